This is an optimization exercise on Yosys and OpenROAD, whose aim is small area, a short achievable clock period and few clock cycles, not a production implementation. RTL that was checked went through simulation tests only; none was proved equivalent to the original. Order is by start time. A run may have started before the one above it ended, and the first run may already hold edits. The series may have gaps, and a smaller design here may also do less where the tests do not look. Function not checked in runs 2, 5, 11 to 15, 17, 20, 21, 24, 30 and 31: the RTL went through the layout flow alone. No activity file was given, so power comes from the tool's default toggle rates.

`design.v`:
```
package mac_pkg;
    localparam int MAC_DW = 8;
    localparam int PW = 2 * MAC_DW + 2;
    typedef enum logic {
        IDLE,
        ACC
    } acc_state_e;
    function automatic logic signed [PW-1:0] mul_ext(
        input logic [MAC_DW-1:0] a,
        input logic              a_sgn,
        input logic [MAC_DW-1:0] w,
        input logic              w_sgn
    );
        logic signed [MAC_DW:0] ax;
        logic signed [MAC_DW:0] wx;
        ax = $signed({a_sgn & a[MAC_DW-1], a});
        wx = $signed({w_sgn & w[MAC_DW-1], w});
        mul_ext = ax * wx;
    endfunction
endpackage
module mac_lane #(
    parameter int ACCW = 2 * mac_pkg::MAC_DW + 8
) (
    input  logic              clk,
    input  logic              rst_n,
    input  logic              en,
    input  logic [mac_pkg::MAC_DW-1:0] a,
    input  logic [mac_pkg::MAC_DW-1:0] w,
    input  logic              a_sgn,
    input  logic              w_sgn,
    input  logic              beat,
    input  logic              start,
    input  logic              last,
    output logic [ACCW-1:0]   q,
    output logic              ovf
);
    logic signed [mac_pkg::PW-1:0]   prod;
    logic signed [ACCW-1:0] acc;
    logic signed [ACCW-1:0] pext;
    logic signed [ACCW-1:0] base;
    logic signed [ACCW-1:0] acc_nx;
    always_ff @(posedge clk or negedge rst_n) begin
        if (!rst_n) begin
            prod <= '0;
        end else if (en) begin
            prod <= mac_pkg::mul_ext(a, a_sgn, w, w_sgn);
        end
    end
    assign pext = ACCW'(prod);
    assign base = start ? '0 : acc;
    logic signed [ACCW:0] sum;
    logic                 clamp;
    logic                 ovf_acc;
    logic                 ovf_nx;
    assign sum   = {base[ACCW-1], base} + {pext[ACCW-1], pext};
    assign clamp = sum[ACCW] != sum[ACCW-1];
    assign acc_nx = !clamp ? sum[ACCW-1:0]
                  : sum[ACCW] ? {1'b1, {(ACCW-1){1'b0}}}
                  : {1'b0, {(ACCW-1){1'b1}}};
    assign ovf_nx = (start ? 1'b0 : ovf_acc) | clamp;
    always_ff @(posedge clk or negedge rst_n) begin
        if (!rst_n) begin
            ovf_acc <= 1'b0;
            ovf     <= 1'b0;
        end else if (en && beat) begin
            ovf_acc <= ovf_nx;
            if (last) begin
                ovf <= ovf_nx;
            end
        end
    end
    always_ff @(posedge clk or negedge rst_n) begin
        if (!rst_n) begin
            acc <= '0;
            q   <= '0;
        end else if (en && beat) begin
            acc <= acc_nx;
            if (last) begin
                q <= acc_nx;
            end
        end
    end
endmodule
module mac_acc_array #(
    parameter int DW    = mac_pkg::MAC_DW,
    parameter int LANES = 8,
    parameter int ACCW  = 2 * DW + 8
) (
    input  logic                  clk,
    input  logic                  rst_n,
    input  logic                  in_valid,
    output logic                  in_ready,
    input  logic [LANES*DW-1:0]   A,
    input  logic [LANES*DW-1:0]   W,
    input  logic                  Asigned,
    input  logic                  Wsigned,
    input  logic                  acc_clr,
    input  logic                  acc_last,
    output logic                  out_valid,
    input  logic                  out_ready,
    output logic [LANES*ACCW-1:0] Q,
    output logic [LANES-1:0]      ovf
);
    logic                en;
    logic                v1;
    logic                v2;
    logic                as1;
    logic                ws1;
    logic                clr1;
    logic                clr2;
    logic                last1;
    logic                last2;
    logic [LANES*DW-1:0] a1;
    logic [LANES*DW-1:0] w1;
    logic                start;
    mac_pkg::acc_state_e          state;
    mac_pkg::acc_state_e          state_nx;
    assign en       = !(out_valid && !out_ready);
    assign in_ready = en;
    always_ff @(posedge clk or negedge rst_n) begin
        if (!rst_n) begin
            v1    <= 1'b0;
            a1    <= '0;
            w1    <= '0;
            as1   <= 1'b0;
            ws1   <= 1'b0;
            clr1  <= 1'b0;
            last1 <= 1'b0;
            v2    <= 1'b0;
            clr2  <= 1'b0;
            last2 <= 1'b0;
        end else if (en) begin
            v1    <= in_valid;
            a1    <= A;
            w1    <= W;
            as1   <= Asigned;
            ws1   <= Wsigned;
            clr1  <= acc_clr;
            last1 <= acc_last;
            v2    <= v1;
            clr2  <= clr1;
            last2 <= last1;
        end
    end
    always_ff @(posedge clk or negedge rst_n) begin
        if (!rst_n) begin
            state <= mac_pkg::IDLE;
        end else begin
            state <= state_nx;
        end
    end
    always_comb begin
        state_nx = state;
        start    = v2 && (clr2 || state == mac_pkg::IDLE);
        if (en && v2) begin
            state_nx = last2 ? mac_pkg::IDLE : mac_pkg::ACC;
        end
    end
    always_ff @(posedge clk or negedge rst_n) begin
        if (!rst_n) begin
            out_valid <= 1'b0;
        end else if (en) begin
            out_valid <= v2 && last2;
        end
    end
    for (genvar i = 0; i < LANES; i++) begin : g_lane
        mac_lane #(
            .ACCW(ACCW)
        ) u_lane (
            .clk  (clk),
            .rst_n(rst_n),
            .en   (en),
            .a    (a1[i*DW +: DW]),
            .w    (w1[i*DW +: DW]),
            .a_sgn(as1),
            .w_sgn(ws1),
            .beat (v2),
            .start(start),
            .last (last2),
            .q    (Q[i*ACCW +: ACCW]),
            .ovf  (ovf[i])
        );
    end
endmodule
```
`run.sh`:
```
#!/bin/bash
# synth_recipe.tcl (not shown) runs the flow's synth.tcl, then flattens the netlist and writes it again
# the make line also repeats each setting of config.mk as NAME=value (left out here)
make -C /OpenROAD-flow-scripts/flow DESIGN_CONFIG=/design/flow/config.mk WORK_HOME=/design/flow/orfs CLKGATE_MAP_FILE= SYNTH_SCRIPT=/design/flow/synth_recipe.tcl finish
```
`config.mk`:
```
export PLATFORM = sky130hd
export DESIGN_NAME = mac_acc_array
export DESIGN_NICKNAME = mac_acc_array
export VERILOG_FILES = /design/flow/design.v
export SDC_FILE = /design/flow/constraint.sdc
export NUM_CORES = 4
export LEC_CHECK = 0
export CAP_MARGIN = 20
export CORE_MARGIN = 2
export CORE_UTILIZATION = 40
export SLEW_MARGIN = 20
```
`constraint.sdc`:
```
create_clock -name core_clock -period 5.6 [get_ports {clk}]
set_input_delay 1.1200 -clock core_clock [delete_from_list [all_inputs] [get_ports {clk}]]
set_output_delay 1.1200 -clock core_clock [all_outputs]
set_load 0.01 [all_outputs]
```
==> results of run 1 <==
through the flow:
| step | hold slack, ps | setup slack, ps |
|---|---|---|
| finish | 468 | 285 |
| global route | 489 | 4.71 |
| CTS | 473 | 89.1 |
| detailed placement | 461 | 75.2 |
| global placement | 443 | 156 |
| floorplan | 430 | 264 |
worst paths after layout:
check / start / endpoint / slack, ps
min reg2reg: g_lane[4].u_lane.acc[19] / g_lane[4].u_lane.acc[19] / 470
max in group asynchronous: rst_n / w1[7] / 3850
max: w1[9] / g_lane[1].u_lane.prod[17] / 280
max reg2reg: w1[9] / g_lane[1].u_lane.prod[17] / 280
min in group asynchronous: rst_n / w1[16] / 510
min: g_lane[4].u_lane.acc[19] / g_lane[4].u_lane.acc[19] / 470
synth_stat cells, types with 7 or more instances:
| cell | instances | area, um^2 |
|---|---|---|
| sky130_fd_sc_hd__a21o_1 | 90 | 676 |
| sky130_fd_sc_hd__clkbuf_1 | 288 | 1080 |
| sky130_fd_sc_hd__nor3b_1 | 8 | 60.1 |
| sky130_fd_sc_hd__mux2_2 | 46 | 518 |
| sky130_fd_sc_hd__or2_2 | 34 | 213 |
| sky130_fd_sc_hd__a21oi_1 | 401 | 2010 |
| sky130_fd_sc_hd__o311a_1 | 7 | 70.1 |
| sky130_fd_sc_hd__inv_1 | 746 | 2800 |
| sky130_fd_sc_hd__nor2b_1 | 32 | 200 |
| sky130_fd_sc_hd__maj3_1 | 18 | 180 |
| sky130_fd_sc_hd__nor2_1 | 386 | 1450 |
| sky130_fd_sc_hd__fa_1 | 572 | 11500 |
| sky130_fd_sc_hd__xor2_1 | 110 | 963 |
| sky130_fd_sc_hd__buf_2 | 16 | 80.1 |
| sky130_fd_sc_hd__dfrtp_1 | 682 | 17100 |
| sky130_fd_sc_hd__nand4_1 | 10 | 62.6 |
| sky130_fd_sc_hd__xnor2_1 | 185 | 1620 |
| sky130_fd_sc_hd__o22ai_1 | 15 | 93.8 |
| sky130_fd_sc_hd__a21boi_0 | 20 | 150 |
| sky130_fd_sc_hd__and2_1 | 435 | 2720 |
| sky130_fd_sc_hd__ha_1 | 492 | 6160 |
| sky130_fd_sc_hd__a31oi_1 | 33 | 206 |
| sky130_fd_sc_hd__a22o_1 | 55 | 482 |
| sky130_fd_sc_hd__nor3_1 | 36 | 180 |
| sky130_fd_sc_hd__o2111ai_1 | 9 | 78.8 |
| sky130_fd_sc_hd__o211a_1 | 10 | 100 |
| sky130_fd_sc_hd__o21ai_1 | 8 | 40.0 |
| sky130_fd_sc_hd__o31ai_1 | 19 | 143 |
| sky130_fd_sc_hd__or3_1 | 27 | 169 |
| sky130_fd_sc_hd__a211o_1 | 12 | 105 |
| sky130_fd_sc_hd__o21ai_0 | 345 | 1730 |
| sky130_fd_sc_hd__and3_1 | 30 | 188 |
| sky130_fd_sc_hd__o21bai_1 | 17 | 128 |
| sky130_fd_sc_hd__o41ai_1 | 7 | 61.3 |
| sky130_fd_sc_hd__a211oi_1 | 22 | 165 |
| sky130_fd_sc_hd__a41oi_1 | 7 | 61.3 |
| sky130_fd_sc_hd__buf_4 | 12 | 90.1 |
| sky130_fd_sc_hd__o21a_1 | 28 | 210 |
| sky130_fd_sc_hd__buf_1 | 12 | 45.0 |
| sky130_fd_sc_hd__nand3_1 | 66 | 330 |
| sky130_fd_sc_hd__o211ai_1 | 38 | 285 |
| sky130_fd_sc_hd__nand2b_1 | 56 | 350 |
| sky130_fd_sc_hd__nand2_1 | 1309 | 4910 |
cells by family (layout without fill, tap and decap cells):
family,count (synthesis),after routing,synth area share
xor+xnor,295,295,0.0426
compound gates,1214,1214,0.124
fa+ha+maj,1084,1084,0.294
simple gates,2451,2451,0.181
flops,682,682,0.281
mux,51,51,0.00958
buf+inv,1075,1369,0.0676
layer usage:
| metal | vias up | track usage | wire [um] |
|---|---|---|---|
| li1 | 22600 | - | - |
| met1 | 22900 | 0.287 | 75100 |
| met2 | 758 | 0.344 | 74600 |
| met3 | 182 | 0.0293 | 6710 |
| met4 | 0 | 0.0586 | 3880 |
| met5 | - | 0 | 0 |
state kept, by name, summed over array words and instances (netlist names), 8 cells and up:
signal	count
a1	64
g_lane.u_lane.acc	192
g_lane.u_lane.ovf	8
g_lane.u_lane.ovf_acc	8
g_lane.u_lane.prod	144
g_lane.u_lane.q	192
w1	64
layout make-up:
| class | count | share of cell area |
|---|---|---|
| Tap cell | 2016 | 0.0363 |
| Clock inverter | 46 | 0.00988 |
| Inverter | 746 | 0.0404 |
| Sequential cell | 682 | 0.246 |
| Multi-Input combinational cell | 5095 | 0.569 |
| Timing Repair Buffer | 467 | 0.0652 |
| Clock buffer | 110 | 0.0339 |
timing repair:
action	in CTS	in global routing
setup endpoints to repair	0	11
gates resized for setup	0	16
setup buffers	0	1
hold buffers	0	0
critical path, stage by stage (launching register included):
cell and delay [ps]:
sky130_fd_sc_hd__dfrtp_1 550, sky130_fd_sc_hd__nand2_1 130, sky130_fd_sc_hd__fa_1 550, sky130_fd_sc_hd__inv_1 50, sky130_fd_sc_hd__fa_1 490, sky130_fd_sc_hd__fa_1 510, sky130_fd_sc_hd__fa_1 490, sky130_fd_sc_hd__inv_1 50
sky130_fd_sc_hd__fa_1 490, sky130_fd_sc_hd__inv_1 50, sky130_fd_sc_hd__ha_1 280, sky130_fd_sc_hd__o21ai_0 100, sky130_fd_sc_hd__a21boi_0 150, sky130_fd_sc_hd__o21ai_1 190, sky130_fd_sc_hd__a21oi_1 120, sky130_fd_sc_hd__a41o_1 270
sky130_fd_sc_hd__o41ai_1 300, sky130_fd_sc_hd__xnor2_1 130, sky130_fd_sc_hd__mux2_2 280
==> results.txt, run 1 <==
Worst setup path:
- The data required time at the worst endpoint is 6180 ps.
- The worst setup path is captured at a flop.
- The maximum fanout count along the critical path is 10.
- The setup path with the least slack is of type reg2reg.
- STA classifies the critical path startpoint as a flop.
- The critical path data arrival time is 5890 ps.
- The logic depth of the worst register-to-register path is 18.

Layout:
- The layout has 14,400 filler cells.
- The final non-filler cell area is 69,500 um^2.
- Compared with the post-synthesis result, the final layout area differs by 14.7%.
- In the final layout, the share of cells above drive strength 1 is 0.0564.
- In the layout the commonest cells are 1,307 x sky130_fd_sc_hd__nand2_1, 745 x sky130_fd_sc_hd__inv_1, 679 x sky130_fd_sc_hd__dfrtp_1.
- The end-of-flow core utilization is 0.463.
- The most common library cell in the layout ignoring fill and taps is sky130_fd_sc_hd__nand2_1.
- The number of nets in the finished design is 8,276.
- Across the whole layout, storage elements account for 17,100 um^2.
- The number of standard cells in the layout, taps in and fillers out is 9,162.
- The multi-input combinational cells in the finished layout cover a total of 39,500 um^2.
- The antenna diode count is 0.

Global route:
- The via count of the first global-routing pass is 48,500.
- The initial antenna violation count is 1.
- Entering global routing, the biggest net connects 131 pins.
- The total grt overflow is 0.
- In the global route stage, overall resource usage came out at 0.209.
- The first-pass GRT wire length is 263 mm.

STA:
- The achievable frequency is 0.188 GHz.
- The tightest slew margin relative to the limit is 0.347.
- The number of failing hold endpoints at the final stage is 0.
- The max-slew violation count is 0.
- Dividing the final minimum period by the clock period gives 0.949.
- Setup violations remaining at the end of the flow were counted as 0.
- At the pin with the least slew margin, the transition time is 979 ps.
- Setup repair after global routing left no endpoint under its margin.
- Clock skew on the completed layout was measured at 22.3 ps.
- The shortest period the worst path allows is 5320 ps.
- The accumulated negative setup slack is 0 ps.

Floorplan:
- The die is 393 um wide.
- The starting density of the core is 0.404.
- The die height is 393 um.
- The die footprint is 155,000 um^2.
- The placeable core region is 150,000 um^2.
- The total number of placement rows is 142.
- The boundary pin count is 338.

Route:
- For this run, design rule violations remaining after detail routing come to 0.
- Using the TritonRoute via totals, the vias-per-cell ratio works out to 5.07.
- Dividing the detail-routed wire length by the instance count gives 17.5 um.
- For this run, the detailed router's first-pass iteration total came to 7.
- The count of nets left with antenna violations after detail routing is 0.
- The via count is 46,500.
- The iteration-0 DRC count of the detailed router is 2,506.
- The post-detailed-routing wire length is 160 mm.

Outcome:
- The flow ran to the end and the layout has no timing, DRC or antenna violations.

Clocking:
- CTS built an H-tree with a depth of 3.
- TritonCTS built the clock tree.
- The longest clock path from root to sink contains 3 buffers.
- The number of buffers created by CTS is 84.
- CTS placed an instance of sky130_fd_sc_hd__clkbuf_16 at the clock tree root.
- The later-pin clock latency in the skew report is 700 ps.
- After clock tree synthesis, the clock-pin slew on the worst setup and hold paths is 60 ps.
- Clock tree synthesis found a total of 682 sinks.

Yosys:
- The number of register bits inferred by synthesis is 682.
- The synthesized design contains 0 enable-type register cells.
- The cell area that synthesis handed to floorplanning was 60,600 um^2.
- The cell count after synthesis came out at 6,852.
- Among all flip-flop cells after synthesis, the most frequent one is sky130_fd_sc_hd__dfrtp_1.
- In this run, distinct cell masters in the synthesized netlist total 83.
- The post-synthesis async set-or-reset flop share is 1.00.
- The number of nets produced by synthesis is 8,052.
- During synthesis, Yosys emitted a total of 2 warnings.
- The average cell area after synthesis is 8.85 um^2.
- The post-synthesis sequential area ratio is 0.281.

Worst hold path:
- The min-delay analysis places its worst path in the category reg2reg.
- The number of cells on the worst hold path is 2.

Run:
- Max-cap violations in this run came to 0.

Placement:
- Buffers placed on the I/O ports in this run total 337.
- Detailed placement ended at an HPWL of 124 mm.
- After detailed placement, the design holds a cell count of 9,005.
- After detailed placement, the total cell area comes to 66,400 um^2.
- The congestion estimate from routability-driven global placement came to 0.886.
Testbench counts, summed over its fixed seeds: cycles 30,991.
Power of run 1 is left out: the tool's default activity adds up to more than one toggle a clock period on the data nets, which glitch-free logic cannot reach.
==> inputs of run 2 (changes only) <==
==> design.v (replaced) <==
package mac_pkg;
    localparam int MAC_DW = 8;
    localparam int PW = 2 * MAC_DW + 2;
    typedef enum logic {
        IDLE,
        ACC
    } acc_state_e;
    function automatic logic signed [PW-1:0] mul_ext(
        input logic [MAC_DW-1:0] a,
        input logic              a_sgn,
        input logic [MAC_DW-1:0] w,
        input logic              w_sgn
    );
        logic signed [MAC_DW:0] ax;
        logic signed [MAC_DW:0] wx;
        ax = $signed({a_sgn & a[MAC_DW-1], a});
        wx = $signed({w_sgn & w[MAC_DW-1], w});
        mul_ext = ax * wx;
    endfunction
endpackage
module mac_lane (
    input  logic        clk,
    input  logic [7:0]  a,
    input  logic [7:0]  w,
    input  logic        a_sgn,
    input  logic        w_sgn,
    input  logic        start,    
    output logic [23:0] q,
    output logic        ovf
);
    logic       sa, sw, ss;
    logic [7:0] pp [8];
    logic [7:0] nw, na;
    assign sa = a_sgn & a[7];
    assign sw = w_sgn & w[7];
    assign ss = sa & sw;
    for (genvar i = 0; i < 8; i++) begin : g_pp
        assign pp[i] = w & {8{a[i]}};
        assign nw[i] = ~(sa & w[i]);
        assign na[i] = ~(sw & a[i]);
    end
    logic n1, n2, n3, n4, n5, n6, n7, n8, n9, n10, n11, n12, n13, n14, n15, n16, n17, n18, n19, n20, n21, n22, n23, n24, n25, n26, n27, n28, n29, n30, n31, n32, n33, n34, n35, n36, n37, n38, n39, n40, n41, n42, n43, n44, n45, n46, n47, n48, n49, n50, n51, n52, n53, n54, n55, n56, n57, n58, n59, n60, n61, n62, n63, n64, n65, n66, n67, n68, n69, n70, n71, n72, n73, n74, n75, n76, n77, n78, n79, n80, n81, n82, n83, n84, n85, n86, n87, n88, n89, n90, n91, n92, n93, n94, n95, n96, n97, n98, n99, n100, n101, n102, n103, n104, n105, n106, n107, n108, n109, n110, n111, n112;
    assign n1 = pp[0][6] ^ pp[1][5];
    assign n2 = pp[0][6] & pp[1][5];
    assign n3 = pp[0][7] ^ pp[1][6] ^ pp[2][5];
    assign n4 = (pp[0][7] & pp[1][6]) | (pp[0][7] & pp[2][5]) | (pp[1][6] & pp[2][5]);
    assign n5 = pp[3][4] ^ pp[4][3];
    assign n6 = pp[3][4] & pp[4][3];
    assign n7 = pp[1][7] ^ pp[2][6] ^ pp[3][5];
    assign n8 = (pp[1][7] & pp[2][6]) | (pp[1][7] & pp[3][5]) | (pp[2][6] & pp[3][5]);
    assign n9 = pp[4][4] ^ pp[5][3] ^ pp[6][2];
    assign n10 = (pp[4][4] & pp[5][3]) | (pp[4][4] & pp[6][2]) | (pp[5][3] & pp[6][2]);
    assign n11 = pp[7][1] ^ nw[0];
    assign n12 = pp[7][1] & nw[0];
    assign n13 = pp[2][7] ^ pp[3][6] ^ pp[4][5];
    assign n14 = (pp[2][7] & pp[3][6]) | (pp[2][7] & pp[4][5]) | (pp[3][6] & pp[4][5]);
    assign n15 = pp[5][4] ^ pp[6][3] ^ pp[7][2];
    assign n16 = (pp[5][4] & pp[6][3]) | (pp[5][4] & pp[7][2]) | (pp[6][3] & pp[7][2]);
    assign n17 = nw[1] ^ na[1] ^ 1'b1;
    assign n18 = (nw[1] & na[1]) | (nw[1] & 1'b1) | (na[1] & 1'b1);
    assign n19 = pp[3][7] ^ pp[4][6] ^ pp[5][5];
    assign n20 = (pp[3][7] & pp[4][6]) | (pp[3][7] & pp[5][5]) | (pp[4][6] & pp[5][5]);
    assign n21 = pp[6][4] ^ pp[7][3] ^ nw[2];
    assign n22 = (pp[6][4] & pp[7][3]) | (pp[6][4] & nw[2]) | (pp[7][3] & nw[2]);
    assign n23 = pp[4][7] ^ pp[5][6] ^ pp[6][5];
    assign n24 = (pp[4][7] & pp[5][6]) | (pp[4][7] & pp[6][5]) | (pp[5][6] & pp[6][5]);
    assign n25 = pp[0][4] ^ pp[1][3];
    assign n26 = pp[0][4] & pp[1][3];
    assign n27 = pp[0][5] ^ pp[1][4] ^ pp[2][3];
    assign n28 = (pp[0][5] & pp[1][4]) | (pp[0][5] & pp[2][3]) | (pp[1][4] & pp[2][3]);
    assign n29 = pp[3][2] ^ pp[4][1];
    assign n30 = pp[3][2] & pp[4][1];
    assign n31 = pp[2][4] ^ pp[3][3] ^ pp[4][2];
    assign n32 = (pp[2][4] & pp[3][3]) | (pp[2][4] & pp[4][2]) | (pp[3][3] & pp[4][2]);
    assign n33 = pp[5][1] ^ pp[6][0] ^ n1;
    assign n34 = (pp[5][1] & pp[6][0]) | (pp[5][1] & n1) | (pp[6][0] & n1);
    assign n35 = pp[5][2] ^ pp[6][1] ^ pp[7][0];
    assign n36 = (pp[5][2] & pp[6][1]) | (pp[5][2] & pp[7][0]) | (pp[6][1] & pp[7][0]);
    assign n37 = n3 ^ n5 ^ n2;
    assign n38 = (n3 & n5) | (n3 & n2) | (n5 & n2);
    assign n39 = na[0] ^ n7 ^ n9;
    assign n40 = (na[0] & n7) | (na[0] & n9) | (n7 & n9);
    assign n41 = n11 ^ n4 ^ n6;
    assign n42 = (n11 & n4) | (n11 & n6) | (n4 & n6);
    assign n43 = n13 ^ n15 ^ n17;
    assign n44 = (n13 & n15) | (n13 & n17) | (n15 & n17);
    assign n45 = n8 ^ n10 ^ n12;
    assign n46 = (n8 & n10) | (n8 & n12) | (n10 & n12);
    assign n47 = na[2] ^ n19 ^ n21;
    assign n48 = (na[2] & n19) | (na[2] & n21) | (n19 & n21);
    assign n49 = n14 ^ n16 ^ n18;
    assign n50 = (n14 & n16) | (n14 & n18) | (n16 & n18);
    assign n51 = pp[7][4] ^ nw[3] ^ na[3];
    assign n52 = (pp[7][4] & nw[3]) | (pp[7][4] & na[3]) | (nw[3] & na[3]);
    assign n53 = n23 ^ n20 ^ n22;
    assign n54 = (n23 & n20) | (n23 & n22) | (n20 & n22);
    assign n55 = pp[5][7] ^ pp[6][6] ^ pp[7][5];
    assign n56 = (pp[5][7] & pp[6][6]) | (pp[5][7] & pp[7][5]) | (pp[6][6] & pp[7][5]);
    assign n57 = nw[4] ^ na[4] ^ n24;
    assign n58 = (nw[4] & na[4]) | (nw[4] & n24) | (na[4] & n24);
    assign n59 = pp[6][7] ^ pp[7][6] ^ nw[5];
    assign n60 = (pp[6][7] & pp[7][6]) | (pp[6][7] & nw[5]) | (pp[7][6] & nw[5]);
    assign n61 = pp[0][3] ^ pp[1][2];
    assign n62 = pp[0][3] & pp[1][2];
    assign n63 = pp[2][2] ^ pp[3][1] ^ pp[4][0];
    assign n64 = (pp[2][2] & pp[3][1]) | (pp[2][2] & pp[4][0]) | (pp[3][1] & pp[4][0]);
    assign n65 = pp[5][0] ^ n27 ^ n29;
    assign n66 = (pp[5][0] & n27) | (pp[5][0] & n29) | (n27 & n29);
    assign n67 = n31 ^ n33 ^ n28;
    assign n68 = (n31 & n33) | (n31 & n28) | (n33 & n28);
    assign n69 = n35 ^ n37 ^ n32;
    assign n70 = (n35 & n37) | (n35 & n32) | (n37 & n32);
    assign n71 = n39 ^ n41 ^ n36;
    assign n72 = (n39 & n41) | (n39 & n36) | (n41 & n36);
    assign n73 = n43 ^ n45 ^ n40;
    assign n74 = (n43 & n45) | (n43 & n40) | (n45 & n40);
    assign n75 = n47 ^ n49 ^ n44;
    assign n76 = (n47 & n49) | (n47 & n44) | (n49 & n44);
    assign n77 = n51 ^ n53 ^ n48;
    assign n78 = (n51 & n53) | (n51 & n48) | (n53 & n48);
    assign n79 = n55 ^ n57 ^ n52;
    assign n80 = (n55 & n57) | (n55 & n52) | (n57 & n52);
    assign n81 = na[5] ^ n59 ^ n56;
    assign n82 = (na[5] & n59) | (na[5] & n56) | (n59 & n56);
    assign n83 = pp[7][7] ^ nw[6] ^ na[6];
    assign n84 = (pp[7][7] & nw[6]) | (pp[7][7] & na[6]) | (nw[6] & na[6]);
    assign n85 = pp[0][2] ^ pp[1][1];
    assign n86 = pp[0][2] & pp[1][1];
    assign n87 = pp[2][1] ^ pp[3][0] ^ n61;
    assign n88 = (pp[2][1] & pp[3][0]) | (pp[2][1] & n61) | (pp[3][0] & n61);
    assign n89 = n25 ^ n63 ^ n62;
    assign n90 = (n25 & n63) | (n25 & n62) | (n63 & n62);
    assign n91 = n26 ^ n65 ^ n64;
    assign n92 = (n26 & n65) | (n26 & n64) | (n65 & n64);
    assign n93 = n30 ^ n67 ^ n66;
    assign n94 = (n30 & n67) | (n30 & n66) | (n67 & n66);
    assign n95 = n34 ^ n69 ^ n68;
    assign n96 = (n34 & n69) | (n34 & n68) | (n69 & n68);
    assign n97 = n38 ^ n71 ^ n70;
    assign n98 = (n38 & n71) | (n38 & n70) | (n71 & n70);
    assign n99 = n42 ^ n73 ^ n72;
    assign n100 = (n42 & n73) | (n42 & n72) | (n73 & n72);
    assign n101 = n46 ^ n75 ^ n74;
    assign n102 = (n46 & n75) | (n46 & n74) | (n75 & n74);
    assign n103 = n50 ^ n77 ^ n76;
    assign n104 = (n50 & n77) | (n50 & n76) | (n77 & n76);
    assign n105 = n54 ^ n79 ^ n78;
    assign n106 = (n54 & n79) | (n54 & n78) | (n79 & n78);
    assign n107 = n58 ^ n81 ^ n80;
    assign n108 = (n58 & n81) | (n58 & n80) | (n81 & n80);
    assign n109 = n60 ^ n83 ^ n82;
    assign n110 = (n60 & n83) | (n60 & n82) | (n83 & n82);
    assign n111 = nw[7] ^ na[7] ^ n84;
    assign n112 = (nw[7] & na[7]) | (nw[7] & n84) | (na[7] & n84);
    logic [32:0] rows_d, rows_q;
    assign rows_d = {n112, ss, n110, n111, n108, n109, n106, n107, n104, n105, n102, n103, n100, n101, n98, n99, n96, n97, n94, n95, n92, n93, n90, n91, n88, n89, n86, n87, n85, pp[2][0], pp[1][0], pp[0][1], pp[0][0]};
    always_ff @(posedge clk) rows_q <= rows_d;
    logic [17:0] r0, r1, r2, s, c, t;
    assign r0 = {1'b1, rows_q[31], rows_q[29], rows_q[27], rows_q[25], rows_q[23], rows_q[21], rows_q[19], rows_q[17], rows_q[15], rows_q[13], rows_q[11], rows_q[9], rows_q[7], rows_q[5], rows_q[3], rows_q[1], rows_q[0]};
    assign r1 = {1'b0, rows_q[32], rows_q[30], rows_q[28], rows_q[26], rows_q[24], rows_q[22], rows_q[20], rows_q[18], rows_q[16], rows_q[14], rows_q[12], rows_q[10], rows_q[8], rows_q[6], rows_q[4], rows_q[2], 1'b0};
    assign r2 = {2'b00, start ? 16'd0 : q[15:0]};
    assign s = r0 ^ r1 ^ r2;
    assign c = (r0 & r1) | (r0 & r2) | (r1 & r2);
    assign t = s + {c[16:0], 1'b0};
    logic [7:0]  hi, hi_nx;
    logic        up, dn, pos, neg;
    logic [23:0] sum;
    assign hi    = start ? 8'd0 : q[23:16];
    assign up    = !t[17] && t[16];
    assign dn    = t[17];
    assign hi_nx = up ? hi + 8'd1 : dn ? hi - 8'd1 : hi;
    assign pos   = up && hi == 8'h7f;
    assign neg   = dn && hi == 8'h80;
    assign sum   = {hi_nx, t[15:0]};
    always_ff @(posedge clk) begin
        q   <= {(sum[23] & !pos) | neg, (sum[22:0] | {23{pos}}) & ~{23{neg}}};
        ovf <= (!start & ovf) | pos | neg;
    end
endmodule
module mac_acc_array #(
    parameter int DW    = mac_pkg::MAC_DW,
    parameter int LANES = 8,
    parameter int ACCW  = 2 * DW + 8
) (
    input  logic                  clk,
    input  logic                  rst_n,
    input  logic                  in_valid,
    output logic                  in_ready,
    input  logic [LANES*DW-1:0]   A,
    input  logic [LANES*DW-1:0]   W,
    input  logic                  Asigned,
    input  logic                  Wsigned,
    input  logic                  acc_clr,
    input  logic                  acc_last,
    output logic                  out_valid,
    input  logic                  out_ready,
    output logic [LANES*ACCW-1:0] Q,
    output logic [LANES-1:0]      ovf
);
    logic                take;
    logic                v1;
    logic                v2;
    logic                as1;
    logic                ws1;
    logic                clr1;
    logic                clr2;
    logic                last1;
    logic                last2;
    logic [LANES*DW-1:0] a1;
    logic [LANES*DW-1:0] w1;
    logic                start;
    logic                in_burst;
    assign in_ready = !(v1 && last1) && !(v2 && last2) && (!out_valid || out_ready);
    assign take     = in_valid && in_ready;
    assign start    = v2 && (clr2 || !in_burst);
    always_ff @(posedge clk or negedge rst_n) begin
        if (!rst_n) begin
            v1        <= 1'b0;
            v2        <= 1'b0;
            in_burst  <= 1'b0;
            out_valid <= 1'b0;
        end else begin
            v1        <= take;
            v2        <= v1;
            out_valid <= (v2 && last2) || (out_valid && !out_ready);
            if (v2) begin
                in_burst <= !last2;
            end
        end
    end
    always_ff @(posedge clk) begin
        a1    <= take ? A : '0;
        w1    <= W;
        as1   <= Asigned;
        ws1   <= Wsigned;
        clr1  <= acc_clr;
        last1 <= acc_last;
        clr2  <= clr1;
        last2 <= last1;
    end
    for (genvar i = 0; i < LANES; i++) begin : g_lane
        mac_lane u_lane (
            .clk  (clk),
            .a    (a1[i*DW +: DW]),
            .w    (w1[i*DW +: DW]),
            .a_sgn(as1),
            .w_sgn(ws1),
            .start(start),
            .q    (Q[i*ACCW +: ACCW]),
            .ovf  (ovf[i])
        );
    end
endmodule
==> run 2 against run 1 <==
Compared with the run above: via count fell by 33%; critical path depth fell by 1; first-iteration DRC count fell by 28%; count of clock-buffer cells in the layout fell by 15.
==> results.txt, run 2 <==
Floorplan:
- The total number of placement rows is 118 (was 142).
- The placeable core region is 103,000 um^2 (was 150,000 um^2).
- The die width is 326 um (was 393 um).
- The starting density of the core is 0.402 (was 0.404).
- The die height is 326 um (was 393 um).
- The boundary pin count came to 338 (unchanged).
- The die footprint came to 106,000 um^2 (was 155,000 um^2).

Yosys:
- The average cell area after synthesis is 9.16 um^2 (was 8.85 um^2).
- The mapped cell area is 41,500 um^2 (was 60,600 um^2).
- The post-synthesis cell type with the largest combined area was sky130_fd_sc_hd__dfxtp_1 (was sky130_fd_sc_hd__dfrtp_1).
- The post-synthesis sequential area ratio is 0.291 (was 0.281).
- The number of nets produced by synthesis was 5,403 (was 8,052).
- The most used flip-flop cell after synthesis was sky130_fd_sc_hd__dfxtp_1 (was sky130_fd_sc_hd__dfrtp_1).
- Top cells by area, synth: sky130_fd_sc_hd__dfxtp_1 29%, sky130_fd_sc_hd__fa_1 25%, sky130_fd_sc_hd__inv_1 8.1%, sky130_fd_sc_hd__ha_1 6.8%, sky130_fd_sc_hd__and2_1 6.7% (was sky130_fd_sc_hd__dfrtp_1 28%, sky130_fd_sc_hd__fa_1 19%, sky130_fd_sc_hd__ha_1 10%, sky130_fd_sc_hd__nand2_1 8.1%, sky130_fd_sc_hd__inv_1 4.6%).
- The number of synthesized flops with an enable pin is 0 (unchanged).
- The count of cell types in the netlist was 83 (unchanged).
- The number of register bits inferred by synthesis came to 602 (was 682).
- Most common library cells after synthesis: 895 x sky130_fd_sc_hd__inv_1, 598 x sky130_fd_sc_hd__dfxtp_1, 512 x sky130_fd_sc_hd__fa_1 (was 1,309 x sky130_fd_sc_hd__nand2_1, 746 x sky130_fd_sc_hd__inv_1, 682 x sky130_fd_sc_hd__dfrtp_1).
- The post-synthesis cell count is 4,531 (was 6,852).
- The top-area cell type share of the netlist area was 0.288 (was 0.281).
- The cell with the most instances after synthesis is sky130_fd_sc_hd__inv_1 (was sky130_fd_sc_hd__nand2_1).
- The post-synthesis async set-or-reset flop share came to 0.00664 (was 1.00).
- The number of warnings reported in the yosys synthesis log is 3 (was 2).

Worst setup path:
- The critical path data arrival time was 5710 ps (was 5890 ps).
- The maximum cell stage delay along the critical path is 660 ps (was 550 ps).
- The data required time at the worst endpoint is 6150 ps (was 6180 ps).
- The maximum fanout count along the critical path was 18 (was 10).
- The number of buffer and inverter stages on the critical path is 4 (was 3).
- The cell depth of the worst setup path was 17 (was 18).
- The nature of the critical path endpoint is a flop (unchanged).
- The gate family responsible for the most delay along the worst path is compound AO/OA/AOI/OAI gates (was adder cells).
- The launch point of the worst path is in_burst (was w1[9]).
- The startpoint of the worst-slack reg-to-reg timing path is in_burst (was w1[9]).
- The last element of the critical path was g_lane[2].u_lane.q[3] (was g_lane[1].u_lane.prod[17]).
- Critical Path, Cell by Cell: inv_1, o21ai_4, buf_12, buf_4, nand2_1, fa_1, inv_1, ha_1, o21ai_0, o21a_1, nor3_1, a41o_1, o31ai_1, xnor2_1, and2_1, nand2_1, a21oi_1 (was nand2_1, fa_1, inv_1, fa_1, fa_1, fa_1, inv_1, fa_1, inv_1, ha_1, o21ai_0, a21boi_0, o21ai_1, a21oi_1, a41o_1, o41ai_1, xnor2_1, mux2_2).
- The register-to-register setup slack came to 440 ps (was 280 ps).
- The endpoint of the worst-slack reg-to-reg timing path is g_lane[2].u_lane.q[3] (was g_lane[1].u_lane.prod[17]).
- The logic depth of the worst register-to-register path is 17 (was 18).
- The critical setup path kind is reg2reg (unchanged).
- The sort of element at the start of the critical path is a flop (unchanged).
- The worst-path cell with the longest stage delay was sky130_fd_sc_hd__o21ai_4 (was sky130_fd_sc_hd__dfrtp_1).

Route:
- The via count is 31,100 (was 46,500).
- The post-detailed-routing wire length is 109 mm (was 160 mm).
- The via density per instance is 4.94 (was 5.07).
- The post-route DRC violation count came to 0 (unchanged).
- The number of iterations in the first detailed-routing pass is 5 (was 7).
- The iteration-0 DRC count of the detailed router is 1,809 (was 2,506).
- The count of nets left with antenna violations after detail routing is 0 (unchanged).
- The average routed wire per standard cell is 17.2 um (was 17.5 um).

STA:
- The achievable frequency was 0.194 GHz (was 0.188 GHz).
- The worst-case clock skew is 42.2 ps (was 22.3 ps).
- The tightest slew margin relative to the limit is 0.265 (was 0.347).
- The total setup violations reported at the end of the flow was 0 (unchanged).
- The accumulated negative setup slack came to 0 ps (unchanged).
- The number of failing hold endpoints at the final stage is 0 (unchanged).
- The measured slew at the worst slew-check pin came to 1100 ps (was 979 ps).
- Unrepaired setup endpoints after global routing: no (unchanged).
- The shortest period the worst path allows is 5160 ps (was 5320 ps).
- The max-slew violation count is 0 (unchanged).
- The fraction of the cycle the final worst path needs is 0.921 (was 0.949).

Clocking:
- The later-pin clock latency in the skew report was 640 ps (was 700 ps).
- The post-CTS clock slew at the launch and capture registers of the worst setup and hold paths was 60 ps (about the same).
- The buffer levels on the longest clock path is 3 (unchanged).
- The number of sinks on the clock net came to 602 (was 682).
- The clock tree root buffer cell is sky130_fd_sc_hd__clkbuf_16 (unchanged).
- The TritonCTS clock tree is built (unchanged).
- The number of buffers created by CTS came to 74 (was 84).
- The count of H-tree levels built during CTS is 3 (unchanged).
- The post-CTS repair timing setup buffer count came to 0 (unchanged).
- The post-cts sizing count was 0 (unchanged).

Layout:
- The multi-input logic area was 25,600 um^2 (was 39,500 um^2).
- The area taken by flip-flops and latches is 12,100 um^2 (was 17,100 um^2).
- The final non-filler cell area is 49,100 um^2 (was 69,500 um^2).
- The most common library cell in the layout ignoring fill and taps is sky130_fd_sc_hd__inv_1 (was sky130_fd_sc_hd__nand2_1).
- The number of flip-flops in the largest register is 264.
- Biggest registers after layout: g_lane.u_lane.rows_q (264), g_lane.u_lane.q (192) (was g_lane.u_lane.acc (192), g_lane.u_lane.q (192), g_lane.u_lane.prod (144)).
- The proportion of layout cells with a drive suffix above 1 is 0.0445 (was 0.0564).
- The number of nets in the finished design is 5,739 (was 8,276).
- Most used cells in the layout excluding fill and tap cells: 895 x sky130_fd_sc_hd__inv_1, 596 x sky130_fd_sc_hd__dfxtp_1, 512 x sky130_fd_sc_hd__fa_1 (was 1,307 x sky130_fd_sc_hd__nand2_1, 745 x sky130_fd_sc_hd__inv_1, 679 x sky130_fd_sc_hd__dfrtp_1).
- The antenna diode count is 0 (unchanged).
- The relative area change from synthesis to final layout is 18.3% (was 14.7%).
- The end-of-flow core utilization is 0.476 (was 0.463).
- The register with the highest flop count is g_lane.u_lane.rows_q.
- The count of fill cells added during filler insertion is 9,814 (was 14,400).

Global route:
- The first-pass GRT wire length is 179 mm (was 263 mm).
- The total grt overflow is 0 (unchanged).
- The initial antenna violation count was 2 (was 1).
- The via count of the first global-routing pass is 32,700 (was 48,500).
- The overall global routing resource usage is 0.210 (was 0.209).
- The maximum number of pins on one net before global-route repair is 59 (was 131).

Outcome:
- Outcome: complete, no violations (unchanged).

Placement:
- The placement-stage cell area is 46,500 um^2 (was 66,400 um^2).
- The global placer's final weighted congestion is 0.882 (was 0.886).
- The estimated wirelength of the detail-placed design is 83.6 mm (was 124 mm).
- The count of buffers from port buffering is 337 (unchanged).

Pwr:
- The total power of the final layout is 27,300 uW.
- VDD sags by at most 0.420 mV.
- Dividing total power by cell area gives a power density of 556 nW/um^2.
- The leakage power of the design is 0.0235 uW.

Run:
- The count of max-cap constraint violations is 0 (unchanged).

Worst hold path:
- The type of the most critical hold path is reg2reg (unchanged).
-- run 2: timing repair --
action	in CTS	in global routing
hold endpoints to repair	0	0
hold buffers	0	0
endpoints found under the setup margin	0	1
-- run 2: kinds of logic after synthesis --
kind of cell,Yosys count,share of synthesized area
AND/OR/NAND/NOR,1419,0.179
buffers and inverters,1019,0.0937
adder cells (fa/ha/maj),736,0.315
AO/OA/AOI/OAI,625,0.0942
flip-flops,602,0.291
XOR/XNOR,115,0.0243
multiplexers,15,0.00380
-- run 2: layout make-up --
type,instances,area share
clock inverters,39,0.0104
well taps,1380,0.0352
clock buffers,95,0.0425
repair buffers,383,0.0761
inverters,896,0.0685
multi-input cells,2910,0.521
flip-flops and latches,602,0.246
-- run 2: how the worst min path moves through the flow --
stage	to	slack [ps]	from	cells past startpoint
3_3_place_gp	clr2	320	clr1	0
2_1_floorplan	clr2	310	clr1	0
4_1_cts	clr2	350	clr1	0
6_report	clr2	340	clr1	0
3_5_place_dp	clr2	320	clr1	0
5_1_grt	clr2	360	clr1	0
-- run 2: routing by layer --
metal,up-vias,global-route usage,share of wire
met1,15300,0.284,0.46
li1,14900,-,-
met5,-,0,0
met3,146,0.0326,0.050
met4,0,0.0638,0.025
met2,715,0.348,0.47
-- run 2: stage by stage --
step | hold WS [ps] | setup WS [ps] | instances
2_1_floorplan | 310 | 4.73 | 4531
3_3_place_gp | 319 | 550 | 6171
3_5_place_dp | 315 | 469 | 6171
4_1_cts | 350 | 448 | 6305
5_1_grt | 363 | 5.65 | 6305
6_report | 344 | 443 | 6305
-- run 2: power by group --
group          internal, uW  switching (uW)  leakage (uW)  total, uW
registers              5700            1270       0.00503       6970
logic                  6890            8320        0.0172      15200
clock network          3120            1990       0.00126       5110
total                 15700           11600        0.0235      27300
==> inputs of run 3 (changes only) <==
--- a/design.v
+++ b/design.v
@@ -155,25 +155,150 @@
     logic [32:0] rows_d, rows_q;
     assign rows_d = {n112, ss, n110, n111, n108, n109, n106, n107, n104, n105, n102, n103, n100, n101, n98, n99, n96, n97, n94, n95, n92, n93, n90, n91, n88, n89, n86, n87, n85, pp[2][0], pp[1][0], pp[0][1], pp[0][0]};
     always_ff @(posedge clk) rows_q <= rows_d;
-    logic [17:0] r0, r1, r2, s, c, t;
+    logic [17:0] r0, r1, r2, x, y, g, p, cy, t;
     assign r0 = {1'b1, rows_q[31], rows_q[29], rows_q[27], rows_q[25], rows_q[23], rows_q[21], rows_q[19], rows_q[17], rows_q[15], rows_q[13], rows_q[11], rows_q[9], rows_q[7], rows_q[5], rows_q[3], rows_q[1], rows_q[0]};
     assign r1 = {1'b0, rows_q[32], rows_q[30], rows_q[28], rows_q[26], rows_q[24], rows_q[22], rows_q[20], rows_q[18], rows_q[16], rows_q[14], rows_q[12], rows_q[10], rows_q[8], rows_q[6], rows_q[4], rows_q[2], 1'b0};
     assign r2 = {2'b00, start ? 16'd0 : q[15:0]};
-    assign s = r0 ^ r1 ^ r2;
-    assign c = (r0 & r1) | (r0 & r2) | (r1 & r2);
-    assign t = s + {c[16:0], 1'b0};
-    logic [7:0]  hi, hi_nx;
-    logic        up, dn, pos, neg;
-    logic [23:0] sum;
-    assign hi    = start ? 8'd0 : q[23:16];
-    assign up    = !t[17] && t[16];
-    assign dn    = t[17];
-    assign hi_nx = up ? hi + 8'd1 : dn ? hi - 8'd1 : hi;
-    assign pos   = up && hi == 8'h7f;
-    assign neg   = dn && hi == 8'h80;
-    assign sum   = {hi_nx, t[15:0]};
+    assign x = r0 ^ r1 ^ r2;
+    assign y = {(r0[16:0] & r1[16:0]) | (r0[16:0] & r2[16:0]) | (r1[16:0] & r2[16:0]), 1'b0};
+    assign g = x & y;
+    assign p = x ^ y;
+    logic gk0_1, pk0_1;
+    assign gk0_1 = g[1] | (p[1] & g[0]);
+    assign pk0_1 = p[1] & p[0];
+    logic gk0_3, pk0_3;
+    assign gk0_3 = g[3] | (p[3] & g[2]);
+    assign pk0_3 = p[3] & p[2];
+    logic gk0_5, pk0_5;
+    assign gk0_5 = g[5] | (p[5] & g[4]);
+    assign pk0_5 = p[5] & p[4];
+    logic gk0_7, pk0_7;
+    assign gk0_7 = g[7] | (p[7] & g[6]);
+    assign pk0_7 = p[7] & p[6];
+    logic gk0_9, pk0_9;
+    assign gk0_9 = g[9] | (p[9] & g[8]);
+    assign pk0_9 = p[9] & p[8];
+    logic gk0_11, pk0_11;
+    assign gk0_11 = g[11] | (p[11] & g[10]);
+    assign pk0_11 = p[11] & p[10];
+    logic gk0_13, pk0_13;
+    assign gk0_13 = g[13] | (p[13] & g[12]);
+    assign pk0_13 = p[13] & p[12];
+    logic gk0_15, pk0_15;
+    assign gk0_15 = g[15] | (p[15] & g[14]);
+    assign pk0_15 = p[15] & p[14];
+    logic gk0_17, pk0_17;
+    assign gk0_17 = g[17] | (p[17] & g[16]);
+    assign pk0_17 = p[17] & p[16];
+    logic gk1_2, pk1_2;
+    assign gk1_2 = g[2] | (p[2] & gk0_1);
+    assign pk1_2 = p[2] & pk0_1;
+    logic gk1_3, pk1_3;
+    assign gk1_3 = gk0_3 | (pk0_3 & gk0_1);
+    assign pk1_3 = pk0_3 & pk0_1;
+    logic gk1_6, pk1_6;
+    assign gk1_6 = g[6] | (p[6] & gk0_5);
+    assign pk1_6 = p[6] & pk0_5;
+    logic gk1_7, pk1_7;
+    assign gk1_7 = gk0_7 | (pk0_7 & gk0_5);
+    assign pk1_7 = pk0_7 & pk0_5;
+    logic gk1_10, pk1_10;
+    assign gk1_10 = g[10] | (p[10] & gk0_9);
+    assign pk1_10 = p[10] & pk0_9;
+    logic gk1_11, pk1_11;
+    assign gk1_11 = gk0_11 | (pk0_11 & gk0_9);
+    assign pk1_11 = pk0_11 & pk0_9;
+    logic gk1_14, pk1_14;
+    assign gk1_14 = g[14] | (p[14] & gk0_13);
+    assign pk1_14 = p[14] & pk0_13;
+    logic gk1_15, pk1_15;
+    assign gk1_15 = gk0_15 | (pk0_15 & gk0_13);
+    assign pk1_15 = pk0_15 & pk0_13;
+    logic gk2_4, pk2_4;
+    assign gk2_4 = g[4] | (p[4] & gk1_3);
+    assign pk2_4 = p[4] & pk1_3;
+    logic gk2_5, pk2_5;
+    assign gk2_5 = gk0_5 | (pk0_5 & gk1_3);
+    assign pk2_5 = pk0_5 & pk1_3;
+    logic gk2_6, pk2_6;
+    assign gk2_6 = gk1_6 | (pk1_6 & gk1_3);
+    assign pk2_6 = pk1_6 & pk1_3;
+    logic gk2_7, pk2_7;
+    assign gk2_7 = gk1_7 | (pk1_7 & gk1_3);
+    assign pk2_7 = pk1_7 & pk1_3;
+    logic gk2_12, pk2_12;
+    assign gk2_12 = g[12] | (p[12] & gk1_11);
+    assign pk2_12 = p[12] & pk1_11;
+    logic gk2_13, pk2_13;
+    assign gk2_13 = gk0_13 | (pk0_13 & gk1_11);
+    assign pk2_13 = pk0_13 & pk1_11;
+    logic gk2_14, pk2_14;
+    assign gk2_14 = gk1_14 | (pk1_14 & gk1_11);
+    assign pk2_14 = pk1_14 & pk1_11;
+    logic gk2_15, pk2_15;
+    assign gk2_15 = gk1_15 | (pk1_15 & gk1_11);
+    assign pk2_15 = pk1_15 & pk1_11;
+    logic gk3_8, pk3_8;
+    assign gk3_8 = g[8] | (p[8] & gk2_7);
+    assign pk3_8 = p[8] & pk2_7;
+    logic gk3_9, pk3_9;
+    assign gk3_9 = gk0_9 | (pk0_9 & gk2_7);
+    assign pk3_9 = pk0_9 & pk2_7;
+    logic gk3_10, pk3_10;
+    assign gk3_10 = gk1_10 | (pk1_10 & gk2_7);
+    assign pk3_10 = pk1_10 & pk2_7;
+    logic gk3_11, pk3_11;
+    assign gk3_11 = gk1_11 | (pk1_11 & gk2_7);
+    assign pk3_11 = pk1_11 & pk2_7;
+    logic gk3_12, pk3_12;
+    assign gk3_12 = gk2_12 | (pk2_12 & gk2_7);
+    assign pk3_12 = pk2_12 & pk2_7;
+    logic gk3_13, pk3_13;
+    assign gk3_13 = gk2_13 | (pk2_13 & gk2_7);
+    assign pk3_13 = pk2_13 & pk2_7;
+    logic gk3_14, pk3_14;
+    assign gk3_14 = gk2_14 | (pk2_14 & gk2_7);
+    assign pk3_14 = pk2_14 & pk2_7;
+    logic gk3_15, pk3_15;
+    assign gk3_15 = gk2_15 | (pk2_15 & gk2_7);
+    assign pk3_15 = pk2_15 & pk2_7;
+    logic gk4_16, pk4_16;
+    assign gk4_16 = g[16] | (p[16] & gk3_15);
+    assign pk4_16 = p[16] & pk3_15;
+    logic gk4_17, pk4_17;
+    assign gk4_17 = gk0_17 | (pk0_17 & gk3_15);
+    assign pk4_17 = pk0_17 & pk3_15;
+    assign cy[0] = g[0];
+    assign cy[1] = gk0_1;
+    assign cy[2] = gk1_2;
+    assign cy[3] = gk1_3;
+    assign cy[4] = gk2_4;
+    assign cy[5] = gk2_5;
+    assign cy[6] = gk2_6;
+    assign cy[7] = gk2_7;
+    assign cy[8] = gk3_8;
+    assign cy[9] = gk3_9;
+    assign cy[10] = gk3_10;
+    assign cy[11] = gk3_11;
+    assign cy[12] = gk3_12;
+    assign cy[13] = gk3_13;
+    assign cy[14] = gk3_14;
+    assign cy[15] = gk3_15;
+    assign cy[16] = gk4_16;
+    assign cy[17] = gk4_17;
+    assign t = p ^ {cy[16:0], 1'b0};
+    logic [7:0]  hi, hi_up, hi_dn, hi_nx;
+    logic        is_max, is_min, pos, neg;
+    assign hi     = start ? 8'd0 : q[23:16];
+    assign is_max = hi == 8'h7f;
+    assign is_min = hi == 8'h80;
+    assign hi_up  = is_max ? 8'h7f : hi + 8'd1;
+    assign hi_dn  = is_min ? 8'h80 : hi - 8'd1;
+    assign hi_nx  = t[17] ? hi_dn : t[16] ? hi_up : hi;
+    assign pos    = !t[17] && t[16] && is_max;
+    assign neg    = t[17] && is_min;
     always_ff @(posedge clk) begin
-        q   <= {(sum[23] & !pos) | neg, (sum[22:0] | {23{pos}}) & ~{23{neg}}};
+        q   <= {hi_nx, (t[15:0] & ~{16{neg}}) | {16{pos}}};
         ovf <= (!start & ovf) | pos | neg;
     end
 endmodule
@@ -203,7 +328,6 @@
     logic                as1;
     logic                ws1;
     logic                clr1;
-    logic                clr2;
     logic                last1;
     logic                last2;
     logic [LANES*DW-1:0] a1;
@@ -212,16 +336,17 @@
     logic                in_burst;
     assign in_ready = !(v1 && last1) && !(v2 && last2) && (!out_valid || out_ready);
     assign take     = in_valid && in_ready;
-    assign start    = v2 && (clr2 || !in_burst);
     always_ff @(posedge clk or negedge rst_n) begin
         if (!rst_n) begin
             v1        <= 1'b0;
             v2        <= 1'b0;
+            start     <= 1'b0;
             in_burst  <= 1'b0;
             out_valid <= 1'b0;
         end else begin
             v1        <= take;
             v2        <= v1;
+            start     <= v1 && (clr1 || (v2 ? last2 : !in_burst));
             out_valid <= (v2 && last2) || (out_valid && !out_ready);
             if (v2) begin
                 in_burst <= !last2;
@@ -235,7 +360,6 @@
         ws1   <= Wsigned;
         clr1  <= acc_clr;
         last1 <= acc_last;
-        clr2  <= clr1;
         last2 <= last1;
     end
     for (genvar i = 0; i < LANES; i++) begin : g_lane
--- a/config.mk
+++ b/config.mk
@@ -8,4 +8,5 @@
 export CAP_MARGIN = 20
 export CORE_MARGIN = 2
 export CORE_UTILIZATION = 40
+export SETUP_SLACK_MARGIN = 2.5
 export SLEW_MARGIN = 20
==> run 3 against run 2 <==
Compared with the run above: area after synthesis is 1.9% lower; clock skew is 18 ps lower; wire length is 3.6% higher; cell count is 1.3% higher; power is 15% higher; worst setup slack better by 460 ps; combinational power is 28% higher; first-iteration DRC count is 14% lower; synthesized cell count is 4.5% lower; flip-flop and latch count stayed put; still clean on timing, DRC and antenna; die area is 1.9% lower; hold slack better by 42 ps; critical endpoint is now g_lane[3].u_lane.q[23].
==> results.txt, run 3 <==
Global route:
- The maximum number of pins on one net before global-route repair is 66 (was 59).
- The total grt overflow is 0 (unchanged).
- The overall global routing resource usage is 0.214 (was 0.210).
- The via count of the first global-routing pass is 31,100 (was 32,700).
- The initial antenna violation count is 3 (was 2).
- The first-pass GRT wire length is 174 mm (was 179 mm).

Yosys:
- The average cell area after synthesis was 9.40 um^2 (was 9.16 um^2).
- The mapped cell area is 40,700 um^2 (was 41,500 um^2).
- The number of synthesized flops with an enable pin came to 0 (unchanged).
- The top-area cell type share of the netlist area came to 0.294 (was 0.288).
- The post-synthesis sequential area ratio was 0.297 (was 0.291).
- The post-synthesis cell count is 4,329 (was 4,531).
- Most common library cells after synthesis: 921 x sky130_fd_sc_hd__inv_1, 597 x sky130_fd_sc_hd__dfxtp_1, 536 x sky130_fd_sc_hd__fa_1 (was 895 x sky130_fd_sc_hd__inv_1, 598 x sky130_fd_sc_hd__dfxtp_1, 512 x sky130_fd_sc_hd__fa_1).
- The post-synthesis async set-or-reset flop share was 0.00831 (was 0.00664).
- The number of register bits inferred by synthesis was 602 (unchanged).
- The count of cell types in the netlist is 88 (was 83).
- The most used flip-flop cell after synthesis is sky130_fd_sc_hd__dfxtp_1 (unchanged).
- The post-synthesis cell type with the largest combined area is sky130_fd_sc_hd__dfxtp_1 (unchanged).
- The number of nets produced by synthesis is 5,217 (was 5,403).
- The number of warnings reported in the yosys synthesis log came to 3 (unchanged).
- Top cells by area, synth: sky130_fd_sc_hd__dfxtp_1 29%, sky130_fd_sc_hd__fa_1 26%, sky130_fd_sc_hd__inv_1 8.5%, sky130_fd_sc_hd__ha_1 6.6%, sky130_fd_sc_hd__and2_1 6.5% (was sky130_fd_sc_hd__dfxtp_1 29%, sky130_fd_sc_hd__fa_1 25%, sky130_fd_sc_hd__inv_1 8.1%, sky130_fd_sc_hd__ha_1 6.8%, sky130_fd_sc_hd__and2_1 6.7%).
- The cell with the most instances after synthesis is sky130_fd_sc_hd__inv_1 (unchanged).

Worst setup path:
- The worst-path cell with the longest stage delay is sky130_fd_sc_hd__dfrtp_4 (was sky130_fd_sc_hd__o21ai_4).
- The register-to-register setup slack was 900 ps (was 440 ps).
- The maximum cell stage delay along the critical path is 520 ps (was 660 ps).
- The nature of the critical path endpoint is a flop (unchanged).
- The maximum fanout count along the critical path is 6 (was 18).
- The data required time at the worst endpoint is 6120 ps (was 6150 ps).
- The critical path data arrival time is 5220 ps (was 5710 ps).
- The sort of element at the start of the critical path is a flop (unchanged).
- The most numerous cell type found on the critical path is sky130_fd_sc_hd__buf_6.
- The gate family responsible for the most delay along the worst path is simple AND/OR/NAND/NOR gates (was compound AO/OA/AOI/OAI gates).
- The critical setup path kind is reg2reg (unchanged).
- The number of buffer and inverter stages on the critical path is 9 (was 4).

Floorplan:
- The boundary pin count is 338 (unchanged).
- The total number of placement rows is 117 (was 118).
- The die footprint is 104,000 um^2 (was 106,000 um^2).
- The placeable core region is 101,000 um^2 (was 103,000 um^2).
- The starting density of the core came to 0.402 (about the same).
- The die height is 323 um (was 326 um).
- The die width came to 323 um (was 326 um).

STA:
- The total setup violations reported at the end of the flow was 0 (unchanged).
- The fraction of the cycle the final worst path needs is 0.839 (was 0.921).
- The number of failing hold endpoints at the final stage is 0 (unchanged).
- The final worst slack came to 899 ps (was 443 ps).
- The worst-case clock skew is 24.3 ps (was 42.2 ps).
- The achievable frequency is 0.213 GHz (was 0.194 GHz).
- The shortest period the worst path allows is 4700 ps (was 5160 ps).
- The measured slew at the worst slew-check pin was 795 ps (was 1100 ps).
- The accumulated negative setup slack is 0 ps (unchanged).
- The max-slew violation count came to 0 (unchanged).
- The tightest slew margin relative to the limit came to 0.470 (was 0.265).
- Unrepaired setup endpoints after global routing: yes (was no).

Layout:
- The proportion of layout cells with a drive suffix above 1 is 0.184 (was 0.0445).
- Most used cells in the layout excluding fill and tap cells: 896 x sky130_fd_sc_hd__inv_1, 588 x sky130_fd_sc_hd__dfxtp_1, 526 x sky130_fd_sc_hd__fa_1 (was 895 x sky130_fd_sc_hd__inv_1, 596 x sky130_fd_sc_hd__dfxtp_1, 512 x sky130_fd_sc_hd__fa_1).
- The count of fill cells added during filler insertion is 8,917 (was 9,814).
- The most common library cell in the layout ignoring fill and taps is sky130_fd_sc_hd__inv_1 (unchanged).
- The area taken by flip-flops and latches is 12,100 um^2 (about the same).
- The number of flip-flops in the largest register was 264 (unchanged).
- The number of nets in the finished design is 5,851 (was 5,739).
- The multi-input logic area is 27,700 um^2 (was 25,600 um^2).
- Biggest registers after layout: g_lane.u_lane.rows_q (264), g_lane.u_lane.q (192) (unchanged).
- The end-of-flow core utilization is 0.537 (was 0.476).
- The register with the highest flop count is g_lane.u_lane.rows_q (unchanged).
- The relative area change from synthesis to final layout is 33.7% (was 18.3%).

Pwr:
- The share of power burned in registers is 0.222 (was 0.256).
- The net switching component of the power came to 12,800 uW (was 11,600 uW).
- The combinational group share of total power came to 0.621 (was 0.557).
- The power density over cell area is 577 nW/um^2 (was 556 nW/um^2).
- The leakage power of the design was 0.0252 uW (was 0.0235 uW).
- The maximum vdd ir drop was 0.354 mV (was 0.420 mV).
- The internal power summed over all cells is 18,600 uW (was 15,700 uW).
- The share of total power consumed by net switching was 0.409 (was 0.425).
- The share of total power in the clock network is 0.157 (was 0.187).

Clocking:
- The TritonCTS clock tree is built (unchanged).
- The buffer levels on the longest clock path is 3 (unchanged).
- The count of H-tree levels built during CTS came to 3 (unchanged).
- The number of sinks on the clock net is 602 (unchanged).
- The number of buffers created by CTS is 71 (was 74).
- The post-CTS clock slew at the launch and capture registers of the worst setup and hold paths is 60 ps (about the same).
- The later-pin clock latency in the skew report is 650 ps (was 640 ps).
- The clock tree root buffer cell is sky130_fd_sc_hd__clkbuf_16 (unchanged).
- The number of hold buffers added after cts is 0 (unchanged).

Route:
- The iteration-0 DRC count of the detailed router came to 1,552 (was 1,809).
- The via density per instance is 4.76 (was 4.94).
- The count of nets left with antenna violations after detail routing was 0 (unchanged).
- The average routed wire per standard cell came to 17.6 um (was 17.2 um).
- The number of iterations in the first detailed-routing pass is 5 (unchanged).
- The via count came to 30,400 (was 31,100).
- The post-detailed-routing wire length is 113 mm (was 109 mm).
- The post-route DRC violation count came to 0 (unchanged).

Placement:
- The count of buffers from port buffering is 337 (unchanged).
- The worst setup slack after placement is 363 ps (was 469 ps).
- The estimated wirelength of the detail-placed design is 76.2 mm (was 83.6 mm).
- The global placer's final weighted congestion is 0.850 (was 0.882).

Worst hold path:
- The type of the most critical hold path is reg2reg (unchanged).

Outcome:
- Outcome: complete, no violations (unchanged).

Run:
- The count of max-cap constraint violations is 0 (unchanged).
[run 3: worst register-to-register path, cell delays in order (launching register included)]
cell	delay, ps
sky130_fd_sc_hd__dfrtp_4	520
sky130_fd_sc_hd__inv_12	100
sky130_fd_sc_hd__buf_16	140
sky130_fd_sc_hd__buf_6	100
sky130_fd_sc_hd__buf_6	80
sky130_fd_sc_hd__buf_6	90
sky130_fd_sc_hd__buf_12	100
sky130_fd_sc_hd__buf_8	110
sky130_fd_sc_hd__nand2_4	40
sky130_fd_sc_hd__fa_1	490
sky130_fd_sc_hd__inv_2	50
sky130_fd_sc_hd__ha_4	300
sky130_fd_sc_hd__nand3_4	90
sky130_fd_sc_hd__nor4b_4	350
sky130_fd_sc_hd__o21ai_2	110
sky130_fd_sc_hd__nand3b_1	160
sky130_fd_sc_hd__a21oi_2	80
sky130_fd_sc_hd__nor2b_1	160
sky130_fd_sc_hd__nor2_2	60
sky130_fd_sc_hd__fa_2	480
sky130_fd_sc_hd__nor2b_4	160
sky130_fd_sc_hd__nand3_4	100
sky130_fd_sc_hd__nor4_4	320
sky130_fd_sc_hd__buf_4	180
sky130_fd_sc_hd__nor3_2	50
sky130_fd_sc_hd__o32a_1	170
[run 3: repair_timing]
| action | in CTS | in global routing |
|---|---|---|
| endpoints found under the setup margin | 291 | 219 |
| hold endpoints to repair | 0 | 0 |
| gates resized for setup | 488 | 216 |
| setup buffers | 229 | 52 |
| cloned | 22 | 2 |
| pin swaps | 157 | 91 |
[run 3: final cells by class]
class	instances	share of cell area
antenna	1	0.0000460
clock inverter	34	0.00867
tap	1368	0.0315
inverter	923	0.0639
timing repair buffer	663	0.127
sequential	602	0.222
clock buffer	94	0.0368
timing repair inverter	1	0.000299
multi-input combinational	2701	0.509
[run 3: per-stage QoR]
stage	cells	instance area (um^2)	hold WS [ps]	power, uW
6_report	6387	54400	386	31400
5_1_grt	6386	54400	392	33800
4_1_cts	6332	52900	389	29500
3_5_place_dp	5953	45900	381	20700
3_3_place_gp	5953	45900	375	20400
2_1_floorplan	4329	41100	331	16400
[run 3: per-layer routing]
metal / GRT usage / vias to the layer above / wire length (um)
li1: - / 14600 / -
met2: 0.351 / 707 / 53400
met1: 0.274 / 14900 / 48100
met4: 0.0841 / 2 / 4320
met5: 0 / - / 13
met3: 0.0482 / 212 / 6770
[run 3: cell families after synthesis]
| family | share of synthesized area |
|---|---|
| multiplexers | 0.00172 |
| adder cells (fa/ha/maj) | 0.330 |
| XOR/XNOR | 0.0297 |
| buffers and inverters | 0.0970 |
| flip-flops | 0.297 |
| AND/OR/NAND/NOR | 0.173 |
| AO/OA/AOI/OAI | 0.0719 |
[run 3: path summary, 6_finish.rpt]
check	start	to	cells after the start
worst max-delay path	start	g_lane[3].u_lane.q[23]	25
worst min-delay path	last1	last2	0
worst max register to register	start	g_lane[3].u_lane.q[23]	25
worst min register to register	last1	last2	0
max in group asynchronous	rst_n	start	1
min in group asynchronous	rst_n	v1	1
[run 3: power by group through the flow]
stage / Combinational (uW) / Sequential, uW / Clock (uW)
final: 19500 / 6970 / 4930
after global routing: 21400 / 7110 / 5220
after CTS: 17500 / 6950 / 5050
after detailed placement: 13700 / 7000 / 0
after global placement: 13400 / 7030 / 0
after floorplan: 9700 / 6700 / 0
Testbench counts for the RTL of run 3, summed over its fixed seeds: cycles 33,535.
==> inputs of run 4 (changes only) <==
--- a/config.mk
+++ b/config.mk
@@ -8,5 +8,4 @@
 export CAP_MARGIN = 20
 export CORE_MARGIN = 2
 export CORE_UTILIZATION = 40
-export SETUP_SLACK_MARGIN = 2.5
 export SLEW_MARGIN = 20
==> run 4 against run 3 <==
Compared with the run above: count of clock-buffer cells in the layout grew 1; first-iteration DRC count shrank 11%; power shrank 20%; flip-flop and latch count is the same; global-route usage shrank 1.7 points; worst setup slack lost 510 ps; critical path depth shrank 5; non-clock buffer count shrank 289; utilization shrank 6.1 points; cell count shrank 4.6%; critical path type unchanged; critical endpoint is now g_lane[6].u_lane.q[23]; largest cell class unchanged.
==> results.txt, run 4 <==
Outcome:
- Outcome: complete, no violations (unchanged).

Route:
- The number of iterations in the first detailed-routing pass was 5 (unchanged).
- The via count came to 28,700 (was 30,400).
- The iteration-0 DRC count of the detailed router is 1,383 (was 1,552).
- The via density per instance was 4.71 (was 4.76).
- The post-detailed-routing wire length was 101 mm (was 113 mm).
- The average routed wire per standard cell is 16.6 um (was 17.6 um).
- The count of nets left with antenna violations after detail routing is 0 (unchanged).
- The post-route DRC violation count is 0 (unchanged).

Worst hold path:
- The number of cells on the worst hold path was 0 (unchanged).
- The type of the most critical hold path is reg2reg (unchanged).

Clocking:
- The number of sinks on the clock net is 602 (unchanged).
- The number of buffers created by CTS was 74 (was 71).
- The post-CTS repair timing setup buffer count came to 0 (was 229).
- The count of H-tree levels built during CTS is 3 (unchanged).
- The clock tree root buffer cell is sky130_fd_sc_hd__clkbuf_16 (unchanged).
- The TritonCTS clock tree is built (unchanged).
- The buffer levels on the longest clock path is 3 (unchanged).
- The post-CTS clock slew at the launch and capture registers of the worst setup and hold paths was 60 ps (about the same).
- The later-pin clock latency in the skew report was 650 ps (about the same).
- The post-cts sizing count was 0 (was 488).
- The number of hold buffers added after cts was 0 (unchanged).

Worst setup path:
- The logic depth of the worst register-to-register path is 20 (was 25).
- The launch point of the worst path was start (unchanged).
- The nature of the critical path endpoint is a flop (unchanged).
- The startpoint of the worst-slack reg-to-reg timing path was start (unchanged).
- The endpoint of the worst-slack reg-to-reg timing path is g_lane[6].u_lane.q[23] (was g_lane[3].u_lane.q[23]).
- The register-to-register setup slack was 390 ps (was 900 ps).
- The critical setup path kind is reg2reg (unchanged).
- The critical path data arrival time is 5740 ps (was 5220 ps).
- The sort of element at the start of the critical path is a flop (unchanged).
- The data required time at the worst endpoint was 6130 ps (was 6120 ps).
- The maximum fanout count along the critical path is 33 (was 6).
- The last element of the critical path is g_lane[6].u_lane.q[23] (was g_lane[3].u_lane.q[23]).

Yosys:
- The top-area cell type share of the netlist area came to 0.294 (unchanged).
- The most used flip-flop cell after synthesis is sky130_fd_sc_hd__dfxtp_1 (unchanged).
- The count of cell types in the netlist came to 88 (unchanged).
- The post-synthesis cell count is 4,329 (unchanged).
- Top cells by area, synth: sky130_fd_sc_hd__dfxtp_1 29%, sky130_fd_sc_hd__fa_1 26%, sky130_fd_sc_hd__inv_1 8.5%, sky130_fd_sc_hd__ha_1 6.6%, sky130_fd_sc_hd__and2_1 6.5% (unchanged).
- The number of synthesized flops with an enable pin came to 0 (unchanged).
- The mapped cell area is 40,700 um^2 (unchanged).
- Most common library cells after synthesis: 921 x sky130_fd_sc_hd__inv_1, 597 x sky130_fd_sc_hd__dfxtp_1, 536 x sky130_fd_sc_hd__fa_1 (unchanged).
- The number of nets produced by synthesis is 5,217 (unchanged).
- The post-synthesis async set-or-reset flop share was 0.00831 (unchanged).
- The post-synthesis sequential area ratio is 0.297 (unchanged).
- The post-synthesis cell type with the largest combined area is sky130_fd_sc_hd__dfxtp_1 (unchanged).
- The average cell area after synthesis is 9.40 um^2 (unchanged).
- The number of warnings reported in the yosys synthesis log is 3 (unchanged).
- The cell with the most instances after synthesis is sky130_fd_sc_hd__inv_1 (unchanged).
- The number of register bits inferred by synthesis was 602 (unchanged).

Floorplan:
- The total number of placement rows came to 117 (unchanged).
- The die footprint is 104,000 um^2 (unchanged).
- The boundary pin count is 338 (unchanged).
- The placeable core region came to 101,000 um^2 (unchanged).
- The die width came to 323 um (unchanged).
- The die height came to 323 um (unchanged).
- The starting density of the core is 0.402 (unchanged).

Placement:
- The global placer's final weighted congestion is 0.874 (was 0.850).
- The worst setup slack after placement came to 175 ps (was 363 ps).
- The count of buffers from port buffering is 337 (unchanged).
- The placement-stage cell area was 45,600 um^2 (was 45,900 um^2).
- The estimated wirelength of the detail-placed design is 77.8 mm (was 76.2 mm).

Global route:
- The initial antenna violation count is 5 (was 3).
- The via count of the first global-routing pass is 29,600 (was 31,100).
- The first-pass GRT wire length came to 162 mm (was 174 mm).
- The overall global routing resource usage is 0.197 (was 0.214).
- The total grt overflow was 0 (unchanged).
- The maximum number of pins on one net before global-route repair was 66 (unchanged).

Pwr:
- The power density over cell area is 524 nW/um^2 (was 577 nW/um^2).
- The maximum vdd ir drop is 0.263 mV (was 0.354 mV).
- The leakage power of the design is 0.0229 uW (was 0.0252 uW).

Layout:
- The proportion of layout cells with a drive suffix above 1 was 0.0461 (was 0.184).
- The final non-filler cell area was 48,200 um^2 (was 54,400 um^2).
- The relative area change from synthesis to final layout was 18.5% (was 33.7%).
- The most common library cell in the layout ignoring fill and taps is sky130_fd_sc_hd__inv_1 (unchanged).
- The number of flip-flops in the largest register came to 264 (unchanged).
- The number of nets in the finished design is 5,555 (was 5,851).
- Most used cells in the layout excluding fill and tap cells: 921 x sky130_fd_sc_hd__inv_1, 595 x sky130_fd_sc_hd__dfxtp_1, 535 x sky130_fd_sc_hd__fa_1 (was 896 x sky130_fd_sc_hd__inv_1, 588 x sky130_fd_sc_hd__dfxtp_1, 526 x sky130_fd_sc_hd__fa_1).
- The count of fill cells added during filler insertion is 9,641 (was 8,917).
- Biggest registers after layout: g_lane.u_lane.rows_q (264), g_lane.u_lane.q (192) (unchanged).
- The register with the highest flop count is g_lane.u_lane.rows_q (unchanged).

STA:
- The tightest slew margin relative to the limit is 0.376 (was 0.470).
- The number of failing hold endpoints at the final stage is 0 (unchanged).
- The measured slew at the worst slew-check pin came to 933 ps (was 795 ps).
- Unrepaired setup endpoints after global routing: no (was yes).
- The fraction of the cycle the final worst path needs was 0.931 (was 0.839).
- The shortest period the worst path allows is 5210 ps (was 4700 ps).
- The max-slew violation count is 0 (unchanged).
- The accumulated negative setup slack is 0 ps (unchanged).
- The final worst slack came to 388 ps (was 899 ps).
- The achievable frequency is 0.192 GHz (was 0.213 GHz).
- The total setup violations reported at the end of the flow came to 0 (unchanged).
- The worst-case clock skew is 31.5 ps (was 24.3 ps).

Run:
- The count of max-cap constraint violations is 0 (unchanged).
-- run 4: cell counts after synthesis --
Identical to the previous run, type by type.
-- run 4: cells by family (layout without fill, tap and decap cells) --
family	count (synthesis)	after routing	synth area share
AOI/OAI and AO/OA	472	472	0.0719
xor gates and xnor gates	138	138	0.0297
adders and majority gates	752	752	0.330
buffers and inverters	1035	1431	0.0970
DFF	602	602	0.297
muxes	7	7	0.00172
other	0	3	0
and+or+nand+nor	1323	1323	0.173
-- run 4: worst max-delay path: stages, from the launching register on --
cell and delay (ps):
sky130_fd_sc_hd__dfrtp_4 510, sky130_fd_sc_hd__inv_8 230, sky130_fd_sc_hd__nand2_1 110, sky130_fd_sc_hd__fa_1 490, sky130_fd_sc_hd__inv_1 60, sky130_fd_sc_hd__ha_1 300, sky130_fd_sc_hd__a211oi_2 210, sky130_fd_sc_hd__o21a_1 180
sky130_fd_sc_hd__o21ai_1 120, sky130_fd_sc_hd__o311a_1 370, sky130_fd_sc_hd__a31oi_2 320, sky130_fd_sc_hd__nor2_1 90, sky130_fd_sc_hd__a211oi_1 350, sky130_fd_sc_hd__fa_2 620, sky130_fd_sc_hd__and4b_1 330, sky130_fd_sc_hd__nand4_1 160
sky130_fd_sc_hd__nor2_1 150, sky130_fd_sc_hd__mux2i_1 210, sky130_fd_sc_hd__o21ai_1 70, sky130_fd_sc_hd__o31ai_1 70, sky130_fd_sc_hd__o21ai_0 110
-- run 4: area by class of cell --
type / instances / area, um^2 / share of cell area
Clock buffer: 95 / 2100 / 0.0436
Sequential cell: 602 / 12100 / 0.251
Multi-Input combinational cell: 2692 / 24700 / 0.512
Inverter: 923 / 3470 / 0.0720
Antenna cell: 3 / 7.51 / 0.000156
Timing Repair Buffer: 374 / 3680 / 0.0764
Clock inverter: 39 / 445 / 0.00924
Tap cell: 1368 / 1710 / 0.0355
-- run 4: worst min path at each step --
| stage | endpoint | startpoint |
|---|---|---|
| 2_1_floorplan | last2 | last1 |
| 3_3_place_gp | last2 | last1 |
| 3_5_place_dp | last2 | last1 |
| 4_1_cts | last2 | last1 |
| 5_1_grt | last2 | last1 |
| 6_report | last2 | last1 |
-- run 4: power by group --
part           leakage [uW]  internal, uW  switching [uW]
Sequential          0.00503          5700            1200
Clock               0.00125          3000            1980
Combinational        0.0166          6250            7130
-- run 4: metrics by stage --
| stage | power, uW | hold WS (ps) | std cells | util |
|---|---|---|---|---|
| after floorplan | 16000 | 331 | 4329 | - |
| after global placement | 20100 | 378 | 5959 | 0.450 |
| after detailed placement | 20400 | 389 | 5959 | 0.450 |
| after CTS | 25500 | 396 | 6093 | 0.476 |
| after global routing | 27700 | 404 | 6095 | 0.476 |
| final | 25300 | 395 | 6096 | 0.476 |
-- run 4: per-layer routing --
layer | up-vias | global-route usage | routed length, um
li1 | 14000 | - | -
met1 | 14000 | 0.270 | 47500
met2 | 594 | 0.314 | 45500
met3 | 158 | 0.0413 | 5670
met4 | 6 | 0.0566 | 2670
met5 | - | 0 | 44
==> inputs of run 5 (changes only) <==
--- a/design.v
+++ b/design.v
@@ -20,6 +20,7 @@
 endpackage
 module mac_lane (
     input  logic        clk,
+    input  logic        take,     
     input  logic [7:0]  a,
     input  logic [7:0]  w,
     input  logic        a_sgn,
@@ -154,7 +155,7 @@
     assign n112 = (nw[7] & na[7]) | (nw[7] & n84) | (na[7] & n84);
     logic [32:0] rows_d, rows_q;
     assign rows_d = {n112, ss, n110, n111, n108, n109, n106, n107, n104, n105, n102, n103, n100, n101, n98, n99, n96, n97, n94, n95, n92, n93, n90, n91, n88, n89, n86, n87, n85, pp[2][0], pp[1][0], pp[0][1], pp[0][0]};
-    always_ff @(posedge clk) rows_q <= rows_d;
+    always_ff @(posedge clk) rows_q <= take ? rows_d : '0;
     logic [17:0] r0, r1, r2, x, y, g, p, cy, t;
     assign r0 = {1'b1, rows_q[31], rows_q[29], rows_q[27], rows_q[25], rows_q[23], rows_q[21], rows_q[19], rows_q[17], rows_q[15], rows_q[13], rows_q[11], rows_q[9], rows_q[7], rows_q[5], rows_q[3], rows_q[1], rows_q[0]};
     assign r1 = {1'b0, rows_q[32], rows_q[30], rows_q[28], rows_q[26], rows_q[24], rows_q[22], rows_q[20], rows_q[18], rows_q[16], rows_q[14], rows_q[12], rows_q[10], rows_q[8], rows_q[6], rows_q[4], rows_q[2], 1'b0};
@@ -324,51 +325,37 @@
 );
     logic                take;
     logic                v1;
-    logic                v2;
-    logic                as1;
-    logic                ws1;
-    logic                clr1;
     logic                last1;
-    logic                last2;
-    logic [LANES*DW-1:0] a1;
-    logic [LANES*DW-1:0] w1;
     logic                start;
     logic                in_burst;
-    assign in_ready = !(v1 && last1) && !(v2 && last2) && (!out_valid || out_ready);
+    assign in_ready = !(v1 && last1) && (!out_valid || out_ready);
     assign take     = in_valid && in_ready;
     always_ff @(posedge clk or negedge rst_n) begin
         if (!rst_n) begin
             v1        <= 1'b0;
-            v2        <= 1'b0;
             start     <= 1'b0;
             in_burst  <= 1'b0;
             out_valid <= 1'b0;
         end else begin
             v1        <= take;
-            v2        <= v1;
-            start     <= v1 && (clr1 || (v2 ? last2 : !in_burst));
-            out_valid <= (v2 && last2) || (out_valid && !out_ready);
-            if (v2) begin
-                in_burst <= !last2;
+            start     <= take && (acc_clr || (v1 ? last1 : !in_burst));
+            out_valid <= (v1 && last1) || (out_valid && !out_ready);
+            if (v1) begin
+                in_burst <= !last1;
             end
         end
     end
     always_ff @(posedge clk) begin
-        a1    <= take ? A : '0;
-        w1    <= W;
-        as1   <= Asigned;
-        ws1   <= Wsigned;
-        clr1  <= acc_clr;
         last1 <= acc_last;
-        last2 <= last1;
     end
     for (genvar i = 0; i < LANES; i++) begin : g_lane
         mac_lane u_lane (
             .clk  (clk),
-            .a    (a1[i*DW +: DW]),
-            .w    (w1[i*DW +: DW]),
-            .a_sgn(as1),
-            .w_sgn(ws1),
+            .take (take),
+            .a    (A[i*DW +: DW]),
+            .w    (W[i*DW +: DW]),
+            .a_sgn(Asigned),
+            .w_sgn(Wsigned),
             .start(start),
             .q    (Q[i*ACCW +: ACCW]),
             .ovf  (ovf[i])
==> run 5 against run 4 <==
Compared with the run above: global-route usage increased by 0.67 points; still clean on timing, DRC and antenna; non-clock buffer count up 3; critical endpoint is now g_lane[1].u_lane.q[22]; critical path type unchanged; sequential share of layout area decreased by 4.3 points; clock power shrank 22%; synthesized cell count decreased by 0.12%; hold slack gained 78 ps; cell count shrank 2.6%; power shrank 23%; critical path depth down 1.
==> results.txt, run 5 <==
Floorplan:
- The boundary pin count is 338 (unchanged).
- The placeable core region is 96,300 um^2 (was 101,000 um^2).
- The die footprint is 99,300 um^2 (was 104,000 um^2).
- The starting density of the core is 0.402 (about the same).
- The die height is 315 um (was 323 um).
- The die width is 315 um (was 323 um).
- The total number of placement rows came to 114 (was 117).

Worst setup path:
- The nature of the critical path endpoint was a flop (unchanged).
- The number of buffer and inverter stages on the critical path came to 5 (was 2).
- The critical setup path kind is reg2reg (unchanged).
- The sort of element at the start of the critical path is a flop (unchanged).
- The gate family responsible for the most delay along the worst path is adder cells (was compound AO/OA/AOI/OAI gates).
- The maximum cell stage delay along the critical path was 530 ps (was 620 ps).
- The worst-path cell with the longest stage delay is sky130_fd_sc_hd__xor2_1 (was sky130_fd_sc_hd__fa_2).
- Critical Path, Cell by Cell: inv_6, buf_12, buf_4, buf_4, nand2_1, fa_1, inv_1, ha_1, a21oi_1, nor2_1, o21ai_0, a211oi_2, a31oi_1, nor2b_1, nor2_1, fa_1, xor2_1, nand2_1, o32ai_1 (was inv_8, nand2_1, fa_1, inv_1, ha_1, a211oi_2, o21a_1, o21ai_1, o311a_1, a31oi_2, nor2_1, a211oi_1, fa_2, and4b_1, nand4_1, nor2_1, mux2i_1, o21ai_1, o31ai_1, o21ai_0).
- The critical path data arrival time is 5700 ps (was 5740 ps).
- The maximum fanout count along the critical path is 36 (was 33).
- The data required time at the worst endpoint is 6120 ps (was 6130 ps).

Global route:
- The overall global routing resource usage is 0.204 (was 0.197).
- The first-pass GRT wire length was 161 mm (was 162 mm).
- The initial antenna violation count is 2 (was 5).
- The maximum number of pins on one net before global-route repair was 112 (was 66).
- The total grt overflow is 0 (unchanged).
- The via count of the first global-routing pass was 29,300 (was 29,600).

Yosys:
- Top cells by area, synth: sky130_fd_sc_hd__fa_1 28%, sky130_fd_sc_hd__dfxtp_1 24%, sky130_fd_sc_hd__inv_1 8.9%, sky130_fd_sc_hd__ha_1 7.0%, sky130_fd_sc_hd__and2_1 6.2% (was sky130_fd_sc_hd__dfxtp_1 29%, sky130_fd_sc_hd__fa_1 26%, sky130_fd_sc_hd__inv_1 8.5%, sky130_fd_sc_hd__ha_1 6.6%, sky130_fd_sc_hd__and2_1 6.5%).
- The count of cell types in the netlist came to 84 (was 88).
- The number of register bits inferred by synthesis is 469 (was 602).
- Most common library cells after synthesis: 916 x sky130_fd_sc_hd__inv_1, 536 x sky130_fd_sc_hd__fa_1, 465 x sky130_fd_sc_hd__dfxtp_1 (was 921 x sky130_fd_sc_hd__inv_1, 597 x sky130_fd_sc_hd__dfxtp_1, 536 x sky130_fd_sc_hd__fa_1).
- The post-synthesis sequential area ratio is 0.243 (was 0.297).
- The post-synthesis cell type with the largest combined area is sky130_fd_sc_hd__fa_1 (was sky130_fd_sc_hd__dfxtp_1).
- The post-synthesis async set-or-reset flop share is 0.00853 (was 0.00831).
- The average cell area after synthesis was 8.95 um^2 (was 9.40 um^2).
- The post-synthesis cell count is 4,324 (was 4,329).
- The number of warnings reported in the yosys synthesis log was 3 (unchanged).
- The most used flip-flop cell after synthesis was sky130_fd_sc_hd__dfxtp_1 (unchanged).
- The number of synthesized flops with an enable pin was 0 (unchanged).
- The cell with the most instances after synthesis is sky130_fd_sc_hd__inv_1 (unchanged).
- The top-area cell type share of the netlist area is 0.277 (was 0.294).
- The mapped cell area is 38,700 um^2 (was 40,700 um^2).
- The number of nets produced by synthesis is 5,212 (was 5,217).

Pwr:
- The power density over cell area is 428 nW/um^2 (was 524 nW/um^2).
- The combinational group share of total power is 0.520 (was 0.530).
- The leakage power of the design is 0.0220 uW (was 0.0229 uW).
- The maximum vdd ir drop is 0.207 mV (was 0.263 mV).
- The share of power burned in registers is 0.282 (was 0.273).
- The internal power summed over all cells is 11,500 uW (was 14,900 uW).
- The share of total power in the clock network is 0.199 (was 0.197).
- The share of total power consumed by net switching is 0.407 (was 0.408).
- The net switching component of the power came to 7910 uW (was 10,300 uW).

STA:
- The tightest slew margin relative to the limit came to 0.326 (was 0.376).
- The achievable frequency is 0.193 GHz (was 0.192 GHz).
- The measured slew at the worst slew-check pin is 1010 ps (was 933 ps).
- The worst-case clock skew is 25.1 ps (was 31.5 ps).
- The accumulated negative setup slack was 0 ps (unchanged).
- The total setup violations reported at the end of the flow is 0 (unchanged).
- The fraction of the cycle the final worst path needs is 0.925 (was 0.931).
- Unrepaired setup endpoints after global routing: no (unchanged).
- The shortest period the worst path allows is 5180 ps (was 5210 ps).
- The number of failing hold endpoints at the final stage came to 0 (unchanged).
- The max-slew violation count was 0 (unchanged).

Clocking:
- The post-cts sizing count is 0 (unchanged).
- The buffer levels on the longest clock path is 3 (unchanged).
- The TritonCTS clock tree is built (unchanged).
- The number of buffers created by CTS is 57 (was 74).
- The number of sinks on the clock net is 469 (was 602).
- The later-pin clock latency in the skew report is 640 ps (was 650 ps).
- The number of hold buffers added after cts came to 0 (unchanged).
- The post-CTS clock slew at the launch and capture registers of the worst setup and hold paths is 60 ps (about the same).
- The clock tree root buffer cell is sky130_fd_sc_hd__clkbuf_16 (unchanged).
- The post-CTS repair timing setup buffer count is 0 (unchanged).
- The count of H-tree levels built during CTS came to 2 (was 3).

Route:
- The iteration-0 DRC count of the detailed router is 1,464 (was 1,383).
- The post-detailed-routing wire length is 100 mm (was 101 mm).
- The average routed wire per standard cell is 16.9 um (was 16.6 um).
- The count of nets left with antenna violations after detail routing was 0 (unchanged).
- The via count is 28,800 (was 28,700).
- The via density per instance is 4.86 (was 4.71).
- The number of iterations in the first detailed-routing pass is 5 (unchanged).
- The post-route DRC violation count was 0 (unchanged).

Placement:
- The count of buffers from port buffering came to 337 (unchanged).
- The global placer's final weighted congestion was 0.859 (was 0.874).
- The estimated wirelength of the detail-placed design came to 76.1 mm (was 77.8 mm).
- The placement-stage cell area is 43,400 um^2 (was 45,600 um^2).

Layout:
- The register with the highest flop count is g_lane.u_lane.rows_q (unchanged).
- Most used cells in the layout excluding fill and tap cells: 915 x sky130_fd_sc_hd__inv_1, 536 x sky130_fd_sc_hd__fa_1, 465 x sky130_fd_sc_hd__dfxtp_1 (was 921 x sky130_fd_sc_hd__inv_1, 595 x sky130_fd_sc_hd__dfxtp_1, 535 x sky130_fd_sc_hd__fa_1).
- The most common library cell in the layout ignoring fill and taps is sky130_fd_sc_hd__inv_1 (unchanged).
- The number of flip-flops in the largest register was 264 (unchanged).
- The relative area change from synthesis to final layout is 17.2% (was 18.5%).
- Biggest registers after layout: g_lane.u_lane.rows_q (264), g_lane.u_lane.q (192), g_lane.u_lane.ovf (8) (was g_lane.u_lane.rows_q (264), g_lane.u_lane.q (192)).
- The final non-filler cell area is 45,400 um^2 (was 48,200 um^2).
- The proportion of layout cells with a drive suffix above 1 was 0.0406 (was 0.0461).
- The number of nets in the finished design came to 5,502 (was 5,555).

Worst hold path:
- The type of the most critical hold path is reg2reg (unchanged).

Outcome:
- Outcome: complete, no violations (unchanged).

Run:
- The count of max-cap constraint violations came to 0 (unchanged).
run 5: changes by cell type after synthesis, sizes merged, moves of 17 or more:
cell    delta
nor2b     -17
dfxtp    -132
and2      -42
clkbuf    +37
xnor2     +21
and3     +184
run 5: power by group through the flow:
stage,clock network [uW],logic [uW],registers (uW)
after floorplan,0,6600,5380
after global placement,0,9940,5580
after detailed placement,0,10200,5540
after CTS,3970,10200,5500
after global routing,4110,11600,5610
final,3860,10100,5470
run 5: area by class of cell:
class	instances	area (um^2)
flip-flops and latches	469	9410
clock inverters	26	278
repair buffers	377	3710
clock buffers	78	1680
fillers	9326	50900
inverters	917	3450
diodes	2	5.00
multi-input cells	2792	25300
well taps	1276	1600
run 5: metrics by stage:
stage,worst slack (ps),std cells,util,power (uW),hold WS [ps]
6_report,420,5937,0.471,19400,473
5_1_grt,12.5,5937,0.471,21300,498
4_1_cts,274,5935,0.471,19700,478
3_5_place_dp,285,5831,0.451,15700,458
3_3_place_gp,379,5831,0.451,15500,454
2_1_floorplan,312,4324,-,12000,430
run 5: kinds of logic (layout without fill, tap and decap cells):
group | after synthesis | after routing | share of synthesized area
AND/OR/NAND/NOR | 1411 | 1411 | 0.196
buffers and inverters | 1063 | 1398 | 0.105
adder cells (fa/ha/maj) | 752 | 752 | 0.347
AO/OA/AOI/OAI | 470 | 470 | 0.0731
flip-flops | 469 | 469 | 0.243
XOR/XNOR | 154 | 154 | 0.0348
multiplexers | 5 | 5 | 0.00132
other | 0 | 2 | 0
run 5: path summary, 6_finish.rpt:
| path | slack (ps) | cells after the start | to | start |
|---|---|---|---|---|
| max in group asynchronous | 4670 | 1 | start | rst_n |
| worst max register to register | 420 | 19 | g_lane[1].u_lane.q[22] | start |
| worst max-delay path | 420 | 19 | g_lane[1].u_lane.q[22] | start |
| min in group asynchronous | 720 | 1 | out_valid | rst_n |
| worst min register to register | 470 | 2 | g_lane[0].u_lane.ovf | g_lane[0].u_lane.ovf |
| worst min-delay path | 470 | 2 | g_lane[0].u_lane.ovf | g_lane[0].u_lane.ovf |
run 5: per-layer routing:
layer  vias up  wire, um  GRT usage
met5         -         0          0
met4         0      2490     0.0553
met3       133      5670     0.0365
met2       681     44800      0.320
met1     14100     47500      0.288
li1      13900         -          -
run 5: worst register-to-register path, stage by stage (launching register included):
cell	delay [ps]
sky130_fd_sc_hd__dfrtp_4	490
sky130_fd_sc_hd__inv_6	270
sky130_fd_sc_hd__buf_12	270
sky130_fd_sc_hd__buf_4	240
sky130_fd_sc_hd__buf_4	160
sky130_fd_sc_hd__nand2_1	70
sky130_fd_sc_hd__fa_1	470
sky130_fd_sc_hd__inv_1	60
sky130_fd_sc_hd__ha_1	270
sky130_fd_sc_hd__a21oi_1	80
sky130_fd_sc_hd__nor2_1	130
sky130_fd_sc_hd__o21ai_0	180
sky130_fd_sc_hd__a211oi_2	360
sky130_fd_sc_hd__a31oi_1	180
sky130_fd_sc_hd__nor2b_1	140
sky130_fd_sc_hd__nor2_1	70
sky130_fd_sc_hd__fa_1	460
sky130_fd_sc_hd__xor2_1	530
sky130_fd_sc_hd__nand2_1	330
sky130_fd_sc_hd__o32ai_1	330
==> inputs of run 6 (changes only) <==
--- a/design.v
+++ b/design.v
@@ -21,11 +21,12 @@
 module mac_lane (
     input  logic        clk,
     input  logic        take,     
+    input  logic        v,        
     input  logic [7:0]  a,
     input  logic [7:0]  w,
     input  logic        a_sgn,
     input  logic        w_sgn,
-    input  logic        start,    
+    input  logic        clr,      
     output logic [23:0] q,
     output logic        ovf
 );
@@ -156,14 +157,14 @@
     logic [32:0] rows_d, rows_q;
     assign rows_d = {n112, ss, n110, n111, n108, n109, n106, n107, n104, n105, n102, n103, n100, n101, n98, n99, n96, n97, n94, n95, n92, n93, n90, n91, n88, n89, n86, n87, n85, pp[2][0], pp[1][0], pp[0][1], pp[0][0]};
     always_ff @(posedge clk) rows_q <= take ? rows_d : '0;
-    logic [17:0] r0, r1, r2, x, y, g, p, cy, t;
-    assign r0 = {1'b1, rows_q[31], rows_q[29], rows_q[27], rows_q[25], rows_q[23], rows_q[21], rows_q[19], rows_q[17], rows_q[15], rows_q[13], rows_q[11], rows_q[9], rows_q[7], rows_q[5], rows_q[3], rows_q[1], rows_q[0]};
+    logic [17:0] r0, r1, x, y;
+    logic [15:0] g, p, cy, t;
+    assign r0 = {v, rows_q[31], rows_q[29], rows_q[27], rows_q[25], rows_q[23], rows_q[21], rows_q[19], rows_q[17], rows_q[15], rows_q[13], rows_q[11], rows_q[9], rows_q[7], rows_q[5], rows_q[3], rows_q[1], rows_q[0]};
     assign r1 = {1'b0, rows_q[32], rows_q[30], rows_q[28], rows_q[26], rows_q[24], rows_q[22], rows_q[20], rows_q[18], rows_q[16], rows_q[14], rows_q[12], rows_q[10], rows_q[8], rows_q[6], rows_q[4], rows_q[2], 1'b0};
-    assign r2 = {2'b00, start ? 16'd0 : q[15:0]};
-    assign x = r0 ^ r1 ^ r2;
-    assign y = {(r0[16:0] & r1[16:0]) | (r0[16:0] & r2[16:0]) | (r1[16:0] & r2[16:0]), 1'b0};
-    assign g = x & y;
-    assign p = x ^ y;
+    assign x = {r0[17:16] ^ r1[17:16], r0[15:0] ^ r1[15:0] ^ q[15:0]};
+    assign y = {(r0[16:0] & r1[16:0]) | ({1'b0, r0[15:0]} & {1'b0, q[15:0]}) | ({1'b0, r1[15:0]} & {1'b0, q[15:0]}), 1'b0};
+    assign g = x[15:0] & y[15:0];
+    assign p = x[15:0] ^ y[15:0];
     logic gk0_1, pk0_1;
     assign gk0_1 = g[1] | (p[1] & g[0]);
     assign pk0_1 = p[1] & p[0];
@@ -188,9 +189,6 @@
     logic gk0_15, pk0_15;
     assign gk0_15 = g[15] | (p[15] & g[14]);
     assign pk0_15 = p[15] & p[14];
-    logic gk0_17, pk0_17;
-    assign gk0_17 = g[17] | (p[17] & g[16]);
-    assign pk0_17 = p[17] & p[16];
     logic gk1_2, pk1_2;
     assign gk1_2 = g[2] | (p[2] & gk0_1);
     assign pk1_2 = p[2] & pk0_1;
@@ -263,12 +261,6 @@
     logic gk3_15, pk3_15;
     assign gk3_15 = gk2_15 | (pk2_15 & gk2_7);
     assign pk3_15 = pk2_15 & pk2_7;
-    logic gk4_16, pk4_16;
-    assign gk4_16 = g[16] | (p[16] & gk3_15);
-    assign pk4_16 = p[16] & pk3_15;
-    logic gk4_17, pk4_17;
-    assign gk4_17 = gk0_17 | (pk0_17 & gk3_15);
-    assign pk4_17 = pk0_17 & pk3_15;
     assign cy[0] = g[0];
     assign cy[1] = gk0_1;
     assign cy[2] = gk1_2;
@@ -285,22 +277,34 @@
     assign cy[13] = gk3_13;
     assign cy[14] = gk3_14;
     assign cy[15] = gk3_15;
-    assign cy[16] = gk4_16;
-    assign cy[17] = gk4_17;
-    assign t = p ^ {cy[16:0], 1'b0};
-    logic [7:0]  hi, hi_up, hi_dn, hi_nx;
-    logic        is_max, is_min, pos, neg;
-    assign hi     = start ? 8'd0 : q[23:16];
+    assign t = p ^ {cy[14:0], 1'b0};
+    logic [7:0]  hi, hi_up, hi_dn, h0, h1, hi_nx;
+    logic [1:0]  u0, u1;
+    logic        is_max, is_min, pos0, pos1, neg0, neg1, pos, neg;
+    assign hi     = q[23:16];
     assign is_max = hi == 8'h7f;
     assign is_min = hi == 8'h80;
     assign hi_up  = is_max ? 8'h7f : hi + 8'd1;
     assign hi_dn  = is_min ? 8'h80 : hi - 8'd1;
-    assign hi_nx  = t[17] ? hi_dn : t[16] ? hi_up : hi;
-    assign pos    = !t[17] && t[16] && is_max;
-    assign neg    = t[17] && is_min;
+    assign u0     = x[17:16] + y[17:16];
+    assign u1     = x[17:16] + y[17:16] + 2'd1;
+    assign h0     = u0[1] ? hi_dn : u0[0] ? hi_up : hi;
+    assign h1     = u1[1] ? hi_dn : u1[0] ? hi_up : hi;
+    assign pos0   = u0 == 2'b01 && is_max;
+    assign pos1   = u1 == 2'b01 && is_max;
+    assign neg0   = u0[1] && is_min;
+    assign neg1   = u1[1] && is_min;
+    assign hi_nx  = cy[15] ? h1 : h0;
+    assign pos    = cy[15] ? pos1 : pos0;
+    assign neg    = cy[15] ? neg1 : neg0;
     always_ff @(posedge clk) begin
-        q   <= {hi_nx, (t[15:0] & ~{16{neg}}) | {16{pos}}};
-        ovf <= (!start & ovf) | pos | neg;
+        if (clr) begin
+            q   <= '0;
+            ovf <= 1'b0;
+        end else begin
+            q   <= {hi_nx, (t & ~{16{neg}}) | {16{pos}}};
+            ovf <= ovf | pos | neg;
+        end
     end
 endmodule
 module mac_acc_array #(
@@ -323,22 +327,21 @@
     output logic [LANES*ACCW-1:0] Q,
     output logic [LANES-1:0]      ovf
 );
-    logic                take;
-    logic                v1;
-    logic                last1;
-    logic                start;
-    logic                in_burst;
+    logic take;
+    logic v1;
+    logic last1;
+    logic in_burst;
+    logic clr;
     assign in_ready = !(v1 && last1) && (!out_valid || out_ready);
     assign take     = in_valid && in_ready;
+    assign clr = take && (acc_clr || !(v1 || in_burst));
     always_ff @(posedge clk or negedge rst_n) begin
         if (!rst_n) begin
             v1        <= 1'b0;
-            start     <= 1'b0;
             in_burst  <= 1'b0;
             out_valid <= 1'b0;
         end else begin
             v1        <= take;
-            start     <= take && (acc_clr || (v1 ? last1 : !in_burst));
             out_valid <= (v1 && last1) || (out_valid && !out_ready);
             if (v1) begin
                 in_burst <= !last1;
@@ -352,11 +355,12 @@
         mac_lane u_lane (
             .clk  (clk),
             .take (take),
+            .v    (v1),
+            .clr  (clr),
             .a    (A[i*DW +: DW]),
             .w    (W[i*DW +: DW]),
             .a_sgn(Asigned),
             .w_sgn(Wsigned),
-            .start(start),
             .q    (Q[i*ACCW +: ACCW]),
             .ovf  (ovf[i])
         );
==> flow/run.sh (new file) <==
#!/bin/bash
# Own layout flow: the standard flow with two changes.
#  1. After the standard synthesis, full-adder cells are rewired to their
#     complemented inputs/outputs where that removes inverters
#     (fa_polarity.py; same logic function, same registers).
#  2. Ports are buffered with a small buffer instead of the default delay cell.
# Each tool's output goes to a log file of its own in the work folder.
set -euo pipefail
W=$(pwd)
R=$W/orfs/results/$FLOW_PLATFORM/mac_acc_array/base
bash standard.sh "$R/1_2_yosys.v" > "$W/flow_synth.log" 2>&1
cp "$R/1_2_yosys.v" "$W/1_2_yosys.standard.v"
python3 "$W/flow/fa_polarity.py" "$W/1_2_yosys.standard.v" "$R/1_2_yosys.v" > "$W/flow_fa_polarity.log" 2>&1
touch "$R/1_2_yosys.v" "$R/1_2_yosys.sdc"
BUFFER_PORTS_ARGS="-buffer_cell ${PORT_BUFFER:-sky130_fd_sc_hd__buf_1}" \
  bash standard.sh finish > "$W/flow_layout.log" 2>&1
==> flow/fa_polarity.py (new file) <==
#!/usr/bin/env python3
"""Remove inverters around full-adder cells in a mapped netlist.

A full adder is self-dual: FA(~a, ~b, ~c) = (~sum, ~cout). For each fa cell
this rewires it to the complemented inputs and outputs whenever that leaves
fewer inverters, then drops inverters left without loads. The logic function
of every net that is kept is unchanged.

Usage: fa_polarity.py IN.v OUT.v
"""
import re
import sys

INV = "sky130_fd_sc_hd__inv_1"
cell_re = re.compile(r"^  (sky130_fd_sc_hd__\w+) (\S+)\s+\(\n((?:    \.\w+\([^)]*\),?\n)+)  \);\n", re.M)
pin_re = re.compile(r"\.(\w+)\(([^)]*)\)")
OUTPINS = {"X", "Y", "Q", "Q_N", "COUT", "SUM", "HI", "LO"}

src = open(sys.argv[1]).read()
cells = {}
order = []
spans = []
for m in cell_re.finditer(src):
    typ, name, body = m.group(1), m.group(2), m.group(3)
    pins = dict((p, n.strip()) for p, n in pin_re.findall(body))
    cells[name] = [typ, pins]
    order.append(name)
    spans.append((m.start(), m.end()))
first, last = spans[0][0], spans[-1][1]
head, tail = src[:first], src[last:]
assert "sky130_fd_sc_hd__" not in tail and "sky130_fd_sc_hd__" not in head, "unparsed cells"
assert all(spans[i][1] == spans[i + 1][0] for i in range(len(spans) - 1)), "cells not contiguous"

drv = {}
loads = {}
def rebuild():
    drv.clear(); loads.clear()
    for c, (t, pins) in cells.items():
        for p, n in pins.items():
            if p in OUTPINS:
                drv[n] = (c, p)
            else:
                loads.setdefault(n, []).append((c, p))
rebuild()

# nets that are module ports: their loads include the outside world
ports = set()
for m in re.finditer(r"^\s*(input|output)\s+(?:\[[^\]]*\]\s*)?([^;]+);", head, re.M):
    for n in m.group(2).split(","):
        ports.add(n.strip())
def is_port(n):
    return n in ports or n.split("[")[0].strip() in ports

def inv_driver(n):
    d = drv.get(n)
    if d and cells[d[0]][0] == INV:
        return d[0]
    return None

def inv_from(n):
    for (c, p) in loads.get(n, []):
        if cells[c][0] == INV:
            return c
    return None

newid = [0]
newwires = []
def new_net():
    newid[0] += 1
    n = f"_fapol{newid[0]}_"
    newwires.append(n)
    return n
def new_inv(a, y):
    newid[0] += 1
    c = f"_fapolinv{newid[0]}_"
    cells[c] = [INV, {"A": a, "Y": y}]
    order.append(c)
    drv[y] = (c, "Y")
    loads.setdefault(a, []).append((c, "A"))
    return c

def delta(f):
    t, pins = cells[f]
    ins = [pins["A"], pins["B"], pins["CIN"]]
    if len(set(ins)) < 3:
        return None
    d = 0
    for x in ins:
        i = inv_driver(x)
        if i:
            if len(loads.get(x, [])) == 1 and not is_port(x):
                d -= 1
        elif not inv_from(x):
            d += 1
    for p in ("SUM", "COUT"):
        o = pins[p]
        if is_port(o):
            d += 1
            continue
        ls = loads.get(o, [])
        invs = [c for (c, _) in ls if cells[c][0] == INV and not is_port(cells[c][1]["Y"])]
        d -= len(invs)
        if len(ls) > len(invs):
            d += 1
    return d

def flip(f):
    t, pins = cells[f]
    for p in ("A", "B", "CIN"):
        x = pins[p]
        loads[x].remove((f, p))
        i = inv_driver(x)
        if i:
            y = cells[i][1]["A"]
        else:
            j = inv_from(x)
            if j:
                y = cells[j][1]["Y"]
            else:
                y = new_net()
                new_inv(x, y)
        pins[p] = y
        loads.setdefault(y, []).append((f, p))
    for p in ("SUM", "COUT"):
        o = pins[p]
        on = new_net()
        pins[p] = on
        drv[on] = (f, p)
        del drv[o]
        ls = list(loads.get(o, []))
        rest = []
        for (c, cp) in ls:
            if cells[c][0] == INV and not is_port(cells[c][1]["Y"]):
                z = cells[c][1]["Y"]
                for (c2, p2) in loads.get(z, []):
                    cells[c2][1][p2] = on
                    loads.setdefault(on, []).append((c2, p2))
                loads[z] = []
                del drv[z]
                cells[c][1]["A"] = None  # mark dead
            else:
                rest.append((c, cp))
        loads[o] = []
        if rest or is_port(o):
            loads[o] = rest
            new_inv(on, o)

def sweep():
    # drop inverters whose output has no loads (and is no port)
    removed = 0
    changed = True
    while changed:
        changed = False
        for c in list(cells):
            t, pins = cells[c]
            if t != INV:
                continue
            if pins["A"] is None:
                del cells[c]; removed += 1; changed = True
                continue
            y = pins["Y"]
            if not loads.get(y) and not is_port(y):
                a = pins["A"]
                if (c, "A") in loads.get(a, []):
                    loads[a].remove((c, "A"))
                drv.pop(y, None)
                del cells[c]; removed += 1; changed = True
    return removed

import os
MAXF = int(os.environ.get("MAXFLIPS", "1000000"))
nflips = 0
n_inv0 = sum(1 for c in cells.values() if c[0] == INV)
for it in range(20):
    gain = 0
    for f in [c for c in order if c in cells and cells[c][0].startswith("sky130_fd_sc_hd__fa_")]:
        d = delta(f)
        if d is not None and d < 0 and nflips < MAXF:
            nflips += 1
            flip(f)
            sweep()
            gain += 1
    if not gain:
        break
sweep()
n_inv1 = sum(1 for c in cells.values() if c[0] == INV)

out = [head]
for c in order:
    if c not in cells:
        continue
    t, pins = cells[c]
    body = ",\n".join(f"    .{p}({n}{' ' if n.startswith(chr(92)) else ''})" for p, n in pins.items())
    sp = " " if c.startswith(chr(92)) else ""
    out.append(f"  {t} {c}{sp} (\n{body}\n  );\n")
out.append(tail)
text = "".join(out)
if newwires:
    # declare the new nets right after the module header
    k = text.index(";\n", text.index("module ")) + 2
    text = text[:k] + "".join(f"  wire {n};\n" for n in newwires) + text[k:]
open(sys.argv[2], "w").write(text)
print(f"fa_polarity: inverters {n_inv0} -> {n_inv1}")
==> standard.sh (new file) <==
#!/bin/bash
# synth_recipe.tcl (not shown) runs the flow's synth.tcl, then flattens the netlist and writes it again
# the make line also repeats each setting of config.mk as NAME=value (left out here)
make -C /OpenROAD-flow-scripts/flow DESIGN_CONFIG=/design/flow/config.mk WORK_HOME=/design/flow/orfs CLKGATE_MAP_FILE= SYNTH_SCRIPT=/design/flow/synth_recipe.tcl "${@:-finish}"
removed: run.sh
==> run 6 against run 5 <==
Compared with the run above: first-iteration DRC count increased by 7.5%; area after synthesis is 4.1% lower; synthesized cell count decreased by 13%; power up 1.6%; fmax grew 25%; critical endpoint is now g_lane[2].u_lane.q[19]; count of clock-buffer cells in the layout decreased by 2; non-clock buffer count is 8 lower; largest cell class unchanged.
==> results.txt, run 6 <==
Outcome:
- Outcome: complete, no violations (unchanged).

Placement:
- The estimated wirelength of the detail-placed design is 72.8 mm (was 76.1 mm).
- The cell total after placement is 5,211 (was 5,831).
- The placement-stage cell area was 39,500 um^2 (was 43,400 um^2).
- The count of buffers from port buffering is 337 (unchanged).
- The global placer's final weighted congestion is 0.859 (about the same).

Layout:
- The number of nets in the finished design was 4,941 (was 5,502).
- The proportion of layout cells with a drive suffix above 1 came to 0.0434 (was 0.0406).
- The relative area change from synthesis to final layout came to 12.3% (was 17.2%).
- Biggest registers after layout: g_lane.u_lane.rows_q (264), g_lane.u_lane.q (192), g_lane.u_lane.ovf (8) (unchanged).
- The multi-input logic area is 26,300 um^2 (was 25,300 um^2).
- The number of standard cells in the layout, taps in and fillers out came to 5,322 (was 5,937).
- The number of flip-flops in the largest register is 264 (unchanged).
- The final non-filler cell area is 41,700 um^2 (was 45,400 um^2).
- Most used cells in the layout excluding fill and tap cells: 528 x sky130_fd_sc_hd__fa_1, 465 x sky130_fd_sc_hd__dfxtp_1, 383 x sky130_fd_sc_hd__and2_1 (was 915 x sky130_fd_sc_hd__inv_1, 536 x sky130_fd_sc_hd__fa_1, 465 x sky130_fd_sc_hd__dfxtp_1).
- The most common library cell in the layout ignoring fill and taps is sky130_fd_sc_hd__fa_1 (was sky130_fd_sc_hd__inv_1).
- The area taken by flip-flops and latches is 9380 um^2 (was 9410 um^2).
- The count of fill cells added during filler insertion is 8,860 (was 9,326).
- The register with the highest flop count is g_lane.u_lane.rows_q (unchanged).

Floorplan:
- The boundary pin count was 338 (unchanged).
- The starting density of the core is 0.404 (was 0.402).
- The die width is 309 um (was 315 um).
- The die height is 309 um (was 315 um).
- The placeable core region is 91,800 um^2 (was 96,300 um^2).
- The die footprint is 95,200 um^2 (was 99,300 um^2).
- The total number of placement rows is 111 (was 114).

Clocking:
- The number of sinks on the clock net is 468 (was 469).
- The post-CTS repair timing setup buffer count is 0 (unchanged).
- The post-CTS clock slew at the launch and capture registers of the worst setup and hold paths came to 60 ps (about the same).
- The post-cts sizing count came to 0 (unchanged).
- The count of H-tree levels built during CTS is 2 (unchanged).
- The TritonCTS clock tree is built (unchanged).
- The number of hold buffers added after cts is 0 (unchanged).
- The clock tree root buffer cell was sky130_fd_sc_hd__clkbuf_16 (unchanged).
- The buffer levels on the longest clock path is 3 (unchanged).
- The number of buffers created by CTS is 59 (was 57).
- The later-pin clock latency in the skew report is 650 ps (was 640 ps).

STA:
- The total setup violations reported at the end of the flow came to 0 (unchanged).
- The accumulated negative setup slack is 0 ps (unchanged).
- The achievable frequency came to 0.242 GHz (was 0.193 GHz).
- The minimum hold slack is 295 ps (was 473 ps).
- The tightest slew margin relative to the limit is 0.295 (was 0.326).
- The shortest period the worst path allows is 4130 ps (was 5180 ps).
- The worst-case clock skew is 14.8 ps (was 25.1 ps).
- The number of failing hold endpoints at the final stage was 0 (unchanged).
- The max-slew violation count was 0 (unchanged).
- The fraction of the cycle the final worst path needs is 0.738 (was 0.925).
- Unrepaired setup endpoints after global routing: no (unchanged).
- The measured slew at the worst slew-check pin is 1030 ps (was 1010 ps).

Global route:
- The maximum number of pins on one net before global-route repair is 211 (was 112).
- The total grt overflow is 0 (unchanged).
- The first-pass GRT wire length is 157 mm (was 161 mm).
- The overall global routing resource usage came to 0.208 (was 0.204).
- The via count of the first global-routing pass is 28,100 (was 29,300).
- The initial antenna violation count was 7 (was 2).

Route:
- The average routed wire per standard cell is 18.3 um (was 16.9 um).
- The iteration-0 DRC count of the detailed router is 1,574 (was 1,464).
- The highest metal layer used by the detailed router is met5 (was met4).
- The post-route DRC violation count was 0 (unchanged).
- The via density per instance is 5.20 (was 4.86).
- The number of iterations in the first detailed-routing pass is 5 (unchanged).
- The met3 routed wirelength is 5.53 mm (was 5.67 mm).
- The via count was 27,700 (was 28,800).
- The count of nets left with antenna violations after detail routing is 0 (unchanged).
- The post-detailed-routing wire length is 97.3 mm (was 100 mm).
- The met2 wirelength from detailed routing is 45.0 mm (was 44.8 mm).
- The wire length on met1 is 44.2 mm (was 47.5 mm).

Worst setup path:
- The critical path data arrival time is 4700 ps (was 5700 ps).
- The sort of element at the start of the critical path was a flop (unchanged).
- The data required time at the worst endpoint is 6170 ps (was 6120 ps).
- The nature of the critical path endpoint is a flop (unchanged).
- The maximum fanout count along the critical path was 20 (was 36).
- The launch point of the worst path is g_lane[2].u_lane.q[2] (was start).
- The startpoint of the worst-slack reg-to-reg timing path is g_lane[2].u_lane.q[2] (was start).
- The critical setup path kind is reg2reg (unchanged).

Pwr:
- The share of total power consumed by net switching is 0.418 (was 0.407).
- The maximum vdd ir drop came to 0.268 mV (was 0.207 mV).
- The share of total power in the clock network was 0.211 (was 0.199).
- The internal power summed over all cells is 11,500 uW (about the same).
- The power density over cell area is 474 nW/um^2 (was 428 nW/um^2).
- The share of power burned in registers was 0.279 (was 0.282).
- The combinational group share of total power was 0.511 (was 0.520).
- The net switching component of the power came to 8260 uW (was 7910 uW).
- The leakage power of the design is 0.0190 uW (was 0.0220 uW).

Worst hold path:
- The type of the most critical hold path is in2async (was reg2reg).

Yosys:
- The post-synthesis cell count is 3,778 (was 4,324).
- The number of nets produced by synthesis is 4,690 (was 5,212).
- The mapped cell area is 37,100 um^2 (was 38,700 um^2).
- The average cell area after synthesis is 9.82 um^2 (was 8.95 um^2).
- The number of warnings reported in the yosys synthesis log is 3 (unchanged).

Run:
- The count of max-cap constraint violations is 0 (unchanged).
run 6: cell types whose count changed in the layout (fill, tap and decap cells not counted), sizes merged, moves of 13 or more:
cell / delta
and3: +15
o21ai: -109
nand2b: +14
xor2: -45
clkdlybuf4s50: -334
nand3: +29
ha: +32
a211oi: +13
nor2b: -26
a21oi: +126
inv: -715
buf: +323
mux2i: +29
run 6: through the flow:
step	power (uW)	worst slack (ps)	utilization
after floorplan	13000	1850	-
after global placement	15500	1330	0.431
after detailed placement	15700	1320	0.431
after CTS	20000	1490	0.454
after global routing	21700	1140	0.454
final	19800	1470	0.454
run 6: worst paths after layout:
kind	to	slack, ps	depth (start not counted)
hold reg to reg	g_lane[4].u_lane.ovf	460	2
max in group asynchronous	in_burst	5110	1
min in group core_clock	g_lane[4].u_lane.ovf	460	2
setup reg to reg	g_lane[2].u_lane.q[19]	1470	12
setup / recovery	g_lane[2].u_lane.q[19]	1470	12
hold / removal	out_valid	300	1
run 6: area by class of cell:
cell class,count,share of cell area
antenna,1,0.0000600
clock buffer,76,0.0391
clock inverter,34,0.0119
inverter,197,0.0177
multi-input combinational,2934,0.631
sequential,468,0.225
tap,1243,0.0373
timing repair buffer,369,0.0375
run 6: power groups by stage:
stage / sequential [uW] / clock, uW / combinational [uW]
after global placement: 5590 / 0 / 9890
after detailed placement: 5590 / 0 / 10100
final: 5510 / 4160 / 10100
after floorplan: 5440 / 0 / 7560
after global routing: 5690 / 4420 / 11600
after CTS: 5520 / 4290 / 10200
run 6: worst max-delay path, stage by stage, from the launching register on:
cell and delay [ps]:
sky130_fd_sc_hd__dfxtp_1 330, sky130_fd_sc_hd__fa_1 530, sky130_fd_sc_hd__ha_1 330, sky130_fd_sc_hd__a211oi_1 90, sky130_fd_sc_hd__nor4_1 270, sky130_fd_sc_hd__nor2_1 120, sky130_fd_sc_hd__a21boi_2 290, sky130_fd_sc_hd__a41o_1 380
sky130_fd_sc_hd__mux2i_1 230, sky130_fd_sc_hd__buf_4 250, sky130_fd_sc_hd__nand2b_1 790, sky130_fd_sc_hd__a31oi_1 160, sky130_fd_sc_hd__a311oi_1 270
run 6: metal layers:
layer / up-vias / GRT usage
met2: 628 / 0.333
li1: 13200 / -
met4: 10 / 0.0580
met3: 148 / 0.0395
met5: - / 0
met1: 13700 / 0.286
Testbench counts for the RTL of run 6, summed over its fixed seeds: cycles 32,255.
==> inputs of run 7 (changes only) <==
==> run.sh (new file) <==
#!/bin/bash
# synth_recipe.tcl (not shown) runs the flow's synth.tcl, then flattens the netlist and writes it again
# the make line also repeats each setting of config.mk as NAME=value (left out here)
make -C /OpenROAD-flow-scripts/flow DESIGN_CONFIG=/design/flow/config.mk WORK_HOME=/design/flow/orfs CLKGATE_MAP_FILE= SYNTH_SCRIPT=/design/flow/synth_recipe.tcl finish
removed: flow/run.sh
removed: flow/fa_polarity.py
removed: standard.sh
==> run 7 against run 6 <==
Compared with the run above: sequential power up 2%; still clean; clock power fell by 8.2%; die area up 2.7%; largest cell class unchanged; cell area up 7.1%; critical endpoint is now g_lane[4].u_lane.q[16].
==> results.txt, run 7 <==
Layout:
- Biggest registers after layout: g_lane.u_lane.rows_q (264), g_lane.u_lane.q (192), g_lane.u_lane.ovf (8) (unchanged).
- The most common library cell in the layout ignoring fill and taps is sky130_fd_sc_hd__fa_1 (unchanged).
- The number of nets in the finished design is 5,217 (was 4,941).
- Most used cells in the layout excluding fill and tap cells: 528 x sky130_fd_sc_hd__fa_1, 468 x sky130_fd_sc_hd__inv_1, 465 x sky130_fd_sc_hd__dfxtp_1 (was 528 x sky130_fd_sc_hd__fa_1, 465 x sky130_fd_sc_hd__dfxtp_1, 383 x sky130_fd_sc_hd__and2_1).
- The proportion of layout cells with a drive suffix above 1 is 0.0400 (was 0.0434).
- The register with the highest flop count is g_lane.u_lane.rows_q (unchanged).
- The relative area change from synthesis to final layout is 17.0% (was 12.3%).
- The number of flip-flops in the largest register is 264 (unchanged).
- The final non-filler cell area is 44,600 um^2 (was 41,700 um^2).
- The number of standard cells in the layout, taps in and fillers out is 5,618 (was 5,322).

Global route:
- The first-pass GRT wire length is 168 mm (was 157 mm).
- The overall global routing resource usage is 0.218 (was 0.208).
- The via count of the first global-routing pass is 29,600 (was 28,100).
- The initial antenna violation count is 7 (unchanged).
- The total grt overflow came to 0 (unchanged).
- The maximum number of pins on one net before global-route repair is 95 (was 211).

Route:
- The number of iterations in the first detailed-routing pass is 7 (was 5).
- The post-route DRC violation count is 0 (unchanged).
- The count of nets left with antenna violations after detail routing was 0 (unchanged).
- The via count is 28,800 (was 27,700).
- The iteration-0 DRC count of the detailed router is 1,855 (was 1,574).
- The average routed wire per standard cell is 18.7 um (was 18.3 um).
- The via density per instance is 5.13 (was 5.20).
- The post-detailed-routing wire length is 105 mm (was 97.3 mm).

Worst setup path:
- The maximum cell stage delay along the critical path was 740 ps (was 790 ps).
- The sort of element at the start of the critical path is a flop (unchanged).
- The most repeated library cell on the critical path is sky130_fd_sc_hd__a21oi_1.
- The critical path data arrival time is 4710 ps (was 4700 ps).
- The register-to-register setup slack is 1430 ps (was 1470 ps).
- The worst-path cell with the longest stage delay is sky130_fd_sc_hd__or2_1 (was sky130_fd_sc_hd__nand2b_1).
- Critical Path, Cell by Cell: fa_1, ha_1, a21oi_1, nor2_1, o21ai_1, a21oi_1, a31oi_1, mux2i_1, or2_1, a21oi_1, a311oi_1 (was fa_1, ha_1, a211oi_1, nor4_1, nor2_1, a21boi_2, a41o_1, mux2i_1, buf_4, nand2b_1, a31oi_1, a311oi_1).
- The nature of the critical path endpoint is a flop (unchanged).
- The critical setup path kind is reg2reg (unchanged).
- The maximum fanout count along the critical path is 18 (was 20).
- The data required time at the worst endpoint is 6140 ps (was 6170 ps).

STA:
- The worst-case clock skew is 27.8 ps (was 14.8 ps).
- The achievable frequency came to 0.240 GHz (was 0.242 GHz).
- The measured slew at the worst slew-check pin is 1020 ps (was 1030 ps).
- The total setup violations reported at the end of the flow came to 0 (unchanged).
- The shortest period the worst path allows is 4170 ps (was 4130 ps).
- The tightest slew margin relative to the limit is 0.303 (was 0.295).
- The max-slew violation count was 0 (unchanged).
- The number of failing hold endpoints at the final stage is 0 (unchanged).
- The accumulated negative setup slack is 0 ps (unchanged).
- The minimum hold slack is 462 ps (was 295 ps).
- The fraction of the cycle the final worst path needs is 0.745 (was 0.738).
- Unrepaired setup endpoints after global routing: no (unchanged).
- The final worst slack is 1430 ps (was 1470 ps).

Clocking:
- The post-CTS clock slew at the launch and capture registers of the worst setup and hold paths was 60 ps (about the same).
- The count of H-tree levels built during CTS is 2 (unchanged).
- The number of sinks on the clock net is 468 (unchanged).
- The later-pin clock latency in the skew report is 650 ps (about the same).
- The number of hold buffers added after cts came to 0 (unchanged).
- The post-CTS repair timing setup buffer count is 0 (unchanged).
- The number of buffers created by CTS is 59 (unchanged).
- The clock tree root buffer cell is sky130_fd_sc_hd__clkbuf_16 (unchanged).
- The TritonCTS clock tree is built (unchanged).
- The post-cts sizing count is 0 (unchanged).
- The buffer levels on the longest clock path is 3 (unchanged).

Floorplan:
- The total number of placement rows is 113 (was 111).
- The die height is 313 um (was 309 um).
- The boundary pin count is 338 (unchanged).
- The die footprint was 97,800 um^2 (was 95,200 um^2).
- The die width is 313 um (was 309 um).
- The starting density of the core is 0.403 (was 0.404).
- The placeable core region came to 94,700 um^2 (was 91,800 um^2).

Worst hold path:
- The type of the most critical hold path was reg2reg (was in2async).

Yosys:
- The mapped cell area is 38,100 um^2 (was 37,100 um^2).
- The post-synthesis async set-or-reset flop share is 0.00641.
- Summed over all instances, the cell type with the most area after synthesis is sky130_fd_sc_hd__fa_1.
- Of the post-synthesis cell area, the dominant cell type holds 0.277.
- The average cell area after synthesis is 9.42 um^2 (was 9.82 um^2).
- The most used flip-flop cell after synthesis is sky130_fd_sc_hd__dfxtp_1.
- sky130_fd_sc_hd__fa_1 is the most common cell in the netlist.
- Sorting the synthesized cells by area gives the leading types as sky130_fd_sc_hd__fa_1 28%, sky130_fd_sc_hd__dfxtp_1 24%, sky130_fd_sc_hd__ha_1 8.1%, sky130_fd_sc_hd__and2_1 6.3%, sky130_fd_sc_hd__and3_1 5.2%.
- The post-synthesis sequential area ratio is 0.246.
- In this run, synthesis produced a sequential element count of 468.
- The number of nets produced by synthesis is 4,962 (was 4,690).
- The post-synthesis cell count came to 4,050 (was 3,778).
- The synthesized netlist contains 81 unique library cells.
- The number of warnings reported in the yosys synthesis log is 3 (unchanged).
- The synthesized design contains 0 enable-type register cells.
- By count the netlist is led by 528 x sky130_fd_sc_hd__fa_1, 469 x sky130_fd_sc_hd__inv_1, 465 x sky130_fd_sc_hd__dfxtp_1.

Placement:
- The cell total after placement is 5,509 (was 5,211).
- The worst setup slack after placement was 1120 ps (was 1320 ps).
- The global placer's final weighted congestion was 0.884 (was 0.859).
- The placement-stage cell area is 42,700 um^2 (was 39,500 um^2).
- The count of buffers from port buffering is 337 (unchanged).
- The estimated wirelength of the detail-placed design is 79.1 mm (was 72.8 mm).

Pwr:
- The maximum vdd ir drop is 0.320 mV (was 0.268 mV).
- The combinational group share of total power came to 0.540 (was 0.511).
- The leakage power of the design is 0.0211 uW (was 0.0190 uW).
- The net switching component of the power was 8560 uW (was 8260 uW).
- The power density over cell area is 459 nW/um^2 (was 474 nW/um^2).
- The share of total power in the clock network came to 0.186 (was 0.211).
- The share of total power consumed by net switching is 0.417 (was 0.418).
- The share of power burned in registers is 0.274 (was 0.279).
- The internal power summed over all cells is 11,900 uW (was 11,500 uW).

Outcome:
- Outcome: complete, no violations (unchanged).

Run:
- The count of max-cap constraint violations came to 0 (unchanged).
run 7: cell types whose count changed in the layout (fill, tap and decap cells not counted), sizes merged:
cell           before  now
inv               204  473
buf               366   39
bufinv             11    3
clkdlybuf4s50       0  334
clkinv             13   12
clkinvlp            3    5
clkbuf             79   82
diode               1    3
run 7: power by group through the flow:
stage          sequential, uW  clock [uW]  combinational [uW]
2_1_floorplan            5440           0                7610
3_3_place_gp             5700           0               10900
3_5_place_dp             5690           0               11100
4_1_cts                  5640        3930               11200
5_1_grt                  5790        4040               12600
6_report                 5610        3820               11100
run 7: path summary, 6_finish.rpt:
check	from	end	depth (start not counted)
hold reg to reg	g_lane[2].u_lane.ovf	g_lane[2].u_lane.ovf	2
max in group asynchronous	rst_n	in_burst	1
setup / recovery	g_lane[4].u_lane.q[2]	g_lane[4].u_lane.q[16]	11
min in group asynchronous	rst_n	out_valid	1
hold / removal	g_lane[2].u_lane.ovf	g_lane[2].u_lane.ovf	2
setup reg to reg	g_lane[4].u_lane.q[2]	g_lane[4].u_lane.q[16]	11
run 7: worst max-delay path, delay by kind of cell (launching register included):
family                   cells  cell delay (ps)
flip-flops                   1              340
multiplexers                 1              590
AND/OR/NAND/NOR              2              830
AO/OA/AOI/OAI                6             1470
adder cells (fa/ha/maj)      2              830
run 7: layout make-up:
cell class	count	area (um^2)
flip-flops and latches	468	9380
diodes	3	7.51
multi-input cells	2934	26300
repair buffers	373	3680
inverters	469	1760
clock buffers	82	1680
clock inverters	24	234
well taps	1265	1580
fillers	9050	50100
run 7: cell families (layout without fill, tap and decap cells):
logic type / Yosys count / count (layout) / synth area share
adders and majority gates: 776 / 776 / 0.359
DFF: 468 / 468 / 0.246
other: 0 / 3 / 0
AOI/OAI and AO/OA: 544 / 544 / 0.0888
muxes: 40 / 40 / 0.0107
and+or+nand+nor: 1467 / 1467 / 0.206
xor gates and xnor gates: 107 / 107 / 0.0246
buffers and inverters: 648 / 948 / 0.0656
run 7: layer usage:
| metal | share of wire | vias to the layer above | GRT usage |
|---|---|---|---|
| met2 | 0.47 | 637 | 0.358 |
| li1 | - | 13700 | - |
| met1 | 0.44 | 14300 | 0.290 |
| met4 | 0.028 | 2 | 0.0669 |
| met5 | 0.00012 | - | 0 |
| met3 | 0.057 | 162 | 0.0421 |
run 7: metrics by stage:
step / power [uW] / util
final: 20500 / 0.471
after global routing: 22500 / 0.471
after CTS: 20700 / 0.471
after detailed placement: 16800 / 0.451
after global placement: 16600 / 0.451
after floorplan: 13000 / -
==> inputs of run 8 (changes only) <==
--- a/config.mk
+++ b/config.mk
@@ -8,4 +8,5 @@
 export CAP_MARGIN = 20
 export CORE_MARGIN = 2
 export CORE_UTILIZATION = 40
+export SETUP_SLACK_MARGIN = 2.0
 export SLEW_MARGIN = 20
==> run 8 against run 7 <==
Compared with the run above: critical path type is now in2reg; still clean; power up 2.7%; first-iteration DRC count decreased by 9.3%; highest routed layer unchanged; register-to-register slack improved by 710 ps; flip-flop and latch count stayed put; sequential share of layout area is 0.39 points lower.
==> results.txt, run 8 <==
Worst setup path:
- The critical path data arrival time was 4050 ps (was 4710 ps).
- The maximum fanout count along the critical path is 9 (was 18).
- The launch point of the worst path is W[33] (was g_lane[4].u_lane.q[2]).
- The nature of the critical path endpoint is a flop (unchanged).
- The sort of element at the start of the critical path is an input port (was flop).
- The register-to-register setup slack is 2140 ps (was 1430 ps).
- The startpoint of the worst-slack reg-to-reg timing path is g_lane[3].u_lane.q[9] (was g_lane[4].u_lane.q[2]).
- The data required time at the worst endpoint was 6140 ps (about the same).
- The critical setup path kind is in2reg (was reg2reg).

Route:
- The number of iterations in the first detailed-routing pass is 5 (was 7).
- The via density per instance is 5.14 (was 5.13).
- The post-route DRC violation count came to 0 (unchanged).
- The count of nets left with antenna violations after detail routing is 0 (unchanged).
- The average routed wire per standard cell came to 18.7 um (about the same).
- The post-detailed-routing wire length is 105 mm (about the same).
- The via count is 29,100 (was 28,800).
- The iteration-0 DRC count of the detailed router is 1,683 (was 1,855).

Layout:
- The number of flip-flops in the largest register is 264 (unchanged).
- The proportion of layout cells with a drive suffix above 1 was 0.0680 (was 0.0400).
- The register with the highest flop count is g_lane.u_lane.rows_q (unchanged).
- Most used cells in the layout excluding fill and tap cells: 520 x sky130_fd_sc_hd__fa_1, 463 x sky130_fd_sc_hd__inv_1, 457 x sky130_fd_sc_hd__dfxtp_1 (was 528 x sky130_fd_sc_hd__fa_1, 468 x sky130_fd_sc_hd__inv_1, 465 x sky130_fd_sc_hd__dfxtp_1).
- The count of fill cells added during filler insertion is 8,998 (was 9,050).
- The most common library cell in the layout ignoring fill and taps is sky130_fd_sc_hd__fa_1 (unchanged).
- Biggest registers after layout: g_lane.u_lane.rows_q (264), g_lane.u_lane.q (192), g_lane.u_lane.ovf (8) (unchanged).
- The number of nets in the finished design came to 5,249 (was 5,217).
- The relative area change from synthesis to final layout is 19.4% (was 17.0%).
- The number of standard cells in the layout, taps in and fillers out was 5,652 (was 5,618).

Global route:
- The total grt overflow is 0 (unchanged).
- The via count of the first global-routing pass was 29,500 (was 29,600).
- The initial antenna violation count is 5 (was 7).
- The first-pass GRT wire length came to 168 mm (about the same).
- The overall global routing resource usage is 0.216 (was 0.218).
- The maximum number of pins on one net before global-route repair is 185 (was 95).

Yosys:
- The adder-cell area share of the yosys netlist is 0.359 (unchanged).
- The post-synthesis cell type with the largest combined area was sky130_fd_sc_hd__fa_1 (unchanged).
- The compound-cell area share of the yosys netlist came to 0.0888 (unchanged).
- Most common library cells after synthesis: 528 x sky130_fd_sc_hd__fa_1, 469 x sky130_fd_sc_hd__inv_1, 465 x sky130_fd_sc_hd__dfxtp_1 (unchanged).
- The average cell area after synthesis is 9.42 um^2 (unchanged).
- The top-area cell type share of the netlist area came to 0.277 (unchanged).
- The number of warnings reported in the yosys synthesis log is 3 (unchanged).
- The synthesized-area fraction occupied by and/or/nand/nor cells is 0.206 (unchanged).
- The post-synthesis cell count is 4,050 (unchanged).
- The post-synthesis async set-or-reset flop share came to 0.00641 (unchanged).
- The most used flip-flop cell after synthesis is sky130_fd_sc_hd__dfxtp_1 (unchanged).
- The combinational family with the most area after synthesis is adder cells (unchanged).
- The cell with the most instances after synthesis is sky130_fd_sc_hd__fa_1 (unchanged).
- The mux cell area share after synthesis came to 0.0107 (unchanged).
- The number of nets produced by synthesis is 4,962 (unchanged).
- Top cells by area, synth: sky130_fd_sc_hd__fa_1 28%, sky130_fd_sc_hd__dfxtp_1 24%, sky130_fd_sc_hd__ha_1 8.1%, sky130_fd_sc_hd__and2_1 6.3%, sky130_fd_sc_hd__and3_1 5.2% (unchanged).
- The xor-xnor portion of the synthesized cell area came to 0.0246 (unchanged).
- The post-synthesis sequential area ratio is 0.246 (unchanged).
- The number of synthesized flops with an enable pin is 0 (unchanged).
- The mapped cell area is 38,100 um^2 (unchanged).
- The count of cell types in the netlist is 81 (unchanged).
- The number of register bits inferred by synthesis is 468 (unchanged).

Floorplan:
- The total number of placement rows is 113 (unchanged).
- The die footprint is 97,800 um^2 (unchanged).
- The boundary pin count is 338 (unchanged).
- The starting density of the core came to 0.403 (unchanged).
- The placeable core region came to 94,700 um^2 (unchanged).
- The die height was 313 um (unchanged).
- The die width was 313 um (unchanged).

Clocking:
- The clock tree root buffer cell is sky130_fd_sc_hd__clkbuf_16 (unchanged).
- The post-CTS clock slew at the launch and capture registers of the worst setup and hold paths came to 60 ps (about the same).
- The number of buffers created by CTS came to 58 (was 59).
- The buffer levels on the longest clock path is 3 (unchanged).
- The count of H-tree levels built during CTS is 2 (unchanged).
- The TritonCTS clock tree is built (unchanged).
- The later-pin clock latency in the skew report is 650 ps (about the same).
- The number of sinks on the clock net came to 468 (unchanged).

Pwr:
- The power density over cell area is 462 nW/um^2 (was 459 nW/um^2).
- The maximum vdd ir drop was 0.267 mV (was 0.320 mV).
- The share of total power consumed by net switching is 0.413 (was 0.417).
- The internal power summed over all cells is 12,400 uW (was 11,900 uW).
- The leakage power of the design came to 0.0219 uW (was 0.0211 uW).
- The net switching component of the power is 8690 uW (was 8560 uW).
- The share of total power in the clock network is 0.185 (was 0.186).
- The share of power burned in registers is 0.267 (was 0.274).
- The combinational group share of total power is 0.548 (was 0.540).

Worst hold path:
- The type of the most critical hold path is reg2reg (unchanged).
- The startpoint of the most critical hold path is g_lane[4].u_lane.ovf (was g_lane[2].u_lane.ovf).

Placement:
- The worst setup slack after placement was 1160 ps (was 1120 ps).
- The cell total after placement is 5,502 (was 5,509).
- The estimated wirelength of the detail-placed design is 77.8 mm (was 79.1 mm).
- The count of buffers from port buffering is 337 (unchanged).
- The global placer's final weighted congestion is 0.847 (was 0.884).

STA:
- Unrepaired setup endpoints after global routing: yes (was no).
- The shortest period the worst path allows is 3510 ps (was 4170 ps).
- The total setup violations reported at the end of the flow is 0 (unchanged).
- The measured slew at the worst slew-check pin is 1070 ps (was 1020 ps).
- The final worst slack is 2090 ps (was 1430 ps).
- The tightest slew margin relative to the limit is 0.280 (was 0.303).
- The max-slew violation count is 0 (unchanged).
- The number of failing hold endpoints at the final stage is 0 (unchanged).
- The worst-case clock skew was 24.6 ps (was 27.8 ps).
- The achievable frequency is 0.285 GHz (was 0.240 GHz).
- The accumulated negative setup slack is 0 ps (unchanged).
- The fraction of the cycle the final worst path needs is 0.627 (was 0.745).

Outcome:
- Outcome: complete, no violations (unchanged).

Run:
- The count of max-cap constraint violations is 0 (unchanged).
-- run 8: area by class of cell --
type / instances / area, um^2 / area share
antenna: 2 / 5.00 / 0.000110
clock buffer: 82 / 1700 / 0.0374
clock inverter: 26 / 272 / 0.00596
inverter: 469 / 1760 / 0.0387
multi-input combinational: 2935 / 26800 / 0.588
sequential: 468 / 9390 / 0.206
tap: 1265 / 1580 / 0.0348
timing repair buffer: 405 / 4030 / 0.0885
-- run 8: power groups by stage --
stage                     Combinational, uW  Clock, uW  Sequential [uW]
after detailed placement              11100          0             5700
after floorplan                        7630          0             5440
after global placement                10900          0             5700
final                                 11500       3890             5620
after global routing                  13100       4130             5790
after CTS                             11300       4010             5640
-- run 8: logic make-up after synthesis --
family                     Yosys count
and+or+nand+nor                   1467
adders and majority gates          776
buffers and inverters              648
AOI/OAI and AO/OA                  544
DFF                                468
xor gates and xnor gates           107
muxes                               40
-- run 8: per-layer routing --
metal / wire length [um] / part of all wire / GRT usage / vias to the layer above
li1: - / - / - / 13800
met1: 47500 / 0.45 / 0.299 / 14500
met2: 50500 / 0.48 / 0.359 / 656
met3: 5370 / 0.051 / 0.0270 / 130
met4: 2100 / 0.020 / 0.0524 / 2
met5: 13 / 0.00012 / 0 / -
-- run 8: worst paths after layout --
path	to	cells after the start
min in group asynchronous	out_valid	1
setup reg to reg	g_lane[3].u_lane.q[23]	10
max in group asynchronous	v1	1
setup / recovery	g_lane[4].u_lane.rows_q[17]	10
hold reg to reg	g_lane[4].u_lane.ovf	2
hold / removal	g_lane[4].u_lane.ovf	2
-- run 8: worst max-delay path: stages --
cell and delay, ps:
sky130_fd_sc_hd__clkdlybuf4s50_1 610, sky130_fd_sc_hd__and3_1 310, sky130_fd_sc_hd__ha_4 270, sky130_fd_sc_hd__inv_2 30, sky130_fd_sc_hd__fa_1 520, sky130_fd_sc_hd__inv_1 50
sky130_fd_sc_hd__fa_1 480, sky130_fd_sc_hd__inv_1 60, sky130_fd_sc_hd__fa_1 430, sky130_fd_sc_hd__and3_1 160
-- run 8: metrics by stage --
stage / total power (uW) / hold WS (ps) / instance area, um^2 / utilization
detailed placement: 16800 / 460 / 42800 / 0.451
global placement: 16600 / 452 / 42800 / 0.451
finish: 21100 / 465 / 45500 / 0.481
floorplan: 13100 / 410 / 38400 / -
global route: 23000 / 507 / 45500 / 0.481
CTS: 21000 / 468 / 45000 / 0.475
-- run 8: what timing repair did --
item,4_1_cts,5_1_grt
gates resized for setup,109,98
hold buffers,0,0
setup buffers,11,26
pin swaps,7,15
gates cloned,1,2
endpoints found under the setup margin,247,199
==> inputs of run 9 (changes only) <==
==> flow/run.sh (new file) <==
#!/bin/bash
# Own layout flow: the standard flow with two changes.
#  1. After the standard synthesis, full-adder cells are rewired to their
#     complemented inputs/outputs where that removes inverters
#     (fa_polarity.py; same logic function, same registers).
#  2. Ports are buffered with a small buffer instead of the default delay cell.
# Each tool's output goes to a log file of its own in the work folder.
set -euo pipefail
W=$(pwd)
R=$W/orfs/results/$FLOW_PLATFORM/mac_acc_array/base
bash standard.sh "$R/1_2_yosys.v" > "$W/flow_synth.log" 2>&1
cp "$R/1_2_yosys.v" "$W/1_2_yosys.standard.v"
python3 "$W/flow/fa_polarity.py" "$W/1_2_yosys.standard.v" "$R/1_2_yosys.v" > "$W/flow_fa_polarity.log" 2>&1
touch "$R/1_2_yosys.v" "$R/1_2_yosys.sdc"
BUFFER_PORTS_ARGS="-buffer_cell ${PORT_BUFFER:-sky130_fd_sc_hd__buf_1}" \
  bash standard.sh finish > "$W/flow_layout.log" 2>&1
==> flow/fa_polarity.py: back to that of run 6 <==
==> standard.sh (new file) <==
#!/bin/bash
# synth_recipe.tcl (not shown) runs the flow's synth.tcl, then flattens the netlist and writes it again
# the make line also repeats each setting of config.mk as NAME=value (left out here)
make -C /OpenROAD-flow-scripts/flow DESIGN_CONFIG=/design/flow/config.mk WORK_HOME=/design/flow/orfs CLKGATE_MAP_FILE= SYNTH_SCRIPT=/design/flow/synth_recipe.tcl "${@:-finish}"
--- a/config.mk
+++ b/config.mk
@@ -8,5 +8,5 @@
 export CAP_MARGIN = 20
 export CORE_MARGIN = 2
 export CORE_UTILIZATION = 40
-export SETUP_SLACK_MARGIN = 2.0
+export SETUP_SLACK_MARGIN = 2.6
 export SLEW_MARGIN = 20
removed: run.sh
==> run 9 against run 8 <==
Compared with the run above: clock skew fell by 3.0 ps; clock power up 11%; cell count decreased by 0.96%; count of clock-buffer cells in the layout is the same; synthesized cell count down 6.7%; critical path depth is 8 higher; fmax is 5.4% higher; sequential power decreased by 0.7%; sequential share of layout area shrank 1.3 points; critical path type is now reg2reg; critical endpoint is now g_lane[1].u_lane.q[10]; largest cell class unchanged.
==> results.txt, run 9 <==
Pwr:
- The combinational group share of total power is 0.593 (was 0.548).
- The internal power summed over all cells is 14,300 uW (was 12,400 uW).
- The share of total power in the clock network was 0.178 (was 0.185).
- The leakage power of the design was 0.0215 uW (was 0.0219 uW).
- The share of total power consumed by net switching came to 0.413 (about the same).
- The maximum vdd ir drop was 0.346 mV (was 0.267 mV).
- The power density over cell area is 498 nW/um^2 (was 462 nW/um^2).
- The share of power burned in registers is 0.229 (was 0.267).
- The net switching component of the power is 10,100 uW (was 8690 uW).

Yosys:
- The number of warnings reported in the yosys synthesis log was 3 (unchanged).
- The mapped cell area is 37,100 um^2 (was 38,100 um^2).
- The post-synthesis cell count is 3,778 (was 4,050).
- The number of nets produced by synthesis was 4,690 (was 4,962).
- The average cell area after synthesis is 9.82 um^2 (was 9.42 um^2).

Floorplan:
- The boundary pin count is 338 (unchanged).
- The starting density of the core came to 0.404 (was 0.403).
- The die width is 309 um (was 313 um).
- The die footprint came to 95,200 um^2 (was 97,800 um^2).
- The die height is 309 um (was 313 um).
- The total number of placement rows is 111 (was 113).
- The placeable core region is 91,800 um^2 (was 94,700 um^2).

Global route:
- The first-pass GRT wire length is 175 mm (was 168 mm).
- The overall global routing resource usage is 0.234 (was 0.216).
- The via count of the first global-routing pass is 30,700 (was 29,500).
- The total grt overflow is 0 (unchanged).
- The maximum number of pins on one net before global-route repair came to 110 (was 185).
- The initial antenna violation count is 6 (was 5).

Layout:
- The number of nets in the finished design is 5,207 (was 5,249).
- The proportion of layout cells with a drive suffix above 1 is 0.282 (was 0.0680).
- The number of standard cells in the layout, taps in and fillers out is 5,598 (was 5,652).
- Biggest registers after layout: g_lane.u_lane.rows_q (264), g_lane.u_lane.q (192), g_lane.u_lane.ovf (8) (unchanged).
- The relative area change from synthesis to final layout was 31.8% (was 19.4%).
- The count of fill cells added during filler insertion is 8,068 (was 8,998).
- The number of flip-flops in the largest register is 264 (unchanged).
- The most common library cell in the layout ignoring fill and taps is sky130_fd_sc_hd__fa_1 (unchanged).
- Most used cells in the layout excluding fill and tap cells: 430 x sky130_fd_sc_hd__fa_1, 410 x sky130_fd_sc_hd__dfxtp_1, 326 x sky130_fd_sc_hd__and2_1 (was 520 x sky130_fd_sc_hd__fa_1, 463 x sky130_fd_sc_hd__inv_1, 457 x sky130_fd_sc_hd__dfxtp_1).
- The register with the highest flop count is g_lane.u_lane.rows_q (unchanged).

Placement:
- The estimated wirelength of the detail-placed design is 74.9 mm (was 77.8 mm).
- The global placer's final weighted congestion is 0.874 (was 0.847).
- The cell total after placement is 5,212 (was 5,502).
- The count of buffers from port buffering came to 337 (unchanged).

Clocking:
- The number of sinks on the clock net is 468 (unchanged).
- The number of buffers created by CTS came to 58 (unchanged).
- The count of H-tree levels built during CTS is 2 (unchanged).
- The post-CTS clock slew at the launch and capture registers of the worst setup and hold paths was 60 ps (about the same).
- The later-pin clock latency in the skew report is 660 ps (was 650 ps).
- The TritonCTS clock tree is built (unchanged).
- The clock tree root buffer cell is sky130_fd_sc_hd__clkbuf_16 (unchanged).
- The buffer levels on the longest clock path is 3 (unchanged).

STA:
- The minimum hold slack was 335 ps (was 465 ps).
- The achievable frequency is 0.300 GHz (was 0.285 GHz).
- The worst-case clock skew is 21.6 ps (was 24.6 ps).
- The max-slew violation count is 0 (unchanged).
- The fraction of the cycle the final worst path needs is 0.594 (was 0.627).
- The accumulated negative setup slack is 0 ps (unchanged).
- The shortest period the worst path allows came to 3330 ps (was 3510 ps).
- The measured slew at the worst slew-check pin is 1240 ps (was 1070 ps).
- The number of failing hold endpoints at the final stage is 0 (unchanged).
- The total setup violations reported at the end of the flow is 0 (unchanged).
- The tightest slew margin relative to the limit is 0.166 (was 0.280).
- Unrepaired setup endpoints after global routing: yes (unchanged).

Worst setup path:
- The startpoint of the worst-slack reg-to-reg timing path is g_lane[1].u_lane.rows_q[13] (was g_lane[3].u_lane.q[9]).
- The nature of the critical path endpoint is a flop (unchanged).
- The sort of element at the start of the critical path is a flop (was input port).
- The launch point of the worst path is g_lane[1].u_lane.rows_q[13] (was W[33]).
- The maximum fanout count along the critical path was 4 (was 9).
- The data required time at the worst endpoint came to 6180 ps (was 6140 ps).
- The critical path data arrival time came to 3910 ps (was 4050 ps).
- The critical setup path kind is reg2reg (was in2reg).

Route:
- The iteration-0 DRC count of the detailed router came to 1,838 (was 1,683).
- The count of nets left with antenna violations after detail routing is 0 (unchanged).
- The average routed wire per standard cell came to 20.2 um (was 18.7 um).
- The post-detailed-routing wire length is 113 mm (was 105 mm).
- The post-route DRC violation count is 0 (unchanged).
- The number of iterations in the first detailed-routing pass came to 7 (was 5).
- The via density per instance came to 5.35 (was 5.14).
- The via count was 29,900 (was 29,100).

Outcome:
- Outcome: complete, no violations (unchanged).

Run:
- The count of max-cap constraint violations is 0 (unchanged).

Worst hold path:
- The type of the most critical hold path is in2async (was reg2reg).
-- run 9: cell types whose count changed in the layout (fill, tap and decap cells not counted), moves of 61 or more --
cell / delta
sky130_fd_sc_hd__inv_1: -280
sky130_fd_sc_hd__clkdlybuf4s50_1: -220
sky130_fd_sc_hd__buf_1: +216
sky130_fd_sc_hd__buf_6: +139
sky130_fd_sc_hd__buf_4: +130
sky130_fd_sc_hd__nand2_1: -109
sky130_fd_sc_hd__a21oi_1: -90
sky130_fd_sc_hd__fa_1: -90
sky130_fd_sc_hd__fa_2: +90
sky130_fd_sc_hd__a21oi_2: +84
sky130_fd_sc_hd__nand2_2: +79
sky130_fd_sc_hd__dlygate4sd2_1: -71
sky130_fd_sc_hd__ha_1: -66
sky130_fd_sc_hd__ha_4: +61
-- run 9: cell type report --
type	count	area [um^2]	area share
antenna	10	25.0	0.000511
timing repair buffer	624	5250	0.107
clock buffer	82	1730	0.0353
inverter	197	739	0.0151
sequential	468	9460	0.193
tap	1243	1560	0.0318
multi-input combinational	2946	29700	0.607
clock inverter	28	465	0.00951
-- run 9: final timing paths --
path	to	slack, ps	cells past startpoint
min	out_valid	330	1
max	g_lane[1].u_lane.q[10]	2270	18
min reg2reg	g_lane[4].u_lane.ovf	470	2
min in group core_clock	g_lane[4].u_lane.ovf	470	2
max reg2reg	g_lane[1].u_lane.q[10]	2270	18
max in group asynchronous	v1	4990	1
-- run 9: per-stage QoR --
step                power (uW)   util  area, um^2  setup WS [ps]
CTS                      22900  0.508       46600           2300
detailed placement       16000  0.438       40200           1250
floorplan                13300      -       38200           2040
finish                   24400  0.533       48900           2270
global route             26300  0.533       48900           2120
global placement         15800  0.438       40200           1280
-- run 9: repair_timing --
action,4_1_cts,5_1_grt
gates resized for setup,641,488
setup buffers,174,58
cloned,29,4
hold buffers,0,0
pin swaps,322,267
setup endpoints to repair,329,272
-- run 9: power groups by stage --
stage / combinational (uW) / sequential (uW) / clock [uW]
final: 14400 / 5580 / 4330
after global routing: 16000 / 5730 / 4550
after floorplan: 7900 / 5440 / 0
after CTS: 12900 / 5550 / 4410
after global placement: 10200 / 5600 / 0
after detailed placement: 10400 / 5600 / 0
-- run 9: per-layer routing --
metal | vias up | GRT usage | part of all wire
li1 | 13800 | - | -
met5 | - | 0 | 0
met1 | 15100 | 0.319 | 0.44
met3 | 178 | 0.0445 | 0.065
met2 | 854 | 0.377 | 0.47
met4 | 0 | 0.0733 | 0.031
-- run 9: critical path: stages, from the launching register on --
cell and delay [ps]:
sky130_fd_sc_hd__dfxtp_1 320, sky130_fd_sc_hd__fa_1 530, sky130_fd_sc_hd__ha_4 320, sky130_fd_sc_hd__nand3_1 120, sky130_fd_sc_hd__nor4_2 260, sky130_fd_sc_hd__nor2_2 100, sky130_fd_sc_hd__buf_4 150, sky130_fd_sc_hd__buf_4 120
sky130_fd_sc_hd__buf_4 120, sky130_fd_sc_hd__buf_4 120, sky130_fd_sc_hd__buf_4 120, sky130_fd_sc_hd__buf_4 120, sky130_fd_sc_hd__buf_4 120, sky130_fd_sc_hd__buf_4 120, sky130_fd_sc_hd__buf_4 130, sky130_fd_sc_hd__buf_4 120
sky130_fd_sc_hd__nand3b_1 100, sky130_fd_sc_hd__nand3b_1 110, sky130_fd_sc_hd__a21oi_1 140
==> inputs of run 10 (changes only) <==
--- a/config.mk
+++ b/config.mk
@@ -8,5 +8,5 @@
 export CAP_MARGIN = 20
 export CORE_MARGIN = 2
 export CORE_UTILIZATION = 40
-export SETUP_SLACK_MARGIN = 2.6
+export SETUP_SLACK_MARGIN = 2.0
 export SLEW_MARGIN = 20
==> run 10 against run 9 <==
Compared with the run above: register-to-register slack worse by 160 ps; via count fell by 6.8%; critical endpoint is now g_lane[1].u_lane.q[23]; flip-flop and latch count unchanged; clock power is 12% lower.
==> results.txt, run 10 <==
Outcome:
- Outcome: complete, no violations (unchanged).

STA:
- The final worst slack is 2110 ps (was 2270 ps).
- The number of failing hold endpoints at the final stage is 0 (unchanged).
- The shortest period the worst path allows is 3490 ps (was 3330 ps).
- The total setup violations reported at the end of the flow is 0 (unchanged).
- The measured slew at the worst slew-check pin was 1040 ps (was 1240 ps).
- Unrepaired setup endpoints after global routing: no (was yes).
- The worst-case clock skew came to 25.0 ps (was 21.6 ps).
- The max-slew violation count is 0 (unchanged).
- The fraction of the cycle the final worst path needs is 0.624 (was 0.594).
- The achievable frequency is 0.286 GHz (was 0.300 GHz).
- The minimum hold slack is 343 ps (was 335 ps).
- The tightest slew margin relative to the limit is 0.307 (was 0.166).
- The accumulated negative setup slack is 0 ps (unchanged).

Floorplan:
- The die width is 309 um (unchanged).
- The die height is 309 um (unchanged).
- The die footprint is 95,200 um^2 (unchanged).
- The boundary pin count is 338 (unchanged).
- The starting density of the core came to 0.404 (unchanged).
- The total number of placement rows is 111 (unchanged).
- The placeable core region is 91,800 um^2 (unchanged).

Yosys:
- The post-synthesis cell count is 3,778 (unchanged).
- The average cell area after synthesis is 9.82 um^2 (unchanged).
- The number of nets produced by synthesis is 4,690 (unchanged).
- The mapped cell area came to 37,100 um^2 (unchanged).
- The number of warnings reported in the yosys synthesis log is 3 (unchanged).

Global route:
- The via count of the first global-routing pass is 28,100 (was 30,700).
- The maximum number of pins on one net before global-route repair was 134 (was 110).
- The total grt overflow is 0 (unchanged).
- The first-pass GRT wire length is 158 mm (was 175 mm).
- The overall global routing resource usage is 0.209 (was 0.234).
- The initial antenna violation count is 2 (was 6).

Layout:
- The register with the highest flop count is g_lane.u_lane.rows_q (unchanged).
- The proportion of layout cells with a drive suffix above 1 was 0.0595 (was 0.282).
- The number of nets in the finished design is 4,964 (was 5,207).
- The relative area change from synthesis to final layout is 13.3% (was 31.8%).
- Biggest registers after layout: g_lane.u_lane.rows_q (264), g_lane.u_lane.q (192), g_lane.u_lane.ovf (8) (unchanged).
- Most used cells in the layout excluding fill and tap cells: 528 x sky130_fd_sc_hd__fa_1, 464 x sky130_fd_sc_hd__dfxtp_1, 383 x sky130_fd_sc_hd__and2_1 (was 430 x sky130_fd_sc_hd__fa_1, 410 x sky130_fd_sc_hd__dfxtp_1, 326 x sky130_fd_sc_hd__and2_1).
- The most common library cell in the layout ignoring fill and taps is sky130_fd_sc_hd__fa_1 (unchanged).
- The end-of-flow core utilization is 0.458 (was 0.533).
- The number of flip-flops in the largest register is 264 (unchanged).

Clocking:
- The number of hold buffers added after cts is 0 (unchanged).
- The count of H-tree levels built during CTS is 2 (unchanged).
- The number of buffers created by CTS came to 57 (was 58).
- The later-pin clock latency in the skew report came to 640 ps (was 660 ps).
- The number of sinks on the clock net is 468 (unchanged).
- The clock tree root buffer cell is sky130_fd_sc_hd__clkbuf_16 (unchanged).
- The post-CTS clock slew at the launch and capture registers of the worst setup and hold paths was 60 ps (about the same).
- The TritonCTS clock tree was built (unchanged).
- The buffer levels on the longest clock path is 3 (unchanged).

Worst setup path:
- The critical setup path kind is reg2reg (unchanged).
- The worst-path cell with the longest stage delay is sky130_fd_sc_hd__fa_1 (unchanged).
- The maximum fanout count along the critical path is 6 (was 4).
- The nature of the critical path endpoint is a flop (unchanged).
- The sort of element at the start of the critical path is a flop (unchanged).
- Critical Path, Cell by Cell: fa_1, ha_4, a21o_1, a221o_1, a21o_1, a41oi_4, mux2i_1, buf_4, or4_1, a21oi_2, o2bb2ai_1 (was fa_1, ha_4, nand3_1, nor4_2, nor2_2, buf_4, buf_4, buf_4, buf_4, buf_4, buf_4, buf_4, buf_4, buf_4, buf_4, nand3b_1, nand3b_1, a21oi_1).
- The number of buffer and inverter stages on the critical path came to 1 (was 10).
- The data required time at the worst endpoint was 6130 ps (was 6180 ps).
- The gate family responsible for the most delay along the worst path is compound AO/OA/AOI/OAI gates (was buffers and inverters).
- The maximum cell stage delay along the critical path is 590 ps (was 530 ps).
- The most repeated library cell on the critical path was sky130_fd_sc_hd__a21o_1 (was sky130_fd_sc_hd__buf_4).
- The critical path data arrival time is 4030 ps (was 3910 ps).

Pwr:
- The maximum vdd ir drop came to 0.297 mV (was 0.346 mV).
- The total power of the final layout is 19,800 uW (was 24,400 uW).
- The power density over cell area is 472 nW/um^2 (was 498 nW/um^2).
- The leakage power of the design is 0.0191 uW (was 0.0215 uW).

Route:
- The via count is 27,900 (was 29,900).
- The count of nets left with antenna violations after detail routing is 0 (unchanged).
- The post-detailed-routing wire length is 98.7 mm (was 113 mm).
- The post-route DRC violation count was 0 (unchanged).
- The iteration-0 DRC count of the detailed router is 1,756 (was 1,838).
- The average routed wire per standard cell is 18.5 um (was 20.2 um).
- The via density per instance is 5.22 (was 5.35).
- The number of iterations in the first detailed-routing pass is 6 (was 7).

Placement:
- The count of buffers from port buffering is 337 (unchanged).
- The global placer's final weighted congestion is 0.855 (was 0.874).
- The estimated wirelength of the detail-placed design came to 73.0 mm (was 74.9 mm).
- The worst setup slack after placement is 1120 ps (was 1250 ps).

Worst hold path:
- The type of the most critical hold path is in2async (unchanged).

Run:
- The count of max-cap constraint violations is 0 (unchanged).
[run 10: cell types whose count changed in the layout (fill, tap and decap cells not counted), moves of 89 or more]
| cell | before | now |
|---|---|---|
| sky130_fd_sc_hd__nand2_1 | 262 | 370 |
| sky130_fd_sc_hd__fa_2 | 98 | 0 |
| sky130_fd_sc_hd__buf_6 | 146 | 6 |
| sky130_fd_sc_hd__a21oi_1 | 159 | 254 |
| sky130_fd_sc_hd__fa_1 | 430 | 528 |
| sky130_fd_sc_hd__a21oi_2 | 93 | 4 |
| sky130_fd_sc_hd__buf_1 | 216 | 333 |
| sky130_fd_sc_hd__buf_4 | 182 | 42 |
[run 10: timing repair]
item	CTS	global route
setup endpoints to repair	189	172
setup buffers	1	22
resized for setup	28	42
gates cloned	1	3
pin swaps	2	15
[run 10: through the flow]
step,instance area (um^2),instances
after floorplan,37300,3778
after global placement,39500,5209
after detailed placement,39500,5209
after CTS,41600,5317
after global routing,42100,5344
final,42100,5344
[run 10: layout make-up]
cell class                      instances  area (um^2)
Clock buffer                           75         1600
Inverter                              197          739
Clock inverter                         31          337
Fill cell                            8873        49700
Multi-Input combinational cell       2936        26700
Sequential cell                       468         9390
Timing Repair Buffer                  392         1780
Tap cell                             1243         1560
Antenna cell                            2         5.00
[run 10: layer usage]
| metal | GRT usage | up-vias | wire [um] |
|---|---|---|---|
| li1 | - | 13200 | - |
| met1 | 0.303 | 13900 | 46600 |
| met3 | 0.0348 | 129 | 5750 |
| met2 | 0.321 | 664 | 43800 |
| met4 | 0.0605 | 0 | 2520 |
| met5 | 0 | - | 0 |
[run 10: final timing paths]
path | startpoint | endpoint | slack, ps | cells past startpoint
worst max register to register | g_lane[1].u_lane.q[11] | g_lane[1].u_lane.q[23] | 2110 | 11
min in group core_clock | last1 | in_burst | 460 | 1
worst min register to register | last1 | in_burst | 460 | 1
worst max-delay path | g_lane[1].u_lane.q[11] | g_lane[1].u_lane.q[23] | 2110 | 11
max in group asynchronous | rst_n | v1 | 5010 | 1
worst min-delay path | rst_n | out_valid | 340 | 1
[run 10: power by group]
group          internal [uW]  leakage [uW]  switching, uW
combinational           4790        0.0143           5730
sequential              4390       0.00389           1120
clock                   2250      0.000948           1570
total                  11400        0.0191           8420
==> inputs of run 11 (changes only) <==
--- a/design.v
+++ b/design.v
@@ -58,8 +58,8 @@
     assign n14 = (pp[2][7] & pp[3][6]) | (pp[2][7] & pp[4][5]) | (pp[3][6] & pp[4][5]);
     assign n15 = pp[5][4] ^ pp[6][3] ^ pp[7][2];
     assign n16 = (pp[5][4] & pp[6][3]) | (pp[5][4] & pp[7][2]) | (pp[6][3] & pp[7][2]);
-    assign n17 = nw[1] ^ na[1] ^ 1'b1;
-    assign n18 = (nw[1] & na[1]) | (nw[1] & 1'b1) | (na[1] & 1'b1);
+    assign n17 = 1'b1 ^ nw[1] ^ na[1];
+    assign n18 = (1'b1 & nw[1]) | (1'b1 & na[1]) | (nw[1] & na[1]);
     assign n19 = pp[3][7] ^ pp[4][6] ^ pp[5][5];
     assign n20 = (pp[3][7] & pp[4][6]) | (pp[3][7] & pp[5][5]) | (pp[4][6] & pp[5][5]);
     assign n21 = pp[6][4] ^ pp[7][3] ^ nw[2];
@@ -78,24 +78,24 @@
     assign n34 = (pp[5][1] & pp[6][0]) | (pp[5][1] & n1) | (pp[6][0] & n1);
     assign n35 = pp[5][2] ^ pp[6][1] ^ pp[7][0];
     assign n36 = (pp[5][2] & pp[6][1]) | (pp[5][2] & pp[7][0]) | (pp[6][1] & pp[7][0]);
-    assign n37 = n3 ^ n5 ^ n2;
-    assign n38 = (n3 & n5) | (n3 & n2) | (n5 & n2);
-    assign n39 = na[0] ^ n7 ^ n9;
-    assign n40 = (na[0] & n7) | (na[0] & n9) | (n7 & n9);
-    assign n41 = n11 ^ n4 ^ n6;
-    assign n42 = (n11 & n4) | (n11 & n6) | (n4 & n6);
-    assign n43 = n13 ^ n15 ^ n17;
-    assign n44 = (n13 & n15) | (n13 & n17) | (n15 & n17);
-    assign n45 = n8 ^ n10 ^ n12;
-    assign n46 = (n8 & n10) | (n8 & n12) | (n10 & n12);
-    assign n47 = na[2] ^ n19 ^ n21;
-    assign n48 = (na[2] & n19) | (na[2] & n21) | (n19 & n21);
-    assign n49 = n14 ^ n16 ^ n18;
-    assign n50 = (n14 & n16) | (n14 & n18) | (n16 & n18);
+    assign n37 = n2 ^ n5 ^ n3;
+    assign n38 = (n2 & n5) | (n2 & n3) | (n5 & n3);
+    assign n39 = na[0] ^ n6 ^ n4;
+    assign n40 = (na[0] & n6) | (na[0] & n4) | (n6 & n4);
+    assign n41 = n7 ^ n9 ^ n11;
+    assign n42 = (n7 & n9) | (n7 & n11) | (n9 & n11);
+    assign n43 = n8 ^ n10 ^ n13;
+    assign n44 = (n8 & n10) | (n8 & n13) | (n10 & n13);
+    assign n45 = n15 ^ n12 ^ n17;
+    assign n46 = (n15 & n12) | (n15 & n17) | (n12 & n17);
+    assign n47 = na[2] ^ n14 ^ n16;
+    assign n48 = (na[2] & n14) | (na[2] & n16) | (n14 & n16);
+    assign n49 = n19 ^ n18 ^ n21;
+    assign n50 = (n19 & n18) | (n19 & n21) | (n18 & n21);
     assign n51 = pp[7][4] ^ nw[3] ^ na[3];
     assign n52 = (pp[7][4] & nw[3]) | (pp[7][4] & na[3]) | (nw[3] & na[3]);
-    assign n53 = n23 ^ n20 ^ n22;
-    assign n54 = (n23 & n20) | (n23 & n22) | (n20 & n22);
+    assign n53 = n20 ^ n23 ^ n22;
+    assign n54 = (n20 & n23) | (n20 & n22) | (n23 & n22);
     assign n55 = pp[5][7] ^ pp[6][6] ^ pp[7][5];
     assign n56 = (pp[5][7] & pp[6][6]) | (pp[5][7] & pp[7][5]) | (pp[6][6] & pp[7][5]);
     assign n57 = nw[4] ^ na[4] ^ n24;
@@ -106,46 +106,46 @@
     assign n62 = pp[0][3] & pp[1][2];
     assign n63 = pp[2][2] ^ pp[3][1] ^ pp[4][0];
     assign n64 = (pp[2][2] & pp[3][1]) | (pp[2][2] & pp[4][0]) | (pp[3][1] & pp[4][0]);
-    assign n65 = pp[5][0] ^ n27 ^ n29;
-    assign n66 = (pp[5][0] & n27) | (pp[5][0] & n29) | (n27 & n29);
-    assign n67 = n31 ^ n33 ^ n28;
-    assign n68 = (n31 & n33) | (n31 & n28) | (n33 & n28);
-    assign n69 = n35 ^ n37 ^ n32;
-    assign n70 = (n35 & n37) | (n35 & n32) | (n37 & n32);
-    assign n71 = n39 ^ n41 ^ n36;
-    assign n72 = (n39 & n41) | (n39 & n36) | (n41 & n36);
-    assign n73 = n43 ^ n45 ^ n40;
-    assign n74 = (n43 & n45) | (n43 & n40) | (n45 & n40);
-    assign n75 = n47 ^ n49 ^ n44;
-    assign n76 = (n47 & n49) | (n47 & n44) | (n49 & n44);
-    assign n77 = n51 ^ n53 ^ n48;
-    assign n78 = (n51 & n53) | (n51 & n48) | (n53 & n48);
-    assign n79 = n55 ^ n57 ^ n52;
-    assign n80 = (n55 & n57) | (n55 & n52) | (n57 & n52);
-    assign n81 = na[5] ^ n59 ^ n56;
-    assign n82 = (na[5] & n59) | (na[5] & n56) | (n59 & n56);
+    assign n65 = pp[5][0] ^ n26 ^ n29;
+    assign n66 = (pp[5][0] & n26) | (pp[5][0] & n29) | (n26 & n29);
+    assign n67 = n30 ^ n28 ^ n31;
+    assign n68 = (n30 & n28) | (n30 & n31) | (n28 & n31);
+    assign n69 = n32 ^ n35 ^ n34;
+    assign n70 = (n32 & n35) | (n32 & n34) | (n35 & n34);
+    assign n71 = n36 ^ n39 ^ n38;
+    assign n72 = (n36 & n39) | (n36 & n38) | (n39 & n38);
+    assign n73 = n40 ^ n43 ^ n42;
+    assign n74 = (n40 & n43) | (n40 & n42) | (n43 & n42);
+    assign n75 = n47 ^ n44 ^ n46;
+    assign n76 = (n47 & n44) | (n47 & n46) | (n44 & n46);
+    assign n77 = n51 ^ n48 ^ n53;
+    assign n78 = (n51 & n48) | (n51 & n53) | (n48 & n53);
+    assign n79 = n55 ^ n52 ^ n57;
+    assign n80 = (n55 & n52) | (n55 & n57) | (n52 & n57);
+    assign n81 = na[5] ^ n56 ^ n59;
+    assign n82 = (na[5] & n56) | (na[5] & n59) | (n56 & n59);
     assign n83 = pp[7][7] ^ nw[6] ^ na[6];
     assign n84 = (pp[7][7] & nw[6]) | (pp[7][7] & na[6]) | (nw[6] & na[6]);
     assign n85 = pp[0][2] ^ pp[1][1];
     assign n86 = pp[0][2] & pp[1][1];
     assign n87 = pp[2][1] ^ pp[3][0] ^ n61;
     assign n88 = (pp[2][1] & pp[3][0]) | (pp[2][1] & n61) | (pp[3][0] & n61);
-    assign n89 = n25 ^ n63 ^ n62;
-    assign n90 = (n25 & n63) | (n25 & n62) | (n63 & n62);
-    assign n91 = n26 ^ n65 ^ n64;
-    assign n92 = (n26 & n65) | (n26 & n64) | (n65 & n64);
-    assign n93 = n30 ^ n67 ^ n66;
-    assign n94 = (n30 & n67) | (n30 & n66) | (n67 & n66);
-    assign n95 = n34 ^ n69 ^ n68;
-    assign n96 = (n34 & n69) | (n34 & n68) | (n69 & n68);
-    assign n97 = n38 ^ n71 ^ n70;
-    assign n98 = (n38 & n71) | (n38 & n70) | (n71 & n70);
-    assign n99 = n42 ^ n73 ^ n72;
-    assign n100 = (n42 & n73) | (n42 & n72) | (n73 & n72);
-    assign n101 = n46 ^ n75 ^ n74;
-    assign n102 = (n46 & n75) | (n46 & n74) | (n75 & n74);
-    assign n103 = n50 ^ n77 ^ n76;
-    assign n104 = (n50 & n77) | (n50 & n76) | (n77 & n76);
+    assign n89 = n62 ^ n25 ^ n63;
+    assign n90 = (n62 & n25) | (n62 & n63) | (n25 & n63);
+    assign n91 = n64 ^ n27 ^ n65;
+    assign n92 = (n64 & n27) | (n64 & n65) | (n27 & n65);
+    assign n93 = n66 ^ n33 ^ n67;
+    assign n94 = (n66 & n33) | (n66 & n67) | (n33 & n67);
+    assign n95 = n68 ^ n37 ^ n69;
+    assign n96 = (n68 & n37) | (n68 & n69) | (n37 & n69);
+    assign n97 = n41 ^ n70 ^ n71;
+    assign n98 = (n41 & n70) | (n41 & n71) | (n70 & n71);
+    assign n99 = n45 ^ n72 ^ n73;
+    assign n100 = (n45 & n72) | (n45 & n73) | (n72 & n73);
+    assign n101 = n49 ^ n74 ^ n75;
+    assign n102 = (n49 & n74) | (n49 & n75) | (n74 & n75);
+    assign n103 = n50 ^ n76 ^ n77;
+    assign n104 = (n50 & n76) | (n50 & n77) | (n76 & n77);
     assign n105 = n54 ^ n79 ^ n78;
     assign n106 = (n54 & n79) | (n54 & n78) | (n79 & n78);
     assign n107 = n58 ^ n81 ^ n80;
@@ -332,16 +332,19 @@
     logic last1;
     logic in_burst;
     logic clr;
-    assign in_ready = !(v1 && last1) && (!out_valid || out_ready);
-    assign take     = in_valid && in_ready;
+    logic blk;
+    assign in_ready = !blk && (!out_valid || out_ready);
+    assign take     = in_valid && !(v1 && last1) && (!out_valid || out_ready);
     assign clr = take && (acc_clr || !(v1 || in_burst));
     always_ff @(posedge clk or negedge rst_n) begin
         if (!rst_n) begin
             v1        <= 1'b0;
+            blk       <= 1'b0;
             in_burst  <= 1'b0;
             out_valid <= 1'b0;
         end else begin
             v1        <= take;
+            blk       <= take && acc_last;
             out_valid <= (v1 && last1) || (out_valid && !out_ready);
             if (v1) begin
                 in_burst <= !last1;
--- a/config.mk
+++ b/config.mk
@@ -8,5 +8,5 @@
 export CAP_MARGIN = 20
 export CORE_MARGIN = 2
 export CORE_UTILIZATION = 40
-export SETUP_SLACK_MARGIN = 2.0
+export SETUP_SLACK_MARGIN = 2.2
 export SLEW_MARGIN = 20
==> run 11 against run 10 <==
Compared with the run above: still clean on timing, DRC and antenna; synthesized cell count up 1.9%; sequential power is essentially flat; flip-flop and latch count rose by 1; worst setup slack improved by 29 ps; critical path type unchanged; highest routed layer is now met5.
==> results.txt, run 11 <==
Layout:
- The number of nets in the finished design is 5,074 (was 4,964).
- The count of fill cells added during filler insertion is 8,699 (was 8,873).
- The number of flip-flops in the largest register is 264 (unchanged).
- The proportion of layout cells with a drive suffix above 1 is 0.105 (was 0.0595).
- The register with the highest flop count was g_lane.u_lane.rows_q (unchanged).
- The end-of-flow core utilization is 0.472 (was 0.458).
- The most common library cell in the layout ignoring fill and taps is sky130_fd_sc_hd__fa_1 (unchanged).
- Biggest registers after layout: g_lane.u_lane.rows_q (264), g_lane.u_lane.q (192), g_lane.u_lane.ovf (8) (unchanged).
- The number of standard cells in the layout, taps in and fillers out is 5,452 (was 5,344).
- Most used cells in the layout excluding fill and tap cells: 477 x sky130_fd_sc_hd__fa_1, 458 x sky130_fd_sc_hd__dfxtp_1, 450 x sky130_fd_sc_hd__nand2_1 (was 528 x sky130_fd_sc_hd__fa_1, 464 x sky130_fd_sc_hd__dfxtp_1, 383 x sky130_fd_sc_hd__and2_1).
- The relative area change from synthesis to final layout is 16.6% (was 13.3%).

STA:
- Unrepaired setup endpoints after global routing: yes (was no).
- The max-slew violation count was 0 (unchanged).
- The accumulated negative setup slack was 0 ps (unchanged).
- The shortest period the worst path allows is 3460 ps (was 3490 ps).
- The number of failing hold endpoints at the final stage was 0 (unchanged).
- The achievable frequency is 0.289 GHz (was 0.286 GHz).
- The worst-case clock skew is 20.4 ps (was 25.0 ps).
- The measured slew at the worst slew-check pin is 1010 ps (was 1040 ps).
- The fraction of the cycle the final worst path needs is 0.618 (was 0.624).
- The tightest slew margin relative to the limit is 0.328 (was 0.307).
- The total setup violations reported at the end of the flow is 0 (unchanged).

Yosys:
- The mapped cell area is 37,200 um^2 (was 37,100 um^2).
- The average cell area after synthesis is 9.66 um^2 (was 9.82 um^2).
- The post-synthesis cell count is 3,848 (was 3,778).
- The number of nets produced by synthesis is 4,760 (was 4,690).
- The number of warnings reported in the yosys synthesis log is 3 (unchanged).

Route:
- The via density per instance is 5.18 (was 5.22).
- The via count is 28,200 (was 27,900).
- The iteration-0 DRC count of the detailed router is 1,662 (was 1,756).
- The number of iterations in the first detailed-routing pass is 5 (was 6).
- The post-route DRC violation count was 0 (unchanged).
- The average routed wire per standard cell is 18.4 um (was 18.5 um).
- The post-detailed-routing wire length is 100 mm (was 98.7 mm).
- The count of nets left with antenna violations after detail routing came to 0 (unchanged).

Floorplan:
- The die height is 309 um (about the same).
- The placeable core region is 91,800 um^2 (unchanged).
- The boundary pin count was 338 (unchanged).
- The total number of placement rows came to 111 (unchanged).
- The starting density of the core was 0.405 (was 0.404).
- The die width was 309 um (about the same).
- The die footprint is 95,300 um^2 (was 95,200 um^2).

Clocking:
- The number of buffers created by CTS is 58 (was 57).
- The buffer levels on the longest clock path was 3 (unchanged).
- The number of hold buffers added after cts came to 0 (unchanged).
- The post-CTS clock slew at the launch and capture registers of the worst setup and hold paths was 60 ps (about the same).
- The TritonCTS clock tree is built (unchanged).
- The number of sinks on the clock net is 469 (was 468).
- The clock tree root buffer cell is sky130_fd_sc_hd__clkbuf_16 (unchanged).
- The count of H-tree levels built during CTS is 2 (unchanged).
- The later-pin clock latency in the skew report is 620 ps (was 640 ps).

Pwr:
- The share of total power consumed by net switching is 0.420 (was 0.424).
- The leakage power of the design is 0.0197 uW (was 0.0191 uW).
- The share of total power in the clock network is 0.194 (was 0.193).
- The net switching component of the power was 8700 uW (was 8420 uW).
- The power density over cell area is 478 nW/um^2 (was 472 nW/um^2).
- The share of power burned in registers is 0.267 (was 0.278).
- The internal power summed over all cells was 12,000 uW (was 11,400 uW).
- The combinational group share of total power is 0.539 (was 0.530).
- The maximum vdd ir drop is 0.211 mV (was 0.297 mV).

Outcome:
- Outcome: complete, no violations (unchanged).

Run:
- The count of max-cap constraint violations is 0 (unchanged).

Worst setup path:
- The nature of the critical path endpoint is a flop (unchanged).
- The maximum fanout count along the critical path came to 5 (was 6).
- The data required time at the worst endpoint came to 6110 ps (was 6130 ps).
- The logic depth of the worst register-to-register path is 11 (unchanged).
- The critical setup path kind was reg2reg (unchanged).
- The critical path data arrival time is 3970 ps (was 4030 ps).
- The sort of element at the start of the critical path is a flop (unchanged).

Global route:
- The via count of the first global-routing pass is 28,600 (was 28,100).
- The initial antenna violation count came to 14 (was 2).
- The total grt overflow is 0 (unchanged).
- The overall global routing resource usage is 0.210 (was 0.209).
- The first-pass GRT wire length is 160 mm (was 158 mm).
- The maximum number of pins on one net before global-route repair is 211 (was 134).

Placement:
- The global placer's final weighted congestion came to 0.884 (was 0.855).
- The cell total after placement is 5,280 (was 5,209).
- The count of buffers from port buffering is 337 (unchanged).
- The estimated wirelength of the detail-placed design is 72.8 mm (was 73.0 mm).

Worst hold path:
- The type of the most critical hold path is in2async (unchanged).
run 11: worst paths after layout:
kind	start	end	slack [ps]
max	g_lane[4].u_lane.rows_q[3]	g_lane[4].u_lane.q[20]	2140
min	rst_n	blk	330
max reg2reg	g_lane[4].u_lane.rows_q[3]	g_lane[4].u_lane.q[20]	2140
min reg2reg	g_lane[7].u_lane.ovf	g_lane[7].u_lane.ovf	460
max in group asynchronous	rst_n	v1	5050
min in group core_clock	g_lane[7].u_lane.ovf	g_lane[7].u_lane.ovf	460
run 11: layer usage:
| metal | part of all wire | GRT usage | routed length (um) | vias up |
|---|---|---|---|---|
| li1 | - | - | - | 13400 |
| met1 | 0.45 | 0.282 | 45300 | 14000 |
| met2 | 0.47 | 0.347 | 47100 | 564 |
| met3 | 0.055 | 0.0433 | 5490 | 164 |
| met4 | 0.023 | 0.0532 | 2330 | 26 |
| met5 | 0.0016 | 0 | 162 | - |
run 11: final cells by class:
type	count	area, um^2	share of cell area
multi-input cells	2968	27300	0.629
flip-flops and latches	469	9420	0.217
repair buffers	426	2150	0.0497
clock buffers	80	1640	0.0377
well taps	1243	1560	0.0359
inverters	239	897	0.0207
clock inverters	26	402	0.00927
diodes	1	2.50	0.0000577
run 11: power groups by stage:
stage	Clock (uW)	Combinational, uW	Sequential, uW
after floorplan	0	7570	5460
after global placement	0	9890	5590
after detailed placement	0	10100	5600
after CTS	4160	10500	5530
after global routing	4280	12800	5700
final	4030	11200	5530
run 11: critical path, stage by stage (launching register included):
cell and delay (ps):
sky130_fd_sc_hd__dfxtp_2 320, sky130_fd_sc_hd__fa_1 600, sky130_fd_sc_hd__ha_4 230, sky130_fd_sc_hd__a211oi_4 300, sky130_fd_sc_hd__nor4_4 80, sky130_fd_sc_hd__buf_4 160, sky130_fd_sc_hd__o311ai_4 370, sky130_fd_sc_hd__a21oi_2 160
sky130_fd_sc_hd__and3_1 250, sky130_fd_sc_hd__a221o_2 380, sky130_fd_sc_hd__a311o_1 300, sky130_fd_sc_hd__o211a_1 220
run 11: per-stage QoR:
stage               instance area [um^2]  power [uW]  hold slack [ps]  setup slack (ps)
floorplan                          37800       13000              409              2120
global placement                   39800       15500              448              1150
detailed placement                 39800       15700              451              1090
CTS                                42300       20200              276              2100
global route                       43300       22800              301              2030
finish                             43300       20700              330              2140
run 11: timing repair:
action / CTS / global route
pin swaps: 21 / 52
endpoints found under the setup margin: 286 / 182
cloned: 6 / 6
setup buffers: 19 / 34
gates resized for setup: 59 / 139
==> inputs of run 12 (changes only) <==
--- a/config.mk
+++ b/config.mk
@@ -8,5 +8,7 @@
 export CAP_MARGIN = 20
 export CORE_MARGIN = 2
 export CORE_UTILIZATION = 40
-export SETUP_SLACK_MARGIN = 2.2
+export CTS_CLUSTER_DIAMETER = 100
+export CTS_CLUSTER_SIZE = 30
+export SETUP_SLACK_MARGIN = 2.0
 export SLEW_MARGIN = 20
==> run 12 against run 11 <==
Compared with the run above: first-iteration DRC count decreased by 1.6%; non-clock buffer count decreased by 42; cell count decreased by 1.8%; clock power decreased by 33%; sequential power about the same; via count decreased by 1.5%; largest power group unchanged; largest cell class unchanged; synthesized cell count unchanged; cell area decreased by 5.0%; die area unchanged; clock skew increased by 16 ps.
==> results.txt, run 12 <==
Yosys:
- The mapped cell area is 37,200 um^2 (unchanged).
- The number of nets produced by synthesis was 4,760 (unchanged).
- The average cell area after synthesis is 9.66 um^2 (unchanged).
- The post-synthesis cell count was 3,848 (unchanged).
- The number of warnings reported in the yosys synthesis log is 3 (unchanged).

Worst setup path:
- The endpoint of the worst-slack reg-to-reg timing path was g_lane[5].u_lane.q[19] (was g_lane[4].u_lane.q[20]).
- The maximum cell stage delay along the critical path is 570 ps (was 600 ps).
- The logic depth of the worst register-to-register path is 12 (was 11).
- The critical path data arrival time was 4130 ps (was 3970 ps).
- The register-to-register setup slack is 2050 ps (was 2140 ps).
- The nature of the critical path endpoint is a flop (unchanged).
- The maximum fanout count along the critical path is 5 (unchanged).
- The worst-path cell with the longest stage delay was sky130_fd_sc_hd__fa_1 (unchanged).
- The data required time at the worst endpoint is 6180 ps (was 6110 ps).
- Critical Path, Cell by Cell: fa_1, ha_1, and3_4, a2111oi_4, nand3_2, a41oi_4, a21oi_2, mux2i_2, buf_6, mux2_2, or3_1, a21oi_1 (was fa_1, ha_4, a211oi_4, nor4_4, buf_4, o311ai_4, a21oi_2, and3_1, a221o_2, a311o_1, o211a_1).
- The startpoint of the worst-slack reg-to-reg timing path was g_lane[5].u_lane.q[4] (was g_lane[4].u_lane.rows_q[3]).
- The sort of element at the start of the critical path is a flop (unchanged).
- The critical setup path kind is reg2reg (unchanged).

Placement:
- The count of buffers from port buffering is 337 (unchanged).
- The global placer's final weighted congestion came to 0.858 (was 0.884).
- The estimated wirelength of the detail-placed design is 72.5 mm (was 72.8 mm).

Floorplan:
- The total number of placement rows was 111 (unchanged).
- The die width is 309 um (unchanged).
- The starting density of the core is 0.405 (unchanged).
- The boundary pin count is 338 (unchanged).
- The die footprint is 95,300 um^2 (unchanged).
- The die height is 309 um (unchanged).
- The placeable core region is 91,800 um^2 (unchanged).

Pwr:
- The leakage power of the design is 0.0189 uW (was 0.0197 uW).
- The maximum vdd ir drop is 0.330 mV (was 0.211 mV).
- The total power of the final layout is 18,700 uW (was 20,700 uW).
- The power density over cell area is 453 nW/um^2 (was 478 nW/um^2).

STA:
- The tightest slew margin relative to the limit is 0.310 (was 0.328).
- The measured slew at the worst slew-check pin is 1030 ps (was 1010 ps).
- Unrepaired setup endpoints after global routing: yes (unchanged).
- The max-slew violation count is 0 (unchanged).
- The worst-case clock skew came to 36.6 ps (was 20.4 ps).
- The number of failing hold endpoints at the final stage is 0 (unchanged).
- The fraction of the cycle the final worst path needs was 0.634 (was 0.618).
- The achievable frequency was 0.282 GHz (was 0.289 GHz).
- The shortest period the worst path allows came to 3550 ps (was 3460 ps).
- The accumulated negative setup slack was 0 ps (unchanged).
- The total setup violations reported at the end of the flow is 0 (unchanged).

Global route:
- The first-pass GRT wire length was 157 mm (was 160 mm).
- The initial antenna violation count came to 4 (was 14).
- The overall global routing resource usage is 0.206 (was 0.210).
- The total grt overflow is 0 (unchanged).
- The via count of the first global-routing pass is 27,900 (was 28,600).
- The maximum number of pins on one net before global-route repair came to 211 (unchanged).

Route:
- The via density per instance is 5.19 (was 5.18).
- The average routed wire per standard cell is 18.3 um (was 18.4 um).
- The post-route DRC violation count is 0 (unchanged).
- The iteration-0 DRC count of the detailed router was 1,635 (was 1,662).
- The post-detailed-routing wire length is 98.2 mm (was 100 mm).
- The via count is 27,800 (was 28,200).
- The count of nets left with antenna violations after detail routing was 0 (unchanged).
- The number of iterations in the first detailed-routing pass is 5 (unchanged).

Clocking:
- The number of hold buffers added after cts came to 0 (unchanged).
- The buffer levels on the longest clock path is 3 (unchanged).
- The later-pin clock latency in the skew report is 660 ps (was 620 ps).
- The TritonCTS clock tree is built (unchanged).
- The count of H-tree levels built during CTS is 1 (was 2).
- The number of buffers created by CTS was 30 (was 58).
- The number of sinks on the clock net is 469 (unchanged).
- The clock tree root buffer cell is sky130_fd_sc_hd__clkbuf_16 (unchanged).
- The post-CTS clock slew at the launch and capture registers of the worst setup and hold paths was 100 ps (was 60 ps).

Worst hold path:
- The type of the most critical hold path is in2async (unchanged).

Layout:
- Biggest registers after layout: g_lane.u_lane.rows_q (264), g_lane.u_lane.q (192), g_lane.u_lane.ovf (8) (unchanged).
- The antenna diode count is 0 (was 1).
- Most used cells in the layout excluding fill and tap cells: 528 x sky130_fd_sc_hd__fa_1, 491 x sky130_fd_sc_hd__nand2_1, 465 x sky130_fd_sc_hd__dfxtp_1 (was 477 x sky130_fd_sc_hd__fa_1, 458 x sky130_fd_sc_hd__dfxtp_1, 450 x sky130_fd_sc_hd__nand2_1).
- The number of nets in the finished design is 5,000 (was 5,074).
- The register with the highest flop count is g_lane.u_lane.rows_q (unchanged).
- The relative area change from synthesis to final layout is 10.8% (was 16.6%).
- The most common library cell in the layout ignoring fill and taps is sky130_fd_sc_hd__fa_1 (unchanged).
- The proportion of layout cells with a drive suffix above 1 came to 0.0440 (was 0.105).
- The number of flip-flops in the largest register came to 264 (unchanged).

Run:
- The count of max-cap constraint violations is 0 (unchanged).

Outcome:
- Outcome: complete, no violations (unchanged).
-- run 12: area by class of cell --
cell class	instances	area, um^2
clock inverters	22	342
inverters	239	897
flip-flops and latches	469	9410
fillers	8933	50600
clock buffers	34	817
multi-input cells	2964	26400
repair buffers	384	1700
well taps	1243	1560
-- run 12: worst max-delay path by stage --
stage / cells after the start / to / from
CTS: 11 / g_lane[6].u_lane.q[20] / g_lane[6].u_lane.q[3]
finish: 12 / g_lane[5].u_lane.q[19] / g_lane[5].u_lane.q[4]
floorplan: 8 / g_lane[0].u_lane.rows_q[17] / A[3]
detailed placement: 8 / g_lane[0].u_lane.rows_q[17] / Asigned
global route: 12 / g_lane[5].u_lane.q[19] / g_lane[5].u_lane.q[4]
global placement: 8 / g_lane[0].u_lane.rows_q[17] / Asigned
-- run 12: where the power goes --
part	switching [uW]	total [uW]	internal, uW
clock	1480	2720	1240
combinational	5740	10400	4700
sequential	1130	5510	4380
total	8350	18700	10300
-- run 12: critical path: cells and delay by family (launching register included) --
kind            cells  cell delay (ps)
flops               1              340
fa+ha+maj           2              810
buf+inv             1              150
compound gates      4              950
mux                 2              550
simple gates        3              670
-- run 12: stage by stage --
stage,hold WS (ps),worst slack [ps],cells,instance area [um^2],util
finish,283,2050,5355,41200,0.448
global route,272,1830,5355,41200,0.448
CTS,236,2000,5341,40900,0.445
detailed placement,457,1070,5280,39500,0.431
global placement,449,1100,5280,39500,0.431
floorplan,409,2010,3848,37200,-
-- run 12: what timing repair did --
action                     CTS  global route
resized for setup           25            34
gates cloned                 0             4
pin swaps                    5            11
setup buffers                5            10
setup endpoints to repair  187           115
-- run 12: per-layer routing --
metal,track usage,part of all wire,routed length [um]
met5,0,0.00016,16
met4,0.0499,0.024,2400
met3,0.0403,0.061,5990
met2,0.335,0.47,46200
met1,0.282,0.44,43600
==> inputs of run 13 (changes only) <==
--- a/config.mk
+++ b/config.mk
@@ -8,7 +8,5 @@
 export CAP_MARGIN = 20
 export CORE_MARGIN = 2
 export CORE_UTILIZATION = 40
-export CTS_CLUSTER_DIAMETER = 100
-export CTS_CLUSTER_SIZE = 30
 export SETUP_SLACK_MARGIN = 2.0
 export SLEW_MARGIN = 20
==> run 13 against run 12 <==
Compared with the run above: global-route usage grew 0.37 points; largest cell class unchanged; die area is the same; first-iteration DRC count rose by 3.1%; highest routed layer is now met4; still clean; via count up 0.67%; utilization is 0.95 points higher.
==> results.txt, run 13 <==
Outcome:
- Outcome: complete, no violations (unchanged).

Yosys:
- The average cell area after synthesis is 9.66 um^2 (unchanged).
- The mapped cell area is 37,200 um^2 (unchanged).
- The number of nets produced by synthesis is 4,760 (unchanged).
- The post-synthesis cell count is 3,848 (unchanged).
- The number of warnings reported in the yosys synthesis log was 3 (unchanged).

Worst setup path:
- The worst-path cell with the longest stage delay is sky130_fd_sc_hd__fa_1 (unchanged).
- The maximum cell stage delay along the critical path is 490 ps (was 570 ps).
- Critical Path, Cell by Cell: fa_1, ha_1, and3_4, a2111oi_4, nand3_2, a41oi_4, a21oi_2, mux2i_2, buf_6, mux2_2, or3_1, a21oi_1 (unchanged).
- The maximum fanout count along the critical path came to 5 (unchanged).
- The data required time at the worst endpoint is 6190 ps (was 6180 ps).
- The nature of the critical path endpoint was a flop (unchanged).
- The sort of element at the start of the critical path is a flop (unchanged).
- The critical setup path kind is reg2reg (unchanged).
- The critical path data arrival time is 4180 ps (was 4130 ps).

Route:
- The post-route DRC violation count was 0 (unchanged).
- The iteration-0 DRC count of the detailed router is 1,686 (was 1,635).
- The count of nets left with antenna violations after detail routing is 0 (unchanged).
- The number of iterations in the first detailed-routing pass is 5 (unchanged).
- The via density per instance is 5.17 (was 5.19).
- The post-detailed-routing wire length is 99.1 mm (was 98.2 mm).
- The average routed wire per standard cell came to 18.3 um (about the same).
- The via count is 28,000 (was 27,800).

STA:
- The number of failing hold endpoints at the final stage was 0 (unchanged).
- The worst-case clock skew is 29.6 ps (was 36.6 ps).
- The measured slew at the worst slew-check pin is 1040 ps (was 1030 ps).
- The minimum hold slack is 308 ps (was 283 ps).
- The tightest slew margin relative to the limit came to 0.306 (was 0.310).
- The max-slew violation count is 0 (unchanged).
- The accumulated negative setup slack is 0 ps (unchanged).
- The total setup violations reported at the end of the flow is 0 (unchanged).
- The shortest period the worst path allows was 3600 ps (was 3550 ps).
- Unrepaired setup endpoints after global routing: yes (unchanged).
- The achievable frequency was 0.278 GHz (was 0.282 GHz).
- The fraction of the cycle the final worst path needs was 0.642 (was 0.634).

Clocking:
- The count of H-tree levels built during CTS is 2 (was 1).
- The buffer levels on the longest clock path is 3 (unchanged).
- The number of buffers created by CTS is 58 (was 30).
- The number of hold buffers added after cts is 0 (unchanged).
- The later-pin clock latency in the skew report is 660 ps (about the same).
- The post-CTS clock slew at the launch and capture registers of the worst setup and hold paths came to 60 ps (was 100 ps).
- The number of sinks on the clock net is 469 (unchanged).
- The TritonCTS clock tree is built (unchanged).
- The clock tree root buffer cell is sky130_fd_sc_hd__clkbuf_16 (unchanged).

Floorplan:
- The placeable core region is 91,800 um^2 (unchanged).
- The die footprint came to 95,300 um^2 (unchanged).
- The die height is 309 um (unchanged).
- The total number of placement rows is 111 (unchanged).
- The die width came to 309 um (unchanged).
- The starting density of the core is 0.405 (unchanged).
- The boundary pin count was 338 (unchanged).

Layout:
- Biggest registers after layout: g_lane.u_lane.rows_q (264), g_lane.u_lane.q (192), g_lane.u_lane.ovf (8) (unchanged).
- The number of nets in the finished design came to 5,027 (was 5,000).
- The relative area change from synthesis to final layout was 13.1% (was 10.8%).
- The antenna diode count was 0 (unchanged).
- Most used cells in the layout excluding fill and tap cells: 528 x sky130_fd_sc_hd__fa_1, 491 x sky130_fd_sc_hd__nand2_1, 465 x sky130_fd_sc_hd__dfxtp_1 (unchanged).
- The register with the highest flop count is g_lane.u_lane.rows_q (unchanged).
- The number of flip-flops in the largest register is 264 (unchanged).
- The most common library cell in the layout ignoring fill and taps is sky130_fd_sc_hd__fa_1 (unchanged).
- The proportion of layout cells with a drive suffix above 1 is 0.0521 (was 0.0440).

Worst hold path:
- The type of the most critical hold path is in2async (unchanged).

Global route:
- The initial antenna violation count is 2 (was 4).
- The maximum number of pins on one net before global-route repair is 211 (unchanged).
- The overall global routing resource usage is 0.210 (was 0.206).
- The total grt overflow came to 0 (unchanged).
- The via count of the first global-routing pass is 28,300 (was 27,900).
- The first-pass GRT wire length is 160 mm (was 157 mm).

Pwr:
- The power density over cell area is 475 nW/um^2 (was 453 nW/um^2).
- The leakage power of the design is 0.0194 uW (was 0.0189 uW).
- The maximum vdd ir drop came to 0.383 mV (was 0.330 mV).

Placement:
- The count of buffers from port buffering is 337 (unchanged).
- The estimated wirelength of the detail-placed design was 72.5 mm (unchanged).
- The global placer's final weighted congestion was 0.858 (unchanged).

Run:
- The count of max-cap constraint violations is 0 (unchanged).
run 13: routing by layer:
metal | wire length [um] | up-vias | share of wire | global-route usage
li1 | - | 13300 | - | -
met1 | 44300 | 13900 | 0.45 | 0.286
met2 | 46800 | 566 | 0.47 | 0.339
met3 | 5740 | 122 | 0.058 | 0.0401
met4 | 2190 | 0 | 0.022 | 0.0580
met5 | 0 | - | 0 | 0
run 13: through the flow:
step                worst slack, ps  power, uW  utilization  instances  instance area (um^2)
detailed placement             1070      15700        0.431       5280                 39500
finish                         2000      20000        0.458       5407                 42000
global route                   1840      21900        0.458       5407                 42000
CTS                            1990      20000        0.455       5394                 41800
global placement               1100      15500        0.431       5280                 39500
floorplan                      2010      13000            -       3848                 37200
run 13: layout make-up:
type / count / area [um^2]
clock buffer: 88 / 1740
clock inverter: 21 / 334
fill: 8908 / 49800
inverter: 239 / 897
multi-input combinational: 2964 / 26400
sequential: 469 / 9410
tap: 1243 / 1560
timing repair buffer: 383 / 1690
run 13: path summary, 6_finish.rpt:
kind                                             from                endpoint  slack [ps]  cells past startpoint
worst min-delay path                            rst_n                      v1         310                      1
max in group asynchronous                       rst_n               out_valid        5110                      1
worst max register to register  g_lane[5].u_lane.q[5]  g_lane[5].u_lane.q[19]        2000                     12
worst min register to register   g_lane[5].u_lane.ovf    g_lane[5].u_lane.ovf         460                      2
worst max-delay path            g_lane[5].u_lane.q[5]  g_lane[5].u_lane.q[19]        2000                     12
min in group core_clock          g_lane[5].u_lane.ovf    g_lane[5].u_lane.ovf         460                      2
run 13: power by group:
| part | leakage, uW | internal [uW] | switching (uW) |
|---|---|---|---|
| logic | 0.0144 | 4680 | 5730 |
| clock network | 0.00102 | 2500 | 1570 |
| registers | 0.00390 | 4390 | 1120 |
run 13: what timing repair did:
item                       CTS  global route
gates resized for setup     25            29
gates cloned                 0             4
pin swaps                    5            11
setup endpoints to repair  184           124
setup buffers                5             9
run 13: worst max-delay path: cells and delay by family (launching register included):
family,cells,cell delay (ps)
buffers and inverters,1,150
adder cells (fa/ha/maj),2,830
AO/OA/AOI/OAI,4,980
multiplexers,2,550
AND/OR/NAND/NOR,3,680
flip-flops,1,330
==> inputs of run 14 (changes only) <==
--- a/config.mk
+++ b/config.mk
@@ -8,5 +8,7 @@
 export CAP_MARGIN = 20
 export CORE_MARGIN = 2
 export CORE_UTILIZATION = 40
+export CTS_CLUSTER_DIAMETER = 60
+export CTS_CLUSTER_SIZE = 20
 export SETUP_SLACK_MARGIN = 2.0
 export SLEW_MARGIN = 20
==> run 14 against run 13 <==
Compared with the run above: flip-flop and latch count unchanged; worst setup slack better by 56 ps; non-clock buffer count up 3; register-to-register slack better by 60 ps; wire length down 0.21%; count of clock-buffer cells in the layout down 23; cell area up 0.37%; clock power up 2%; critical path type unchanged; largest cell class unchanged; largest power group unchanged.
==> results.txt, run 14 <==
Clocking:
- The number of hold buffers added after cts came to 0 (unchanged).
- The count of H-tree levels built during CTS was 2 (unchanged).
- The later-pin clock latency in the skew report is 670 ps (was 660 ps).
- The number of sinks on the clock net is 469 (unchanged).
- The buffer levels on the longest clock path is 3 (unchanged).
- The number of buffers created by CTS was 61 (was 58).
- The clock tree root buffer cell is sky130_fd_sc_hd__clkbuf_16 (unchanged).
- The post-CTS clock slew at the launch and capture registers of the worst setup and hold paths came to 70 ps (was 60 ps).
- The TritonCTS clock tree is built (unchanged).

Route:
- The iteration-0 DRC count of the detailed router is 1,489 (was 1,686).
- The average routed wire per standard cell is 18.3 um (about the same).
- The met2 wirelength from detailed routing came to 46.3 mm (was 46.8 mm).
- The post-route DRC violation count was 0 (unchanged).
- The met3 routed wirelength is 6.47 mm (was 5.74 mm).
- The post-detailed-routing wire length is 98.8 mm (was 99.1 mm).
- The highest metal layer used by the detailed router is met5 (was met4).
- The number of iterations in the first detailed-routing pass came to 5 (unchanged).
- The count of nets left with antenna violations after detail routing is 0 (unchanged).
- The wire length on met1 is 43.5 mm (was 44.3 mm).
- The via density per instance was 5.16 (was 5.17).
- The via count is 27,900 (was 28,000).

STA:
- The minimum hold slack is 287 ps (was 308 ps).
- The total setup violations reported at the end of the flow is 0 (unchanged).
- The shortest period the worst path allows is 3540 ps (was 3600 ps).
- The fraction of the cycle the final worst path needs is 0.632 (was 0.642).
- The final worst slack is 2060 ps (was 2000 ps).
- The max-slew violation count is 0 (unchanged).
- The number of failing hold endpoints at the final stage is 0 (unchanged).
- Unrepaired setup endpoints after global routing: yes (unchanged).
- The achievable frequency is 0.282 GHz (was 0.278 GHz).
- The measured slew at the worst slew-check pin is 1050 ps (was 1040 ps).
- The tightest slew margin relative to the limit came to 0.297 (was 0.306).
- The accumulated negative setup slack is 0 ps (unchanged).
- The worst-case clock skew is 29.1 ps (was 29.6 ps).

Worst setup path:
- The worst-path cell with the longest stage delay is sky130_fd_sc_hd__fa_1 (unchanged).
- The critical path data arrival time is 4130 ps (was 4180 ps).
- The data required time at the worst endpoint is 6190 ps (about the same).
- The register-to-register setup slack was 2060 ps (was 2000 ps).
- The maximum cell stage delay along the critical path came to 590 ps (was 490 ps).
- The maximum fanout count along the critical path is 6 (was 5).
- Critical Path, Cell by Cell: fa_1, ha_4, and3_4, a2111oi_4, nand3_2, a41oi_4, a21oi_4, mux2i_2, buf_6, mux2_2, or3_1, a21oi_1 (was fa_1, ha_1, and3_4, a2111oi_4, nand3_2, a41oi_4, a21oi_2, mux2i_2, buf_6, mux2_2, or3_1, a21oi_1).
- The nature of the critical path endpoint is a flop (unchanged).
- The sort of element at the start of the critical path is a flop (unchanged).
- The critical setup path kind is reg2reg (unchanged).

Pwr:
- The maximum vdd ir drop is 0.341 mV (was 0.383 mV).
- The power density over cell area is 476 nW/um^2 (was 475 nW/um^2).
- The leakage power of the design came to 0.0194 uW (about the same).

Layout:
- The register with the highest flop count is g_lane.u_lane.rows_q (unchanged).
- The proportion of layout cells with a drive suffix above 1 is 0.0582 (was 0.0521).
- Most used cells in the layout excluding fill and tap cells: 527 x sky130_fd_sc_hd__fa_1, 491 x sky130_fd_sc_hd__nand2_1, 464 x sky130_fd_sc_hd__dfxtp_1 (was 528 x sky130_fd_sc_hd__fa_1, 491 x sky130_fd_sc_hd__nand2_1, 465 x sky130_fd_sc_hd__dfxtp_1).
- The most common library cell in the layout ignoring fill and taps is sky130_fd_sc_hd__fa_1 (unchanged).
- The number of flip-flops in the largest register is 264 (unchanged).
- The relative area change from synthesis to final layout came to 13.6% (was 13.1%).
- The antenna diode count is 0 (unchanged).
- Biggest registers after layout: g_lane.u_lane.rows_q (264), g_lane.u_lane.q (192), g_lane.u_lane.ovf (8) (unchanged).
- The number of nets in the finished design is 5,032 (was 5,027).

Worst hold path:
- The type of the most critical hold path is in2async (unchanged).

Global route:
- The via count of the first global-routing pass came to 28,300 (about the same).
- The total grt overflow is 0 (unchanged).
- The first-pass GRT wire length is 159 mm (was 160 mm).
- The maximum number of pins on one net before global-route repair was 211 (unchanged).
- The initial antenna violation count is 4 (was 2).
- The overall global routing resource usage was 0.209 (was 0.210).

Floorplan:
- The boundary pin count is 338 (unchanged).
- The die width is 309 um (unchanged).
- The die footprint came to 95,300 um^2 (unchanged).
- The starting density of the core is 0.405 (unchanged).
- The total number of placement rows was 111 (unchanged).
- The placeable core region is 91,800 um^2 (unchanged).
- The die height is 309 um (unchanged).

Yosys:
- The number of warnings reported in the yosys synthesis log is 3 (unchanged).
- The mapped cell area is 37,200 um^2 (unchanged).
- The average cell area after synthesis is 9.66 um^2 (unchanged).
- The post-synthesis cell count is 3,848 (unchanged).
- The number of nets produced by synthesis was 4,760 (unchanged).

Placement:
- The count of buffers from port buffering is 337 (unchanged).
- The worst setup slack after placement is 1070 ps (unchanged).
- The estimated wirelength of the detail-placed design is 72.5 mm (unchanged).
- The global placer's final weighted congestion is 0.858 (unchanged).

Outcome:
- Outcome: complete, no violations (unchanged).

Run:
- The count of max-cap constraint violations is 0 (unchanged).
-- run 14: cell types whose count changed in the layout (fill, tap and decap cells not counted), moves of 5 or more --
| cell | before | now |
|---|---|---|
| sky130_fd_sc_hd__inv_6 | 0 | 10 |
| sky130_fd_sc_hd__clkinvlp_4 | 1 | 6 |
| sky130_fd_sc_hd__clkinv_2 | 9 | 3 |
| sky130_fd_sc_hd__clkbuf_8 | 15 | 3 |
| sky130_fd_sc_hd__clkbuf_1 | 14 | 0 |
| sky130_fd_sc_hd__clkinv_8 | 2 | 8 |
| sky130_fd_sc_hd__bufinv_16 | 8 | 2 |
| sky130_fd_sc_hd__inv_8 | 0 | 13 |
-- run 14: worst max-delay path, delay by kind of cell (launching register included) --
| family | cells | cell delay (ps) |
|---|---|---|
| fa+ha+maj | 2 | 810 |
| simple gates | 3 | 650 |
| compound gates | 4 | 940 |
| mux | 2 | 550 |
| buf+inv | 1 | 150 |
| flops | 1 | 340 |
-- run 14: report_power, final --
part           internal [uW]  switching (uW)
Clock                   2280            1860
Combinational           4700            5740
Sequential              4390            1120
-- run 14: cell type report --
cell class                      count  area (um^2)
Multi-Input combinational cell   2963        26400
Tap cell                         1243         1560
Fill cell                        8886        49600
Clock inverter                     50          578
Timing Repair Buffer              386         1720
Inverter                          239          897
Clock buffer                       65         1590
Sequential cell                   469         9410
-- run 14: what timing repair did --
action / 4_1_cts / 5_1_grt
gates cloned: 0 / 3
setup buffers: 3 / 14
endpoints found under the setup margin: 183 / 126
pin swaps: 4 / 15
gates resized for setup: 24 / 36
-- run 14: stage by stage --
step | instance area, um^2 | util | total power [uW] | cells
2_1_floorplan | 37200 | - | 13000 | 3848
3_3_place_gp | 39500 | 0.431 | 15500 | 5280
3_5_place_dp | 39500 | 0.431 | 15700 | 5280
4_1_cts | 41800 | 0.456 | 20100 | 5398
5_1_grt | 42200 | 0.460 | 22100 | 5415
6_report | 42200 | 0.460 | 20100 | 5415
-- run 14: worst paths after layout --
kind | startpoint | endpoint | depth (start not counted)
setup reg to reg | g_lane[5].u_lane.q[5] | g_lane[5].u_lane.q[19] | 12
max in group asynchronous | rst_n | in_burst | 1
min in group core_clock | g_lane[5].u_lane.ovf | g_lane[5].u_lane.ovf | 2
setup / recovery | g_lane[5].u_lane.q[5] | g_lane[5].u_lane.q[19] | 12
hold reg to reg | g_lane[5].u_lane.ovf | g_lane[5].u_lane.ovf | 2
hold / removal | rst_n | v1 | 1
-- run 14: routing by layer --
metal,global-route usage,vias to the layer above
met1,0.282,13800
li1,-,13400
met4,0.0597,2
met3,0.0489,128
met5,0,-
met2,0.335,622
==> inputs of run 15 (changes only) <==
--- a/config.mk
+++ b/config.mk
@@ -7,8 +7,7 @@
 export LEC_CHECK = 0
 export CAP_MARGIN = 20
 export CORE_MARGIN = 2
-export CORE_UTILIZATION = 40
-export CTS_CLUSTER_DIAMETER = 60
-export CTS_CLUSTER_SIZE = 20
+export CORE_UTILIZATION = 60
+export PLACE_DENSITY = 0.75
 export SETUP_SLACK_MARGIN = 2.0
 export SLEW_MARGIN = 20
==> run 15 against run 14 <==
Compared with the run above: flip-flop and latch count unchanged; register-to-register slack got worse by 60 ps; cell count decreased by 8.8%; combinational power hardly changed; largest cell class unchanged; largest power group unchanged.
==> results.txt, run 15 <==
Route:
- The via density per instance is 5.77 (was 5.16).
- The post-detailed-routing wire length is 92.0 mm (was 98.8 mm).
- The post-route DRC violation count is 0 (unchanged).
- The count of nets left with antenna violations after detail routing was 0 (unchanged).
- The number of iterations in the first detailed-routing pass is 5 (unchanged).
- The via count came to 28,500 (was 27,900).
- The iteration-0 DRC count of the detailed router came to 1,929 (was 1,489).
- The average routed wire per standard cell is 18.6 um (was 18.3 um).

STA:
- Unrepaired setup endpoints after global routing: yes (unchanged).
- The shortest period the worst path allows is 3600 ps (was 3540 ps).
- The total setup violations reported at the end of the flow is 0 (unchanged).
- The minimum hold slack came to 343 ps (was 287 ps).
- The max-slew violation count was 0 (unchanged).
- The achievable frequency is 0.278 GHz (was 0.282 GHz).
- The number of failing hold endpoints at the final stage came to 0 (unchanged).
- The measured slew at the worst slew-check pin is 948 ps (was 1050 ps).
- The accumulated negative setup slack is 0 ps (unchanged).
- The worst-case clock skew was 17.9 ps (was 29.1 ps).
- The tightest slew margin relative to the limit is 0.368 (was 0.297).
- The fraction of the cycle the final worst path needs is 0.643 (was 0.632).

Floorplan:
- The die footprint was 63,900 um^2 (was 95,300 um^2).
- The die width is 253 um (was 309 um).
- The starting density of the core is 0.604 (was 0.405).
- The boundary pin count came to 338 (unchanged).
- The die height is 253 um (was 309 um).
- The placeable core region is 61,500 um^2 (was 91,800 um^2).
- The total number of placement rows is 91 (was 111).

Yosys:
- The number of nets produced by synthesis is 4,760 (unchanged).
- The number of warnings reported in the yosys synthesis log was 3 (unchanged).
- The mapped cell area is 37,200 um^2 (unchanged).
- The average cell area after synthesis is 9.66 um^2 (unchanged).
- The post-synthesis cell count was 3,848 (unchanged).

Layout:
- The final non-filler cell area came to 41,100 um^2 (was 42,200 um^2).
- Most used cells in the layout excluding fill and tap cells: 527 x sky130_fd_sc_hd__fa_1, 491 x sky130_fd_sc_hd__nand2_1, 464 x sky130_fd_sc_hd__dfxtp_1 (unchanged).
- The number of flip-flops in the largest register is 264 (unchanged).
- The most common library cell in the layout ignoring fill and taps is sky130_fd_sc_hd__fa_1 (unchanged).
- The number of nets in the finished design is 5,012 (was 5,032).
- The proportion of layout cells with a drive suffix above 1 is 0.0492 (was 0.0582).
- The end-of-flow core utilization is 0.669 (was 0.460).
- The relative area change from synthesis to final layout is 10.7% (was 13.6%).
- The register with the highest flop count is g_lane.u_lane.rows_q (unchanged).
- Biggest registers after layout: g_lane.u_lane.rows_q (264), g_lane.u_lane.q (192), g_lane.u_lane.ovf (8) (unchanged).

Worst setup path:
- The critical setup path kind is reg2reg (unchanged).
- The maximum cell stage delay along the critical path is 520 ps (was 590 ps).
- The data required time at the worst endpoint was 6130 ps (was 6190 ps).
- The critical path data arrival time is 4130 ps (about the same).
- The number of buffer and inverter stages on the critical path is 1 (unchanged).
- The nature of the critical path endpoint is a flop (unchanged).
- The sort of element at the start of the critical path is a flop (unchanged).
- The worst-path cell with the longest stage delay is sky130_fd_sc_hd__fa_1 (unchanged).
- The gate family responsible for the most delay along the worst path is compound AO/OA/AOI/OAI gates (unchanged).
- Critical Path, Cell by Cell: fa_1, ha_1, and3_4, a2111oi_4, nand3_2, a41oi_2, a21oi_4, mux2i_2, buf_6, mux2_4, or3_1, a21oi_1 (was fa_1, ha_4, and3_4, a2111oi_4, nand3_2, a41oi_4, a21oi_4, mux2i_2, buf_6, mux2_2, or3_1, a21oi_1).
- The maximum fanout count along the critical path was 3 (was 6).

Clocking:
- The TritonCTS clock tree is built (unchanged).
- The post-CTS clock slew at the launch and capture registers of the worst setup and hold paths came to 60 ps (was 70 ps).
- The buffer levels on the longest clock path is 3 (unchanged).
- The number of sinks on the clock net came to 469 (unchanged).
- The later-pin clock latency in the skew report is 600 ps (was 670 ps).
- The count of H-tree levels built during CTS was 2 (unchanged).
- The number of buffers created by CTS is 53 (was 61).
- The clock tree root buffer cell is sky130_fd_sc_hd__clkbuf_16 (unchanged).
- The number of hold buffers added after cts came to 0 (unchanged).

Worst hold path:
- The type of the most critical hold path is in2async (unchanged).

Global route:
- The via count of the first global-routing pass is 28,500 (was 28,300).
- The total grt overflow came to 0 (unchanged).
- The first-pass GRT wire length came to 149 mm (was 159 mm).
- The initial antenna violation count is 16 (was 4).
- The maximum number of pins on one net before global-route repair is 211 (unchanged).
- The overall global routing resource usage was 0.290 (was 0.209).

Pwr:
- The share of power burned in registers is 0.281 (was 0.274).
- The leakage power of the design was 0.0192 uW (was 0.0194 uW).
- The share of total power in the clock network came to 0.184 (was 0.206).
- The maximum vdd ir drop is 0.256 mV (was 0.341 mV).
- The internal power summed over all cells is 11,200 uW (was 11,400 uW).
- The net switching component of the power was 8300 uW (was 8730 uW).
- The combinational group share of total power is 0.535 (was 0.519).
- The share of total power consumed by net switching is 0.425 (was 0.434).
- The power density over cell area is 474 nW/um^2 (was 476 nW/um^2).

Outcome:
- Outcome: complete, no violations (unchanged).

Placement:
- The placement-stage cell area is 38,900 um^2 (was 39,500 um^2).
- The global placer's final weighted congestion came to 0.903 (was 0.858).
- The estimated wirelength of the detail-placed design is 67.2 mm (was 72.5 mm).
- The count of buffers from port buffering was 337 (unchanged).

Run:
- The count of max-cap constraint violations is 0 (unchanged).
-- run 15: changes by cell type in the layout (fill, tap and decap cells not counted), moves of 3 or more --
cell                        change
sky130_fd_sc_hd__inv_6          -9
sky130_fd_sc_hd__clkbuf_16      -7
sky130_fd_sc_hd__buf_4         -10
sky130_fd_sc_hd__clkinv_8       -8
sky130_fd_sc_hd__buf_12         -3
sky130_fd_sc_hd__nand2_4        -3
sky130_fd_sc_hd__inv_8         -13
sky130_fd_sc_hd__clkinv_4       -3
sky130_fd_sc_hd__clkinv_2       +5
sky130_fd_sc_hd__diode_2        +4
sky130_fd_sc_hd__clkbuf_1      +13
sky130_fd_sc_hd__clkbuf_8       +9
-- run 15: layout make-up --
class | count | area [um^2]
well taps | 790 | 988
fillers | 4920 | 20300
diodes | 4 | 10.0
clock buffers | 80 | 1590
inverters | 239 | 900
flip-flops and latches | 469 | 9410
multi-input cells | 2964 | 26400
clock inverters | 19 | 215
repair buffers | 373 | 1590
-- run 15: worst paths after layout --
check / cells past startpoint / from / endpoint / slack [ps]
max: 12 / g_lane[5].u_lane.rows_q[7] / g_lane[5].u_lane.q[19] / 2000
min: 1 / rst_n / in_burst / 340
max reg2reg: 12 / g_lane[5].u_lane.rows_q[7] / g_lane[5].u_lane.q[19] / 2000
min reg2reg: 2 / g_lane[1].u_lane.ovf / g_lane[1].u_lane.ovf / 470
max in group asynchronous: 1 / rst_n / v1 / 5070
min in group core_clock: 2 / g_lane[1].u_lane.ovf / g_lane[1].u_lane.ovf / 470
-- run 15: power by group through the flow --
stage	clock network (uW)	registers [uW]	logic (uW)
after floorplan	0	5460	7540
after global placement	0	5530	9700
after detailed placement	0	5540	10000
after CTS	3660	5490	10200
after global routing	3790	5650	11800
final	3590	5490	10400
-- run 15: what timing repair did --
item                       in CTS  in global routing
gates resized for setup        24                 38
setup buffers                   5                  7
cloned                          2                  2
pin swaps                       6                 20
hold endpoints to repair        0                  0
setup endpoints to repair     175                136
-- run 15: metrics by stage --
stage,instances,power [uW],worst slack [ps]
2_1_floorplan,3848,13000,2010
3_3_place_gp,4819,15200,1270
3_5_place_dp,4819,15600,1220
4_1_cts,4925,19400,1980
5_1_grt,4936,21300,1860
6_report,4938,19500,2000
-- run 15: routing by layer --
metal / GRT usage / vias to the layer above / wire length (um)
met1: 0.395 / 14200 / 39400
li1: - / 13300 / -
met2: 0.467 / 828 / 43500
met4: 0.0904 / 26 / 2670
met5: 0 / - / 159
met3: 0.0609 / 174 / 6230
==> inputs of run 16 (changes only) <==
--- a/design.v
+++ b/design.v
@@ -278,25 +278,24 @@
     assign cy[14] = gk3_14;
     assign cy[15] = gk3_15;
     assign t = p ^ {cy[14:0], 1'b0};
-    logic [7:0]  hi, hi_up, hi_dn, h0, h1, hi_nx;
-    logic [1:0]  u0, u1;
-    logic        is_max, is_min, pos0, pos1, neg0, neg1, pos, neg;
+    logic [7:0]  hi, hi_up, hi_dn, hi_nx;
+    logic [1:0]  u0;
+    logic        is_max, is_min, dn0, dn1, up0, up1, sel_dn, sel_up, pos, neg;
     assign hi     = q[23:16];
     assign is_max = hi == 8'h7f;
     assign is_min = hi == 8'h80;
     assign hi_up  = is_max ? 8'h7f : hi + 8'd1;
     assign hi_dn  = is_min ? 8'h80 : hi - 8'd1;
     assign u0     = x[17:16] + y[17:16];
-    assign u1     = x[17:16] + y[17:16] + 2'd1;
-    assign h0     = u0[1] ? hi_dn : u0[0] ? hi_up : hi;
-    assign h1     = u1[1] ? hi_dn : u1[0] ? hi_up : hi;
-    assign pos0   = u0 == 2'b01 && is_max;
-    assign pos1   = u1 == 2'b01 && is_max;
-    assign neg0   = u0[1] && is_min;
-    assign neg1   = u1[1] && is_min;
-    assign hi_nx  = cy[15] ? h1 : h0;
-    assign pos    = cy[15] ? pos1 : pos0;
-    assign neg    = cy[15] ? neg1 : neg0;
+    assign dn0    = u0 == 2'b11;
+    assign dn1    = u0 == 2'b10;
+    assign up0    = u0 == 2'b01;
+    assign up1    = u0 == 2'b00;
+    assign sel_dn = cy[15] ? dn1 : dn0;
+    assign sel_up = cy[15] ? up1 : up0;
+    assign hi_nx  = sel_dn ? hi_dn : sel_up ? hi_up : hi;
+    assign pos    = sel_up && is_max;
+    assign neg    = sel_dn && is_min;
     always_ff @(posedge clk) begin
         if (clr) begin
             q   <= '0;
--- a/config.mk
+++ b/config.mk
@@ -7,7 +7,6 @@
 export LEC_CHECK = 0
 export CAP_MARGIN = 20
 export CORE_MARGIN = 2
-export CORE_UTILIZATION = 60
-export PLACE_DENSITY = 0.75
+export CORE_UTILIZATION = 40
 export SETUP_SLACK_MARGIN = 2.0
 export SLEW_MARGIN = 20
==> run 16 against run 15 <==
Compared with the run above: sequential power down 1%; clock power up 8.1%; critical path depth unchanged; power down 4.4%; still clean on timing, DRC and antenna; hold slack better by 1.3 ps; cell count up 5.2%; fmax up 3.7%; count of clock-buffer cells in the layout down 5; register-to-register slack better by 130 ps; die area up 46%; combinational power down about 10%.
==> results.txt, run 16 <==
Outcome:
- Outcome: complete, no violations (unchanged).

Clocking:
- The buffer levels on the longest clock path was 3 (unchanged).
- The later-pin clock latency in the skew report is 630 ps (was 600 ps).
- The number of sinks on the clock net came to 469 (unchanged).
- The count of H-tree levels built during CTS is 2 (unchanged).
- The number of buffers created by CTS came to 55 (was 53).
- The TritonCTS clock tree is built (unchanged).
- The clock tree root buffer cell is sky130_fd_sc_hd__clkbuf_16 (unchanged).
- The post-CTS clock slew at the launch and capture registers of the worst setup and hold paths is 60 ps (about the same).

Global route:
- The via count of the first global-routing pass came to 27,200 (was 28,500).
- The maximum number of pins on one net before global-route repair came to 108 (was 211).
- The total grt overflow was 0 (unchanged).
- The first-pass GRT wire length came to 154 mm (was 149 mm).
- The initial antenna violation count is 22 (was 16).
- The overall global routing resource usage is 0.209 (was 0.290).

Pwr:
- The leakage power of the design came to 0.0184 uW (was 0.0192 uW).
- The share of total power in the clock network was 0.208 (was 0.184).
- The combinational group share of total power is 0.501 (was 0.535).
- The share of power burned in registers is 0.291 (was 0.281).
- The internal power summed over all cells is 10,700 uW (was 11,200 uW).
- The maximum vdd ir drop came to 0.233 mV (was 0.256 mV).
- The power density over cell area was 457 nW/um^2 (was 474 nW/um^2).
- The share of total power consumed by net switching was 0.426 (was 0.425).
- The net switching component of the power is 7940 uW (was 8300 uW).

Route:
- The via count is 27,100 (was 28,500).
- The number of iterations in the first detailed-routing pass was 6 (was 5).
- The post-route DRC violation count is 0 (unchanged).
- The count of nets left with antenna violations after detail routing was 0 (unchanged).
- The via density per instance is 5.21 (was 5.77).
- The iteration-0 DRC count of the detailed router is 1,668 (was 1,929).
- The average routed wire per standard cell is 18.9 um (was 18.6 um).
- The post-detailed-routing wire length came to 98.3 mm (was 92.0 mm).

Floorplan:
- The boundary pin count was 338 (unchanged).
- The placeable core region is 89,900 um^2 (was 61,500 um^2).
- The die height is 305 um (was 253 um).
- The starting density of the core came to 0.403 (was 0.604).
- The total number of placement rows is 110 (was 91).
- The die footprint is 93,000 um^2 (was 63,900 um^2).
- The die width is 305 um (was 253 um).

STA:
- The tightest slew margin relative to the limit was 0.320 (was 0.368).
- The fraction of the cycle the final worst path needs was 0.620 (was 0.643).
- The max-slew violation count is 0 (unchanged).
- The achievable frequency was 0.288 GHz (was 0.278 GHz).
- The accumulated negative setup slack is 0 ps (unchanged).
- The total setup violations reported at the end of the flow is 0 (unchanged).
- The shortest period the worst path allows is 3470 ps (was 3600 ps).
- The number of failing hold endpoints at the final stage is 0 (unchanged).
- The measured slew at the worst slew-check pin came to 1020 ps (was 948 ps).
- The worst-case clock skew is 18.4 ps (was 17.9 ps).
- Unrepaired setup endpoints after global routing: no (was yes).

Run:
- The count of max-cap constraint violations is 0 (unchanged).

Layout:
- The relative area change from synthesis to final layout is 12.7% (was 10.7%).
- The end-of-flow core utilization was 0.455 (was 0.669).
- Most used cells in the layout excluding fill and tap cells: 528 x sky130_fd_sc_hd__fa_1, 465 x sky130_fd_sc_hd__dfxtp_1, 397 x sky130_fd_sc_hd__nand2_1 (was 527 x sky130_fd_sc_hd__fa_1, 491 x sky130_fd_sc_hd__nand2_1, 464 x sky130_fd_sc_hd__dfxtp_1).
- The most common library cell in the layout ignoring fill and taps is sky130_fd_sc_hd__fa_1 (unchanged).
- The register with the highest flop count is g_lane.u_lane.rows_q (unchanged).
- The number of standard cells in the layout, taps in and fillers out is 5,195 (was 4,938).
- The proportion of layout cells with a drive suffix above 1 came to 0.0504 (was 0.0492).
- The number of nets in the finished design is 4,855 (was 5,012).
- Biggest registers after layout: g_lane.u_lane.rows_q (264), g_lane.u_lane.q (192), g_lane.u_lane.ovf (8) (unchanged).
- The number of flip-flops in the largest register is 264 (unchanged).

Worst setup path:
- The data required time at the worst endpoint is 6130 ps (about the same).
- The worst-path cell with the longest stage delay is sky130_fd_sc_hd__fa_1 (unchanged).
- The sort of element at the start of the critical path was a flop (unchanged).
- The register-to-register setup slack is 2130 ps (was 2000 ps).
- The launch point of the worst path is g_lane[0].u_lane.q[2] (was g_lane[5].u_lane.rows_q[7]).
- The cell that appears most often on the critical path is sky130_fd_sc_hd__buf_4.
- The nature of the critical path endpoint is a flop (unchanged).
- The maximum cell stage delay along the critical path came to 520 ps (about the same).
- The startpoint of the worst-slack reg-to-reg timing path is g_lane[0].u_lane.q[2] (was g_lane[5].u_lane.rows_q[7]).
- The maximum fanout count along the critical path was 11 (was 3).
- The critical path data arrival time came to 4000 ps (was 4130 ps).
- The last element of the critical path is g_lane[0].u_lane.q[13] (was g_lane[5].u_lane.q[19]).
- The critical setup path kind is reg2reg (unchanged).
- The logic depth of the worst register-to-register path is 12 (unchanged).
- Critical Path, Cell by Cell: fa_1, ha_1, a211oi_1, or4_1, a31oi_2, o31a_2, or2_2, a211oi_2, buf_4, o21ai_4, buf_4, o31ai_1 (was fa_1, ha_1, and3_4, a2111oi_4, nand3_2, a41oi_2, a21oi_4, mux2i_2, buf_6, mux2_4, or3_1, a21oi_1).
- The endpoint of the worst-slack reg-to-reg timing path is g_lane[0].u_lane.q[13] (was g_lane[5].u_lane.q[19]).

Placement:
- The global placer's final weighted congestion is 0.890 (was 0.903).
- The count of buffers from port buffering is 337 (unchanged).
- The estimated wirelength of the detail-placed design was 74.6 mm (was 67.2 mm).
- The cell total after placement was 5,065 (was 4,819).

Worst hold path:
- The type of the most critical hold path is in2async (unchanged).

Yosys:
- The average cell area after synthesis came to 9.82 um^2 (was 9.66 um^2).
- The post-synthesis cell count is 3,692 (was 3,848).
- The number of warnings reported in the yosys synthesis log is 3 (unchanged).
- The mapped cell area is 36,200 um^2 (was 37,200 um^2).
- The number of nets produced by synthesis is 4,588 (was 4,760).
-- run 16: final cells by class --
type	count	area [um^2]
Inverter	233	875
Timing Repair Buffer	373	1590
Clock inverter	28	365
Antenna cell	14	35.0
Clock buffer	75	1580
Multi-Input combinational cell	2827	25500
Fill cell	8654	49000
Tap cell	1176	1470
Sequential cell	469	9410
-- run 16: per-layer routing --
layer	part of all wire	up-vias	track usage
met2	0.46	572	0.326
met4	0.029	14	0.0739
met1	0.46	13500	0.288
met5	0.00081	-	0
met3	0.055	143	0.0423
li1	-	12900	-
-- run 16: stage by stage --
step | worst slack [ps] | power [uW] | area (um^2) | hold WS [ps]
floorplan | 1990 | 12000 | 36300 | 409
global placement | 1180 | 14500 | 38600 | 438
detailed placement | 1110 | 14700 | 38600 | 442
CTS | 2000 | 18700 | 40600 | 295
global route | 2020 | 20400 | 40800 | 309
finish | 2130 | 18700 | 40900 | 344
-- run 16: worst min-delay path by stage --
stage	from	to	slack, ps
floorplan	last1	in_burst	410
global placement	g_lane[6].u_lane.ovf	g_lane[6].u_lane.ovf	440
detailed placement	g_lane[6].u_lane.ovf	g_lane[6].u_lane.ovf	440
CTS	rst_n	in_burst	300
global route	rst_n	v1	310
finish	rst_n	v1	340
-- run 16: timing repair --
action                     CTS  global route
pin swaps                    0             7
cloned                       0             2
resized for setup           19            16
hold buffers                 0             0
setup endpoints to repair  134           122
setup buffers                0            11
-- run 16: power by group through the flow --
stage	sequential (uW)	clock [uW]	combinational, uW
5_1_grt	5600	4130	10700
6_report	5430	3880	9340
2_1_floorplan	5400	0	6630
3_3_place_gp	5520	0	8970
4_1_cts	5450	4000	9270
3_5_place_dp	5510	0	9140
-- run 16: worst max-delay path: cells and delay by family (launching register included) --
kind                       cells  cell delay (ps)
buffers and inverters          2              420
adders and majority gates      2              840
and+or+nand+nor                2              530
DFF                            1              330
AOI/OAI and AO/OA              6             1250
Testbench counts for the RTL of run 16, summed over its fixed seeds: cycles 32,255.
==> inputs of run 17 (changes only) <==
--- a/design.v
+++ b/design.v
@@ -20,7 +20,6 @@
 endpackage
 module mac_lane (
     input  logic        clk,
-    input  logic        take,     
     input  logic        v,        
     input  logic [7:0]  a,
     input  logic [7:0]  w,
@@ -156,11 +155,11 @@
     assign n112 = (nw[7] & na[7]) | (nw[7] & n84) | (na[7] & n84);
     logic [32:0] rows_d, rows_q;
     assign rows_d = {n112, ss, n110, n111, n108, n109, n106, n107, n104, n105, n102, n103, n100, n101, n98, n99, n96, n97, n94, n95, n92, n93, n90, n91, n88, n89, n86, n87, n85, pp[2][0], pp[1][0], pp[0][1], pp[0][0]};
-    always_ff @(posedge clk) rows_q <= take ? rows_d : '0;
+    always_ff @(posedge clk) rows_q <= rows_d;
     logic [17:0] r0, r1, x, y;
     logic [15:0] g, p, cy, t;
-    assign r0 = {v, rows_q[31], rows_q[29], rows_q[27], rows_q[25], rows_q[23], rows_q[21], rows_q[19], rows_q[17], rows_q[15], rows_q[13], rows_q[11], rows_q[9], rows_q[7], rows_q[5], rows_q[3], rows_q[1], rows_q[0]};
-    assign r1 = {1'b0, rows_q[32], rows_q[30], rows_q[28], rows_q[26], rows_q[24], rows_q[22], rows_q[20], rows_q[18], rows_q[16], rows_q[14], rows_q[12], rows_q[10], rows_q[8], rows_q[6], rows_q[4], rows_q[2], 1'b0};
+    assign r0 = {v, (rows_q[31] & v), (rows_q[29] & v), (rows_q[27] & v), (rows_q[25] & v), (rows_q[23] & v), (rows_q[21] & v), (rows_q[19] & v), (rows_q[17] & v), (rows_q[15] & v), (rows_q[13] & v), (rows_q[11] & v), (rows_q[9] & v), (rows_q[7] & v), (rows_q[5] & v), (rows_q[3] & v), (rows_q[1] & v), (rows_q[0] & v)};
+    assign r1 = {1'b0, (rows_q[32] & v), (rows_q[30] & v), (rows_q[28] & v), (rows_q[26] & v), (rows_q[24] & v), (rows_q[22] & v), (rows_q[20] & v), (rows_q[18] & v), (rows_q[16] & v), (rows_q[14] & v), (rows_q[12] & v), (rows_q[10] & v), (rows_q[8] & v), (rows_q[6] & v), (rows_q[4] & v), (rows_q[2] & v), 1'b0};
     assign x = {r0[17:16] ^ r1[17:16], r0[15:0] ^ r1[15:0] ^ q[15:0]};
     assign y = {(r0[16:0] & r1[16:0]) | ({1'b0, r0[15:0]} & {1'b0, q[15:0]}) | ({1'b0, r1[15:0]} & {1'b0, q[15:0]}), 1'b0};
     assign g = x[15:0] & y[15:0];
@@ -356,7 +355,6 @@
     for (genvar i = 0; i < LANES; i++) begin : g_lane
         mac_lane u_lane (
             .clk  (clk),
-            .take (take),
             .v    (v1),
             .clr  (clr),
             .a    (A[i*DW +: DW]),
==> run 17 against run 16 <==
Compared with the run above: cell area increased by 8.6%; die area up 1.6%; fmax is 12% lower; worst setup slack got worse by 480 ps; synthesized cell count grew 1.2%; utilization rose by 3.0 points; non-clock buffer count increased by 104; sequential share of layout area shrank 1.8 points.
==> results.txt, run 17 <==
Floorplan:
- The total number of placement rows is 111 (was 110).
- The boundary pin count is 338 (unchanged).
- The die footprint is 94,600 um^2 (was 93,000 um^2).
- The starting density of the core is 0.403 (about the same).
- The placeable core region is 91,500 um^2 (was 89,900 um^2).
- The die width is 308 um (was 305 um).
- The die height is 308 um (was 305 um).

Global route:
- The initial antenna violation count is 10 (was 22).
- The via count of the first global-routing pass came to 27,500 (was 27,200).
- The overall global routing resource usage came to 0.214 (was 0.209).
- The maximum number of pins on one net before global-route repair is 53 (was 108).
- The first-pass GRT wire length is 159 mm (was 154 mm).
- The total grt overflow was 0 (unchanged).

Layout:
- The most common library cell in the layout ignoring fill and taps is sky130_fd_sc_hd__and2_1 (was sky130_fd_sc_hd__fa_1).
- The end-of-flow core utilization is 0.485 (was 0.455).
- The relative area change from synthesis to final layout is 20.4% (was 12.7%).
- Biggest registers after layout: g_lane.u_lane.rows_q (264), g_lane.u_lane.q (192), g_lane.u_lane.ovf (8) (unchanged).
- The register with the highest flop count is g_lane.u_lane.rows_q (unchanged).
- Most used cells in the layout excluding fill and tap cells: 606 x sky130_fd_sc_hd__and2_1, 520 x sky130_fd_sc_hd__fa_1, 465 x sky130_fd_sc_hd__dfxtp_1 (was 528 x sky130_fd_sc_hd__fa_1, 465 x sky130_fd_sc_hd__dfxtp_1, 397 x sky130_fd_sc_hd__nand2_1).
- The proportion of layout cells with a drive suffix above 1 is 0.124 (was 0.0504).
- The number of nets in the finished design is 5,024 (was 4,855).
- The number of standard cells in the layout, taps in and fillers out came to 5,362 (was 5,195).
- The number of flip-flops in the largest register is 264 (unchanged).

Run:
- The count of max-cap constraint violations is 0 (unchanged).

Yosys:
- The number of nets produced by synthesis is 4,633 (was 4,588).
- The number of warnings reported in the yosys synthesis log is 3 (unchanged).
- The post-synthesis cell count is 3,737 (was 3,692).
- The mapped cell area came to 36,900 um^2 (was 36,200 um^2).
- The average cell area after synthesis is 9.86 um^2 (was 9.82 um^2).

Route:
- The post-detailed-routing wire length is 102 mm (was 98.3 mm).
- The average routed wire per standard cell is 19.0 um (was 18.9 um).
- The iteration-0 DRC count of the detailed router is 1,765 (was 1,668).
- The via density per instance was 5.11 (was 5.21).
- The post-route DRC violation count is 0 (unchanged).
- The count of nets left with antenna violations after detail routing came to 0 (unchanged).
- The via count is 27,400 (was 27,100).
- The number of iterations in the first detailed-routing pass is 5 (was 6).

Worst setup path:
- The data required time at the worst endpoint came to 6140 ps (was 6130 ps).
- The critical setup path kind is reg2reg (unchanged).
- The sort of element at the start of the critical path was a flop (unchanged).
- The critical path data arrival time is 4490 ps (was 4000 ps).
- The maximum fanout count along the critical path is 10 (was 11).
- The nature of the critical path endpoint is a flop (unchanged).

STA:
- The number of failing hold endpoints at the final stage is 0 (unchanged).
- The worst-case clock skew is 31.9 ps (was 18.4 ps).
- The achievable frequency was 0.253 GHz (was 0.288 GHz).
- Unrepaired setup endpoints after global routing: yes (was no).
- The fraction of the cycle the final worst path needs is 0.705 (was 0.620).
- The tightest slew margin relative to the limit is 0.289 (was 0.320).
- The accumulated negative setup slack was 0 ps (unchanged).
- The measured slew at the worst slew-check pin came to 1070 ps (was 1020 ps).
- The total setup violations reported at the end of the flow is 0 (unchanged).
- The max-slew violation count is 0 (unchanged).
- The shortest period the worst path allows is 3950 ps (was 3470 ps).

Clocking:
- The clock tree root buffer cell is sky130_fd_sc_hd__clkbuf_16 (unchanged).
- The number of buffers created by CTS is 54 (was 55).
- The later-pin clock latency in the skew report came to 630 ps (about the same).
- The post-CTS clock slew at the launch and capture registers of the worst setup and hold paths is 60 ps (about the same).
- The TritonCTS clock tree is built (unchanged).
- The buffer levels on the longest clock path is 3 (unchanged).
- The number of hold buffers added after cts is 0 (unchanged).
- The count of H-tree levels built during CTS is 2 (unchanged).
- The number of sinks on the clock net is 469 (unchanged).

Placement:
- The count of buffers from port buffering is 337 (unchanged).
- The estimated wirelength of the detail-placed design was 74.0 mm (was 74.6 mm).
- The cell total after placement is 5,124 (was 5,065).
- The global placer's final weighted congestion is 0.837 (was 0.890).

Outcome:
- Outcome: complete, no violations (unchanged).

Pwr:
- The leakage power of the design is 0.0194 uW (was 0.0184 uW).
- The maximum vdd ir drop is 0.213 mV (was 0.233 mV).
- The power density over cell area was 466 nW/um^2 (was 457 nW/um^2).

Worst hold path:
- The type of the most critical hold path is in2async (unchanged).
run 17: changes by cell type in the layout (fill, tap and decap cells not counted), moves of 33 or more:
cell,delta
sky130_fd_sc_hd__a21oi_1,-47
sky130_fd_sc_hd__a21oi_2,+33
sky130_fd_sc_hd__and2_1,+283
sky130_fd_sc_hd__and3_1,-233
sky130_fd_sc_hd__buf_4,+34
sky130_fd_sc_hd__buf_6,+35
sky130_fd_sc_hd__nor2_1,-56
sky130_fd_sc_hd__o21ai_0,-62
sky130_fd_sc_hd__o21ai_2,+34
run 17: through the flow:
stage	power (uW)	hold slack, ps	setup WS, ps	cell area, um^2
2_1_floorplan	12300	409	1620	37100
3_3_place_gp	14700	428	776	39300
3_5_place_dp	14900	431	617	39300
4_1_cts	20100	268	1640	43400
5_1_grt	22400	284	1540	44400
6_report	20600	313	1650	44400
run 17: final cells by class:
class | count | area, um^2
inverters | 263 | 987
well taps | 1186 | 1480
flip-flops and latches | 469 | 9410
repair buffers | 477 | 3020
fillers | 8484 | 47200
multi-input cells | 2863 | 27500
clock buffers | 66 | 1480
diodes | 2 | 5.00
clock inverters | 36 | 442
run 17: timing repair:
| item | 4_1_cts | 5_1_grt |
|---|---|---|
| gates resized for setup | 210 | 162 |
| setup endpoints to repair | 212 | 203 |
| setup buffers | 78 | 20 |
| gates cloned | 28 | 8 |
| hold endpoints to repair | 0 | 0 |
| pin swaps | 102 | 100 |
run 17: critical path, cell delays in order, from the launching register on:
cell and delay [ps]:
sky130_fd_sc_hd__dfrtp_4 560, sky130_fd_sc_hd__buf_12 170, sky130_fd_sc_hd__buf_12 140, sky130_fd_sc_hd__bufbuf_16 270, sky130_fd_sc_hd__and2_4 140, sky130_fd_sc_hd__fa_1 540, sky130_fd_sc_hd__ha_4 210, sky130_fd_sc_hd__a2111o_1 400
sky130_fd_sc_hd__a31oi_1 190, sky130_fd_sc_hd__nor3_2 100, sky130_fd_sc_hd__o41ai_4 220, sky130_fd_sc_hd__buf_6 180, sky130_fd_sc_hd__xor2_4 190, sky130_fd_sc_hd__buf_12 130, sky130_fd_sc_hd__o21ai_4 60, sky130_fd_sc_hd__buf_12 180
sky130_fd_sc_hd__o31ai_1 170
run 17: path summary, 6_finish.rpt:
kind	slack, ps	end	start	depth (start not counted)
max	1650	g_lane[6].u_lane.q[14]	v1	16
min	310	v1	rst_n	1
max reg2reg	1650	g_lane[6].u_lane.q[14]	v1	16
min reg2reg	440	in_burst	last1	1
max in group asynchronous	5080	v1	rst_n	1
min in group core_clock	440	in_burst	last1	1
run 17: layer usage:
metal	wire length [um]	GRT usage
met1	48600	0.308
met2	45600	0.334
met3	5890	0.0427
met4	1810	0.0420
met5	70	0
run 17: where the power goes:
part | switching, uW | internal, uW
Sequential | 1180 | 4620
Combinational | 5970 | 5090
Clock | 1560 | 2230
==> inputs of run 18 (changes only) <==
--- a/design.v
+++ b/design.v
@@ -20,6 +20,7 @@
 endpackage
 module mac_lane (
     input  logic        clk,
+    input  logic        take,     
     input  logic        v,        
     input  logic [7:0]  a,
     input  logic [7:0]  w,
@@ -155,11 +156,11 @@
     assign n112 = (nw[7] & na[7]) | (nw[7] & n84) | (na[7] & n84);
     logic [32:0] rows_d, rows_q;
     assign rows_d = {n112, ss, n110, n111, n108, n109, n106, n107, n104, n105, n102, n103, n100, n101, n98, n99, n96, n97, n94, n95, n92, n93, n90, n91, n88, n89, n86, n87, n85, pp[2][0], pp[1][0], pp[0][1], pp[0][0]};
-    always_ff @(posedge clk) rows_q <= rows_d;
+    always_ff @(posedge clk) rows_q <= take ? rows_d : '0;
     logic [17:0] r0, r1, x, y;
     logic [15:0] g, p, cy, t;
-    assign r0 = {v, (rows_q[31] & v), (rows_q[29] & v), (rows_q[27] & v), (rows_q[25] & v), (rows_q[23] & v), (rows_q[21] & v), (rows_q[19] & v), (rows_q[17] & v), (rows_q[15] & v), (rows_q[13] & v), (rows_q[11] & v), (rows_q[9] & v), (rows_q[7] & v), (rows_q[5] & v), (rows_q[3] & v), (rows_q[1] & v), (rows_q[0] & v)};
-    assign r1 = {1'b0, (rows_q[32] & v), (rows_q[30] & v), (rows_q[28] & v), (rows_q[26] & v), (rows_q[24] & v), (rows_q[22] & v), (rows_q[20] & v), (rows_q[18] & v), (rows_q[16] & v), (rows_q[14] & v), (rows_q[12] & v), (rows_q[10] & v), (rows_q[8] & v), (rows_q[6] & v), (rows_q[4] & v), (rows_q[2] & v), 1'b0};
+    assign r0 = {v, rows_q[31], rows_q[29], rows_q[27], rows_q[25], rows_q[23], rows_q[21], rows_q[19], rows_q[17], rows_q[15], rows_q[13], rows_q[11], rows_q[9], rows_q[7], rows_q[5], rows_q[3], rows_q[1], rows_q[0]};
+    assign r1 = {1'b0, rows_q[32], rows_q[30], rows_q[28], rows_q[26], rows_q[24], rows_q[22], rows_q[20], rows_q[18], rows_q[16], rows_q[14], rows_q[12], rows_q[10], rows_q[8], rows_q[6], rows_q[4], rows_q[2], 1'b0};
     assign x = {r0[17:16] ^ r1[17:16], r0[15:0] ^ r1[15:0] ^ q[15:0]};
     assign y = {(r0[16:0] & r1[16:0]) | ({1'b0, r0[15:0]} & {1'b0, q[15:0]}) | ({1'b0, r1[15:0]} & {1'b0, q[15:0]}), 1'b0};
     assign g = x[15:0] & y[15:0];
@@ -355,6 +356,7 @@
     for (genvar i = 0; i < LANES; i++) begin : g_lane
         mac_lane u_lane (
             .clk  (clk),
+            .take (take),
             .v    (v1),
             .clr  (clr),
             .a    (A[i*DW +: DW]),
--- a/config.mk
+++ b/config.mk
@@ -8,5 +8,5 @@
 export CAP_MARGIN = 20
 export CORE_MARGIN = 2
 export CORE_UTILIZATION = 40
-export SETUP_SLACK_MARGIN = 2.0
+export SETUP_SLACK_MARGIN = 2.6
 export SLEW_MARGIN = 20
==> run 18 against run 17 <==
Compared with the run above: sequential power down 5.9%; utilization increased by 1.2 points; still clean; highest routed layer is now met4; largest cell class unchanged; clock skew hardly changed; area after synthesis fell by 1.6%; fmax increased by 26%; largest power group unchanged; worst setup slack gained 810 ps; critical endpoint is now g_lane[0].u_lane.q[9]; via count increased by 1.3%; sequential share of layout area decreased by 0.11 points; global-route usage up 1.0 points; wire length up 1.8%; cell area grew 0.67%.
==> results.txt, run 18 <==
Route:
- The count of nets left with antenna violations after detail routing is 0 (unchanged).
- The post-route DRC violation count came to 0 (unchanged).
- The iteration-0 DRC count of the detailed router is 1,612 (was 1,765).
- The post-detailed-routing wire length is 104 mm (was 102 mm).
- The number of iterations in the first detailed-routing pass was 5 (unchanged).
- The average routed wire per standard cell is 19.7 um (was 19.0 um).
- The via count is 27,800 (was 27,400).
- The via density per instance was 5.26 (was 5.11).

STA:
- Unrepaired setup endpoints after global routing: yes (unchanged).
- The max-slew violation count is 0 (unchanged).
- The fraction of the cycle the final worst path needs is 0.560 (was 0.705).
- The number of failing hold endpoints at the final stage is 0 (unchanged).
- The accumulated negative setup slack was 0 ps (unchanged).
- The tightest slew margin relative to the limit is 0.329 (was 0.289).
- The worst-case clock skew was 31.7 ps (was 31.9 ps).
- The achievable frequency is 0.319 GHz (was 0.253 GHz).
- The shortest period the worst path allows is 3140 ps (was 3950 ps).
- The total setup violations reported at the end of the flow is 0 (unchanged).
- The measured slew at the worst slew-check pin is 1000 ps (was 1070 ps).
- The minimum hold slack is 301 ps (was 313 ps).

Run:
- The count of max-cap constraint violations is 0 (unchanged).

Yosys:
- The post-synthesis cell count is 3,692 (was 3,737).
- The average cell area after synthesis came to 9.82 um^2 (was 9.86 um^2).
- The mapped cell area was 36,200 um^2 (was 36,900 um^2).
- The number of warnings reported in the yosys synthesis log was 3 (unchanged).
- The number of nets produced by synthesis is 4,588 (was 4,633).

Placement:
- The global placer's final weighted congestion is 0.861 (was 0.837).
- The estimated wirelength of the detail-placed design is 74.7 mm (was 74.0 mm).
- The count of buffers from port buffering is 337 (unchanged).

Layout:
- The number of nets in the finished design was 4,947 (was 5,024).
- Most used cells in the layout excluding fill and tap cells: 450 x sky130_fd_sc_hd__dfxtp_1, 380 x sky130_fd_sc_hd__fa_1, 346 x sky130_fd_sc_hd__nand2_1 (was 606 x sky130_fd_sc_hd__and2_1, 520 x sky130_fd_sc_hd__fa_1, 465 x sky130_fd_sc_hd__dfxtp_1).
- The antenna diode count is 0 (was 2).
- The relative area change from synthesis to final layout is 23.2% (was 20.4%).
- Biggest registers after layout: g_lane.u_lane.rows_q (264), g_lane.u_lane.q (192), g_lane.u_lane.ovf (8) (unchanged).
- The number of flip-flops in the largest register came to 264 (unchanged).
- The proportion of layout cells with a drive suffix above 1 is 0.206 (was 0.124).
- The register with the highest flop count is g_lane.u_lane.rows_q (unchanged).
- The most common library cell in the layout ignoring fill and taps is sky130_fd_sc_hd__dfxtp_1 (was sky130_fd_sc_hd__and2_1).

Floorplan:
- The die width is 305 um (was 308 um).
- The starting density of the core is 0.403 (about the same).
- The die footprint is 93,000 um^2 (was 94,600 um^2).
- The die height is 305 um (was 308 um).
- The total number of placement rows is 110 (was 111).
- The placeable core region was 89,900 um^2 (was 91,500 um^2).
- The boundary pin count is 338 (unchanged).

Clocking:
- The number of hold buffers added after cts is 0 (unchanged).
- The number of sinks on the clock net is 469 (unchanged).
- The buffer levels on the longest clock path is 3 (unchanged).
- The clock tree root buffer cell is sky130_fd_sc_hd__clkbuf_16 (unchanged).
- The post-CTS clock slew at the launch and capture registers of the worst setup and hold paths is 60 ps (about the same).
- The later-pin clock latency in the skew report is 640 ps (was 630 ps).
- The count of H-tree levels built during CTS is 2 (unchanged).
- The number of buffers created by CTS is 58 (was 54).
- The TritonCTS clock tree is built (unchanged).

Global route:
- The total grt overflow is 0 (unchanged).
- The first-pass GRT wire length is 165 mm (was 159 mm).
- The via count of the first global-routing pass came to 28,500 (was 27,500).
- The maximum number of pins on one net before global-route repair came to 211 (was 53).
- The initial antenna violation count is 3 (was 10).
- The overall global routing resource usage was 0.224 (was 0.214).

Worst setup path:
- The critical path data arrival time is 3630 ps (was 4490 ps).
- The data required time at the worst endpoint is 6090 ps (was 6140 ps).
- The nature of the critical path endpoint is a flop (unchanged).
- The critical setup path kind is reg2reg (unchanged).
- The sort of element at the start of the critical path was a flop (unchanged).
- The maximum fanout count along the critical path is 6 (was 10).

Pwr:
- The power density over cell area was 461 nW/um^2 (was 466 nW/um^2).
- The leakage power of the design is 0.0197 uW (was 0.0194 uW).
- The maximum vdd ir drop is 0.268 mV (was 0.213 mV).

Worst hold path:
- The type of the most critical hold path is in2async (unchanged).

Outcome:
- Outcome: complete, no violations (unchanged).
[run 18: layout make-up]
type / instances / area, um^2
fillers: 8174 / 45200
multi-input cells: 2834 / 27500
flip-flops and latches: 469 / 9430
repair buffers: 455 / 3240
clock buffers: 83 / 1700
well taps: 1176 / 1470
inverters: 233 / 875
clock inverters: 26 / 429
[run 18: worst paths after layout]
| kind | start | to | slack, ps | cells past startpoint |
|---|---|---|---|---|
| setup reg to reg | g_lane[0].u_lane.rows_q[15] | g_lane[0].u_lane.q[9] | 2460 | 11 |
| hold / removal | rst_n | out_valid | 300 | 1 |
| min in group core_clock | g_lane[6].u_lane.ovf | g_lane[6].u_lane.ovf | 460 | 2 |
| max in group asynchronous | rst_n | in_burst | 5110 | 1 |
| setup / recovery | g_lane[0].u_lane.rows_q[15] | g_lane[0].u_lane.q[9] | 2460 | 11 |
| hold reg to reg | g_lane[6].u_lane.ovf | g_lane[6].u_lane.ovf | 460 | 2 |
[run 18: through the flow]
stage | total power [uW] | cells | util | cell area [um^2] | worst slack, ps
floorplan | 12100 | 3692 | - | 37400 | 2100
global placement | 14600 | 5066 | 0.436 | 39200 | 1460
detailed placement | 14700 | 5066 | 0.436 | 39200 | 1410
CTS | 19900 | 5225 | 0.478 | 42900 | 2450
global route | 22400 | 5276 | 0.497 | 44600 | 2380
finish | 20600 | 5276 | 0.497 | 44600 | 2460
[run 18: critical path, stage by stage, from the launching register on]
cell	delay, ps
sky130_fd_sc_hd__dfxtp_1	310
sky130_fd_sc_hd__fa_1	540
sky130_fd_sc_hd__ha_4	300
sky130_fd_sc_hd__nand3_1	100
sky130_fd_sc_hd__or4_4	520
sky130_fd_sc_hd__a31oi_4	230
sky130_fd_sc_hd__o31a_4	190
sky130_fd_sc_hd__or2_4	160
sky130_fd_sc_hd__a211oi_4	60
sky130_fd_sc_hd__buf_6	170
sky130_fd_sc_hd__o21ai_2	290
sky130_fd_sc_hd__o21ai_1	130
[run 18: power breakdown]
group	internal, uW	switching [uW]	leakage [uW]
Clock	2610	1540	0.00103
Combinational	5020	5960	0.0147
Sequential	4380	1080	0.00390
Total	12000	8580	0.0197
[run 18: what timing repair did]
item / CTS / global route
pin swaps: 104 / 136
gates resized for setup: 338 / 348
setup buffers: 38 / 48
setup endpoints to repair: 299 / 237
cloned: 12 / 3
[run 18: per-layer routing]
layer	vias to the layer above	GRT usage	part of all wire
li1	13100	-	-
met1	13900	0.298	0.44
met2	681	0.369	0.47
met3	140	0.0448	0.061
met4	0	0.0630	0.029
met5	-	0	0
Testbench counts for the RTL of run 18, summed over its fixed seeds: cycles 32,255.
==> inputs of run 19 (changes only) <==
--- a/config.mk
+++ b/config.mk
@@ -8,5 +8,5 @@
 export CAP_MARGIN = 20
 export CORE_MARGIN = 2
 export CORE_UTILIZATION = 40
-export SETUP_SLACK_MARGIN = 2.6
+export SETUP_SLACK_MARGIN = 2.3
 export SLEW_MARGIN = 20
==> run 19 against run 18 <==
Compared with the run above: clock power fell by 8.9%; die area did not move; combinational power fell by 12%; via count fell by 2.2%; global-route usage fell by 1.8 points; critical endpoint is now g_lane[0].u_lane.rows_q[17]; synthesized cell count did not move; wire length fell by 6.7%.
==> results.txt, run 19 <==
Placement:
- The estimated wirelength of the detail-placed design is 72.6 mm (was 74.7 mm).
- The count of buffers from port buffering is 337 (unchanged).
- The worst setup slack after placement is 1390 ps (was 1410 ps).
- The global placer's final weighted congestion is 0.868 (was 0.861).

STA:
- Unrepaired setup endpoints after global routing: yes (unchanged).
- The achievable frequency is 0.305 GHz (was 0.319 GHz).
- The total setup violations reported at the end of the flow is 0 (unchanged).
- The fraction of the cycle the final worst path needs is 0.586 (was 0.560).
- The minimum hold slack is 369 ps (was 301 ps).
- The measured slew at the worst slew-check pin is 973 ps (was 1000 ps).
- The accumulated negative setup slack is 0 ps (unchanged).
- The number of failing hold endpoints at the final stage came to 0 (unchanged).
- The worst-case clock skew is 23.9 ps (was 31.7 ps).
- The final worst slack came to 2320 ps (was 2460 ps).
- The shortest period the worst path allows is 3280 ps (was 3140 ps).
- The tightest slew margin relative to the limit is 0.346 (was 0.329).
- The max-slew violation count is 0 (unchanged).

Layout:
- The number of nets in the finished design is 4,875 (was 4,947).
- Biggest registers after layout: g_lane.u_lane.rows_q (264), g_lane.u_lane.q (192), g_lane.u_lane.ovf (8) (unchanged).
- Most used cells in the layout excluding fill and tap cells: 464 x sky130_fd_sc_hd__dfxtp_1, 440 x sky130_fd_sc_hd__fa_1, 370 x sky130_fd_sc_hd__nand2_1 (was 450 x sky130_fd_sc_hd__dfxtp_1, 380 x sky130_fd_sc_hd__fa_1, 346 x sky130_fd_sc_hd__nand2_1).
- The number of flip-flops in the largest register is 264 (unchanged).
- The register with the highest flop count is g_lane.u_lane.rows_q (unchanged).
- The most common library cell in the layout ignoring fill and taps was sky130_fd_sc_hd__dfxtp_1 (unchanged).
- The relative area change from synthesis to final layout is 15.2% (was 23.2%).
- The proportion of layout cells with a drive suffix above 1 is 0.110 (was 0.206).

Route:
- The post-detailed-routing wire length is 96.8 mm (was 104 mm).
- The average routed wire per standard cell is 18.6 um (was 19.7 um).
- The number of iterations in the first detailed-routing pass is 5 (unchanged).
- The via count came to 27,100 (was 27,800).
- The count of nets left with antenna violations after detail routing was 0 (unchanged).
- The iteration-0 DRC count of the detailed router is 1,546 (was 1,612).
- The post-route DRC violation count is 0 (unchanged).
- The via density per instance came to 5.22 (was 5.26).

Yosys:
- The post-synthesis cell count is 3,692 (unchanged).
- The number of nets produced by synthesis was 4,588 (unchanged).
- The average cell area after synthesis was 9.82 um^2 (unchanged).
- The mapped cell area is 36,200 um^2 (unchanged).
- The number of warnings reported in the yosys synthesis log came to 3 (unchanged).

Pwr:
- The leakage power of the design came to 0.0187 uW (was 0.0197 uW).
- The share of power burned in registers is 0.287 (was 0.265).
- The combinational group share of total power was 0.513 (was 0.533).
- The internal power summed over all cells was 11,000 uW (was 12,000 uW).
- The share of total power consumed by net switching came to 0.420 (was 0.417).
- The power density over cell area is 453 nW/um^2 (was 461 nW/um^2).
- The maximum vdd ir drop is 0.229 mV (was 0.268 mV).
- The share of total power in the clock network is 0.200 (was 0.202).
- The net switching component of the power is 7930 uW (was 8580 uW).

Worst hold path:
- The type of the most critical hold path is in2async (unchanged).

Clocking:
- The number of sinks on the clock net is 469 (unchanged).
- The later-pin clock latency in the skew report is 610 ps (was 640 ps).
- The number of buffers created by CTS is 57 (was 58).
- The count of H-tree levels built during CTS is 2 (unchanged).
- The post-CTS clock slew at the launch and capture registers of the worst setup and hold paths was 60 ps (about the same).
- The TritonCTS clock tree is built (unchanged).
- The number of hold buffers added after cts is 0 (unchanged).
- The buffer levels on the longest clock path is 3 (unchanged).
- The clock tree root buffer cell is sky130_fd_sc_hd__clkbuf_16 (unchanged).

Global route:
- The total grt overflow is 0 (unchanged).
- The via count of the first global-routing pass came to 27,200 (was 28,500).
- The overall global routing resource usage was 0.205 (was 0.224).
- The first-pass GRT wire length came to 153 mm (was 165 mm).
- The initial antenna violation count came to 15 (was 3).
- The maximum number of pins on one net before global-route repair was 211 (unchanged).

Outcome:
- Outcome: complete, no violations (unchanged).

Worst setup path:
- The nature of the critical path endpoint was a flop (unchanged).
- The gate family responsible for the most delay along the worst path is adder cells (was compound AO/OA/AOI/OAI gates).
- The maximum fanout count along the critical path is 14 (was 6).
- The number of buffer and inverter stages on the critical path is 2 (was 1).
- The data required time at the worst endpoint was 6090 ps (about the same).
- The maximum cell stage delay along the critical path was 580 ps (was 540 ps).
- The worst-path cell with the longest stage delay is sky130_fd_sc_hd__fa_2 (was sky130_fd_sc_hd__fa_1).
- The critical path data arrival time is 3770 ps (was 3630 ps).
- The critical setup path kind is in2reg (was reg2reg).
- The sort of element at the start of the critical path is an input port (was flop).
- The most repeated library cell on the critical path is sky130_fd_sc_hd__fa_2.
- Critical Path, Cell by Cell: clkbuf_8, buf_16, and2_4, nand2_1, ha_1, fa_2, fa_2, fa_2, and3_1 (was fa_1, ha_4, nand3_1, or4_4, a31oi_4, o31a_4, or2_4, a211oi_4, buf_6, o21ai_2, o21ai_1).

Floorplan:
- The die width is 305 um (unchanged).
- The total number of placement rows was 110 (unchanged).
- The die footprint is 93,000 um^2 (unchanged).
- The boundary pin count was 338 (unchanged).
- The starting density of the core is 0.403 (unchanged).
- The placeable core region came to 89,900 um^2 (unchanged).
- The die height is 305 um (unchanged).

Run:
- The count of max-cap constraint violations is 0 (unchanged).
[run 19: power groups by stage]
stage | Clock (uW) | Sequential, uW | Combinational, uW
floorplan | 0 | 5400 | 6700
global placement | 0 | 5510 | 8920
detailed placement | 0 | 5510 | 9100
CTS | 3900 | 5450 | 9410
global route | 4020 | 5600 | 11100
finish | 3780 | 5430 | 9690
[run 19: path summary, 6_finish.rpt]
kind                                       start                           to  slack (ps)  cells past startpoint
min                                        rst_n                     in_burst         370                      1
max                                      Asigned  g_lane[0].u_lane.rows_q[17]        2320                      9
min in group core_clock     g_lane[6].u_lane.ovf         g_lane[6].u_lane.ovf         470                      2
min reg2reg                 g_lane[6].u_lane.ovf         g_lane[6].u_lane.ovf         470                      2
max in group asynchronous                  rst_n                          blk        4990                      1
max reg2reg                g_lane[7].u_lane.q[2]       g_lane[7].u_lane.q[13]        2430                     11
[run 19: layout make-up]
| cell class | instances | area (um^2) |
|---|---|---|
| fillers | 8562 | 48100 |
| multi-input cells | 2829 | 26200 |
| flip-flops and latches | 469 | 9410 |
| repair buffers | 389 | 1870 |
| clock buffers | 84 | 1700 |
| well taps | 1176 | 1470 |
| inverters | 233 | 875 |
| clock inverters | 16 | 214 |
| diodes | 3 | 7.51 |
[run 19: repair_timing]
action / CTS / global route
pin swaps: 5 / 21
setup buffers: 10 / 14
endpoints found under the setup margin: 250 / 189
gates cloned: 0 / 5
gates resized for setup: 58 / 87
[run 19: metrics by stage]
stage	instances	instance area (um^2)	util	power (uW)
after global placement	5067	39000	0.433	14400
final	5199	41700	0.464	18900
after CTS	5177	41200	0.459	18800
after floorplan	3692	37100	-	12100
after global routing	5198	41700	0.464	20700
after detailed placement	5067	39000	0.433	14600
[run 19: routing by layer]
metal,part of all wire,global-route usage
met2,0.45,0.327
met1,0.46,0.286
met3,0.058,0.0396
met4,0.027,0.0549
met5,0.0012,0
## Run 20: large edit since run 19, in outline
design.v: 370 -> 345 lines; modules unchanged: 1
  mac_lane: edited, 288 -> 263 lines, shown in part
==> module mac_lane, changes in run 20, first 27 of 235 lines <==
@@ -10,137 +10,112 @@
     output logic [23:0] q,
     output logic        ovf
 );
-    logic       sa, sw, ss;
     logic [7:0] pp [8];
-    logic [7:0] nw, na;
-    assign sa = a_sgn & a[7];
-    assign sw = w_sgn & w[7];
-    assign ss = sa & sw;
+    logic [6:0] px, py;
+    logic       pz, km, kf, ke;
     for (genvar i = 0; i < 8; i++) begin : g_pp
         assign pp[i] = w & {8{a[i]}};
-        assign nw[i] = ~(sa & w[i]);
-        assign na[i] = ~(sw & a[i]);
     end
-    logic n1, n2, n3, n4, n5, n6, n7, n8, n9, n10, n11, n12, n13, n14, n15, n16, n17, n18, n19, n20, n21, n22, n23, n24, n25, n26, n27, n28, n29, n30, n31, n32, n33, n34, n35, n36, n37, n38, n39, n40, n41, n42, n43, n44, n45, n46, n47, n48, n49, n50, n51, n52, n53, n54, n55, n56, n57, n58, n59, n60, n61, n62, n63, n64, n65, n66, n67, n68, n69, n70, n71, n72, n73, n74, n75, n76, n77, n78, n79, n80, n81, n82, n83, n84, n85, n86, n87, n88, n89, n90, n91, n92, n93, n94, n95, n96, n97, n98, n99, n100, n101, n102, n103, n104, n105, n106, n107, n108, n109, n110, n111, n112;
+    for (genvar i = 0; i < 7; i++) begin : g_px
+        assign px[i] = (a[7] & w[i]) ^ a_sgn;
+        assign py[i] = (a[i] & w[7]) ^ w_sgn;
+    end
+    assign pz = (a[7] & w[7]) ^ a_sgn ^ w_sgn;
+    assign km = a_sgn ^ w_sgn;
+    assign kf = a_sgn & w_sgn;
+    assign ke = a_sgn | w_sgn;
+    logic n1, n2, n3, n4, n5, n6, n7, n8, n9, n10, n11, n12, n13, n14, n15, n16, n17, n18, n19, n20, n21, n22, n23, n24, n25, n26, n27, n28, n29, n30, n31, n32, n33, n34, n35, n36, n37, n38, n39, n40, n41, n42, n43, n44, n45, n46, n47, n48, n49, n50, n51, n52, n53, n54, n55, n56, n57, n58, n59, n60, n61, n62, n63, n64, n65, n66, n67, n68, n69, n70, n71, n72, n73, n74, n75, n76, n77, n78, n79, n80, n81, n82, n83, n84;
==> run 20 against run 19 <==
Compared with the run above: wire length increased by 3.1%; cell count decreased by 1.7%; synthesized cell count decreased by 5.1%; register-to-register slack got worse by 350 ps; cell area increased by 1.2%; count of clock-buffer cells in the layout decreased by 14; clock skew increased by 20 ps; non-clock buffer count increased by 130; die area decreased by 6.1%; largest power group unchanged; highest routed layer unchanged.
==> results.txt, run 20 <==
Worst setup path:
- The register-to-register setup slack was 2080 ps (was 2430 ps).
- The critical path data arrival time is 4090 ps (was 3770 ps).
- The worst-path cell with the longest stage delay is sky130_fd_sc_hd__fa_2 (unchanged).
- The nature of the critical path endpoint is a flop (unchanged).
- The data required time at the worst endpoint is 6170 ps (was 6090 ps).
- The critical setup path kind is reg2reg (was in2reg).
- The sort of element at the start of the critical path is a flop (was input port).
- Critical Path, Cell by Cell: fa_2, ha_4, a211oi_4, o21ai_4, a31o_4, a41oi_4, inv_2, a21oi_4, ha_4, buf_12, o41ai_4, or4_1, a21oi_2, a2111oi_2, nor2_1 (was clkbuf_8, buf_16, and2_4, nand2_1, ha_1, fa_2, fa_2, fa_2, and3_1).
- The maximum fanout count along the critical path is 7 (was 14).
- The gate family responsible for the most delay along the worst path is compound AO/OA/AOI/OAI gates (was adder cells).
- The number of buffer and inverter stages on the critical path was 2 (unchanged).
- The most repeated library cell on the critical path was sky130_fd_sc_hd__ha_4 (was sky130_fd_sc_hd__fa_2).
- The maximum cell stage delay along the critical path is 600 ps (was 580 ps).

Layout:
- The relative area change from synthesis to final layout is 24.3% (was 15.2%).
- The number of flip-flops in the largest register is 233 (was 264).
- The area taken by flip-flops and latches is 8840 um^2 (was 9410 um^2).
- Biggest registers after layout: g_lane.u_lane.rows_q (233), g_lane.u_lane.q (192), g_lane.u_lane.ovf (8) (was g_lane.u_lane.rows_q (264), g_lane.u_lane.q (192), g_lane.u_lane.ovf (8)).
- The proportion of layout cells with a drive suffix above 1 came to 0.190 (was 0.110).
- The number of nets in the finished design is 4,707 (was 4,875).
- The final non-filler cell area came to 42,300 um^2 (was 41,700 um^2).
- Most used cells in the layout excluding fill and tap cells: 482 x sky130_fd_sc_hd__and2_1, 398 x sky130_fd_sc_hd__dfxtp_1, 368 x sky130_fd_sc_hd__fa_1 (was 464 x sky130_fd_sc_hd__dfxtp_1, 440 x sky130_fd_sc_hd__fa_1, 370 x sky130_fd_sc_hd__nand2_1).
- The multi-input logic area is 26,300 um^2 (was 26,200 um^2).
- The most common library cell in the layout ignoring fill and taps is sky130_fd_sc_hd__and2_1 (was sky130_fd_sc_hd__dfxtp_1).
- The count of fill cells added during filler insertion is 7,639 (was 8,562).
- The register with the highest flop count is g_lane.u_lane.rows_q (unchanged).
- The number of standard cells in the layout, taps in and fillers out is 5,111 (was 5,199).

STA:
- The total setup violations reported at the end of the flow is 0 (unchanged).
- The minimum hold slack is 333 ps (was 369 ps).
- The measured slew at the worst slew-check pin is 986 ps (was 973 ps).
- Unrepaired setup endpoints after global routing: yes (unchanged).
- The number of failing hold endpoints at the final stage was 0 (unchanged).
- The shortest period the worst path allows is 3520 ps (was 3280 ps).
- The accumulated negative setup slack is 0 ps (unchanged).
- The achievable frequency is 0.284 GHz (was 0.305 GHz).
- The worst-case clock skew is 44.1 ps (was 23.9 ps).
- The tightest slew margin relative to the limit is 0.343 (was 0.346).
- The max-slew violation count is 0 (unchanged).
- The fraction of the cycle the final worst path needs came to 0.629 (was 0.586).

Route:
- The via density per instance is 5.22 (about the same).
- The post-route DRC violation count is 0 (unchanged).
- The post-detailed-routing wire length was 99.8 mm (was 96.8 mm).
- The count of nets left with antenna violations after detail routing is 0 (unchanged).
- The iteration-0 DRC count of the detailed router is 1,665 (was 1,546).
- The number of iterations in the first detailed-routing pass is 7 (was 5).
- The average routed wire per standard cell is 19.5 um (was 18.6 um).
- The via count is 26,700 (was 27,100).

Placement:
- The placement-stage cell area is 36,700 um^2 (was 39,000 um^2).
- The cell total after placement is 4,848 (was 5,067).
- The estimated wirelength of the detail-placed design is 72.2 mm (was 72.6 mm).
- The global placer's final weighted congestion is 0.869 (was 0.868).
- The count of buffers from port buffering was 337 (unchanged).

Global route:
- The maximum number of pins on one net before global-route repair is 111 (was 211).
- The initial antenna violation count is 16 (was 15).
- The total grt overflow is 0 (unchanged).
- The first-pass GRT wire length came to 152 mm (was 153 mm).
- The via count of the first global-routing pass is 26,300 (was 27,200).
- The overall global routing resource usage is 0.222 (was 0.205).

Pwr:
- The share of total power consumed by net switching was 0.426 (was 0.420).
- The share of total power in the clock network is 0.175 (was 0.200).
- The share of power burned in registers is 0.251 (was 0.287).
- The net switching component of the power is 8850 uW (was 7930 uW).
- The leakage power of the design is 0.0177 uW (was 0.0187 uW).
- The maximum vdd ir drop is 0.308 mV (was 0.229 mV).
- The total power of the final layout is 20,800 uW (was 18,900 uW).
- The internal power summed over all cells is 11,900 uW (was 11,000 uW).
- The power density over cell area is 492 nW/um^2 (was 453 nW/um^2).
- The combinational group share of total power is 0.574 (was 0.513).

Outcome:
- Outcome: complete, no violations (unchanged).

Clocking:
- The number of sinks on the clock net was 438 (was 469).
- The clock tree root buffer cell is sky130_fd_sc_hd__clkbuf_16 (unchanged).
- The TritonCTS clock tree is built (unchanged).
- The number of buffers created by CTS is 54 (was 57).
- The later-pin clock latency in the skew report is 640 ps (was 610 ps).
- The post-CTS clock slew at the launch and capture registers of the worst setup and hold paths is 60 ps (about the same).
- The buffer levels on the longest clock path came to 3 (unchanged).
- The count of H-tree levels built during CTS is 2 (unchanged).

Floorplan:
- The placeable core region is 84,000 um^2 (was 89,900 um^2).
- The total number of placement rows came to 106 (was 110).
- The die footprint is 87,300 um^2 (was 93,000 um^2).
- The die width came to 296 um (was 305 um).
- The die height is 296 um (was 305 um).
- The starting density of the core is 0.405 (was 0.403).
- The boundary pin count is 338 (unchanged).

Yosys:
- The mapped cell area is 34,000 um^2 (was 36,200 um^2).
- The number of nets produced by synthesis is 4,281 (was 4,588).
- The post-synthesis cell count is 3,503 (was 3,692).
- The number of warnings reported in the yosys synthesis log was 3 (unchanged).
- The average cell area after synthesis came to 9.70 um^2 (was 9.82 um^2).

Run:
- The count of max-cap constraint violations is 0 (unchanged).

Worst hold path:
- The type of the most critical hold path is in2async (unchanged).
[run 20: worst register-to-register path, cell delays in order, from the launching register on]
cell and delay [ps]:
sky130_fd_sc_hd__dfxtp_2 330, sky130_fd_sc_hd__fa_2 600, sky130_fd_sc_hd__ha_4 220, sky130_fd_sc_hd__a211oi_4 270
sky130_fd_sc_hd__o21ai_4 100, sky130_fd_sc_hd__a31o_4 270, sky130_fd_sc_hd__a41oi_4 150, sky130_fd_sc_hd__inv_2 70
sky130_fd_sc_hd__a21oi_4 240, sky130_fd_sc_hd__ha_4 280, sky130_fd_sc_hd__buf_12 130, sky130_fd_sc_hd__o41ai_4 60
sky130_fd_sc_hd__or4_1 420, sky130_fd_sc_hd__a21oi_2 170, sky130_fd_sc_hd__a2111oi_2 60, sky130_fd_sc_hd__nor2_1 110
[run 20: power groups by stage]
stage | Clock, uW | Sequential, uW | Combinational [uW]
6_report | 3640 | 5210 | 11900
3_3_place_gp | 0 | 5210 | 9250
5_1_grt | 3860 | 5350 | 13300
4_1_cts | 3730 | 5180 | 10400
3_5_place_dp | 0 | 5220 | 9380
2_1_floorplan | 0 | 5080 | 6980
[run 20: layer usage]
metal | vias to the layer above | share of wire | wire (um) | GRT usage
met2 | 704 | 0.46 | 45700 | 0.349
met3 | 137 | 0.060 | 5980 | 0.0446
met1 | 13200 | 0.46 | 45800 | 0.314
met4 | 22 | 0.021 | 2100 | 0.0508
met5 | - | 0.0014 | 142 | 0
li1 | 12600 | - | - | -
[run 20: metrics by stage]
step	setup slack [ps]	utilization
after floorplan	2090	-
after global placement	1280	0.437
after detailed placement	1270	0.437
after CTS	2110	0.480
after global routing	1920	0.503
final	2080	0.503
[run 20: final cells by class]
class | instances | share of cell area
Clock buffer | 70 | 0.0363
Multi-Input combinational cell | 2717 | 0.623
Antenna cell | 3 | 0.000178
Timing Repair Buffer | 519 | 0.0708
Sequential cell | 438 | 0.209
Inverter | 199 | 0.0190
Tap cell | 1134 | 0.0336
Clock inverter | 31 | 0.00793
[run 20: repair_timing]
action                                  4_1_cts  5_1_grt
setup buffers                                93       64
hold buffers                                  0        0
resized for setup                           202      306
cloned                                        2        0
endpoints found under the setup margin      225      161
pin swaps                                   111      202
endpoints found under the hold margin         0        0
[run 20: final timing paths]
check                                                 from                     end  depth (start not counted)
worst max register to register  g_lane[4].u_lane.rows_q[3]  g_lane[4].u_lane.q[19]                         15
min in group core_clock                              last1                in_burst                          1
worst max-delay path            g_lane[4].u_lane.rows_q[3]  g_lane[4].u_lane.q[19]                         15
worst min-delay path                                 rst_n                     blk                          1
worst min register to register                       last1                in_burst                          1
max in group asynchronous                            rst_n               out_valid                          1
--- run 21: outline of the changes from run 20 ---
design.v: 345 -> 370 lines; modules unchanged: 1
  mac_lane: edited, 263 -> 288 lines, shown in part
==> module mac_lane, changes in run 21, first 27 of 244 lines <==
@@ -10,112 +10,137 @@
     output logic [23:0] q,
     output logic        ovf
 );
+    logic       sa, sw, ss;
     logic [7:0] pp [8];
-    logic [6:0] px, py;
-    logic       pz, km, kf, ke;
+    logic [7:0] nw, na;
+    assign sa = a_sgn & a[7];
+    assign sw = w_sgn & w[7];
+    assign ss = sa & sw;
     for (genvar i = 0; i < 8; i++) begin : g_pp
         assign pp[i] = w & {8{a[i]}};
+        assign nw[i] = ~(sa & w[i]);
+        assign na[i] = ~(sw & a[i]);
     end
-    for (genvar i = 0; i < 7; i++) begin : g_px
-        assign px[i] = (a[7] & w[i]) ^ a_sgn;
-        assign py[i] = (a[i] & w[7]) ^ w_sgn;
-    end
-    assign pz = (a[7] & w[7]) ^ a_sgn ^ w_sgn;
-    assign km = a_sgn ^ w_sgn;
-    assign kf = a_sgn & w_sgn;
-    assign ke = a_sgn | w_sgn;
-    logic n1, n2, n3, n4, n5, n6, n7, n8, n9, n10, n11, n12, n13, n14, n15, n16, n17, n18, n19, n20, n21, n22, n23, n24, n25, n26, n27, n28, n29, n30, n31, n32, n33, n34, n35, n36, n37, n38, n39, n40, n41, n42, n43, n44, n45, n46, n47, n48, n49, n50, n51, n52, n53, n54, n55, n56, n57, n58, n59, n60, n61, n62, n63, n64, n65, n66, n67, n68, n69, n70, n71, n72, n73, n74, n75, n76, n77, n78, n79, n80, n81, n82, n83, n84;
+    logic n1, n2, n3, n4, n5, n6, n7, n8, n9, n10, n11, n12, n13, n14, n15, n16, n17, n18, n19, n20, n21, n22, n23, n24, n25, n26, n27, n28, n29, n30, n31, n32, n33, n34, n35, n36, n37, n38, n39, n40, n41, n42, n43, n44, n45, n46, n47, n48, n49, n50, n51, n52, n53, n54, n55, n56, n57, n58, n59, n60, n61, n62, n63, n64, n65, n66, n67, n68, n69, n70, n71, n72, n73, n74, n75, n76, n77, n78, n79, n80, n81, n82, n83, n84, n85, n86, n87, n88, n89, n90, n91, n92, n93, n94, n95, n96, n97, n98, n99, n100, n101, n102, n103, n104, n105, n106, n107, n108, n109, n110, n111, n112;
==> run 21 against run 20 <==
Compared with the run above: clock power rose by 6.9%; first-iteration DRC count rose by 5.5%; synthesized cell count rose by 5.9%; critical path type is now in2reg; largest cell class unchanged; largest power group unchanged; highest routed layer is now met4.
==> results.txt, run 21 <==
STA:
- The accumulated negative setup slack is 0 ps (unchanged).
- The minimum hold slack is 327 ps (was 333 ps).
- The max-slew violation count is 0 (unchanged).
- The fraction of the cycle the final worst path needs is 0.587 (was 0.629).
- The worst-case clock skew is 15.2 ps (was 44.1 ps).
- The tightest slew margin relative to the limit came to 0.330 (was 0.343).
- The achievable frequency is 0.304 GHz (was 0.284 GHz).
- The number of failing hold endpoints at the final stage is 0 (unchanged).
- Unrepaired setup endpoints after global routing: yes (unchanged).
- The measured slew at the worst slew-check pin is 999 ps (was 986 ps).
- The shortest period the worst path allows is 3290 ps (was 3520 ps).
- The total setup violations reported at the end of the flow was 0 (unchanged).

Yosys:
- The number of nets produced by synthesis is 4,606 (was 4,281).
- The number of warnings reported in the yosys synthesis log is 3 (unchanged).
- The average cell area after synthesis was 9.83 um^2 (was 9.70 um^2).
- The post-synthesis cell count is 3,710 (was 3,503).
- The mapped cell area was 36,500 um^2 (was 34,000 um^2).

Floorplan:
- The starting density of the core is 0.405 (about the same).
- The die footprint is 93,600 um^2 (was 87,300 um^2).
- The boundary pin count is 338 (unchanged).
- The die height is 306 um (was 296 um).
- The placeable core region is 90,100 um^2 (was 84,000 um^2).
- The die width is 306 um (was 296 um).
- The total number of placement rows is 110 (was 106).

Layout:
- The number of flip-flops in the largest register is 264 (was 233).
- The relative area change from synthesis to final layout is 15.0% (was 24.3%).
- The most common library cell in the layout ignoring fill and taps is sky130_fd_sc_hd__dfxtp_1 (was sky130_fd_sc_hd__and2_1).
- Most used cells in the layout excluding fill and tap cells: 464 x sky130_fd_sc_hd__dfxtp_1, 460 x sky130_fd_sc_hd__fa_1, 344 x sky130_fd_sc_hd__nand2_1 (was 482 x sky130_fd_sc_hd__and2_1, 398 x sky130_fd_sc_hd__dfxtp_1, 368 x sky130_fd_sc_hd__fa_1).
- Biggest registers after layout: g_lane.u_lane.rows_q (264), g_lane.u_lane.q (192), g_lane.u_lane.ovf (8) (was g_lane.u_lane.rows_q (233), g_lane.u_lane.q (192), g_lane.u_lane.ovf (8)).
- The register with the highest flop count is g_lane.u_lane.rows_q (unchanged).
- The proportion of layout cells with a drive suffix above 1 is 0.0989 (was 0.190).
- The number of nets in the finished design is 4,894 (was 4,707).

Clocking:
- The number of buffers created by CTS is 56 (was 54).
- The TritonCTS clock tree is built (unchanged).
- The number of sinks on the clock net is 469 (was 438).
- The count of H-tree levels built during CTS is 2 (unchanged).
- The clock tree root buffer cell was sky130_fd_sc_hd__clkbuf_16 (unchanged).
- The buffer levels on the longest clock path was 3 (unchanged).
- The number of hold buffers added after cts is 0 (unchanged).
- The later-pin clock latency in the skew report is 620 ps (was 640 ps).
- The post-CTS clock slew at the launch and capture registers of the worst setup and hold paths is 60 ps (about the same).

Global route:
- The first-pass GRT wire length is 157 mm (was 152 mm).
- The maximum number of pins on one net before global-route repair came to 211 (was 111).
- The overall global routing resource usage is 0.209 (was 0.222).
- The initial antenna violation count is 6 (was 16).
- The total grt overflow is 0 (unchanged).
- The via count of the first global-routing pass came to 27,800 (was 26,300).

Worst hold path:
- The type of the most critical hold path is in2async (unchanged).

Worst setup path:
- The startpoint of the worst-slack reg-to-reg timing path was g_lane[2].u_lane.q[2] (was g_lane[4].u_lane.rows_q[3]).
- The most repeated library cell on the critical path is sky130_fd_sc_hd__fa_2 (was sky130_fd_sc_hd__ha_4).
- The nature of the critical path endpoint is a flop (unchanged).
- The last element of the critical path is g_lane[5].u_lane.rows_q[17] (was g_lane[4].u_lane.q[19]).
- The maximum fanout count along the critical path came to 9 (was 7).
- The critical setup path kind is in2reg (was reg2reg).
- The logic depth of the worst register-to-register path is 11 (was 15).
- The sort of element at the start of the critical path is an input port (was flop).
- The worst-path cell with the longest stage delay is sky130_fd_sc_hd__fa_1 (was sky130_fd_sc_hd__fa_2).
- The critical path data arrival time is 3790 ps (was 4090 ps).
- The data required time at the worst endpoint was 6100 ps (was 6170 ps).
- Critical Path, Cell by Cell: buf_1, and2_4, fa_2, fa_2, fa_1, fa_2, and3_1 (was fa_2, ha_4, a211oi_4, o21ai_4, a31o_4, a41oi_4, inv_2, a21oi_4, ha_4, buf_12, o41ai_4, or4_1, a21oi_2, a2111oi_2, nor2_1).
- The launch point of the worst path is A[41] (was g_lane[4].u_lane.rows_q[3]).
- The cell depth of the worst setup path came to 7 (was 15).
- The gate family responsible for the most delay along the worst path was adder cells (was compound AO/OA/AOI/OAI gates).
- The number of buffer and inverter stages on the critical path is 1 (was 2).
- The maximum cell stage delay along the critical path is 560 ps (was 600 ps).
- The endpoint of the worst-slack reg-to-reg timing path is g_lane[2].u_lane.q[5] (was g_lane[4].u_lane.q[19]).
- The register-to-register setup slack is 2380 ps (was 2080 ps).

Run:
- The count of max-cap constraint violations is 0 (unchanged).

Pwr:
- The internal power summed over all cells came to 11,000 uW (was 11,900 uW).
- The leakage power of the design is 0.0189 uW (was 0.0177 uW).
- The share of total power in the clock network was 0.205 (was 0.175).
- The combinational group share of total power came to 0.512 (was 0.574).
- The maximum vdd ir drop was 0.245 mV (was 0.308 mV).
- The share of total power consumed by net switching is 0.423 (was 0.426).
- The share of power burned in registers is 0.283 (was 0.251).
- The net switching component of the power is 8050 uW (was 8850 uW).
- The power density over cell area is 453 nW/um^2 (was 492 nW/um^2).

Route:
- The number of iterations in the first detailed-routing pass was 7 (unchanged).
- The via density per instance is 5.22 (about the same).
- The post-detailed-routing wire length is 97.9 mm (was 99.8 mm).
- The average routed wire per standard cell is 18.7 um (was 19.5 um).
- The via count was 27,300 (was 26,700).
- The iteration-0 DRC count of the detailed router came to 1,756 (was 1,665).
- The count of nets left with antenna violations after detail routing is 0 (unchanged).
- The post-route DRC violation count is 0 (unchanged).

Outcome:
- Outcome: complete, no violations (unchanged).

Placement:
- The count of buffers from port buffering is 337 (unchanged).
- The global placer's final weighted congestion is 0.859 (was 0.869).
- The estimated wirelength of the detail-placed design is 72.6 mm (was 72.2 mm).
## run 21: cell type report
cell class	count	area [um^2]
tap	1176	1470
timing repair buffer	390	1870
clock inverter	31	390
inverter	250	938
sequential	469	9410
clock buffer	73	1580
antenna	7	17.5
multi-input combinational	2831	26300
fill	8563	48200
## run 21: worst reg2reg max path, cell delays in order (launching register included)
cell                       delay [ps]
sky130_fd_sc_hd__dfxtp_1          330
sky130_fd_sc_hd__fa_1             590
sky130_fd_sc_hd__ha_1             250
sky130_fd_sc_hd__a21o_1           210
sky130_fd_sc_hd__a21oi_4          170
sky130_fd_sc_hd__o211ai_1         150
sky130_fd_sc_hd__a21o_1           240
sky130_fd_sc_hd__a2111o_1         440
sky130_fd_sc_hd__o211a_4          220
sky130_fd_sc_hd__o31ai_4          230
sky130_fd_sc_hd__buf_12           190
sky130_fd_sc_hd__o21ai_0          100
## run 21: worst min path at each step
stage | end | slack [ps]
after CTS | out_valid | 280
after global placement | g_lane[3].u_lane.ovf | 450
final | out_valid | 330
after detailed placement | g_lane[3].u_lane.ovf | 450
after floorplan | in_burst | 410
after global routing | out_valid | 310
## run 21: power by group through the flow
stage | combinational, uW | clock [uW] | sequential, uW
5_1_grt | 11100 | 4150 | 5550
4_1_cts | 9500 | 4020 | 5400
3_3_place_gp | 8970 | 0 | 5460
3_5_place_dp | 9130 | 0 | 5460
6_report | 9740 | 3890 | 5380
2_1_floorplan | 6700 | 0 | 5350
## run 21: through the flow
| step | cells | setup WS, ps | area (um^2) | utilization | total power, uW |
|---|---|---|---|---|---|
| floorplan | 3710 | 2140 | 37100 | - | 12100 |
| global placement | 5078 | 1350 | 39000 | 0.433 | 14400 |
| detailed placement | 5078 | 1280 | 39000 | 0.433 | 14600 |
| CTS | 5201 | 2300 | 41500 | 0.460 | 18900 |
| global route | 5225 | 2250 | 41900 | 0.465 | 20800 |
| finish | 5227 | 2310 | 41900 | 0.465 | 19000 |
## run 21: what timing repair did
action,4_1_cts,5_1_grt
gates resized for setup,42,84
gates cloned,1,4
endpoints found under the setup margin,246,194
pin swaps,11,19
hold endpoints to repair,0,0
setup buffers,18,15
## run 21: per-layer routing
layer / global-route usage / up-vias / share of wire
met5: 0 / - / 0
met4: 0.0560 / 0 / 0.023
met3: 0.0314 / 131 / 0.046
met2: 0.337 / 560 / 0.46
met1: 0.294 / 13600 / 0.47
li1: - / 13000 / -
## Run 22: large edit since run 21, in outline
design.v: 370 -> 345 lines; modules unchanged: 1
  mac_lane: edited, 288 -> 263 lines, shown in part
==> module mac_lane, changes in run 22, first 27 of 235 lines <==
@@ -10,137 +10,112 @@
     output logic [23:0] q,
     output logic        ovf
 );
-    logic       sa, sw, ss;
     logic [7:0] pp [8];
-    logic [7:0] nw, na;
-    assign sa = a_sgn & a[7];
-    assign sw = w_sgn & w[7];
-    assign ss = sa & sw;
+    logic [6:0] px, py;
+    logic       pz, km, kf, ke;
     for (genvar i = 0; i < 8; i++) begin : g_pp
         assign pp[i] = w & {8{a[i]}};
-        assign nw[i] = ~(sa & w[i]);
-        assign na[i] = ~(sw & a[i]);
     end
-    logic n1, n2, n3, n4, n5, n6, n7, n8, n9, n10, n11, n12, n13, n14, n15, n16, n17, n18, n19, n20, n21, n22, n23, n24, n25, n26, n27, n28, n29, n30, n31, n32, n33, n34, n35, n36, n37, n38, n39, n40, n41, n42, n43, n44, n45, n46, n47, n48, n49, n50, n51, n52, n53, n54, n55, n56, n57, n58, n59, n60, n61, n62, n63, n64, n65, n66, n67, n68, n69, n70, n71, n72, n73, n74, n75, n76, n77, n78, n79, n80, n81, n82, n83, n84, n85, n86, n87, n88, n89, n90, n91, n92, n93, n94, n95, n96, n97, n98, n99, n100, n101, n102, n103, n104, n105, n106, n107, n108, n109, n110, n111, n112;
+    for (genvar i = 0; i < 7; i++) begin : g_px
+        assign px[i] = (a[7] & w[i]) ^ a_sgn;
+        assign py[i] = (a[i] & w[7]) ^ w_sgn;
+    end
+    assign pz = (a[7] & w[7]) ^ a_sgn ^ w_sgn;
+    assign km = a_sgn ^ w_sgn;
+    assign kf = a_sgn & w_sgn;
+    assign ke = a_sgn | w_sgn;
+    logic n1, n2, n3, n4, n5, n6, n7, n8, n9, n10, n11, n12, n13, n14, n15, n16, n17, n18, n19, n20, n21, n22, n23, n24, n25, n26, n27, n28, n29, n30, n31, n32, n33, n34, n35, n36, n37, n38, n39, n40, n41, n42, n43, n44, n45, n46, n47, n48, n49, n50, n51, n52, n53, n54, n55, n56, n57, n58, n59, n60, n61, n62, n63, n64, n65, n66, n67, n68, n69, n70, n71, n72, n73, n74, n75, n76, n77, n78, n79, n80, n81, n82, n83, n84;
==> run 22 against run 21 <==
Compared with the run above: non-clock buffer count grew 21; largest power group unchanged; first-iteration DRC count fell by 32%; still clean; highest routed layer is now met5; via count down 9.6%; area after synthesis decreased by 8.7%.
==> results.txt, run 22 <==
STA:
- The worst-case clock skew is 12.3 ps (was 15.2 ps).
- The accumulated negative setup slack came to 0 ps (unchanged).
- The tightest slew margin relative to the limit is 0.316 (was 0.330).
- The fraction of the cycle the final worst path needs was 0.580 (was 0.587).
- The max-slew violation count is 0 (unchanged).
- The shortest period the worst path allows is 3250 ps (was 3290 ps).
- The total setup violations reported at the end of the flow is 0 (unchanged).
- The measured slew at the worst slew-check pin came to 1020 ps (was 999 ps).
- The number of failing hold endpoints at the final stage is 0 (unchanged).
- The achievable frequency is 0.308 GHz (was 0.304 GHz).
- Unrepaired setup endpoints after global routing: yes (unchanged).

Floorplan:
- The die width is 292 um (was 306 um).
- The total number of placement rows was 105 (was 110).
- The boundary pin count is 338 (unchanged).
- The die footprint is 85,500 um^2 (was 93,600 um^2).
- The placeable core region is 82,200 um^2 (was 90,100 um^2).
- The starting density of the core is 0.405 (about the same).
- The die height is 292 um (was 306 um).

Layout:
- The register with the highest flop count is g_lane.u_lane.rows_q (unchanged).
- The end-of-flow core utilization came to 0.469 (was 0.465).
- Biggest registers after layout: g_lane.u_lane.rows_q (233), g_lane.u_lane.q (192), g_lane.u_lane.ovf (8) (was g_lane.u_lane.rows_q (264), g_lane.u_lane.q (192), g_lane.u_lane.ovf (8)).
- The proportion of layout cells with a drive suffix above 1 is 0.0970 (was 0.0989).
- The relative area change from synthesis to final layout is 15.9% (was 15.0%).
- The number of standard cells in the layout, taps in and fillers out is 4,868 (was 5,227).
- Most used cells in the layout excluding fill and tap cells: 471 x sky130_fd_sc_hd__and2_1, 423 x sky130_fd_sc_hd__dfxtp_1, 378 x sky130_fd_sc_hd__fa_1 (was 464 x sky130_fd_sc_hd__dfxtp_1, 460 x sky130_fd_sc_hd__fa_1, 344 x sky130_fd_sc_hd__nand2_1).
- The number of nets in the finished design was 4,531 (was 4,894).
- The final non-filler cell area is 38,600 um^2 (was 41,900 um^2).
- The most common library cell in the layout ignoring fill and taps is sky130_fd_sc_hd__and2_1 (was sky130_fd_sc_hd__dfxtp_1).
- The number of flip-flops in the largest register came to 233 (was 264).

Worst setup path:
- The endpoint of the worst-slack reg-to-reg timing path is g_lane[2].u_lane.q[13] (was g_lane[2].u_lane.q[5]).
- The maximum fanout count along the critical path is 5 (was 9).
- The maximum cell stage delay along the critical path is 580 ps (was 560 ps).
- The logic depth of the worst register-to-register path came to 13 (was 11).
- The register-to-register setup slack is 2350 ps (was 2380 ps).
- The nature of the critical path endpoint was a flop (unchanged).
- Critical Path, Cell by Cell: fa_1, ha_4, a21oi_2, o21ai_2, or3_1, a31oi_1, o21bai_1, a21oi_1, ha_2, nand4_1, and3_1, mux2i_1, nand2_1 (was buf_1, and2_4, fa_2, fa_2, fa_1, fa_2, and3_1).
- The sort of element at the start of the critical path is a flop (was input port).
- The startpoint of the worst-slack reg-to-reg timing path is g_lane[2].u_lane.rows_q[17] (was g_lane[2].u_lane.q[2]).
- The critical setup path kind is reg2reg (was in2reg).
- The worst-path cell with the longest stage delay is sky130_fd_sc_hd__fa_1 (unchanged).
- The critical path data arrival time came to 3720 ps (was 3790 ps).
- The data required time at the worst endpoint is 6070 ps (was 6100 ps).

Clocking:
- The later-pin clock latency in the skew report is 580 ps (was 620 ps).
- The post-CTS clock slew at the launch and capture registers of the worst setup and hold paths is 60 ps (about the same).
- The number of hold buffers added after cts was 0 (unchanged).
- The count of H-tree levels built during CTS is 2 (unchanged).
- The number of sinks on the clock net is 438 (was 469).
- The TritonCTS clock tree is built (unchanged).
- The clock tree root buffer cell is sky130_fd_sc_hd__clkbuf_16 (unchanged).
- The buffer levels on the longest clock path is 3 (unchanged).
- The number of buffers created by CTS is 52 (was 56).

Route:
- The post-detailed-routing wire length is 88.3 mm (was 97.9 mm).
- The iteration-0 DRC count of the detailed router is 1,196 (was 1,756).
- The via count was 24,700 (was 27,300).
- The number of iterations in the first detailed-routing pass came to 5 (was 7).
- The average routed wire per standard cell is 18.1 um (was 18.7 um).
- The via density per instance was 5.07 (was 5.22).
- The count of nets left with antenna violations after detail routing is 0 (unchanged).
- The post-route DRC violation count is 0 (unchanged).

Global route:
- The maximum number of pins on one net before global-route repair came to 83 (was 211).
- The total grt overflow is 0 (unchanged).
- The overall global routing resource usage is 0.206 (was 0.209).
- The first-pass GRT wire length is 141 mm (was 157 mm).
- The initial antenna violation count is 6 (unchanged).
- The via count of the first global-routing pass came to 24,800 (was 27,800).

Placement:
- The placement-stage cell area is 35,700 um^2 (was 39,000 um^2).
- The global placer's final weighted congestion is 0.827 (was 0.859).
- The count of buffers from port buffering is 337 (unchanged).
- The cell total after placement is 4,711 (was 5,078).
- The estimated wirelength of the detail-placed design is 65.9 mm (was 72.6 mm).

Pwr:
- The leakage power of the design is 0.0169 uW (was 0.0189 uW).
- The maximum vdd ir drop came to 0.191 mV (was 0.245 mV).
- The power density over cell area is 462 nW/um^2 (was 453 nW/um^2).
- The total power of the final layout came to 17,800 uW (was 19,000 uW).

Yosys:
- The post-synthesis cell count is 3,432 (was 3,710).
- The mapped cell area came to 33,300 um^2 (was 36,500 um^2).
- The number of warnings reported in the yosys synthesis log is 3 (unchanged).
- The number of nets produced by synthesis is 4,210 (was 4,606).
- The average cell area after synthesis came to 9.70 um^2 (was 9.83 um^2).

Run:
- The count of max-cap constraint violations is 0 (unchanged).

Outcome:
- Outcome: complete, no violations (unchanged).

Worst hold path:
- The type of the most critical hold path is in2async (unchanged).
## run 22: final cells by class
type	instances	area, um^2
fill	7875	43700
multi-input combinational	2672	24100
sequential	438	8800
timing repair buffer	411	1910
clock buffer	79	1560
tap	1070	1340
inverter	178	709
clock inverter	16	170
antenna	4	10.0
## run 22: timing repair
item,CTS,global route
setup endpoints to repair,233,150
gates resized for setup,65,89
setup buffers,30,27
pin swaps,15,65
cloned,1,0
## run 22: where the power goes
group | leakage, uW | internal (uW) | switching, uW | total [uW]
clock | 0.000850 | 2060 | 1380 | 3440
sequential | 0.00364 | 4090 | 1050 | 5130
combinational | 0.0124 | 4200 | 5060 | 9270
## run 22: stage by stage
| stage | worst slack [ps] | hold WS [ps] |
|---|---|---|
| 2_1_floorplan | 2080 | 410 |
| 3_3_place_gp | 1520 | 443 |
| 3_5_place_dp | 1480 | 456 |
| 4_1_cts | 2280 | 324 |
| 5_1_grt | 2220 | 359 |
| 6_report | 2350 | 366 |
## run 22: routing by layer
metal,track usage,up-vias,routed length (um)
met3,0.0299,107,4020
met4,0.0565,4,2240
met2,0.333,479,40700
li1,-,12000,-
met1,0.288,12100,41200
met5,0,-,27
## run 22: worst max-delay path by stage
stage,start,endpoint,slack (ps),cells past startpoint
2_1_floorplan,Wsigned,g_lane[2].u_lane.rows_q[17],2080,10
3_3_place_gp,Asigned,g_lane[4].u_lane.rows_q[15],1520,8
3_5_place_dp,Asigned,g_lane[0].u_lane.rows_q[15],1480,8
4_1_cts,g_lane[3].u_lane.q[9],g_lane[3].u_lane.q[21],2280,15
5_1_grt,g_lane[2].u_lane.rows_q[17],g_lane[2].u_lane.q[13],2220,13
6_report,g_lane[2].u_lane.rows_q[17],g_lane[2].u_lane.q[13],2350,13
## run 22: worst max-delay path: cells and delay by family (launching register included)
kind	cells	cell delay, ps
AND/OR/NAND/NOR	4	880
multiplexers	1	130
AO/OA/AOI/OAI	5	730
adder cells (fa/ha/maj)	3	1080
flip-flops	1	320
Testbench counts for the RTL of run 22, summed over its fixed seeds: cycles 32,255.
==> inputs of run 23 (changes only) <==
--- a/config.mk
+++ b/config.mk
@@ -8,5 +8,5 @@
 export CAP_MARGIN = 20
 export CORE_MARGIN = 2
 export CORE_UTILIZATION = 40
-export SETUP_SLACK_MARGIN = 2.3
+export SETUP_SLACK_MARGIN = 2.6
 export SLEW_MARGIN = 20
==> run 23 against run 22 <==
Compared with the run above: global-route usage grew 0.63 points; register-to-register slack gained 50 ps; clock skew grew 12 ps; sequential power grew 1%; die area is the same; via count grew 3.2%; worst setup slack gained 54 ps; critical endpoint is now g_lane[6].u_lane.q[15].
==> results.txt, run 23 <==
Layout:
- The number of nets in the finished design is 4,630 (was 4,531).
- The proportion of layout cells with a drive suffix above 1 is 0.236 (was 0.0970).
- The final non-filler cell area is 42,000 um^2 (was 38,600 um^2).
- The number of flip-flops in the largest register is 233 (unchanged).
- Biggest registers after layout: g_lane.u_lane.rows_q (233), g_lane.u_lane.q (192), g_lane.u_lane.ovf (8) (unchanged).
- Most used cells in the layout excluding fill and tap cells: 435 x sky130_fd_sc_hd__and2_1, 407 x sky130_fd_sc_hd__dfxtp_1, 346 x sky130_fd_sc_hd__fa_1 (was 471 x sky130_fd_sc_hd__and2_1, 423 x sky130_fd_sc_hd__dfxtp_1, 378 x sky130_fd_sc_hd__fa_1).
- The count of fill cells added during filler insertion is 7,477 (was 7,875).
- The relative area change from synthesis to final layout is 26.1% (was 15.9%).
- The register with the highest flop count is g_lane.u_lane.rows_q (unchanged).
- The most common library cell in the layout ignoring fill and taps is sky130_fd_sc_hd__and2_1 (unchanged).

Route:
- The post-detailed-routing wire length came to 92.8 mm (was 88.3 mm).
- The iteration-0 DRC count of the detailed router is 1,363 (was 1,196).
- The number of iterations in the first detailed-routing pass is 5 (unchanged).
- The via count is 25,500 (was 24,700).
- The count of nets left with antenna violations after detail routing is 0 (unchanged).
- The average routed wire per standard cell is 18.7 um (was 18.1 um).
- The via density per instance is 5.12 (was 5.07).
- The post-route DRC violation count is 0 (unchanged).

Worst setup path:
- The maximum cell stage delay along the critical path was 560 ps (was 580 ps).
- The logic depth of the worst register-to-register path is 16 (was 13).
- Critical Path, Cell by Cell: fa_1, ha_1, a21o_1, a21oi_2, a21oi_2, o41ai_4, o21ai_2, a21oi_2, ha_4, inv_4, buf_6, nor2_4, buf_4, nor3_2, nand2_1, o211ai_1 (was fa_1, ha_4, a21oi_2, o21ai_2, or3_1, a31oi_1, o21bai_1, a21oi_1, ha_2, nand4_1, and3_1, mux2i_1, nand2_1).
- The gate family responsible for the most delay along the worst path is compound AO/OA/AOI/OAI gates (was adder cells).
- The cell depth of the worst setup path came to 16 (was 13).
- The startpoint of the worst-slack reg-to-reg timing path is g_lane[6].u_lane.rows_q[7] (was g_lane[2].u_lane.rows_q[17]).
- The data required time at the worst endpoint is 6070 ps (about the same).
- The nature of the critical path endpoint is a flop (unchanged).
- The sort of element at the start of the critical path is a flop (unchanged).
- The number of buffer and inverter stages on the critical path is 3 (was 0).
- Among the stages of the critical path, the cell type that occurs most often is sky130_fd_sc_hd__a21oi_2.
- The critical setup path kind is reg2reg (unchanged).
- The critical path data arrival time is 3670 ps (was 3720 ps).
- The register-to-register setup slack was 2410 ps (was 2350 ps).
- The endpoint of the worst-slack reg-to-reg timing path is g_lane[6].u_lane.q[15] (was g_lane[2].u_lane.q[13]).
- The worst-path cell with the longest stage delay is sky130_fd_sc_hd__fa_1 (unchanged).
- The maximum fanout count along the critical path is 6 (was 5).

Outcome:
- Outcome: complete, no violations (unchanged).

STA:
- Unrepaired setup endpoints after global routing: yes (unchanged).
- The accumulated negative setup slack is 0 ps (unchanged).
- The total setup violations reported at the end of the flow is 0 (unchanged).
- The number of failing hold endpoints at the final stage is 0 (unchanged).
- The minimum hold slack is 343 ps (was 366 ps).
- The worst-case clock skew was 24.6 ps (was 12.3 ps).
- The tightest slew margin relative to the limit is 0.358 (was 0.316).
- The max-slew violation count is 0 (unchanged).
- The achievable frequency was 0.313 GHz (was 0.308 GHz).
- The fraction of the cycle the final worst path needs is 0.570 (was 0.580).
- The shortest period the worst path allows is 3190 ps (was 3250 ps).
- The measured slew at the worst slew-check pin is 956 ps (was 1020 ps).

Floorplan:
- The total number of placement rows is 105 (unchanged).
- The boundary pin count is 338 (unchanged).
- The die width is 292 um (unchanged).
- The starting density of the core is 0.405 (unchanged).
- The die footprint is 85,500 um^2 (unchanged).
- The die height is 292 um (unchanged).
- The placeable core region is 82,200 um^2 (unchanged).

Global route:
- The via count of the first global-routing pass is 25,600 (was 24,800).
- The maximum number of pins on one net before global-route repair is 97 (was 83).
- The total grt overflow is 0 (unchanged).
- The first-pass GRT wire length is 144 mm (was 141 mm).
- The overall global routing resource usage came to 0.212 (was 0.206).
- The initial antenna violation count came to 6 (unchanged).

Placement:
- The estimated wirelength of the detail-placed design is 67.3 mm (was 65.9 mm).
- The placement-stage cell area is 36,000 um^2 (was 35,700 um^2).
- The global placer's final weighted congestion came to 0.835 (was 0.827).
- The count of buffers from port buffering came to 337 (unchanged).

Pwr:
- The leakage power of the design came to 0.0184 uW (was 0.0169 uW).
- The total power of the final layout is 19,900 uW (was 17,800 uW).
- The maximum vdd ir drop is 0.236 mV (was 0.191 mV).
- The power density over cell area came to 475 nW/um^2 (was 462 nW/um^2).

Yosys:
- The mapped cell area is 33,300 um^2 (unchanged).
- The post-synthesis cell count is 3,432 (unchanged).
- The number of nets produced by synthesis is 4,210 (unchanged).
- The average cell area after synthesis was 9.70 um^2 (unchanged).
- The number of warnings reported in the yosys synthesis log is 3 (unchanged).

Clocking:
- The later-pin clock latency in the skew report came to 600 ps (was 580 ps).
- The clock tree root buffer cell is sky130_fd_sc_hd__clkbuf_16 (unchanged).
- The buffer levels on the longest clock path is 3 (unchanged).
- The number of buffers created by CTS was 54 (was 52).
- The count of H-tree levels built during CTS is 2 (unchanged).
- The TritonCTS clock tree is built (unchanged).
- The post-CTS clock slew at the launch and capture registers of the worst setup and hold paths was 60 ps (about the same).
- The number of sinks on the clock net is 438 (unchanged).

Worst hold path:
- The type of the most critical hold path is in2async (unchanged).

Run:
- The count of max-cap constraint violations is 0 (unchanged).
[run 23: routing by layer]
layer,part of all wire,GRT usage,vias up
met5,0.00014,0,-
met4,0.029,0.0652,2
met3,0.045,0.0260,137
met2,0.47,0.344,564
met1,0.46,0.296,12600
li1,-,-,12200
[run 23: layout make-up]
type                       count  area (um^2)  area share
sequential                   438         8830       0.210
clock inverter                24          304     0.00725
multi-input combinational   2673        25800       0.614
clock buffer                  75         1590      0.0379
timing repair inverter         1         8.76    0.000209
timing repair buffer         506         3410      0.0813
antenna                        4         10.0    0.000239
tap                         1070         1340      0.0319
inverter                     178          716      0.0171
[run 23: power by group]
group / leakage, uW / switching (uW) / internal (uW)
Combinational: 0.0138 / 5760 / 5270
Sequential: 0.00365 / 1110 / 4100
Clock: 0.000925 / 1440 / 2260
[run 23: worst max path at each step]
| stage | start | endpoint | slack, ps |
|---|---|---|---|
| after floorplan | Wsigned | g_lane[2].u_lane.rows_q[17] | 2080 |
| after global placement | Asigned | g_lane[0].u_lane.rows_q[15] | 1290 |
| after detailed placement | Asigned | g_lane[0].u_lane.rows_q[15] | 1280 |
| after CTS | g_lane[6].u_lane.rows_q[4] | g_lane[6].u_lane.q[18] | 2420 |
| after global routing | g_lane[6].u_lane.rows_q[7] | g_lane[6].u_lane.q[15] | 2260 |
| final | g_lane[6].u_lane.rows_q[7] | g_lane[6].u_lane.q[15] | 2410 |
[run 23: stage by stage]
| stage | setup WS [ps] | util | cells |
|---|---|---|---|
| after floorplan | 2080 | - | 3432 |
| after global placement | 1290 | 0.438 | 4713 |
| after detailed placement | 1280 | 0.438 | 4713 |
| after CTS | 2420 | 0.483 | 4902 |
| after global routing | 2260 | 0.510 | 4969 |
| final | 2410 | 0.510 | 4969 |
[run 23: repair_timing]
| action | CTS | global route |
|---|---|---|
| gates resized for setup | 304 | 459 |
| cloned | 3 | 5 |
| pin swaps | 130 | 238 |
| endpoints found under the setup margin | 290 | 235 |
| setup buffers | 87 | 58 |
| hold buffers | 0 | 0 |
==> inputs of run 24 (changes only) <==
--- a/design.v
+++ b/design.v
@@ -268,17 +268,16 @@
     assign up1    = u0 == 2'b00;
     assign sel_dn = cy[15] ? dn1 : dn0;
     assign sel_up = cy[15] ? up1 : up0;
-    assign hi_nx  = ({8{sel_dn}} & hi_dn) | ({8{sel_up}} & hi_up) | ({8{!(sel_dn || sel_up)}} & hi);
+    logic        keep, zero, ones;
+    assign keep   = !(sel_dn || sel_up || clr);
+    assign hi_nx  = ({8{sel_dn && !clr}} & hi_dn) | ({8{sel_up && !clr}} & hi_up) | ({8{keep}} & hi);
     assign pos    = sel_up && is_max;
     assign neg    = sel_dn && is_min;
+    assign zero   = neg || clr;
+    assign ones   = pos && !clr;
     always_ff @(posedge clk) begin
-        if (clr) begin
-            q   <= '0;
-            ovf <= 1'b0;
-        end else begin
-            q   <= {hi_nx, (t & ~{16{neg}}) | {16{pos}}};
-            ovf <= ovf | pos | neg;
-        end
+        q   <= {hi_nx, (t & ~{16{zero}}) | {16{ones}}};
+        ovf <= !clr && (ovf || pos || neg);
     end
 endmodule
 module mac_acc_array #(
--- a/config.mk
+++ b/config.mk
@@ -8,5 +8,5 @@
 export CAP_MARGIN = 20
 export CORE_MARGIN = 2
 export CORE_UTILIZATION = 40
-export SETUP_SLACK_MARGIN = 2.6
+export SETUP_SLACK_MARGIN = 2.3
 export SLEW_MARGIN = 20
==> run 24 against run 23 <==
Compared with the run above: critical path type unchanged; wire length shrank 1.9%; combinational power shrank 18%; sequential share of layout area up 1.7 points; power is 11% lower; highest routed layer unchanged; first-iteration DRC count shrank 11%; die area decreased by 0.88%; sequential power about the same; global-route usage increased by 0.21 points; worst setup slack got worse by 140 ps; clock power shrank 3%; count of clock-buffer cells in the layout down 9.
==> results.txt, run 24 <==
Route:
- The via count is 24,400 (was 25,500).
- The post-detailed-routing wire length is 91.0 mm (was 92.8 mm).
- The average routed wire per standard cell is 19.0 um (was 18.7 um).
- The post-route DRC violation count came to 0 (unchanged).
- The iteration-0 DRC count of the detailed router is 1,207 (was 1,363).
- The count of nets left with antenna violations after detail routing was 0 (unchanged).
- The via density per instance is 5.09 (was 5.12).
- The number of iterations in the first detailed-routing pass is 5 (unchanged).

Layout:
- Most used cells in the layout excluding fill and tap cells: 448 x sky130_fd_sc_hd__and2_1, 421 x sky130_fd_sc_hd__dfxtp_1, 378 x sky130_fd_sc_hd__fa_1 (was 435 x sky130_fd_sc_hd__and2_1, 407 x sky130_fd_sc_hd__dfxtp_1, 346 x sky130_fd_sc_hd__fa_1).
- The number of nets in the finished design is 4,464 (was 4,630).
- Biggest registers after layout: g_lane.u_lane.rows_q (233), g_lane.u_lane.q (192), g_lane.u_lane.ovf (8) (unchanged).
- The final non-filler cell area is 38,700 um^2 (was 42,000 um^2).
- The most common library cell in the layout ignoring fill and taps is sky130_fd_sc_hd__and2_1 (unchanged).
- The count of fill cells added during filler insertion is 7,805 (was 7,477).
- The register with the highest flop count is g_lane.u_lane.rows_q (unchanged).
- The relative area change from synthesis to final layout is 17.3% (was 26.1%).
- The number of flip-flops in the largest register came to 233 (unchanged).
- The proportion of layout cells with a drive suffix above 1 is 0.114 (was 0.236).
- The number of standard cells in the layout, taps in and fillers out was 4,792 (was 4,969).

Global route:
- The maximum number of pins on one net before global-route repair was 117 (was 97).
- The first-pass GRT wire length came to 143 mm (was 144 mm).
- The overall global routing resource usage is 0.214 (was 0.212).
- The via count of the first global-routing pass is 25,300 (was 25,600).
- The initial antenna violation count is 3 (was 6).
- The total grt overflow came to 0 (unchanged).

Worst setup path:
- The data required time at the worst endpoint was 6150 ps (was 6070 ps).
- The worst-path cell with the longest stage delay was sky130_fd_sc_hd__fa_1 (unchanged).
- The maximum cell stage delay along the critical path is 600 ps (was 560 ps).
- The endpoint of the worst-slack reg-to-reg timing path is g_lane[2].u_lane.q[22] (was g_lane[6].u_lane.q[15]).
- The logic depth of the worst register-to-register path was 11 (was 16).
- The sort of element at the start of the critical path is a flop (unchanged).
- The critical setup path kind is reg2reg (unchanged).
- The register-to-register setup slack is 2270 ps (was 2410 ps).
- The startpoint of the worst-slack reg-to-reg timing path is g_lane[2].u_lane.rows_q[4] (was g_lane[6].u_lane.rows_q[7]).
- The critical path data arrival time is 3890 ps (was 3670 ps).
- Critical Path, Cell by Cell: fa_1, ha_4, a211oi_2, o21bai_2, o41a_1, or2_4, a31oi_4, mux2i_4, buf_6, mux2i_1, o22a_1 (was fa_1, ha_1, a21o_1, a21oi_2, a21oi_2, o41ai_4, o21ai_2, a21oi_2, ha_4, inv_4, buf_6, nor2_4, buf_4, nor3_2, nand2_1, o211ai_1).
- The nature of the critical path endpoint is a flop (unchanged).
- The maximum fanout count along the critical path was 5 (was 6).

STA:
- The accumulated negative setup slack is 0 ps (unchanged).
- The fraction of the cycle the final worst path needs is 0.595 (was 0.570).
- The max-slew violation count came to 0 (unchanged).
- Unrepaired setup endpoints after global routing: yes (unchanged).
- The worst-case clock skew is 30.6 ps (was 24.6 ps).
- The measured slew at the worst slew-check pin is 1000 ps (was 956 ps).
- The shortest period the worst path allows is 3330 ps (was 3190 ps).
- The total setup violations reported at the end of the flow is 0 (unchanged).
- The achievable frequency is 0.300 GHz (was 0.313 GHz).
- The number of failing hold endpoints at the final stage is 0 (unchanged).
- The minimum hold slack is 338 ps (was 343 ps).
- The tightest slew margin relative to the limit is 0.333 (was 0.358).

Clocking:
- The number of buffers created by CTS came to 54 (unchanged).
- The count of H-tree levels built during CTS is 2 (unchanged).
- The post-CTS clock slew at the launch and capture registers of the worst setup and hold paths is 60 ps (about the same).
- The later-pin clock latency in the skew report is 610 ps (was 600 ps).
- The clock tree root buffer cell is sky130_fd_sc_hd__clkbuf_16 (unchanged).
- The TritonCTS clock tree is built (unchanged).
- The number of sinks on the clock net is 438 (unchanged).
- The number of hold buffers added after cts was 0 (unchanged).
- The buffer levels on the longest clock path is 3 (unchanged).

Floorplan:
- The die height was 291 um (was 292 um).
- The boundary pin count came to 338 (unchanged).
- The die footprint is 84,800 um^2 (was 85,500 um^2).
- The starting density of the core is 0.403 (was 0.405).
- The die width is 291 um (was 292 um).
- The total number of placement rows is 105 (unchanged).
- The placeable core region was 81,800 um^2 (was 82,200 um^2).

Yosys:
- The average cell area after synthesis was 9.88 um^2 (was 9.70 um^2).
- The number of warnings reported in the yosys synthesis log came to 3 (unchanged).
- The number of nets produced by synthesis is 4,125 (was 4,210).
- The post-synthesis cell count is 3,339 (was 3,432).
- The mapped cell area is 33,000 um^2 (was 33,300 um^2).

Placement:
- The cell total after placement is 4,642 (was 4,713).
- The placement-stage cell area came to 35,500 um^2 (was 36,000 um^2).
- The global placer's final weighted congestion came to 0.888 (was 0.835).
- The estimated wirelength of the detail-placed design is 69.2 mm (was 67.3 mm).
- The count of buffers from port buffering is 337 (unchanged).

Run:
- The count of max-cap constraint violations is 0 (unchanged).

Outcome:
- Outcome: complete, no violations (unchanged).

Pwr:
- The power density over cell area is 459 nW/um^2 (was 475 nW/um^2).
- The leakage power of the design is 0.0169 uW (was 0.0184 uW).
- The maximum vdd ir drop is 0.221 mV (was 0.236 mV).
- The total power of the final layout is 17,800 uW (was 19,900 uW).

Worst hold path:
- The type of the most critical hold path is in2async (unchanged).
## run 24: final cells by class
| cell class | instances | area (um^2) | area share |
|---|---|---|---|
| sequential | 438 | 8800 | 0.228 |
| clock buffer | 66 | 1450 | 0.0374 |
| timing repair buffer | 398 | 1820 | 0.0471 |
| tap | 1070 | 1340 | 0.0346 |
| multi-input combinational | 2590 | 24100 | 0.623 |
| inverter | 196 | 778 | 0.0201 |
| clock inverter | 32 | 379 | 0.00980 |
| antenna | 2 | 5.00 | 0.000129 |
## run 24: how the worst max path moves through the flow
stage / endpoint / start / cells after the start
floorplan: g_lane[0].u_lane.rows_q[17] / Wsigned / 10
finish: g_lane[2].u_lane.q[22] / g_lane[2].u_lane.rows_q[4] / 11
detailed placement: g_lane[4].u_lane.q[3] / out_ready / 9
global route: g_lane[2].u_lane.q[22] / g_lane[2].u_lane.rows_q[4] / 11
global placement: g_lane[1].u_lane.rows_q[13] / Asigned / 9
CTS: g_lane[2].u_lane.q[22] / g_lane[2].u_lane.rows_q[3] / 11
## run 24: power by group
part / internal, uW / switching (uW) / total (uW)
registers: 4110 / 1050 / 5170
logic: 3990 / 5000 / 8990
clock network: 2130 / 1480 / 3600
## run 24: per-stage QoR
step                      utilization  worst slack (ps)
final                           0.473              2270
after global routing            0.473              2190
after CTS                       0.464              2220
after detailed placement        0.434              1400
after global placement          0.434              1420
after floorplan                     -              2090
## run 24: what timing repair did
action,CTS,global route
setup buffers,24,23
resized for setup,103,139
pin swaps,33,58
endpoints found under the setup margin,228,219
gates cloned,2,1
## run 24: worst max-delay path, delay by kind of cell (launching register included)
family                   cells  cell delay, ps
adder cells (fa/ha/maj)      2             830
buffers and inverters        1             160
AO/OA/AOI/OAI                5            1110
multiplexers                 2             600
flip-flops                   1             320
AND/OR/NAND/NOR              1             260
## run 24: layer usage
metal,vias up,GRT usage,part of all wire
met1,12000,0.291,0.45
met5,-,0,0.00044
li1,11600,-,-
met3,155,0.0364,0.051
met4,6,0.0614,0.027
met2,554,0.351,0.47
==> inputs of run 25 (changes only) <==
--- a/design.v
+++ b/design.v
@@ -268,16 +268,17 @@
     assign up1    = u0 == 2'b00;
     assign sel_dn = cy[15] ? dn1 : dn0;
     assign sel_up = cy[15] ? up1 : up0;
-    logic        keep, zero, ones;
-    assign keep   = !(sel_dn || sel_up || clr);
-    assign hi_nx  = ({8{sel_dn && !clr}} & hi_dn) | ({8{sel_up && !clr}} & hi_up) | ({8{keep}} & hi);
+    assign hi_nx  = ({8{sel_dn}} & hi_dn) | ({8{sel_up}} & hi_up) | ({8{!(sel_dn || sel_up)}} & hi);
     assign pos    = sel_up && is_max;
     assign neg    = sel_dn && is_min;
-    assign zero   = neg || clr;
-    assign ones   = pos && !clr;
     always_ff @(posedge clk) begin
-        q   <= {hi_nx, (t & ~{16{zero}}) | {16{ones}}};
-        ovf <= !clr && (ovf || pos || neg);
+        if (clr) begin
+            q   <= '0;
+            ovf <= 1'b0;
+        end else begin
+            q   <= {hi_nx, (t & ~{16{neg}}) | {16{pos}}};
+            ovf <= ovf | pos | neg;
+        end
     end
 endmodule
 module mac_acc_array #(
--- a/config.mk
+++ b/config.mk
@@ -8,5 +8,7 @@
 export CAP_MARGIN = 20
 export CORE_MARGIN = 2
 export CORE_UTILIZATION = 40
+export CTS_CLUSTER_DIAMETER = 80
+export CTS_CLUSTER_SIZE = 25
 export SETUP_SLACK_MARGIN = 2.3
 export SLEW_MARGIN = 20
==> run 25 against run 24 <==
Compared with the run above: cell area is 1.6% lower; non-clock buffer count is 12 higher; cell count is 0.83% higher; critical path type unchanged; critical path depth is 2 higher; first-iteration DRC count is 7.7% lower; utilization is 0.96 points lower.
==> results.txt, run 25 <==
Layout:
- Most used cells in the layout excluding fill and tap cells: 471 x sky130_fd_sc_hd__and2_1, 419 x sky130_fd_sc_hd__dfxtp_1, 377 x sky130_fd_sc_hd__fa_1 (was 448 x sky130_fd_sc_hd__and2_1, 421 x sky130_fd_sc_hd__dfxtp_1, 378 x sky130_fd_sc_hd__fa_1).
- The register with the highest flop count is g_lane.u_lane.rows_q (unchanged).
- The proportion of layout cells with a drive suffix above 1 was 0.0944 (was 0.114).
- The number of nets in the finished design is 4,512 (was 4,464).
- The relative area change from synthesis to final layout is 14.5% (was 17.3%).
- The count of fill cells added during filler insertion is 7,933 (was 7,805).
- The number of flip-flops in the largest register is 233 (unchanged).
- Biggest registers after layout: g_lane.u_lane.rows_q (233), g_lane.u_lane.q (192), g_lane.u_lane.ovf (8) (unchanged).
- The multi-input logic area was 24,100 um^2 (about the same).
- The area taken by flip-flops and latches is 8810 um^2 (was 8800 um^2).
- The most common library cell in the layout ignoring fill and taps is sky130_fd_sc_hd__and2_1 (unchanged).

Global route:
- The initial antenna violation count came to 6 (was 3).
- The first-pass GRT wire length was 139 mm (was 143 mm).
- The total grt overflow is 0 (unchanged).
- The maximum number of pins on one net before global-route repair is 83 (was 117).
- The via count of the first global-routing pass is 24,600 (was 25,300).
- The overall global routing resource usage is 0.204 (was 0.214).

Placement:
- The estimated wirelength of the detail-placed design was 65.9 mm (was 69.2 mm).
- The global placer's final weighted congestion is 0.827 (was 0.888).
- The count of buffers from port buffering is 337 (unchanged).

Yosys:
- The number of warnings reported in the yosys synthesis log is 3 (unchanged).
- The average cell area after synthesis is 9.70 um^2 (was 9.88 um^2).
- The post-synthesis cell count is 3,432 (was 3,339).
- The mapped cell area came to 33,300 um^2 (was 33,000 um^2).
- The number of nets produced by synthesis came to 4,210 (was 4,125).

Clocking:
- The number of hold buffers added after cts came to 0 (unchanged).
- The number of buffers created by CTS is 34 (was 54).
- The buffer levels on the longest clock path was 3 (unchanged).
- The post-CTS clock slew at the launch and capture registers of the worst setup and hold paths is 90 ps (was 60 ps).
- The count of H-tree levels built during CTS came to 2 (unchanged).
- The number of sinks on the clock net is 438 (unchanged).
- The later-pin clock latency in the skew report is 580 ps (was 610 ps).
- The TritonCTS clock tree is built (unchanged).
- The clock tree root buffer cell is sky130_fd_sc_hd__clkbuf_16 (unchanged).

STA:
- The accumulated negative setup slack came to 0 ps (unchanged).
- The worst-case clock skew is 20.5 ps (was 30.6 ps).
- The measured slew at the worst slew-check pin is 996 ps (was 1000 ps).
- The shortest period the worst path allows is 3290 ps (was 3330 ps).
- The tightest slew margin relative to the limit is 0.334 (was 0.333).
- The total setup violations reported at the end of the flow is 0 (unchanged).
- The fraction of the cycle the final worst path needs is 0.588 (was 0.595).
- Unrepaired setup endpoints after global routing: yes (unchanged).
- The max-slew violation count came to 0 (unchanged).
- The number of failing hold endpoints at the final stage is 0 (unchanged).
- The achievable frequency was 0.304 GHz (was 0.300 GHz).
- The minimum hold slack is 364 ps (was 338 ps).

Route:
- The average routed wire per standard cell is 18.2 um (was 19.0 um).
- The post-route DRC violation count is 0 (unchanged).
- The post-detailed-routing wire length is 87.7 mm (was 91.0 mm).
- The via count is 24,500 (was 24,400).
- The via density per instance is 5.06 (was 5.09).
- The number of iterations in the first detailed-routing pass came to 5 (unchanged).
- The count of nets left with antenna violations after detail routing came to 0 (unchanged).
- The iteration-0 DRC count of the detailed router is 1,114 (was 1,207).

Worst setup path:
- The critical path data arrival time is 3750 ps (was 3890 ps).
- The critical setup path kind is reg2reg (unchanged).
- The worst-path cell with the longest stage delay is sky130_fd_sc_hd__fa_1 (unchanged).
- Critical Path, Cell by Cell: fa_1, ha_4, a21oi_2, o21ai_2, or3_1, a31oi_1, o21bai_1, a21oi_1, ha_2, nand4_1, and3_1, mux2i_1, nand2_1 (was fa_1, ha_4, a211oi_2, o21bai_2, o41a_1, or2_4, a31oi_4, mux2i_4, buf_6, mux2i_1, o22a_1).
- The nature of the critical path endpoint is a flop (unchanged).
- The data required time at the worst endpoint is 6060 ps (was 6150 ps).
- The sort of element at the start of the critical path is a flop (unchanged).
- The maximum fanout count along the critical path was 5 (unchanged).
- The maximum cell stage delay along the critical path was 590 ps (was 600 ps).

Pwr:
- The leakage power of the design is 0.0167 uW (was 0.0169 uW).
- The power density over cell area is 450 nW/um^2 (was 459 nW/um^2).
- The maximum vdd ir drop came to 0.201 mV (was 0.221 mV).

Outcome:
- Outcome: complete, no violations (unchanged).

Floorplan:
- The starting density of the core came to 0.405 (was 0.403).
- The die width is 292 um (was 291 um).
- The placeable core region is 82,200 um^2 (was 81,800 um^2).
- The boundary pin count was 338 (unchanged).
- The die footprint was 85,500 um^2 (was 84,800 um^2).
- The die height is 292 um (was 291 um).
- The total number of placement rows was 105 (unchanged).

Run:
- The count of max-cap constraint violations is 0 (unchanged).

Worst hold path:
- The type of the most critical hold path is in2async (unchanged).
[run 25: timing repair]
item / 4_1_cts / 5_1_grt
endpoints found under the setup margin: 235 / 157
pin swaps: 18 / 62
gates cloned: 1 / 0
gates resized for setup: 64 / 97
setup buffers: 28 / 28
[run 25: area by class of cell]
class                   count  area share
clock buffers              38      0.0244
flip-flops and latches    438       0.231
well taps                1070      0.0351
repair buffers            410      0.0505
inverters                 178      0.0186
multi-input cells        2672       0.632
clock inverters            23     0.00795
diodes                      3    0.000197
[run 25: path summary, 6_finish.rpt]
kind                       slack [ps]                        start                     end  cells past startpoint
setup / recovery                 2310  g_lane[2].u_lane.rows_q[17]  g_lane[2].u_lane.q[14]                     13
hold / removal                    360                        rst_n               out_valid                      1
setup reg to reg                 2310  g_lane[2].u_lane.rows_q[17]  g_lane[2].u_lane.q[14]                     13
hold reg to reg                   450                        last1                in_burst                      1
max in group asynchronous        5040                        rst_n                      v1                      1
min in group core_clock           450                        last1                in_burst                      1
[run 25: worst max-delay path, delay by kind of cell, from the launching register on]
kind | cells | cell delay [ps]
adders and majority gates | 3 | 1090
and+or+nand+nor | 4 | 880
AOI/OAI and AO/OA | 5 | 740
DFF | 1 | 340
muxes | 1 | 130
[run 25: power by group]
| part | switching (uW) | internal, uW | total, uW | leakage [uW] |
|---|---|---|---|---|
| combinational | 5060 | 4210 | 9270 | 0.0124 |
| clock | 1370 | 1370 | 2740 | 0.000589 |
| sequential | 1050 | 4080 | 5130 | 0.00364 |
[run 25: stage by stage]
stage               setup slack [ps]   util  instance area [um^2]  instances  total power [uW]
global placement                1520  0.434                 35700       4711             13700
CTS                             2290  0.456                 37500       4801             16900
floorplan                       2080      -                 33600       3432             11500
detailed placement              1480  0.434                 35700       4711             13800
finish                          2310  0.463                 38100       4832             17100
global route                    2180  0.463                 38100       4832             18800
[run 25: layer usage]
| metal | vias up | part of all wire | GRT usage |
|---|---|---|---|
| met1 | 12000 | 0.47 | 0.286 |
| met5 | - | 0.00031 | 0 |
| met4 | 4 | 0.025 | 0.0548 |
| met2 | 418 | 0.46 | 0.331 |
| met3 | 98 | 0.041 | 0.0294 |
| li1 | 11900 | - | - |
Testbench counts for the RTL of run 25, summed over its fixed seeds: cycles 32,255.
==> inputs of run 26 (changes only) <==
--- a/config.mk
+++ b/config.mk
@@ -8,7 +8,5 @@
 export CAP_MARGIN = 20
 export CORE_MARGIN = 2
 export CORE_UTILIZATION = 40
-export CTS_CLUSTER_DIAMETER = 80
-export CTS_CLUSTER_SIZE = 25
-export SETUP_SLACK_MARGIN = 2.3
+export SETUP_SLACK_MARGIN = 2.1
 export SLEW_MARGIN = 20
==> run 26 against run 25 <==
Compared with the run above: via count hardly changed; area after synthesis stayed put; global-route usage is 0.14 points higher; synthesized cell count stayed put; clock skew is 1.0 ps lower; sequential power hardly changed; sequential share of layout area hardly changed; clock power is 34% higher; utilization is 0.084 points lower; fmax is 4.2% lower; largest cell class unchanged.
==> results.txt, run 26 <==
Pwr:
- The leakage power of the design is 0.0168 uW (was 0.0167 uW).
- The share of power burned in registers is 0.290 (was 0.299).
- The net switching component of the power was 7460 uW (was 7480 uW).
- The internal power summed over all cells was 10,300 uW (was 9660 uW).
- The combinational group share of total power is 0.502 (was 0.541).
- The maximum vdd ir drop is 0.179 mV (was 0.201 mV).
- The share of total power consumed by net switching came to 0.421 (was 0.436).
- The share of total power in the clock network is 0.208 (was 0.160).
- The power density over cell area came to 466 nW/um^2 (was 450 nW/um^2).

Layout:
- The number of flip-flops in the largest register is 233 (unchanged).
- The number of standard cells in the layout, taps in and fillers out came to 4,847 (was 4,832).
- The end-of-flow core utilization is 0.462 (was 0.463).
- The most common library cell in the layout ignoring fill and taps is sky130_fd_sc_hd__and2_1 (unchanged).
- Biggest registers after layout: g_lane.u_lane.rows_q (233), g_lane.u_lane.q (192), g_lane.u_lane.ovf (8) (unchanged).
- The proportion of layout cells with a drive suffix above 1 is 0.0657 (was 0.0944).
- Most used cells in the layout excluding fill and tap cells: 474 x sky130_fd_sc_hd__and2_1, 431 x sky130_fd_sc_hd__dfxtp_1, 427 x sky130_fd_sc_hd__fa_1 (was 471 x sky130_fd_sc_hd__and2_1, 419 x sky130_fd_sc_hd__dfxtp_1, 377 x sky130_fd_sc_hd__fa_1).
- The area taken by flip-flops and latches is 8790 um^2 (was 8810 um^2).
- The count of fill cells added during filler insertion is 7,935 (was 7,933).
- The relative area change from synthesis to final layout was 14.3% (was 14.5%).
- The register with the highest flop count was g_lane.u_lane.rows_q (unchanged).
- The final non-filler cell area is 38,000 um^2 (was 38,100 um^2).
- The number of nets in the finished design is 4,511 (was 4,512).
- The multi-input logic area is 23,600 um^2 (was 24,100 um^2).

Route:
- The post-detailed-routing wire length is 88.4 mm (was 87.7 mm).
- The post-route DRC violation count is 0 (unchanged).
- The via density per instance came to 5.04 (was 5.06).
- The via count was 24,500 (about the same).
- The count of nets left with antenna violations after detail routing is 0 (unchanged).
- The average routed wire per standard cell is 18.2 um (about the same).
- The number of iterations in the first detailed-routing pass came to 5 (unchanged).
- The iteration-0 DRC count of the detailed router is 1,232 (was 1,114).

Worst hold path:
- The type of the most critical hold path is in2async (unchanged).

Clocking:
- The count of H-tree levels built during CTS is 2 (unchanged).
- The clock tree root buffer cell is sky130_fd_sc_hd__clkbuf_16 (unchanged).
- The TritonCTS clock tree is built (unchanged).
- The later-pin clock latency in the skew report was 600 ps (was 580 ps).
- The number of sinks on the clock net is 438 (unchanged).
- The number of buffers created by CTS is 55 (was 34).
- The number of hold buffers added after cts came to 0 (unchanged).
- The buffer levels on the longest clock path is 3 (unchanged).
- The post-CTS clock slew at the launch and capture registers of the worst setup and hold paths is 60 ps (was 90 ps).

Worst setup path:
- The logic depth of the worst register-to-register path came to 12 (was 13).
- The register-to-register setup slack is 2250 ps (was 2310 ps).
- The sort of element at the start of the critical path is an input port (was flop).
- The maximum fanout count along the critical path is 16 (was 5).
- The critical setup path kind is in2reg (was reg2reg).
- The nature of the critical path endpoint is a flop (unchanged).
- The endpoint of the worst-slack reg-to-reg timing path is g_lane[4].u_lane.q[23] (was g_lane[2].u_lane.q[14]).
- The critical path data arrival time is 3920 ps (was 3750 ps).
- The data required time at the worst endpoint is 6080 ps (was 6060 ps).
- The startpoint of the worst-slack reg-to-reg timing path is g_lane[4].u_lane.q[7] (was g_lane[2].u_lane.rows_q[17]).
- The launch point of the worst path was Asigned (was g_lane[2].u_lane.rows_q[17]).

Floorplan:
- The starting density of the core is 0.405 (unchanged).
- The die width is 292 um (unchanged).
- The total number of placement rows is 105 (unchanged).
- The placeable core region came to 82,200 um^2 (unchanged).
- The die footprint is 85,500 um^2 (unchanged).
- The die height came to 292 um (unchanged).
- The boundary pin count is 338 (unchanged).

STA:
- The worst-case clock skew is 19.4 ps (was 20.5 ps).
- The max-slew violation count is 0 (unchanged).
- The achievable frequency is 0.291 GHz (was 0.304 GHz).
- The accumulated negative setup slack is 0 ps (unchanged).
- Unrepaired setup endpoints after global routing: yes (unchanged).
- The total setup violations reported at the end of the flow is 0 (unchanged).
- The tightest slew margin relative to the limit is 0.387 (was 0.334).
- The measured slew at the worst slew-check pin is 913 ps (was 996 ps).
- The fraction of the cycle the final worst path needs is 0.613 (was 0.588).
- The shortest period the worst path allows was 3440 ps (was 3290 ps).
- The number of failing hold endpoints at the final stage came to 0 (unchanged).

Placement:
- The placement-stage cell area is 35,600 um^2 (was 35,700 um^2).
- The estimated wirelength of the detail-placed design was 66.6 mm (was 65.9 mm).
- The global placer's final weighted congestion is 0.846 (was 0.827).
- The count of buffers from port buffering is 337 (unchanged).
- The cell total after placement was 4,713 (was 4,711).

Global route:
- The via count of the first global-routing pass is 24,600 (about the same).
- The overall global routing resource usage was 0.206 (was 0.204).
- The total grt overflow is 0 (unchanged).
- The maximum number of pins on one net before global-route repair is 93 (was 83).
- The first-pass GRT wire length is 140 mm (was 139 mm).
- The initial antenna violation count was 4 (was 6).

Yosys:
- The number of nets produced by synthesis was 4,210 (unchanged).
- The number of warnings reported in the yosys synthesis log is 3 (unchanged).
- The average cell area after synthesis is 9.70 um^2 (unchanged).
- The post-synthesis cell count came to 3,432 (unchanged).
- The mapped cell area was 33,300 um^2 (unchanged).

Run:
- The count of max-cap constraint violations is 0 (unchanged).

Outcome:
- Outcome: complete, no violations (unchanged).
run 26: area by class of cell:
type                       instances  share of cell area
timing repair buffer             389              0.0443
clock inverter                    29             0.00928
sequential                       438               0.231
tap                             1070              0.0352
inverter                         178              0.0182
clock buffer                      69              0.0397
antenna                            3            0.000197
multi-input combinational       2671               0.622
run 26: power by group through the flow:
stage / combinational, uW / sequential (uW) / clock (uW)
finish: 8910 / 5140 / 3680
global route: 10200 / 5300 / 3910
CTS: 8780 / 5150 / 3780
detailed placement: 8640 / 5210 / 0
global placement: 8480 / 5210 / 0
floorplan: 6460 / 5030 / 0
run 26: stage by stage:
stage | hold slack (ps) | worst slack [ps] | total power, uW
6_report | 350 | 2160 | 17700
5_1_grt | 313 | 2080 | 19400
4_1_cts | 303 | 2090 | 17700
3_5_place_dp | 448 | 1340 | 13800
3_3_place_gp | 438 | 1380 | 13700
2_1_floorplan | 410 | 2030 | 11500
run 26: repair_timing:
item	4_1_cts	5_1_grt
setup endpoints to repair	173	152
pin swaps	3	15
setup buffers	10	23
resized for setup	26	47
gates cloned	0	0
run 26: worst max path at each step:
stage,endpoint,depth (start not counted)
2_1_floorplan,g_lane[0].u_lane.rows_q[17],10
3_3_place_gp,g_lane[5].u_lane.rows_q[17],9
3_5_place_dp,g_lane[5].u_lane.rows_q[17],9
4_1_cts,g_lane[3].u_lane.rows_q[17],7
5_1_grt,g_lane[6].u_lane.q[19],14
6_report,g_lane[5].u_lane.rows_q[13],9
run 26: worst max-delay path, cell delays in order:
cell                       delay, ps
sky130_fd_sc_hd__clkbuf_4        260
sky130_fd_sc_hd__inv_6           360
sky130_fd_sc_hd__ha_4            280
sky130_fd_sc_hd__inv_4           250
sky130_fd_sc_hd__fa_1            470
sky130_fd_sc_hd__inv_1            80
sky130_fd_sc_hd__fa_1            440
sky130_fd_sc_hd__fa_1            470
sky130_fd_sc_hd__and2_1          140
run 26: routing by layer:
metal  vias up  routed length, um  global-route usage
met5         -                 33                   0
met4         6               2310              0.0569
met3       123               4680              0.0357
met2       500              40600               0.325
met1     11900              40800               0.289
li1      11900                  -                   -
==> inputs of run 27 (changes only) <==
==> flow/run.sh (replaced) <==
#!/bin/bash
# Own layout flow: the standard flow with two changes.
#  1. After the standard synthesis, full-adder cells are rewired to their
#     complemented inputs/outputs where that removes inverters
#     (fa_polarity.py; same logic function, same registers).
#  2. Ports are buffered with buf_2 instead of the default delay cell.
# Each tool's output goes to a log file of its own in the work folder.
set -euo pipefail
W=$(pwd)
R=$W/orfs/results/$FLOW_PLATFORM/mac_acc_array/base
bash standard.sh "$R/1_2_yosys.v" > "$W/flow_synth.log" 2>&1
cp "$R/1_2_yosys.v" "$W/1_2_yosys.standard.v"
python3 "$W/flow/fa_polarity.py" "$W/1_2_yosys.standard.v" "$R/1_2_yosys.v" > "$W/flow_fa_polarity.log" 2>&1
touch "$R/1_2_yosys.v" "$R/1_2_yosys.sdc"
BUFFER_PORTS_ARGS="-buffer_cell ${PORT_BUFFER:-sky130_fd_sc_hd__buf_2}" \
  bash standard.sh finish > "$W/flow_layout.log" 2>&1
--- a/config.mk
+++ b/config.mk
@@ -8,5 +8,5 @@
 export CAP_MARGIN = 20
 export CORE_MARGIN = 2
 export CORE_UTILIZATION = 40
-export SETUP_SLACK_MARGIN = 2.1
+export SETUP_SLACK_MARGIN = 2.3
 export SLEW_MARGIN = 20
==> run 27 against run 26 <==
Compared with the run above: still clean; die area unchanged; register-to-register slack improved by 130 ps; wire length increased by 0.16%; highest routed layer unchanged.
==> results.txt, run 27 <==
Pwr:
- The power density over cell area came to 466 nW/um^2 (about the same).
- The maximum vdd ir drop was 0.197 mV (was 0.179 mV).
- The leakage power of the design is 0.0180 uW (was 0.0168 uW).

Layout:
- The area taken by flip-flops and latches is 8800 um^2 (was 8790 um^2).
- The number of nets in the finished design is 4,511 (unchanged).
- Biggest registers after layout: g_lane.u_lane.rows_q (233), g_lane.u_lane.q (192), g_lane.u_lane.ovf (8) (unchanged).
- The most common library cell in the layout ignoring fill and taps is sky130_fd_sc_hd__and2_1 (unchanged).
- The count of fill cells added during filler insertion was 7,773 (was 7,935).
- The relative area change from synthesis to final layout is 17.0% (was 14.3%).
- The end-of-flow core utilization came to 0.473 (was 0.462).
- Most used cells in the layout excluding fill and tap cells: 471 x sky130_fd_sc_hd__and2_1, 428 x sky130_fd_sc_hd__dfxtp_1, 378 x sky130_fd_sc_hd__fa_1 (was 474 x sky130_fd_sc_hd__and2_1, 431 x sky130_fd_sc_hd__dfxtp_1, 427 x sky130_fd_sc_hd__fa_1).
- The proportion of layout cells with a drive suffix above 1 came to 0.180 (was 0.0657).
- The register with the highest flop count is g_lane.u_lane.rows_q (unchanged).
- The number of standard cells in the layout, taps in and fillers out is 4,848 (was 4,847).
- The multi-input logic area came to 24,100 um^2 (was 23,600 um^2).
- The number of flip-flops in the largest register came to 233 (unchanged).

STA:
- The max-slew violation count is 0 (unchanged).
- The number of failing hold endpoints at the final stage is 0 (unchanged).
- The shortest period the worst path allows is 3240 ps (was 3440 ps).
- The total setup violations reported at the end of the flow is 0 (unchanged).
- The minimum hold slack is 311 ps (was 350 ps).
- The measured slew at the worst slew-check pin was 942 ps (was 913 ps).
- The final worst slack is 2360 ps (was 2160 ps).
- The accumulated negative setup slack came to 0 ps (unchanged).
- The worst-case clock skew is 27.7 ps (was 19.4 ps).
- The tightest slew margin relative to the limit is 0.371 (was 0.387).
- The achievable frequency was 0.309 GHz (was 0.291 GHz).
- The fraction of the cycle the final worst path needs is 0.578 (was 0.613).
- Unrepaired setup endpoints after global routing: yes (unchanged).

Run:
- The count of max-cap constraint violations is 0 (unchanged).

Worst setup path:
- The data required time at the worst endpoint is 6140 ps (was 6080 ps).
- The maximum fanout count along the critical path is 19 (was 16).
- The critical setup path kind is in2reg (unchanged).
- The launch point of the worst path was Asigned (unchanged).
- The register-to-register setup slack is 2380 ps (was 2250 ps).
- The startpoint of the worst-slack reg-to-reg timing path is g_lane[1].u_lane.rows_q[3] (was g_lane[4].u_lane.q[7]).
- The critical path data arrival time is 3780 ps (was 3920 ps).
- The sort of element at the start of the critical path is an input port (unchanged).
- The nature of the critical path endpoint is a flop (unchanged).

Global route:
- The first-pass GRT wire length was 141 mm (was 140 mm).
- The total grt overflow is 0 (unchanged).
- The initial antenna violation count came to 7 (was 4).
- The maximum number of pins on one net before global-route repair came to 107 (was 93).
- The via count of the first global-routing pass is 24,900 (was 24,600).
- The overall global routing resource usage is 0.206 (about the same).

Floorplan:
- The placeable core region was 82,200 um^2 (unchanged).
- The starting density of the core is 0.405 (unchanged).
- The die width was 292 um (unchanged).
- The die height is 292 um (unchanged).
- The total number of placement rows came to 105 (unchanged).
- The die footprint is 85,500 um^2 (unchanged).
- The boundary pin count came to 338 (unchanged).

Yosys:
- The number of nets produced by synthesis came to 4,210 (unchanged).
- The number of warnings reported in the yosys synthesis log is 3 (unchanged).
- The mapped cell area is 33,300 um^2 (unchanged).
- The post-synthesis cell count came to 3,432 (unchanged).
- The average cell area after synthesis is 9.70 um^2 (unchanged).

Placement:
- The global placer's final weighted congestion was 0.834 (was 0.846).
- The count of buffers from port buffering is 337 (unchanged).
- The worst setup slack after placement is 1440 ps (was 1340 ps).
- The estimated wirelength of the detail-placed design is 66.1 mm (was 66.6 mm).
- The cell total after placement came to 4,707 (was 4,713).

Route:
- The via count is 24,700 (was 24,500).
- The iteration-0 DRC count of the detailed router was 1,164 (was 1,232).
- The post-route DRC violation count is 0 (unchanged).
- The via density per instance is 5.10 (was 5.04).
- The count of nets left with antenna violations after detail routing came to 0 (unchanged).
- The average routed wire per standard cell is 18.3 um (was 18.2 um).
- The post-detailed-routing wire length is 88.5 mm (was 88.4 mm).
- The number of iterations in the first detailed-routing pass was 5 (unchanged).

Clocking:
- The buffer levels on the longest clock path came to 3 (unchanged).
- The later-pin clock latency in the skew report is 600 ps (about the same).
- The clock tree root buffer cell is sky130_fd_sc_hd__clkbuf_16 (unchanged).
- The count of H-tree levels built during CTS is 2 (unchanged).
- The TritonCTS clock tree is built (unchanged).
- The number of buffers created by CTS is 53 (was 55).
- The post-CTS clock slew at the launch and capture registers of the worst setup and hold paths is 60 ps (about the same).
- The number of sinks on the clock net came to 438 (unchanged).

Worst hold path:
- The type of the most critical hold path was in2async (unchanged).

Outcome:
- Outcome: complete, no violations (unchanged).
-- run 27: final timing paths --
kind,endpoint,cells after the start
worst min-delay path,v1,1
worst min register to register,in_burst,1
min in group core_clock,in_burst,1
worst max-delay path,g_lane[2].u_lane.rows_q[13],9
max in group asynchronous,out_valid,1
worst max register to register,g_lane[1].u_lane.q[4],9
-- run 27: report_power, final --
part | switching [uW] | internal, uW
Sequential | 1050 | 4080
Clock | 1440 | 2200
Combinational | 5030 | 4330
-- run 27: stage by stage --
step                      power [uW]  area, um^2
after floorplan                11500       33600
after global placement         13900       36100
after detailed placement       14000       36100
after CTS                      18000       38400
after global routing           19800       38900
final                          18100       38900
-- run 27: layout make-up --
type | count | share of cell area
inverters | 178 | 0.0178
well taps | 1070 | 0.0344
multi-input cells | 2672 | 0.619
clock buffers | 73 | 0.0407
repair buffers | 390 | 0.0551
clock inverters | 25 | 0.00704
diodes | 2 | 0.000129
flip-flops and latches | 438 | 0.226
-- run 27: critical path, cell delays in order --
cell and delay (ps):
sky130_fd_sc_hd__buf_6 250, sky130_fd_sc_hd__inv_6 200, sky130_fd_sc_hd__ha_4 320, sky130_fd_sc_hd__inv_6 200, sky130_fd_sc_hd__fa_1 450, sky130_fd_sc_hd__inv_1 80, sky130_fd_sc_hd__fa_2 450, sky130_fd_sc_hd__fa_2 560
sky130_fd_sc_hd__and2_1 110
-- run 27: per-layer routing --
metal | GRT usage | vias to the layer above | part of all wire
met5 | 0 | - | 0.00058
met4 | 0.0583 | 8 | 0.028
met3 | 0.0293 | 131 | 0.039
met2 | 0.328 | 461 | 0.46
met1 | 0.293 | 12200 | 0.48
li1 | - | 11900 | -
-- run 27: what timing repair did --
action,in CTS,in global routing
gates cloned,1,0
endpoints found under the setup margin,235,171
pin swaps,13,45
setup buffers,24,16
resized for setup,56,81
hold buffers,0,0
==> inputs of run 28 (changes only) <==
==> flow/run.sh (replaced) <==
#!/bin/bash
# Own layout flow: the standard flow with two changes.
#  1. After the standard synthesis, full-adder cells are rewired to their
#     complemented inputs/outputs where that removes inverters
#     (fa_polarity.py; same logic function, same registers).
#  2. Ports are buffered with a small buffer instead of the default delay cell.
# Each tool's output goes to a log file of its own in the work folder.
set -euo pipefail
W=$(pwd)
R=$W/orfs/results/$FLOW_PLATFORM/mac_acc_array/base
bash standard.sh "$R/1_2_yosys.v" > "$W/flow_synth.log" 2>&1
cp "$R/1_2_yosys.v" "$W/1_2_yosys.standard.v"
python3 "$W/flow/fa_polarity.py" "$W/1_2_yosys.standard.v" "$R/1_2_yosys.v" > "$W/flow_fa_polarity.log" 2>&1
touch "$R/1_2_yosys.v" "$R/1_2_yosys.sdc"
BUFFER_PORTS_ARGS="-buffer_cell ${PORT_BUFFER:-sky130_fd_sc_hd__buf_1}" \
  bash standard.sh finish > "$W/flow_layout.log" 2>&1
--- a/config.mk
+++ b/config.mk
@@ -10,3 +10,4 @@
 export CORE_UTILIZATION = 40
 export SETUP_SLACK_MARGIN = 2.3
 export SLEW_MARGIN = 20
+export TNS_END_PERCENT = 50
==> run 28 against run 27 <==
Compared with the run above: sequential share of layout area up 0.17 points; clock power increased by 4%; global-route usage is 0.27 points lower; cell count grew 0.12%; critical path type unchanged.
==> results.txt, run 28 <==
Yosys:
- The post-synthesis cell count is 3,432 (unchanged).
- The number of warnings reported in the yosys synthesis log is 3 (unchanged).
- The mapped cell area came to 33,300 um^2 (unchanged).
- The number of nets produced by synthesis is 4,210 (unchanged).
- The average cell area after synthesis was 9.70 um^2 (unchanged).

Route:
- The via density per instance is 5.10 (about the same).
- The count of nets left with antenna violations after detail routing is 0 (unchanged).
- The post-detailed-routing wire length is 87.5 mm (was 88.5 mm).
- The iteration-0 DRC count of the detailed router is 1,154 (was 1,164).
- The post-route DRC violation count is 0 (unchanged).
- The number of iterations in the first detailed-routing pass is 5 (unchanged).
- The average routed wire per standard cell came to 18.0 um (was 18.3 um).
- The via count was 24,700 (about the same).

STA:
- The max-slew violation count is 0 (unchanged).
- The number of failing hold endpoints at the final stage was 0 (unchanged).
- The fraction of the cycle the final worst path needs is 0.591 (was 0.578).
- The tightest slew margin relative to the limit is 0.330 (was 0.371).
- The shortest period the worst path allows is 3310 ps (was 3240 ps).
- The achievable frequency is 0.302 GHz (was 0.309 GHz).
- The total setup violations reported at the end of the flow is 0 (unchanged).
- The measured slew at the worst slew-check pin came to 1000 ps (was 942 ps).
- Unrepaired setup endpoints after global routing: yes (unchanged).
- The worst-case clock skew is 11.4 ps (was 27.7 ps).
- The accumulated negative setup slack is 0 ps (unchanged).

Worst setup path:
- The critical path data arrival time is 3790 ps (was 3780 ps).
- The data required time at the worst endpoint is 6080 ps (was 6140 ps).
- The startpoint of the worst-slack reg-to-reg timing path is g_lane[6].u_lane.rows_q[3] (was g_lane[1].u_lane.rows_q[3]).
- Critical Path, Cell by Cell: buf_1, nand2_1, xnor2_4, fa_2, inv_2, fa_1, fa_1, fa_1, and2_1 (was buf_6, inv_6, ha_4, inv_6, fa_1, inv_1, fa_2, fa_2, and2_1).
- The nature of the critical path endpoint is a flop (unchanged).
- The worst-path cell with the longest stage delay is sky130_fd_sc_hd__fa_1 (was sky130_fd_sc_hd__fa_2).
- The sort of element at the start of the critical path is an input port (unchanged).
- The endpoint of the worst-slack reg-to-reg timing path is g_lane[6].u_lane.q[18] (was g_lane[1].u_lane.q[4]).
- The maximum fanout count along the critical path was 8 (was 19).
- The maximum cell stage delay along the critical path is 510 ps (was 560 ps).
- The register-to-register setup slack is 2400 ps (was 2380 ps).
- The critical setup path kind is in2reg (unchanged).
- The cell that appears most often on the critical path is sky130_fd_sc_hd__fa_1.
- The logic depth of the worst register-to-register path is 14 (was 9).

Floorplan:
- The boundary pin count was 338 (unchanged).
- The starting density of the core is 0.405 (unchanged).
- The total number of placement rows is 105 (unchanged).
- The die height is 292 um (unchanged).
- The placeable core region is 82,200 um^2 (unchanged).
- The die footprint came to 85,500 um^2 (unchanged).
- The die width is 292 um (unchanged).

Clocking:
- The count of H-tree levels built during CTS is 2 (unchanged).
- The number of sinks on the clock net is 438 (unchanged).
- The TritonCTS clock tree is built (unchanged).
- The later-pin clock latency in the skew report is 590 ps (was 600 ps).
- The number of hold buffers added after cts was 0 (unchanged).
- The clock tree root buffer cell is sky130_fd_sc_hd__clkbuf_16 (unchanged).
- The number of buffers created by CTS is 52 (was 53).
- The buffer levels on the longest clock path was 3 (unchanged).
- The post-CTS clock slew at the launch and capture registers of the worst setup and hold paths is 60 ps (about the same).

Layout:
- The number of flip-flops in the largest register is 233 (unchanged).
- The register with the highest flop count is g_lane.u_lane.rows_q (unchanged).
- Biggest registers after layout: g_lane.u_lane.rows_q (233), g_lane.u_lane.q (192), g_lane.u_lane.ovf (8) (unchanged).
- The proportion of layout cells with a drive suffix above 1 is 0.0862 (was 0.180).
- The number of standard cells in the layout, taps in and fillers out is 4,854 (was 4,848).
- The relative area change from synthesis to final layout was 16.1% (was 17.0%).
- Most used cells in the layout excluding fill and tap cells: 473 x sky130_fd_sc_hd__and2_1, 430 x sky130_fd_sc_hd__dfxtp_1, 398 x sky130_fd_sc_hd__fa_1 (was 471 x sky130_fd_sc_hd__and2_1, 428 x sky130_fd_sc_hd__dfxtp_1, 378 x sky130_fd_sc_hd__fa_1).
- The final non-filler cell area came to 38,600 um^2 (was 38,900 um^2).
- The count of fill cells added during filler insertion is 7,882 (was 7,773).
- The most common library cell in the layout ignoring fill and taps is sky130_fd_sc_hd__and2_1 (unchanged).
- The number of nets in the finished design came to 4,519 (was 4,511).

Run:
- The count of max-cap constraint violations is 0 (unchanged).

Pwr:
- The share of total power consumed by net switching is 0.414 (was 0.415).
- The combinational group share of total power is 0.508 (was 0.516).
- The share of power burned in registers is 0.283 (about the same).
- The share of total power in the clock network is 0.209 (was 0.201).
- The maximum vdd ir drop is 0.217 mV (was 0.197 mV).
- The leakage power of the design was 0.0170 uW (was 0.0180 uW).
- The net switching component of the power was 7500 uW (was 7520 uW).
- The internal power summed over all cells is 10,600 uW (about the same).
- The power density over cell area is 469 nW/um^2 (was 466 nW/um^2).

Global route:
- The total grt overflow is 0 (unchanged).
- The initial antenna violation count was 2 (was 7).
- The via count of the first global-routing pass was 24,600 (was 24,900).
- The first-pass GRT wire length is 139 mm (was 141 mm).
- The overall global routing resource usage is 0.203 (was 0.206).
- The maximum number of pins on one net before global-route repair is 115 (was 107).

Placement:
- The estimated wirelength of the detail-placed design was 65.3 mm (was 66.1 mm).
- The placement-stage cell area is 35,600 um^2 (was 36,100 um^2).
- The global placer's final weighted congestion is 0.840 (was 0.834).
- The count of buffers from port buffering is 337 (unchanged).
- The cell total after placement is 4,706 (was 4,707).

Outcome:
- Outcome: complete, no violations (unchanged).

Worst hold path:
- The type of the most critical hold path is in2async (unchanged).
run 28: stage by stage:
step / hold WS, ps / power, uW / setup WS (ps) / util
detailed placement: 439 / 13800 / 1110 / 0.433
floorplan: 410 / 11500 / 2080 / -
global placement: 441 / 13700 / 1140 / 0.433
global route: 343 / 19800 / 2220 / 0.470
finish: 361 / 18100 / 2290 / 0.470
CTS: 326 / 17900 / 2040 / 0.462
run 28: layout make-up:
type	instances	area (um^2)	area share
antenna	1	2.50	0.0000648
clock buffer	68	1450	0.0376
sequential	438	8790	0.228
tap	1070	1340	0.0347
clock inverter	28	463	0.0120
multi-input combinational	2672	24000	0.622
timing repair buffer	399	1840	0.0476
inverter	178	712	0.0184
run 28: critical path: cells and delay by family:
kind,cells,cell delay (ps)
buffers and inverters,2,420
XOR/XNOR,1,190
adder cells (fa/ha/maj),4,1680
AND/OR/NAND/NOR,2,370
run 28: what timing repair did:
action / in CTS / in global routing
hold endpoints to repair: 0 / 0
setup buffers: 27 / 23
setup endpoints to repair: 265 / 181
gates cloned: 1 / 0
pin swaps: 8 / 45
resized for setup: 53 / 79
run 28: worst max path at each step:
| stage | startpoint | to | slack [ps] |
|---|---|---|---|
| final | W[15] | g_lane[1].u_lane.rows_q[17] | 2290 |
| after floorplan | Wsigned | g_lane[2].u_lane.rows_q[17] | 2080 |
| after detailed placement | Wsigned | g_lane[3].u_lane.rows_q[15] | 1110 |
| after CTS | g_lane[1].u_lane.q[2] | g_lane[1].u_lane.q[20] | 2040 |
| after global placement | Wsigned | g_lane[2].u_lane.rows_q[15] | 1140 |
| after global routing | W[15] | g_lane[1].u_lane.rows_q[17] | 2220 |
run 28: routing by layer:
layer	routed length, um	part of all wire	vias to the layer above	track usage
li1	-	-	11900	-
met3	3550	0.041	123	0.0259
met5	7	0.000080	-	0
met2	40500	0.46	479	0.325
met1	41300	0.47	12200	0.291
met4	2150	0.025	2	0.0534
run 28: power by group through the flow:
stage / clock [uW] / sequential (uW) / combinational, uW
2_1_floorplan: 0 / 5030 / 6460
3_3_place_gp: 0 / 5190 / 8470
5_1_grt: 4010 / 5270 / 10500
3_5_place_dp: 0 / 5190 / 8620
6_report: 3790 / 5120 / 9200
4_1_cts: 3890 / 5130 / 8870
==> inputs of run 29 (changes only) <==
--- a/config.mk
+++ b/config.mk
@@ -5,9 +5,8 @@
 export SDC_FILE = /design/flow/constraint.sdc
 export NUM_CORES = 4
 export LEC_CHECK = 0
-export CAP_MARGIN = 20
+export CAP_MARGIN = 10
 export CORE_MARGIN = 2
 export CORE_UTILIZATION = 40
 export SETUP_SLACK_MARGIN = 2.3
-export SLEW_MARGIN = 20
-export TNS_END_PERCENT = 50
+export SLEW_MARGIN = 10
==> run 29 against run 28 <==
Compared with the run above: critical path depth grew 4; non-clock buffer count grew 12; first-iteration DRC count grew 3.6%; cell count grew 0.29%; worst setup slack gained 60 ps; clock skew grew 0.94 ps; largest power group unchanged; clock power shrank 9.2%; utilization shrank 0.068 points; largest cell class unchanged; count of clock-buffer cells in the layout grew 11; highest routed layer unchanged; cell area shrank 0.15%; sequential power is essentially flat.
==> results.txt, run 29 <==
Yosys:
- The number of warnings reported in the yosys synthesis log is 3 (unchanged).
- The mapped cell area is 33,300 um^2 (unchanged).
- The post-synthesis cell count is 3,432 (unchanged).
- The number of nets produced by synthesis is 4,210 (unchanged).
- The average cell area after synthesis came to 9.70 um^2 (unchanged).

Worst setup path:
- The data required time at the worst endpoint is 6070 ps (was 6080 ps).
- The critical setup path kind is reg2reg (was in2reg).
- The nature of the critical path endpoint is a flop (unchanged).
- The gate family responsible for the most delay along the worst path was adder cells (unchanged).
- The sort of element at the start of the critical path was a flop (was input port).
- The maximum fanout count along the critical path is 5 (was 8).
- The maximum cell stage delay along the critical path is 580 ps (was 510 ps).
- The logic depth of the worst register-to-register path is 13 (was 14).
- The critical path data arrival time is 3720 ps (was 3790 ps).
- Critical Path, Cell by Cell: fa_1, ha_4, a21oi_2, o21ai_2, or3_1, a31oi_1, o21bai_1, a21oi_1, ha_2, nand4_1, and3_1, mux2i_1, nand2_1 (was buf_1, nand2_1, xnor2_4, fa_2, inv_2, fa_1, fa_1, fa_1, and2_1).
- The startpoint of the worst-slack reg-to-reg timing path was g_lane[2].u_lane.rows_q[17] (was g_lane[6].u_lane.rows_q[3]).
- The endpoint of the worst-slack reg-to-reg timing path is g_lane[2].u_lane.q[13] (was g_lane[6].u_lane.q[18]).
- The number of buffer and inverter stages on the critical path is 0 (was 2).
- The worst-path cell with the longest stage delay is sky130_fd_sc_hd__fa_1 (unchanged).
- The register-to-register setup slack is 2350 ps (was 2400 ps).

Pwr:
- The maximum vdd ir drop came to 0.191 mV (was 0.217 mV).
- The leakage power of the design came to 0.0169 uW (was 0.0170 uW).
- The total power of the final layout was 17,800 uW (was 18,100 uW).
- The power density over cell area is 462 nW/um^2 (was 469 nW/um^2).

Placement:
- The cell total after placement came to 4,711 (was 4,706).
- The count of buffers from port buffering came to 337 (unchanged).
- The estimated wirelength of the detail-placed design is 65.9 mm (was 65.3 mm).
- The global placer's final weighted congestion came to 0.827 (was 0.840).

STA:
- The total setup violations reported at the end of the flow was 0 (unchanged).
- The shortest period the worst path allows is 3250 ps (was 3310 ps).
- The accumulated negative setup slack was 0 ps (unchanged).
- The measured slew at the worst slew-check pin was 1020 ps (was 1000 ps).
- The worst-case clock skew is 12.3 ps (was 11.4 ps).
- The minimum hold slack is 366 ps (was 361 ps).
- The max-slew violation count is 0 (unchanged).
- Unrepaired setup endpoints after global routing: yes (unchanged).
- The tightest slew margin relative to the limit is 0.316 (was 0.330).
- The number of failing hold endpoints at the final stage came to 0 (unchanged).
- The fraction of the cycle the final worst path needs was 0.580 (was 0.591).
- The achievable frequency is 0.308 GHz (was 0.302 GHz).

Clocking:
- The count of H-tree levels built during CTS is 2 (unchanged).
- The clock tree root buffer cell is sky130_fd_sc_hd__clkbuf_16 (unchanged).
- The number of sinks on the clock net is 438 (unchanged).
- The later-pin clock latency in the skew report came to 580 ps (was 590 ps).
- The number of buffers created by CTS is 52 (unchanged).
- The post-CTS clock slew at the launch and capture registers of the worst setup and hold paths came to 60 ps (about the same).
- The number of hold buffers added after cts is 0 (unchanged).
- The TritonCTS clock tree is built (unchanged).
- The buffer levels on the longest clock path came to 3 (unchanged).

Outcome:
- Outcome: complete, no violations (unchanged).

Run:
- The count of max-cap constraint violations is 0 (unchanged).

Floorplan:
- The boundary pin count came to 338 (unchanged).
- The die footprint is 85,500 um^2 (unchanged).
- The placeable core region is 82,200 um^2 (unchanged).
- The starting density of the core is 0.405 (unchanged).
- The die width came to 292 um (unchanged).
- The total number of placement rows is 105 (unchanged).
- The die height is 292 um (unchanged).

Layout:
- The most common library cell in the layout ignoring fill and taps is sky130_fd_sc_hd__and2_1 (unchanged).
- Most used cells in the layout excluding fill and tap cells: 471 x sky130_fd_sc_hd__and2_1, 423 x sky130_fd_sc_hd__dfxtp_1, 378 x sky130_fd_sc_hd__fa_1 (was 473 x sky130_fd_sc_hd__and2_1, 430 x sky130_fd_sc_hd__dfxtp_1, 398 x sky130_fd_sc_hd__fa_1).
- The register with the highest flop count is g_lane.u_lane.rows_q (unchanged).
- The number of nets in the finished design was 4,531 (was 4,519).
- The number of flip-flops in the largest register is 233 (unchanged).
- The count of fill cells added during filler insertion is 7,875 (was 7,882).
- The relative area change from synthesis to final layout came to 15.9% (was 16.1%).
- The number of standard cells in the layout, taps in and fillers out is 4,868 (was 4,854).
- Biggest registers after layout: g_lane.u_lane.rows_q (233), g_lane.u_lane.q (192), g_lane.u_lane.ovf (8) (unchanged).
- The end-of-flow core utilization is 0.469 (was 0.470).
- The proportion of layout cells with a drive suffix above 1 is 0.0970 (was 0.0862).

Route:
- The count of nets left with antenna violations after detail routing is 0 (unchanged).
- The average routed wire per standard cell came to 18.1 um (was 18.0 um).
- The via count is 24,700 (about the same).
- The via density per instance is 5.07 (was 5.10).
- The post-detailed-routing wire length is 88.3 mm (was 87.5 mm).
- The iteration-0 DRC count of the detailed router is 1,196 (was 1,154).
- The post-route DRC violation count is 0 (unchanged).
- The number of iterations in the first detailed-routing pass is 5 (unchanged).

Global route:
- The total grt overflow is 0 (unchanged).
- The first-pass GRT wire length is 141 mm (was 139 mm).
- The initial antenna violation count is 6 (was 2).
- The overall global routing resource usage is 0.206 (was 0.203).
- The via count of the first global-routing pass came to 24,800 (was 24,600).
- The maximum number of pins on one net before global-route repair is 83 (was 115).

Worst hold path:
- The type of the most critical hold path is in2async (unchanged).
## run 29: layer usage
metal,track usage,up-vias,wire length (um),share of wire
li1,-,12000,-,-
met1,0.288,12100,41200,0.47
met2,0.333,479,40700,0.46
met3,0.0299,107,4020,0.046
met4,0.0565,4,2240,0.025
met5,0,-,27,0.00031
## run 29: worst max-delay path by stage
stage                                 from                     endpoint  slack [ps]  cells past startpoint
6_report       g_lane[2].u_lane.rows_q[17]       g_lane[2].u_lane.q[13]        2350                     13
5_1_grt        g_lane[2].u_lane.rows_q[17]       g_lane[2].u_lane.q[13]        2220                     13
4_1_cts              g_lane[3].u_lane.q[9]       g_lane[3].u_lane.q[21]        2280                     15
3_5_place_dp                       Asigned  g_lane[0].u_lane.rows_q[15]        1480                      8
3_3_place_gp                       Asigned  g_lane[4].u_lane.rows_q[15]        1520                      8
2_1_floorplan                      Wsigned  g_lane[2].u_lane.rows_q[17]        2080                     10
## run 29: through the flow
step / cell area (um^2) / worst slack [ps]
after global routing: 38600 / 2220
final: 38600 / 2350
after detailed placement: 35700 / 1480
after floorplan: 33600 / 2080
after CTS: 38000 / 2280
after global placement: 35700 / 1520
## run 29: what timing repair did
item	4_1_cts	5_1_grt
cloned	1	0
setup buffers	30	27
gates resized for setup	65	89
setup endpoints to repair	233	150
pin swaps	15	65
## run 29: cell type report
cell class / count / area [um^2] / area share
clock inverter: 16 / 170 / 0.00441
timing repair buffer: 411 / 1910 / 0.0496
tap: 1070 / 1340 / 0.0347
clock buffer: 79 / 1560 / 0.0405
antenna: 4 / 10.0 / 0.000259
sequential: 438 / 8800 / 0.228
multi-input combinational: 2672 / 24100 / 0.624
inverter: 178 / 709 / 0.0184
## run 29: power breakdown
part,internal (uW),total (uW),switching (uW)
logic,4200,9270,5060
registers,4090,5130,1050
clock network,2060,3440,1380
total,10300,17800,7490
==> inputs of run 30 (changes only) <==
--- a/design.v
+++ b/design.v
@@ -47,16 +47,16 @@
     logic n1, n2, n3, n4, n5, n6, n7, n8, n9, n10, n11, n12, n13, n14, n15, n16, n17, n18, n19, n20, n21, n22, n23, n24, n25, n26, n27, n28, n29, n30, n31, n32, n33, n34, n35, n36, n37, n38, n39, n40, n41, n42, n43, n44, n45, n46, n47, n48, n49, n50, n51, n52, n53, n54, n55, n56, n57, n58, n59, n60, n61, n62, n63, n64, n65, n66, n67, n68, n69, n70, n71, n72, n73, n74, n75, n76, n77, n78, n79, n80, n81, n82, n83, n84;
     assign n1 = pp[0][6] ^ pp[1][5];
     assign n2 = pp[0][6] & pp[1][5];
-    assign n3 = pp[1][6] ^ pp[2][5] ^ pp[3][4];
-    assign n4 = (pp[1][6] & pp[2][5]) | (pp[1][6] & pp[3][4]) | (pp[2][5] & pp[3][4]);
-    assign n5 = pp[4][3] ^ pp[5][2] ^ pp[6][1];
-    assign n6 = (pp[4][3] & pp[5][2]) | (pp[4][3] & pp[6][1]) | (pp[5][2] & pp[6][1]);
-    assign n7 = pp[2][6] ^ pp[3][5] ^ pp[4][4];
-    assign n8 = (pp[2][6] & pp[3][5]) | (pp[2][6] & pp[4][4]) | (pp[3][5] & pp[4][4]);
-    assign n9 = pp[5][3] ^ pp[6][2] ^ py[1];
-    assign n10 = (pp[5][3] & pp[6][2]) | (pp[5][3] & py[1]) | (pp[6][2] & py[1]);
-    assign n11 = pp[3][6] ^ pp[4][5] ^ pp[5][4];
-    assign n12 = (pp[3][6] & pp[4][5]) | (pp[3][6] & pp[5][4]) | (pp[4][5] & pp[5][4]);
+    assign n3 = py[0] ^ pp[1][6] ^ pp[2][5];
+    assign n4 = (py[0] & pp[1][6]) | (py[0] & pp[2][5]) | (pp[1][6] & pp[2][5]);
+    assign n5 = pp[3][4] ^ pp[4][3] ^ pp[5][2];
+    assign n6 = (pp[3][4] & pp[4][3]) | (pp[3][4] & pp[5][2]) | (pp[4][3] & pp[5][2]);
+    assign n7 = py[1] ^ pp[2][6] ^ pp[3][5];
+    assign n8 = (py[1] & pp[2][6]) | (py[1] & pp[3][5]) | (pp[2][6] & pp[3][5]);
+    assign n9 = pp[4][4] ^ pp[5][3] ^ pp[6][2];
+    assign n10 = (pp[4][4] & pp[5][3]) | (pp[4][4] & pp[6][2]) | (pp[5][3] & pp[6][2]);
+    assign n11 = py[2] ^ pp[3][6] ^ pp[4][5];
+    assign n12 = (py[2] & pp[3][6]) | (py[2] & pp[4][5]) | (pp[3][6] & pp[4][5]);
     assign n13 = pp[0][4] ^ pp[1][3];
     assign n14 = pp[0][4] & pp[1][3];
     assign n15 = pp[0][5] ^ pp[1][4] ^ pp[2][3];
@@ -67,24 +67,24 @@
     assign n20 = (pp[2][4] & pp[3][3]) | (pp[2][4] & pp[4][2]) | (pp[3][3] & pp[4][2]);
     assign n21 = pp[5][1] ^ pp[6][0] ^ n1;
     assign n22 = (pp[5][1] & pp[6][0]) | (pp[5][1] & n1) | (pp[6][0] & n1);
-    assign n23 = py[0] ^ px[0] ^ km;
-    assign n24 = (py[0] & px[0]) | (py[0] & km) | (px[0] & km);
+    assign n23 = pp[6][1] ^ px[0] ^ km;
+    assign n24 = (pp[6][1] & px[0]) | (pp[6][1] & km) | (px[0] & km);
     assign n25 = n2 ^ n3 ^ n5;
     assign n26 = (n2 & n3) | (n2 & n5) | (n3 & n5);
     assign n27 = px[1] ^ kf ^ n4;
     assign n28 = (px[1] & kf) | (px[1] & n4) | (kf & n4);
     assign n29 = n6 ^ n7 ^ n9;
     assign n30 = (n6 & n7) | (n6 & n9) | (n7 & n9);
-    assign n31 = pp[6][3] ^ py[2] ^ px[2];
-    assign n32 = (pp[6][3] & py[2]) | (pp[6][3] & px[2]) | (py[2] & px[2]);
-    assign n33 = n8 ^ n11 ^ n10;
-    assign n34 = (n8 & n11) | (n8 & n10) | (n11 & n10);
-    assign n35 = pp[4][6] ^ pp[5][5] ^ pp[6][4];
-    assign n36 = (pp[4][6] & pp[5][5]) | (pp[4][6] & pp[6][4]) | (pp[5][5] & pp[6][4]);
-    assign n37 = py[3] ^ px[3] ^ n12;
-    assign n38 = (py[3] & px[3]) | (py[3] & n12) | (px[3] & n12);
-    assign n39 = pp[5][6] ^ pp[6][5] ^ py[4];
-    assign n40 = (pp[5][6] & pp[6][5]) | (pp[5][6] & py[4]) | (pp[6][5] & py[4]);
+    assign n31 = pp[5][4] ^ pp[6][3] ^ px[2];
+    assign n32 = (pp[5][4] & pp[6][3]) | (pp[5][4] & px[2]) | (pp[6][3] & px[2]);
+    assign n33 = n8 ^ n10 ^ n11;
+    assign n34 = (n8 & n10) | (n8 & n11) | (n10 & n11);
+    assign n35 = py[3] ^ pp[4][6] ^ pp[5][5];
+    assign n36 = (py[3] & pp[4][6]) | (py[3] & pp[5][5]) | (pp[4][6] & pp[5][5]);
+    assign n37 = pp[6][4] ^ px[3] ^ n12;
+    assign n38 = (pp[6][4] & px[3]) | (pp[6][4] & n12) | (px[3] & n12);
+    assign n39 = py[4] ^ pp[5][6] ^ pp[6][5];
+    assign n40 = (py[4] & pp[5][6]) | (py[4] & pp[6][5]) | (pp[5][6] & pp[6][5]);
     assign n41 = pp[0][3] ^ pp[1][2];
     assign n42 = pp[0][3] & pp[1][2];
     assign n43 = pp[2][2] ^ pp[3][1] ^ pp[4][0];
@@ -97,14 +97,14 @@
     assign n50 = (n20 & n23) | (n20 & n22) | (n23 & n22);
     assign n51 = n24 ^ n27 ^ n26;
     assign n52 = (n24 & n27) | (n24 & n26) | (n27 & n26);
-    assign n53 = n31 ^ n28 ^ n33;
-    assign n54 = (n31 & n28) | (n31 & n33) | (n28 & n33);
-    assign n55 = n35 ^ n32 ^ n37;
-    assign n56 = (n35 & n32) | (n35 & n37) | (n32 & n37);
+    assign n53 = n31 ^ n28 ^ n30;
+    assign n54 = (n31 & n28) | (n31 & n30) | (n28 & n30);
+    assign n55 = n32 ^ n35 ^ n37;
+    assign n56 = (n32 & n35) | (n32 & n37) | (n35 & n37);
     assign n57 = px[4] ^ n36 ^ n39;
     assign n58 = (px[4] & n36) | (px[4] & n39) | (n36 & n39);
-    assign n59 = pp[6][6] ^ py[5] ^ px[5];
-    assign n60 = (pp[6][6] & py[5]) | (pp[6][6] & px[5]) | (py[5] & px[5]);
+    assign n59 = py[5] ^ pp[6][6] ^ px[5];
+    assign n60 = (py[5] & pp[6][6]) | (py[5] & px[5]) | (pp[6][6] & px[5]);
     assign n61 = pp[0][2] ^ pp[1][1];
     assign n62 = pp[0][2] & pp[1][1];
     assign n63 = pp[2][1] ^ pp[3][0] ^ n41;
@@ -117,12 +117,12 @@
     assign n70 = (n46 & n21) | (n46 & n47) | (n21 & n47);
     assign n71 = n48 ^ n25 ^ n49;
     assign n72 = (n48 & n25) | (n48 & n49) | (n25 & n49);
-    assign n73 = n50 ^ n29 ^ n51;
-    assign n74 = (n50 & n29) | (n50 & n51) | (n29 & n51);
-    assign n75 = n30 ^ n52 ^ n53;
-    assign n76 = (n30 & n52) | (n30 & n53) | (n52 & n53);
-    assign n77 = n34 ^ n55 ^ n54;
-    assign n78 = (n34 & n55) | (n34 & n54) | (n55 & n54);
+    assign n73 = n29 ^ n50 ^ n51;
+    assign n74 = (n29 & n50) | (n29 & n51) | (n50 & n51);
+    assign n75 = n33 ^ n52 ^ n53;
+    assign n76 = (n33 & n52) | (n33 & n53) | (n52 & n53);
+    assign n77 = n34 ^ n54 ^ n55;
+    assign n78 = (n34 & n54) | (n34 & n55) | (n54 & n55);
     assign n79 = n38 ^ n57 ^ n56;
     assign n80 = (n38 & n57) | (n38 & n56) | (n57 & n56);
     assign n81 = n40 ^ n59 ^ n58;
--- a/config.mk
+++ b/config.mk
@@ -5,8 +5,8 @@
 export SDC_FILE = /design/flow/constraint.sdc
 export NUM_CORES = 4
 export LEC_CHECK = 0
-export CAP_MARGIN = 10
+export CAP_MARGIN = 20
 export CORE_MARGIN = 2
 export CORE_UTILIZATION = 40
 export SETUP_SLACK_MARGIN = 2.3
-export SLEW_MARGIN = 10
+export SLEW_MARGIN = 20
==> run 30 against run 29 <==
Compared with the run above: still clean on timing, DRC and antenna; critical path depth shrank 5; non-clock buffer count shrank 13; utilization grew 0.47 points; area after synthesis grew 0.35%; first-iteration DRC count grew 29%; synthesized cell count grew 2.2%; critical path type is now in2reg; critical endpoint is now g_lane[1].u_lane.rows_q[15]; largest cell class unchanged.
==> results.txt, run 30 <==
Outcome:
- Outcome: complete, no violations (unchanged).

Worst setup path:
- Critical Path, Cell by Cell: clkbuf_16, buf_4, xnor2_1, fa_2, fa_2, fa_1, fa_1, and3_1 (was fa_1, ha_4, a21oi_2, o21ai_2, or3_1, a31oi_1, o21bai_1, a21oi_1, ha_2, nand4_1, and3_1, mux2i_1, nand2_1).
- The gate family responsible for the most delay along the worst path was adder cells (unchanged).
- The number of buffer and inverter stages on the critical path is 2 (was 0).
- The critical setup path kind is in2reg (was reg2reg).
- The nature of the critical path endpoint is a flop (unchanged).
- The worst-path cell with the longest stage delay is sky130_fd_sc_hd__fa_1 (unchanged).
- The maximum fanout count along the critical path was 6 (was 5).
- The startpoint of the worst-slack reg-to-reg timing path is g_lane[0].u_lane.q[4] (was g_lane[2].u_lane.rows_q[17]).
- The critical path data arrival time is 3810 ps (was 3720 ps).
- The data required time at the worst endpoint was 6120 ps (was 6070 ps).
- The launch point of the worst path is Wsigned (was g_lane[2].u_lane.rows_q[17]).
- The maximum cell stage delay along the critical path came to 510 ps (was 580 ps).
- The sort of element at the start of the critical path is an input port (was flop).

Pwr:
- The share of power burned in registers is 0.284 (was 0.288).
- The maximum vdd ir drop was 0.339 mV (was 0.191 mV).
- The leakage power of the design is 0.0177 uW (was 0.0169 uW).
- The power density over cell area is 470 nW/um^2 (was 462 nW/um^2).
- The combinational group share of total power is 0.499 (was 0.519).
- The share of total power in the clock network is 0.217 (was 0.193).
- The net switching component of the power is 7710 uW (was 7490 uW).
- The share of total power consumed by net switching came to 0.420 (about the same).
- The internal power summed over all cells came to 10,600 uW (was 10,300 uW).

Clocking:
- The TritonCTS clock tree is built (unchanged).
- The number of hold buffers added after cts is 0 (unchanged).
- The count of H-tree levels built during CTS is 2 (unchanged).
- The number of buffers created by CTS is 56 (was 52).
- The later-pin clock latency in the skew report is 640 ps (was 580 ps).
- The clock tree root buffer cell is sky130_fd_sc_hd__clkbuf_16 (unchanged).
- The number of sinks on the clock net is 438 (unchanged).
- The post-CTS clock slew at the launch and capture registers of the worst setup and hold paths came to 60 ps (about the same).
- The buffer levels on the longest clock path came to 3 (unchanged).

Route:
- The number of iterations in the first detailed-routing pass is 7 (was 5).
- The post-route DRC violation count is 0 (unchanged).
- The iteration-0 DRC count of the detailed router came to 1,539 (was 1,196).
- The via density per instance is 5.28 (was 5.07).
- The average routed wire per standard cell is 19.7 um (was 18.1 um).
- The via count is 26,100 (was 24,700).
- The count of nets left with antenna violations after detail routing is 0 (unchanged).
- The post-detailed-routing wire length was 97.3 mm (was 88.3 mm).

Placement:
- The estimated wirelength of the detail-placed design came to 71.7 mm (was 65.9 mm).
- The global placer's final weighted congestion is 0.884 (was 0.827).
- The count of buffers from port buffering came to 337 (unchanged).
- The cell total after placement came to 4,768 (was 4,711).

Layout:
- The number of nets in the finished design was 4,582 (was 4,531).
- Most used cells in the layout excluding fill and tap cells: 443 x sky130_fd_sc_hd__nand2_1, 428 x sky130_fd_sc_hd__dfxtp_1, 380 x sky130_fd_sc_hd__fa_1 (was 471 x sky130_fd_sc_hd__and2_1, 423 x sky130_fd_sc_hd__dfxtp_1, 378 x sky130_fd_sc_hd__fa_1).
- The number of flip-flops in the largest register is 233 (unchanged).
- The proportion of layout cells with a drive suffix above 1 is 0.100 (was 0.0970).
- The number of standard cells in the layout, taps in and fillers out is 4,936 (was 4,868).
- The relative area change from synthesis to final layout is 16.9% (was 15.9%).
- The register with the highest flop count is g_lane.u_lane.rows_q (unchanged).
- Biggest registers after layout: g_lane.u_lane.rows_q (233), g_lane.u_lane.q (192), g_lane.u_lane.ovf (8) (unchanged).
- The most common library cell in the layout ignoring fill and taps is sky130_fd_sc_hd__nand2_1 (was sky130_fd_sc_hd__and2_1).

Yosys:
- The average cell area after synthesis came to 9.52 um^2 (was 9.70 um^2).
- The number of nets produced by synthesis is 4,286 (was 4,210).
- The post-synthesis cell count is 3,508 (was 3,432).
- The mapped cell area was 33,400 um^2 (was 33,300 um^2).
- The number of warnings reported in the yosys synthesis log was 3 (unchanged).

STA:
- The max-slew violation count is 0 (unchanged).
- Unrepaired setup endpoints after global routing: yes (unchanged).
- The number of failing hold endpoints at the final stage was 0 (unchanged).
- The tightest slew margin relative to the limit was 0.378 (was 0.316).
- The accumulated negative setup slack is 0 ps (unchanged).
- The total setup violations reported at the end of the flow was 0 (unchanged).
- The achievable frequency is 0.304 GHz (was 0.308 GHz).
- The fraction of the cycle the final worst path needs was 0.588 (was 0.580).
- The worst-case clock skew was 38.8 ps (was 12.3 ps).
- The measured slew at the worst slew-check pin is 932 ps (was 1020 ps).
- The shortest period the worst path allows was 3290 ps (was 3250 ps).

Global route:
- The initial antenna violation count was 25 (was 6).
- The first-pass GRT wire length came to 151 mm (was 141 mm).
- The global routing usage on met3 is 0.0381 (was 0.0299).
- The overall global routing resource usage is 0.224 (was 0.206).
- The total grt overflow is 0 (unchanged).
- The via count of the first global-routing pass is 26,000 (was 24,800).
- The layer with the highest usage is met2 (unchanged).
- The global routing usage on met1 was 0.313 (was 0.288).
- The maximum number of pins on one net before global-route repair is 123 (was 83).
- The global-route met2 utilization is 0.354 (was 0.333).

Floorplan:
- The total number of placement rows is 105 (unchanged).
- The die width came to 293 um (was 292 um).
- The starting density of the core is 0.405 (about the same).
- The die footprint is 85,800 um^2 (was 85,500 um^2).
- The boundary pin count was 338 (unchanged).
- The die height is 293 um (was 292 um).
- The placeable core region was 82,400 um^2 (was 82,200 um^2).

Worst hold path:
- The type of the most critical hold path is in2async (unchanged).

Run:
- The count of max-cap constraint violations is 0 (unchanged).
-- run 30: final cells by class --
type	instances	area (um^2)
repair inverters	1	11.3
diodes	14	35.0
repair buffers	398	1950
inverters	212	830
multi-input cells	2697	24000
fillers	7897	43300
well taps	1070	1340
clock inverters	31	454
flip-flops and latches	438	8800
clock buffers	75	1580
-- run 30: routing by layer --
| layer | wire length [um] | share of wire |
|---|---|---|
| met5 | 139 | 0.0014 |
| met4 | 2360 | 0.024 |
| met3 | 6490 | 0.067 |
| met2 | 45000 | 0.46 |
| met1 | 43300 | 0.45 |
-- run 30: worst reg2reg max path, delay by kind of cell, from the launching register on --
kind                       cells  cell delay [ps]
buffers and inverters          1              180
AOI/OAI and AO/OA              6             1030
DFF                            1              340
and+or+nand+nor                3              370
adders and majority gates      3             1110
-- run 30: through the flow --
stage | power [uW] | hold slack, ps | setup slack, ps | area (um^2) | utilization
2_1_floorplan | 11600 | 430 | 1970 | 34100 | -
3_3_place_gp | 13800 | 451 | 1120 | 35900 | 0.436
3_5_place_dp | 14000 | 456 | 1130 | 35900 | 0.436
4_1_cts | 18200 | 325 | 2300 | 38300 | 0.465
5_1_grt | 20000 | 367 | 2250 | 39000 | 0.474
6_report | 18300 | 356 | 2310 | 39000 | 0.474
-- run 30: what timing repair did --
item,4_1_cts,5_1_grt
gates resized for setup,46,100
setup buffers,16,29
pin swaps,9,24
gates cloned,1,2
endpoints found under the setup margin,235,135
-- run 30: power by group through the flow --
stage / sequential (uW) / combinational (uW) / clock [uW]
2_1_floorplan: 5040 / 6570 / 0
3_3_place_gp: 5270 / 8570 / 0
3_5_place_dp: 5270 / 8750 / 0
4_1_cts: 5210 / 8940 / 4080
5_1_grt: 5360 / 10500 / 4190
6_report: 5210 / 9140 / 3990
-- run 30: final timing paths --
kind / endpoint / slack, ps / cells after the start
min in group core_clock: g_lane[2].u_lane.ovf / 460 / 2
setup reg to reg: g_lane[0].u_lane.q[20] / 2430 / 13
hold reg to reg: g_lane[2].u_lane.ovf / 460 / 2
max in group asynchronous: blk / 5030 / 1
hold / removal: in_burst / 360 / 1
setup / recovery: g_lane[1].u_lane.rows_q[15] / 2310 / 8
==> inputs of run 31 (changes only) <==
--- a/design.v
+++ b/design.v
@@ -47,16 +47,16 @@
     logic n1, n2, n3, n4, n5, n6, n7, n8, n9, n10, n11, n12, n13, n14, n15, n16, n17, n18, n19, n20, n21, n22, n23, n24, n25, n26, n27, n28, n29, n30, n31, n32, n33, n34, n35, n36, n37, n38, n39, n40, n41, n42, n43, n44, n45, n46, n47, n48, n49, n50, n51, n52, n53, n54, n55, n56, n57, n58, n59, n60, n61, n62, n63, n64, n65, n66, n67, n68, n69, n70, n71, n72, n73, n74, n75, n76, n77, n78, n79, n80, n81, n82, n83, n84;
     assign n1 = pp[0][6] ^ pp[1][5];
     assign n2 = pp[0][6] & pp[1][5];
-    assign n3 = py[0] ^ pp[1][6] ^ pp[2][5];
-    assign n4 = (py[0] & pp[1][6]) | (py[0] & pp[2][5]) | (pp[1][6] & pp[2][5]);
-    assign n5 = pp[3][4] ^ pp[4][3] ^ pp[5][2];
-    assign n6 = (pp[3][4] & pp[4][3]) | (pp[3][4] & pp[5][2]) | (pp[4][3] & pp[5][2]);
-    assign n7 = py[1] ^ pp[2][6] ^ pp[3][5];
-    assign n8 = (py[1] & pp[2][6]) | (py[1] & pp[3][5]) | (pp[2][6] & pp[3][5]);
-    assign n9 = pp[4][4] ^ pp[5][3] ^ pp[6][2];
-    assign n10 = (pp[4][4] & pp[5][3]) | (pp[4][4] & pp[6][2]) | (pp[5][3] & pp[6][2]);
-    assign n11 = py[2] ^ pp[3][6] ^ pp[4][5];
-    assign n12 = (py[2] & pp[3][6]) | (py[2] & pp[4][5]) | (pp[3][6] & pp[4][5]);
+    assign n3 = pp[1][6] ^ pp[2][5] ^ pp[3][4];
+    assign n4 = (pp[1][6] & pp[2][5]) | (pp[1][6] & pp[3][4]) | (pp[2][5] & pp[3][4]);
+    assign n5 = pp[4][3] ^ pp[5][2] ^ pp[6][1];
+    assign n6 = (pp[4][3] & pp[5][2]) | (pp[4][3] & pp[6][1]) | (pp[5][2] & pp[6][1]);
+    assign n7 = pp[2][6] ^ pp[3][5] ^ pp[4][4];
+    assign n8 = (pp[2][6] & pp[3][5]) | (pp[2][6] & pp[4][4]) | (pp[3][5] & pp[4][4]);
+    assign n9 = pp[5][3] ^ pp[6][2] ^ py[1];
+    assign n10 = (pp[5][3] & pp[6][2]) | (pp[5][3] & py[1]) | (pp[6][2] & py[1]);
+    assign n11 = pp[3][6] ^ pp[4][5] ^ pp[5][4];
+    assign n12 = (pp[3][6] & pp[4][5]) | (pp[3][6] & pp[5][4]) | (pp[4][5] & pp[5][4]);
     assign n13 = pp[0][4] ^ pp[1][3];
     assign n14 = pp[0][4] & pp[1][3];
     assign n15 = pp[0][5] ^ pp[1][4] ^ pp[2][3];
@@ -67,24 +67,24 @@
     assign n20 = (pp[2][4] & pp[3][3]) | (pp[2][4] & pp[4][2]) | (pp[3][3] & pp[4][2]);
     assign n21 = pp[5][1] ^ pp[6][0] ^ n1;
     assign n22 = (pp[5][1] & pp[6][0]) | (pp[5][1] & n1) | (pp[6][0] & n1);
-    assign n23 = pp[6][1] ^ px[0] ^ km;
-    assign n24 = (pp[6][1] & px[0]) | (pp[6][1] & km) | (px[0] & km);
-    assign n25 = n2 ^ n3 ^ n5;
-    assign n26 = (n2 & n3) | (n2 & n5) | (n3 & n5);
-    assign n27 = px[1] ^ kf ^ n4;
-    assign n28 = (px[1] & kf) | (px[1] & n4) | (kf & n4);
-    assign n29 = n6 ^ n7 ^ n9;
-    assign n30 = (n6 & n7) | (n6 & n9) | (n7 & n9);
-    assign n31 = pp[5][4] ^ pp[6][3] ^ px[2];
-    assign n32 = (pp[5][4] & pp[6][3]) | (pp[5][4] & px[2]) | (pp[6][3] & px[2]);
-    assign n33 = n8 ^ n10 ^ n11;
-    assign n34 = (n8 & n10) | (n8 & n11) | (n10 & n11);
-    assign n35 = py[3] ^ pp[4][6] ^ pp[5][5];
-    assign n36 = (py[3] & pp[4][6]) | (py[3] & pp[5][5]) | (pp[4][6] & pp[5][5]);
-    assign n37 = pp[6][4] ^ px[3] ^ n12;
-    assign n38 = (pp[6][4] & px[3]) | (pp[6][4] & n12) | (px[3] & n12);
-    assign n39 = py[4] ^ pp[5][6] ^ pp[6][5];
-    assign n40 = (py[4] & pp[5][6]) | (py[4] & pp[6][5]) | (pp[5][6] & pp[6][5]);
+    assign n23 = n2 ^ py[0] ^ px[0];
+    assign n24 = (n2 & py[0]) | (n2 & px[0]) | (py[0] & px[0]);
+    assign n25 = km ^ n3 ^ n5;
+    assign n26 = (km & n3) | (km & n5) | (n3 & n5);
+    assign n27 = n4 ^ n6 ^ px[1];
+    assign n28 = (n4 & n6) | (n4 & px[1]) | (n6 & px[1]);
+    assign n29 = kf ^ n7 ^ n9;
+    assign n30 = (kf & n7) | (kf & n9) | (n7 & n9);
+    assign n31 = pp[6][3] ^ n8 ^ py[2];
+    assign n32 = (pp[6][3] & n8) | (pp[6][3] & py[2]) | (n8 & py[2]);
+    assign n33 = px[2] ^ n11 ^ n10;
+    assign n34 = (px[2] & n11) | (px[2] & n10) | (n11 & n10);
+    assign n35 = pp[4][6] ^ pp[5][5] ^ pp[6][4];
+    assign n36 = (pp[4][6] & pp[5][5]) | (pp[4][6] & pp[6][4]) | (pp[5][5] & pp[6][4]);
+    assign n37 = n12 ^ py[3] ^ px[3];
+    assign n38 = (n12 & py[3]) | (n12 & px[3]) | (py[3] & px[3]);
+    assign n39 = pp[5][6] ^ pp[6][5] ^ py[4];
+    assign n40 = (pp[5][6] & pp[6][5]) | (pp[5][6] & py[4]) | (pp[6][5] & py[4]);
     assign n41 = pp[0][3] ^ pp[1][2];
     assign n42 = pp[0][3] & pp[1][2];
     assign n43 = pp[2][2] ^ pp[3][1] ^ pp[4][0];
@@ -93,18 +93,18 @@
     assign n46 = (pp[5][0] & n14) | (pp[5][0] & n17) | (n14 & n17);
     assign n47 = n18 ^ n16 ^ n19;
     assign n48 = (n18 & n16) | (n18 & n19) | (n16 & n19);
-    assign n49 = n20 ^ n23 ^ n22;
-    assign n50 = (n20 & n23) | (n20 & n22) | (n23 & n22);
-    assign n51 = n24 ^ n27 ^ n26;
-    assign n52 = (n24 & n27) | (n24 & n26) | (n27 & n26);
-    assign n53 = n31 ^ n28 ^ n30;
-    assign n54 = (n31 & n28) | (n31 & n30) | (n28 & n30);
-    assign n55 = n32 ^ n35 ^ n37;
-    assign n56 = (n32 & n35) | (n32 & n37) | (n35 & n37);
-    assign n57 = px[4] ^ n36 ^ n39;
-    assign n58 = (px[4] & n36) | (px[4] & n39) | (n36 & n39);
-    assign n59 = py[5] ^ pp[6][6] ^ px[5];
-    assign n60 = (py[5] & pp[6][6]) | (py[5] & px[5]) | (pp[6][6] & px[5]);
+    assign n49 = n20 ^ n22 ^ n23;
+    assign n50 = (n20 & n22) | (n20 & n23) | (n22 & n23);
+    assign n51 = n24 ^ n26 ^ n27;
+    assign n52 = (n24 & n26) | (n24 & n27) | (n26 & n27);
+    assign n53 = n28 ^ n31 ^ n33;
+    assign n54 = (n28 & n31) | (n28 & n33) | (n31 & n33);
+    assign n55 = n35 ^ n32 ^ n37;
+    assign n56 = (n35 & n32) | (n35 & n37) | (n32 & n37);
+    assign n57 = n36 ^ px[4] ^ n38;
+    assign n58 = (n36 & px[4]) | (n36 & n38) | (px[4] & n38);
+    assign n59 = pp[6][6] ^ py[5] ^ px[5];
+    assign n60 = (pp[6][6] & py[5]) | (pp[6][6] & px[5]) | (py[5] & px[5]);
     assign n61 = pp[0][2] ^ pp[1][1];
     assign n62 = pp[0][2] & pp[1][1];
     assign n63 = pp[2][1] ^ pp[3][0] ^ n41;
@@ -117,14 +117,14 @@
     assign n70 = (n46 & n21) | (n46 & n47) | (n21 & n47);
     assign n71 = n48 ^ n25 ^ n49;
     assign n72 = (n48 & n25) | (n48 & n49) | (n25 & n49);
-    assign n73 = n29 ^ n50 ^ n51;
-    assign n74 = (n29 & n50) | (n29 & n51) | (n50 & n51);
-    assign n75 = n33 ^ n52 ^ n53;
-    assign n76 = (n33 & n52) | (n33 & n53) | (n52 & n53);
-    assign n77 = n34 ^ n54 ^ n55;
-    assign n78 = (n34 & n54) | (n34 & n55) | (n54 & n55);
-    assign n79 = n38 ^ n57 ^ n56;
-    assign n80 = (n38 & n57) | (n38 & n56) | (n57 & n56);
+    assign n73 = n50 ^ n29 ^ n51;
+    assign n74 = (n50 & n29) | (n50 & n51) | (n29 & n51);
+    assign n75 = n30 ^ n52 ^ n53;
+    assign n76 = (n30 & n52) | (n30 & n53) | (n52 & n53);
+    assign n77 = n34 ^ n55 ^ n54;
+    assign n78 = (n34 & n55) | (n34 & n54) | (n55 & n54);
+    assign n79 = n39 ^ n57 ^ n56;
+    assign n80 = (n39 & n57) | (n39 & n56) | (n57 & n56);
     assign n81 = n40 ^ n59 ^ n58;
     assign n82 = (n40 & n59) | (n40 & n58) | (n59 & n58);
     assign n83 = py[6] ^ px[6] ^ n60;
==> run 31 against run 30 <==
Compared with the run above: still clean; sequential share of layout area hardly changed; flip-flop and latch count stayed put; combinational power is 3.1% higher; register-to-register slack worse by 160 ps; global-route usage is 1.9 points lower; first-iteration DRC count is 18% lower; wire length is 8.7% lower; non-clock buffer count is 15 higher; clock power is 5.8% lower; fmax is 1.1% lower.
==> results.txt, run 31 <==
Outcome:
- Outcome: complete, no violations (unchanged).

Floorplan:
- The boundary pin count is 338 (unchanged).
- The die width came to 292 um (was 293 um).
- The die height came to 292 um (was 293 um).
- The die footprint is 85,500 um^2 (was 85,800 um^2).
- The placeable core region is 82,200 um^2 (was 82,400 um^2).
- The total number of placement rows is 105 (unchanged).
- The starting density of the core was 0.404 (was 0.405).

Worst setup path:
- The number of buffer and inverter stages on the critical path is 2 (unchanged).
- The nature of the critical path endpoint is a flop (unchanged).
- The gate family responsible for the most delay along the worst path is compound AO/OA/AOI/OAI gates (was adder cells).
- The worst-path cell with the longest stage delay is sky130_fd_sc_hd__fa_1 (unchanged).
- The maximum cell stage delay along the critical path is 560 ps (was 510 ps).
- The critical path data arrival time is 3850 ps (was 3810 ps).
- The critical setup path kind is reg2reg (was in2reg).
- The register-to-register setup slack is 2270 ps (was 2430 ps).
- The data required time at the worst endpoint is 6120 ps (about the same).
- Critical Path, Cell by Cell: fa_1, ha_1, a21oi_2, nor2b_2, a311o_1, a31o_4, a21o_1, a21oi_2, ha_2, buf_6, nor2b_4, buf_6, o31ai_2, a21oi_1 (was clkbuf_16, buf_4, xnor2_1, fa_2, fa_2, fa_1, fa_1, and3_1).
- The maximum fanout count along the critical path is 5 (was 6).
- The sort of element at the start of the critical path is a flop (was input port).

Pwr:
- The maximum vdd ir drop is 0.197 mV (was 0.339 mV).
- The total power of the final layout is 18,300 uW (about the same).
- The internal power summed over all cells is 10,700 uW (was 10,600 uW).
- The power density over cell area was 469 nW/um^2 (was 470 nW/um^2).
- The leakage power of the design is 0.0174 uW (was 0.0177 uW).
- The net switching component of the power came to 7670 uW (was 7710 uW).
- The share of total power in the clock network is 0.205 (was 0.217).
- The combinational group share of total power came to 0.514 (was 0.499).
- The share of total power consumed by net switching is 0.418 (was 0.420).
- The share of power burned in registers is 0.281 (was 0.284).

Global route:
- The total grt overflow is 0 (unchanged).
- The first-pass GRT wire length is 141 mm (was 151 mm).
- The overall global routing resource usage is 0.205 (was 0.224).
- The initial antenna violation count came to 1 (was 25).
- The via count of the first global-routing pass is 25,200 (was 26,000).
- The maximum number of pins on one net before global-route repair is 120 (was 123).

Clocking:
- The post-CTS clock slew at the launch and capture registers of the worst setup and hold paths is 60 ps (about the same).
- The buffer levels on the longest clock path came to 3 (unchanged).
- The number of buffers created by CTS is 54 (was 56).
- The number of hold buffers added after cts is 0 (unchanged).
- The clock tree root buffer cell is sky130_fd_sc_hd__clkbuf_16 (unchanged).
- The TritonCTS clock tree is built (unchanged).
- The number of sinks on the clock net came to 438 (unchanged).
- The later-pin clock latency in the skew report is 620 ps (was 640 ps).
- The count of H-tree levels built during CTS is 2 (unchanged).

Layout:
- The register with the highest flop count was g_lane.u_lane.rows_q (unchanged).
- The number of standard cells in the layout, taps in and fillers out was 4,920 (was 4,936).
- The number of flip-flops in the largest register is 233 (unchanged).
- The count of fill cells added during filler insertion came to 7,739 (was 7,897).
- The relative area change from synthesis to final layout came to 17.4% (was 16.9%).
- Biggest registers after layout: g_lane.u_lane.rows_q (233), g_lane.u_lane.q (192), g_lane.u_lane.ovf (8) (unchanged).
- The number of nets in the finished design came to 4,583 (was 4,582).
- Most used cells in the layout excluding fill and tap cells: 439 x sky130_fd_sc_hd__nand2_1, 428 x sky130_fd_sc_hd__dfxtp_1, 404 x sky130_fd_sc_hd__fa_1 (was 443 x sky130_fd_sc_hd__nand2_1, 428 x sky130_fd_sc_hd__dfxtp_1, 380 x sky130_fd_sc_hd__fa_1).
- The proportion of layout cells with a drive suffix above 1 is 0.109 (was 0.100).
- The most common library cell in the layout ignoring fill and taps is sky130_fd_sc_hd__nand2_1 (unchanged).

Route:
- The met2 wirelength from detailed routing was 42.2 mm (was 45.0 mm).
- The wire length on met1 came to 40.0 mm (was 43.3 mm).
- The highest metal layer used by the detailed router is met5 (unchanged).
- The via count is 24,900 (was 26,100).
- The post-detailed-routing wire length is 88.8 mm (was 97.3 mm).
- The iteration-0 DRC count of the detailed router is 1,260 (was 1,539).
- The count of nets left with antenna violations after detail routing came to 0 (unchanged).
- The post-route DRC violation count came to 0 (unchanged).
- The met3 routed wirelength is 4.15 mm (was 6.49 mm).
- The average routed wire per standard cell came to 18.1 um (was 19.7 um).
- The number of iterations in the first detailed-routing pass is 5 (was 7).
- The via density per instance came to 5.06 (was 5.28).

Run:
- The count of max-cap constraint violations is 0 (unchanged).

STA:
- The fraction of the cycle the final worst path needs was 0.595 (was 0.588).
- The shortest period the worst path allows was 3330 ps (was 3290 ps).
- The tightest slew margin relative to the limit is 0.204 (was 0.378).
- The max-slew violation count is 0 (unchanged).
- The worst-case clock skew is 26.3 ps (was 38.8 ps).
- The measured slew at the worst slew-check pin is 1190 ps (was 932 ps).
- The accumulated negative setup slack came to 0 ps (unchanged).
- The number of failing hold endpoints at the final stage is 0 (unchanged).
- The final worst slack was 2270 ps (was 2310 ps).
- Unrepaired setup endpoints after global routing: yes (unchanged).
- The total setup violations reported at the end of the flow is 0 (unchanged).
- The achievable frequency came to 0.300 GHz (was 0.304 GHz).
- The minimum hold slack is 403 ps (was 356 ps).

Worst hold path:
- The type of the most critical hold path is in2async (unchanged).

Yosys:
- The number of nets produced by synthesis is 4,262 (was 4,286).
- The average cell area after synthesis is 9.55 um^2 (was 9.52 um^2).
- The post-synthesis cell count is 3,484 (was 3,508).
- The mapped cell area is 33,300 um^2 (was 33,400 um^2).
- The number of warnings reported in the yosys synthesis log is 3 (unchanged).

Placement:
- The worst setup slack after placement is 1290 ps (was 1130 ps).
- The cell total after placement came to 4,754 (was 4,768).
- The estimated wirelength of the detail-placed design is 65.6 mm (was 71.7 mm).
- The count of buffers from port buffering is 337 (unchanged).
- The global placer's final weighted congestion is 0.847 (was 0.884).
run 31: layer usage:
layer | up-vias | GRT usage
met5 | - | 0
li1 | 12000 | -
met4 | 2 | 0.0649
met1 | 12200 | 0.279
met2 | 557 | 0.337
met3 | 134 | 0.0301
run 31: what timing repair did:
item	CTS	global route
pin swaps	21	55
setup endpoints to repair	249	215
setup buffers	30	33
resized for setup	75	119
cloned	0	2
run 31: area by class of cell:
class	instances	area [um^2]	area share
timing repair inverter	1	11.3	0.000288
timing repair buffer	413	2020	0.0518
antenna	1	2.50	0.0000641
clock inverter	26	355	0.00910
tap	1070	1340	0.0343
clock buffer	74	1580	0.0404
inverter	248	986	0.0252
sequential	438	8800	0.225
multi-input combinational	2649	24000	0.614
run 31: stage by stage:
stage	util	cell area, um^2
2_1_floorplan	-	33900
3_3_place_gp	0.435	35800
3_5_place_dp	0.435	35800
4_1_cts	0.466	38300
5_1_grt	0.475	39100
6_report	0.475	39100
run 31: worst reg2reg max path, cell delays in order (launching register included):
cell and delay (ps):
sky130_fd_sc_hd__dfxtp_2 320, sky130_fd_sc_hd__fa_1 560, sky130_fd_sc_hd__ha_1 250, sky130_fd_sc_hd__a21oi_2 170, sky130_fd_sc_hd__nor2b_2 70, sky130_fd_sc_hd__a311o_1 390, sky130_fd_sc_hd__a31o_4 260, sky130_fd_sc_hd__a21o_1 180
sky130_fd_sc_hd__a21oi_2 130, sky130_fd_sc_hd__ha_2 210, sky130_fd_sc_hd__buf_6 130, sky130_fd_sc_hd__nor2b_4 250, sky130_fd_sc_hd__buf_6 130, sky130_fd_sc_hd__o31ai_2 50, sky130_fd_sc_hd__a21oi_1 180
run 31: path summary, 6_finish.rpt:
check	from	to	cells after the start
worst max-delay path	g_lane[3].u_lane.rows_q[3]	g_lane[3].u_lane.q[16]	14
worst min-delay path	rst_n	in_burst	1
worst max register to register	g_lane[3].u_lane.rows_q[3]	g_lane[3].u_lane.q[16]	14
worst min register to register	last1	in_burst	1
max in group asynchronous	rst_n	blk	1
min in group core_clock	last1	in_burst	1
run 31: power groups by stage:
stage	logic [uW]	clock network [uW]	registers, uW
3_5_place_dp	8730	0	5220
5_1_grt	10800	3980	5300
4_1_cts	9090	3870	5160
3_3_place_gp	8570	0	5220
2_1_floorplan	6620	0	5020
6_report	9420	3760	5140
==> inputs of run 32 (changes only) <==
==> design.v: back to that of run 22 <==
--- a/config.mk
+++ b/config.mk
@@ -8,5 +8,5 @@
 export CAP_MARGIN = 20
 export CORE_MARGIN = 2
 export CORE_UTILIZATION = 40
-export SETUP_SLACK_MARGIN = 2.3
+export SETUP_SLACK_MARGIN = 2.4
 export SLEW_MARGIN = 20
==> run 32 against run 31 <==
Compared with the run above: synthesized cell count down 1.5%; still clean on timing, DRC and antenna; worst setup slack better by 110 ps; utilization rose by 0.79 points; via count is 0.91% higher; count of clock-buffer cells in the layout is 1 higher; fmax is 3.3% higher; largest cell class unchanged; critical path type unchanged; flip-flop and latch count did not move; non-clock buffer count up 18; sequential share of layout area decreased by 0.33 points; register-to-register slack gained 110 ps; wire length rose by 2.0%; cell area grew 1.7%.
==> results.txt, run 32 <==
Outcome:
- Outcome: complete, no violations (unchanged).

Route:
- The count of nets left with antenna violations after detail routing came to 0 (unchanged).
- The via density per instance came to 5.14 (was 5.06).
- The via count is 25,100 (was 24,900).
- The average routed wire per standard cell is 18.5 um (was 18.1 um).
- The number of iterations in the first detailed-routing pass came to 5 (unchanged).
- The post-route DRC violation count is 0 (unchanged).
- The iteration-0 DRC count of the detailed router is 1,160 (was 1,260).
- The post-detailed-routing wire length was 90.6 mm (was 88.8 mm).

STA:
- The final worst slack is 2380 ps (was 2270 ps).
- The fraction of the cycle the final worst path needs is 0.575 (was 0.595).
- Unrepaired setup endpoints after global routing: yes (unchanged).
- The number of failing hold endpoints at the final stage was 0 (unchanged).
- The achievable frequency is 0.310 GHz (was 0.300 GHz).
- The max-slew violation count is 0 (unchanged).
- The measured slew at the worst slew-check pin is 981 ps (was 1190 ps).
- The worst-case clock skew is 17.1 ps (was 26.3 ps).
- The minimum hold slack is 361 ps (was 403 ps).
- The shortest period the worst path allows is 3220 ps (was 3330 ps).
- The tightest slew margin relative to the limit was 0.341 (was 0.204).
- The total setup violations reported at the end of the flow was 0 (unchanged).
- The accumulated negative setup slack is 0 ps (unchanged).

Placement:
- The count of buffers from port buffering is 337 (unchanged).
- The worst setup slack after placement is 1270 ps (was 1290 ps).
- The placement-stage cell area is 35,800 um^2 (about the same).
- The global placer's final weighted congestion is 0.869 (was 0.847).
- The estimated wirelength of the detail-placed design was 66.9 mm (was 65.6 mm).

Global route:
- The overall global routing resource usage is 0.209 (was 0.205).
- The initial antenna violation count is 1 (unchanged).
- The first-pass GRT wire length came to 143 mm (was 141 mm).
- The via count of the first global-routing pass was 25,000 (was 25,200).
- The total grt overflow came to 0 (unchanged).
- The maximum number of pins on one net before global-route repair is 101 (was 120).

Layout:
- The multi-input logic area came to 24,600 um^2 (was 24,000 um^2).
- The final non-filler cell area is 39,700 um^2 (was 39,100 um^2).
- Most used cells in the layout excluding fill and tap cells: 467 x sky130_fd_sc_hd__and2_1, 417 x sky130_fd_sc_hd__dfxtp_1, 360 x sky130_fd_sc_hd__fa_1 (was 439 x sky130_fd_sc_hd__nand2_1, 428 x sky130_fd_sc_hd__dfxtp_1, 404 x sky130_fd_sc_hd__fa_1).
- The area taken by flip-flops and latches was 8810 um^2 (was 8800 um^2).
- The number of flip-flops in the largest register is 233 (unchanged).
- The most common library cell in the layout ignoring fill and taps is sky130_fd_sc_hd__and2_1 (was sky130_fd_sc_hd__nand2_1).
- The relative area change from synthesis to final layout is 19.3% (was 17.4%).
- The number of nets in the finished design is 4,554 (was 4,583).
- The proportion of layout cells with a drive suffix above 1 was 0.147 (was 0.109).
- The antenna diode count is 0 (was 1).
- Biggest registers after layout: g_lane.u_lane.rows_q (233), g_lane.u_lane.q (192), g_lane.u_lane.ovf (8) (unchanged).
- The register with the highest flop count is g_lane.u_lane.rows_q (unchanged).
- The count of fill cells added during filler insertion is 7,682 (was 7,739).

Floorplan:
- The die height is 292 um (about the same).
- The die footprint was 85,500 um^2 (about the same).
- The total number of placement rows came to 105 (unchanged).
- The boundary pin count was 338 (unchanged).
- The starting density of the core is 0.405 (was 0.404).
- The die width is 292 um (about the same).
- The placeable core region is 82,200 um^2 (unchanged).

Yosys:
- The mapped cell area was 33,300 um^2 (about the same).
- The number of warnings reported in the yosys synthesis log is 3 (unchanged).
- The post-synthesis cell count is 3,432 (was 3,484).
- The number of nets produced by synthesis was 4,210 (was 4,262).
- The average cell area after synthesis came to 9.70 um^2 (was 9.55 um^2).

Clocking:
- The clock tree root buffer cell is sky130_fd_sc_hd__clkbuf_16 (unchanged).
- The number of buffers created by CTS came to 55 (was 54).
- The TritonCTS clock tree is built (unchanged).
- The number of sinks on the clock net is 438 (unchanged).
- The number of hold buffers added after cts came to 0 (unchanged).
- The buffer levels on the longest clock path was 3 (unchanged).
- The count of H-tree levels built during CTS came to 2 (unchanged).
- The later-pin clock latency in the skew report is 600 ps (was 620 ps).
- The post-CTS clock slew at the launch and capture registers of the worst setup and hold paths is 60 ps (about the same).

Worst setup path:
- The sort of element at the start of the critical path is a flop (unchanged).
- The startpoint of the worst-slack reg-to-reg timing path is g_lane[3].u_lane.rows_q[13] (was g_lane[3].u_lane.rows_q[3]).
- The critical setup path kind is reg2reg (unchanged).
- The critical path data arrival time is 3690 ps (was 3850 ps).
- The launch point of the worst path was g_lane[3].u_lane.rows_q[13] (was g_lane[3].u_lane.rows_q[3]).
- The maximum fanout count along the critical path was 4 (was 5).
- The data required time at the worst endpoint came to 6060 ps (was 6120 ps).
- The nature of the critical path endpoint is a flop (unchanged).

Pwr:
- The share of power burned in registers is 0.274 (was 0.281).
- The leakage power of the design was 0.0174 uW (about the same).
- The power density over cell area is 473 nW/um^2 (was 469 nW/um^2).
- The maximum vdd ir drop is 0.283 mV (was 0.197 mV).
- The combinational group share of total power is 0.527 (was 0.514).
- The net switching component of the power is 7810 uW (was 7670 uW).
- The share of total power in the clock network is 0.199 (was 0.205).
- The internal power summed over all cells came to 11,000 uW (was 10,700 uW).
- The share of total power consumed by net switching is 0.415 (was 0.418).

Worst hold path:
- The type of the most critical hold path is in2async (unchanged).

Run:
- The count of max-cap constraint violations came to 0 (unchanged).
## run 32: changes by cell type in the layout (fill, tap and decap cells not counted), sizes merged, moves of 8 or more
cell / delta
xnor2: -12
o21ai: +8
a21oi: -19
nand2b: +9
nand2: -96
a21o: +10
and3: +12
clkbuf: +18
o21bai: -8
o22ai: -16
nand3: +13
inv: -72
nand4: -8
and2: +91
## run 32: stage by stage
step / instances / util / total power (uW)
after floorplan: 3432 / - / 11500
after CTS: 4854 / 0.467 / 18000
final: 4892 / 0.483 / 18800
after detailed placement: 4709 / 0.435 / 13900
after global routing: 4892 / 0.483 / 20500
after global placement: 4709 / 0.435 / 13700
## run 32: what timing repair did
item	4_1_cts	5_1_grt
gates resized for setup	90	248
setup buffers	42	35
setup endpoints to repair	280	210
cloned	0	3
pin swaps	30	112
## run 32: path summary, 6_finish.rpt
check | to | slack [ps] | cells after the start
worst max-delay path | g_lane[3].u_lane.q[21] | 2380 | 14
worst min-delay path | v1 | 360 | 1
worst max register to register | g_lane[3].u_lane.q[21] | 2380 | 14
worst min register to register | in_burst | 450 | 1
max in group asynchronous | blk | 5050 | 1
min in group core_clock | in_burst | 450 | 1
## run 32: power groups by stage
stage                     Combinational, uW  Sequential, uW  Clock, uW
after floorplan                        6500            5030          0
after global placement                 8510            5210          0
after detailed placement               8660            5200          0
after CTS                              9050            5150       3840
after global routing                  11200            5300       3960
final                                  9900            5150       3740
## run 32: worst max-delay path: stages (launching register included)
cell                       delay, ps
sky130_fd_sc_hd__dfxtp_2         320
sky130_fd_sc_hd__fa_1            600
sky130_fd_sc_hd__ha_4            240
sky130_fd_sc_hd__a21oi_4         170
sky130_fd_sc_hd__o21ai_4          80
sky130_fd_sc_hd__or3_4           340
sky130_fd_sc_hd__o211ai_1        230
sky130_fd_sc_hd__o21ai_1         130
sky130_fd_sc_hd__a21oi_1         180
sky130_fd_sc_hd__ha_2            330
sky130_fd_sc_hd__buf_4           150
sky130_fd_sc_hd__a21oi_2         100
sky130_fd_sc_hd__nand2_1          70
sky130_fd_sc_hd__o21ai_1          90
sky130_fd_sc_hd__a21oi_1          70
## run 32: area by class of cell
| type | count | area share |
|---|---|---|
| clock buffers | 75 | 0.0406 |
| inverters | 178 | 0.0182 |
| multi-input cells | 2672 | 0.620 |
| repair buffers | 431 | 0.0572 |
| clock inverters | 28 | 0.00816 |
| well taps | 1070 | 0.0337 |
| flip-flops and latches | 438 | 0.222 |
## run 32: metal layers
layer,share of wire,up-vias,global-route usage
met3,0.041,117,0.0258
met5,0.00013,-,0
met4,0.023,2,0.0477
met2,0.47,510,0.342
li1,-,12000,-
met1,0.47,12500,0.297
Testbench counts for the RTL of run 32, summed over its fixed seeds: cycles 32,255.
==> inputs of run 33 (changes only) <==
--- a/config.mk
+++ b/config.mk
@@ -8,5 +8,5 @@
 export CAP_MARGIN = 20
 export CORE_MARGIN = 2
 export CORE_UTILIZATION = 40
-export SETUP_SLACK_MARGIN = 2.4
+export SETUP_SLACK_MARGIN = 2.2
 export SLEW_MARGIN = 20
==> run 33 against run 32 <==
Compared with the run above: critical path depth is 5 lower; hold slack got worse by 15 ps; register-to-register slack worse by 30 ps; highest routed layer unchanged; non-clock buffer count fell by 51; largest cell class unchanged; still clean; first-iteration DRC count is 2.8% lower; count of clock-buffer cells in the layout fell by 7; power fell by 3.7%; global-route usage shrank 0.29 points; worst setup slack worse by 120 ps; die area did not move.
==> results.txt, run 33 <==
Worst setup path:
- The worst-path cell with the longest stage delay is sky130_fd_sc_hd__fa_1 (unchanged).
- The critical path data arrival time was 3820 ps (was 3690 ps).
- The critical setup path kind is in2reg (was reg2reg).
- The nature of the critical path endpoint is a flop (unchanged).
- The gate family responsible for the most delay along the worst path is adder cells (unchanged).
- The sort of element at the start of the critical path is an input port (was flop).
- The maximum fanout count along the critical path is 16 (was 4).
- The number of buffer and inverter stages on the critical path is 4 (was 1).
- The maximum cell stage delay along the critical path is 450 ps (was 600 ps).
- Critical Path, Cell by Cell: clkbuf_4, inv_6, ha_4, inv_6, fa_1, inv_1, fa_1, fa_1, and2_1 (was fa_1, ha_4, a21oi_4, o21ai_4, or3_4, o211ai_1, o21ai_1, a21oi_1, ha_2, buf_4, a21oi_2, nand2_1, o21ai_1, a21oi_1).
- The data required time at the worst endpoint is 6080 ps (was 6060 ps).
- The most repeated library cell on the critical path is sky130_fd_sc_hd__fa_1.

Yosys:
- The post-synthesis cell count is 3,432 (unchanged).
- The average cell area after synthesis is 9.70 um^2 (unchanged).
- The number of nets produced by synthesis is 4,210 (unchanged).
- The number of warnings reported in the yosys synthesis log is 3 (unchanged).
- The mapped cell area is 33,300 um^2 (unchanged).

Floorplan:
- The placeable core region is 82,200 um^2 (unchanged).
- The starting density of the core is 0.405 (unchanged).
- The die width is 292 um (unchanged).
- The total number of placement rows is 105 (unchanged).
- The die footprint came to 85,500 um^2 (unchanged).
- The die height came to 292 um (unchanged).
- The boundary pin count is 338 (unchanged).

Global route:
- The total grt overflow is 0 (unchanged).
- The via count of the first global-routing pass was 25,000 (about the same).
- The overall global routing resource usage is 0.206 (was 0.209).
- The maximum number of pins on one net before global-route repair is 107 (was 101).
- The initial antenna violation count is 2 (was 1).
- The layer with the highest usage is met2 (unchanged).
- The first-pass GRT wire length came to 142 mm (was 143 mm).
- The global-route met2 utilization is 0.334 (was 0.342).
- The global routing usage on met1 is 0.296 (was 0.297).
- The global routing usage on met3 is 0.0250 (was 0.0258).

STA:
- The number of failing hold endpoints at the final stage was 0 (unchanged).
- The measured slew at the worst slew-check pin is 969 ps (was 981 ps).
- The achievable frequency is 0.299 GHz (was 0.310 GHz).
- The fraction of the cycle the final worst path needs is 0.597 (was 0.575).
- Unrepaired setup endpoints after global routing: yes (unchanged).
- The accumulated negative setup slack was 0 ps (unchanged).
- The total setup violations reported at the end of the flow is 0 (unchanged).
- The tightest slew margin relative to the limit is 0.353 (was 0.341).
- The max-slew violation count is 0 (unchanged).
- The shortest period the worst path allows was 3340 ps (was 3220 ps).
- The final worst slack is 2260 ps (was 2380 ps).
- The worst-case clock skew is 17.6 ps (was 17.1 ps).

Clocking:
- The clock tree root buffer cell is sky130_fd_sc_hd__clkbuf_16 (unchanged).
- The post-CTS clock slew at the launch and capture registers of the worst setup and hold paths is 60 ps (about the same).
- The count of H-tree levels built during CTS is 2 (unchanged).
- The number of sinks on the clock net came to 438 (unchanged).
- The buffer levels on the longest clock path was 3 (unchanged).
- The number of buffers created by CTS is 54 (was 55).
- The TritonCTS clock tree is built (unchanged).
- The later-pin clock latency in the skew report is 600 ps (about the same).

Route:
- The post-route DRC violation count was 0 (unchanged).
- The post-detailed-routing wire length is 88.3 mm (was 90.6 mm).
- The number of iterations in the first detailed-routing pass is 5 (unchanged).
- The count of nets left with antenna violations after detail routing came to 0 (unchanged).
- The average routed wire per standard cell is 18.2 um (was 18.5 um).
- The via density per instance is 5.11 (was 5.14).
- The iteration-0 DRC count of the detailed router is 1,127 (was 1,160).
- The via count came to 24,700 (was 25,100).

Layout:
- The number of nets in the finished design is 4,502 (was 4,554).
- The count of fill cells added during filler insertion came to 7,902 (was 7,682).
- Most used cells in the layout excluding fill and tap cells: 474 x sky130_fd_sc_hd__and2_1, 431 x sky130_fd_sc_hd__dfxtp_1, 403 x sky130_fd_sc_hd__fa_1 (was 467 x sky130_fd_sc_hd__and2_1, 417 x sky130_fd_sc_hd__dfxtp_1, 360 x sky130_fd_sc_hd__fa_1).
- The final non-filler cell area is 38,400 um^2 (was 39,700 um^2).
- The relative area change from synthesis to final layout came to 15.3% (was 19.3%).
- The number of flip-flops in the largest register is 233 (unchanged).
- Biggest registers after layout: g_lane.u_lane.rows_q (233), g_lane.u_lane.q (192), g_lane.u_lane.ovf (8) (unchanged).
- The most common library cell in the layout ignoring fill and taps is sky130_fd_sc_hd__and2_1 (unchanged).
- The proportion of layout cells with a drive suffix above 1 came to 0.0781 (was 0.147).
- The register with the highest flop count is g_lane.u_lane.rows_q (unchanged).

Pwr:
- The maximum vdd ir drop is 0.251 mV (was 0.283 mV).
- The internal power summed over all cells is 10,600 uW (was 11,000 uW).
- The net switching component of the power was 7480 uW (was 7810 uW).
- The share of total power in the clock network is 0.217 (was 0.199).
- The leakage power of the design is 0.0169 uW (was 0.0174 uW).
- The share of power burned in registers was 0.283 (was 0.274).
- The power density over cell area is 472 nW/um^2 (was 473 nW/um^2).
- The combinational group share of total power came to 0.500 (was 0.527).
- The share of total power consumed by net switching is 0.413 (was 0.415).

Outcome:
- Outcome: complete, no violations (unchanged).

Placement:
- The worst setup slack after placement came to 1420 ps (was 1270 ps).
- The count of buffers from port buffering is 337 (unchanged).
- The global placer's final weighted congestion was 0.849 (was 0.869).
- The placement-stage cell area is 35,700 um^2 (was 35,800 um^2).
- The estimated wirelength of the detail-placed design came to 66.4 mm (was 66.9 mm).

Run:
- The count of max-cap constraint violations is 0 (unchanged).

Worst hold path:
- The type of the most critical hold path is in2async (unchanged).
[run 33: timing repair]
item	CTS	global route
gates resized for setup	35	60
hold buffers	0	0
cloned	1	0
setup buffers	16	12
endpoints found under the setup margin	179	133
pin swaps	5	21
[run 33: power by group through the flow]
stage | Combinational [uW] | Clock [uW] | Sequential (uW)
after floorplan | 6470 | 0 | 5030
after global routing | 10400 | 4140 | 5280
after CTS | 8840 | 4020 | 5130
after global placement | 8520 | 0 | 5190
final | 9050 | 3920 | 5120
after detailed placement | 8680 | 0 | 5180
[run 33: cell type report]
cell class	count	area, um^2	area share
Antenna cell	3	7.51	0.000196
Clock buffer	68	1520	0.0396
Clock inverter	29	470	0.0123
Inverter	178	696	0.0181
Multi-Input combinational cell	2672	23900	0.623
Sequential cell	438	8790	0.229
Tap cell	1070	1340	0.0349
Timing Repair Buffer	380	1640	0.0428
[run 33: worst register-to-register path, delay by kind of cell, from the launching register on]
kind            cells  cell delay (ps)
compound gates      4              820
fa+ha+maj           3             1030
flops               1              340
simple gates        5              940
[run 33: stage by stage]
| stage | hold WS, ps | power (uW) | instances | utilization |
|---|---|---|---|---|
| after floorplan | 410 | 11500 | 3432 | - |
| after global placement | 435 | 13700 | 4709 | 0.434 |
| after detailed placement | 445 | 13900 | 4709 | 0.434 |
| after CTS | 303 | 18000 | 4823 | 0.461 |
| after global routing | 326 | 19800 | 4836 | 0.466 |
| final | 346 | 18100 | 4838 | 0.466 |
[run 33: path summary, 6_finish.rpt]
path	from	depth (start not counted)	slack (ps)	to
hold / removal	rst_n	1	350	in_burst
setup / recovery	Asigned	9	2260	g_lane[4].u_lane.rows_q[13]
max in group asynchronous	rst_n	1	5060	v1
setup reg to reg	g_lane[0].u_lane.q[9]	12	2350	g_lane[0].u_lane.q[11]
min in group core_clock	last1	1	450	in_burst
hold reg to reg	last1	1	450	in_burst
[run 33: layer usage]
metal | up-vias | share of wire
met4 | 2 | 0.019
li1 | 11900 | -
met5 | - | 0.00012
met3 | 97 | 0.041
met1 | 12200 | 0.48
met2 | 503 | 0.46
==> inputs of run 34 (changes only) <==
--- a/design.v
+++ b/design.v
@@ -253,32 +253,29 @@
     assign cy[14] = gk3_14;
     assign cy[15] = gk3_15;
     assign t = p ^ {cy[14:0], 1'b0};
-    logic [7:0]  hi, hi_up, hi_dn, hi_nx;
+    logic [7:0]  hi, hi_nx;
     logic [1:0]  u0;
-    logic        is_max, is_min, dn0, dn1, up0, up1, sel_dn, sel_up, pos, neg;
+    logic        is_max, is_min, dn0, dn1, up0, up1;
+    logic        inc, dec, pos, neg, keep, zero, ones;
     assign hi     = q[23:16];
     assign is_max = hi == 8'h7f;
     assign is_min = hi == 8'h80;
-    assign hi_up  = is_max ? 8'h7f : hi + 8'd1;
-    assign hi_dn  = is_min ? 8'h80 : hi - 8'd1;
     assign u0     = x[17:16] + y[17:16];
     assign dn0    = u0 == 2'b11;
     assign dn1    = u0 == 2'b10;
     assign up0    = u0 == 2'b01;
     assign up1    = u0 == 2'b00;
-    assign sel_dn = cy[15] ? dn1 : dn0;
-    assign sel_up = cy[15] ? up1 : up0;
-    assign hi_nx  = ({8{sel_dn}} & hi_dn) | ({8{sel_up}} & hi_up) | ({8{!(sel_dn || sel_up)}} & hi);
-    assign pos    = sel_up && is_max;
-    assign neg    = sel_dn && is_min;
+    assign inc    = cy[15] ? up1 && !is_max : up0 && !is_max;
+    assign dec    = cy[15] ? dn1 && !is_min : dn0 && !is_min;
+    assign pos    = cy[15] ? up1 && is_max : up0 && is_max;
+    assign neg    = cy[15] ? dn1 && is_min : dn0 && is_min;
+    assign keep   = !(inc || dec || clr);
+    assign hi_nx  = ({8{inc && !clr}} & (hi + 8'd1)) | ({8{dec && !clr}} & (hi - 8'd1)) | ({8{keep}} & hi);
+    assign zero   = neg || clr;
+    assign ones   = pos && !clr;
     always_ff @(posedge clk) begin
-        if (clr) begin
-            q   <= '0;
-            ovf <= 1'b0;
-        end else begin
-            q   <= {hi_nx, (t & ~{16{neg}}) | {16{pos}}};
-            ovf <= ovf | pos | neg;
-        end
+        q   <= {hi_nx, (t & ~{16{zero}}) | {16{ones}}};
+        ovf <= !clr && (ovf || pos || neg);
     end
 endmodule
 module mac_acc_array #(
--- a/config.mk
+++ b/config.mk
@@ -8,5 +8,5 @@
 export CAP_MARGIN = 20
 export CORE_MARGIN = 2
 export CORE_UTILIZATION = 40
-export SETUP_SLACK_MARGIN = 2.2
+export SETUP_SLACK_MARGIN = 2.3
 export SLEW_MARGIN = 20
==> run 34 against run 33 <==
Compared with the run above: clock skew shrank 0.79 ps; non-clock buffer count up 22; highest routed layer unchanged; largest cell class unchanged; hold slack lost 1.7 ps; largest power group unchanged.
==> results.txt, run 34 <==
Outcome:
- Outcome: complete, no violations (unchanged).

Route:
- The average routed wire per standard cell was 19.1 um (was 18.2 um).
- The iteration-0 DRC count of the detailed router is 1,208 (was 1,127).
- The via density per instance is 5.09 (was 5.11).
- The post-detailed-routing wire length is 90.3 mm (was 88.3 mm).
- The post-route DRC violation count was 0 (unchanged).
- The number of iterations in the first detailed-routing pass is 5 (unchanged).
- The count of nets left with antenna violations after detail routing is 0 (unchanged).
- The via count is 24,100 (was 24,700).

Pwr:
- The power density over cell area is 464 nW/um^2 (was 472 nW/um^2).
- The combinational group share of total power is 0.499 (was 0.500).
- The net switching component of the power is 7470 uW (was 7480 uW).
- The maximum vdd ir drop is 0.263 mV (was 0.251 mV).
- The internal power summed over all cells was 10,400 uW (was 10,600 uW).
- The share of power burned in registers was 0.288 (was 0.283).
- The leakage power of the design came to 0.0168 uW (was 0.0169 uW).
- The share of total power in the clock network came to 0.214 (was 0.217).
- The share of total power consumed by net switching is 0.417 (was 0.413).

Clocking:
- The number of buffers created by CTS is 55 (was 54).
- The count of H-tree levels built during CTS is 2 (unchanged).
- The later-pin clock latency in the skew report was 620 ps (was 600 ps).
- The TritonCTS clock tree is built (unchanged).
- The clock tree root buffer cell is sky130_fd_sc_hd__clkbuf_16 (unchanged).
- The number of hold buffers added after cts came to 0 (unchanged).
- The post-CTS clock slew at the launch and capture registers of the worst setup and hold paths was 60 ps (about the same).
- The number of sinks on the clock net is 438 (unchanged).
- The buffer levels on the longest clock path is 3 (unchanged).

Global route:
- The first-pass GRT wire length is 139 mm (was 142 mm).
- The initial antenna violation count was 15 (was 2).
- The via count of the first global-routing pass is 24,200 (was 25,000).
- The total grt overflow is 0 (unchanged).
- The overall global routing resource usage is 0.213 (was 0.206).
- The maximum number of pins on one net before global-route repair was 111 (was 107).

Worst setup path:
- The sort of element at the start of the critical path was a flop (was input port).
- The maximum cell stage delay along the critical path is 500 ps (was 450 ps).
- The maximum fanout count along the critical path is 5 (was 16).
- The register-to-register setup slack came to 2260 ps (was 2350 ps).
- The critical path data arrival time is 3840 ps (was 3820 ps).
- The nature of the critical path endpoint is a flop (unchanged).
- The data required time at the worst endpoint is 6100 ps (was 6080 ps).
- The startpoint of the worst-slack reg-to-reg timing path is g_lane[5].u_lane.rows_q[3] (was g_lane[0].u_lane.q[9]).
- The logic depth of the worst register-to-register path came to 11 (was 12).
- The worst-path cell with the longest stage delay is sky130_fd_sc_hd__fa_1 (unchanged).
- Critical Path, Cell by Cell: fa_1, ha_1, a211o_1, a41o_1, nor3b_2, o2111a_2, nor3_4, nor4_2, or3_1, a21oi_2, o22ai_1 (was clkbuf_4, inv_6, ha_4, inv_6, fa_1, inv_1, fa_1, fa_1, and2_1).
- The critical setup path kind is reg2reg (was in2reg).
- The endpoint of the worst-slack reg-to-reg timing path is g_lane[5].u_lane.q[19] (was g_lane[0].u_lane.q[11]).

Floorplan:
- The placeable core region is 80,400 um^2 (was 82,200 um^2).
- The starting density of the core is 0.404 (was 0.405).
- The boundary pin count came to 338 (unchanged).
- The total number of placement rows was 104 (was 105).
- The die footprint came to 83,500 um^2 (was 85,500 um^2).
- The die height is 289 um (was 292 um).
- The die width came to 289 um (was 292 um).

Worst hold path:
- The type of the most critical hold path is in2async (unchanged).

STA:
- The max-slew violation count is 0 (unchanged).
- The total setup violations reported at the end of the flow is 0 (unchanged).
- Unrepaired setup endpoints after global routing: yes (unchanged).
- The measured slew at the worst slew-check pin is 1260 ps (was 969 ps).
- The minimum hold slack came to 344 ps (was 346 ps).
- The final worst slack is 2260 ps (about the same).
- The tightest slew margin relative to the limit came to 0.161 (was 0.353).
- The achievable frequency is 0.299 GHz (about the same).
- The fraction of the cycle the final worst path needs was 0.597 (about the same).
- The number of failing hold endpoints at the final stage is 0 (unchanged).
- The worst-case clock skew came to 16.8 ps (was 17.6 ps).
- The accumulated negative setup slack is 0 ps (unchanged).
- The shortest period the worst path allows is 3340 ps (about the same).

Yosys:
- The number of nets produced by synthesis is 4,022 (was 4,210).
- The post-synthesis cell count is 3,252 (was 3,432).
- The number of warnings reported in the yosys synthesis log was 3 (unchanged).
- The mapped cell area is 32,500 um^2 (was 33,300 um^2).
- The average cell area after synthesis is 9.98 um^2 (was 9.70 um^2).

Placement:
- The global placer's final weighted congestion was 0.884 (was 0.849).
- The count of buffers from port buffering is 337 (unchanged).
- The worst setup slack after placement is 1210 ps (was 1420 ps).
- The estimated wirelength of the detail-placed design is 67.3 mm (was 66.4 mm).
- The cell total after placement came to 4,562 (was 4,709).
- The placement-stage cell area is 35,000 um^2 (was 35,700 um^2).

Layout:
- Most used cells in the layout excluding fill and tap cells: 446 x sky130_fd_sc_hd__and2_1, 420 x sky130_fd_sc_hd__dfxtp_1, 378 x sky130_fd_sc_hd__fa_1 (was 474 x sky130_fd_sc_hd__and2_1, 431 x sky130_fd_sc_hd__dfxtp_1, 403 x sky130_fd_sc_hd__fa_1).
- The proportion of layout cells with a drive suffix above 1 is 0.122 (was 0.0781).
- Biggest registers after layout: g_lane.u_lane.rows_q (233), g_lane.u_lane.q (192), g_lane.u_lane.ovf (8) (unchanged).
- The final non-filler cell area was 38,600 um^2 (was 38,400 um^2).
- The relative area change from synthesis to final layout is 19.0% (was 15.3%).
- The number of nets in the finished design was 4,390 (was 4,502).
- The most common library cell in the layout ignoring fill and taps is sky130_fd_sc_hd__and2_1 (unchanged).
- The number of flip-flops in the largest register is 233 (unchanged).
- The number of standard cells in the layout, taps in and fillers out came to 4,737 (was 4,838).
- The register with the highest flop count is g_lane.u_lane.rows_q (unchanged).

Run:
- The count of max-cap constraint violations is 0 (unchanged).
==> run 34: worst max path at each step <==
stage | startpoint | end | slack [ps] | cells after the start
detailed placement | Wsigned | g_lane[7].u_lane.rows_q[17] | 1210 | 9
finish | g_lane[5].u_lane.rows_q[3] | g_lane[5].u_lane.q[19] | 2260 | 11
CTS | g_lane[4].u_lane.q[3] | g_lane[4].u_lane.q[19] | 2190 | 11
global route | g_lane[3].u_lane.q[2] | g_lane[3].u_lane.q[23] | 2130 | 13
floorplan | Wsigned | g_lane[1].u_lane.rows_q[17] | 2090 | 10
global placement | Wsigned | g_lane[5].u_lane.rows_q[17] | 1240 | 9
==> run 34: power by group through the flow <==
| stage | Sequential [uW] | Combinational (uW) | Clock, uW |
|---|---|---|---|
| floorplan | 5140 | 5800 | 0 |
| finish | 5150 | 8930 | 3830 |
| CTS | 5130 | 8340 | 3940 |
| global route | 5290 | 10200 | 4050 |
| detailed placement | 5190 | 8090 | 0 |
| global placement | 5190 | 7950 | 0 |
==> run 34: stage by stage <==
step	utilization	power [uW]
2_1_floorplan	-	10900
3_3_place_gp	0.436	13100
3_5_place_dp	0.436	13300
4_1_cts	0.465	17400
5_1_grt	0.480	19600
6_report	0.480	17900
==> run 34: critical path: cells and delay by family (launching register included) <==
kind / cells / cell delay, ps
and+or+nand+nor: 4 / 1010
DFF: 1 / 320
AOI/OAI and AO/OA: 5 / 1090
adders and majority gates: 2 / 830
==> run 34: layout make-up <==
class | count | area, um^2
clock inverter | 30 | 410
inverter | 235 | 933
timing repair buffer | 402 | 1840
clock buffer | 73 | 1540
sequential | 438 | 8810
antenna | 11 | 27.5
fill | 7541 | 41800
tap | 1060 | 1330
multi-input combinational | 2488 | 23700
==> run 34: timing repair <==
| item | CTS | global route |
|---|---|---|
| gates resized for setup | 73 | 190 |
| setup endpoints to repair | 245 | 200 |
| cloned | 1 | 9 |
| endpoints found under the hold margin | 0 | 0 |
| pin swaps | 24 | 82 |
| setup buffers | 14 | 37 |
==> run 34: per-layer routing <==
metal | part of all wire | GRT usage
met1 | 0.46 | 0.302
met2 | 0.46 | 0.329
met3 | 0.055 | 0.0402
met4 | 0.029 | 0.0648
met5 | 0.00070 | 0
Testbench counts for the RTL of run 34, summed over its fixed seeds: cycles 32,255.
==> inputs of run 35 (changes only) <==
--- a/config.mk
+++ b/config.mk
@@ -8,5 +8,5 @@
 export CAP_MARGIN = 20
 export CORE_MARGIN = 2
 export CORE_UTILIZATION = 40
-export SETUP_SLACK_MARGIN = 2.3
+export SETUP_SLACK_MARGIN = 2.1
 export SLEW_MARGIN = 20
==> run 35 against run 34 <==
Compared with the run above: still clean on timing, DRC and antenna; flip-flop and latch count unchanged; area after synthesis unchanged; global-route usage down 0.70 points; critical endpoint is now g_lane[6].u_lane.q[22]; largest power group unchanged.
==> results.txt, run 35 <==
Outcome:
- Outcome: complete, no violations (unchanged).

Clocking:
- The number of buffers created by CTS is 55 (unchanged).
- The count of H-tree levels built during CTS was 2 (unchanged).
- The clock tree root buffer cell is sky130_fd_sc_hd__clkbuf_16 (unchanged).
- The TritonCTS clock tree is built (unchanged).
- The post-CTS clock slew at the launch and capture registers of the worst setup and hold paths was 60 ps (about the same).
- The later-pin clock latency in the skew report came to 610 ps (was 620 ps).
- The number of sinks on the clock net was 438 (unchanged).
- The buffer levels on the longest clock path was 3 (unchanged).

Layout:
- The number of flip-flops in the largest register is 233 (unchanged).
- Biggest registers after layout: g_lane.u_lane.rows_q (233), g_lane.u_lane.q (192), g_lane.u_lane.ovf (8) (unchanged).
- Most used cells in the layout excluding fill and tap cells: 450 x sky130_fd_sc_hd__and2_1, 433 x sky130_fd_sc_hd__dfxtp_1, 426 x sky130_fd_sc_hd__fa_1 (was 446 x sky130_fd_sc_hd__and2_1, 420 x sky130_fd_sc_hd__dfxtp_1, 378 x sky130_fd_sc_hd__fa_1).
- The end-of-flow core utilization was 0.461 (was 0.480).
- The register with the highest flop count is g_lane.u_lane.rows_q (unchanged).
- The count of fill cells added during filler insertion is 7,706 (was 7,541).
- The relative area change from synthesis to final layout is 14.3% (was 19.0%).
- The most common library cell in the layout ignoring fill and taps is sky130_fd_sc_hd__and2_1 (unchanged).
- The proportion of layout cells with a drive suffix above 1 came to 0.0620 (was 0.122).
- The number of nets in the finished design is 4,337 (was 4,390).
- The antenna diode count was 0 (was 11).

Floorplan:
- The die footprint is 83,500 um^2 (unchanged).
- The die height is 289 um (unchanged).
- The total number of placement rows is 104 (unchanged).
- The placeable core region is 80,400 um^2 (unchanged).
- The starting density of the core is 0.404 (unchanged).
- The boundary pin count is 338 (unchanged).
- The die width is 289 um (unchanged).

STA:
- The accumulated negative setup slack is 0 ps (unchanged).
- The max-slew violation count is 0 (unchanged).
- The achievable frequency is 0.296 GHz (was 0.299 GHz).
- The fraction of the cycle the final worst path needs is 0.603 (was 0.597).
- The worst-case clock skew came to 19.2 ps (was 16.8 ps).
- The measured slew at the worst slew-check pin is 725 ps (was 1260 ps).
- The shortest period the worst path allows is 3380 ps (was 3340 ps).
- The tightest slew margin relative to the limit is 0.516 (was 0.161).
- The number of failing hold endpoints at the final stage is 0 (unchanged).
- The total setup violations reported at the end of the flow is 0 (unchanged).
- Unrepaired setup endpoints after global routing: yes (unchanged).

Yosys:
- The average cell area after synthesis came to 9.98 um^2 (unchanged).
- The mapped cell area is 32,500 um^2 (unchanged).
- The post-synthesis cell count is 3,252 (unchanged).
- The number of nets produced by synthesis is 4,022 (unchanged).
- The number of warnings reported in the yosys synthesis log is 3 (unchanged).

Route:
- The post-detailed-routing wire length is 84.9 mm (was 90.3 mm).
- The average routed wire per standard cell is 18.2 um (was 19.1 um).
- The iteration-0 DRC count of the detailed router is 1,137 (was 1,208).
- The post-route DRC violation count was 0 (unchanged).
- The count of nets left with antenna violations after detail routing is 0 (unchanged).
- The number of iterations in the first detailed-routing pass came to 5 (unchanged).
- The via count was 23,700 (was 24,100).
- The via density per instance is 5.07 (was 5.09).

Pwr:
- The power density over cell area is 456 nW/um^2 (was 464 nW/um^2).
- The maximum vdd ir drop is 0.291 mV (was 0.263 mV).
- The leakage power of the design is 0.0164 uW (was 0.0168 uW).

Worst setup path:
- The sort of element at the start of the critical path is a flop (unchanged).
- The register-to-register setup slack is 2220 ps (was 2260 ps).
- The data required time at the worst endpoint came to 6070 ps (was 6100 ps).
- The critical setup path kind is reg2reg (unchanged).
- The critical path data arrival time came to 3850 ps (was 3840 ps).
- The nature of the critical path endpoint is a flop (unchanged).
- The logic depth of the worst register-to-register path is 11 (unchanged).
- The maximum fanout count along the critical path was 6 (was 5).

Run:
- The count of max-cap constraint violations came to 0 (unchanged).

Global route:
- The total grt overflow is 0 (unchanged).
- The overall global routing resource usage is 0.206 (was 0.213).
- The maximum number of pins on one net before global-route repair is 87 (was 111).
- The first-pass GRT wire length is 135 mm (was 139 mm).
- The via count of the first global-routing pass is 24,100 (was 24,200).
- The initial antenna violation count is 0 (was 15).

Placement:
- The estimated wirelength of the detail-placed design is 65.3 mm (was 67.3 mm).
- The count of buffers from port buffering came to 337 (unchanged).
- The global placer's final weighted congestion came to 0.862 (was 0.884).

Worst hold path:
- The type of the most critical hold path is in2async (unchanged).
-- run 35: area by class of cell --
class / instances / area, um^2 / share of cell area
clock buffers: 72 / 1520 / 0.0410
clock inverters: 30 / 340 / 0.00917
inverters: 235 / 900 / 0.0243
multi-input cells: 2480 / 22800 / 0.614
flip-flops and latches: 438 / 8790 / 0.237
well taps: 1060 / 1330 / 0.0358
repair buffers: 357 / 1450 / 0.0390
-- run 35: path summary, 6_finish.rpt --
| check | from | end |
|---|---|---|
| max | g_lane[6].u_lane.q[1] | g_lane[6].u_lane.q[22] |
| min in group core_clock | g_lane[1].u_lane.ovf | g_lane[1].u_lane.ovf |
| max in group asynchronous | rst_n | blk |
| min | rst_n | in_burst |
| max reg2reg | g_lane[6].u_lane.q[1] | g_lane[6].u_lane.q[22] |
| min reg2reg | g_lane[1].u_lane.ovf | g_lane[1].u_lane.ovf |
-- run 35: layer usage --
metal,routed length (um),vias to the layer above,GRT usage
met5,0,-,0
met4,2120,0,0.0527
met3,4170,114,0.0312
met2,39800,510,0.339
met1,38800,11700,0.283
li1,-,11300,-
-- run 35: metrics by stage --
step	worst slack, ps	power (uW)	hold WS (ps)	std cells	area, um^2
finish	2220	16900	346	4672	37100
CTS	2110	17000	308	4664	36800
global placement	1300	13100	447	4562	34900
floorplan	2000	10900	438	3252	32700
detailed placement	1250	13200	458	4562	34900
global route	2070	18600	339	4672	37100
-- run 35: power breakdown --
group	total [uW]	switching, uW	internal, uW
Combinational	8140	4580	3560
Sequential	5130	1020	4110
Clock	3650	1460	2190
Total	16900	7060	9860
-- run 35: critical path: stages, from the launching register on --
cell and delay (ps):
sky130_fd_sc_hd__dfxtp_1 320, sky130_fd_sc_hd__fa_1 500, sky130_fd_sc_hd__ha_1 340, sky130_fd_sc_hd__a211o_1 290
sky130_fd_sc_hd__a41o_1 260, sky130_fd_sc_hd__nor3b_2 160, sky130_fd_sc_hd__o2111a_2 310, sky130_fd_sc_hd__or2_0 270
sky130_fd_sc_hd__a211oi_4 330, sky130_fd_sc_hd__nor2_4 100, sky130_fd_sc_hd__a221oi_1 260, sky130_fd_sc_hd__a21oi_1 110
-- run 35: what timing repair did --
action | CTS | global route
endpoints found under the hold margin | 0 | 0
endpoints found under the setup margin | 127 | 146
setup buffers | 0 | 7
hold buffers | 0 | 0
cloned | 0 | 1
pin swaps | 0 | 11
resized for setup | 17 | 50
==> inputs of run 36 (changes only) <==
--- a/config.mk
+++ b/config.mk
@@ -8,5 +8,5 @@
 export CAP_MARGIN = 20
 export CORE_MARGIN = 2
 export CORE_UTILIZATION = 40
-export SETUP_SLACK_MARGIN = 2.1
+export SETUP_SLACK_MARGIN = 2.2
 export SLEW_MARGIN = 20
==> run 36 against run 35 <==
Compared with the run above: still clean on timing, DRC and antenna; sequential share of layout area shrank 0.29 points; cell count is 0.26% higher; utilization up 0.59 points; largest cell class unchanged; power is 2.1% higher.
==> results.txt, run 36 <==
Outcome:
- Outcome: complete, no violations (unchanged).

Floorplan:
- The total number of placement rows is 104 (unchanged).
- The starting density of the core is 0.404 (unchanged).
- The placeable core region was 80,400 um^2 (unchanged).
- The die height came to 289 um (unchanged).
- The die footprint is 83,500 um^2 (unchanged).
- The boundary pin count came to 338 (unchanged).
- The die width came to 289 um (unchanged).

Placement:
- The estimated wirelength of the detail-placed design is 66.6 mm (was 65.3 mm).
- The global placer's final weighted congestion was 0.865 (was 0.862).
- The placement-stage cell area is 34,900 um^2 (about the same).
- The count of buffers from port buffering was 337 (unchanged).
- The worst setup slack after placement is 1270 ps (was 1250 ps).

Pwr:
- The share of total power consumed by net switching came to 0.420 (was 0.417).
- The share of total power in the clock network is 0.213 (was 0.216).
- The internal power summed over all cells is 10,000 uW (was 9860 uW).
- The maximum vdd ir drop was 0.275 mV (was 0.291 mV).
- The power density over cell area is 460 nW/um^2 (was 456 nW/um^2).
- The combinational group share of total power is 0.492 (was 0.481).
- The share of power burned in registers is 0.295 (was 0.303).
- The total power of the final layout is 17,300 uW (was 16,900 uW).
- The leakage power of the design was 0.0164 uW (about the same).
- The net switching component of the power is 7260 uW (was 7060 uW).

Layout:
- Most used cells in the layout excluding fill and tap cells: 447 x sky130_fd_sc_hd__and2_1, 430 x sky130_fd_sc_hd__dfxtp_1, 405 x sky130_fd_sc_hd__fa_1 (was 450 x sky130_fd_sc_hd__and2_1, 433 x sky130_fd_sc_hd__dfxtp_1, 426 x sky130_fd_sc_hd__fa_1).
- The relative area change from synthesis to final layout was 15.7% (was 14.3%).
- The proportion of layout cells with a drive suffix above 1 is 0.0823 (was 0.0620).
- The most common library cell in the layout ignoring fill and taps is sky130_fd_sc_hd__and2_1 (unchanged).
- The multi-input logic area is 23,100 um^2 (was 22,800 um^2).
- The number of nets in the finished design was 4,348 (was 4,337).
- The number of flip-flops in the largest register is 233 (unchanged).
- The count of fill cells added during filler insertion was 7,702 (was 7,706).
- The final non-filler cell area came to 37,600 um^2 (was 37,100 um^2).
- The register with the highest flop count is g_lane.u_lane.rows_q (unchanged).
- The area taken by flip-flops and latches came to 8790 um^2 (about the same).
- Biggest registers after layout: g_lane.u_lane.rows_q (233), g_lane.u_lane.q (192), g_lane.u_lane.ovf (8) (unchanged).

Route:
- The average routed wire per standard cell is 18.7 um (was 18.2 um).
- The via density per instance came to 5.06 (was 5.07).
- The post-route DRC violation count was 0 (unchanged).
- The count of nets left with antenna violations after detail routing is 0 (unchanged).
- The via count was 23,700 (about the same).
- The number of iterations in the first detailed-routing pass is 8 (was 5).
- The iteration-0 DRC count of the detailed router is 1,173 (was 1,137).
- The post-detailed-routing wire length is 87.4 mm (was 84.9 mm).

STA:
- The shortest period the worst path allows is 3350 ps (was 3380 ps).
- The tightest slew margin relative to the limit is 0.468 (was 0.516).
- The fraction of the cycle the final worst path needs came to 0.597 (was 0.603).
- The final worst slack is 2250 ps (was 2220 ps).
- The measured slew at the worst slew-check pin is 798 ps (was 725 ps).
- Unrepaired setup endpoints after global routing: yes (unchanged).
- The number of failing hold endpoints at the final stage came to 0 (unchanged).
- The achievable frequency was 0.299 GHz (was 0.296 GHz).
- The total setup violations reported at the end of the flow came to 0 (unchanged).
- The minimum hold slack is 334 ps (was 346 ps).
- The worst-case clock skew is 24.4 ps (was 19.2 ps).
- The accumulated negative setup slack came to 0 ps (unchanged).
- The max-slew violation count was 0 (unchanged).

Clocking:
- The post-CTS clock slew at the launch and capture registers of the worst setup and hold paths is 60 ps (about the same).
- The count of H-tree levels built during CTS is 2 (unchanged).
- The TritonCTS clock tree was built (unchanged).
- The buffer levels on the longest clock path was 3 (unchanged).
- The number of sinks on the clock net is 438 (unchanged).
- The clock tree root buffer cell is sky130_fd_sc_hd__clkbuf_16 (unchanged).
- The later-pin clock latency in the skew report is 610 ps (about the same).
- The number of buffers created by CTS is 53 (was 55).

Yosys:
- The number of warnings reported in the yosys synthesis log came to 3 (unchanged).
- The average cell area after synthesis is 9.98 um^2 (unchanged).
- The number of nets produced by synthesis is 4,022 (unchanged).
- The mapped cell area is 32,500 um^2 (unchanged).
- The post-synthesis cell count is 3,252 (unchanged).

Worst setup path:
- The data required time at the worst endpoint is 6140 ps (was 6070 ps).
- The startpoint of the worst-slack reg-to-reg timing path is g_lane[4].u_lane.rows_q[9] (was g_lane[6].u_lane.q[1]).
- The number of buffer and inverter stages on the critical path is 1 (was 0).
- The critical path data arrival time is 3880 ps (was 3850 ps).
- The gate family responsible for the most delay along the worst path is simple AND/OR/NAND/NOR gates (was compound AO/OA/AOI/OAI gates).
- Critical Path, Cell by Cell: fa_1, ha_4, o211ai_1, o211ai_2, nand3_2, and4_4, or2_4, or4b_4, inv_4, a22oi_1, o21ai_1 (was fa_1, ha_1, a211o_1, a41o_1, nor3b_2, o2111a_2, or2_0, a211oi_4, nor2_4, a221oi_1, a21oi_1).
- The maximum cell stage delay along the critical path is 600 ps (was 500 ps).
- The nature of the critical path endpoint is a flop (unchanged).
- The register-to-register setup slack is 2250 ps (was 2220 ps).
- The cell depth of the worst setup path came to 11 (unchanged).
- The worst-path cell with the longest stage delay is sky130_fd_sc_hd__or4b_4 (was sky130_fd_sc_hd__fa_1).
- The launch point of the worst path is g_lane[4].u_lane.rows_q[9] (was g_lane[6].u_lane.q[1]).
- The critical setup path kind is reg2reg (unchanged).
- The sort of element at the start of the critical path is a flop (unchanged).
- The maximum fanout count along the critical path is 6 (unchanged).
- The endpoint of the worst-slack reg-to-reg timing path is g_lane[4].u_lane.q[21] (was g_lane[6].u_lane.q[22]).
- The logic depth of the worst register-to-register path came to 11 (unchanged).

Worst hold path:
- The type of the most critical hold path is in2async (unchanged).

Global route:
- The overall global routing resource usage was 0.208 (was 0.206).
- The total grt overflow is 0 (unchanged).
- The first-pass GRT wire length is 136 mm (was 135 mm).
- The initial antenna violation count was 4 (was 0).
- The maximum number of pins on one net before global-route repair came to 120 (was 87).
- The via count of the first global-routing pass came to 24,100 (about the same).

Run:
- The count of max-cap constraint violations is 0 (unchanged).
-- run 36: worst max-delay path by stage --
stage	endpoint	slack, ps
finish	g_lane[4].u_lane.q[21]	2250
global placement	g_lane[0].u_lane.rows_q[15]	1300
CTS	g_lane[5].u_lane.q[23]	2150
floorplan	g_lane[0].u_lane.rows_q[21]	2000
global route	g_lane[4].u_lane.q[21]	2140
detailed placement	g_lane[7].u_lane.rows_q[15]	1270
-- run 36: metrics by stage --
stage	utilization	cells
2_1_floorplan	-	3252
3_3_place_gp	0.434	4563
3_5_place_dp	0.434	4563
4_1_cts	0.459	4664
5_1_grt	0.467	4684
6_report	0.467	4684
-- run 36: timing repair --
item                       CTS  global route
hold buffers                 0             0
setup endpoints to repair  200           169
resized for setup           35            88
pin swaps                    2            38
gates cloned                 0             2
setup buffers                1            17
-- run 36: power groups by stage --
| stage | Sequential (uW) | Combinational (uW) | Clock (uW) |
|---|---|---|---|
| after global routing | 5250 | 9750 | 3900 |
| after floorplan | 5140 | 5780 | 0 |
| after global placement | 5170 | 7980 | 0 |
| after detailed placement | 5160 | 8130 | 0 |
| final | 5100 | 8500 | 3680 |
| after CTS | 5100 | 8250 | 3780 |
-- run 36: cell type report --
type                    instances  area share
repair buffers                369      0.0415
clock buffers                  71      0.0406
flip-flops and latches        438       0.234
multi-input cells            2481       0.615
inverters                     235      0.0243
clock inverters                29     0.00929
well taps                    1060      0.0353
diodes                          1   0.0000666
-- run 36: metal layers --
metal | vias up | routed length [um] | track usage
met3 | 125 | 5300 | 0.0413
met2 | 566 | 39700 | 0.326
met1 | 11600 | 39800 | 0.290
met5 | - | 46 | 0
li1 | 11400 | - | -
met4 | 6 | 2570 | 0.0640
==> inputs of run 37 (changes only) <==
--- a/config.mk
+++ b/config.mk
@@ -5,6 +5,7 @@
 export SDC_FILE = /design/flow/constraint.sdc
 export NUM_CORES = 4
 export LEC_CHECK = 0
+export ABC_AREA = 1
 export CAP_MARGIN = 20
 export CORE_MARGIN = 2
 export CORE_UTILIZATION = 40
==> run 37 against run 36 <==
Compared with the run above: worst setup slack improved by 24 ps; wire length grew 3.1%; hold slack better by 22 ps; first-iteration DRC count rose by 12%; sequential share of layout area increased by 0.21 points; cell area is 0.96% lower; largest cell class unchanged.
==> results.txt, run 37 <==
Clocking:
- The post-CTS clock slew at the launch and capture registers of the worst setup and hold paths is 60 ps (about the same).
- The later-pin clock latency in the skew report was 620 ps (was 610 ps).
- The number of hold buffers added after cts is 0 (unchanged).
- The count of H-tree levels built during CTS was 2 (unchanged).
- The number of sinks on the clock net is 438 (unchanged).
- The clock tree root buffer cell is sky130_fd_sc_hd__clkbuf_16 (unchanged).
- The number of buffers created by CTS is 53 (unchanged).
- The TritonCTS clock tree was built (unchanged).
- The buffer levels on the longest clock path was 3 (unchanged).

Floorplan:
- The total number of placement rows came to 105 (was 104).
- The die height came to 293 um (was 289 um).
- The boundary pin count is 338 (unchanged).
- The starting density of the core is 0.405 (was 0.404).
- The die width is 293 um (was 289 um).
- The die footprint was 85,700 um^2 (was 83,500 um^2).
- The placeable core region was 82,400 um^2 (was 80,400 um^2).

Pwr:
- The combinational group share of total power came to 0.496 (was 0.492).
- The share of power burned in registers is 0.291 (was 0.295).
- The share of total power consumed by net switching is 0.435 (was 0.420).
- The share of total power in the clock network is 0.213 (about the same).
- The power density over cell area came to 472 nW/um^2 (was 460 nW/um^2).
- The leakage power of the design is 0.0170 uW (was 0.0164 uW).
- The maximum vdd ir drop was 0.267 mV (was 0.275 mV).
- The internal power summed over all cells was 9930 uW (was 10,000 uW).
- The net switching component of the power was 7650 uW (was 7260 uW).

Global route:
- The via count of the first global-routing pass is 25,200 (was 24,100).
- The maximum number of pins on one net before global-route repair is 184 (was 120).
- The first-pass GRT wire length is 142 mm (was 136 mm).
- The total grt overflow is 0 (unchanged).
- The global routing usage on met3 is 0.0368 (was 0.0413).
- The global-route met2 utilization is 0.339 (was 0.326).
- The global routing usage on met1 was 0.292 (was 0.290).
- The overall global routing resource usage is 0.211 (was 0.208).
- The layer with the highest usage is met2 (unchanged).
- The initial antenna violation count is 11 (was 4).

STA:
- The total setup violations reported at the end of the flow came to 0 (unchanged).
- Unrepaired setup endpoints after global routing: no (was yes).
- The worst-case clock skew came to 24.7 ps (was 24.4 ps).
- The achievable frequency is 0.301 GHz (was 0.299 GHz).
- The shortest period the worst path allows is 3320 ps (was 3350 ps).
- The tightest slew margin relative to the limit is 0.442 (was 0.468).
- The fraction of the cycle the final worst path needs is 0.593 (was 0.597).
- The number of failing hold endpoints at the final stage is 0 (unchanged).
- The accumulated negative setup slack was 0 ps (unchanged).
- The max-slew violation count is 0 (unchanged).
- The measured slew at the worst slew-check pin was 837 ps (was 798 ps).

Route:
- The number of iterations in the first detailed-routing pass came to 7 (was 8).
- The post-detailed-routing wire length is 90.1 mm (was 87.4 mm).
- The iteration-0 DRC count of the detailed router came to 1,308 (was 1,173).
- The via density per instance came to 4.94 (was 5.06).
- The post-route DRC violation count came to 0 (unchanged).
- The count of nets left with antenna violations after detail routing came to 0 (unchanged).
- The average routed wire per standard cell is 17.3 um (was 18.7 um).
- The via count is 25,700 (was 23,700).

Layout:
- Most used cells in the layout excluding fill and tap cells: 884 x sky130_fd_sc_hd__nand2_1, 463 x sky130_fd_sc_hd__inv_1, 434 x sky130_fd_sc_hd__dfxtp_1 (was 447 x sky130_fd_sc_hd__and2_1, 430 x sky130_fd_sc_hd__dfxtp_1, 405 x sky130_fd_sc_hd__fa_1).
- The final non-filler cell area is 37,200 um^2 (was 37,600 um^2).
- The relative area change from synthesis to final layout is 11.6% (was 15.7%).
- The number of flip-flops in the largest register was 233 (unchanged).
- Biggest registers after layout: g_lane.u_lane.rows_q (233), g_lane.u_lane.q (192), g_lane.u_lane.ovf (8) (unchanged).
- The number of nets in the finished design is 4,848 (was 4,348).
- The proportion of layout cells with a drive suffix above 1 is 0.0546 (was 0.0823).
- The register with the highest flop count is g_lane.u_lane.rows_q (unchanged).
- The number of standard cells in the layout, taps in and fillers out was 5,195 (was 4,684).
- The most common library cell in the layout ignoring fill and taps is sky130_fd_sc_hd__nand2_1 (was sky130_fd_sc_hd__and2_1).

Worst setup path:
- The data required time at the worst endpoint is 6070 ps (was 6140 ps).
- The cell depth of the worst setup path is 8 (was 11).
- The worst-path cell with the longest stage delay is sky130_fd_sc_hd__fa_1 (was sky130_fd_sc_hd__or4b_4).
- The maximum fanout count along the critical path is 29 (was 6).
- The number of buffer and inverter stages on the critical path was 2 (was 1).
- The critical setup path kind was in2reg (was reg2reg).
- The gate family responsible for the most delay along the worst path is adder cells (was simple AND/OR/NAND/NOR gates).
- The logic depth of the worst register-to-register path is 12 (was 11).
- Critical Path, Cell by Cell: clkbuf_8, buf_6, xor2_1, fa_2, fa_1, fa_1, fa_1, nor2_1 (was fa_1, ha_4, o211ai_1, o211ai_2, nand3_2, and4_4, or2_4, or4b_4, inv_4, a22oi_1, o21ai_1).
- The nature of the critical path endpoint is a flop (unchanged).
- The sort of element at the start of the critical path is an input port (was flop).
- The critical path data arrival time is 3790 ps (was 3880 ps).
- The cell that appears most often on the critical path is sky130_fd_sc_hd__fa_1.
- The maximum cell stage delay along the critical path is 520 ps (was 600 ps).

Placement:
- The count of buffers from port buffering is 337 (unchanged).
- The placement-stage cell area is 35,200 um^2 (was 34,900 um^2).
- The cell total after placement is 5,088 (was 4,563).
- The estimated wirelength of the detail-placed design is 68.7 mm (was 66.6 mm).
- The global placer's final weighted congestion is 0.858 (was 0.865).

Outcome:
- Outcome: complete, no violations (unchanged).

Yosys:
- The number of nets produced by synthesis is 4,673 (was 4,022).
- The mapped cell area came to 33,300 um^2 (was 32,500 um^2).
- The post-synthesis cell count was 3,903 (was 3,252).
- The average cell area after synthesis was 8.54 um^2 (was 9.98 um^2).
- The number of warnings reported in the yosys synthesis log was 3 (unchanged).

Run:
- The count of max-cap constraint violations came to 0 (unchanged).

Worst hold path:
- The type of the most critical hold path is in2async (unchanged).
[run 37: per-layer routing]
layer / vias to the layer above / part of all wire / wire [um]
met5: - / 0.00064 / 58
met4: 10 / 0.026 / 2330
met3: 121 / 0.055 / 4960
met2: 602 / 0.46 / 41300
met1: 12400 / 0.46 / 41500
li1: 12500 / - / -
[run 37: area by class of cell]
class	instances	area (um^2)
fillers	8106	45200
multi-input cells	2765	22000
flip-flops and latches	438	8790
inverters	468	1760
clock buffers	70	1480
repair buffers	352	1430
well taps	1070	1340
clock inverters	27	423
diodes	5	12.5
[run 37: power groups by stage]
| stage | Sequential (uW) | Clock (uW) | Combinational, uW |
|---|---|---|---|
| floorplan | 5130 | 0 | 6420 |
| global placement | 5200 | 0 | 8570 |
| detailed placement | 5190 | 0 | 8720 |
| CTS | 5140 | 3850 | 8790 |
| global route | 5270 | 3970 | 10000 |
| finish | 5110 | 3740 | 8730 |
[run 37: timing repair]
action / 4_1_cts / 5_1_grt
gates cloned: 0 / 1
setup buffers: 0 / 4
gates resized for setup: 7 / 20
pin swaps: 0 / 2
endpoints found under the setup margin: 99 / 135
[run 37: through the flow]
step                       util  hold WS (ps)  setup slack [ps]  total power [uW]
after floorplan               -           407              2010             11500
after global placement    0.427           433              1390             13800
after detailed placement  0.427           436              1330             13900
after CTS                 0.450           334              2090             17800
after global routing      0.452           338              2200             19300
final                     0.452           356              2280             17600
[run 37: worst paths after layout]
check | startpoint | end | slack (ps)
worst max-delay path | Wsigned | g_lane[2].u_lane.rows_q[17] | 2280
worst min-delay path | rst_n | in_burst | 360
worst max register to register | g_lane[2].u_lane.q[5] | g_lane[2].u_lane.q[21] | 2460
worst min register to register | last1 | in_burst | 450
max in group asynchronous | rst_n | blk | 5020
min in group core_clock | last1 | in_burst | 450
==> inputs of run 38 (changes only) <==
--- a/config.mk
+++ b/config.mk
@@ -9,5 +9,5 @@
 export CAP_MARGIN = 20
 export CORE_MARGIN = 2
 export CORE_UTILIZATION = 40
-export SETUP_SLACK_MARGIN = 2.2
+export SETUP_SLACK_MARGIN = 2.0
 export SLEW_MARGIN = 20
==> run 38 against run 37 <==
Compared with the run above: sequential power about the same; sequential share of layout area up 0.088 points; highest routed layer unchanged; critical path depth unchanged; critical endpoint is now g_lane[3].u_lane.rows_q[13]; flip-flop and latch count unchanged; count of clock-buffer cells in the layout up 8; area after synthesis unchanged; largest power group unchanged.
==> results.txt, run 38 <==
Outcome:
- Outcome: complete, no violations (unchanged).

STA:
- The max-slew violation count is 0 (unchanged).
- The fraction of the cycle the final worst path needs is 0.625 (was 0.593).
- Unrepaired setup endpoints after global routing: no (unchanged).
- The achievable frequency came to 0.286 GHz (was 0.301 GHz).
- The number of failing hold endpoints at the final stage came to 0 (unchanged).
- The total setup violations reported at the end of the flow is 0 (unchanged).
- The minimum hold slack was 371 ps (was 356 ps).
- The shortest period the worst path allows is 3500 ps (was 3320 ps).
- The final worst slack came to 2100 ps (was 2280 ps).
- The measured slew at the worst slew-check pin is 913 ps (was 837 ps).
- The worst-case clock skew is 39.0 ps (was 24.7 ps).
- The tightest slew margin relative to the limit came to 0.391 (was 0.442).
- The accumulated negative setup slack was 0 ps (unchanged).

Worst setup path:
- The most repeated library cell on the critical path is sky130_fd_sc_hd__fa_1 (unchanged).
- The critical path data arrival time is 3960 ps (was 3790 ps).
- The maximum cell stage delay along the critical path is 550 ps (was 520 ps).
- The nature of the critical path endpoint is a flop (unchanged).
- The data required time at the worst endpoint is 6060 ps (was 6070 ps).
- Critical Path, Cell by Cell: clkbuf_4, inv_2, ha_1, inv_4, fa_1, fa_1, fa_1, nor2_1 (was clkbuf_8, buf_6, xor2_1, fa_2, fa_1, fa_1, fa_1, nor2_1).
- The worst-path cell with the longest stage delay was sky130_fd_sc_hd__fa_1 (unchanged).
- The startpoint of the worst-slack reg-to-reg timing path is g_lane[4].u_lane.q[7] (was g_lane[2].u_lane.q[5]).
- The maximum fanout count along the critical path was 11 (was 29).
- The sort of element at the start of the critical path is an input port (unchanged).
- The critical setup path kind was in2reg (unchanged).
- The launch point of the worst path was Wsigned (unchanged).

Layout:
- The number of flip-flops in the largest register is 233 (unchanged).
- The end-of-flow core utilization was 0.450 (was 0.452).
- The most common library cell in the layout ignoring fill and taps is sky130_fd_sc_hd__nand2_1 (unchanged).
- The final non-filler cell area was 37,100 um^2 (was 37,200 um^2).
- Most used cells in the layout excluding fill and tap cells: 886 x sky130_fd_sc_hd__nand2_1, 462 x sky130_fd_sc_hd__inv_1, 434 x sky130_fd_sc_hd__dfxtp_1 (was 884 x sky130_fd_sc_hd__nand2_1, 463 x sky130_fd_sc_hd__inv_1, 434 x sky130_fd_sc_hd__dfxtp_1).
- The proportion of layout cells with a drive suffix above 1 is 0.0462 (was 0.0546).
- Biggest registers after layout: g_lane.u_lane.rows_q (233), g_lane.u_lane.q (192), g_lane.u_lane.ovf (8) (unchanged).
- The relative area change from synthesis to final layout came to 11.2% (was 11.6%).
- The number of nets in the finished design is 4,842 (was 4,848).
- The register with the highest flop count is g_lane.u_lane.rows_q (unchanged).

Route:
- The via density per instance is 4.90 (was 4.94).
- The number of iterations in the first detailed-routing pass is 5 (was 7).
- The via count was 25,500 (was 25,700).
- The post-detailed-routing wire length is 89.3 mm (was 90.1 mm).
- The post-route DRC violation count came to 0 (unchanged).
- The average routed wire per standard cell is 17.2 um (was 17.3 um).
- The iteration-0 DRC count of the detailed router was 1,480 (was 1,308).
- The count of nets left with antenna violations after detail routing is 0 (unchanged).

Pwr:
- The share of total power consumed by net switching is 0.432 (was 0.435).
- The leakage power of the design was 0.0170 uW (about the same).
- The share of total power in the clock network came to 0.215 (was 0.213).
- The net switching component of the power is 7600 uW (was 7650 uW).
- The share of power burned in registers is 0.290 (was 0.291).
- The internal power summed over all cells came to 9990 uW (was 9930 uW).
- The power density over cell area is 475 nW/um^2 (was 472 nW/um^2).
- The maximum vdd ir drop is 0.195 mV (was 0.267 mV).
- The combinational group share of total power is 0.494 (was 0.496).

Clocking:
- The later-pin clock latency in the skew report is 610 ps (was 620 ps).
- The TritonCTS clock tree is built (unchanged).
- The number of buffers created by CTS is 53 (unchanged).
- The number of sinks on the clock net is 438 (unchanged).
- The buffer levels on the longest clock path is 3 (unchanged).
- The number of hold buffers added after cts is 0 (unchanged).
- The post-CTS clock slew at the launch and capture registers of the worst setup and hold paths came to 60 ps (about the same).
- The post-CTS repair timing setup buffer count came to 0 (unchanged).
- The count of H-tree levels built during CTS was 2 (unchanged).
- The clock tree root buffer cell is sky130_fd_sc_hd__clkbuf_16 (unchanged).

Floorplan:
- The starting density of the core is 0.405 (unchanged).
- The die width is 293 um (unchanged).
- The die footprint is 85,700 um^2 (unchanged).
- The placeable core region is 82,400 um^2 (unchanged).
- The die height was 293 um (unchanged).
- The total number of placement rows is 105 (unchanged).
- The boundary pin count is 338 (unchanged).

Yosys:
- The post-synthesis cell count is 3,903 (unchanged).
- The average cell area after synthesis is 8.54 um^2 (unchanged).
- The number of warnings reported in the yosys synthesis log is 3 (unchanged).
- The number of nets produced by synthesis is 4,673 (unchanged).
- The mapped cell area is 33,300 um^2 (unchanged).

Placement:
- The estimated wirelength of the detail-placed design is 69.0 mm (was 68.7 mm).
- The count of buffers from port buffering is 337 (unchanged).
- The placement-stage cell area is 35,100 um^2 (was 35,200 um^2).
- The worst setup slack after placement is 1210 ps (was 1330 ps).
- The global placer's final weighted congestion was 0.858 (about the same).

Worst hold path:
- The type of the most critical hold path is in2async (unchanged).

Global route:
- The via count of the first global-routing pass was 25,300 (was 25,200).
- The total grt overflow is 0 (unchanged).
- The first-pass GRT wire length is 143 mm (was 142 mm).
- The initial antenna violation count is 13 (was 11).
- The global routing usage on met3 is 0.0354 (was 0.0368).
- The global routing usage on met1 is 0.304 (was 0.292).
- The global-route met2 utilization was 0.327 (was 0.339).
- The overall global routing resource usage is 0.211 (about the same).
- The maximum number of pins on one net before global-route repair was 197 (was 184).
- The layer with the highest usage is met2 (unchanged).

Run:
- The count of max-cap constraint violations is 0 (unchanged).
==> run 38: worst paths after layout <==
path / cells past startpoint / endpoint / slack, ps
hold / removal: 1 / out_valid / 370
hold reg to reg: 1 / in_burst / 430
setup / recovery: 8 / g_lane[3].u_lane.rows_q[13] / 2100
min in group core_clock: 1 / in_burst / 430
setup reg to reg: 16 / g_lane[4].u_lane.q[14] / 2280
max in group asynchronous: 1 / v1 / 4990
==> run 38: layer usage <==
metal / part of all wire / vias up
met3: 0.057 / 110
met1: 0.48 / 12300
met5: 0.00064 / -
met4: 0.025 / 8
li1: - / 12500
met2: 0.44 / 580
==> run 38: stage by stage <==
| step | total power (uW) | instances |
|---|---|---|
| floorplan | 11500 | 3903 |
| global placement | 13700 | 5087 |
| detailed placement | 13900 | 5087 |
| CTS | 17800 | 5182 |
| global route | 19300 | 5190 |
| finish | 17600 | 5190 |
==> run 38: power by group through the flow <==
| stage | combinational [uW] | sequential [uW] | clock [uW] |
|---|---|---|---|
| 6_report | 8690 | 5110 | 3790 |
| 5_1_grt | 10100 | 5260 | 4020 |
| 4_1_cts | 8760 | 5120 | 3890 |
| 3_5_place_dp | 8690 | 5170 | 0 |
| 3_3_place_gp | 8520 | 5180 | 0 |
| 2_1_floorplan | 6390 | 5130 | 0 |
==> run 38: critical path, delay by kind of cell <==
family / cells / cell delay (ps)
AND/OR/NAND/NOR: 1 / 40
buffers and inverters: 3 / 870
adder cells (fa/ha/maj): 4 / 1900
==> run 38: timing repair <==
action / 4_1_cts / 5_1_grt
gates cloned: 0 / 0
resized for setup: 4 / 14
endpoints found under the setup margin: 18 / 95
==> run 38: area by class of cell <==
| type | instances | area (um^2) |
|---|---|---|
| Antenna cell | 8 | 20.0 |
| Clock buffer | 78 | 1590 |
| Clock inverter | 17 | 330 |
| Fill cell | 8087 | 45300 |
| Inverter | 468 | 1760 |
| Multi-Input combinational cell | 2764 | 21900 |
| Sequential cell | 438 | 8790 |
| Tap cell | 1070 | 1340 |
| Timing Repair Buffer | 347 | 1360 |
==> inputs of run 39 (changes only) <==
--- a/config.mk
+++ b/config.mk
@@ -9,5 +9,5 @@
 export CAP_MARGIN = 20
 export CORE_MARGIN = 2
 export CORE_UTILIZATION = 40
-export SETUP_SLACK_MARGIN = 2.0
+export SETUP_SLACK_MARGIN = 2.4
 export SLEW_MARGIN = 20
==> run 39 against run 38 <==
Compared with the run above: area after synthesis did not move; hold slack improved by 22 ps; cell area rose by 1.1%; worst setup slack improved by 350 ps; global-route usage fell by 0.098 points; wire length rose by 0.65%; combinational power rose by 1%; sequential power barely moved; register-to-register slack improved by 320 ps; critical path type unchanged.
==> results.txt, run 39 <==
Clocking:
- The clock tree root buffer cell was sky130_fd_sc_hd__clkbuf_16 (unchanged).
- The buffer levels on the longest clock path is 3 (unchanged).
- The later-pin clock latency in the skew report is 620 ps (was 610 ps).
- The count of H-tree levels built during CTS is 2 (unchanged).
- The TritonCTS clock tree is built (unchanged).
- The number of sinks on the clock net came to 438 (unchanged).
- The number of hold buffers added after cts came to 0 (unchanged).
- The number of buffers created by CTS is 54 (was 53).
- The post-CTS clock slew at the launch and capture registers of the worst setup and hold paths is 60 ps (about the same).

Worst setup path:
- The register-to-register setup slack came to 2600 ps (was 2280 ps).
- The worst-path cell with the longest stage delay is sky130_fd_sc_hd__fa_2 (was sky130_fd_sc_hd__fa_1).
- The critical path data arrival time came to 3610 ps (was 3960 ps).
- The maximum cell stage delay along the critical path came to 570 ps (was 550 ps).
- The cell depth of the worst setup path is 7 (was 8).
- Critical Path, Cell by Cell: buf_1, nand2_1, fa_2, fa_1, fa_1, fa_1, nor2_1 (was clkbuf_4, inv_2, ha_1, inv_4, fa_1, fa_1, fa_1, nor2_1).
- The sort of element at the start of the critical path is an input port (unchanged).
- The startpoint of the worst-slack reg-to-reg timing path is g_lane[0].u_lane.q[6] (was g_lane[4].u_lane.q[7]).
- The launch point of the worst path is W[61] (was Wsigned).
- The number of buffer and inverter stages on the critical path is 1 (was 3).
- The endpoint of the worst-slack reg-to-reg timing path was g_lane[0].u_lane.q[6] (was g_lane[4].u_lane.q[14]).
- The most repeated library cell on the critical path is sky130_fd_sc_hd__fa_1 (unchanged).
- The logic depth of the worst register-to-register path is 14 (was 16).
- The data required time at the worst endpoint is 6060 ps (about the same).
- The gate family responsible for the most delay along the worst path is adder cells (unchanged).
- The maximum fanout count along the critical path was 8 (was 11).
- The critical setup path kind was in2reg (unchanged).
- The nature of the critical path endpoint is a flop (unchanged).
- The last element of the critical path is g_lane[7].u_lane.rows_q[17] (was g_lane[3].u_lane.rows_q[13]).

STA:
- The fraction of the cycle the final worst path needs was 0.562 (was 0.625).
- The number of failing hold endpoints at the final stage was 0 (unchanged).
- The total setup violations reported at the end of the flow is 0 (unchanged).
- The worst-case clock skew came to 33.5 ps (was 39.0 ps).
- The tightest slew margin relative to the limit is 0.444 (was 0.391).
- The measured slew at the worst slew-check pin was 831 ps (was 913 ps).
- The shortest period the worst path allows is 3150 ps (was 3500 ps).
- Unrepaired setup endpoints after global routing: no (unchanged).
- The max-slew violation count is 0 (unchanged).
- The accumulated negative setup slack is 0 ps (unchanged).
- The achievable frequency is 0.318 GHz (was 0.286 GHz).

Route:
- The post-route DRC violation count was 0 (unchanged).
- The via count is 25,600 (was 25,500).
- The number of iterations in the first detailed-routing pass is 7 (was 5).
- The iteration-0 DRC count of the detailed router is 1,156 (was 1,480).
- The via density per instance is 4.92 (was 4.90).
- The post-detailed-routing wire length came to 89.9 mm (was 89.3 mm).
- The count of nets left with antenna violations after detail routing is 0 (unchanged).
- The average routed wire per standard cell came to 17.3 um (was 17.2 um).

Worst hold path:
- The type of the most critical hold path is in2async (unchanged).

Layout:
- Biggest registers after layout: g_lane.u_lane.rows_q (233), g_lane.u_lane.q (192), g_lane.u_lane.ovf (8) (unchanged).
- The number of standard cells in the layout, taps in and fillers out is 5,208 (was 5,190).
- The end-of-flow core utilization came to 0.455 (was 0.450).
- The relative area change from synthesis to final layout is 12.4% (was 11.2%).
- The number of nets in the finished design is 4,862 (was 4,842).
- The most common library cell in the layout ignoring fill and taps is sky130_fd_sc_hd__nand2_1 (unchanged).
- Most used cells in the layout excluding fill and tap cells: 869 x sky130_fd_sc_hd__nand2_1, 460 x sky130_fd_sc_hd__inv_1, 432 x sky130_fd_sc_hd__dfxtp_1 (was 886 x sky130_fd_sc_hd__nand2_1, 462 x sky130_fd_sc_hd__inv_1, 434 x sky130_fd_sc_hd__dfxtp_1).
- The proportion of layout cells with a drive suffix above 1 was 0.0795 (was 0.0462).
- The number of flip-flops in the largest register is 233 (unchanged).
- The register with the highest flop count is g_lane.u_lane.rows_q (unchanged).

Placement:
- The cell total after placement is 5,094 (was 5,087).
- The global placer's final weighted congestion is 0.857 (was 0.858).
- The count of buffers from port buffering was 337 (unchanged).
- The estimated wirelength of the detail-placed design was 68.6 mm (was 69.0 mm).

Pwr:
- The maximum vdd ir drop came to 0.251 mV (was 0.195 mV).
- The net switching component of the power is 7680 uW (was 7600 uW).
- The share of total power consumed by net switching came to 0.439 (was 0.432).
- The combinational group share of total power is 0.503 (was 0.494).
- The internal power summed over all cells is 9800 uW (was 9990 uW).
- The share of total power in the clock network is 0.204 (was 0.215).
- The power density over cell area is 466 nW/um^2 (was 475 nW/um^2).
- The share of power burned in registers is 0.293 (was 0.290).
- The leakage power of the design is 0.0172 uW (was 0.0170 uW).

Yosys:
- The average cell area after synthesis is 8.54 um^2 (unchanged).
- The number of warnings reported in the yosys synthesis log is 3 (unchanged).
- The mapped cell area was 33,300 um^2 (unchanged).
- The number of nets produced by synthesis is 4,673 (unchanged).
- The post-synthesis cell count is 3,903 (unchanged).

Global route:
- The first-pass GRT wire length is 143 mm (about the same).
- The initial antenna violation count is 10 (was 13).
- The total grt overflow is 0 (unchanged).
- The via count of the first global-routing pass came to 25,600 (was 25,300).
- The maximum number of pins on one net before global-route repair is 124 (was 197).
- The overall global routing resource usage is 0.210 (was 0.211).

Floorplan:
- The starting density of the core came to 0.405 (unchanged).
- The total number of placement rows came to 105 (unchanged).
- The die footprint is 85,700 um^2 (unchanged).
- The boundary pin count was 338 (unchanged).
- The die height is 293 um (unchanged).
- The placeable core region is 82,400 um^2 (unchanged).
- The die width is 293 um (unchanged).

Run:
- The count of max-cap constraint violations is 0 (unchanged).

Outcome:
- Outcome: complete, no violations (unchanged).
==> run 39: cell types whose count changed in the layout (fill, tap and decap cells not counted), moves of 7 or more <==
cell and change:
sky130_fd_sc_hd__buf_4 +12, sky130_fd_sc_hd__nand2_2 +12, sky130_fd_sc_hd__xor2_1 -7, sky130_fd_sc_hd__xor2_2 +7, sky130_fd_sc_hd__buf_1 -41, sky130_fd_sc_hd__fa_1 -37
sky130_fd_sc_hd__clkbuf_2 +40, sky130_fd_sc_hd__nand2_1 -17, sky130_fd_sc_hd__fa_2 +37, sky130_fd_sc_hd__clkinv_2 +13
==> run 39: layout make-up <==
class / instances / area [um^2]
Antenna cell: 2 / 5.00
Clock buffer: 75 / 1550
Clock inverter: 25 / 255
Fill cell: 8121 / 44900
Inverter: 468 / 1770
Multi-Input combinational cell: 2766 / 22200
Sequential cell: 438 / 8790
Tap cell: 1070 / 1340
Timing Repair Buffer: 364 / 1600
==> run 39: how the worst min path moves through the flow <==
stage | slack, ps | cells after the start | to | start
after floorplan | 410 | 1 | in_burst | last1
after global placement | 430 | 1 | in_burst | last1
after detailed placement | 440 | 1 | in_burst | last1
after CTS | 360 | 1 | out_valid | rst_n
after global routing | 360 | 1 | v1 | rst_n
final | 390 | 1 | out_valid | rst_n
==> run 39: timing repair <==
action | CTS | global route
gates resized for setup | 22 | 73
setup endpoints to repair | 251 | 160
pin swaps | 1 | 4
setup buffers | 3 | 7
gates cloned | 1 | 1
==> run 39: stage by stage <==
stage          hold slack (ps)  power, uW  instance area [um^2]  setup WS [ps]
4_1_cts                    355      17600                 37300           2400
6_report                   393      17500                 37500           2450
5_1_grt                    364      19200                 37500           2400
3_5_place_dp               438      13900                 35300           1290
3_3_place_gp               431      13700                 35300           1330
2_1_floorplan              407      11600                 34400           2010
==> run 39: routing by layer <==
layer	GRT usage	wire, um	up-vias
li1	-	-	12500
met1	0.296	42000	12400
met2	0.331	40600	612
met3	0.0401	5300	120
met4	0.0532	1950	16
met5	0	99	-
==> run 39: worst reg2reg max path: cells and delay by family (launching register included) <==
family          cells  cell delay, ps
compound gates      2             240
buf+inv             2             140
flops               1             470
simple gates        8            1260
fa+ha+maj           2             780
==> run 39: power by group through the flow <==
| stage | clock (uW) | combinational [uW] | sequential, uW |
|---|---|---|---|
| 6_report | 3570 | 8790 | 5120 |
| 5_1_grt | 3800 | 10100 | 5270 |
| 4_1_cts | 3680 | 8820 | 5130 |
| 3_5_place_dp | 0 | 8730 | 5180 |
| 3_3_place_gp | 0 | 8550 | 5190 |
| 2_1_floorplan | 0 | 6460 | 5130 |
==> inputs of run 40 (changes only) <==
--- a/config.mk
+++ b/config.mk
@@ -9,5 +9,5 @@
 export CAP_MARGIN = 20
 export CORE_MARGIN = 2
 export CORE_UTILIZATION = 40
-export SETUP_SLACK_MARGIN = 2.4
+export SETUP_SLACK_MARGIN = 2.8
 export SLEW_MARGIN = 20
==> run 40 against run 39 <==
Compared with the run above: clock power is 5.9% higher; register-to-register slack better by 290 ps; count of clock-buffer cells in the layout is 2 lower; critical path depth is 1 higher; still clean on timing, DRC and antenna; power is 4.7% higher; clock skew is 12 ps lower; die area stayed put; flip-flop and latch count stayed put.
==> results.txt, run 40 <==
Layout:
- Most used cells in the layout excluding fill and tap cells: 816 x sky130_fd_sc_hd__nand2_1, 458 x sky130_fd_sc_hd__inv_1, 408 x sky130_fd_sc_hd__dfxtp_1 (was 869 x sky130_fd_sc_hd__nand2_1, 460 x sky130_fd_sc_hd__inv_1, 432 x sky130_fd_sc_hd__dfxtp_1).
- The number of flip-flops in the largest register was 233 (unchanged).
- The number of nets in the finished design is 4,925 (was 4,862).
- Biggest registers after layout: g_lane.u_lane.rows_q (233), g_lane.u_lane.q (192), g_lane.u_lane.ovf (8) (unchanged).
- The most common library cell in the layout ignoring fill and taps is sky130_fd_sc_hd__nand2_1 (unchanged).
- The relative area change from synthesis to final layout came to 20.0% (was 12.4%).
- The final non-filler cell area is 40,000 um^2 (was 37,500 um^2).
- The proportion of layout cells with a drive suffix above 1 is 0.161 (was 0.0795).
- The register with the highest flop count is g_lane.u_lane.rows_q (unchanged).

Placement:
- The global placer's final weighted congestion came to 0.883 (was 0.857).
- The count of buffers from port buffering is 337 (unchanged).
- The placement-stage cell area came to 35,400 um^2 (was 35,300 um^2).
- The estimated wirelength of the detail-placed design is 69.6 mm (was 68.6 mm).

Pwr:
- The total power of the final layout is 18,300 uW (was 17,500 uW).
- The maximum vdd ir drop came to 0.207 mV (was 0.251 mV).
- The leakage power of the design is 0.0183 uW (was 0.0172 uW).
- The power density over cell area is 457 nW/um^2 (was 466 nW/um^2).

Clocking:
- The post-CTS clock slew at the launch and capture registers of the worst setup and hold paths came to 60 ps (about the same).
- The number of hold buffers added after cts is 0 (unchanged).
- The number of buffers created by CTS is 54 (unchanged).
- The number of sinks on the clock net is 438 (unchanged).
- The buffer levels on the longest clock path is 3 (unchanged).
- The clock tree root buffer cell was sky130_fd_sc_hd__clkbuf_16 (unchanged).
- The count of H-tree levels built during CTS is 2 (unchanged).
- The later-pin clock latency in the skew report is 620 ps (about the same).
- The TritonCTS clock tree was built (unchanged).

Worst hold path:
- The type of the most critical hold path is in2async (unchanged).

Worst setup path:
- The critical path data arrival time came to 3500 ps (was 3610 ps).
- The maximum fanout count along the critical path is 6 (was 8).
- The startpoint of the worst-slack reg-to-reg timing path is g_lane[4].u_lane.q[3] (was g_lane[0].u_lane.q[6]).
- The nature of the critical path endpoint is a flop (unchanged).
- The data required time at the worst endpoint is 6070 ps (was 6060 ps).
- The critical setup path kind is in2reg (unchanged).
- The endpoint of the worst-slack reg-to-reg timing path is g_lane[4].u_lane.q[14] (was g_lane[0].u_lane.q[6]).
- The logic depth of the worst register-to-register path is 16 (was 14).
- The sort of element at the start of the critical path is an input port (unchanged).
- The register-to-register setup slack was 2890 ps (was 2600 ps).

Global route:
- The maximum number of pins on one net before global-route repair was 200 (was 124).
- The first-pass GRT wire length is 149 mm (was 143 mm).
- The initial antenna violation count is 10 (unchanged).
- The via count of the first global-routing pass is 25,600 (about the same).
- The total grt overflow is 0 (unchanged).
- The overall global routing resource usage is 0.222 (was 0.210).

Route:
- The via count is 26,100 (was 25,600).
- The met3 routed wirelength was 6.31 mm (was 5.30 mm).
- The iteration-0 DRC count of the detailed router is 1,510 (was 1,156).
- The post-route DRC violation count came to 0 (unchanged).
- The via density per instance is 4.95 (was 4.92).
- The number of iterations in the first detailed-routing pass is 5 (was 7).
- The highest metal layer used by the detailed router is met5 (unchanged).
- The count of nets left with antenna violations after detail routing was 0 (unchanged).
- The post-detailed-routing wire length is 96.3 mm (was 89.9 mm).
- The met2 wirelength from detailed routing came to 42.5 mm (was 40.6 mm).
- The wire length on met1 is 44.3 mm (was 42.0 mm).
- The average routed wire per standard cell is 18.3 um (was 17.3 um).

Run:
- The count of max-cap constraint violations is 0 (unchanged).

STA:
- The number of failing hold endpoints at the final stage was 0 (unchanged).
- The max-slew violation count was 0 (unchanged).
- The minimum hold slack was 376 ps (was 393 ps).
- The accumulated negative setup slack is 0 ps (unchanged).
- The worst-case clock skew is 21.0 ps (was 33.5 ps).
- The tightest slew margin relative to the limit was 0.338 (was 0.444).
- The fraction of the cycle the final worst path needs is 0.542 (was 0.562).
- The shortest period the worst path allows is 3040 ps (was 3150 ps).
- Unrepaired setup endpoints after global routing: yes (was no).
- The achievable frequency is 0.329 GHz (was 0.318 GHz).
- The measured slew at the worst slew-check pin is 994 ps (was 831 ps).
- The total setup violations reported at the end of the flow came to 0 (unchanged).

Outcome:
- Outcome: complete, no violations (unchanged).

Floorplan:
- The boundary pin count is 338 (unchanged).
- The total number of placement rows is 105 (unchanged).
- The placeable core region is 82,400 um^2 (unchanged).
- The die width was 293 um (unchanged).
- The starting density of the core is 0.405 (unchanged).
- The die footprint was 85,700 um^2 (unchanged).
- The die height came to 293 um (unchanged).

Yosys:
- The mapped cell area is 33,300 um^2 (unchanged).
- The number of warnings reported in the yosys synthesis log was 3 (unchanged).
- The average cell area after synthesis is 8.54 um^2 (unchanged).
- The post-synthesis cell count is 3,903 (unchanged).
- The number of nets produced by synthesis is 4,673 (unchanged).
## run 40: worst max-delay path by stage
stage | start | endpoint | cells past startpoint
5_1_grt | Wsigned | g_lane[3].u_lane.rows_q[13] | 9
3_5_place_dp | Wsigned | g_lane[3].u_lane.rows_q[13] | 8
4_1_cts | Wsigned | g_lane[1].u_lane.rows_q[17] | 8
3_3_place_gp | Wsigned | g_lane[3].u_lane.rows_q[13] | 8
6_report | Wsigned | g_lane[3].u_lane.rows_q[17] | 8
2_1_floorplan | Wsigned | g_lane[6].u_lane.rows_q[17] | 9
## run 40: timing repair
action / CTS / global route
pin swaps: 50 / 117
endpoints found under the setup margin: 292 / 269
gates resized for setup: 351 / 231
hold endpoints to repair: 0 / 0
cloned: 6 / 8
setup buffers: 32 / 36
## run 40: area by class of cell
type,count,area (um^2)
inverters,468,1800
fillers,7767,42300
well taps,1070,1340
flip-flops and latches,438,8820
multi-input cells,2767,23200
diodes,3,7.51
clock buffers,73,1550
clock inverters,27,368
repair buffers,426,2980
## run 40: critical path, stage by stage
cell and delay [ps]:
sky130_fd_sc_hd__clkbuf_16 150, sky130_fd_sc_hd__buf_16 180, sky130_fd_sc_hd__xor2_2 160, sky130_fd_sc_hd__fa_2 340
sky130_fd_sc_hd__fa_1 510, sky130_fd_sc_hd__fa_2 450, sky130_fd_sc_hd__fa_2 540, sky130_fd_sc_hd__nor2_1 40
## run 40: routing by layer
metal / track usage / up-vias
li1: - / 12700
met1: 0.320 / 12700
met2: 0.339 / 611
met3: 0.0439 / 147
met4: 0.0630 / 14
met5: 0 / -
## run 40: where the power goes
| part | switching, uW | leakage, uW | internal [uW] |
|---|---|---|---|
| clock network | 1470 | 0.000940 | 2310 |
| registers | 1070 | 0.00364 | 4130 |
| logic | 5400 | 0.0137 | 3920 |
## run 40: through the flow
stage | instances | util | setup slack, ps
2_1_floorplan | 3903 | - | 2010
3_3_place_gp | 5087 | 0.430 | 1500
3_5_place_dp | 5087 | 0.430 | 1450
4_1_cts | 5225 | 0.470 | 2600
5_1_grt | 5272 | 0.486 | 2540
6_report | 5272 | 0.486 | 2560
==> inputs of run 41 (changes only) <==
--- a/config.mk
+++ b/config.mk
@@ -9,5 +9,5 @@
 export CAP_MARGIN = 20
 export CORE_MARGIN = 2
 export CORE_UTILIZATION = 40
-export SETUP_SLACK_MARGIN = 2.8
+export SETUP_SLACK_MARGIN = 2.6
 export SLEW_MARGIN = 20
==> run 41 against run 40 <==
Compared with the run above: cell count decreased by 0.57%; clock power increased by 2%; utilization decreased by 1.9 points; first-iteration DRC count increased by 11%; synthesized cell count unchanged; power decreased by 2.2%; non-clock buffer count decreased by 34; wire length decreased by 5.4%; largest cell class unchanged; largest power group unchanged.
==> results.txt, run 41 <==
Outcome:
- Outcome: complete, no violations (unchanged).

Floorplan:
- The die footprint is 85,700 um^2 (unchanged).
- The total number of placement rows is 105 (unchanged).
- The starting density of the core came to 0.405 (unchanged).
- The die width is 293 um (unchanged).
- The placeable core region is 82,400 um^2 (unchanged).
- The die height was 293 um (unchanged).
- The boundary pin count came to 338 (unchanged).

STA:
- The achievable frequency is 0.329 GHz (about the same).
- The worst-case clock skew is 16.0 ps (was 21.0 ps).
- The max-slew violation count was 0 (unchanged).
- The fraction of the cycle the final worst path needs is 0.543 (was 0.542).
- The number of failing hold endpoints at the final stage is 0 (unchanged).
- The measured slew at the worst slew-check pin is 853 ps (was 994 ps).
- The total setup violations reported at the end of the flow was 0 (unchanged).
- The tightest slew margin relative to the limit came to 0.430 (was 0.338).
- The accumulated negative setup slack came to 0 ps (unchanged).
- Unrepaired setup endpoints after global routing: yes (unchanged).
- The shortest period the worst path allows was 3040 ps (about the same).

Pwr:
- The power density over cell area is 466 nW/um^2 (was 457 nW/um^2).
- The share of total power consumed by net switching is 0.432 (was 0.434).
- The leakage power of the design is 0.0178 uW (was 0.0183 uW).
- The share of total power in the clock network is 0.216 (was 0.207).
- The combinational group share of total power is 0.496 (was 0.509).
- The maximum vdd ir drop was 0.222 mV (was 0.207 mV).
- The net switching component of the power is 7740 uW (was 7940 uW).
- The internal power summed over all cells came to 10,200 uW (was 10,400 uW).
- The share of power burned in registers is 0.288 (was 0.284).

Route:
- The wire length on met1 is 43.3 mm (was 44.3 mm).
- The count of nets left with antenna violations after detail routing came to 0 (unchanged).
- The post-detailed-routing wire length came to 91.1 mm (was 96.3 mm).
- The met3 routed wirelength is 5.68 mm (was 6.31 mm).
- The post-route DRC violation count was 0 (unchanged).
- The iteration-0 DRC count of the detailed router is 1,679 (was 1,510).
- The average routed wire per standard cell is 17.4 um (was 18.3 um).
- The via count is 25,800 (was 26,100).
- The number of iterations in the first detailed-routing pass is 5 (unchanged).
- The highest metal layer used by the detailed router is met5 (unchanged).
- The via density per instance is 4.92 (was 4.95).
- The met2 wirelength from detailed routing is 39.9 mm (was 42.5 mm).

Yosys:
- The number of nets produced by synthesis is 4,673 (unchanged).
- The post-synthesis cell count is 3,903 (unchanged).
- The average cell area after synthesis is 8.54 um^2 (unchanged).
- The number of warnings reported in the yosys synthesis log came to 3 (unchanged).
- The mapped cell area is 33,300 um^2 (unchanged).

Global route:
- The initial antenna violation count was 21 (was 10).
- The via count of the first global-routing pass was 25,600 (about the same).
- The overall global routing resource usage is 0.215 (was 0.222).
- The total grt overflow came to 0 (unchanged).
- The maximum number of pins on one net before global-route repair was 157 (was 200).
- The first-pass GRT wire length is 145 mm (was 149 mm).

Clocking:
- The number of hold buffers added after cts is 0 (unchanged).
- The number of sinks on the clock net is 438 (unchanged).
- The TritonCTS clock tree is built (unchanged).
- The count of H-tree levels built during CTS is 2 (unchanged).
- The later-pin clock latency in the skew report came to 600 ps (was 620 ps).
- The clock tree root buffer cell is sky130_fd_sc_hd__clkbuf_16 (unchanged).
- The post-CTS clock slew at the launch and capture registers of the worst setup and hold paths is 60 ps (about the same).
- The buffer levels on the longest clock path is 3 (unchanged).
- The number of buffers created by CTS is 56 (was 54).

Worst hold path:
- The type of the most critical hold path was in2async (unchanged).

Layout:
- The number of flip-flops in the largest register came to 233 (unchanged).
- The number of nets in the finished design is 4,891 (was 4,925).
- The proportion of layout cells with a drive suffix above 1 came to 0.119 (was 0.161).
- Most used cells in the layout excluding fill and tap cells: 858 x sky130_fd_sc_hd__nand2_1, 460 x sky130_fd_sc_hd__inv_1, 424 x sky130_fd_sc_hd__dfxtp_1 (was 816 x sky130_fd_sc_hd__nand2_1, 458 x sky130_fd_sc_hd__inv_1, 408 x sky130_fd_sc_hd__dfxtp_1).
- The number of standard cells in the layout, taps in and fillers out is 5,242 (was 5,272).
- The register with the highest flop count is g_lane.u_lane.rows_q (unchanged).
- Biggest registers after layout: g_lane.u_lane.rows_q (233), g_lane.u_lane.q (192), g_lane.u_lane.ovf (8) (unchanged).
- The most common library cell in the layout ignoring fill and taps is sky130_fd_sc_hd__nand2_1 (unchanged).
- The relative area change from synthesis to final layout is 15.2% (was 20.0%).
- The count of fill cells added during filler insertion was 7,921 (was 7,767).

Worst setup path:
- The critical path data arrival time came to 3490 ps (was 3500 ps).
- The maximum cell stage delay along the critical path was 530 ps (was 540 ps).
- The gate family responsible for the most delay along the worst path is adder cells (unchanged).
- The critical setup path kind is in2reg (unchanged).
- The nature of the critical path endpoint is a flop (unchanged).
- The worst-path cell with the longest stage delay is sky130_fd_sc_hd__fa_1 (was sky130_fd_sc_hd__fa_2).
- The data required time at the worst endpoint is 6050 ps (was 6070 ps).
- Critical Path, Cell by Cell: buf_2, nand2_1, xor2_1, fa_2, fa_1, fa_2, fa_1, nor2_1 (was clkbuf_16, buf_16, xor2_2, fa_2, fa_1, fa_2, fa_2, nor2_1).
- The maximum fanout count along the critical path was 8 (was 6).
- The sort of element at the start of the critical path is an input port (unchanged).
- The number of buffer and inverter stages on the critical path is 1 (was 2).

Placement:
- The estimated wirelength of the detail-placed design is 69.5 mm (was 69.6 mm).
- The count of buffers from port buffering is 337 (unchanged).
- The cell total after placement was 5,088 (was 5,087).
- The global placer's final weighted congestion was 0.869 (was 0.883).

Run:
- The count of max-cap constraint violations came to 0 (unchanged).
==> run 41: routing by layer <==
metal  GRT usage  vias up
li1            -    12600
met1       0.306    12400
met2       0.329      623
met3      0.0463      126
met4      0.0569       24
met5           0        -
==> run 41: layout make-up <==
type / instances / area (um^2) / area share
Inverter: 468 / 1780 / 0.0463
Clock buffer: 75 / 1630 / 0.0425
Clock inverter: 27 / 352 / 0.00915
Tap cell: 1070 / 1340 / 0.0348
Antenna cell: 7 / 17.5 / 0.000456
Sequential cell: 438 / 8800 / 0.229
Timing Repair Buffer: 392 / 2090 / 0.0545
Multi-Input combinational cell: 2765 / 22400 / 0.583
==> run 41: through the flow <==
step                      setup slack, ps  hold slack, ps  utilization  instance area (um^2)  total power, uW
after floorplan                      2010             407            -                 34500            11600
after global placement               1240             424        0.429                 35300            13700
after detailed placement             1230             422        0.429                 35300            13900
after CTS                            2580             313        0.460                 37900            18000
after global routing                 2530             358        0.466                 38400            19700
final                                2560             346        0.467                 38400            17900
==> run 41: power by group through the flow <==
stage,clock network [uW],logic (uW),registers (uW)
4_1_cts,3980,8840,5160
3_5_place_dp,0,8680,5220
6_report,3870,8880,5150
3_3_place_gp,0,8530,5220
5_1_grt,4080,10300,5310
2_1_floorplan,0,6470,5130
==> run 41: final timing paths <==
check,from,to,slack [ps],cells past startpoint
max,W[55],g_lane[6].u_lane.rows_q[17],2560,8
min,rst_n,out_valid,350,1
max reg2reg,g_lane[1].u_lane.q[11],g_lane[1].u_lane.q[5],2790,9
min reg2reg,last1,in_burst,430,1
max in group asynchronous,rst_n,blk,5060,1
min in group core_clock,last1,in_burst,430,1
==> run 41: repair_timing <==
action / in CTS / in global routing
cloned: 1 / 2
pin swaps: 3 / 15
resized for setup: 156 / 134
endpoints found under the setup margin: 284 / 227
setup buffers: 20 / 22
==> inputs of run 42 (changes only) <==
--- a/config.mk
+++ b/config.mk
@@ -9,5 +9,5 @@
 export CAP_MARGIN = 20
 export CORE_MARGIN = 2
 export CORE_UTILIZATION = 40
-export SETUP_SLACK_MARGIN = 2.6
+export SETUP_SLACK_MARGIN = 2.5
 export SLEW_MARGIN = 20
==> run 42 against run 41 <==
Compared with the run above: still clean; clock power down 4%; cell area is 1.3% lower; hold slack gained 88 ps; utilization is 0.59 points lower; fmax about the same; global-route usage is 0.27 points lower; largest cell class unchanged.
==> results.txt, run 42 <==
Yosys:
- The number of warnings reported in the yosys synthesis log is 3 (unchanged).
- The mapped cell area is 33,300 um^2 (unchanged).
- The average cell area after synthesis was 8.54 um^2 (unchanged).
- The post-synthesis cell count is 3,903 (unchanged).
- The number of nets produced by synthesis was 4,673 (unchanged).

Layout:
- Most used cells in the layout excluding fill and tap cells: 860 x sky130_fd_sc_hd__nand2_1, 462 x sky130_fd_sc_hd__inv_1, 430 x sky130_fd_sc_hd__dfxtp_1 (was 858 x sky130_fd_sc_hd__nand2_1, 460 x sky130_fd_sc_hd__inv_1, 424 x sky130_fd_sc_hd__dfxtp_1).
- The final non-filler cell area is 37,900 um^2 (was 38,400 um^2).
- The proportion of layout cells with a drive suffix above 1 is 0.0999 (was 0.119).
- The register with the highest flop count is g_lane.u_lane.rows_q (unchanged).
- The count of fill cells added during filler insertion was 8,025 (was 7,921).
- The number of nets in the finished design is 4,871 (was 4,891).
- The most common library cell in the layout ignoring fill and taps is sky130_fd_sc_hd__nand2_1 (unchanged).
- The number of flip-flops in the largest register is 233 (unchanged).
- The relative area change from synthesis to final layout is 13.8% (was 15.2%).
- Biggest registers after layout: g_lane.u_lane.rows_q (233), g_lane.u_lane.q (192), g_lane.u_lane.ovf (8) (unchanged).
- The number of standard cells in the layout, taps in and fillers out came to 5,224 (was 5,242).

Placement:
- The estimated wirelength of the detail-placed design is 70.6 mm (was 69.5 mm).
- The placement-stage cell area is 35,300 um^2 (about the same).
- The global placer's final weighted congestion is 0.871 (was 0.869).
- The cell total after placement is 5,087 (was 5,088).
- The count of buffers from port buffering came to 337 (unchanged).

Global route:
- The first-pass GRT wire length is 143 mm (was 145 mm).
- The via count of the first global-routing pass was 25,300 (was 25,600).
- The maximum number of pins on one net before global-route repair was 167 (was 157).
- The layer with the highest usage is met2 (unchanged).
- The overall global routing resource usage is 0.212 (was 0.215).
- The global routing usage on met3 was 0.0492 (was 0.0463).
- The total grt overflow was 0 (unchanged).
- The global routing usage on met1 is 0.300 (was 0.306).
- The global-route met2 utilization is 0.323 (was 0.329).
- The initial antenna violation count is 25 (was 21).

STA:
- The achievable frequency is 0.329 GHz (about the same).
- The fraction of the cycle the final worst path needs came to 0.543 (about the same).
- The worst-case clock skew was 28.9 ps (was 16.0 ps).
- The max-slew violation count was 0 (unchanged).
- The shortest period the worst path allows is 3040 ps (about the same).
- The total setup violations reported at the end of the flow is 0 (unchanged).
- Unrepaired setup endpoints after global routing: yes (unchanged).
- The number of failing hold endpoints at the final stage is 0 (unchanged).
- The measured slew at the worst slew-check pin is 1130 ps (was 853 ps).
- The minimum hold slack is 434 ps (was 346 ps).
- The accumulated negative setup slack is 0 ps (unchanged).
- The tightest slew margin relative to the limit was 0.244 (was 0.430).

Worst hold path:
- The startpoint identified for the worst hold timing path is last1.
- The type of the most critical hold path was reg2reg (was in2async).
- The worst hold path terminates at in_burst.
- The number of cells on the worst hold path is 1.

Worst setup path:
- The logic depth of the worst register-to-register path is 12 (was 9).
- The startpoint of the worst-slack reg-to-reg timing path is g_lane[4].u_lane.q[3] (was g_lane[1].u_lane.q[11]).
- The sort of element at the start of the critical path is an input port (unchanged).
- The critical setup path kind is in2reg (unchanged).
- The critical path data arrival time was 3510 ps (was 3490 ps).
- The nature of the critical path endpoint is a flop (unchanged).
- The endpoint of the worst-slack reg-to-reg timing path is g_lane[4].u_lane.q[18] (was g_lane[1].u_lane.q[5]).
- The register-to-register setup slack came to 2670 ps (was 2790 ps).
- The data required time at the worst endpoint is 6070 ps (was 6050 ps).
- The maximum fanout count along the critical path is 15 (was 8).

Route:
- The post-detailed-routing wire length came to 92.0 mm (was 91.1 mm).
- The count of nets left with antenna violations after detail routing came to 0 (unchanged).
- The post-route DRC violation count was 0 (unchanged).
- The via count was 25,600 (was 25,800).
- The via density per instance was 4.90 (was 4.92).
- The average routed wire per standard cell came to 17.6 um (was 17.4 um).
- The number of iterations in the first detailed-routing pass is 5 (unchanged).
- The iteration-0 DRC count of the detailed router was 1,410 (was 1,679).

Clocking:
- The clock tree root buffer cell is sky130_fd_sc_hd__clkbuf_16 (unchanged).
- The post-CTS clock slew at the launch and capture registers of the worst setup and hold paths is 60 ps (about the same).
- The TritonCTS clock tree is built (unchanged).
- The number of buffers created by CTS is 54 (was 56).
- The later-pin clock latency in the skew report is 620 ps (was 600 ps).
- The buffer levels on the longest clock path is 3 (unchanged).
- The number of sinks on the clock net is 438 (unchanged).
- The count of H-tree levels built during CTS is 2 (unchanged).

Floorplan:
- The die footprint was 85,700 um^2 (unchanged).
- The placeable core region is 82,400 um^2 (unchanged).
- The die width is 293 um (unchanged).
- The total number of placement rows is 105 (unchanged).
- The boundary pin count is 338 (unchanged).
- The die height is 293 um (unchanged).
- The starting density of the core came to 0.405 (unchanged).

Pwr:
- The maximum vdd ir drop is 0.233 mV (was 0.222 mV).
- The leakage power of the design is 0.0175 uW (was 0.0178 uW).
- The power density over cell area is 465 nW/um^2 (was 466 nW/um^2).

Run:
- The count of max-cap constraint violations came to 0 (unchanged).

Outcome:
- Outcome: complete, no violations (unchanged).
## run 42: worst max-delay path: stages
cell and delay, ps:
sky130_fd_sc_hd__clkbuf_16 190, sky130_fd_sc_hd__inv_8 160, sky130_fd_sc_hd__ha_4 230, sky130_fd_sc_hd__inv_6 190, sky130_fd_sc_hd__fa_1 480, sky130_fd_sc_hd__fa_1 510, sky130_fd_sc_hd__fa_2 570, sky130_fd_sc_hd__nor2_1 40
## run 42: report_power, final
| part | switching (uW) | internal (uW) |
|---|---|---|
| sequential | 1090 | 4110 |
| clock | 1480 | 2240 |
| combinational | 5140 | 3590 |
| total | 7710 | 9930 |
## run 42: final cells by class
type                    count  area (um^2)  area share
clock inverters            30          399      0.0105
repair buffers            374         1810      0.0478
diodes                     11         27.5    0.000725
multi-input cells        2765        22300       0.588
clock buffers              68         1470      0.0388
well taps                1070         1340      0.0353
flip-flops and latches    438         8800       0.232
inverters                 468         1780      0.0468
## run 42: what timing repair did
action / CTS / global route
resized for setup: 93 / 91
setup buffers: 1 / 22
hold buffers: 0 / 0
setup endpoints to repair: 268 / 228
pin swaps: 1 / 8
gates cloned: 0 / 5
## run 42: metal layers
layer / part of all wire / wire, um / vias up
met5: 0.0018 / 163 / -
met4: 0.025 / 2290 / 28
met3: 0.069 / 6310 / 130
met2: 0.44 / 40200 / 610
met1: 0.47 / 43000 / 12300
li1: - / - / 12600
## run 42: worst max path at each step
stage	startpoint	end	slack, ps	cells past startpoint
final	Wsigned	g_lane[3].u_lane.rows_q[13]	2560	8
after global routing	out_ready	g_lane[7].u_lane.q[13]	2460	9
after CTS	g_lane[3].u_lane.q[11]	g_lane[3].u_lane.q[3]	2500	14
after detailed placement	Wsigned	g_lane[3].u_lane.rows_q[13]	1190	8
after global placement	Asigned	g_lane[7].u_lane.rows_q[13]	1250	7
after floorplan	Wsigned	g_lane[6].u_lane.rows_q[17]	2010	9
## run 42: through the flow
stage	utilization	worst slack (ps)	total power, uW
floorplan	-	2010	11600
finish	0.461	2560	17600
global route	0.461	2460	19400
detailed placement	0.429	1190	13900
global placement	0.429	1250	13700
CTS	0.455	2500	17800
==> inputs of run 43 (changes only) <==
--- a/config.mk
+++ b/config.mk
@@ -9,5 +9,7 @@
 export CAP_MARGIN = 20
 export CORE_MARGIN = 2
 export CORE_UTILIZATION = 40
-export SETUP_SLACK_MARGIN = 2.5
+export CTS_CLUSTER_DIAMETER = 80
+export CTS_CLUSTER_SIZE = 25
+export SETUP_SLACK_MARGIN = 2.6
 export SLEW_MARGIN = 20
==> run 43 against run 42 <==
Compared with the run above: global-route usage up 0.10 points; via count up 0.27%; synthesized cell count unchanged; power down 4.0%; flip-flop and latch count unchanged; still clean; highest routed layer unchanged; register-to-register slack better by 100 ps; area after synthesis unchanged; cell area down 0.26%; hold slack worse by 62 ps; die area unchanged; clock power down 21%.
==> results.txt, run 43 <==
STA:
- The max-slew violation count came to 0 (unchanged).
- The achievable frequency is 0.328 GHz (was 0.329 GHz).
- The total setup violations reported at the end of the flow is 0 (unchanged).
- The accumulated negative setup slack came to 0 ps (unchanged).
- The minimum hold slack was 372 ps (was 434 ps).
- The final worst slack is 2550 ps (was 2560 ps).
- Unrepaired setup endpoints after global routing: yes (unchanged).
- The number of failing hold endpoints at the final stage is 0 (unchanged).
- The measured slew at the worst slew-check pin was 1150 ps (was 1130 ps).
- The worst-case clock skew is 31.7 ps (was 28.9 ps).
- The tightest slew margin relative to the limit is 0.228 (was 0.244).
- The shortest period the worst path allows is 3050 ps (was 3040 ps).
- The fraction of the cycle the final worst path needs is 0.545 (was 0.543).

Route:
- The via density per instance is 4.93 (was 4.90).
- The iteration-0 DRC count of the detailed router is 1,675 (was 1,410).
- The via count is 25,700 (was 25,600).
- The post-detailed-routing wire length came to 90.4 mm (was 92.0 mm).
- The post-route DRC violation count is 0 (unchanged).
- The count of nets left with antenna violations after detail routing was 0 (unchanged).
- The average routed wire per standard cell is 17.4 um (was 17.6 um).
- The number of iterations in the first detailed-routing pass is 5 (unchanged).

Outcome:
- Outcome: complete, no violations (unchanged).

Clocking:
- The TritonCTS clock tree is built (unchanged).
- The buffer levels on the longest clock path was 3 (unchanged).
- The count of H-tree levels built during CTS was 2 (unchanged).
- The later-pin clock latency in the skew report came to 590 ps (was 620 ps).
- The clock tree root buffer cell is sky130_fd_sc_hd__clkbuf_16 (unchanged).
- The number of sinks on the clock net is 438 (unchanged).
- The number of buffers created by CTS came to 37 (was 54).
- The post-CTS clock slew at the launch and capture registers of the worst setup and hold paths came to 80 ps (was 60 ps).

Worst setup path:
- The maximum fanout count along the critical path is 8 (was 15).
- The critical setup path kind was in2reg (unchanged).
- The critical path data arrival time was 3480 ps (was 3510 ps).
- The sort of element at the start of the critical path is an input port (unchanged).
- The maximum cell stage delay along the critical path is 550 ps (was 570 ps).
- The nature of the critical path endpoint was a flop (unchanged).
- The data required time at the worst endpoint is 6030 ps (was 6070 ps).
- The worst-path cell with the longest stage delay is sky130_fd_sc_hd__fa_1 (was sky130_fd_sc_hd__fa_2).
- Critical Path, Cell by Cell: clkbuf_16, buf_12, xor2_4, fa_2, fa_1, fa_2, fa_1, nor2_1 (was clkbuf_16, inv_8, ha_4, inv_6, fa_1, fa_1, fa_2, nor2_1).

Layout:
- The final non-filler cell area is 37,800 um^2 (was 37,900 um^2).
- The number of nets in the finished design is 4,868 (was 4,871).
- The most common library cell in the layout ignoring fill and taps is sky130_fd_sc_hd__nand2_1 (unchanged).
- The relative area change from synthesis to final layout is 13.5% (was 13.8%).
- The register with the highest flop count was g_lane.u_lane.rows_q (unchanged).
- Biggest registers after layout: g_lane.u_lane.rows_q (233), g_lane.u_lane.q (192), g_lane.u_lane.ovf (8) (unchanged).
- Most used cells in the layout excluding fill and tap cells: 856 x sky130_fd_sc_hd__nand2_1, 460 x sky130_fd_sc_hd__inv_1, 425 x sky130_fd_sc_hd__dfxtp_1 (was 860 x sky130_fd_sc_hd__nand2_1, 462 x sky130_fd_sc_hd__inv_1, 430 x sky130_fd_sc_hd__dfxtp_1).
- The area taken by flip-flops and latches is 8800 um^2 (about the same).
- The proportion of layout cells with a drive suffix above 1 was 0.113 (was 0.0999).
- The count of fill cells added during filler insertion is 7,992 (was 8,025).
- The number of flip-flops in the largest register is 233 (unchanged).
- The multi-input logic area is 22,500 um^2 (was 22,300 um^2).

Pwr:
- The leakage power of the design is 0.0175 uW (about the same).
- The internal power summed over all cells is 9150 uW (was 9930 uW).
- The share of total power consumed by net switching came to 0.460 (was 0.437).
- The power density over cell area is 448 nW/um^2 (was 465 nW/um^2).
- The net switching component of the power is 7790 uW (was 7710 uW).
- The share of power burned in registers is 0.303 (was 0.295).
- The share of total power in the clock network is 0.173 (was 0.210).
- The total power of the final layout is 16,900 uW (was 17,600 uW).
- The maximum vdd ir drop came to 0.215 mV (was 0.233 mV).
- The combinational group share of total power came to 0.524 (was 0.495).

Floorplan:
- The starting density of the core came to 0.405 (unchanged).
- The total number of placement rows came to 105 (unchanged).
- The boundary pin count is 338 (unchanged).
- The die width is 293 um (unchanged).
- The die footprint is 85,700 um^2 (unchanged).
- The die height is 293 um (unchanged).
- The placeable core region is 82,400 um^2 (unchanged).

Yosys:
- The mapped cell area is 33,300 um^2 (unchanged).
- The number of nets produced by synthesis came to 4,673 (unchanged).
- The average cell area after synthesis is 8.54 um^2 (unchanged).
- The number of warnings reported in the yosys synthesis log is 3 (unchanged).
- The post-synthesis cell count is 3,903 (unchanged).

Global route:
- The first-pass GRT wire length was 144 mm (was 143 mm).
- The global routing usage on met3 is 0.0489 (was 0.0492).
- The layer with the highest usage is met2 (unchanged).
- The via count of the first global-routing pass is 25,300 (about the same).
- The maximum number of pins on one net before global-route repair is 157 (was 167).
- The global-route met2 utilization is 0.321 (was 0.323).
- The initial antenna violation count was 23 (was 25).
- The global routing usage on met1 came to 0.307 (was 0.300).
- The total grt overflow is 0 (unchanged).
- The overall global routing resource usage is 0.213 (was 0.212).

Placement:
- The count of buffers from port buffering was 337 (unchanged).
- The worst setup slack after placement is 1230 ps (was 1190 ps).
- The global placer's final weighted congestion is 0.869 (was 0.871).
- The placement-stage cell area came to 35,300 um^2 (about the same).
- The estimated wirelength of the detail-placed design is 69.5 mm (was 70.6 mm).

Worst hold path:
- The type of the most critical hold path was in2async (was reg2reg).

Run:
- The count of max-cap constraint violations is 0 (unchanged).
-- run 43: cell count changes in the layout (fill, tap and decap cells not counted), moves of 7 or more --
| cell | previous run | this run |
|---|---|---|
| sky130_fd_sc_hd__clkbuf_16 | 58 | 41 |
| sky130_fd_sc_hd__bufinv_16 | 8 | 0 |
| sky130_fd_sc_hd__clkbuf_1 | 7 | 0 |
| sky130_fd_sc_hd__buf_4 | 28 | 46 |
| sky130_fd_sc_hd__inv_12 | 0 | 8 |
| sky130_fd_sc_hd__clkbuf_4 | 0 | 42 |
| sky130_fd_sc_hd__clkbuf_2 | 54 | 27 |
| sky130_fd_sc_hd__fa_1 | 383 | 370 |
| sky130_fd_sc_hd__clkinv_2 | 9 | 2 |
| sky130_fd_sc_hd__fa_2 | 49 | 62 |
| sky130_fd_sc_hd__buf_1 | 241 | 214 |
-- run 43: layout make-up --
cell class	count	share of cell area
inverter	468	0.0470
antenna	9	0.000595
timing repair buffer	389	0.0552
sequential	438	0.233
clock inverter	29	0.0101
tap	1070	0.0354
clock buffer	39	0.0258
multi-input combinational	2764	0.593
-- run 43: per-layer routing --
layer / share of wire / wire length, um
met1: 0.47 / 42900
met3: 0.062 / 5620
met2: 0.44 / 39300
met5: 0.0016 / 148
met4: 0.026 / 2390
-- run 43: final timing paths --
path                                        from                     endpoint  slack (ps)  depth (start not counted)
max in group asynchronous                  rst_n                    out_valid        5040                          1
min in group core_clock                    last1                     in_burst         430                          1
min                                        rst_n                     in_burst         370                          1
min reg2reg                                last1                     in_burst         430                          1
max reg2reg                g_lane[6].u_lane.q[2]       g_lane[6].u_lane.q[20]        2770                         12
max                                      Wsigned  g_lane[7].u_lane.rows_q[17]        2550                          8
-- run 43: timing repair --
item | in CTS | in global routing
cloned | 1 | 1
hold buffers | 0 | 0
endpoints found under the setup margin | 285 | 224
setup buffers | 16 | 23
pin swaps | 2 | 21
gates resized for setup | 163 | 150
-- run 43: worst max-delay path, delay by kind of cell --
family,cells,cell delay [ps]
fa+ha+maj,4,1850
buf+inv,2,310
xor+xnor,1,150
simple gates,1,40
-- run 43: metrics by stage --
stage,util,cells
after floorplan,-,3903
after global placement,0.429,5088
after detailed placement,0.429,5088
after CTS,0.452,5173
after global routing,0.459,5203
final,0.459,5206
-- run 43: power groups by stage --
stage	combinational (uW)	sequential, uW	clock [uW]
CTS	8830	5150	3030
floorplan	6470	5130	0
detailed placement	8680	5220	0
global placement	8530	5220	0
finish	8870	5140	2930
global route	10300	5300	3130
==> inputs of run 44 (changes only) <==
--- a/config.mk
+++ b/config.mk
@@ -11,5 +11,5 @@
 export CORE_UTILIZATION = 40
 export CTS_CLUSTER_DIAMETER = 80
 export CTS_CLUSTER_SIZE = 25
-export SETUP_SLACK_MARGIN = 2.6
+export SETUP_SLACK_MARGIN = 2.5
 export SLEW_MARGIN = 20
==> run 44 against run 43 <==
Compared with the run above: wire length grew 1.8%; clock skew shrank 9.6 ps; first-iteration DRC count shrank 13%; count of clock-buffer cells in the layout is the same; clock power shrank 1%; still clean on timing, DRC and antenna; register-to-register slack lost 120 ps.
==> results.txt, run 44 <==
Floorplan:
- The placeable core region was 82,400 um^2 (unchanged).
- The starting density of the core came to 0.405 (unchanged).
- The die height is 293 um (unchanged).
- The die footprint is 85,700 um^2 (unchanged).
- The boundary pin count is 338 (unchanged).
- The total number of placement rows was 105 (unchanged).
- The die width is 293 um (unchanged).

Route:
- The number of iterations in the first detailed-routing pass came to 6 (was 5).
- The count of nets left with antenna violations after detail routing was 0 (unchanged).
- The via density per instance is 4.91 (was 4.93).
- The post-detailed-routing wire length was 92.1 mm (was 90.4 mm).
- The via count is 25,600 (was 25,700).
- The post-route DRC violation count came to 0 (unchanged).
- The iteration-0 DRC count of the detailed router is 1,461 (was 1,675).
- The average routed wire per standard cell is 17.7 um (was 17.4 um).

Clocking:
- The buffer levels on the longest clock path is 3 (unchanged).
- The post-CTS clock slew at the launch and capture registers of the worst setup and hold paths was 90 ps (was 80 ps).
- The number of buffers created by CTS is 37 (unchanged).
- The TritonCTS clock tree is built (unchanged).
- The number of sinks on the clock net came to 438 (unchanged).
- The later-pin clock latency in the skew report is 590 ps (about the same).
- The clock tree root buffer cell was sky130_fd_sc_hd__clkbuf_16 (unchanged).
- The count of H-tree levels built during CTS is 2 (unchanged).
- The number of hold buffers added after cts is 0 (unchanged).

Layout:
- The multi-input logic area is 22,300 um^2 (was 22,500 um^2).
- The most common library cell in the layout ignoring fill and taps is sky130_fd_sc_hd__nand2_1 (unchanged).
- Biggest registers after layout: g_lane.u_lane.rows_q (233), g_lane.u_lane.q (192), g_lane.u_lane.ovf (8) (unchanged).
- The number of nets in the finished design is 4,863 (was 4,868).
- The register with the highest flop count is g_lane.u_lane.rows_q (unchanged).
- The number of flip-flops in the largest register was 233 (unchanged).
- Most used cells in the layout excluding fill and tap cells: 859 x sky130_fd_sc_hd__nand2_1, 462 x sky130_fd_sc_hd__inv_1, 429 x sky130_fd_sc_hd__dfxtp_1 (was 856 x sky130_fd_sc_hd__nand2_1, 460 x sky130_fd_sc_hd__inv_1, 425 x sky130_fd_sc_hd__dfxtp_1).
- The relative area change from synthesis to final layout is 12.6% (was 13.5%).
- The area taken by flip-flops and latches is 8800 um^2 (about the same).
- The count of fill cells added during filler insertion is 8,075 (was 7,992).
- The proportion of layout cells with a drive suffix above 1 is 0.0976 (was 0.113).

STA:
- The minimum hold slack is 439 ps (was 372 ps).
- The measured slew at the worst slew-check pin is 1000 ps (was 1150 ps).
- Unrepaired setup endpoints after global routing: yes (unchanged).
- The number of failing hold endpoints at the final stage came to 0 (unchanged).
- The worst-case clock skew came to 22.1 ps (was 31.7 ps).
- The achievable frequency is 0.322 GHz (was 0.328 GHz).
- The tightest slew margin relative to the limit is 0.332 (was 0.228).
- The total setup violations reported at the end of the flow is 0 (unchanged).
- The fraction of the cycle the final worst path needs came to 0.555 (was 0.545).
- The accumulated negative setup slack is 0 ps (unchanged).
- The max-slew violation count is 0 (unchanged).
- The shortest period the worst path allows is 3110 ps (was 3050 ps).

Yosys:
- The number of nets produced by synthesis is 4,673 (unchanged).
- The number of warnings reported in the yosys synthesis log was 3 (unchanged).
- The average cell area after synthesis is 8.54 um^2 (unchanged).
- The mapped cell area came to 33,300 um^2 (unchanged).
- The post-synthesis cell count came to 3,903 (unchanged).

Worst hold path:
- The path with the worst hold slack has its endpoint at in_burst.
- The startpoint identified for the worst hold timing path is last1.
- The type of the most critical hold path is reg2reg (was in2async).
- The number of cells on the worst hold path is 1.

Worst setup path:
- The sort of element at the start of the critical path was an input port (unchanged).
- The endpoint of the worst-slack reg-to-reg timing path was g_lane[5].u_lane.q[5] (was g_lane[6].u_lane.q[20]).
- The data required time at the worst endpoint is 6050 ps (was 6030 ps).
- The launch point of the worst path is Wsigned (unchanged).
- The critical path data arrival time is 3560 ps (was 3480 ps).
- The register-to-register setup slack is 2650 ps (was 2770 ps).
- The logic depth of the worst register-to-register path is 13 (was 12).
- The critical setup path kind is in2reg (unchanged).
- The startpoint of the worst-slack reg-to-reg timing path is g_lane[5].u_lane.q[9] (was g_lane[6].u_lane.q[2]).
- The nature of the critical path endpoint is a flop (unchanged).
- The maximum fanout count along the critical path is 7 (was 8).

Placement:
- The estimated wirelength of the detail-placed design is 70.6 mm (was 69.5 mm).
- The global placer's final weighted congestion is 0.871 (was 0.869).
- The count of buffers from port buffering is 337 (unchanged).

Global route:
- The total grt overflow is 0 (unchanged).
- The initial antenna violation count is 25 (was 23).
- The maximum number of pins on one net before global-route repair is 167 (was 157).
- The via count of the first global-routing pass is 25,200 (was 25,300).
- The first-pass GRT wire length is 143 mm (was 144 mm).
- The overall global routing resource usage is 0.211 (was 0.213).

Pwr:
- The maximum vdd ir drop is 0.195 mV (was 0.215 mV).
- The leakage power of the design is 0.0173 uW (was 0.0175 uW).
- The power density over cell area is 449 nW/um^2 (was 448 nW/um^2).

Run:
- The count of max-cap constraint violations was 0 (unchanged).

Outcome:
- Outcome: complete, no violations (unchanged).
[run 44: metrics by stage]
stage	instance area, um^2	total power [uW]	setup slack, ps	utilization	instances
global placement	35300	13700	1250	0.429	5087
finish	37600	16900	2490	0.456	5204
detailed placement	35300	13900	1190	0.429	5087
CTS	36900	16900	2400	0.448	5154
global route	37500	18600	2380	0.456	5200
floorplan	34500	11600	2010	-	3903
[run 44: routing by layer]
| metal | track usage | routed length [um] |
|---|---|---|
| met3 | 0.0485 | 6190 |
| met5 | 0 | 150 |
| met1 | 0.302 | 43200 |
| met2 | 0.321 | 40400 |
| met4 | 0.0563 | 2130 |
[run 44: cell type report]
type,count,share of cell area
Sequential cell,438,0.234
Clock buffer,39,0.0254
Tap cell,1070,0.0356
Multi-Input combinational cell,2765,0.595
Timing Repair Buffer,383,0.0513
Antenna cell,15,0.000999
Clock inverter,26,0.00999
Inverter,468,0.0476
[run 44: power breakdown]
group	internal, uW	total [uW]	switching (uW)
Clock	1400	2890	1490
Combinational	3610	8770	5160
Sequential	4100	5200	1090
[run 44: timing repair]
action / in CTS / in global routing
gates cloned: 0 / 5
setup endpoints to repair: 272 / 215
pin swaps: 1 / 16
setup buffers: 2 / 30
resized for setup: 114 / 87
[run 44: critical path: stages]
cell	delay [ps]
sky130_fd_sc_hd__clkbuf_16	140
sky130_fd_sc_hd__buf_16	150
sky130_fd_sc_hd__buf_12	140
sky130_fd_sc_hd__xor2_1	150
sky130_fd_sc_hd__fa_2	340
sky130_fd_sc_hd__fa_1	520
sky130_fd_sc_hd__fa_1	440
sky130_fd_sc_hd__fa_1	500
sky130_fd_sc_hd__nor2_1	40
[run 44: how the worst max path moves through the flow]
stage | end | slack, ps | cells after the start
6_report | g_lane[3].u_lane.rows_q[17] | 2490 | 9
3_5_place_dp | g_lane[3].u_lane.rows_q[13] | 1190 | 8
4_1_cts | g_lane[5].u_lane.q[5] | 2400 | 14
2_1_floorplan | g_lane[6].u_lane.rows_q[17] | 2010 | 9
5_1_grt | g_lane[5].u_lane.q[6] | 2380 | 13
3_3_place_gp | g_lane[7].u_lane.rows_q[13] | 1250 | 7
==> inputs of run 45 (changes only) <==
--- a/config.mk
+++ b/config.mk
@@ -11,5 +11,5 @@
 export CORE_UTILIZATION = 40
 export CTS_CLUSTER_DIAMETER = 80
 export CTS_CLUSTER_SIZE = 25
-export SETUP_SLACK_MARGIN = 2.5
+export SETUP_SLACK_MARGIN = 2.7
 export SLEW_MARGIN = 20
==> run 45 against run 44 <==
Compared with the run above: clock power shrank 9.7%; cell count hardly changed; largest cell class unchanged; critical endpoint unchanged; still clean; critical path depth down 1; critical path type unchanged; sequential share of layout area down 0.30 points; wire length down 0.12%; non-clock buffer count up 12; count of clock-buffer cells in the layout down 8; cell area up 1.4%.
==> results.txt, run 45 <==
Run:
- The count of max-cap constraint violations is 0 (unchanged).

Layout:
- The count of fill cells added during filler insertion is 8,067 (was 8,075).
- The area taken by flip-flops and latches is 8810 um^2 (was 8800 um^2).
- The final non-filler cell area is 38,100 um^2 (was 37,600 um^2).
- Most used cells in the layout excluding fill and tap cells: 839 x sky130_fd_sc_hd__nand2_1, 459 x sky130_fd_sc_hd__inv_1, 419 x sky130_fd_sc_hd__dfxtp_1 (was 859 x sky130_fd_sc_hd__nand2_1, 462 x sky130_fd_sc_hd__inv_1, 429 x sky130_fd_sc_hd__dfxtp_1).
- The register with the highest flop count was g_lane.u_lane.rows_q (unchanged).
- The end-of-flow core utilization is 0.462 (was 0.456).
- The most common library cell in the layout ignoring fill and taps is sky130_fd_sc_hd__nand2_1 (unchanged).
- The proportion of layout cells with a drive suffix above 1 was 0.121 (was 0.0976).
- The number of nets in the finished design came to 4,870 (was 4,863).
- The multi-input logic area is 22,700 um^2 (was 22,300 um^2).
- Biggest registers after layout: g_lane.u_lane.rows_q (233), g_lane.u_lane.q (192), g_lane.u_lane.ovf (8) (unchanged).
- The number of flip-flops in the largest register was 233 (unchanged).
- The relative area change from synthesis to final layout came to 14.2% (was 12.6%).

Worst setup path:
- The critical setup path kind is in2reg (unchanged).
- The endpoint of the worst-slack reg-to-reg timing path is g_lane[1].u_lane.q[3] (was g_lane[5].u_lane.q[5]).
- The register-to-register setup slack is 2820 ps (was 2650 ps).
- The worst-path cell with the longest stage delay is sky130_fd_sc_hd__fa_1 (unchanged).
- The nature of the critical path endpoint is a flop (unchanged).
- The maximum cell stage delay along the critical path is 530 ps (was 520 ps).
- The sort of element at the start of the critical path is an input port (unchanged).
- The startpoint of the worst-slack reg-to-reg timing path is g_lane[1].u_lane.q[7] (was g_lane[5].u_lane.q[9]).
- The critical path data arrival time is 3490 ps (was 3560 ps).
- The logic depth of the worst register-to-register path is 14 (was 13).
- The maximum fanout count along the critical path is 7 (unchanged).
- The data required time at the worst endpoint is 6080 ps (was 6050 ps).
- Critical Path, Cell by Cell: clkbuf_16, buf_16, xor2_1, fa_2, fa_1, fa_2, fa_1, nor2_1 (was clkbuf_16, buf_16, buf_12, xor2_1, fa_2, fa_1, fa_1, fa_1, nor2_1).

Placement:
- The estimated wirelength of the detail-placed design is 69.2 mm (was 70.6 mm).
- The placement-stage cell area is 35,400 um^2 (was 35,300 um^2).
- The global placer's final weighted congestion is 0.852 (was 0.871).
- The count of buffers from port buffering is 337 (unchanged).

STA:
- The worst-case clock skew was 21.6 ps (was 22.1 ps).
- The measured slew at the worst slew-check pin is 1090 ps (was 1000 ps).
- The achievable frequency is 0.332 GHz (was 0.322 GHz).
- Unrepaired setup endpoints after global routing: yes (unchanged).
- The number of failing hold endpoints at the final stage is 0 (unchanged).
- The total setup violations reported at the end of the flow is 0 (unchanged).
- The minimum hold slack is 309 ps (was 439 ps).
- The accumulated negative setup slack is 0 ps (unchanged).
- The shortest period the worst path allows is 3010 ps (was 3110 ps).
- The fraction of the cycle the final worst path needs is 0.538 (was 0.555).
- The tightest slew margin relative to the limit was 0.270 (was 0.332).
- The max-slew violation count was 0 (unchanged).

Global route:
- The overall global routing resource usage is 0.213 (was 0.211).
- The layer with the highest usage is met2 (unchanged).
- The initial antenna violation count is 26 (was 25).
- The global-route met2 utilization is 0.326 (was 0.321).
- The total grt overflow is 0 (unchanged).
- The global routing usage on met3 is 0.0392 (was 0.0485).
- The first-pass GRT wire length is 144 mm (was 143 mm).
- The maximum number of pins on one net before global-route repair was 167 (unchanged).
- The global routing usage on met1 is 0.312 (was 0.302).
- The via count of the first global-routing pass came to 25,200 (about the same).

Clocking:
- The post-CTS clock slew at the launch and capture registers of the worst setup and hold paths is 90 ps (about the same).
- The number of hold buffers added after cts is 0 (unchanged).
- The number of buffers created by CTS is 31 (was 37).
- The TritonCTS clock tree is built (unchanged).
- The number of sinks on the clock net came to 438 (unchanged).
- The clock tree root buffer cell is sky130_fd_sc_hd__clkbuf_16 (unchanged).
- The later-pin clock latency in the skew report is 620 ps (was 590 ps).
- The count of H-tree levels built during CTS is 1 (was 2).
- The buffer levels on the longest clock path is 3 (unchanged).

Pwr:
- The maximum vdd ir drop is 0.303 mV (was 0.195 mV).
- The power density over cell area is 438 nW/um^2 (was 449 nW/um^2).
- The leakage power of the design is 0.0176 uW (was 0.0173 uW).
- The total power of the final layout is 16,700 uW (was 16,900 uW).

Floorplan:
- The total number of placement rows is 105 (unchanged).
- The die width came to 293 um (unchanged).
- The starting density of the core is 0.405 (unchanged).
- The boundary pin count is 338 (unchanged).
- The die footprint is 85,700 um^2 (unchanged).
- The placeable core region is 82,400 um^2 (unchanged).
- The die height was 293 um (unchanged).

Route:
- The post-detailed-routing wire length was 91.9 mm (was 92.1 mm).
- The via count was 25,500 (was 25,600).
- The post-route DRC violation count is 0 (unchanged).
- The iteration-0 DRC count of the detailed router was 1,517 (was 1,461).
- The count of nets left with antenna violations after detail routing is 0 (unchanged).
- The number of iterations in the first detailed-routing pass was 7 (was 6).
- The average routed wire per standard cell is 17.7 um (about the same).
- The via density per instance is 4.90 (was 4.91).

Yosys:
- The number of warnings reported in the yosys synthesis log is 3 (unchanged).
- The number of nets produced by synthesis is 4,673 (unchanged).
- The mapped cell area is 33,300 um^2 (unchanged).
- The post-synthesis cell count is 3,903 (unchanged).
- The average cell area after synthesis came to 8.54 um^2 (unchanged).

Outcome:
- Outcome: complete, no violations (unchanged).

Worst hold path:
- The type of the most critical hold path is in2async (was reg2reg).
==> run 45: layout make-up <==
type / instances / area share
Multi-Input combinational cell: 2766 / 0.596
Sequential cell: 438 / 0.231
Timing Repair Buffer: 395 / 0.0602
Inverter: 468 / 0.0470
Tap cell: 1070 / 0.0351
Clock buffer: 31 / 0.0204
Clock inverter: 26 / 0.00966
Antenna cell: 12 / 0.000788
==> run 45: routing by layer <==
layer | part of all wire | vias up | routed length [um]
li1 | - | 12500 | -
met1 | 0.47 | 12300 | 43700
met2 | 0.44 | 553 | 40600
met3 | 0.062 | 104 | 5710
met4 | 0.019 | 26 | 1780
met5 | 0.0018 | - | 170
==> run 45: through the flow <==
step | cells | setup slack (ps)
finish | 5206 | 2590
global route | 5205 | 2600
CTS | 5162 | 2640
detailed placement | 5086 | 1260
global placement | 5086 | 1260
floorplan | 3903 | 2010
==> run 45: timing repair <==
item	4_1_cts	5_1_grt
endpoints found under the setup margin	278	242
gates resized for setup	205	140
setup buffers	14	27
gates cloned	5	5
pin swaps	6	40
==> run 45: how the worst max path moves through the flow <==
stage             from                          end  slack (ps)
6_report       Wsigned  g_lane[3].u_lane.rows_q[17]        2590
5_1_grt        Wsigned  g_lane[4].u_lane.rows_q[17]        2600
4_1_cts        Wsigned  g_lane[3].u_lane.rows_q[17]        2640
3_5_place_dp   Asigned  g_lane[3].u_lane.rows_q[15]        1260
3_3_place_gp   Asigned  g_lane[2].u_lane.rows_q[15]        1260
2_1_floorplan  Wsigned  g_lane[6].u_lane.rows_q[17]        2010
==> run 45: worst max-delay path, delay by kind of cell <==
kind | cells | cell delay [ps]
adders and majority gates | 4 | 1810
buffers and inverters | 2 | 340
xor gates and xnor gates | 1 | 160
and+or+nand+nor | 1 | 40
==> run 45: report_power, final <==
part / switching (uW) / internal, uW
logic: 5230 / 3690
registers: 1030 / 4110
clock network: 1400 / 1210
==> inputs of run 46 (changes only) <==
--- a/config.mk
+++ b/config.mk
@@ -8,8 +8,8 @@
 export ABC_AREA = 1
 export CAP_MARGIN = 20
 export CORE_MARGIN = 2
-export CORE_UTILIZATION = 40
+export CORE_UTILIZATION = 50
 export CTS_CLUSTER_DIAMETER = 80
 export CTS_CLUSTER_SIZE = 25
-export SETUP_SLACK_MARGIN = 2.7
+export SETUP_SLACK_MARGIN = 2.6
 export SLEW_MARGIN = 20
==> run 46 against run 45 <==
Compared with the run above: global-route usage rose by 3.4 points; largest cell class unchanged; hold slack improved by 80 ps; sequential share of layout area rose by 0.38 points; first-iteration DRC count rose by 18%; critical endpoint is now g_lane[5].u_lane.rows_q[17]; combinational power fell by 0.8%.
==> results.txt, run 46 <==
Worst setup path:
- The nature of the critical path endpoint is a flop (unchanged).
- The sort of element at the start of the critical path is an input port (unchanged).
- The critical setup path kind is in2reg (unchanged).
- The logic depth of the worst register-to-register path is 13 (was 14).
- The critical path data arrival time is 3530 ps (was 3490 ps).
- The data required time at the worst endpoint came to 6040 ps (was 6080 ps).
- The endpoint of the worst-slack reg-to-reg timing path is g_lane[2].u_lane.q[13] (was g_lane[1].u_lane.q[3]).
- The startpoint of the worst-slack reg-to-reg timing path was g_lane[2].u_lane.q[7] (was g_lane[1].u_lane.q[7]).
- The maximum fanout count along the critical path is 7 (unchanged).
- The register-to-register setup slack is 2780 ps (was 2820 ps).

STA:
- The measured slew at the worst slew-check pin came to 957 ps (was 1090 ps).
- The minimum hold slack is 389 ps (was 309 ps).
- The achievable frequency is 0.324 GHz (was 0.332 GHz).
- The total setup violations reported at the end of the flow was 0 (unchanged).
- The number of failing hold endpoints at the final stage was 0 (unchanged).
- The fraction of the cycle the final worst path needs is 0.552 (was 0.538).
- The accumulated negative setup slack is 0 ps (unchanged).
- The shortest period the worst path allows came to 3090 ps (was 3010 ps).
- The max-slew violation count came to 0 (unchanged).
- Unrepaired setup endpoints after global routing: yes (unchanged).
- The worst-case clock skew is 21.6 ps (about the same).
- The tightest slew margin relative to the limit is 0.362 (was 0.270).

Layout:
- The relative area change from synthesis to final layout is 12.2% (was 14.2%).
- The number of flip-flops in the largest register is 233 (unchanged).
- The register with the highest flop count is g_lane.u_lane.rows_q (unchanged).
- The most common library cell in the layout ignoring fill and taps is sky130_fd_sc_hd__nand2_1 (unchanged).
- Most used cells in the layout excluding fill and tap cells: 859 x sky130_fd_sc_hd__nand2_1, 460 x sky130_fd_sc_hd__inv_1, 429 x sky130_fd_sc_hd__dfxtp_1 (was 839 x sky130_fd_sc_hd__nand2_1, 459 x sky130_fd_sc_hd__inv_1, 419 x sky130_fd_sc_hd__dfxtp_1).
- The proportion of layout cells with a drive suffix above 1 is 0.106 (was 0.121).
- Biggest registers after layout: g_lane.u_lane.rows_q (233), g_lane.u_lane.q (192), g_lane.u_lane.ovf (8) (unchanged).
- The multi-input logic area was 22,500 um^2 (was 22,700 um^2).
- The number of nets in the finished design is 4,860 (was 4,870).
- The count of fill cells added during filler insertion was 6,256 (was 8,067).
- The area taken by flip-flops and latches was 8790 um^2 (was 8810 um^2).

Floorplan:
- The die footprint is 68,800 um^2 (was 85,700 um^2).
- The die height is 262 um (was 293 um).
- The placeable core region is 65,900 um^2 (was 82,400 um^2).
- The boundary pin count came to 338 (unchanged).
- The starting density of the core is 0.506 (was 0.405).
- The total number of placement rows is 94 (was 105).
- The die width is 262 um (was 293 um).

Placement:
- The estimated wirelength of the detail-placed design is 63.6 mm (was 69.2 mm).
- The global placer's final weighted congestion is 0.851 (was 0.852).
- The count of buffers from port buffering was 337 (unchanged).

Yosys:
- The mapped cell area is 33,300 um^2 (unchanged).
- The number of warnings reported in the yosys synthesis log is 3 (unchanged).
- The number of nets produced by synthesis is 4,673 (unchanged).
- The average cell area after synthesis is 8.54 um^2 (unchanged).
- The post-synthesis cell count is 3,903 (unchanged).

Route:
- The via count is 25,300 (was 25,500).
- The iteration-0 DRC count of the detailed router is 1,797 (was 1,517).
- The post-detailed-routing wire length was 86.2 mm (was 91.9 mm).
- The post-route DRC violation count is 0 (unchanged).
- The via density per instance is 5.08 (was 4.90).
- The average routed wire per standard cell is 17.3 um (was 17.7 um).
- The count of nets left with antenna violations after detail routing is 0 (unchanged).
- The number of iterations in the first detailed-routing pass was 5 (was 7).

Clocking:
- The count of H-tree levels built during CTS came to 2 (was 1).
- The post-CTS clock slew at the launch and capture registers of the worst setup and hold paths is 90 ps (about the same).
- The number of sinks on the clock net is 438 (unchanged).
- The number of buffers created by CTS is 35 (was 31).
- The TritonCTS clock tree is built (unchanged).
- The later-pin clock latency in the skew report is 580 ps (was 620 ps).
- The buffer levels on the longest clock path is 3 (unchanged).
- The clock tree root buffer cell is sky130_fd_sc_hd__clkbuf_16 (unchanged).

Pwr:
- The maximum vdd ir drop was 0.251 mV (was 0.303 mV).
- The leakage power of the design came to 0.0173 uW (was 0.0176 uW).
- The power density over cell area is 444 nW/um^2 (was 438 nW/um^2).

Run:
- The count of max-cap constraint violations is 0 (unchanged).

Global route:
- The initial antenna violation count is 11 (was 26).
- The via count of the first global-routing pass was 24,800 (was 25,200).
- The total grt overflow is 0 (unchanged).
- The overall global routing resource usage was 0.247 (was 0.213).
- The maximum number of pins on one net before global-route repair is 199 (was 167).
- The first-pass GRT wire length is 137 mm (was 144 mm).

Outcome:
- Outcome: complete, no violations (unchanged).

Worst hold path:
- The type of the most critical hold path was in2async (unchanged).
## run 46: metrics by stage
| stage | setup WS [ps] | utilization | std cells | cell area (um^2) | total power (uW) |
|---|---|---|---|---|---|
| after floorplan | 2010 | - | 3903 | 34500 | 11600 |
| after detailed placement | 1470 | 0.532 | 4880 | 35100 | 13800 |
| after CTS | 2490 | 0.558 | 4954 | 36700 | 16600 |
| after global routing | 2480 | 0.568 | 4982 | 37400 | 18400 |
| after global placement | 1470 | 0.532 | 4880 | 35100 | 13600 |
| final | 2510 | 0.568 | 4986 | 37400 | 16600 |
## run 46: per-layer routing
metal	track usage	vias up	routed length [um]
met1	0.377	12100	42400
met2	0.372	582	37500
li1	-	12500	-
met4	0.0478	16	1520
met3	0.0387	87	4710
met5	0	-	101
## run 46: layout make-up
type                            count  share of cell area
Timing Repair Buffer              381              0.0555
Antenna cell                        5            0.000334
Sequential cell                   438               0.235
Multi-Input combinational cell   2766               0.600
Clock inverter                     29             0.00849
Inverter                          468              0.0484
Clock buffer                       35              0.0234
Tap cell                          864              0.0289
## run 46: repair_timing
action / in CTS / in global routing
hold buffers: 0 / 0
setup buffers: 7 / 22
cloned: 3 / 5
endpoints found under the setup margin: 230 / 228
pin swaps: 3 / 26
resized for setup: 145 / 127
## run 46: worst max-delay path by stage
stage / start / to / slack, ps / cells past startpoint
4_1_cts: g_lane[6].u_lane.q[3] / g_lane[6].u_lane.q[10] / 2490 / 13
6_report: Wsigned / g_lane[5].u_lane.rows_q[17] / 2510 / 8
3_5_place_dp: Asigned / g_lane[6].u_lane.rows_q[15] / 1470 / 8
5_1_grt: Wsigned / g_lane[5].u_lane.rows_q[17] / 2480 / 8
2_1_floorplan: Wsigned / g_lane[6].u_lane.rows_q[17] / 2010 / 9
3_3_place_gp: Asigned / g_lane[7].u_lane.rows_q[15] / 1470 / 8
## run 46: where the power goes
group / switching, uW / internal [uW]
Combinational: 5180 / 3680
Clock: 1410 / 1250
Sequential: 1000 / 4110
Total: 7600 / 9030
## run 46: critical path, stage by stage
cell and delay [ps]:
sky130_fd_sc_hd__clkbuf_16 150, sky130_fd_sc_hd__buf_16 170, sky130_fd_sc_hd__xor2_4 160, sky130_fd_sc_hd__fa_2 370, sky130_fd_sc_hd__fa_1 580, sky130_fd_sc_hd__fa_2 440
sky130_fd_sc_hd__fa_1 480, sky130_fd_sc_hd__nor2_1 40

afterwards: timing with drivers on the ports:
The flow's constraints put no driver on any port. The routed layouts listed below were extracted and timed again, unchanged, in two steps. Step 1 sets driving cells, clkbuf_16 on the clock port and buf_2 on the other inputs (assumed; they add their load-dependent delay and slew). Step 2 times the ports against the registers' clock, not the clock port: input delays grow and output delays shrink by t, the midpoint of the rising clock arrivals with the driver on. a / b / c = ideal ports / drivers / drivers and shift; a / b = the first two.
run	shift t [ns]	setup slack, ns	hold WS [ns]	worst register clock-pin slew, ns	pins driven straight from the clock port
run 1	0.760	0.285 / 0.285 / 0.285	0.468 / 0.468 / 0.468	0.07 / 0.07	1
run 2	0.688	0.443 / 0.443 / 0.443	0.344 / 0.344 / 0.344	0.07 / 0.07	1
run 3	0.714	0.899 / 0.899 / 0.899	0.386 / 0.386 / 0.386	0.06 / 0.06	1
run 4	0.699	0.388 / 0.388 / 0.388	0.395 / 0.395 / 0.395	0.06 / 0.06	1
run 5	0.686	0.420 / 0.420 / 0.420	0.473 / 0.473 / 0.473	0.06 / 0.06	1
run 6	0.706	1.469 / 1.469 / 1.323	0.295 / 0.253 / 0.463	0.06 / 0.06	1
run 7	0.704	1.429 / 1.429 / 1.096	0.462 / 0.462 / 0.462	0.07 / 0.07	1
run 8	0.700	2.091 / 2.133 / 1.433	0.465 / 0.465 / 0.465	0.06 / 0.06	1
run 9	0.720	2.271 / 2.264 / 1.544	0.335 / 0.291 / 0.469	0.07 / 0.07	1
run 10	0.702	2.108 / 2.108 / 1.451	0.343 / 0.300 / 0.455	0.07 / 0.07	1
run 11	0.686	2.137 / 2.137 / 1.580	0.330 / 0.284 / 0.461	0.06 / 0.06	1
run 12	0.716	2.052 / 2.052 / 1.365	0.283 / 0.239 / 0.468	0.12 / 0.12	1
run 13	0.716	2.002 / 2.002 / 1.349	0.308 / 0.260 / 0.463	0.06 / 0.06	1
run 14	0.725	2.059 / 2.059 / 1.360	0.287 / 0.239 / 0.464	0.08 / 0.08	1
run 15	0.656	2.002 / 2.002 / 1.507	0.343 / 0.311 / 0.468	0.07 / 0.07	1
run 16	0.689	2.129 / 2.129 / 1.484	0.344 / 0.300 / 0.450	0.07 / 0.07	1
run 17	0.684	1.654 / 1.654 / 1.475	0.313 / 0.270 / 0.441	0.07 / 0.07	1
run 18	0.696	2.464 / 2.464 / 1.834	0.301 / 0.261 / 0.456	0.07 / 0.07	1
run 19	0.666	2.318 / 2.341 / 1.675	0.369 / 0.326 / 0.466	0.06 / 0.06	1
run 20	0.679	2.077 / 2.077 / 1.635	0.333 / 0.295 / 0.443	0.07 / 0.07	1
run 21	0.680	2.311 / 2.350 / 1.670	0.327 / 0.291 / 0.465	0.06 / 0.06	1
run 22	0.637	2.352 / 2.352 / 1.716	0.366 / 0.332 / 0.452	0.06 / 0.06	1
run 23	0.649	2.406 / 2.406 / 1.885	0.343 / 0.307 / 0.435	0.07 / 0.07	1
run 24	0.659	2.266 / 2.266 / 1.701	0.338 / 0.300 / 0.448	0.06 / 0.06	1
run 25	0.625	2.310 / 2.310 / 1.708	0.364 / 0.329 / 0.454	0.10 / 0.10	1
run 26	0.649	2.165 / 2.197 / 1.548	0.350 / 0.313 / 0.451	0.06 / 0.06	1
run 27	0.646	2.363 / 2.377 / 1.732	0.311 / 0.277 / 0.449	0.07 / 0.07	1
run 28	0.642	2.292 / 2.297 / 1.655	0.361 / 0.326 / 0.448	0.06 / 0.06	1
run 29	0.637	2.352 / 2.352 / 1.716	0.366 / 0.332 / 0.452	0.06 / 0.06	1
run 30	0.685	2.307 / 2.150 / 1.465	0.356 / 0.320 / 0.462	0.07 / 0.07	1
run 31	0.665	2.270 / 2.270 / 1.694	0.403 / 0.433 / 0.433	0.07 / 0.07	1
run 32	0.647	2.378 / 2.378 / 1.751	0.361 / 0.327 / 0.449	0.07 / 0.07	1
run 33	0.643	2.258 / 2.290 / 1.647	0.346 / 0.315 / 0.447	0.07 / 0.07	1
run 34	0.674	2.257 / 2.257 / 1.615	0.344 / 0.305 / 0.495	0.06 / 0.06	1
run 35	0.657	2.221 / 2.206 / 1.550	0.346 / 0.308 / 0.478	0.07 / 0.07	1
run 36	0.657	2.254 / 2.254 / 1.628	0.334 / 0.303 / 0.493	0.07 / 0.07	1
run 37	0.679	2.278 / 2.299 / 1.620	0.356 / 0.322 / 0.450	0.06 / 0.06	1
run 38	0.658	2.098 / 2.124 / 1.466	0.371 / 0.337 / 0.430	0.06 / 0.06	1
run 39	0.669	2.453 / 2.440 / 1.770	0.393 / 0.363 / 0.444	0.07 / 0.07	1
run 40	0.669	2.564 / 2.569 / 1.900	0.376 / 0.354 / 0.426	0.06 / 0.06	1
run 41	0.657	2.560 / 2.569 / 1.913	0.346 / 0.326 / 0.425	0.06 / 0.06	1
run 42	0.663	2.561 / 2.451 / 1.787	0.434 / 0.417 / 0.434	0.07 / 0.07	1
run 43	0.636	2.548 / 2.504 / 1.868	0.372 / 0.351 / 0.429	0.10 / 0.10	1
run 44	0.629	2.490 / 2.392 / 1.763	0.439 / 0.439 / 0.439	0.10 / 0.10	1
run 45	0.676	2.588 / 2.535 / 1.859	0.309 / 0.313 / 0.434	0.10 / 0.10	1
run 46	0.632	2.510 / 2.528 / 1.896	0.389 / 0.357 / 0.481	0.10 / 0.10	1
After both steps setup and hold are still met in every run listed. For run 30, which loses most, drivers alone change the setup slack by -0.157 ns; drivers and shift together by -0.842 ns.
